This is an optimization exercise on Yosys and OpenROAD, whose aim is small area and a short achievable clock period, not a production implementation.
Where RTL was checked, it was by simulation tests only, not by an equivalence proof against the original.
Order is by start time. A run may have started before the one above it ended, and the first run may already hold edits.
Some runs may be left out. An edit can pass the tests and still lose a function that they never use.
No functional check of the RTL was part of runs 3 to 11, 19 and 23.
Power is estimated from default activity; no workload was simulated.

==> design/flow/design.v <==
module layer_blend #(
    parameter logic [23:0] BG_RGB    = 24'h000000,
    parameter logic        SYNC_IDLE = 1'b1
) (
    input  logic        clk,
    input  logic        rst,
    input  logic [31:0] color_rgba_top,
    input  logic [31:0] color_rgba_mid,
    input  logic [31:0] color_rgba_bot,
    input  logic        bright_in,
    input  logic        hsync_in,
    input  logic        vsync_in,
    output logic [23:0] rgb_out,
    output logic        bright_out,
    output logic        hsync_out,
    output logic        vsync_out
);
    function automatic logic [7:0] blend_ch(input logic [7:0] fg, input logic [7:0] bg,
                                            input logic [7:0] a);
        logic [8:0]  a9;
        logic [8:0]  inv9;
        logic [15:0] sum;
        a9   = {1'b0, a} + {8'd0, a[7]};
        inv9 = 9'd256 - a9;
        sum  = ({8'd0, fg} * {7'd0, a9}) + ({8'd0, bg} * {7'd0, inv9});
        blend_ch = sum[15:8];
    endfunction
    function automatic logic [23:0] blend_px(input logic [31:0] fg_rgba, input logic [23:0] bg);
        blend_px = {blend_ch(fg_rgba[31:24], bg[23:16], fg_rgba[7:0]),
                blend_ch(fg_rgba[23:16], bg[15:8],  fg_rgba[7:0]),
                blend_ch(fg_rgba[15:8],  bg[7:0],   fg_rgba[7:0])};
    endfunction
    logic [23:0] s1_rgb_r;
    logic [23:0] s2_rgb_r;
    logic [31:0] mid_d1_r;
    logic [31:0] top_d1_r;
    logic [31:0] top_d2_r;
    logic [1:0]  bright_sr_r;
    logic [1:0]  hsync_sr_r;
    logic [1:0]  vsync_sr_r;
    logic [23:0] s3_rgb_s;
    always_ff @(posedge clk) begin
        if (rst) begin
            s1_rgb_r <= 24'h000000;
            mid_d1_r <= 32'h00000000;
            top_d1_r <= 32'h00000000;
        end else begin
            s1_rgb_r <= blend_px(color_rgba_bot, BG_RGB);
            mid_d1_r <= color_rgba_mid;
            top_d1_r <= color_rgba_top;
        end
    end
    always_ff @(posedge clk) begin
        if (rst) begin
            s2_rgb_r <= 24'h000000;
            top_d2_r <= 32'h00000000;
        end else begin
            s2_rgb_r <= blend_px(mid_d1_r, s1_rgb_r);
            top_d2_r <= top_d1_r;
        end
    end
    always_comb begin
        s3_rgb_s = 24'h000000;
        if (bright_sr_r[1]) begin
            s3_rgb_s = blend_px(top_d2_r, s2_rgb_r);
        end else begin
            s3_rgb_s = 24'h000000;
        end
    end
    always_ff @(posedge clk) begin
        if (rst) begin
            bright_sr_r <= 2'b00;
            hsync_sr_r  <= {2{SYNC_IDLE}};
            vsync_sr_r  <= {2{SYNC_IDLE}};
        end else begin
            bright_sr_r <= {bright_sr_r[0], bright_in};
            hsync_sr_r  <= {hsync_sr_r[0], hsync_in};
            vsync_sr_r  <= {vsync_sr_r[0], vsync_in};
        end
    end
    always_ff @(posedge clk) begin
        if (rst) begin
            rgb_out    <= 24'h000000;
            bright_out <= 1'b0;
            hsync_out  <= SYNC_IDLE;
            vsync_out  <= SYNC_IDLE;
        end else begin
            rgb_out    <= s3_rgb_s;
            bright_out <= bright_sr_r[1];
            hsync_out  <= hsync_sr_r[1];
            vsync_out  <= vsync_sr_r[1];
        end
    end
endmodule
==> design/flow/run.sh <==
#!/bin/bash
# synth_recipe.tcl (not shown) runs the flow's synth.tcl, then flattens the netlist and writes it again
# the make line also repeats each setting of config.mk as NAME=value (left out here)
make -C /OpenROAD-flow-scripts/flow DESIGN_CONFIG=/design/flow/config.mk WORK_HOME=/design/flow/orfs CLKGATE_MAP_FILE= SYNTH_SCRIPT=/design/flow/synth_recipe.tcl finish
==> design/flow/config.mk <==
export PLATFORM = sky130hd
export DESIGN_NAME = layer_blend
export DESIGN_NICKNAME = layer_blend
export VERILOG_FILES = /design/flow/design.v
export SDC_FILE = /design/flow/constraint.sdc
export NUM_CORES = 4
export LEC_CHECK = 0
export CAP_MARGIN = 20
export CORE_MARGIN = 2
export CORE_UTILIZATION = 40
export SLEW_MARGIN = 20
==> design/flow/constraint.sdc <==
create_clock -name core_clock -period 8.0 [get_ports {clk}]
set_input_delay 1.6000 -clock core_clock [delete_from_list [all_inputs] [get_ports {clk}]]
set_output_delay 1.6000 -clock core_clock [all_outputs]
set_load 0.01 [all_outputs]
==> flow_summary.ini, run 1 <==
[logic_synthesis]
syn_avg_cell_area_um2 = 9.113
seq_area_frac_synth = 0.09168
synth_edf_count = 0
synth_area_um2 = 38650
ys_warn_count = 1
synthArstFlopShare = 0
synthFlopType = dfxtp_1
synth_cell_types = 70
ys_ff_latch = 177
syn_nets = 5552
postSynthCellCount = 4241

[cts]
clock-sinks = 177
cts_setup_buffers = 0
cts_tree = built
clkTransAtPathRegs_ns = 0.08
root_buffer = clkbuf_16
cts_buffers = 17
postCtsHoldBufs = 0
cts.htree.levels = 4
clk_latency_ns = 0.53
clockBufferDepth = 2

[finish]
n_fill_cell = 9505
syn_to_final_growth_pct = 8.906
final_cell_mix = inv_1, fa_1, and2_1
nets = 5607
layout_commonest_cell = inv_1
antenna_cells = 0
final_area_um2 = 42090
drive_above_1_share = 0.03272

[pwr]
powerDensity_nw_per_um2 = 299.6
swShare = 0.5330
combinationalPowerShare = 0.819
clkPwrFrac = 0.073
p_switching_w = 0.006722
seqPwrFrac = 0.109
leakage_nw = 21.68
p_int_w = 0.005890
total_power_w = 0.01261
ir_drop_mv = 0.4952

[routing]
vias = 26907
drt_iter0_markers = 1169
vias_per_cell = 4.818
ant_nets = 0
drt-pass1-iter-count = 7
routedWlPerCell_um = 16.54
drc = 0
routed_wl_um = 92360

[placement]
port_buffers = 127
place_congestion = 0.8567
pre_cts_ws_ns = 0.3520
placed_area_um2 = 41470
dp_hpwl_um = 74920

[floorplanning]
num_rows = 114
die_h_um = 314.8
start_util = 0.4014
core_area_um2 = 96280
pin_count = 128
die-area_um2 = 99120
die_width_um = 314.8

[setup_path]
crit_required_ns = 8.40
cp.arrival_ns = 7.95
critPathKind = reg -> reg
path_max_fanout = 11
end_kind = register
worstReg2RegEnd = rgb_out[23]
rrSetupSlack_ns = 0.45
worstReg2RegStart = top_d2_r[0]
reg2reg_depth = 25
cp-start-kind = register

[sta]
layout_setup_ws_ns = 0.4458
setup_viol = 0
hold_viol_final = 0
post-route-min-period_ns = 7.554
fmax_mhz = 132.4
slew_viol_final = 0
skew_ns = 0.02203
maxSlewHeadroom = 0.2787
rsz0062_at_grt = no
tns_ns = 0
timing.final.crit_share = 0.9443
worst_pin_slew_ns = 1.074

[worst_hold_path]
whs_path_depth = 1
hold_path.startpoint = top_d1_r[20]
holdPathEnd = top_d2_r[20]
hold_class = reg -> reg

[grt]
grtUsageTotal = 0.1971
grt_pass1_wl_um = 153300
grt_start_max_net_pins = 61
grt_pass1_vias = 29060
grt_antenna_before_repair = 1
grt_overflow_total = 0

[flow_run]
maxCapViolCount = 0

[outcome]
status = complete, no violations
## area by class of cell
type / count / area (µm²) / share of cell area
Multi-Input combinational cell: 2952 / 30980 / 0.7361
Inverter: 949 / 3562 / 0.08463
Sequential cell: 177 / 3543 / 0.08419
Timing Repair Buffer: 199 / 1813 / 0.04307
Tap cell: 1276 / 1597 / 0.03793
Clock buffer: 18 / 429.2 / 0.01020
Clock inverter: 14 / 163.9 / 0.003894
## sequential cells by signal, indices dropped and copies added, names as in the netlist, 2 cells and up
| name | flops |
|---|---|
| bright_sr_r | 2 |
| hsync_sr_r | 2 |
| mid_d1_r | 32 |
| rgb_out | 24 |
| s1_rgb_r | 24 |
| s2_rgb_r | 24 |
| top_d1_r | 32 |
| top_d2_r | 32 |
| vsync_sr_r | 2 |
## per-stage QoR
step / instances / hold slack [ns] / util
3_5_place_dp: 5553 / 0.4223 / 0.4307
5_1_grt: 5585 / 0.4564 / 0.4372
6_report: 5585 / 0.4374 / 0.4372
3_3_place_gp: 5553 / 0.4176 / 0.4307
4_1_cts: 5585 / 0.4406 / 0.4369
2_1_floorplan: 4241 / 0.3895 / -
## metal layers
layer / part of all wire / global-route usage / vias to the layer above
met1: 0.45 / 0.2605 / 13672
met3: 0.048 / 0.03394 / 92
met2: 0.48 / 0.3361 / 486
met4: 0.021 / 0.04665 / 0
li1: - / - / 12657
met5: 0 / 0 / -
## worst max-delay path, stage by stage, from the launching register on
cell,delay [ns]
dfxtp_1,0.32
ha_1,0.20
ha_1,0.31
xnor2_1,0.18
a31oi_1,0.45
nor4b_4,0.10
xnor2_1,0.69
buf_4,0.34
nand2_1,0.09
fa_1,0.47
fa_1,0.51
inv_1,0.05
fa_1,0.55
fa_1,0.43
fa_1,0.49
inv_1,0.05
fa_1,0.47
inv_1,0.04
ha_1,0.26
o21a_1,0.13
o2bb2ai_1,0.11
o41a_1,0.46
a2111oi_0,0.39
a211oi_1,0.10
xnor2_1,0.18
nor2_1,0.05
## cells by family after synthesis
| family | after synthesis | synth area share |
|---|---|---|
| buffers and inverters | 1112 | 0.1093 |
| XOR/XNOR | 139 | 0.03228 |
| adder cells (fa/ha/maj) | 1210 | 0.5386 |
| AO/OA/AOI/OAI | 193 | 0.03548 |
| AND/OR/NAND/NOR | 1402 | 0.1906 |
| flip-flops | 177 | 0.09168 |
| multiplexers | 8 | 0.002104 |
## power by group through the flow
stage	Combinational [W]	Clock (W)	Sequential (W)
global placement	0.0103	0	0.00139
finish	0.0103	0.000916	0.00137
CTS	0.0105	0.000963	0.00137
global route	0.0121	0.000978	0.00139
detailed placement	0.0104	0	0.00139
floorplan	0.00790	0	0.00118
## worst max-delay path by stage
stage	from	end	slack, ns
after floorplan	mid_d1_r[7]	s2_rgb_r[7]	0.79
after global placement	top_d2_r[0]	rgb_out[23]	0.47
after detailed placement	top_d2_r[0]	rgb_out[23]	0.35
after CTS	top_d2_r[0]	rgb_out[23]	0.34
after global routing	top_d2_r[0]	rgb_out[7]	0.06
final	top_d2_r[0]	rgb_out[23]	0.45
## cells in the mapped netlist (all sizes together), types with 7 or more instances
library cell,instances,share of area
a2111oi,7,0.0017
nand3b,10,0.0019
nor2b,185,0.030
a21o,22,0.0043
nor3,26,0.0035
or2,15,0.0024
nand2,478,0.046
clkbuf,123,0.012
a31oi,11,0.0018
fa,756,0.39
buf,40,0.0051
dfxtp,177,0.092
nand4,17,0.0031
a21oi,47,0.0061
nor2,98,0.0095
o21ai,25,0.0032
ha,454,0.15
and2,519,0.084
inv,949,0.092
o41ai,7,0.0016
nand3,14,0.0018
o21a,15,0.0029
xnor2,87,0.020
mux2i,7,0.0018
xor2,52,0.012
nand2b,20,0.0032
## repair_timing
item / in CTS / in global routing
resized for setup: 0 / 2
hold endpoints to repair: 0 / 0
endpoints found under the setup margin: 0 / 2
==> inputs of run 2 (changes only) <==
==> design/flow/design.v (replaced) <==
module layer_blend #(
    parameter logic [23:0] BG_RGB    = 24'h000000,
    parameter logic        SYNC_IDLE = 1'b1
) (
    input  logic        clk,
    input  logic        rst,
    input  logic [31:0] color_rgba_top,
    input  logic [31:0] color_rgba_mid,
    input  logic [31:0] color_rgba_bot,
    input  logic        bright_in,
    input  logic        hsync_in,
    input  logic        vsync_in,
    output logic [23:0] rgb_out,
    output logic        bright_out,
    output logic        hsync_out,
    output logic        vsync_out
);
    function automatic logic [7:0] blend_ch(input logic [7:0] fg, input logic [7:0] bg,
                                            input logic [7:0] a);
        logic [15:0] sum;
        sum = {8'd0, (a[7] ? fg : bg)};
        for (int i = 0; i < 8; i++)
            sum = sum + ({8'd0, (a[i] ? fg : bg)} << i);
        blend_ch = sum[15:8];
    endfunction
    function automatic logic [23:0] blend_px(input logic [31:0] fg_rgba, input logic [23:0] bg);
        blend_px = {blend_ch(fg_rgba[31:24], bg[23:16], fg_rgba[7:0]),
                    blend_ch(fg_rgba[23:16], bg[15:8],  fg_rgba[7:0]),
                    blend_ch(fg_rgba[15:8],  bg[7:0],   fg_rgba[7:0])};
    endfunction
    logic [23:0] s1_rgb_r;
    logic [23:0] s2_rgb_r;
    logic [31:0] mid_d1_r;
    logic [31:0] top_d1_r;
    logic [31:0] top_d2_r;
    logic [1:0]  bright_sr_r;
    logic [1:0]  hsync_sr_r;
    logic [1:0]  vsync_sr_r;
    always_ff @(posedge clk) begin
        s1_rgb_r <= blend_px(color_rgba_bot, BG_RGB);
        mid_d1_r <= color_rgba_mid;
        top_d1_r <= color_rgba_top;
        s2_rgb_r <= blend_px(mid_d1_r, s1_rgb_r);
        top_d2_r <= top_d1_r;
    end
    always_ff @(posedge clk) begin
        if (rst) begin
            bright_sr_r <= 2'b00;
            hsync_sr_r  <= {2{SYNC_IDLE}};
            vsync_sr_r  <= {2{SYNC_IDLE}};
            bright_out  <= 1'b0;
            hsync_out   <= SYNC_IDLE;
            vsync_out   <= SYNC_IDLE;
        end else begin
            bright_sr_r <= {bright_sr_r[0], bright_in};
            hsync_sr_r  <= {hsync_sr_r[0], hsync_in};
            vsync_sr_r  <= {vsync_sr_r[0], vsync_in};
            bright_out  <= bright_sr_r[1];
            hsync_out   <= hsync_sr_r[1];
            vsync_out   <= vsync_sr_r[1];
        end
    end
    always_ff @(posedge clk) begin
        if (rst || !bright_sr_r[1]) rgb_out <= 24'h000000;
        else                        rgb_out <= blend_px(top_d2_r, s2_rgb_r);
    end
endmodule
==> flow_summary.ini, run 2 <==
[setup_path]
cp.arrival_ns = 6.65
end_kind = register
crit_required_ns = 8.36
worstReg2RegEnd = s2_rgb_r[15]
path_max_fanout = 27
rrSetupSlack_ns = 2.43
worstReg2RegStart = mid_d1_r[3]
critPathKind = in -> reg
cp-start-kind = input port
reg2reg_depth = 15
startpoint = color_rgba_bot[7]

[grt]
grt_pass1_vias = 17773
grt_overflow_total = 0
grt_pass1_wl_um = 93570
grt_antenna_before_repair = 1
grt_start_max_net_pins = 29
grtUsageTotal = 0.1870

[sta]
rsz0062_at_grt = no
setup_viol = 0
skew_ns = 0.01389
tns_ns = 0
timing.final.crit_share = 0.7862
worst_pin_slew_ns = 1.036
slew_viol_final = 0
post-route-min-period_ns = 6.289
fmax_mhz = 159.0
maxSlewHeadroom = 0.3070
hold_viol_final = 0

[finish]
syn_to_final_growth_pct = 11.07
top_regs = mid_d1_r (32), top_d1_r (32), top_d2_r (32)
final_util = 0.4478
antenna_cells = 0
layout_commonest_cell = inv_1
nets = 3147
final_cell_mix = inv_1, fa_1, ha_1
drive_above_1_share = 0.09125

[logic_synthesis]
synthTopCellsByCount = inv_1, fa_1, ha_1, mux2i_1, dfxtp_1
synth.area.mux_share = 0.1657
ys_warn_count = 1
syn_avg_cell_area_um2 = 10.48
synth_simple_gate_area_frac = 0.08191
synthArstFlopShare = 0
synth_xor_area_frac = 0.01951
synth_fa_ha_area_frac = 0.4571
postSynthCellCount = 2313
synth_comb_area_leader = adder cells
synth_most_common_cell = inv_1
synth_area_leaders = fa_1, dfxtp_1, ha_1
synth_edf_count = 0
synth_top_area_share = 0.3270
ys_ff_latch = 177
synth_area_um2 = 24240
seq_area_frac_synth = 0.1462
synthFlopType = dfxtp_1
synth_top_area_cell = fa_1
synth_compound_area_frac = 0.04888
syn_nets = 3062
synth_cell_types = 63

[routing]
drc = 0
ant_nets = 0
drt_iter0_markers = 669
routed_wl_um = 56130
drt-pass1-iter-count = 8
vias_per_cell = 5.046
routedWlPerCell_um = 17.58
vias = 16113

[floorplanning]
start_util = 0.4031
die_h_um = 250.2
die-area_um2 = 62590
die_width_um = 250.2
pin_count = 128
core_area_um2 = 60130
num_rows = 90

[placement]
dp_hpwl_um = 45590
place_congestion = 0.8761
port_buffers = 127

[cts]
cts_setup_buffers = 0
root_buffer = clkbuf_16
clock-sinks = 177
cts_buffers = 17
cts_tree = built
clockBufferDepth = 2
clk_latency_ns = 0.47
clkTransAtPathRegs_ns = 0.08
postCtsHoldBufs = 0
cts.htree.levels = 4
postCtsResizedCells = 0

[outcome]
status = complete, no violations

[worst_hold_path]
hold_class = reg -> reg
hold_path.startpoint = top_d1_r[13]
holdPathEnd = top_d2_r[13]
whs_path_depth = 0

[flow_run]
maxCapViolCount = 0
## run 2: cell types whose count changed in the layout (fill, tap and decap cells not counted), moves of 76 or more
cell	previous run	this run
and2_1	519	135
fa_1	756	396
ha_1	454	252
inv_1	949	438
mux2_2	0	146
mux2i_1	7	237
nand2_1	477	90
nor2_1	98	22
nor2b_1	185	5
## run 2: layout make-up
cell class	instances	area [µm²]
fill	5717	33210
multi-input combinational	1618	18740
sequential	177	3545
inverter	438	1644
timing repair buffer	146	1414
tap	782	978.4
clock buffer	20	456.7
clock inverter	12	146.4
## run 2: worst max-delay path by stage
stage | slack, ns | end | cells after the start
floorplan | 2.40 | s1_rgb_r[15] | 15
global placement | 1.30 | s1_rgb_r[15] | 14
detailed placement | 1.26 | s1_rgb_r[15] | 14
CTS | 1.78 | s1_rgb_r[15] | 14
global route | 1.42 | s1_rgb_r[15] | 14
finish | 1.71 | s1_rgb_r[15] | 14
## run 2: stage by stage
| stage | instances | hold slack [ns] | cell area, µm² | setup WS, ns |
|---|---|---|---|---|
| 3_3_place_gp | 3161 | 0.3131 | 26320 | 1.302 |
| 2_1_floorplan | 2313 | 0.3096 | 24240 | 2.399 |
| 5_1_grt | 3193 | 0.3356 | 26920 | 1.417 |
| 4_1_cts | 3193 | 0.3293 | 26920 | 1.785 |
| 6_report | 3193 | 0.3273 | 26920 | 1.711 |
| 3_5_place_dp | 3161 | 0.3132 | 26320 | 1.259 |
## run 2: metal layers
metal	vias up	part of all wire	global-route usage
met3	62	0.035	0.02369
met1	8075	0.46	0.2501
met4	0	0.023	0.06022
met5	-	0	0
met2	318	0.48	0.3144
li1	7658	-	-
## run 2: critical path, cell delays in order
cell,delay [ns]
clkdlybuf4s50_1,1.16
nand2_1,0.23
fa_1,0.56
fa_1,0.52
inv_1,0.05
fa_1,0.55
fa_1,0.42
ha_1,0.20
nor3_1,0.18
o21ai_0,0.14
a31oi_1,0.41
o21ai_2,0.15
mux2i_1,0.13
a2111oi_0,0.36
## run 2: cells by family (layout without fill, tap and decap cells)
family | count (synthesis) | in the layout
adder cells (fa/ha/maj) | 648 | 648
XOR/XNOR | 54 | 54
buffers and inverters | 518 | 616
flip-flops | 177 | 177
AO/OA/AOI/OAI | 170 | 170
multiplexers | 383 | 383
AND/OR/NAND/NOR | 363 | 363
Power of run 2 is not shown: default switching activity piles up to over one toggle a cycle in this logic, so the estimate is an artifact.
==> inputs of run 3 (changes only) <==
==> design/flow/design.v (replaced) <==
module layer_blend #(
    parameter logic [23:0] BG_RGB    = 24'h000000,
    parameter logic        SYNC_IDLE = 1'b1
) (
    input  logic        clk,
    input  logic        rst,
    input  logic [31:0] color_rgba_top,
    input  logic [31:0] color_rgba_mid,
    input  logic [31:0] color_rgba_bot,
    input  logic        bright_in,
    input  logic        hsync_in,
    input  logic        vsync_in,
    output logic [23:0] rgb_out,
    output logic        bright_out,
    output logic        hsync_out,
    output logic        vsync_out
);
    logic [23:0] s1_rgb_r;
    logic [23:0] s2_rgb_r;
    logic [31:0] mid_d1_r;
    logic [31:0] top_d1_r;
    logic [31:0] top_d2_r;
    logic [1:0]  bright_sr_r;
    logic [1:0]  hsync_sr_r;
    logic [1:0]  vsync_sr_r;
    logic [23:0] c1, c2, c3;
    genvar ch;
    generate
        for (ch = 0; ch < 3; ch++) begin : g_ch
            if (BG_RGB == 24'h000000) begin : g_zero
                lb_blend0 u_b1 (.fg(color_rgba_bot[8*ch+15:8*ch+8]), .a(color_rgba_bot[7:0]),
                                .out(c1[8*ch+7:8*ch]));
            end else begin : g_bg
                lb_blend u_b1 (.fg(color_rgba_bot[8*ch+15:8*ch+8]), .bg(BG_RGB[8*ch+7:8*ch]),
                               .a(color_rgba_bot[7:0]), .out(c1[8*ch+7:8*ch]));
            end
            lb_blend u_b2 (.fg(mid_d1_r[8*ch+15:8*ch+8]), .bg(s1_rgb_r[8*ch+7:8*ch]),
                           .a(mid_d1_r[7:0]), .out(c2[8*ch+7:8*ch]));
            lb_blend u_b3 (.fg(top_d2_r[8*ch+15:8*ch+8]), .bg(s2_rgb_r[8*ch+7:8*ch]),
                           .a(top_d2_r[7:0]), .out(c3[8*ch+7:8*ch]));
        end
    endgenerate
    always_ff @(posedge clk) begin
        s1_rgb_r <= c1;
        mid_d1_r <= color_rgba_mid;
        top_d1_r <= color_rgba_top;
        s2_rgb_r <= c2;
        top_d2_r <= top_d1_r;
    end
    always_ff @(posedge clk) begin
        if (rst) begin
            bright_sr_r <= 2'b00;
            hsync_sr_r  <= {2{SYNC_IDLE}};
            vsync_sr_r  <= {2{SYNC_IDLE}};
            bright_out  <= 1'b0;
            hsync_out   <= SYNC_IDLE;
            vsync_out   <= SYNC_IDLE;
        end else begin
            bright_sr_r <= {bright_sr_r[0], bright_in};
            hsync_sr_r  <= {hsync_sr_r[0], hsync_in};
            vsync_sr_r  <= {vsync_sr_r[0], vsync_in};
            bright_out  <= bright_sr_r[1];
            hsync_out   <= hsync_sr_r[1];
            vsync_out   <= vsync_sr_r[1];
        end
    end
    always_ff @(posedge clk) begin
        if (rst || !bright_sr_r[1]) rgb_out <= 24'h000000;
        else                        rgb_out <= c3;
    end
endmodule
module lb_blend0 (input wire [7:0] fg, input wire [7:0] a, output wire [7:0] out);
    wire p0_0 = a[0] & fg[0];
    wire p0_1 = a[0] & fg[1];
    wire p0_2 = a[0] & fg[2];
    wire p0_3 = a[0] & fg[3];
    wire p0_4 = a[0] & fg[4];
    wire p0_5 = a[0] & fg[5];
    wire p0_6 = a[0] & fg[6];
    wire p0_7 = a[0] & fg[7];
    wire p1_0 = a[1] & fg[0];
    wire p1_1 = a[1] & fg[1];
    wire p1_2 = a[1] & fg[2];
    wire p1_3 = a[1] & fg[3];
    wire p1_4 = a[1] & fg[4];
    wire p1_5 = a[1] & fg[5];
    wire p1_6 = a[1] & fg[6];
    wire p1_7 = a[1] & fg[7];
    wire p2_0 = a[2] & fg[0];
    wire p2_1 = a[2] & fg[1];
    wire p2_2 = a[2] & fg[2];
    wire p2_3 = a[2] & fg[3];
    wire p2_4 = a[2] & fg[4];
    wire p2_5 = a[2] & fg[5];
    wire p2_6 = a[2] & fg[6];
    wire p2_7 = a[2] & fg[7];
    wire p3_0 = a[3] & fg[0];
    wire p3_1 = a[3] & fg[1];
    wire p3_2 = a[3] & fg[2];
    wire p3_3 = a[3] & fg[3];
    wire p3_4 = a[3] & fg[4];
    wire p3_5 = a[3] & fg[5];
    wire p3_6 = a[3] & fg[6];
    wire p3_7 = a[3] & fg[7];
    wire p4_0 = a[4] & fg[0];
    wire p4_1 = a[4] & fg[1];
    wire p4_2 = a[4] & fg[2];
    wire p4_3 = a[4] & fg[3];
    wire p4_4 = a[4] & fg[4];
    wire p4_5 = a[4] & fg[5];
    wire p4_6 = a[4] & fg[6];
    wire p4_7 = a[4] & fg[7];
    wire p5_0 = a[5] & fg[0];
    wire p5_1 = a[5] & fg[1];
    wire p5_2 = a[5] & fg[2];
    wire p5_3 = a[5] & fg[3];
    wire p5_4 = a[5] & fg[4];
    wire p5_5 = a[5] & fg[5];
    wire p5_6 = a[5] & fg[6];
    wire p5_7 = a[5] & fg[7];
    wire p6_0 = a[6] & fg[0];
    wire p6_1 = a[6] & fg[1];
    wire p6_2 = a[6] & fg[2];
    wire p6_3 = a[6] & fg[3];
    wire p6_4 = a[6] & fg[4];
    wire p6_5 = a[6] & fg[5];
    wire p6_6 = a[6] & fg[6];
    wire p6_7 = a[6] & fg[7];
    wire p7_0 = a[7] & fg[0];
    wire p7_1 = a[7] & fg[1];
    wire p7_2 = a[7] & fg[2];
    wire p7_3 = a[7] & fg[3];
    wire p7_4 = a[7] & fg[4];
    wire p7_5 = a[7] & fg[5];
    wire p7_6 = a[7] & fg[6];
    wire p7_7 = a[7] & fg[7];
    wire p8_0 = a[7] & fg[0];
    wire p8_1 = a[7] & fg[1];
    wire p8_2 = a[7] & fg[2];
    wire p8_3 = a[7] & fg[3];
    wire p8_4 = a[7] & fg[4];
    wire p8_5 = a[7] & fg[5];
    wire p8_6 = a[7] & fg[6];
    wire p8_7 = a[7] & fg[7];
    wire n1, n2;
    lb_ha u_n1 (.a(p0_5), .b(p1_4), .s(n1), .co(n2));
    wire n3, n4;
    lb_fa u_n3 (.a(p0_6), .b(p1_5), .c(p2_4), .s(n3), .co(n4));
    wire n5, n6;
    lb_ha u_n5 (.a(p3_3), .b(p4_2), .s(n5), .co(n6));
    wire n7, n8;
    lb_fa u_n7 (.a(p0_7), .b(p1_6), .c(p2_5), .s(n7), .co(n8));
    wire n9, n10;
    lb_fa u_n9 (.a(p3_4), .b(p4_3), .c(p5_2), .s(n9), .co(n10));
    wire n11, n12;
    lb_ha u_n11 (.a(p6_1), .b(p7_0), .s(n11), .co(n12));
    wire n13, n14;
    lb_fa u_n13 (.a(p1_7), .b(p2_6), .c(p3_5), .s(n13), .co(n14));
    wire n15, n16;
    lb_fa u_n15 (.a(p4_4), .b(p5_3), .c(p6_2), .s(n15), .co(n16));
    wire n17, n18;
    lb_fa u_n17 (.a(p2_7), .b(p3_6), .c(p4_5), .s(n17), .co(n18));
    wire n19, n20;
    lb_ha u_n19 (.a(p0_3), .b(p1_2), .s(n19), .co(n20));
    wire n21, n22;
    lb_fa u_n21 (.a(p0_4), .b(p1_3), .c(p2_2), .s(n21), .co(n22));
    wire n23, n24;
    lb_ha u_n23 (.a(p3_1), .b(p4_0), .s(n23), .co(n24));
    wire n25, n26;
    lb_fa u_n25 (.a(p2_3), .b(p3_2), .c(p4_1), .s(n25), .co(n26));
    wire n27, n28;
    lb_fa u_n27 (.a(p5_0), .b(p8_5), .c(n1), .s(n27), .co(n28));
    wire n29, n30;
    lb_fa u_n29 (.a(p5_1), .b(p6_0), .c(p8_6), .s(n29), .co(n30));
    wire n31, n32;
    lb_fa u_n31 (.a(n2), .b(n5), .c(n3), .s(n31), .co(n32));
    wire n33, n34;
    lb_fa u_n33 (.a(p8_7), .b(n6), .c(n11), .s(n33), .co(n34));
    wire n35, n36;
    lb_fa u_n35 (.a(n4), .b(n7), .c(n9), .s(n35), .co(n36));
    wire n37, n38;
    lb_fa u_n37 (.a(p7_1), .b(n12), .c(n8), .s(n37), .co(n38));
    wire n39, n40;
    lb_fa u_n39 (.a(n10), .b(n13), .c(n15), .s(n39), .co(n40));
    wire n41, n42;
    lb_fa u_n41 (.a(p5_4), .b(p6_3), .c(p7_2), .s(n41), .co(n42));
    wire n43, n44;
    lb_fa u_n43 (.a(n14), .b(n16), .c(n17), .s(n43), .co(n44));
    wire n45, n46;
    lb_fa u_n45 (.a(p3_7), .b(p4_6), .c(p5_5), .s(n45), .co(n46));
    wire n47, n48;
    lb_fa u_n47 (.a(p6_4), .b(p7_3), .c(n18), .s(n47), .co(n48));
    wire n49, n50;
    lb_fa u_n49 (.a(p4_7), .b(p5_6), .c(p6_5), .s(n49), .co(n50));
    wire n51, n52;
    lb_ha u_n51 (.a(p0_2), .b(p1_1), .s(n51), .co(n52));
    wire n53, n54;
    lb_fa u_n53 (.a(p2_1), .b(p3_0), .c(p8_3), .s(n53), .co(n54));
    wire n55, n56;
    lb_fa u_n55 (.a(p8_4), .b(n20), .c(n23), .s(n55), .co(n56));
    wire n57, n58;
    lb_fa u_n57 (.a(n24), .b(n22), .c(n25), .s(n57), .co(n58));
    wire n59, n60;
    lb_fa u_n59 (.a(n26), .b(n29), .c(n28), .s(n59), .co(n60));
    wire n61, n62;
    lb_fa u_n61 (.a(n30), .b(n33), .c(n32), .s(n61), .co(n62));
    wire n63, n64;
    lb_fa u_n63 (.a(n34), .b(n36), .c(n37), .s(n63), .co(n64));
    wire n65, n66;
    lb_fa u_n65 (.a(n41), .b(n38), .c(n40), .s(n65), .co(n66));
    wire n67, n68;
    lb_fa u_n67 (.a(n42), .b(n45), .c(n44), .s(n67), .co(n68));
    wire n69, n70;
    lb_fa u_n69 (.a(p7_4), .b(n46), .c(n49), .s(n69), .co(n70));
    wire n71, n72;
    lb_fa u_n71 (.a(p5_7), .b(p6_6), .c(p7_5), .s(n71), .co(n72));
    wire n73, n74;
    lb_ha u_n73 (.a(p0_1), .b(p1_0), .s(n73), .co(n74));
    wire n75, n76;
    lb_fa u_n75 (.a(p2_0), .b(p8_2), .c(n51), .s(n75), .co(n76));
    wire n77, n78;
    lb_fa u_n77 (.a(n52), .b(n19), .c(n53), .s(n77), .co(n78));
    wire n79, n80;
    lb_fa u_n79 (.a(n54), .b(n21), .c(n55), .s(n79), .co(n80));
    wire n81, n82;
    lb_fa u_n81 (.a(n56), .b(n27), .c(n57), .s(n81), .co(n82));
    wire n83, n84;
    lb_fa u_n83 (.a(n58), .b(n31), .c(n59), .s(n83), .co(n84));
    wire n85, n86;
    lb_fa u_n85 (.a(n35), .b(n60), .c(n61), .s(n85), .co(n86));
    wire n87, n88;
    lb_fa u_n87 (.a(n39), .b(n62), .c(n63), .s(n87), .co(n88));
    wire n89, n90;
    lb_fa u_n89 (.a(n43), .b(n64), .c(n65), .s(n89), .co(n90));
    wire n91, n92;
    lb_fa u_n91 (.a(n47), .b(n66), .c(n67), .s(n91), .co(n92));
    wire n93, n94;
    lb_fa u_n93 (.a(n48), .b(n69), .c(n68), .s(n93), .co(n94));
    wire n95, n96;
    lb_fa u_n95 (.a(n50), .b(n71), .c(n70), .s(n95), .co(n96));
    wire n97, n98;
    lb_fa u_n97 (.a(p6_7), .b(p7_6), .c(n72), .s(n97), .co(n98));
    wire [15:0] x = {1'b0, n98, n96, n94, n92, n90, n88, n86, n84, n82, n80, n78, n76, n74, n73, p0_0};
    wire [15:0] y = {1'b0, p7_7, n97, n95, n93, n91, n89, n87, n85, n83, n81, n79, n77, n75, p8_1, p8_0};
    wire [8:0] cy;
    assign cy[0] = 1'b0;
    wire [7:0] g = x[7:0] & y[7:0];
    wire [7:0] p = x[7:0] ^ y[7:0];
    genvar k;
    for (k = 0; k < 8; k++) begin : g_c
        assign cy[k+1] = g[k] | (p[k] & cy[k]);
    end
    assign out = x[15:8] + y[15:8] + {7'd0, cy[8]};
endmodule
module lb_blend (input wire [7:0] fg, input wire [7:0] bg, input wire [7:0] a, output wire [7:0] out);
    wire p0_0 = a[0] ? fg[0] : bg[0];
    wire p0_1 = a[0] ? fg[1] : bg[1];
    wire p0_2 = a[0] ? fg[2] : bg[2];
    wire p0_3 = a[0] ? fg[3] : bg[3];
    wire p0_4 = a[0] ? fg[4] : bg[4];
    wire p0_5 = a[0] ? fg[5] : bg[5];
    wire p0_6 = a[0] ? fg[6] : bg[6];
    wire p0_7 = a[0] ? fg[7] : bg[7];
    wire p1_0 = a[1] ? fg[0] : bg[0];
    wire p1_1 = a[1] ? fg[1] : bg[1];
    wire p1_2 = a[1] ? fg[2] : bg[2];
    wire p1_3 = a[1] ? fg[3] : bg[3];
    wire p1_4 = a[1] ? fg[4] : bg[4];
    wire p1_5 = a[1] ? fg[5] : bg[5];
    wire p1_6 = a[1] ? fg[6] : bg[6];
    wire p1_7 = a[1] ? fg[7] : bg[7];
    wire p2_0 = a[2] ? fg[0] : bg[0];
    wire p2_1 = a[2] ? fg[1] : bg[1];
    wire p2_2 = a[2] ? fg[2] : bg[2];
    wire p2_3 = a[2] ? fg[3] : bg[3];
    wire p2_4 = a[2] ? fg[4] : bg[4];
    wire p2_5 = a[2] ? fg[5] : bg[5];
    wire p2_6 = a[2] ? fg[6] : bg[6];
    wire p2_7 = a[2] ? fg[7] : bg[7];
    wire p3_0 = a[3] ? fg[0] : bg[0];
    wire p3_1 = a[3] ? fg[1] : bg[1];
    wire p3_2 = a[3] ? fg[2] : bg[2];
    wire p3_3 = a[3] ? fg[3] : bg[3];
    wire p3_4 = a[3] ? fg[4] : bg[4];
    wire p3_5 = a[3] ? fg[5] : bg[5];
    wire p3_6 = a[3] ? fg[6] : bg[6];
    wire p3_7 = a[3] ? fg[7] : bg[7];
    wire p4_0 = a[4] ? fg[0] : bg[0];
    wire p4_1 = a[4] ? fg[1] : bg[1];
    wire p4_2 = a[4] ? fg[2] : bg[2];
    wire p4_3 = a[4] ? fg[3] : bg[3];
    wire p4_4 = a[4] ? fg[4] : bg[4];
    wire p4_5 = a[4] ? fg[5] : bg[5];
    wire p4_6 = a[4] ? fg[6] : bg[6];
    wire p4_7 = a[4] ? fg[7] : bg[7];
    wire p5_0 = a[5] ? fg[0] : bg[0];
    wire p5_1 = a[5] ? fg[1] : bg[1];
    wire p5_2 = a[5] ? fg[2] : bg[2];
    wire p5_3 = a[5] ? fg[3] : bg[3];
    wire p5_4 = a[5] ? fg[4] : bg[4];
    wire p5_5 = a[5] ? fg[5] : bg[5];
    wire p5_6 = a[5] ? fg[6] : bg[6];
    wire p5_7 = a[5] ? fg[7] : bg[7];
    wire p6_0 = a[6] ? fg[0] : bg[0];
    wire p6_1 = a[6] ? fg[1] : bg[1];
    wire p6_2 = a[6] ? fg[2] : bg[2];
    wire p6_3 = a[6] ? fg[3] : bg[3];
    wire p6_4 = a[6] ? fg[4] : bg[4];
    wire p6_5 = a[6] ? fg[5] : bg[5];
    wire p6_6 = a[6] ? fg[6] : bg[6];
    wire p6_7 = a[6] ? fg[7] : bg[7];
    wire p7_0 = a[7] ? fg[0] : bg[0];
    wire p7_1 = a[7] ? fg[1] : bg[1];
    wire p7_2 = a[7] ? fg[2] : bg[2];
    wire p7_3 = a[7] ? fg[3] : bg[3];
    wire p7_4 = a[7] ? fg[4] : bg[4];
    wire p7_5 = a[7] ? fg[5] : bg[5];
    wire p7_6 = a[7] ? fg[6] : bg[6];
    wire p7_7 = a[7] ? fg[7] : bg[7];
    wire p8_0 = a[7] ? fg[0] : bg[0];
    wire p8_1 = a[7] ? fg[1] : bg[1];
    wire p8_2 = a[7] ? fg[2] : bg[2];
    wire p8_3 = a[7] ? fg[3] : bg[3];
    wire p8_4 = a[7] ? fg[4] : bg[4];
    wire p8_5 = a[7] ? fg[5] : bg[5];
    wire p8_6 = a[7] ? fg[6] : bg[6];
    wire p8_7 = a[7] ? fg[7] : bg[7];
    wire n1, n2;
    lb_ha u_n1 (.a(p0_5), .b(p1_4), .s(n1), .co(n2));
    wire n3, n4;
    lb_fa u_n3 (.a(p0_6), .b(p1_5), .c(p2_4), .s(n3), .co(n4));
    wire n5, n6;
    lb_ha u_n5 (.a(p3_3), .b(p4_2), .s(n5), .co(n6));
    wire n7, n8;
    lb_fa u_n7 (.a(p0_7), .b(p1_6), .c(p2_5), .s(n7), .co(n8));
    wire n9, n10;
    lb_fa u_n9 (.a(p3_4), .b(p4_3), .c(p5_2), .s(n9), .co(n10));
    wire n11, n12;
    lb_ha u_n11 (.a(p6_1), .b(p7_0), .s(n11), .co(n12));
    wire n13, n14;
    lb_fa u_n13 (.a(p1_7), .b(p2_6), .c(p3_5), .s(n13), .co(n14));
    wire n15, n16;
    lb_fa u_n15 (.a(p4_4), .b(p5_3), .c(p6_2), .s(n15), .co(n16));
    wire n17, n18;
    lb_fa u_n17 (.a(p2_7), .b(p3_6), .c(p4_5), .s(n17), .co(n18));
    wire n19, n20;
    lb_ha u_n19 (.a(p0_3), .b(p1_2), .s(n19), .co(n20));
    wire n21, n22;
    lb_fa u_n21 (.a(p0_4), .b(p1_3), .c(p2_2), .s(n21), .co(n22));
    wire n23, n24;
    lb_ha u_n23 (.a(p3_1), .b(p4_0), .s(n23), .co(n24));
    wire n25, n26;
    lb_fa u_n25 (.a(p2_3), .b(p3_2), .c(p4_1), .s(n25), .co(n26));
    wire n27, n28;
    lb_fa u_n27 (.a(p5_0), .b(p8_5), .c(n1), .s(n27), .co(n28));
    wire n29, n30;
    lb_fa u_n29 (.a(p5_1), .b(p6_0), .c(p8_6), .s(n29), .co(n30));
    wire n31, n32;
    lb_fa u_n31 (.a(n2), .b(n5), .c(n3), .s(n31), .co(n32));
    wire n33, n34;
    lb_fa u_n33 (.a(p8_7), .b(n6), .c(n11), .s(n33), .co(n34));
    wire n35, n36;
    lb_fa u_n35 (.a(n4), .b(n7), .c(n9), .s(n35), .co(n36));
    wire n37, n38;
    lb_fa u_n37 (.a(p7_1), .b(n12), .c(n8), .s(n37), .co(n38));
    wire n39, n40;
    lb_fa u_n39 (.a(n10), .b(n13), .c(n15), .s(n39), .co(n40));
    wire n41, n42;
    lb_fa u_n41 (.a(p5_4), .b(p6_3), .c(p7_2), .s(n41), .co(n42));
    wire n43, n44;
    lb_fa u_n43 (.a(n14), .b(n16), .c(n17), .s(n43), .co(n44));
    wire n45, n46;
    lb_fa u_n45 (.a(p3_7), .b(p4_6), .c(p5_5), .s(n45), .co(n46));
    wire n47, n48;
    lb_fa u_n47 (.a(p6_4), .b(p7_3), .c(n18), .s(n47), .co(n48));
    wire n49, n50;
    lb_fa u_n49 (.a(p4_7), .b(p5_6), .c(p6_5), .s(n49), .co(n50));
    wire n51, n52;
    lb_ha u_n51 (.a(p0_2), .b(p1_1), .s(n51), .co(n52));
    wire n53, n54;
    lb_fa u_n53 (.a(p2_1), .b(p3_0), .c(p8_3), .s(n53), .co(n54));
    wire n55, n56;
    lb_fa u_n55 (.a(p8_4), .b(n20), .c(n23), .s(n55), .co(n56));
    wire n57, n58;
    lb_fa u_n57 (.a(n24), .b(n22), .c(n25), .s(n57), .co(n58));
    wire n59, n60;
    lb_fa u_n59 (.a(n26), .b(n29), .c(n28), .s(n59), .co(n60));
    wire n61, n62;
    lb_fa u_n61 (.a(n30), .b(n33), .c(n32), .s(n61), .co(n62));
    wire n63, n64;
    lb_fa u_n63 (.a(n34), .b(n36), .c(n37), .s(n63), .co(n64));
    wire n65, n66;
    lb_fa u_n65 (.a(n41), .b(n38), .c(n40), .s(n65), .co(n66));
    wire n67, n68;
    lb_fa u_n67 (.a(n42), .b(n45), .c(n44), .s(n67), .co(n68));
    wire n69, n70;
    lb_fa u_n69 (.a(p7_4), .b(n46), .c(n49), .s(n69), .co(n70));
    wire n71, n72;
    lb_fa u_n71 (.a(p5_7), .b(p6_6), .c(p7_5), .s(n71), .co(n72));
    wire n73, n74;
    lb_ha u_n73 (.a(p0_1), .b(p1_0), .s(n73), .co(n74));
    wire n75, n76;
    lb_fa u_n75 (.a(p2_0), .b(p8_2), .c(n51), .s(n75), .co(n76));
    wire n77, n78;
    lb_fa u_n77 (.a(n52), .b(n19), .c(n53), .s(n77), .co(n78));
    wire n79, n80;
    lb_fa u_n79 (.a(n54), .b(n21), .c(n55), .s(n79), .co(n80));
    wire n81, n82;
    lb_fa u_n81 (.a(n56), .b(n27), .c(n57), .s(n81), .co(n82));
    wire n83, n84;
    lb_fa u_n83 (.a(n58), .b(n31), .c(n59), .s(n83), .co(n84));
    wire n85, n86;
    lb_fa u_n85 (.a(n35), .b(n60), .c(n61), .s(n85), .co(n86));
    wire n87, n88;
    lb_fa u_n87 (.a(n39), .b(n62), .c(n63), .s(n87), .co(n88));
    wire n89, n90;
    lb_fa u_n89 (.a(n43), .b(n64), .c(n65), .s(n89), .co(n90));
    wire n91, n92;
    lb_fa u_n91 (.a(n47), .b(n66), .c(n67), .s(n91), .co(n92));
    wire n93, n94;
    lb_fa u_n93 (.a(n48), .b(n69), .c(n68), .s(n93), .co(n94));
    wire n95, n96;
    lb_fa u_n95 (.a(n50), .b(n71), .c(n70), .s(n95), .co(n96));
    wire n97, n98;
    lb_fa u_n97 (.a(p6_7), .b(p7_6), .c(n72), .s(n97), .co(n98));
    wire [15:0] x = {1'b0, n98, n96, n94, n92, n90, n88, n86, n84, n82, n80, n78, n76, n74, n73, p0_0};
    wire [15:0] y = {1'b0, p7_7, n97, n95, n93, n91, n89, n87, n85, n83, n81, n79, n77, n75, p8_1, p8_0};
    wire [8:0] cy;
    assign cy[0] = 1'b0;
    wire [7:0] g = x[7:0] & y[7:0];
    wire [7:0] p = x[7:0] ^ y[7:0];
    genvar k;
    for (k = 0; k < 8; k++) begin : g_c
        assign cy[k+1] = g[k] | (p[k] & cy[k]);
    end
    assign out = x[15:8] + y[15:8] + {7'd0, cy[8]};
endmodule
module lb_fa (input wire a, input wire b, input wire c, output wire s, output wire co);
    assign s  = a ^ b ^ c;
    assign co = (a & b) | (a & c) | (b & c);
endmodule
module lb_ha (input wire a, input wire b, output wire s, output wire co);
    assign s  = a ^ b;
    assign co = a & b;
endmodule
--- a/design/flow/config.mk
+++ b/design/flow/config.mk
@@ -10,2 +10,4 @@
 export CORE_UTILIZATION = 40
 export SLEW_MARGIN = 20
+export SYNTH_HIERARCHICAL = 1
+export SYNTH_MINIMUM_KEEP_SIZE = 0
==> flow_summary.ini, run 3 <==
[setup_path]
critPathKind = in -> reg
crit_required_ns = 8.42
path_delay_family = adder cells
cpMaxStageDelayCell = clkdlybuf4s50_1
startpoint = color_rgba_bot[7]
max_stage_delay_ns = 0.93
cp.arrival_ns = 6.68
path_max_fanout = 27
path_cells = clkdlybuf4s50_1, and2_1, ha_1, fa_1, fa_1, fa_1, ha_1, o311ai_1, nand2_1, fa_1, fa_1, a211oi_2, o21bai_1, a21oi_2, xnor2_1
cp-start-kind = input port
end_kind = register
path_buf_inv = 1
cp_common_cell = fa_1
worstReg2RegStart = mid_d1_r[3]

[finish]
drive_above_1_share = 0.2371
nets = 2511
multi_input_area_um2 = 17810
syn_to_final_growth_pct = 12.00
layout_commonest_cell = fa_1
antenna_cells = 0
final_area_um2 = 24300
n_fill_cell = 4867
final_cell_mix = fa_1, mux2_2, and2_1
top_regs = mid_d1_r (32), top_d1_r (32), top_d2_r (32)
regArea_um2 = 3545

[grt]
grt_pass1_wl_um = 84260
grt_overflow_total = 0
grt_start_max_net_pins = 34
grtUsageTotal = 0.1920
grt_antenna_before_repair = 1
grt_pass1_vias = 15212

[logic_synthesis]
synth_area_leaders = fa_1, mux2_2, dfxtp_1
synthFlopType = dfxtp_1
synth_cell_types = 39
synth_top_area_share = 0.3655
ys_warn_count = 7
ys_ff_latch = 177
synthArstFlopShare = 0
synthTopCellsByCount = fa_1, mux2_2, and2_1, ha_1, dfxtp_1
postSynthCellCount = 1721
synth_most_common_cell = fa_1
synth_edf_count = 0
synth_area_um2 = 21690
syn_avg_cell_area_um2 = 12.60
syn_nets = 2398
synth_top_area_cell = fa_1
seq_area_frac_synth = 0.1634

[flow_run]
maxCapViolCount = 0

[sta]
hold_viol_final = 0
post-route-min-period_ns = 6.252
timing.final.crit_share = 0.7815
maxSlewHeadroom = 0.2720
tns_ns = 0
rsz0062_at_grt = no
layout_setup_ws_ns = 1.748
skew_ns = 0.01275
worst_pin_slew_ns = 1.091
slew_viol_final = 0
fmax_mhz = 159.9
setup_viol = 0

[routing]
drt-pass1-iter-count = 5
drt_iter0_markers = 587
routedWlPerCell_um = 20.32
vias = 13612
vias_per_cell = 5.353
drc = 0
ant_nets = 0
routed_wl_um = 51680

[worst_hold_path]
hold_class = reg -> reg
hold_path.startpoint = top_d1_r[12]

[placement]
port_buffers = 127
pre_cts_ws_ns = 1.256
dp_hpwl_um = 40600
place_congestion = 0.8490
placed_area_um2 = 23670

[floorplanning]
start_util = 0.4039
die_width_um = 236.9
core_area_um2 = 53710
die-area_um2 = 56110
die_h_um = 236.9
pin_count = 128
num_rows = 85

[cts]
cts_setup_buffers = 0
clk_latency_ns = 0.49
clock-sinks = 177
clockBufferDepth = 2
root_buffer = clkbuf_16
clkTransAtPathRegs_ns = 0.08
cts_tree = built
cts.htree.levels = 4
postCtsHoldBufs = 0
cts_buffers = 17
postCtsResizedCells = 0

[outcome]
status = complete, no violations
run 3: cell types whose count changed after synthesis, sizes merged, moves of 18 or more:
cell,delta
mux2,+232
nand2,-72
nor2,+20
inv,-432
nor3,-18
mux2i,-237
and2,+53
ha,-72
and3b,+23
run 3: metrics by stage:
stage | hold slack, ns | util | instances
6_report | 0.3299 | 0.4524 | 2543
5_1_grt | 0.3304 | 0.4524 | 2543
4_1_cts | 0.3311 | 0.4524 | 2543
3_5_place_dp | 0.3121 | 0.4407 | 2511
3_3_place_gp | 0.3105 | 0.4407 | 2511
2_1_floorplan | 0.3096 | - | 1721
run 3: layer usage:
layer / GRT usage / vias to the layer above / routed length, µm
met5: 0 / - / 0
met1: 0.2600 / 7069 / 24510
li1: - / 6276 / -
met4: 0.05619 / 0 / 942
met2: 0.3183 / 223 / 24490
met3: 0.02996 / 44 / 1742
run 3: final timing paths:
path,slack [ns],cells past startpoint,to
worst max-delay path,1.75,15,s1_rgb_r[6]
worst min-delay path,0.33,0,top_d2_r[12]
worst max register to register,2.17,16,s2_rgb_r[22]
worst min register to register,0.33,0,top_d2_r[12]
run 3: kinds of logic after synthesis:
kind of cell	synth area share
muxes	0.1962
buffers and inverters	0.01552
and+or+nand+nor	0.08796
xor gates and xnor gates	0.01332
adders and majority gates	0.4693
DFF	0.1634
AOI/OAI and AO/OA	0.05434
run 3: Yosys stat by module, one instance, submodules excluded:
module / area, µm² / times used
lb_fa: 20.02 / 378
lb_blend: 1177 / 6
lb_ha: 12.51 / 63
lb_blend0: 805.8 / 3
layer_blend: 3855 / 1
run 3: layout make-up:
cell class / instances / share of cell area
Multi-Input combinational cell: 1485 / 0.7331
Sequential cell: 177 / 0.1459
Inverter: 6 / 0.0009270
Timing Repair Buffer: 147 / 0.05850
Clock inverter: 15 / 0.008188
Clock buffer: 17 / 0.01751
Tap cell: 696 / 0.03584
Power of run 3 is left out for the same reason.
==> inputs of run 4 (changes only) <==
--- a/design/flow/config.mk
+++ b/design/flow/config.mk
@@ -9,4 +9,5 @@
 export CORE_MARGIN = 2
 export CORE_UTILIZATION = 40
+export SETUP_SLACK_MARGIN = 3.5
 export SLEW_MARGIN = 20
 export SYNTH_HIERARCHICAL = 1
==> flow_summary.ini, run 4 <==
[outcome]
status = complete, no violations

[logic_synthesis]
seq_area_frac_synth = 0.1634
synth_edf_count = 0
synth_area_leaders = fa_1, mux2_2, dfxtp_1
postSynthCellCount = 1721
ys_warn_count = 7
synth_cell_types = 39
synthFlopType = dfxtp_1
synth_most_common_cell = fa_1
synth_top_area_share = 0.3655
syn_nets = 2398
synth_top_area_cell = fa_1
syn_avg_cell_area_um2 = 12.60
synthTopCellsByCount = fa_1, mux2_2, and2_1, ha_1, dfxtp_1
synth_area_um2 = 21690
ys_ff_latch = 177
synthArstFlopShare = 0

[setup_path]
end_kind = register
max_stage_delay_ns = 0.54
cp-start-kind = input port
path_cells = buf_8, buf_12, and2_4, fa_1, fa_2, fa_1, fa_1, ha_4, a21oi_2, nand2_2, fa_2, fa_2, a211oi_2, o21bai_1, a21oi_2, xnor2_1
path_buf_inv = 2
critPathKind = in -> reg
crit_required_ns = 8.44
path_max_fanout = 7
path_delay_family = adder cells
cpMaxStageDelayCell = fa_1
cp.arrival_ns = 5.61

[grt]
grt_overflow_total = 0
grtUsageTotal = 0.2103
grt_pass1_wl_um = 90400
grt_start_max_net_pins = 34
grt_pass1_vias = 15846
grt_antenna_before_repair = 0

[floorplanning]
num_rows = 85
start_util = 0.4039
pin_count = 128
die-area_um2 = 56110
core_area_um2 = 53710
die_width_um = 236.9
die_h_um = 236.9

[placement]
dp_hpwl_um = 40420
port_buffers = 127
placed_area_um2 = 23770
pre_cts_ws_ns = 1.417
place_congestion = 0.8410

[finish]
nets = 2627
drive_above_1_share = 0.3805
antenna_cells = 0
top_regs = mid_d1_r (32), top_d1_r (32), top_d2_r (32)
final_area_um2 = 26520
layout_commonest_cell = mux2_2
multi_input_area_um2 = 18670
final_cell_mix = mux2_2, fa_1, and2_1
syn_to_final_growth_pct = 22.28
regArea_um2 = 3593
n_fill_cell = 4678

[sta]
slew_viol_final = 0
worst_pin_slew_ns = 0.7626
post-route-min-period_ns = 5.173
fmax_mhz = 193.3
hold_viol_final = 0
skew_ns = 0.01857
tns_ns = 0
setup_viol = 0
layout_setup_ws_ns = 2.827
rsz0062_at_grt = yes
maxSlewHeadroom = 0.4909
timing.final.crit_share = 0.6467

[routing]
drc = 0
routed_wl_um = 56960
vias_per_cell = 5.368
vias = 14273
drt_iter0_markers = 495
ant_nets = 0
routedWlPerCell_um = 21.42
drt-pass1-iter-count = 5

[worst_hold_path]
hold_class = reg -> reg

[cts]
postCtsHoldBufs = 0
clock-sinks = 177
cts_tree = built
clkTransAtPathRegs_ns = 0.07
root_buffer = clkbuf_16
clk_latency_ns = 0.51
clockBufferDepth = 2
cts_buffers = 17
cts.htree.levels = 4

[flow_run]
maxCapViolCount = 0
run 4: changes by cell type in the layout (fill, tap and decap cells not counted), sizes merged:
cell / delta
buf: +140
clkdlybuf4s50: -33
bufbuf: +6
inv: -4
clkinv: +3
dlygate4sd2: +2
bufinv: +1
clkbuf: +1
run 4: layout make-up:
cell class                      instances  share of cell area
Multi-Input combinational cell       1485              0.7039
Sequential cell                       177              0.1355
Timing Repair Buffer                  263              0.1043
Tap cell                              696             0.03283
Clock buffer                           17             0.01604
Clock inverter                         15            0.006510
Inverter                                6           0.0008491
run 4: worst paths after layout:
check                          from           end  slack, ns  cells after the start
hold / removal         top_d1_r[13]  top_d2_r[13]       0.32                      0
setup reg to reg        top_d2_r[2]   rgb_out[14]       3.08                     18
hold reg to reg        top_d1_r[13]  top_d2_r[13]       0.32                      0
setup / recovery  color_rgba_bot[0]  s1_rgb_r[14]       2.83                     16
run 4: kinds of logic (layout without fill, tap and decap cells):
family | Yosys count | count (layout) | share of synthesized area
mux | 378 | 378 | 0.1962
fa+ha+maj | 576 | 576 | 0.4693
buf+inv | 59 | 301 | 0.01552
flops | 177 | 177 | 0.1634
simple gates | 321 | 321 | 0.08796
compound gates | 177 | 177 | 0.05434
xor+xnor | 33 | 33 | 0.01332
run 4: Yosys stat by module, one instance, submodules excluded:
module	area (µm²)	flops+latches
layer_blend	3855	177
lb_blend	1177	0
lb_blend0	805.8	0
lb_ha	12.51	0
lb_fa	20.02	0
run 4: stage by stage:
step | utilization | hold slack [ns] | instances
final | 0.4939 | 0.3224 | 2659
after global routing | 0.4939 | 0.3361 | 2659
after CTS | 0.4757 | 0.3270 | 2616
after detailed placement | 0.4426 | 0.3120 | 2508
after global placement | 0.4426 | 0.3139 | 2508
after floorplan | - | 0.3095 | 1721
run 4: what timing repair did:
action	CTS	global route
gates cloned	6	0
resized for setup	270	126
pin swaps	70	78
endpoints found under the setup margin	72	67
setup buffers	70	43
run 4: layer usage:
| metal | global-route usage | share of wire | vias to the layer above |
|---|---|---|---|
| li1 | - | - | 6505 |
| met1 | 0.2739 | 0.44 | 7377 |
| met2 | 0.3488 | 0.49 | 306 |
| met3 | 0.03287 | 0.036 | 85 |
| met4 | 0.08899 | 0.032 | 0 |
| met5 | 0 | 0 | - |
Power of run 4 is left out for the same reason.
==> inputs of run 5 (changes only) <==
==> design/flow/design.v (replaced) <==
module layer_blend #(
    parameter logic [23:0] BG_RGB    = 24'h000000,
    parameter logic        SYNC_IDLE = 1'b1
) (
    input  logic        clk,
    input  logic        rst,
    input  logic [31:0] color_rgba_top,
    input  logic [31:0] color_rgba_mid,
    input  logic [31:0] color_rgba_bot,
    input  logic        bright_in,
    input  logic        hsync_in,
    input  logic        vsync_in,
    output logic [23:0] rgb_out,
    output logic        bright_out,
    output logic        hsync_out,
    output logic        vsync_out
);
    logic [31:0] mid_d1_r;
    logic [31:0] top_d1_r;
    logic [31:0] top_d2_r;
    logic [1:0]  bright_sr_r;
    logic [1:0]  hsync_sr_r;
    logic [1:0]  vsync_sr_r;
    logic [7:0]  mid_an, top_an;
    logic [23:0] hx1, hy1, hx2, hy2, hx3, hy3;
    logic [2:0]  k1, k2, k3;
    logic [23:0] c1, c2, c3;
    logic [23:0] s1_hxn_r, s1_hyn_r, s2_hxn_r, s2_hyn_r, s3_hx_r, s3_hy_r;
    logic [2:0]  s1_k_r, s2_k_r, s3_k_r;
    assign mid_an = ~mid_d1_r[7:0];
    assign top_an = ~top_d2_r[7:0];
    always_comb begin
        for (int ch = 0; ch < 3; ch++) begin
            c1[8*ch +: 8] = ~s1_hxn_r[8*ch +: 8] + ~s1_hyn_r[8*ch +: 8] + {7'd0, s1_k_r[ch]};
            c2[8*ch +: 8] = ~s2_hxn_r[8*ch +: 8] + ~s2_hyn_r[8*ch +: 8] + {7'd0, s2_k_r[ch]};
            c3[8*ch +: 8] = s3_hx_r[8*ch +: 8] + s3_hy_r[8*ch +: 8] + {7'd0, s3_k_r[ch]};
        end
    end
    genvar ch;
    generate
        for (ch = 0; ch < 3; ch++) begin : g_ch
            lb_blend0 u_b1 (.fg(color_rgba_bot[8*ch+15:8*ch+8]), .a(color_rgba_bot[7:0]),
                          .hxn(hx1[8*ch+7:8*ch]), .hyn(hy1[8*ch+7:8*ch]), .k(k1[ch]));
            lb_blend u_b2 (.fg(mid_d1_r[8*ch+15:8*ch+8]), .bg(c1[8*ch+7:8*ch]),
                         .a(mid_d1_r[7:0]), .an(mid_an),
                         .hxn(hx2[8*ch+7:8*ch]), .hyn(hy2[8*ch+7:8*ch]), .k(k2[ch]));
            lb_blend u_b3 (.fg(top_d2_r[8*ch+15:8*ch+8]), .bg(c2[8*ch+7:8*ch]),
                         .a(top_d2_r[7:0]), .an(top_an),
                         .hxn(hx3[8*ch+7:8*ch]), .hyn(hy3[8*ch+7:8*ch]), .k(k3[ch]));
        end
    endgenerate
    always_ff @(posedge clk) begin
        s1_hxn_r <= hx1;
        s1_hyn_r <= hy1;
        s1_k_r   <= k1;
        mid_d1_r <= color_rgba_mid;
        top_d1_r <= color_rgba_top;
        s2_hxn_r <= hx2;
        s2_hyn_r <= hy2;
        s2_k_r   <= k2;
        top_d2_r <= top_d1_r;
    end
    always_ff @(posedge clk) begin
        if (rst || !bright_sr_r[1]) begin
            s3_hx_r <= 24'h000000;
            s3_hy_r <= 24'h000000;
            s3_k_r  <= 3'b000;
        end else begin
            s3_hx_r <= ~hx3;
            s3_hy_r <= ~hy3;
            s3_k_r  <= k3;
        end
    end
    assign rgb_out = c3;
    always_ff @(posedge clk) begin
        if (rst) begin
            bright_sr_r <= 2'b00;
            hsync_sr_r  <= {2{SYNC_IDLE}};
            vsync_sr_r  <= {2{SYNC_IDLE}};
            bright_out  <= 1'b0;
            hsync_out   <= SYNC_IDLE;
            vsync_out   <= SYNC_IDLE;
        end else begin
            bright_sr_r <= {bright_sr_r[0], bright_in};
            hsync_sr_r  <= {hsync_sr_r[0], hsync_in};
            vsync_sr_r  <= {vsync_sr_r[0], vsync_in};
            bright_out  <= bright_sr_r[1];
            hsync_out   <= hsync_sr_r[1];
            vsync_out   <= vsync_sr_r[1];
        end
    end
endmodule
module lb_blend0 (
    input wire [7:0] fg, input wire [7:0] a,
    output wire [7:0] hxn, output wire [7:0] hyn, output wire k
);
    wire pn0_0 = ~(a[0] & fg[0]);
    wire pn0_1 = ~(a[0] & fg[1]);
    wire pn0_2 = ~(a[0] & fg[2]);
    wire pn0_3 = ~(a[0] & fg[3]);
    wire pn0_4 = ~(a[0] & fg[4]);
    wire pn0_5 = ~(a[0] & fg[5]);
    wire pn0_6 = ~(a[0] & fg[6]);
    wire pn0_7 = ~(a[0] & fg[7]);
    wire pn1_0 = ~(a[1] & fg[0]);
    wire pn1_1 = ~(a[1] & fg[1]);
    wire pn1_2 = ~(a[1] & fg[2]);
    wire pn1_3 = ~(a[1] & fg[3]);
    wire pn1_4 = ~(a[1] & fg[4]);
    wire pn1_5 = ~(a[1] & fg[5]);
    wire pn1_6 = ~(a[1] & fg[6]);
    wire pn1_7 = ~(a[1] & fg[7]);
    wire pn2_0 = ~(a[2] & fg[0]);
    wire pn2_1 = ~(a[2] & fg[1]);
    wire pn2_2 = ~(a[2] & fg[2]);
    wire pn2_3 = ~(a[2] & fg[3]);
    wire pn2_4 = ~(a[2] & fg[4]);
    wire pn2_5 = ~(a[2] & fg[5]);
    wire pn2_6 = ~(a[2] & fg[6]);
    wire pn2_7 = ~(a[2] & fg[7]);
    wire pn3_0 = ~(a[3] & fg[0]);
    wire pn3_1 = ~(a[3] & fg[1]);
    wire pn3_2 = ~(a[3] & fg[2]);
    wire pn3_3 = ~(a[3] & fg[3]);
    wire pn3_4 = ~(a[3] & fg[4]);
    wire pn3_5 = ~(a[3] & fg[5]);
    wire pn3_6 = ~(a[3] & fg[6]);
    wire pn3_7 = ~(a[3] & fg[7]);
    wire pn4_0 = ~(a[4] & fg[0]);
    wire pn4_1 = ~(a[4] & fg[1]);
    wire pn4_2 = ~(a[4] & fg[2]);
    wire pn4_3 = ~(a[4] & fg[3]);
    wire pn4_4 = ~(a[4] & fg[4]);
    wire pn4_5 = ~(a[4] & fg[5]);
    wire pn4_6 = ~(a[4] & fg[6]);
    wire pn4_7 = ~(a[4] & fg[7]);
    wire pn5_0 = ~(a[5] & fg[0]);
    wire pn5_1 = ~(a[5] & fg[1]);
    wire pn5_2 = ~(a[5] & fg[2]);
    wire pn5_3 = ~(a[5] & fg[3]);
    wire pn5_4 = ~(a[5] & fg[4]);
    wire pn5_5 = ~(a[5] & fg[5]);
    wire pn5_6 = ~(a[5] & fg[6]);
    wire pn5_7 = ~(a[5] & fg[7]);
    wire pn6_0 = ~(a[6] & fg[0]);
    wire pn6_1 = ~(a[6] & fg[1]);
    wire pn6_2 = ~(a[6] & fg[2]);
    wire pn6_3 = ~(a[6] & fg[3]);
    wire pn6_4 = ~(a[6] & fg[4]);
    wire pn6_5 = ~(a[6] & fg[5]);
    wire pn6_6 = ~(a[6] & fg[6]);
    wire pn6_7 = ~(a[6] & fg[7]);
    wire pn7_0 = ~(a[7] & fg[0]);
    wire pn7_1 = ~(a[7] & fg[1]);
    wire pn7_2 = ~(a[7] & fg[2]);
    wire pn7_3 = ~(a[7] & fg[3]);
    wire pn7_4 = ~(a[7] & fg[4]);
    wire pn7_5 = ~(a[7] & fg[5]);
    wire pn7_6 = ~(a[7] & fg[6]);
    wire pn7_7 = ~(a[7] & fg[7]);
    wire pn8_0 = ~(a[7] & fg[0]);
    wire pn8_1 = ~(a[7] & fg[1]);
    wire pn8_2 = ~(a[7] & fg[2]);
    wire pn8_3 = ~(a[7] & fg[3]);
    wire pn8_4 = ~(a[7] & fg[4]);
    wire pn8_5 = ~(a[7] & fg[5]);
    wire pn8_6 = ~(a[7] & fg[6]);
    wire pn8_7 = ~(a[7] & fg[7]);
    wire w1, w2;
    lb_han u_w1 (.an(pn0_1), .bn(pn1_0), .sn(w1), .con(w2));
    wire w3, w4;
    lb_fa u_w3 (.a(pn0_2), .b(pn1_1), .c(pn2_0), .s(w3), .co(w4));
    wire w5, w6;
    lb_han u_w5 (.an(pn8_2), .bn(w2), .sn(w5), .con(w6));
    wire w7, w8;
    lb_fa u_w7 (.a(pn0_3), .b(pn1_2), .c(pn2_1), .s(w7), .co(w8));
    wire w9, w10;
    lb_fa u_w9 (.a(pn3_0), .b(pn8_3), .c(w4), .s(w9), .co(w10));
    wire w11, w12;
    lb_han u_w11 (.an(w6), .bn(w7), .sn(w11), .con(w12));
    wire w13, w14;
    lb_fa u_w13 (.a(pn0_4), .b(pn1_3), .c(pn2_2), .s(w13), .co(w14));
    wire w15, w16;
    lb_fa u_w15 (.a(pn3_1), .b(pn4_0), .c(pn8_4), .s(w15), .co(w16));
    wire w17, w18;
    lb_fa u_w17 (.a(w8), .b(w13), .c(w15), .s(w17), .co(w18));
    wire w19, w20;
    lb_han u_w19 (.an(w12), .bn(w10), .sn(w19), .con(w20));
    wire w21, w22;
    lb_fa u_w21 (.a(pn0_5), .b(pn1_4), .c(pn2_3), .s(w21), .co(w22));
    wire w23, w24;
    lb_fa u_w23 (.a(pn3_2), .b(pn4_1), .c(pn5_0), .s(w23), .co(w24));
    wire w25, w26;
    lb_fa u_w25 (.a(pn8_5), .b(w14), .c(w16), .s(w25), .co(w26));
    wire w27, w28;
    lb_fa u_w27 (.a(w21), .b(w23), .c(w18), .s(w27), .co(w28));
    wire w29, w30;
    lb_han u_w29 (.an(w25), .bn(w20), .sn(w29), .con(w30));
    wire w31, w32;
    lb_fa u_w31 (.a(pn0_6), .b(pn1_5), .c(pn2_4), .s(w31), .co(w32));
    wire w33, w34;
    lb_fa u_w33 (.a(pn3_3), .b(pn4_2), .c(pn5_1), .s(w33), .co(w34));
    wire w35, w36;
    lb_fa u_w35 (.a(pn6_0), .b(pn8_6), .c(w22), .s(w35), .co(w36));
    wire w37, w38;
    lb_fa u_w37 (.a(w24), .b(w31), .c(w33), .s(w37), .co(w38));
    wire w39, w40;
    lb_fa u_w39 (.a(w26), .b(w35), .c(w37), .s(w39), .co(w40));
    wire w41, w42;
    lb_han u_w41 (.an(w30), .bn(w28), .sn(w41), .con(w42));
    wire w43, w44;
    lb_fa u_w43 (.a(pn0_7), .b(pn1_6), .c(pn2_5), .s(w43), .co(w44));
    wire w45, w46;
    lb_fa u_w45 (.a(pn3_4), .b(pn4_3), .c(pn5_2), .s(w45), .co(w46));
    wire w47, w48;
    lb_fa u_w47 (.a(pn6_1), .b(pn7_0), .c(pn8_7), .s(w47), .co(w48));
    wire w49, w50;
    lb_fa u_w49 (.a(w32), .b(w34), .c(w43), .s(w49), .co(w50));
    wire w51, w52;
    lb_fa u_w51 (.a(w45), .b(w47), .c(w36), .s(w51), .co(w52));
    wire w53, w54;
    lb_fa u_w53 (.a(w38), .b(w49), .c(w51), .s(w53), .co(w54));
    wire w55, w56;
    lb_han u_w55 (.an(w40), .bn(w42), .sn(w55), .con(w56));
    wire w57, w58;
    lb_fa u_w57 (.a(pn1_7), .b(pn2_6), .c(pn3_5), .s(w57), .co(w58));
    wire w59, w60;
    lb_fa u_w59 (.a(pn4_4), .b(pn5_3), .c(pn6_2), .s(w59), .co(w60));
    wire w61, w62;
    lb_fa u_w61 (.a(pn7_1), .b(w44), .c(w46), .s(w61), .co(w62));
    wire w63, w64;
    lb_fa u_w63 (.a(w48), .b(w57), .c(w59), .s(w63), .co(w64));
    wire w65, w66;
    lb_fa u_w65 (.a(w50), .b(w61), .c(w63), .s(w65), .co(w66));
    wire w67, w68;
    lb_fa u_w67 (.a(w52), .b(w65), .c(w56), .s(w67), .co(w68));
    wire w69, w70;
    lb_fa u_w69 (.a(pn2_7), .b(pn3_6), .c(pn4_5), .s(w69), .co(w70));
    wire w71, w72;
    lb_fa u_w71 (.a(pn5_4), .b(pn6_3), .c(pn7_2), .s(w71), .co(w72));
    wire w73, w74;
    lb_fa u_w73 (.a(w58), .b(w60), .c(w69), .s(w73), .co(w74));
    wire w75, w76;
    lb_fa u_w75 (.a(w71), .b(w62), .c(w64), .s(w75), .co(w76));
    wire w77, w78;
    lb_fa u_w77 (.a(w73), .b(w66), .c(w75), .s(w77), .co(w78));
    wire w79, w80;
    lb_fa u_w79 (.a(pn3_7), .b(pn4_6), .c(pn5_5), .s(w79), .co(w80));
    wire w81, w82;
    lb_fa u_w81 (.a(pn6_4), .b(pn7_3), .c(w70), .s(w81), .co(w82));
    wire w83, w84;
    lb_fa u_w83 (.a(w72), .b(w79), .c(w74), .s(w83), .co(w84));
    wire w85, w86;
    lb_fa u_w85 (.a(w81), .b(w76), .c(w83), .s(w85), .co(w86));
    wire w87, w88;
    lb_fa u_w87 (.a(pn4_7), .b(pn5_6), .c(pn6_5), .s(w87), .co(w88));
    wire w89, w90;
    lb_fa u_w89 (.a(pn7_4), .b(w80), .c(w87), .s(w89), .co(w90));
    wire w91, w92;
    lb_fa u_w91 (.a(w82), .b(w89), .c(w84), .s(w91), .co(w92));
    wire w93, w94;
    lb_fa u_w93 (.a(pn5_7), .b(pn6_6), .c(pn7_5), .s(w93), .co(w94));
    wire w95, w96;
    lb_fa u_w95 (.a(w88), .b(w93), .c(w90), .s(w95), .co(w96));
    wire w97, w98;
    lb_fa u_w97 (.a(pn6_7), .b(pn7_6), .c(w94), .s(w97), .co(w98));
    wire [8:0] cy;
    assign cy[0] = 1'b0;
    assign cy[1] = (~pn0_0 & ~pn8_0) | ((~pn0_0 | ~pn8_0) & cy[0]);
    assign cy[2] = (~pn8_1 & ~w1) | ((~pn8_1 | ~w1) & cy[1]);
    assign cy[3] = (~w3 & ~w5) | ((~w3 | ~w5) & cy[2]);
    assign cy[4] = (~w9 & ~w11) | ((~w9 | ~w11) & cy[3]);
    assign cy[5] = (~w17 & ~w19) | ((~w17 | ~w19) & cy[4]);
    assign cy[6] = (~w27 & ~w29) | ((~w27 | ~w29) & cy[5]);
    assign cy[7] = (~w39 & ~w41) | ((~w39 | ~w41) & cy[6]);
    assign cy[8] = (~w53 & ~w55) | ((~w53 | ~w55) & cy[7]);
    assign k = cy[8];
    assign hxn = {1'b1, pn7_7, w96, w92, w86, w78, w68, w54};
    assign hyn = {1'b1, w98, w97, w95, w91, w85, w77, w67};
endmodule
module lb_blend (
    input wire [7:0] fg, input wire [7:0] bg, input wire [7:0] a, input wire [7:0] an,
    output wire [7:0] hxn, output wire [7:0] hyn, output wire k
);
    wire pn0_0;
    lb_ppn u_pn0_0 (.s(a[0]), .sn(an[0]), .f(fg[0]), .b(bg[0]), .yn(pn0_0));
    wire pn0_1;
    lb_ppn u_pn0_1 (.s(a[0]), .sn(an[0]), .f(fg[1]), .b(bg[1]), .yn(pn0_1));
    wire pn0_2;
    lb_ppn u_pn0_2 (.s(a[0]), .sn(an[0]), .f(fg[2]), .b(bg[2]), .yn(pn0_2));
    wire pn0_3;
    lb_ppn u_pn0_3 (.s(a[0]), .sn(an[0]), .f(fg[3]), .b(bg[3]), .yn(pn0_3));
    wire pn0_4;
    lb_ppn u_pn0_4 (.s(a[0]), .sn(an[0]), .f(fg[4]), .b(bg[4]), .yn(pn0_4));
    wire pn0_5;
    lb_ppn u_pn0_5 (.s(a[0]), .sn(an[0]), .f(fg[5]), .b(bg[5]), .yn(pn0_5));
    wire pn0_6;
    lb_ppn u_pn0_6 (.s(a[0]), .sn(an[0]), .f(fg[6]), .b(bg[6]), .yn(pn0_6));
    wire pn0_7;
    lb_ppn u_pn0_7 (.s(a[0]), .sn(an[0]), .f(fg[7]), .b(bg[7]), .yn(pn0_7));
    wire pn1_0;
    lb_ppn u_pn1_0 (.s(a[1]), .sn(an[1]), .f(fg[0]), .b(bg[0]), .yn(pn1_0));
    wire pn1_1;
    lb_ppn u_pn1_1 (.s(a[1]), .sn(an[1]), .f(fg[1]), .b(bg[1]), .yn(pn1_1));
    wire pn1_2;
    lb_ppn u_pn1_2 (.s(a[1]), .sn(an[1]), .f(fg[2]), .b(bg[2]), .yn(pn1_2));
    wire pn1_3;
    lb_ppn u_pn1_3 (.s(a[1]), .sn(an[1]), .f(fg[3]), .b(bg[3]), .yn(pn1_3));
    wire pn1_4;
    lb_ppn u_pn1_4 (.s(a[1]), .sn(an[1]), .f(fg[4]), .b(bg[4]), .yn(pn1_4));
    wire pn1_5;
    lb_ppn u_pn1_5 (.s(a[1]), .sn(an[1]), .f(fg[5]), .b(bg[5]), .yn(pn1_5));
    wire pn1_6;
    lb_ppn u_pn1_6 (.s(a[1]), .sn(an[1]), .f(fg[6]), .b(bg[6]), .yn(pn1_6));
    wire pn1_7;
    lb_ppn u_pn1_7 (.s(a[1]), .sn(an[1]), .f(fg[7]), .b(bg[7]), .yn(pn1_7));
    wire pn2_0;
    lb_ppn u_pn2_0 (.s(a[2]), .sn(an[2]), .f(fg[0]), .b(bg[0]), .yn(pn2_0));
    wire pn2_1;
    lb_ppn u_pn2_1 (.s(a[2]), .sn(an[2]), .f(fg[1]), .b(bg[1]), .yn(pn2_1));
    wire pn2_2;
    lb_ppn u_pn2_2 (.s(a[2]), .sn(an[2]), .f(fg[2]), .b(bg[2]), .yn(pn2_2));
    wire pn2_3;
    lb_ppn u_pn2_3 (.s(a[2]), .sn(an[2]), .f(fg[3]), .b(bg[3]), .yn(pn2_3));
    wire pn2_4;
    lb_ppn u_pn2_4 (.s(a[2]), .sn(an[2]), .f(fg[4]), .b(bg[4]), .yn(pn2_4));
    wire pn2_5;
    lb_ppn u_pn2_5 (.s(a[2]), .sn(an[2]), .f(fg[5]), .b(bg[5]), .yn(pn2_5));
    wire pn2_6;
    lb_ppn u_pn2_6 (.s(a[2]), .sn(an[2]), .f(fg[6]), .b(bg[6]), .yn(pn2_6));
    wire pn2_7;
    lb_ppn u_pn2_7 (.s(a[2]), .sn(an[2]), .f(fg[7]), .b(bg[7]), .yn(pn2_7));
    wire pn3_0;
    lb_ppn u_pn3_0 (.s(a[3]), .sn(an[3]), .f(fg[0]), .b(bg[0]), .yn(pn3_0));
    wire pn3_1;
    lb_ppn u_pn3_1 (.s(a[3]), .sn(an[3]), .f(fg[1]), .b(bg[1]), .yn(pn3_1));
    wire pn3_2;
    lb_ppn u_pn3_2 (.s(a[3]), .sn(an[3]), .f(fg[2]), .b(bg[2]), .yn(pn3_2));
    wire pn3_3;
    lb_ppn u_pn3_3 (.s(a[3]), .sn(an[3]), .f(fg[3]), .b(bg[3]), .yn(pn3_3));
    wire pn3_4;
    lb_ppn u_pn3_4 (.s(a[3]), .sn(an[3]), .f(fg[4]), .b(bg[4]), .yn(pn3_4));
    wire pn3_5;
    lb_ppn u_pn3_5 (.s(a[3]), .sn(an[3]), .f(fg[5]), .b(bg[5]), .yn(pn3_5));
    wire pn3_6;
    lb_ppn u_pn3_6 (.s(a[3]), .sn(an[3]), .f(fg[6]), .b(bg[6]), .yn(pn3_6));
    wire pn3_7;
    lb_ppn u_pn3_7 (.s(a[3]), .sn(an[3]), .f(fg[7]), .b(bg[7]), .yn(pn3_7));
    wire pn4_0;
    lb_ppn u_pn4_0 (.s(a[4]), .sn(an[4]), .f(fg[0]), .b(bg[0]), .yn(pn4_0));
    wire pn4_1;
    lb_ppn u_pn4_1 (.s(a[4]), .sn(an[4]), .f(fg[1]), .b(bg[1]), .yn(pn4_1));
    wire pn4_2;
    lb_ppn u_pn4_2 (.s(a[4]), .sn(an[4]), .f(fg[2]), .b(bg[2]), .yn(pn4_2));
    wire pn4_3;
    lb_ppn u_pn4_3 (.s(a[4]), .sn(an[4]), .f(fg[3]), .b(bg[3]), .yn(pn4_3));
    wire pn4_4;
    lb_ppn u_pn4_4 (.s(a[4]), .sn(an[4]), .f(fg[4]), .b(bg[4]), .yn(pn4_4));
    wire pn4_5;
    lb_ppn u_pn4_5 (.s(a[4]), .sn(an[4]), .f(fg[5]), .b(bg[5]), .yn(pn4_5));
    wire pn4_6;
    lb_ppn u_pn4_6 (.s(a[4]), .sn(an[4]), .f(fg[6]), .b(bg[6]), .yn(pn4_6));
    wire pn4_7;
    lb_ppn u_pn4_7 (.s(a[4]), .sn(an[4]), .f(fg[7]), .b(bg[7]), .yn(pn4_7));
    wire pn5_0;
    lb_ppn u_pn5_0 (.s(a[5]), .sn(an[5]), .f(fg[0]), .b(bg[0]), .yn(pn5_0));
    wire pn5_1;
    lb_ppn u_pn5_1 (.s(a[5]), .sn(an[5]), .f(fg[1]), .b(bg[1]), .yn(pn5_1));
    wire pn5_2;
    lb_ppn u_pn5_2 (.s(a[5]), .sn(an[5]), .f(fg[2]), .b(bg[2]), .yn(pn5_2));
    wire pn5_3;
    lb_ppn u_pn5_3 (.s(a[5]), .sn(an[5]), .f(fg[3]), .b(bg[3]), .yn(pn5_3));
    wire pn5_4;
    lb_ppn u_pn5_4 (.s(a[5]), .sn(an[5]), .f(fg[4]), .b(bg[4]), .yn(pn5_4));
    wire pn5_5;
    lb_ppn u_pn5_5 (.s(a[5]), .sn(an[5]), .f(fg[5]), .b(bg[5]), .yn(pn5_5));
    wire pn5_6;
    lb_ppn u_pn5_6 (.s(a[5]), .sn(an[5]), .f(fg[6]), .b(bg[6]), .yn(pn5_6));
    wire pn5_7;
    lb_ppn u_pn5_7 (.s(a[5]), .sn(an[5]), .f(fg[7]), .b(bg[7]), .yn(pn5_7));
    wire pn6_0;
    lb_ppn u_pn6_0 (.s(a[6]), .sn(an[6]), .f(fg[0]), .b(bg[0]), .yn(pn6_0));
    wire pn6_1;
    lb_ppn u_pn6_1 (.s(a[6]), .sn(an[6]), .f(fg[1]), .b(bg[1]), .yn(pn6_1));
    wire pn6_2;
    lb_ppn u_pn6_2 (.s(a[6]), .sn(an[6]), .f(fg[2]), .b(bg[2]), .yn(pn6_2));
    wire pn6_3;
    lb_ppn u_pn6_3 (.s(a[6]), .sn(an[6]), .f(fg[3]), .b(bg[3]), .yn(pn6_3));
    wire pn6_4;
    lb_ppn u_pn6_4 (.s(a[6]), .sn(an[6]), .f(fg[4]), .b(bg[4]), .yn(pn6_4));
    wire pn6_5;
    lb_ppn u_pn6_5 (.s(a[6]), .sn(an[6]), .f(fg[5]), .b(bg[5]), .yn(pn6_5));
    wire pn6_6;
    lb_ppn u_pn6_6 (.s(a[6]), .sn(an[6]), .f(fg[6]), .b(bg[6]), .yn(pn6_6));
    wire pn6_7;
    lb_ppn u_pn6_7 (.s(a[6]), .sn(an[6]), .f(fg[7]), .b(bg[7]), .yn(pn6_7));
    wire pn7_0;
    lb_ppn u_pn7_0 (.s(a[7]), .sn(an[7]), .f(fg[0]), .b(bg[0]), .yn(pn7_0));
    wire pn7_1;
    lb_ppn u_pn7_1 (.s(a[7]), .sn(an[7]), .f(fg[1]), .b(bg[1]), .yn(pn7_1));
    wire pn7_2;
    lb_ppn u_pn7_2 (.s(a[7]), .sn(an[7]), .f(fg[2]), .b(bg[2]), .yn(pn7_2));
    wire pn7_3;
    lb_ppn u_pn7_3 (.s(a[7]), .sn(an[7]), .f(fg[3]), .b(bg[3]), .yn(pn7_3));
    wire pn7_4;
    lb_ppn u_pn7_4 (.s(a[7]), .sn(an[7]), .f(fg[4]), .b(bg[4]), .yn(pn7_4));
    wire pn7_5;
    lb_ppn u_pn7_5 (.s(a[7]), .sn(an[7]), .f(fg[5]), .b(bg[5]), .yn(pn7_5));
    wire pn7_6;
    lb_ppn u_pn7_6 (.s(a[7]), .sn(an[7]), .f(fg[6]), .b(bg[6]), .yn(pn7_6));
    wire pn7_7;
    lb_ppn u_pn7_7 (.s(a[7]), .sn(an[7]), .f(fg[7]), .b(bg[7]), .yn(pn7_7));
    wire pn8_0;
    lb_ppn u_pn8_0 (.s(a[7]), .sn(an[7]), .f(fg[0]), .b(bg[0]), .yn(pn8_0));
    wire pn8_1;
    lb_ppn u_pn8_1 (.s(a[7]), .sn(an[7]), .f(fg[1]), .b(bg[1]), .yn(pn8_1));
    wire pn8_2;
    lb_ppn u_pn8_2 (.s(a[7]), .sn(an[7]), .f(fg[2]), .b(bg[2]), .yn(pn8_2));
    wire pn8_3;
    lb_ppn u_pn8_3 (.s(a[7]), .sn(an[7]), .f(fg[3]), .b(bg[3]), .yn(pn8_3));
    wire pn8_4;
    lb_ppn u_pn8_4 (.s(a[7]), .sn(an[7]), .f(fg[4]), .b(bg[4]), .yn(pn8_4));
    wire pn8_5;
    lb_ppn u_pn8_5 (.s(a[7]), .sn(an[7]), .f(fg[5]), .b(bg[5]), .yn(pn8_5));
    wire pn8_6;
    lb_ppn u_pn8_6 (.s(a[7]), .sn(an[7]), .f(fg[6]), .b(bg[6]), .yn(pn8_6));
    wire pn8_7;
    lb_ppn u_pn8_7 (.s(a[7]), .sn(an[7]), .f(fg[7]), .b(bg[7]), .yn(pn8_7));
    wire w1, w2;
    lb_han u_w1 (.an(pn0_1), .bn(pn1_0), .sn(w1), .con(w2));
    wire w3, w4;
    lb_fa u_w3 (.a(pn0_2), .b(pn1_1), .c(pn2_0), .s(w3), .co(w4));
    wire w5, w6;
    lb_han u_w5 (.an(pn8_2), .bn(w2), .sn(w5), .con(w6));
    wire w7, w8;
    lb_fa u_w7 (.a(pn0_3), .b(pn1_2), .c(pn2_1), .s(w7), .co(w8));
    wire w9, w10;
    lb_fa u_w9 (.a(pn3_0), .b(pn8_3), .c(w4), .s(w9), .co(w10));
    wire w11, w12;
    lb_han u_w11 (.an(w6), .bn(w7), .sn(w11), .con(w12));
    wire w13, w14;
    lb_fa u_w13 (.a(pn0_4), .b(pn1_3), .c(pn2_2), .s(w13), .co(w14));
    wire w15, w16;
    lb_fa u_w15 (.a(pn3_1), .b(pn4_0), .c(pn8_4), .s(w15), .co(w16));
    wire w17, w18;
    lb_fa u_w17 (.a(w8), .b(w13), .c(w15), .s(w17), .co(w18));
    wire w19, w20;
    lb_han u_w19 (.an(w12), .bn(w10), .sn(w19), .con(w20));
    wire w21, w22;
    lb_fa u_w21 (.a(pn0_5), .b(pn1_4), .c(pn2_3), .s(w21), .co(w22));
    wire w23, w24;
    lb_fa u_w23 (.a(pn3_2), .b(pn4_1), .c(pn5_0), .s(w23), .co(w24));
    wire w25, w26;
    lb_fa u_w25 (.a(pn8_5), .b(w14), .c(w16), .s(w25), .co(w26));
    wire w27, w28;
    lb_fa u_w27 (.a(w21), .b(w23), .c(w18), .s(w27), .co(w28));
    wire w29, w30;
    lb_han u_w29 (.an(w25), .bn(w20), .sn(w29), .con(w30));
    wire w31, w32;
    lb_fa u_w31 (.a(pn0_6), .b(pn1_5), .c(pn2_4), .s(w31), .co(w32));
    wire w33, w34;
    lb_fa u_w33 (.a(pn3_3), .b(pn4_2), .c(pn5_1), .s(w33), .co(w34));
    wire w35, w36;
    lb_fa u_w35 (.a(pn6_0), .b(pn8_6), .c(w22), .s(w35), .co(w36));
    wire w37, w38;
    lb_fa u_w37 (.a(w24), .b(w31), .c(w33), .s(w37), .co(w38));
    wire w39, w40;
    lb_fa u_w39 (.a(w26), .b(w35), .c(w37), .s(w39), .co(w40));
    wire w41, w42;
    lb_han u_w41 (.an(w30), .bn(w28), .sn(w41), .con(w42));
    wire w43, w44;
    lb_fa u_w43 (.a(pn0_7), .b(pn1_6), .c(pn2_5), .s(w43), .co(w44));
    wire w45, w46;
    lb_fa u_w45 (.a(pn3_4), .b(pn4_3), .c(pn5_2), .s(w45), .co(w46));
    wire w47, w48;
    lb_fa u_w47 (.a(pn6_1), .b(pn7_0), .c(pn8_7), .s(w47), .co(w48));
    wire w49, w50;
    lb_fa u_w49 (.a(w32), .b(w34), .c(w43), .s(w49), .co(w50));
    wire w51, w52;
    lb_fa u_w51 (.a(w45), .b(w47), .c(w36), .s(w51), .co(w52));
    wire w53, w54;
    lb_fa u_w53 (.a(w38), .b(w49), .c(w51), .s(w53), .co(w54));
    wire w55, w56;
    lb_han u_w55 (.an(w40), .bn(w42), .sn(w55), .con(w56));
    wire w57, w58;
    lb_fa u_w57 (.a(pn1_7), .b(pn2_6), .c(pn3_5), .s(w57), .co(w58));
    wire w59, w60;
    lb_fa u_w59 (.a(pn4_4), .b(pn5_3), .c(pn6_2), .s(w59), .co(w60));
    wire w61, w62;
    lb_fa u_w61 (.a(pn7_1), .b(w44), .c(w46), .s(w61), .co(w62));
    wire w63, w64;
    lb_fa u_w63 (.a(w48), .b(w57), .c(w59), .s(w63), .co(w64));
    wire w65, w66;
    lb_fa u_w65 (.a(w50), .b(w61), .c(w63), .s(w65), .co(w66));
    wire w67, w68;
    lb_fa u_w67 (.a(w52), .b(w65), .c(w56), .s(w67), .co(w68));
    wire w69, w70;
    lb_fa u_w69 (.a(pn2_7), .b(pn3_6), .c(pn4_5), .s(w69), .co(w70));
    wire w71, w72;
    lb_fa u_w71 (.a(pn5_4), .b(pn6_3), .c(pn7_2), .s(w71), .co(w72));
    wire w73, w74;
    lb_fa u_w73 (.a(w58), .b(w60), .c(w69), .s(w73), .co(w74));
    wire w75, w76;
    lb_fa u_w75 (.a(w71), .b(w62), .c(w64), .s(w75), .co(w76));
    wire w77, w78;
    lb_fa u_w77 (.a(w73), .b(w66), .c(w75), .s(w77), .co(w78));
    wire w79, w80;
    lb_fa u_w79 (.a(pn3_7), .b(pn4_6), .c(pn5_5), .s(w79), .co(w80));
    wire w81, w82;
    lb_fa u_w81 (.a(pn6_4), .b(pn7_3), .c(w70), .s(w81), .co(w82));
    wire w83, w84;
    lb_fa u_w83 (.a(w72), .b(w79), .c(w74), .s(w83), .co(w84));
    wire w85, w86;
    lb_fa u_w85 (.a(w81), .b(w76), .c(w83), .s(w85), .co(w86));
    wire w87, w88;
    lb_fa u_w87 (.a(pn4_7), .b(pn5_6), .c(pn6_5), .s(w87), .co(w88));
    wire w89, w90;
    lb_fa u_w89 (.a(pn7_4), .b(w80), .c(w87), .s(w89), .co(w90));
    wire w91, w92;
    lb_fa u_w91 (.a(w82), .b(w89), .c(w84), .s(w91), .co(w92));
    wire w93, w94;
    lb_fa u_w93 (.a(pn5_7), .b(pn6_6), .c(pn7_5), .s(w93), .co(w94));
    wire w95, w96;
    lb_fa u_w95 (.a(w88), .b(w93), .c(w90), .s(w95), .co(w96));
    wire w97, w98;
    lb_fa u_w97 (.a(pn6_7), .b(pn7_6), .c(w94), .s(w97), .co(w98));
    wire [8:0] cy;
    assign cy[0] = 1'b0;
    assign cy[1] = (~pn0_0 & ~pn8_0) | ((~pn0_0 | ~pn8_0) & cy[0]);
    assign cy[2] = (~pn8_1 & ~w1) | ((~pn8_1 | ~w1) & cy[1]);
    assign cy[3] = (~w3 & ~w5) | ((~w3 | ~w5) & cy[2]);
    assign cy[4] = (~w9 & ~w11) | ((~w9 | ~w11) & cy[3]);
    assign cy[5] = (~w17 & ~w19) | ((~w17 | ~w19) & cy[4]);
    assign cy[6] = (~w27 & ~w29) | ((~w27 | ~w29) & cy[5]);
    assign cy[7] = (~w39 & ~w41) | ((~w39 | ~w41) & cy[6]);
    assign cy[8] = (~w53 & ~w55) | ((~w53 | ~w55) & cy[7]);
    assign k = cy[8];
    assign hxn = {1'b1, pn7_7, w96, w92, w86, w78, w68, w54};
    assign hyn = {1'b1, w98, w97, w95, w91, w85, w77, w67};
endmodule
module lb_fa (input wire a, input wire b, input wire c, output wire s, output wire co);
    assign s  = a ^ b ^ c;
    assign co = (a & b) | (a & c) | (b & c);
endmodule
module lb_han (input wire an, input wire bn, output wire sn, output wire con);
    assign sn  = ~(an ^ bn);
    assign con = an | bn;
endmodule
module lb_ppn (input wire s, input wire sn, input wire f, input wire b, output wire yn);
    assign yn = ~((s & f) | (sn & b));
endmodule
==> design/flow/flow/run.sh (new file) <==
#!/bin/bash
set -euo pipefail
bash standard.sh SYNTH_CANONICALIZE_TCL="$PWD/flow/leafmap.tcl" finish > make.log 2>&1
==> design/flow/flow/leafmap.tcl (new file) <==
# Replace the design's leaf modules (full adders, inverted mux bits) by their cells.
techmap -map [file dirname [info script]]/leafmap.v
hierarchy -check -top $::env(DESIGN_NAME)
==> design/flow/flow/leafmap.v (new file) <==
// Map the design's leaf modules one-to-one onto sky130hd cells.
module lb_fa (input wire a, input wire b, input wire c, output wire s, output wire co);
    sky130_fd_sc_hd__fa_1 _TECHMAP_REPLACE_ (.A(a), .B(b), .CIN(c), .SUM(s), .COUT(co));
endmodule

module lb_ppn (input wire s, input wire sn, input wire f, input wire b, output wire yn);
    sky130_fd_sc_hd__a22oi_1 _TECHMAP_REPLACE_ (.A1(s), .A2(f), .B1(sn), .B2(b), .Y(yn));
endmodule

module lb_han (input wire an, input wire bn, output wire sn, output wire con);
    sky130_fd_sc_hd__xnor2_1 x (.A(an), .B(bn), .Y(sn));
    sky130_fd_sc_hd__or2_1 o (.A(an), .B(bn), .X(con));
endmodule
==> design/flow/standard.sh (new file) <==
#!/bin/bash
# synth_recipe.tcl (not shown) runs the flow's synth.tcl, then flattens the netlist and writes it again
# the make line also repeats each setting of config.mk as NAME=value (left out here)
make -C /OpenROAD-flow-scripts/flow DESIGN_CONFIG=/design/flow/config.mk WORK_HOME=/design/flow/orfs CLKGATE_MAP_FILE= SYNTH_SCRIPT=/design/flow/synth_recipe.tcl "${@:-finish}"
--- a/design/flow/config.mk
+++ b/design/flow/config.mk
@@ -9,6 +9,4 @@
 export CORE_MARGIN = 2
 export CORE_UTILIZATION = 40
-export SETUP_SLACK_MARGIN = 3.5
+export SETUP_SLACK_MARGIN = 4.5
 export SLEW_MARGIN = 20
-export SYNTH_HIERARCHICAL = 1
-export SYNTH_MINIMUM_KEEP_SIZE = 0
removed: design/flow/run.sh
==> flow_summary.ini, run 5 <==
[outcome]
status = complete, no violations

[flow_run]
maxCapViolCount = 0

[logic_synthesis]
ys_ff_latch = 240
synthFlopType = dfxtp_1
synth_most_common_cell = a22oi_1
synthArstFlopShare = 0
synthTopCellsByCount = a22oi_1, fa_1, dfxtp_1, nand2_1, inv_1
synth.area.mux_share = 0
synth_comb_area_leader = adder cells
postSynthCellCount = 1943
synth_compound_area_frac = 0.2086
synth_xor_area_frac = 0.04496
syn_nets = 2494
synth_cell_types = 45
synth_fa_ha_area_frac = 0.4134
synth_edf_count = 0
synth_top_area_share = 0.3768
synth_simple_gate_area_frac = 0.07208
synth_top_area_cell = fa_1
syn_avg_cell_area_um2 = 10.83
ys_warn_count = 1
synth_area_um2 = 21040
synth_area_leaders = fa_1, dfxtp_1, a22oi_1
seq_area_frac_synth = 0.2284

[cts]
root_buffer = clkbuf_16
clk_latency_ns = 0.58
clkTransAtPathRegs_ns = 0.06
clock-sinks = 240
cts_buffers = 28
cts_tree = built
cts.htree.levels = 1
clockBufferDepth = 3

[setup_path]
cp_common_cell = fa_2
path_cells = inv_2, fa_2, inv_2, fa_2, a21o_1, a21oi_4, o21bai_1, a21oi_2, xnor2_4, buf_6, buf_6, a22oi_2, fa_1, fa_2, fa_2, fa_2, nor2_1
crit_required_ns = 8.43
path_max_fanout = 3
cp.arrival_ns = 4.93
max_stage_delay_ns = 0.59
end_kind = register
cpMaxStageDelayCell = fa_2
cp-start-kind = register
critPathKind = reg -> reg

[sta]
tns_ns = 0
hold_viol_final = 0
setup_viol = 0
rsz0062_at_grt = yes
post-route-min-period_ns = 4.493
skew_ns = 0.03438
timing.final.crit_share = 0.5617
worst_pin_slew_ns = 1.090
maxSlewHeadroom = 0.2728
slew_viol_final = 0
fmax_mhz = 222.6

[finish]
drive_above_1_share = 0.3190
antenna_cells = 0
layout_commonest_cell = a22oi_1
n_fill_cell = 4513
nets = 2769
top_regs = mid_d1_r (32), top_d1_r (32), top_d2_r (32)
final_cell_mix = a22oi_1, dfxtp_1, fa_2
syn_to_final_growth_pct = 30.86

[routing]
drt-pass1-iter-count = 6
drt_iter0_markers = 1600
vias_per_cell = 5.853
routed_wl_um = 61240
vias = 17125
drc = 0
ant_nets = 0
routedWlPerCell_um = 20.93

[grt]
grt_start_max_net_pins = 50
grtUsageTotal = 0.2214
grt_pass1_vias = 18209
grt_overflow_total = 0
grt_pass1_wl_um = 96330
grt_antenna_before_repair = 0

[floorplanning]
die_width_um = 233.3
die_h_um = 233.3
core_area_um2 = 52240
pin_count = 128
num_rows = 84
start_util = 0.4028
die-area_um2 = 54450

[worst_hold_path]
hold_class = reg -> reg

[placement]
place_congestion = 0.8594
port_buffers = 127
dp_hpwl_um = 41210
-- run 5: cell count changes in the layout (fill, tap and decap cells not counted), sizes merged, moves of 64 or more --
| cell | change |
|---|---|
| a22oi | +438 |
| and2 | -188 |
| ha | -126 |
| inv | +128 |
| mux2 | -378 |
| nand2 | +192 |
| or2 | +64 |
| xnor2 | +66 |
-- run 5: cell families (layout without fill, tap and decap cells) --
kind of cell	after synthesis	count (layout)
buffers and inverters	182	477
AOI/OAI and AO/OA	606	606
and+or+nand+nor	348	348
xor gates and xnor gates	108	108
DFF	240	240
adders and majority gates	459	459
-- run 5: layer usage --
layer  part of all wire  up-vias  GRT usage
li1                   -     7431          -
met1               0.39     8603     0.2901
met2               0.49      940     0.3756
met3              0.085      151    0.02991
met4              0.031        0    0.07763
met5                  0        -          0
-- run 5: area by class of cell --
class	count	area, µm²	share of cell area
Clock buffer	32	757.0	0.02750
Clock inverter	18	200.2	0.007271
Inverter	136	518.0	0.01881
Multi-Input combinational cell	1521	17370	0.6311
Sequential cell	240	4840	0.1758
Tap cell	688	860.8	0.03127
Timing Repair Buffer	291	2982	0.1083
-- run 5: path summary, 6_finish.rpt --
path | cells after the start | slack (ns) | start | end
max reg2reg | 17 | 3.51 | s2_k_r[2] | s3_hy_r[16]
min reg2reg | 0 | 0.33 | top_d1_r[29] | top_d2_r[29]
max | 17 | 3.51 | s2_k_r[2] | s3_hy_r[16]
min | 0 | 0.33 | top_d1_r[29] | top_d2_r[29]
-- run 5: critical path: cells and delay by family (launching register included) --
family / cells / cell delay (ns)
adders and majority gates: 6 / 2.61
AOI/OAI and AO/OA: 5 / 0.93
buffers and inverters: 4 / 0.35
DFF: 1 / 0.32
xor gates and xnor gates: 1 / 0.12
and+or+nand+nor: 1 / 0.03
-- run 5: what timing repair did --
| item | CTS | global route |
|---|---|---|
| pin swaps | 138 | 150 |
| hold buffers | 0 | 0 |
| setup endpoints to repair | 132 | 114 |
| cloned | 4 | 3 |
| setup buffers | 91 | 38 |
| resized for setup | 458 | 146 |
-- run 5: per-stage QoR --
stage / util / hold slack, ns / worst slack (ns) / cells / cell area [µm²]
floorplan: - / 0.3089 / 3.817 / 1943 / 22340
global placement: 0.4607 / 0.3131 / 2.537 / 2740 / 24060
detailed placement: 0.4607 / 0.3121 / 2.462 / 2740 / 24060
CTS: 0.5120 / 0.3261 / 3.580 / 2885 / 26750
global route: 0.5271 / 0.3332 / 3.323 / 2926 / 27530
finish: 0.5271 / 0.3254 / 3.507 / 2926 / 27530
Power of run 5 is left out for the same reason.
==> inputs of run 6 (changes only) <==
--- a/design/flow/config.mk
+++ b/design/flow/config.mk
@@ -9,4 +9,4 @@
 export CORE_MARGIN = 2
 export CORE_UTILIZATION = 40
-export SETUP_SLACK_MARGIN = 4.5
+export SETUP_SLACK_MARGIN = 3.5
 export SLEW_MARGIN = 20
==> flow_summary.ini, run 6 <==
[setup_path]
rrSetupSlack_ns = 3.56
critPathKind = reg -> reg
cp_common_cell = fa_2
max_stage_delay_ns = 0.55
end_kind = register
crit_required_ns = 8.47
path_cells = inv_2, fa_2, inv_2, fa_2, a21o_1, a21oi_4, o21bai_2, a21oi_2, xnor2_2, a22oi_2, fa_1, fa_1, fa_2, buf_4, nand2_1, a21oi_1, or4_1, o22ai_1
cpMaxStageDelayCell = fa_1
cp-start-kind = register
cp.arrival_ns = 4.91
path_max_fanout = 3

[worst_hold_path]
hold_class = reg -> reg

[finish]
antenna_cells = 0
syn_to_final_growth_pct = 19.14
layout_commonest_cell = a22oi_1
fin_cells = 2828
top_regs = mid_d1_r (32), top_d1_r (32), top_d2_r (32)
final_cell_mix = a22oi_1, fa_1, dfxtp_1
drive_above_1_share = 0.1047
nets = 2673

[grt]
grt_start_max_net_pins = 50
grt_overflow_total = 0
grtUsageTotal = 0.2057
grt_antenna_before_repair = 0
grt_pass1_vias = 17213
grt_pass1_wl_um = 90320

[floorplanning]
num_rows = 84
start_util = 0.4028
die_h_um = 233.3
die_width_um = 233.3
core_area_um2 = 52240
pin_count = 128
die-area_um2 = 54450

[routing]
drt-pass1-iter-count = 7
drt_iter0_markers = 1482
vias_per_cell = 5.860
ant_nets = 0
routedWlPerCell_um = 20.08
routed_wl_um = 56790
drc = 0
vias = 16572

[logic_synthesis]
postSynthCellCount = 1943
syn_avg_cell_area_um2 = 10.83
synth_top_area_cell = fa_1
syn_nets = 2494
synth_area_leaders = fa_1, dfxtp_1, a22oi_1
synth_most_common_cell = a22oi_1
seq_area_frac_synth = 0.2284
synthFlopType = dfxtp_1
ys_warn_count = 1
synth_area_um2 = 21040
synthTopCellsByCount = a22oi_1, fa_1, dfxtp_1, nand2_1, inv_1
synthArstFlopShare = 0
synth_top_area_share = 0.3768
ys_ff_latch = 240
synth_cell_types = 45
synth_edf_count = 0

[sta]
maxSlewHeadroom = 0.2719
setup_viol = 0
slew_viol_final = 0
rsz0062_at_grt = yes
timing.final.crit_share = 0.5549
worst_pin_slew_ns = 1.091
post-route-min-period_ns = 4.439
tns_ns = 0
fmax_mhz = 225.3
skew_ns = 0.01817
hold_viol_final = 0

[placement]
dp.cells = 2744
place_congestion = 0.8702
dp_hpwl_um = 40170
port_buffers = 127

[flow_run]
maxCapViolCount = 0

[cts]
postCtsHoldBufs = 0
cts_buffers = 26
clkTransAtPathRegs_ns = 0.07
clockBufferDepth = 3
clock-sinks = 240
root_buffer = clkbuf_16
cts_tree = built
cts.htree.levels = 1
clk_latency_ns = 0.56

[outcome]
status = complete, no violations
run 6: cell types whose count changed in the layout (fill, tap and decap cells not counted), moves of 21 or more:
| cell | change |
|---|---|
| buf_6 | -55 |
| dfxtp_1 | +22 |
| buf_2 | -23 |
| nand2_1 | +37 |
| dfxtp_2 | -21 |
| a22oi_2 | -53 |
| buf_4 | -36 |
| nand2_2 | -24 |
| fa_1 | +184 |
| fa_2 | -184 |
| a22oi_1 | +53 |
| clkdlybuf4s50_1 | +43 |
run 6: cells by family after synthesis:
group	count (synthesis)	synth area share
XOR/XNOR	108	0.04496
AND/OR/NAND/NOR	348	0.07208
AO/OA/AOI/OAI	606	0.2086
flip-flops	240	0.2284
buffers and inverters	182	0.03259
adder cells (fa/ha/maj)	459	0.4134
run 6: cell type report:
type	count	area [µm²]
inverter	136	514.2
fill	4775	27170
sequential	240	4810
tap	688	860.8
multi-input combinational	1521	16140
timing repair buffer	196	1834
clock inverter	11	142.6
clock buffer	35	755.7
timing repair inverter	1	5.005
run 6: what timing repair did:
action | CTS | global route
setup endpoints to repair | 38 | 33
pin swaps | 6 | 47
gates resized for setup | 46 | 94
gates cloned | 0 | 1
setup buffers | 7 | 30
run 6: final timing paths:
path	from	endpoint	cells after the start
worst max register to register	s2_k_r[2]	s3_k_r[2]	18
worst max-delay path	s2_k_r[2]	s3_k_r[2]	18
worst min register to register	top_d1_r[0]	top_d2_r[0]	0
worst min-delay path	top_d1_r[0]	top_d2_r[0]	0
run 6: critical path: cells and delay by family (launching register included):
family | cells | cell delay, ns
XOR/XNOR | 1 | 0.14
AND/OR/NAND/NOR | 2 | 0.53
buffers and inverters | 3 | 0.25
flip-flops | 1 | 0.32
adder cells (fa/ha/maj) | 5 | 2.11
AO/OA/AOI/OAI | 7 | 0.99
run 6: stage by stage:
step	area [µm²]	hold WS, ns	worst slack (ns)	utilization
2_1_floorplan	21040	0.3095	3.503	-
3_3_place_gp	23240	0.3122	2.601	0.4449
3_5_place_dp	23240	0.3128	2.521	0.4449
4_1_cts	24370	0.3268	3.330	0.4665
5_1_grt	25070	0.3304	3.370	0.4799
6_report	25070	0.3245	3.561	0.4799
run 6: routing by layer:
layer  GRT usage  vias up  part of all wire
met5           0        -                 0
met1      0.2755     8303              0.41
met3     0.03186      109             0.087
met2      0.3439      928              0.48
li1            -     7232                 -
met4     0.06131        0             0.024
Power of run 6 is left out for the same reason.
==> inputs of run 7 (changes only) <==
==> design/flow/design.v (replaced) <==
module layer_blend #(
    parameter logic [23:0] BG_RGB    = 24'h000000,
    parameter logic        SYNC_IDLE = 1'b1
) (
    input  logic        clk,
    input  logic        rst,
    input  logic [31:0] color_rgba_top,
    input  logic [31:0] color_rgba_mid,
    input  logic [31:0] color_rgba_bot,
    input  logic        bright_in,
    input  logic        hsync_in,
    input  logic        vsync_in,
    output logic [23:0] rgb_out,
    output logic        bright_out,
    output logic        hsync_out,
    output logic        vsync_out
);
    logic [23:0] s1_hx_n_r, s1_hy_n_r;    
    logic [2:0]  s1_k_n_r;
    logic [23:0] mid_rgb_n_r;             
    logic [7:0]  mid_a_r;
    logic [31:0] top_d1_r;
    logic [23:0] s2_hx_r, s2_hy_r;        
    logic [2:0]  s2_k_r;
    logic [31:0] top_d2_r;
    logic [23:0] s3_hx_n_r, s3_hy_n_r;    
    logic [2:0]  s3_k_n_r;
    logic [1:0]  bright_sr_r;
    logic [1:0]  hsync_sr_r;
    logic [1:0]  vsync_sr_r;
    logic [23:0] hx1_n, hy1_n, hx2, hy2, hx3_n, hy3_n;
    logic [2:0]  k1_n, k2, k3_n;
    logic [23:0] c1_n, c2, c3_n;
    always_comb begin
        for (int ch = 0; ch < 3; ch++) begin
            c1_n[8*ch +: 8] = s1_hx_n_r[8*ch +: 8] + s1_hy_n_r[8*ch +: 8] + {7'd0, s1_k_n_r[ch]};
            c2[8*ch +: 8]   = s2_hx_r[8*ch +: 8]   + s2_hy_r[8*ch +: 8]   + {7'd0, s2_k_r[ch]};
            c3_n[8*ch +: 8] = s3_hx_n_r[8*ch +: 8] + s3_hy_n_r[8*ch +: 8] + {7'd0, s3_k_n_r[ch]};
        end
    end
    genvar ch;
    generate
        for (ch = 0; ch < 3; ch++) begin : g_ch
            if (BG_RGB == 24'h000000) begin : g_black
                lb_rows_and_n u_b1 (.f(color_rgba_bot[8*ch+15:8*ch+8]), .a(color_rgba_bot[7:0]),
                               .hx(hx1_n[8*ch+7:8*ch]), .hy(hy1_n[8*ch+7:8*ch]), .k(k1_n[ch]));
            end else begin : g_colour
                lb_rows_mux_n u_b1 (.f(color_rgba_bot[8*ch+15:8*ch+8]), .b(BG_RGB[8*ch+7:8*ch]),
                               .a(color_rgba_bot[7:0]), .an(~color_rgba_bot[7:0]),
                               .hx(hx1_n[8*ch+7:8*ch]), .hy(hy1_n[8*ch+7:8*ch]), .k(k1_n[ch]));
            end
            lb_rows_mux_p u_b2 (.f(mid_rgb_n_r[8*ch+7:8*ch]), .b(c1_n[8*ch+7:8*ch]),
                           .a(mid_a_r), .an(~mid_a_r),
                           .hx(hx2[8*ch+7:8*ch]), .hy(hy2[8*ch+7:8*ch]), .k(k2[ch]));
            lb_rows_mux_n u_b3 (.f(top_d2_r[8*ch+15:8*ch+8]), .b(c2[8*ch+7:8*ch]),
                           .a(top_d2_r[7:0]), .an(~top_d2_r[7:0]),
                           .hx(hx3_n[8*ch+7:8*ch]), .hy(hy3_n[8*ch+7:8*ch]), .k(k3_n[ch]));
        end
    endgenerate
    always_ff @(posedge clk) begin
        s1_hx_n_r   <= hx1_n;
        s1_hy_n_r   <= hy1_n;
        s1_k_n_r    <= k1_n;
        mid_rgb_n_r <= ~color_rgba_mid[31:8];
        mid_a_r     <= color_rgba_mid[7:0];
        top_d1_r    <= color_rgba_top;
        s2_hx_r     <= hx2;
        s2_hy_r     <= hy2;
        s2_k_r      <= k2;
        top_d2_r    <= top_d1_r;
    end
    always_ff @(posedge clk) begin
        if (rst || !bright_sr_r[1]) begin
            s3_hx_n_r <= 24'hFFFFFF;
            s3_hy_n_r <= 24'h000000;
            s3_k_n_r  <= 3'b000;
        end else begin
            s3_hx_n_r <= hx3_n;
            s3_hy_n_r <= hy3_n;
            s3_k_n_r  <= k3_n;
        end
    end
    assign rgb_out = ~c3_n;
    always_ff @(posedge clk) begin
        if (rst) begin
            bright_sr_r <= 2'b00;
            hsync_sr_r  <= {2{SYNC_IDLE}};
            vsync_sr_r  <= {2{SYNC_IDLE}};
            bright_out  <= 1'b0;
            hsync_out   <= SYNC_IDLE;
            vsync_out   <= SYNC_IDLE;
        end else begin
            bright_sr_r <= {bright_sr_r[0], bright_in};
            hsync_sr_r  <= {hsync_sr_r[0], hsync_in};
            vsync_sr_r  <= {vsync_sr_r[0], vsync_in};
            bright_out  <= bright_sr_r[1];
            hsync_out   <= hsync_sr_r[1];
            vsync_out   <= vsync_sr_r[1];
        end
    end
endmodule
module lb_rows_and_n (
    input wire [7:0] f, input wire [7:0] a,
    output wire [7:0] hx, output wire [7:0] hy, output wire k
);
    wire pp0_0;
    lb_nd u_pp0_0 (.a(a[0]), .b(f[0]), .y(pp0_0));
    wire pp0_1;
    lb_nd u_pp0_1 (.a(a[0]), .b(f[1]), .y(pp0_1));
    wire pp0_2;
    lb_nd u_pp0_2 (.a(a[0]), .b(f[2]), .y(pp0_2));
    wire pp0_3;
    lb_nd u_pp0_3 (.a(a[0]), .b(f[3]), .y(pp0_3));
    wire pp0_4;
    lb_nd u_pp0_4 (.a(a[0]), .b(f[4]), .y(pp0_4));
    wire pp0_5;
    lb_nd u_pp0_5 (.a(a[0]), .b(f[5]), .y(pp0_5));
    wire pp0_6;
    lb_nd u_pp0_6 (.a(a[0]), .b(f[6]), .y(pp0_6));
    wire pp0_7;
    lb_nd u_pp0_7 (.a(a[0]), .b(f[7]), .y(pp0_7));
    wire pp1_0;
    lb_nd u_pp1_0 (.a(a[1]), .b(f[0]), .y(pp1_0));
    wire pp1_1;
    lb_nd u_pp1_1 (.a(a[1]), .b(f[1]), .y(pp1_1));
    wire pp1_2;
    lb_nd u_pp1_2 (.a(a[1]), .b(f[2]), .y(pp1_2));
    wire pp1_3;
    lb_nd u_pp1_3 (.a(a[1]), .b(f[3]), .y(pp1_3));
    wire pp1_4;
    lb_nd u_pp1_4 (.a(a[1]), .b(f[4]), .y(pp1_4));
    wire pp1_5;
    lb_nd u_pp1_5 (.a(a[1]), .b(f[5]), .y(pp1_5));
    wire pp1_6;
    lb_nd u_pp1_6 (.a(a[1]), .b(f[6]), .y(pp1_6));
    wire pp1_7;
    lb_nd u_pp1_7 (.a(a[1]), .b(f[7]), .y(pp1_7));
    wire pp2_0;
    lb_nd u_pp2_0 (.a(a[2]), .b(f[0]), .y(pp2_0));
    wire pp2_1;
    lb_nd u_pp2_1 (.a(a[2]), .b(f[1]), .y(pp2_1));
    wire pp2_2;
    lb_nd u_pp2_2 (.a(a[2]), .b(f[2]), .y(pp2_2));
    wire pp2_3;
    lb_nd u_pp2_3 (.a(a[2]), .b(f[3]), .y(pp2_3));
    wire pp2_4;
    lb_nd u_pp2_4 (.a(a[2]), .b(f[4]), .y(pp2_4));
    wire pp2_5;
    lb_nd u_pp2_5 (.a(a[2]), .b(f[5]), .y(pp2_5));
    wire pp2_6;
    lb_nd u_pp2_6 (.a(a[2]), .b(f[6]), .y(pp2_6));
    wire pp2_7;
    lb_nd u_pp2_7 (.a(a[2]), .b(f[7]), .y(pp2_7));
    wire pp3_0;
    lb_nd u_pp3_0 (.a(a[3]), .b(f[0]), .y(pp3_0));
    wire pp3_1;
    lb_nd u_pp3_1 (.a(a[3]), .b(f[1]), .y(pp3_1));
    wire pp3_2;
    lb_nd u_pp3_2 (.a(a[3]), .b(f[2]), .y(pp3_2));
    wire pp3_3;
    lb_nd u_pp3_3 (.a(a[3]), .b(f[3]), .y(pp3_3));
    wire pp3_4;
    lb_nd u_pp3_4 (.a(a[3]), .b(f[4]), .y(pp3_4));
    wire pp3_5;
    lb_nd u_pp3_5 (.a(a[3]), .b(f[5]), .y(pp3_5));
    wire pp3_6;
    lb_nd u_pp3_6 (.a(a[3]), .b(f[6]), .y(pp3_6));
    wire pp3_7;
    lb_nd u_pp3_7 (.a(a[3]), .b(f[7]), .y(pp3_7));
    wire pp4_0;
    lb_nd u_pp4_0 (.a(a[4]), .b(f[0]), .y(pp4_0));
    wire pp4_1;
    lb_nd u_pp4_1 (.a(a[4]), .b(f[1]), .y(pp4_1));
    wire pp4_2;
    lb_nd u_pp4_2 (.a(a[4]), .b(f[2]), .y(pp4_2));
    wire pp4_3;
    lb_nd u_pp4_3 (.a(a[4]), .b(f[3]), .y(pp4_3));
    wire pp4_4;
    lb_nd u_pp4_4 (.a(a[4]), .b(f[4]), .y(pp4_4));
    wire pp4_5;
    lb_nd u_pp4_5 (.a(a[4]), .b(f[5]), .y(pp4_5));
    wire pp4_6;
    lb_nd u_pp4_6 (.a(a[4]), .b(f[6]), .y(pp4_6));
    wire pp4_7;
    lb_nd u_pp4_7 (.a(a[4]), .b(f[7]), .y(pp4_7));
    wire pp5_0;
    lb_nd u_pp5_0 (.a(a[5]), .b(f[0]), .y(pp5_0));
    wire pp5_1;
    lb_nd u_pp5_1 (.a(a[5]), .b(f[1]), .y(pp5_1));
    wire pp5_2;
    lb_nd u_pp5_2 (.a(a[5]), .b(f[2]), .y(pp5_2));
    wire pp5_3;
    lb_nd u_pp5_3 (.a(a[5]), .b(f[3]), .y(pp5_3));
    wire pp5_4;
    lb_nd u_pp5_4 (.a(a[5]), .b(f[4]), .y(pp5_4));
    wire pp5_5;
    lb_nd u_pp5_5 (.a(a[5]), .b(f[5]), .y(pp5_5));
    wire pp5_6;
    lb_nd u_pp5_6 (.a(a[5]), .b(f[6]), .y(pp5_6));
    wire pp5_7;
    lb_nd u_pp5_7 (.a(a[5]), .b(f[7]), .y(pp5_7));
    wire pp6_0;
    lb_nd u_pp6_0 (.a(a[6]), .b(f[0]), .y(pp6_0));
    wire pp6_1;
    lb_nd u_pp6_1 (.a(a[6]), .b(f[1]), .y(pp6_1));
    wire pp6_2;
    lb_nd u_pp6_2 (.a(a[6]), .b(f[2]), .y(pp6_2));
    wire pp6_3;
    lb_nd u_pp6_3 (.a(a[6]), .b(f[3]), .y(pp6_3));
    wire pp6_4;
    lb_nd u_pp6_4 (.a(a[6]), .b(f[4]), .y(pp6_4));
    wire pp6_5;
    lb_nd u_pp6_5 (.a(a[6]), .b(f[5]), .y(pp6_5));
    wire pp6_6;
    lb_nd u_pp6_6 (.a(a[6]), .b(f[6]), .y(pp6_6));
    wire pp6_7;
    lb_nd u_pp6_7 (.a(a[6]), .b(f[7]), .y(pp6_7));
    wire pp7_0;
    lb_nd u_pp7_0 (.a(a[7]), .b(f[0]), .y(pp7_0));
    wire pp7_1;
    lb_nd u_pp7_1 (.a(a[7]), .b(f[1]), .y(pp7_1));
    wire pp7_2;
    lb_nd u_pp7_2 (.a(a[7]), .b(f[2]), .y(pp7_2));
    wire pp7_3;
    lb_nd u_pp7_3 (.a(a[7]), .b(f[3]), .y(pp7_3));
    wire pp7_4;
    lb_nd u_pp7_4 (.a(a[7]), .b(f[4]), .y(pp7_4));
    wire pp7_5;
    lb_nd u_pp7_5 (.a(a[7]), .b(f[5]), .y(pp7_5));
    wire pp7_6;
    lb_nd u_pp7_6 (.a(a[7]), .b(f[6]), .y(pp7_6));
    wire pp7_7;
    lb_nd u_pp7_7 (.a(a[7]), .b(f[7]), .y(pp7_7));
    wire pp8_0;
    lb_nd u_pp8_0 (.a(a[7]), .b(f[0]), .y(pp8_0));
    wire pp8_1;
    lb_nd u_pp8_1 (.a(a[7]), .b(f[1]), .y(pp8_1));
    wire pp8_2;
    lb_nd u_pp8_2 (.a(a[7]), .b(f[2]), .y(pp8_2));
    wire pp8_3;
    lb_nd u_pp8_3 (.a(a[7]), .b(f[3]), .y(pp8_3));
    wire pp8_4;
    lb_nd u_pp8_4 (.a(a[7]), .b(f[4]), .y(pp8_4));
    wire pp8_5;
    lb_nd u_pp8_5 (.a(a[7]), .b(f[5]), .y(pp8_5));
    wire pp8_6;
    lb_nd u_pp8_6 (.a(a[7]), .b(f[6]), .y(pp8_6));
    wire pp8_7;
    lb_nd u_pp8_7 (.a(a[7]), .b(f[7]), .y(pp8_7));
    wire w1, w2;
    lb_han u_w1 (.a(pp0_5), .b(pp1_4), .s(w1), .co(w2));
    wire w3, w4;
    lb_fa u_w3 (.a(pp0_6), .b(pp1_5), .c(pp2_4), .s(w3), .co(w4));
    wire w5, w6;
    lb_han u_w5 (.a(pp3_3), .b(pp4_2), .s(w5), .co(w6));
    wire w7, w8;
    lb_fa u_w7 (.a(pp0_7), .b(pp1_6), .c(pp2_5), .s(w7), .co(w8));
    wire w9, w10;
    lb_fa u_w9 (.a(pp3_4), .b(pp4_3), .c(pp5_2), .s(w9), .co(w10));
    wire w11, w12;
    lb_han u_w11 (.a(pp6_1), .b(pp7_0), .s(w11), .co(w12));
    wire w13, w14;
    lb_fa u_w13 (.a(pp1_7), .b(pp2_6), .c(pp3_5), .s(w13), .co(w14));
    wire w15, w16;
    lb_fa u_w15 (.a(pp4_4), .b(pp5_3), .c(pp6_2), .s(w15), .co(w16));
    wire w17, w18;
    lb_fa u_w17 (.a(pp2_7), .b(pp3_6), .c(pp4_5), .s(w17), .co(w18));
    wire w19, w20;
    lb_han u_w19 (.a(pp0_3), .b(pp1_2), .s(w19), .co(w20));
    wire w21, w22;
    lb_fa u_w21 (.a(pp0_4), .b(pp1_3), .c(pp2_2), .s(w21), .co(w22));
    wire w23, w24;
    lb_han u_w23 (.a(pp3_1), .b(pp4_0), .s(w23), .co(w24));
    wire w25, w26;
    lb_fa u_w25 (.a(pp2_3), .b(pp3_2), .c(pp4_1), .s(w25), .co(w26));
    wire w27, w28;
    lb_fa u_w27 (.a(pp5_0), .b(pp8_5), .c(w1), .s(w27), .co(w28));
    wire w29, w30;
    lb_fa u_w29 (.a(pp5_1), .b(pp6_0), .c(pp8_6), .s(w29), .co(w30));
    wire w31, w32;
    lb_fa u_w31 (.a(w2), .b(w5), .c(w3), .s(w31), .co(w32));
    wire w33, w34;
    lb_fa u_w33 (.a(pp8_7), .b(w6), .c(w11), .s(w33), .co(w34));
    wire w35, w36;
    lb_fa u_w35 (.a(w4), .b(w7), .c(w9), .s(w35), .co(w36));
    wire w37, w38;
    lb_fa u_w37 (.a(pp7_1), .b(w12), .c(w8), .s(w37), .co(w38));
    wire w39, w40;
    lb_fa u_w39 (.a(w10), .b(w13), .c(w15), .s(w39), .co(w40));
    wire w41, w42;
    lb_fa u_w41 (.a(pp5_4), .b(pp6_3), .c(pp7_2), .s(w41), .co(w42));
    wire w43, w44;
    lb_fa u_w43 (.a(w14), .b(w16), .c(w17), .s(w43), .co(w44));
    wire w45, w46;
    lb_fa u_w45 (.a(pp3_7), .b(pp4_6), .c(pp5_5), .s(w45), .co(w46));
    wire w47, w48;
    lb_fa u_w47 (.a(pp6_4), .b(pp7_3), .c(w18), .s(w47), .co(w48));
    wire w49, w50;
    lb_fa u_w49 (.a(pp4_7), .b(pp5_6), .c(pp6_5), .s(w49), .co(w50));
    wire w51, w52;
    lb_han u_w51 (.a(pp0_2), .b(pp1_1), .s(w51), .co(w52));
    wire w53, w54;
    lb_fa u_w53 (.a(pp2_1), .b(pp3_0), .c(pp8_3), .s(w53), .co(w54));
    wire w55, w56;
    lb_fa u_w55 (.a(pp8_4), .b(w20), .c(w23), .s(w55), .co(w56));
    wire w57, w58;
    lb_fa u_w57 (.a(w24), .b(w22), .c(w25), .s(w57), .co(w58));
    wire w59, w60;
    lb_fa u_w59 (.a(w26), .b(w29), .c(w28), .s(w59), .co(w60));
    wire w61, w62;
    lb_fa u_w61 (.a(w30), .b(w33), .c(w32), .s(w61), .co(w62));
    wire w63, w64;
    lb_fa u_w63 (.a(w34), .b(w36), .c(w37), .s(w63), .co(w64));
    wire w65, w66;
    lb_fa u_w65 (.a(w41), .b(w38), .c(w40), .s(w65), .co(w66));
    wire w67, w68;
    lb_fa u_w67 (.a(w42), .b(w45), .c(w44), .s(w67), .co(w68));
    wire w69, w70;
    lb_fa u_w69 (.a(pp7_4), .b(w46), .c(w49), .s(w69), .co(w70));
    wire w71, w72;
    lb_fa u_w71 (.a(pp5_7), .b(pp6_6), .c(pp7_5), .s(w71), .co(w72));
    wire w73, w74;
    lb_han u_w73 (.a(pp0_1), .b(pp1_0), .s(w73), .co(w74));
    wire w75, w76;
    lb_fa u_w75 (.a(pp2_0), .b(pp8_2), .c(w51), .s(w75), .co(w76));
    wire w77, w78;
    lb_fa u_w77 (.a(w52), .b(w19), .c(w53), .s(w77), .co(w78));
    wire w79, w80;
    lb_fa u_w79 (.a(w54), .b(w21), .c(w55), .s(w79), .co(w80));
    wire w81, w82;
    lb_fa u_w81 (.a(w56), .b(w27), .c(w57), .s(w81), .co(w82));
    wire w83, w84;
    lb_fa u_w83 (.a(w58), .b(w31), .c(w59), .s(w83), .co(w84));
    wire w85, w86;
    lb_fa u_w85 (.a(w35), .b(w60), .c(w61), .s(w85), .co(w86));
    wire w87, w88;
    lb_fa u_w87 (.a(w39), .b(w62), .c(w63), .s(w87), .co(w88));
    wire w89, w90;
    lb_fa u_w89 (.a(w43), .b(w64), .c(w65), .s(w89), .co(w90));
    wire w91, w92;
    lb_fa u_w91 (.a(w47), .b(w66), .c(w67), .s(w91), .co(w92));
    wire w93, w94;
    lb_fa u_w93 (.a(w48), .b(w69), .c(w68), .s(w93), .co(w94));
    wire w95, w96;
    lb_fa u_w95 (.a(w50), .b(w71), .c(w70), .s(w95), .co(w96));
    wire w97, w98;
    lb_fa u_w97 (.a(pp6_7), .b(pp7_6), .c(w72), .s(w97), .co(w98));
    wire [8:0] cy;
    assign cy[0] = 1'b0;
    assign cy[1] = (~pp0_0 & ~pp8_0) | ((~pp0_0 | ~pp8_0) & cy[0]);
    assign cy[2] = (~w73 & ~pp8_1) | ((~w73 | ~pp8_1) & cy[1]);
    assign cy[3] = (~w74 & ~w75) | ((~w74 | ~w75) & cy[2]);
    assign cy[4] = (~w76 & ~w77) | ((~w76 | ~w77) & cy[3]);
    assign cy[5] = (~w78 & ~w79) | ((~w78 | ~w79) & cy[4]);
    assign cy[6] = (~w80 & ~w81) | ((~w80 | ~w81) & cy[5]);
    assign cy[7] = (~w82 & ~w83) | ((~w82 | ~w83) & cy[6]);
    assign cy[8] = (~w84 & ~w85) | ((~w84 | ~w85) & cy[7]);
    assign k = ~cy[8];
    assign hx = {1'b1, w98, w96, w94, w92, w90, w88, w86};
    assign hy = {1'b1, pp7_7, w97, w95, w93, w91, w89, w87};
endmodule
module lb_rows_mux_p (
    input wire [7:0] f, input wire [7:0] b, input wire [7:0] a, input wire [7:0] an,
    output wire [7:0] hx, output wire [7:0] hy, output wire k
);
    wire pp0_0;
    lb_mx u_pp0_0 (.sn(an[0]), .f(f[0]), .s(a[0]), .b(b[0]), .y(pp0_0));
    wire pp0_1;
    lb_mx u_pp0_1 (.sn(an[0]), .f(f[1]), .s(a[0]), .b(b[1]), .y(pp0_1));
    wire pp0_2;
    lb_mx u_pp0_2 (.sn(an[0]), .f(f[2]), .s(a[0]), .b(b[2]), .y(pp0_2));
    wire pp0_3;
    lb_mx u_pp0_3 (.sn(an[0]), .f(f[3]), .s(a[0]), .b(b[3]), .y(pp0_3));
    wire pp0_4;
    lb_mx u_pp0_4 (.sn(an[0]), .f(f[4]), .s(a[0]), .b(b[4]), .y(pp0_4));
    wire pp0_5;
    lb_mx u_pp0_5 (.sn(an[0]), .f(f[5]), .s(a[0]), .b(b[5]), .y(pp0_5));
    wire pp0_6;
    lb_mx u_pp0_6 (.sn(an[0]), .f(f[6]), .s(a[0]), .b(b[6]), .y(pp0_6));
    wire pp0_7;
    lb_mx u_pp0_7 (.sn(an[0]), .f(f[7]), .s(a[0]), .b(b[7]), .y(pp0_7));
    wire pp1_0;
    lb_mx u_pp1_0 (.sn(an[1]), .f(f[0]), .s(a[1]), .b(b[0]), .y(pp1_0));
    wire pp1_1;
    lb_mx u_pp1_1 (.sn(an[1]), .f(f[1]), .s(a[1]), .b(b[1]), .y(pp1_1));
    wire pp1_2;
    lb_mx u_pp1_2 (.sn(an[1]), .f(f[2]), .s(a[1]), .b(b[2]), .y(pp1_2));
    wire pp1_3;
    lb_mx u_pp1_3 (.sn(an[1]), .f(f[3]), .s(a[1]), .b(b[3]), .y(pp1_3));
    wire pp1_4;
    lb_mx u_pp1_4 (.sn(an[1]), .f(f[4]), .s(a[1]), .b(b[4]), .y(pp1_4));
    wire pp1_5;
    lb_mx u_pp1_5 (.sn(an[1]), .f(f[5]), .s(a[1]), .b(b[5]), .y(pp1_5));
    wire pp1_6;
    lb_mx u_pp1_6 (.sn(an[1]), .f(f[6]), .s(a[1]), .b(b[6]), .y(pp1_6));
    wire pp1_7;
    lb_mx u_pp1_7 (.sn(an[1]), .f(f[7]), .s(a[1]), .b(b[7]), .y(pp1_7));
    wire pp2_0;
    lb_mx u_pp2_0 (.sn(an[2]), .f(f[0]), .s(a[2]), .b(b[0]), .y(pp2_0));
    wire pp2_1;
    lb_mx u_pp2_1 (.sn(an[2]), .f(f[1]), .s(a[2]), .b(b[1]), .y(pp2_1));
    wire pp2_2;
    lb_mx u_pp2_2 (.sn(an[2]), .f(f[2]), .s(a[2]), .b(b[2]), .y(pp2_2));
    wire pp2_3;
    lb_mx u_pp2_3 (.sn(an[2]), .f(f[3]), .s(a[2]), .b(b[3]), .y(pp2_3));
    wire pp2_4;
    lb_mx u_pp2_4 (.sn(an[2]), .f(f[4]), .s(a[2]), .b(b[4]), .y(pp2_4));
    wire pp2_5;
    lb_mx u_pp2_5 (.sn(an[2]), .f(f[5]), .s(a[2]), .b(b[5]), .y(pp2_5));
    wire pp2_6;
    lb_mx u_pp2_6 (.sn(an[2]), .f(f[6]), .s(a[2]), .b(b[6]), .y(pp2_6));
    wire pp2_7;
    lb_mx u_pp2_7 (.sn(an[2]), .f(f[7]), .s(a[2]), .b(b[7]), .y(pp2_7));
    wire pp3_0;
    lb_mx u_pp3_0 (.sn(an[3]), .f(f[0]), .s(a[3]), .b(b[0]), .y(pp3_0));
    wire pp3_1;
    lb_mx u_pp3_1 (.sn(an[3]), .f(f[1]), .s(a[3]), .b(b[1]), .y(pp3_1));
    wire pp3_2;
    lb_mx u_pp3_2 (.sn(an[3]), .f(f[2]), .s(a[3]), .b(b[2]), .y(pp3_2));
    wire pp3_3;
    lb_mx u_pp3_3 (.sn(an[3]), .f(f[3]), .s(a[3]), .b(b[3]), .y(pp3_3));
    wire pp3_4;
    lb_mx u_pp3_4 (.sn(an[3]), .f(f[4]), .s(a[3]), .b(b[4]), .y(pp3_4));
    wire pp3_5;
    lb_mx u_pp3_5 (.sn(an[3]), .f(f[5]), .s(a[3]), .b(b[5]), .y(pp3_5));
    wire pp3_6;
    lb_mx u_pp3_6 (.sn(an[3]), .f(f[6]), .s(a[3]), .b(b[6]), .y(pp3_6));
    wire pp3_7;
    lb_mx u_pp3_7 (.sn(an[3]), .f(f[7]), .s(a[3]), .b(b[7]), .y(pp3_7));
    wire pp4_0;
    lb_mx u_pp4_0 (.sn(an[4]), .f(f[0]), .s(a[4]), .b(b[0]), .y(pp4_0));
    wire pp4_1;
    lb_mx u_pp4_1 (.sn(an[4]), .f(f[1]), .s(a[4]), .b(b[1]), .y(pp4_1));
    wire pp4_2;
    lb_mx u_pp4_2 (.sn(an[4]), .f(f[2]), .s(a[4]), .b(b[2]), .y(pp4_2));
    wire pp4_3;
    lb_mx u_pp4_3 (.sn(an[4]), .f(f[3]), .s(a[4]), .b(b[3]), .y(pp4_3));
    wire pp4_4;
    lb_mx u_pp4_4 (.sn(an[4]), .f(f[4]), .s(a[4]), .b(b[4]), .y(pp4_4));
    wire pp4_5;
    lb_mx u_pp4_5 (.sn(an[4]), .f(f[5]), .s(a[4]), .b(b[5]), .y(pp4_5));
    wire pp4_6;
    lb_mx u_pp4_6 (.sn(an[4]), .f(f[6]), .s(a[4]), .b(b[6]), .y(pp4_6));
    wire pp4_7;
    lb_mx u_pp4_7 (.sn(an[4]), .f(f[7]), .s(a[4]), .b(b[7]), .y(pp4_7));
    wire pp5_0;
    lb_mx u_pp5_0 (.sn(an[5]), .f(f[0]), .s(a[5]), .b(b[0]), .y(pp5_0));
    wire pp5_1;
    lb_mx u_pp5_1 (.sn(an[5]), .f(f[1]), .s(a[5]), .b(b[1]), .y(pp5_1));
    wire pp5_2;
    lb_mx u_pp5_2 (.sn(an[5]), .f(f[2]), .s(a[5]), .b(b[2]), .y(pp5_2));
    wire pp5_3;
    lb_mx u_pp5_3 (.sn(an[5]), .f(f[3]), .s(a[5]), .b(b[3]), .y(pp5_3));
    wire pp5_4;
    lb_mx u_pp5_4 (.sn(an[5]), .f(f[4]), .s(a[5]), .b(b[4]), .y(pp5_4));
    wire pp5_5;
    lb_mx u_pp5_5 (.sn(an[5]), .f(f[5]), .s(a[5]), .b(b[5]), .y(pp5_5));
    wire pp5_6;
    lb_mx u_pp5_6 (.sn(an[5]), .f(f[6]), .s(a[5]), .b(b[6]), .y(pp5_6));
    wire pp5_7;
    lb_mx u_pp5_7 (.sn(an[5]), .f(f[7]), .s(a[5]), .b(b[7]), .y(pp5_7));
    wire pp6_0;
    lb_mx u_pp6_0 (.sn(an[6]), .f(f[0]), .s(a[6]), .b(b[0]), .y(pp6_0));
    wire pp6_1;
    lb_mx u_pp6_1 (.sn(an[6]), .f(f[1]), .s(a[6]), .b(b[1]), .y(pp6_1));
    wire pp6_2;
    lb_mx u_pp6_2 (.sn(an[6]), .f(f[2]), .s(a[6]), .b(b[2]), .y(pp6_2));
    wire pp6_3;
    lb_mx u_pp6_3 (.sn(an[6]), .f(f[3]), .s(a[6]), .b(b[3]), .y(pp6_3));
    wire pp6_4;
    lb_mx u_pp6_4 (.sn(an[6]), .f(f[4]), .s(a[6]), .b(b[4]), .y(pp6_4));
    wire pp6_5;
    lb_mx u_pp6_5 (.sn(an[6]), .f(f[5]), .s(a[6]), .b(b[5]), .y(pp6_5));
    wire pp6_6;
    lb_mx u_pp6_6 (.sn(an[6]), .f(f[6]), .s(a[6]), .b(b[6]), .y(pp6_6));
    wire pp6_7;
    lb_mx u_pp6_7 (.sn(an[6]), .f(f[7]), .s(a[6]), .b(b[7]), .y(pp6_7));
    wire pp7_0;
    lb_mx u_pp7_0 (.sn(an[7]), .f(f[0]), .s(a[7]), .b(b[0]), .y(pp7_0));
    wire pp7_1;
    lb_mx u_pp7_1 (.sn(an[7]), .f(f[1]), .s(a[7]), .b(b[1]), .y(pp7_1));
    wire pp7_2;
    lb_mx u_pp7_2 (.sn(an[7]), .f(f[2]), .s(a[7]), .b(b[2]), .y(pp7_2));
    wire pp7_3;
    lb_mx u_pp7_3 (.sn(an[7]), .f(f[3]), .s(a[7]), .b(b[3]), .y(pp7_3));
    wire pp7_4;
    lb_mx u_pp7_4 (.sn(an[7]), .f(f[4]), .s(a[7]), .b(b[4]), .y(pp7_4));
    wire pp7_5;
    lb_mx u_pp7_5 (.sn(an[7]), .f(f[5]), .s(a[7]), .b(b[5]), .y(pp7_5));
    wire pp7_6;
    lb_mx u_pp7_6 (.sn(an[7]), .f(f[6]), .s(a[7]), .b(b[6]), .y(pp7_6));
    wire pp7_7;
    lb_mx u_pp7_7 (.sn(an[7]), .f(f[7]), .s(a[7]), .b(b[7]), .y(pp7_7));
    wire pp8_0;
    lb_mx u_pp8_0 (.sn(an[7]), .f(f[0]), .s(a[7]), .b(b[0]), .y(pp8_0));
    wire pp8_1;
    lb_mx u_pp8_1 (.sn(an[7]), .f(f[1]), .s(a[7]), .b(b[1]), .y(pp8_1));
    wire pp8_2;
    lb_mx u_pp8_2 (.sn(an[7]), .f(f[2]), .s(a[7]), .b(b[2]), .y(pp8_2));
    wire pp8_3;
    lb_mx u_pp8_3 (.sn(an[7]), .f(f[3]), .s(a[7]), .b(b[3]), .y(pp8_3));
    wire pp8_4;
    lb_mx u_pp8_4 (.sn(an[7]), .f(f[4]), .s(a[7]), .b(b[4]), .y(pp8_4));
    wire pp8_5;
    lb_mx u_pp8_5 (.sn(an[7]), .f(f[5]), .s(a[7]), .b(b[5]), .y(pp8_5));
    wire pp8_6;
    lb_mx u_pp8_6 (.sn(an[7]), .f(f[6]), .s(a[7]), .b(b[6]), .y(pp8_6));
    wire pp8_7;
    lb_mx u_pp8_7 (.sn(an[7]), .f(f[7]), .s(a[7]), .b(b[7]), .y(pp8_7));
    wire w1, w2;
    lb_ha u_w1 (.a(pp0_5), .b(pp1_4), .s(w1), .co(w2));
    wire w3, w4;
    lb_fa u_w3 (.a(pp0_6), .b(pp1_5), .c(pp2_4), .s(w3), .co(w4));
    wire w5, w6;
    lb_ha u_w5 (.a(pp3_3), .b(pp4_2), .s(w5), .co(w6));
    wire w7, w8;
    lb_fa u_w7 (.a(pp0_7), .b(pp1_6), .c(pp2_5), .s(w7), .co(w8));
    wire w9, w10;
    lb_fa u_w9 (.a(pp3_4), .b(pp4_3), .c(pp5_2), .s(w9), .co(w10));
    wire w11, w12;
    lb_ha u_w11 (.a(pp6_1), .b(pp7_0), .s(w11), .co(w12));
    wire w13, w14;
    lb_fa u_w13 (.a(pp1_7), .b(pp2_6), .c(pp3_5), .s(w13), .co(w14));
    wire w15, w16;
    lb_fa u_w15 (.a(pp4_4), .b(pp5_3), .c(pp6_2), .s(w15), .co(w16));
    wire w17, w18;
    lb_fa u_w17 (.a(pp2_7), .b(pp3_6), .c(pp4_5), .s(w17), .co(w18));
    wire w19, w20;
    lb_ha u_w19 (.a(pp0_3), .b(pp1_2), .s(w19), .co(w20));
    wire w21, w22;
    lb_fa u_w21 (.a(pp0_4), .b(pp1_3), .c(pp2_2), .s(w21), .co(w22));
    wire w23, w24;
    lb_ha u_w23 (.a(pp3_1), .b(pp4_0), .s(w23), .co(w24));
    wire w25, w26;
    lb_fa u_w25 (.a(pp2_3), .b(pp3_2), .c(pp4_1), .s(w25), .co(w26));
    wire w27, w28;
    lb_fa u_w27 (.a(pp5_0), .b(pp8_5), .c(w1), .s(w27), .co(w28));
    wire w29, w30;
    lb_fa u_w29 (.a(pp5_1), .b(pp6_0), .c(pp8_6), .s(w29), .co(w30));
    wire w31, w32;
    lb_fa u_w31 (.a(w2), .b(w5), .c(w3), .s(w31), .co(w32));
    wire w33, w34;
    lb_fa u_w33 (.a(pp8_7), .b(w6), .c(w11), .s(w33), .co(w34));
    wire w35, w36;
    lb_fa u_w35 (.a(w4), .b(w7), .c(w9), .s(w35), .co(w36));
    wire w37, w38;
    lb_fa u_w37 (.a(pp7_1), .b(w12), .c(w8), .s(w37), .co(w38));
    wire w39, w40;
    lb_fa u_w39 (.a(w10), .b(w13), .c(w15), .s(w39), .co(w40));
    wire w41, w42;
    lb_fa u_w41 (.a(pp5_4), .b(pp6_3), .c(pp7_2), .s(w41), .co(w42));
    wire w43, w44;
    lb_fa u_w43 (.a(w14), .b(w16), .c(w17), .s(w43), .co(w44));
    wire w45, w46;
    lb_fa u_w45 (.a(pp3_7), .b(pp4_6), .c(pp5_5), .s(w45), .co(w46));
    wire w47, w48;
    lb_fa u_w47 (.a(pp6_4), .b(pp7_3), .c(w18), .s(w47), .co(w48));
    wire w49, w50;
    lb_fa u_w49 (.a(pp4_7), .b(pp5_6), .c(pp6_5), .s(w49), .co(w50));
    wire w51, w52;
    lb_ha u_w51 (.a(pp0_2), .b(pp1_1), .s(w51), .co(w52));
    wire w53, w54;
    lb_fa u_w53 (.a(pp2_1), .b(pp3_0), .c(pp8_3), .s(w53), .co(w54));
    wire w55, w56;
    lb_fa u_w55 (.a(pp8_4), .b(w20), .c(w23), .s(w55), .co(w56));
    wire w57, w58;
    lb_fa u_w57 (.a(w24), .b(w22), .c(w25), .s(w57), .co(w58));
    wire w59, w60;
    lb_fa u_w59 (.a(w26), .b(w29), .c(w28), .s(w59), .co(w60));
    wire w61, w62;
    lb_fa u_w61 (.a(w30), .b(w33), .c(w32), .s(w61), .co(w62));
    wire w63, w64;
    lb_fa u_w63 (.a(w34), .b(w36), .c(w37), .s(w63), .co(w64));
    wire w65, w66;
    lb_fa u_w65 (.a(w41), .b(w38), .c(w40), .s(w65), .co(w66));
    wire w67, w68;
    lb_fa u_w67 (.a(w42), .b(w45), .c(w44), .s(w67), .co(w68));
    wire w69, w70;
    lb_fa u_w69 (.a(pp7_4), .b(w46), .c(w49), .s(w69), .co(w70));
    wire w71, w72;
    lb_fa u_w71 (.a(pp5_7), .b(pp6_6), .c(pp7_5), .s(w71), .co(w72));
    wire w73, w74;
    lb_ha u_w73 (.a(pp0_1), .b(pp1_0), .s(w73), .co(w74));
    wire w75, w76;
    lb_fa u_w75 (.a(pp2_0), .b(pp8_2), .c(w51), .s(w75), .co(w76));
    wire w77, w78;
    lb_fa u_w77 (.a(w52), .b(w19), .c(w53), .s(w77), .co(w78));
    wire w79, w80;
    lb_fa u_w79 (.a(w54), .b(w21), .c(w55), .s(w79), .co(w80));
    wire w81, w82;
    lb_fa u_w81 (.a(w56), .b(w27), .c(w57), .s(w81), .co(w82));
    wire w83, w84;
    lb_fa u_w83 (.a(w58), .b(w31), .c(w59), .s(w83), .co(w84));
    wire w85, w86;
    lb_fa u_w85 (.a(w35), .b(w60), .c(w61), .s(w85), .co(w86));
    wire w87, w88;
    lb_fa u_w87 (.a(w39), .b(w62), .c(w63), .s(w87), .co(w88));
    wire w89, w90;
    lb_fa u_w89 (.a(w43), .b(w64), .c(w65), .s(w89), .co(w90));
    wire w91, w92;
    lb_fa u_w91 (.a(w47), .b(w66), .c(w67), .s(w91), .co(w92));
    wire w93, w94;
    lb_fa u_w93 (.a(w48), .b(w69), .c(w68), .s(w93), .co(w94));
    wire w95, w96;
    lb_fa u_w95 (.a(w50), .b(w71), .c(w70), .s(w95), .co(w96));
    wire w97, w98;
    lb_fa u_w97 (.a(pp6_7), .b(pp7_6), .c(w72), .s(w97), .co(w98));
    wire [8:0] cy;
    assign cy[0] = 1'b0;
    assign cy[1] = (pp0_0 & pp8_0) | ((pp0_0 | pp8_0) & cy[0]);
    assign cy[2] = (w73 & pp8_1) | ((w73 | pp8_1) & cy[1]);
    assign cy[3] = (w74 & w75) | ((w74 | w75) & cy[2]);
    assign cy[4] = (w76 & w77) | ((w76 | w77) & cy[3]);
    assign cy[5] = (w78 & w79) | ((w78 | w79) & cy[4]);
    assign cy[6] = (w80 & w81) | ((w80 | w81) & cy[5]);
    assign cy[7] = (w82 & w83) | ((w82 | w83) & cy[6]);
    assign cy[8] = (w84 & w85) | ((w84 | w85) & cy[7]);
    assign k = cy[8];
    assign hx = {1'b0, w98, w96, w94, w92, w90, w88, w86};
    assign hy = {1'b0, pp7_7, w97, w95, w93, w91, w89, w87};
endmodule
module lb_rows_mux_n (
    input wire [7:0] f, input wire [7:0] b, input wire [7:0] a, input wire [7:0] an,
    output wire [7:0] hx, output wire [7:0] hy, output wire k
);
    wire pp0_0;
    lb_mx u_pp0_0 (.sn(an[0]), .f(f[0]), .s(a[0]), .b(b[0]), .y(pp0_0));
    wire pp0_1;
    lb_mx u_pp0_1 (.sn(an[0]), .f(f[1]), .s(a[0]), .b(b[1]), .y(pp0_1));
    wire pp0_2;
    lb_mx u_pp0_2 (.sn(an[0]), .f(f[2]), .s(a[0]), .b(b[2]), .y(pp0_2));
    wire pp0_3;
    lb_mx u_pp0_3 (.sn(an[0]), .f(f[3]), .s(a[0]), .b(b[3]), .y(pp0_3));
    wire pp0_4;
    lb_mx u_pp0_4 (.sn(an[0]), .f(f[4]), .s(a[0]), .b(b[4]), .y(pp0_4));
    wire pp0_5;
    lb_mx u_pp0_5 (.sn(an[0]), .f(f[5]), .s(a[0]), .b(b[5]), .y(pp0_5));
    wire pp0_6;
    lb_mx u_pp0_6 (.sn(an[0]), .f(f[6]), .s(a[0]), .b(b[6]), .y(pp0_6));
    wire pp0_7;
    lb_mx u_pp0_7 (.sn(an[0]), .f(f[7]), .s(a[0]), .b(b[7]), .y(pp0_7));
    wire pp1_0;
    lb_mx u_pp1_0 (.sn(an[1]), .f(f[0]), .s(a[1]), .b(b[0]), .y(pp1_0));
    wire pp1_1;
    lb_mx u_pp1_1 (.sn(an[1]), .f(f[1]), .s(a[1]), .b(b[1]), .y(pp1_1));
    wire pp1_2;
    lb_mx u_pp1_2 (.sn(an[1]), .f(f[2]), .s(a[1]), .b(b[2]), .y(pp1_2));
    wire pp1_3;
    lb_mx u_pp1_3 (.sn(an[1]), .f(f[3]), .s(a[1]), .b(b[3]), .y(pp1_3));
    wire pp1_4;
    lb_mx u_pp1_4 (.sn(an[1]), .f(f[4]), .s(a[1]), .b(b[4]), .y(pp1_4));
    wire pp1_5;
    lb_mx u_pp1_5 (.sn(an[1]), .f(f[5]), .s(a[1]), .b(b[5]), .y(pp1_5));
    wire pp1_6;
    lb_mx u_pp1_6 (.sn(an[1]), .f(f[6]), .s(a[1]), .b(b[6]), .y(pp1_6));
    wire pp1_7;
    lb_mx u_pp1_7 (.sn(an[1]), .f(f[7]), .s(a[1]), .b(b[7]), .y(pp1_7));
    wire pp2_0;
    lb_mx u_pp2_0 (.sn(an[2]), .f(f[0]), .s(a[2]), .b(b[0]), .y(pp2_0));
    wire pp2_1;
    lb_mx u_pp2_1 (.sn(an[2]), .f(f[1]), .s(a[2]), .b(b[1]), .y(pp2_1));
    wire pp2_2;
    lb_mx u_pp2_2 (.sn(an[2]), .f(f[2]), .s(a[2]), .b(b[2]), .y(pp2_2));
    wire pp2_3;
    lb_mx u_pp2_3 (.sn(an[2]), .f(f[3]), .s(a[2]), .b(b[3]), .y(pp2_3));
    wire pp2_4;
    lb_mx u_pp2_4 (.sn(an[2]), .f(f[4]), .s(a[2]), .b(b[4]), .y(pp2_4));
    wire pp2_5;
    lb_mx u_pp2_5 (.sn(an[2]), .f(f[5]), .s(a[2]), .b(b[5]), .y(pp2_5));
    wire pp2_6;
    lb_mx u_pp2_6 (.sn(an[2]), .f(f[6]), .s(a[2]), .b(b[6]), .y(pp2_6));
    wire pp2_7;
    lb_mx u_pp2_7 (.sn(an[2]), .f(f[7]), .s(a[2]), .b(b[7]), .y(pp2_7));
    wire pp3_0;
    lb_mx u_pp3_0 (.sn(an[3]), .f(f[0]), .s(a[3]), .b(b[0]), .y(pp3_0));
    wire pp3_1;
    lb_mx u_pp3_1 (.sn(an[3]), .f(f[1]), .s(a[3]), .b(b[1]), .y(pp3_1));
    wire pp3_2;
    lb_mx u_pp3_2 (.sn(an[3]), .f(f[2]), .s(a[3]), .b(b[2]), .y(pp3_2));
    wire pp3_3;
    lb_mx u_pp3_3 (.sn(an[3]), .f(f[3]), .s(a[3]), .b(b[3]), .y(pp3_3));
    wire pp3_4;
    lb_mx u_pp3_4 (.sn(an[3]), .f(f[4]), .s(a[3]), .b(b[4]), .y(pp3_4));
    wire pp3_5;
    lb_mx u_pp3_5 (.sn(an[3]), .f(f[5]), .s(a[3]), .b(b[5]), .y(pp3_5));
    wire pp3_6;
    lb_mx u_pp3_6 (.sn(an[3]), .f(f[6]), .s(a[3]), .b(b[6]), .y(pp3_6));
    wire pp3_7;
    lb_mx u_pp3_7 (.sn(an[3]), .f(f[7]), .s(a[3]), .b(b[7]), .y(pp3_7));
    wire pp4_0;
    lb_mx u_pp4_0 (.sn(an[4]), .f(f[0]), .s(a[4]), .b(b[0]), .y(pp4_0));
    wire pp4_1;
    lb_mx u_pp4_1 (.sn(an[4]), .f(f[1]), .s(a[4]), .b(b[1]), .y(pp4_1));
    wire pp4_2;
    lb_mx u_pp4_2 (.sn(an[4]), .f(f[2]), .s(a[4]), .b(b[2]), .y(pp4_2));
    wire pp4_3;
    lb_mx u_pp4_3 (.sn(an[4]), .f(f[3]), .s(a[4]), .b(b[3]), .y(pp4_3));
    wire pp4_4;
    lb_mx u_pp4_4 (.sn(an[4]), .f(f[4]), .s(a[4]), .b(b[4]), .y(pp4_4));
    wire pp4_5;
    lb_mx u_pp4_5 (.sn(an[4]), .f(f[5]), .s(a[4]), .b(b[5]), .y(pp4_5));
    wire pp4_6;
    lb_mx u_pp4_6 (.sn(an[4]), .f(f[6]), .s(a[4]), .b(b[6]), .y(pp4_6));
    wire pp4_7;
    lb_mx u_pp4_7 (.sn(an[4]), .f(f[7]), .s(a[4]), .b(b[7]), .y(pp4_7));
    wire pp5_0;
    lb_mx u_pp5_0 (.sn(an[5]), .f(f[0]), .s(a[5]), .b(b[0]), .y(pp5_0));
    wire pp5_1;
    lb_mx u_pp5_1 (.sn(an[5]), .f(f[1]), .s(a[5]), .b(b[1]), .y(pp5_1));
    wire pp5_2;
    lb_mx u_pp5_2 (.sn(an[5]), .f(f[2]), .s(a[5]), .b(b[2]), .y(pp5_2));
    wire pp5_3;
    lb_mx u_pp5_3 (.sn(an[5]), .f(f[3]), .s(a[5]), .b(b[3]), .y(pp5_3));
    wire pp5_4;
    lb_mx u_pp5_4 (.sn(an[5]), .f(f[4]), .s(a[5]), .b(b[4]), .y(pp5_4));
    wire pp5_5;
    lb_mx u_pp5_5 (.sn(an[5]), .f(f[5]), .s(a[5]), .b(b[5]), .y(pp5_5));
    wire pp5_6;
    lb_mx u_pp5_6 (.sn(an[5]), .f(f[6]), .s(a[5]), .b(b[6]), .y(pp5_6));
    wire pp5_7;
    lb_mx u_pp5_7 (.sn(an[5]), .f(f[7]), .s(a[5]), .b(b[7]), .y(pp5_7));
    wire pp6_0;
    lb_mx u_pp6_0 (.sn(an[6]), .f(f[0]), .s(a[6]), .b(b[0]), .y(pp6_0));
    wire pp6_1;
    lb_mx u_pp6_1 (.sn(an[6]), .f(f[1]), .s(a[6]), .b(b[1]), .y(pp6_1));
    wire pp6_2;
    lb_mx u_pp6_2 (.sn(an[6]), .f(f[2]), .s(a[6]), .b(b[2]), .y(pp6_2));
    wire pp6_3;
    lb_mx u_pp6_3 (.sn(an[6]), .f(f[3]), .s(a[6]), .b(b[3]), .y(pp6_3));
    wire pp6_4;
    lb_mx u_pp6_4 (.sn(an[6]), .f(f[4]), .s(a[6]), .b(b[4]), .y(pp6_4));
    wire pp6_5;
    lb_mx u_pp6_5 (.sn(an[6]), .f(f[5]), .s(a[6]), .b(b[5]), .y(pp6_5));
    wire pp6_6;
    lb_mx u_pp6_6 (.sn(an[6]), .f(f[6]), .s(a[6]), .b(b[6]), .y(pp6_6));
    wire pp6_7;
    lb_mx u_pp6_7 (.sn(an[6]), .f(f[7]), .s(a[6]), .b(b[7]), .y(pp6_7));
    wire pp7_0;
    lb_mx u_pp7_0 (.sn(an[7]), .f(f[0]), .s(a[7]), .b(b[0]), .y(pp7_0));
    wire pp7_1;
    lb_mx u_pp7_1 (.sn(an[7]), .f(f[1]), .s(a[7]), .b(b[1]), .y(pp7_1));
    wire pp7_2;
    lb_mx u_pp7_2 (.sn(an[7]), .f(f[2]), .s(a[7]), .b(b[2]), .y(pp7_2));
    wire pp7_3;
    lb_mx u_pp7_3 (.sn(an[7]), .f(f[3]), .s(a[7]), .b(b[3]), .y(pp7_3));
    wire pp7_4;
    lb_mx u_pp7_4 (.sn(an[7]), .f(f[4]), .s(a[7]), .b(b[4]), .y(pp7_4));
    wire pp7_5;
    lb_mx u_pp7_5 (.sn(an[7]), .f(f[5]), .s(a[7]), .b(b[5]), .y(pp7_5));
    wire pp7_6;
    lb_mx u_pp7_6 (.sn(an[7]), .f(f[6]), .s(a[7]), .b(b[6]), .y(pp7_6));
    wire pp7_7;
    lb_mx u_pp7_7 (.sn(an[7]), .f(f[7]), .s(a[7]), .b(b[7]), .y(pp7_7));
    wire pp8_0;
    lb_mx u_pp8_0 (.sn(an[7]), .f(f[0]), .s(a[7]), .b(b[0]), .y(pp8_0));
    wire pp8_1;
    lb_mx u_pp8_1 (.sn(an[7]), .f(f[1]), .s(a[7]), .b(b[1]), .y(pp8_1));
    wire pp8_2;
    lb_mx u_pp8_2 (.sn(an[7]), .f(f[2]), .s(a[7]), .b(b[2]), .y(pp8_2));
    wire pp8_3;
    lb_mx u_pp8_3 (.sn(an[7]), .f(f[3]), .s(a[7]), .b(b[3]), .y(pp8_3));
    wire pp8_4;
    lb_mx u_pp8_4 (.sn(an[7]), .f(f[4]), .s(a[7]), .b(b[4]), .y(pp8_4));
    wire pp8_5;
    lb_mx u_pp8_5 (.sn(an[7]), .f(f[5]), .s(a[7]), .b(b[5]), .y(pp8_5));
    wire pp8_6;
    lb_mx u_pp8_6 (.sn(an[7]), .f(f[6]), .s(a[7]), .b(b[6]), .y(pp8_6));
    wire pp8_7;
    lb_mx u_pp8_7 (.sn(an[7]), .f(f[7]), .s(a[7]), .b(b[7]), .y(pp8_7));
    wire w1, w2;
    lb_han u_w1 (.a(pp0_5), .b(pp1_4), .s(w1), .co(w2));
    wire w3, w4;
    lb_fa u_w3 (.a(pp0_6), .b(pp1_5), .c(pp2_4), .s(w3), .co(w4));
    wire w5, w6;
    lb_han u_w5 (.a(pp3_3), .b(pp4_2), .s(w5), .co(w6));
    wire w7, w8;
    lb_fa u_w7 (.a(pp0_7), .b(pp1_6), .c(pp2_5), .s(w7), .co(w8));
    wire w9, w10;
    lb_fa u_w9 (.a(pp3_4), .b(pp4_3), .c(pp5_2), .s(w9), .co(w10));
    wire w11, w12;
    lb_han u_w11 (.a(pp6_1), .b(pp7_0), .s(w11), .co(w12));
    wire w13, w14;
    lb_fa u_w13 (.a(pp1_7), .b(pp2_6), .c(pp3_5), .s(w13), .co(w14));
    wire w15, w16;
    lb_fa u_w15 (.a(pp4_4), .b(pp5_3), .c(pp6_2), .s(w15), .co(w16));
    wire w17, w18;
    lb_fa u_w17 (.a(pp2_7), .b(pp3_6), .c(pp4_5), .s(w17), .co(w18));
    wire w19, w20;
    lb_han u_w19 (.a(pp0_3), .b(pp1_2), .s(w19), .co(w20));
    wire w21, w22;
    lb_fa u_w21 (.a(pp0_4), .b(pp1_3), .c(pp2_2), .s(w21), .co(w22));
    wire w23, w24;
    lb_han u_w23 (.a(pp3_1), .b(pp4_0), .s(w23), .co(w24));
    wire w25, w26;
    lb_fa u_w25 (.a(pp2_3), .b(pp3_2), .c(pp4_1), .s(w25), .co(w26));
    wire w27, w28;
    lb_fa u_w27 (.a(pp5_0), .b(pp8_5), .c(w1), .s(w27), .co(w28));
    wire w29, w30;
    lb_fa u_w29 (.a(pp5_1), .b(pp6_0), .c(pp8_6), .s(w29), .co(w30));
    wire w31, w32;
    lb_fa u_w31 (.a(w2), .b(w5), .c(w3), .s(w31), .co(w32));
    wire w33, w34;
    lb_fa u_w33 (.a(pp8_7), .b(w6), .c(w11), .s(w33), .co(w34));
    wire w35, w36;
    lb_fa u_w35 (.a(w4), .b(w7), .c(w9), .s(w35), .co(w36));
    wire w37, w38;
    lb_fa u_w37 (.a(pp7_1), .b(w12), .c(w8), .s(w37), .co(w38));
    wire w39, w40;
    lb_fa u_w39 (.a(w10), .b(w13), .c(w15), .s(w39), .co(w40));
    wire w41, w42;
    lb_fa u_w41 (.a(pp5_4), .b(pp6_3), .c(pp7_2), .s(w41), .co(w42));
    wire w43, w44;
    lb_fa u_w43 (.a(w14), .b(w16), .c(w17), .s(w43), .co(w44));
    wire w45, w46;
    lb_fa u_w45 (.a(pp3_7), .b(pp4_6), .c(pp5_5), .s(w45), .co(w46));
    wire w47, w48;
    lb_fa u_w47 (.a(pp6_4), .b(pp7_3), .c(w18), .s(w47), .co(w48));
    wire w49, w50;
    lb_fa u_w49 (.a(pp4_7), .b(pp5_6), .c(pp6_5), .s(w49), .co(w50));
    wire w51, w52;
    lb_han u_w51 (.a(pp0_2), .b(pp1_1), .s(w51), .co(w52));
    wire w53, w54;
    lb_fa u_w53 (.a(pp2_1), .b(pp3_0), .c(pp8_3), .s(w53), .co(w54));
    wire w55, w56;
    lb_fa u_w55 (.a(pp8_4), .b(w20), .c(w23), .s(w55), .co(w56));
    wire w57, w58;
    lb_fa u_w57 (.a(w24), .b(w22), .c(w25), .s(w57), .co(w58));
    wire w59, w60;
    lb_fa u_w59 (.a(w26), .b(w29), .c(w28), .s(w59), .co(w60));
    wire w61, w62;
    lb_fa u_w61 (.a(w30), .b(w33), .c(w32), .s(w61), .co(w62));
    wire w63, w64;
    lb_fa u_w63 (.a(w34), .b(w36), .c(w37), .s(w63), .co(w64));
    wire w65, w66;
    lb_fa u_w65 (.a(w41), .b(w38), .c(w40), .s(w65), .co(w66));
    wire w67, w68;
    lb_fa u_w67 (.a(w42), .b(w45), .c(w44), .s(w67), .co(w68));
    wire w69, w70;
    lb_fa u_w69 (.a(pp7_4), .b(w46), .c(w49), .s(w69), .co(w70));
    wire w71, w72;
    lb_fa u_w71 (.a(pp5_7), .b(pp6_6), .c(pp7_5), .s(w71), .co(w72));
    wire w73, w74;
    lb_han u_w73 (.a(pp0_1), .b(pp1_0), .s(w73), .co(w74));
    wire w75, w76;
    lb_fa u_w75 (.a(pp2_0), .b(pp8_2), .c(w51), .s(w75), .co(w76));
    wire w77, w78;
    lb_fa u_w77 (.a(w52), .b(w19), .c(w53), .s(w77), .co(w78));
    wire w79, w80;
    lb_fa u_w79 (.a(w54), .b(w21), .c(w55), .s(w79), .co(w80));
    wire w81, w82;
    lb_fa u_w81 (.a(w56), .b(w27), .c(w57), .s(w81), .co(w82));
    wire w83, w84;
    lb_fa u_w83 (.a(w58), .b(w31), .c(w59), .s(w83), .co(w84));
    wire w85, w86;
    lb_fa u_w85 (.a(w35), .b(w60), .c(w61), .s(w85), .co(w86));
    wire w87, w88;
    lb_fa u_w87 (.a(w39), .b(w62), .c(w63), .s(w87), .co(w88));
    wire w89, w90;
    lb_fa u_w89 (.a(w43), .b(w64), .c(w65), .s(w89), .co(w90));
    wire w91, w92;
    lb_fa u_w91 (.a(w47), .b(w66), .c(w67), .s(w91), .co(w92));
    wire w93, w94;
    lb_fa u_w93 (.a(w48), .b(w69), .c(w68), .s(w93), .co(w94));
    wire w95, w96;
    lb_fa u_w95 (.a(w50), .b(w71), .c(w70), .s(w95), .co(w96));
    wire w97, w98;
    lb_fa u_w97 (.a(pp6_7), .b(pp7_6), .c(w72), .s(w97), .co(w98));
    wire [8:0] cy;
    assign cy[0] = 1'b0;
    assign cy[1] = (~pp0_0 & ~pp8_0) | ((~pp0_0 | ~pp8_0) & cy[0]);
    assign cy[2] = (~w73 & ~pp8_1) | ((~w73 | ~pp8_1) & cy[1]);
    assign cy[3] = (~w74 & ~w75) | ((~w74 | ~w75) & cy[2]);
    assign cy[4] = (~w76 & ~w77) | ((~w76 | ~w77) & cy[3]);
    assign cy[5] = (~w78 & ~w79) | ((~w78 | ~w79) & cy[4]);
    assign cy[6] = (~w80 & ~w81) | ((~w80 | ~w81) & cy[5]);
    assign cy[7] = (~w82 & ~w83) | ((~w82 | ~w83) & cy[6]);
    assign cy[8] = (~w84 & ~w85) | ((~w84 | ~w85) & cy[7]);
    assign k = ~cy[8];
    assign hx = {1'b1, w98, w96, w94, w92, w90, w88, w86};
    assign hy = {1'b1, pp7_7, w97, w95, w93, w91, w89, w87};
endmodule
module lb_fa (input wire a, input wire b, input wire c, output wire s, output wire co);
    assign s  = a ^ b ^ c;
    assign co = (a & b) | (a & c) | (b & c);
endmodule
module lb_ha (input wire a, input wire b, output wire s, output wire co);
    assign s  = a ^ b;
    assign co = a & b;
endmodule
module lb_han (input wire a, input wire b, output wire s, output wire co);
    assign s  = ~(a ^ b);
    assign co = a | b;
endmodule
module lb_mx (input wire sn, input wire f, input wire s, input wire b, output wire y);
    assign y = ~((sn | f) & (s | b));
endmodule
module lb_nd (input wire a, input wire b, output wire y);
    assign y = ~(a & b);
endmodule
==> design/flow/flow/leafmap.v (replaced) <==
// Map the design's leaf modules one-to-one onto sky130hd cells.
module lb_fa (input wire a, input wire b, input wire c, output wire s, output wire co);
    sky130_fd_sc_hd__fa_1 _TECHMAP_REPLACE_ (.A(a), .B(b), .CIN(c), .SUM(s), .COUT(co));
endmodule

module lb_ha (input wire a, input wire b, output wire s, output wire co);
    sky130_fd_sc_hd__ha_1 _TECHMAP_REPLACE_ (.A(a), .B(b), .SUM(s), .COUT(co));
endmodule

module lb_han (input wire a, input wire b, output wire s, output wire co);
    sky130_fd_sc_hd__xnor2_1 x (.A(a), .B(b), .Y(s));
    sky130_fd_sc_hd__or2_1 o (.A(a), .B(b), .X(co));
endmodule

module lb_mx (input wire sn, input wire f, input wire s, input wire b, output wire y);
    sky130_fd_sc_hd__o22ai_1 _TECHMAP_REPLACE_ (.A1(sn), .A2(f), .B1(s), .B2(b), .Y(y));
endmodule

module lb_nd (input wire a, input wire b, output wire y);
    sky130_fd_sc_hd__nand2_1 _TECHMAP_REPLACE_ (.A(a), .B(b), .Y(y));
endmodule
--- a/design/flow/config.mk
+++ b/design/flow/config.mk
@@ -9,4 +9,4 @@
 export CORE_MARGIN = 2
 export CORE_UTILIZATION = 40
-export SETUP_SLACK_MARGIN = 3.5
+export SETUP_SLACK_MARGIN = 3.0
 export SLEW_MARGIN = 20
==> flow_summary.ini, run 7 <==
[cts]
root_buffer = clkbuf_16
clkTransAtPathRegs_ns = 0.05
clockBufferDepth = 3
cts_buffers = 28
clock-sinks = 241
clk_latency_ns = 0.57
cts.htree.levels = 1
cts_tree = built
postCtsHoldBufs = 0

[finish]
drive_above_1_share = 0.04839
syn_to_final_growth_pct = 16.37
regArea_um2 = 4825
antenna_cells = 0
multi_input_area_um2 = 15280
top_regs = top_d1_r (32), top_d2_r (32), mid_rgb_n_r (24)
final_cell_mix = o22ai_1, fa_1, dfxtp_1
layout_commonest_cell = o22ai_1
n_fill_cell = 4638
nets = 2638
final_util = 0.4722

[sta]
slew_viol_final = 0
skew_ns = 0.01937
maxSlewHeadroom = 0.2438
timing.final.crit_share = 0.6075
worst_pin_slew_ns = 1.122
setup_viol = 0
fmax_mhz = 205.8
rsz0062_at_grt = yes
post-route-min-period_ns = 4.860
hold_viol_final = 0
tns_ns = 0
layout_setup_ws_ns = 3.140

[routing]
routedWlPerCell_um = 19.29
routed_wl_um = 53230
drc = 0
drt-pass1-iter-count = 5
vias = 16139
ant_nets = 0
vias_per_cell = 5.850
drt_iter0_markers = 1103

[logic_synthesis]
synthArstFlopShare = 0
synthFlopType = dfxtp_1
ys_warn_count = 1
synth_top_area_cell = fa_1
syn_nets = 2448
synthTopCellsByCount = o22ai_1, fa_1, dfxtp_1, nand2_1, inv_1
synth_edf_count = 0
postSynthCellCount = 1876
synth_cell_types = 38
synth_top_area_share = 0.3887
syn_avg_cell_area_um2 = 10.87
ys_ff_latch = 241
synth_area_leaders = fa_1, dfxtp_1, o22ai_1
synth_area_um2 = 20400
seq_area_frac_synth = 0.2365
synth_most_common_cell = o22ai_1

[floorplanning]
core_area_um2 = 50270
pin_count = 128
die-area_um2 = 52810
num_rows = 82
die_width_um = 229.8
die_h_um = 229.8
start_util = 0.4057

[setup_path]
path_buf_inv = 2
cp-start-kind = input port
crit_required_ns = 8.43
path_delay_family = adder cells
worstReg2RegEnd = s3_k_n_r[0]
critPathKind = in -> reg
worstReg2RegStart = s2_hx_r[0]
reg2reg_depth = 15
path_max_fanout = 28
max_stage_delay_ns = 0.99
cpMaxStageDelayCell = clkdlybuf4s50_1
cp.arrival_ns = 5.29
path_cells = clkdlybuf4s50_1, buf_4, nand2_1, fa_1, fa_1, fa_1, nor2_1, nor3_1, a21oi_1, o31a_1, a31oi_1
end_kind = register
rrSetupSlack_ns = 3.18
cp_common_cell = fa_1

[grt]
grtUsageTotal = 0.2005
grt_pass1_wl_um = 87080
busiest_layer = met2
met1_usage = 0.2650
grt_start_max_net_pins = 50
grt_pass1_vias = 17078
grt_overflow_total = 0
grt.met3_usage = 0.04018
gr-usage-met2 = 0.3308
grt_antenna_before_repair = 1

[placement]
dp_hpwl_um = 38310
place_congestion = 0.8879
pre_cts_ws_ns = 2.453
port_buffers = 127

[worst_hold_path]
whs_path_depth = 0
holdPathEnd = top_d2_r[10]
hold_path.startpoint = top_d1_r[10]
hold_class = reg -> reg

[outcome]
status = complete, no violations

[flow_run]
maxCapViolCount = 0
run 7: cell count changes after synthesis, moves of 21 or more:
cell,previous run,this run
nand2b_1,1,24
and2_1,1,24
nand2_1,210,240
xnor2_1,90,63
nor2_1,53,25
clkbuf_1,31,5
o22ai_1,9,436
inv_1,136,88
ha_1,54,75
a22oi_1,438,4
run 7: per-layer routing:
layer / share of wire / vias up
met1: 0.42 / 7942
met5: 0 / -
met2: 0.46 / 876
li1: - / 7182
met4: 0.029 / 0
met3: 0.090 / 139
run 7: worst register-to-register path: cells and delay by family (launching register included):
family,cells,cell delay [ns]
xor+xnor,1,0.72
flops,1,0.31
fa+ha+maj,6,2.65
buf+inv,2,0.14
compound gates,6,0.91
run 7: per-stage QoR:
step	hold slack (ns)	cells	cell area, µm²
2_1_floorplan	0.3096	1876	20400
3_3_place_gp	0.3138	2706	22760
3_5_place_dp	0.3121	2706	22760
4_1_cts	0.3258	2757	23660
5_1_grt	0.3349	2759	23740
6_report	0.3237	2759	23740
run 7: cell families after synthesis:
family,count (synthesis),share of synthesized area
buffers and inverters,93,0.01711
adder cells (fa/ha/maj),489,0.4437
flip-flops,241,0.2365
AO/OA/AOI/OAI,586,0.1813
XOR/XNOR,90,0.03865
AND/OR/NAND/NOR,377,0.08269
run 7: worst max path at each step:
stage / from / end / cells past startpoint
final: color_rgba_bot[7] / s1_k_n_r[1] / 11
after detailed placement: color_rgba_bot[0] / s1_k_n_r[1] / 11
after global routing: s2_hx_r[0] / s3_k_n_r[0] / 16
after global placement: color_rgba_bot[0] / s1_k_n_r[0] / 11
after floorplan: s2_hx_r[0] / s3_k_n_r[0] / 16
after CTS: s2_hx_r[0] / s3_k_n_r[0] / 16
run 7: what timing repair did:
| action | CTS | global route |
|---|---|---|
| setup buffers | 0 | 2 |
| setup endpoints to repair | 0 | 8 |
| gates resized for setup | 0 | 9 |
run 7: layout make-up:
| cell class | instances | share of cell area |
|---|---|---|
| well taps | 672 | 0.03542 |
| multi-input cells | 1542 | 0.6437 |
| flip-flops and latches | 241 | 0.2033 |
| repair buffers | 165 | 0.06578 |
| clock inverters | 15 | 0.006747 |
| clock buffers | 36 | 0.03121 |
| inverters | 88 | 0.01392 |
Power of run 7 is left out for the same reason.
==> inputs of run 8 (changes only) <==
--- a/design/flow/config.mk
+++ b/design/flow/config.mk
@@ -9,4 +9,4 @@
 export CORE_MARGIN = 2
 export CORE_UTILIZATION = 40
-export SETUP_SLACK_MARGIN = 3.0
+export SETUP_SLACK_MARGIN = 3.5
 export SLEW_MARGIN = 20
==> flow_summary.ini, run 8 <==
[outcome]
status = complete, no violations

[sta]
maxSlewHeadroom = 0.2486
fmax_mhz = 223.9
post-route-min-period_ns = 4.466
setup_viol = 0
rsz0062_at_grt = yes
skew_ns = 0.007812
worst_pin_slew_ns = 1.126
timing.final.crit_share = 0.5583
hold_viol_final = 0
tns_ns = 0
slew_viol_final = 0
holdWs_ns = 0.3250

[finish]
drive_above_1_share = 0.1129
n_fill_cell = 4609
fin_cells = 2816
nets = 2695
top_regs = top_d1_r (32), top_d2_r (32), mid_rgb_n_r (24)
antenna_cells = 0
final_cell_mix = o22ai_1, fa_1, nand2_1, dfxtp_1, clkdlybuf4s50_1
layout_commonest_cell = o22ai_1
syn_to_final_growth_pct = 21.63
final_util = 0.4935

[logic_synthesis]
synth_edf_count = 0
synth_top_area_cell = fa_1
postSynthCellCount = 1876
ys_ff_latch = 241
synth_cell_types = 38
synthArstFlopShare = 0
synthFlopType = dfxtp_1
synthTopCellsByCount = o22ai_1, fa_1, dfxtp_1, nand2_1, inv_1
synth_area_um2 = 20400
synth_area_leaders = fa_1, dfxtp_1, o22ai_1
synth_most_common_cell = o22ai_1
synth_top_area_share = 0.3887
seq_area_frac_synth = 0.2365
syn_nets = 2448
syn_avg_cell_area_um2 = 10.87
ys_warn_count = 1

[worst_hold_path]
whs_path_depth = 0
hold_class = reg -> reg

[setup_path]
cpMaxStageDelayCell = xor2_1
max_stage_delay_ns = 0.67
cp_common_cell = fa_1
end_kind = register
critPathKind = reg -> reg
path_max_fanout = 9
path_buf_inv = 2
path_depth = 12
cp.arrival_ns = 4.91
reg2reg_depth = 12
path_cells = inv_1, fa_1, inv_1, fa_2, xor2_1, o22ai_1, or2_1, fa_1, fa_1, fa_1, maj3_1, a22o_1
cp-start-kind = register
crit_required_ns = 8.45
path_delay_family = adder cells

[placement]
place_congestion = 0.8924
dp.cells = 2706
port_buffers = 127
dp_hpwl_um = 38530

[cts]
cts.htree.levels = 1
clockBufferDepth = 3
cts_tree = built
clk_latency_ns = 0.56
root_buffer = clkbuf_16
clock-sinks = 241
cts_buffers = 28
postCtsHoldBufs = 0
clkTransAtPathRegs_ns = 0.06

[grt]
grt_start_max_net_pins = 50
grt_antenna_before_repair = 1
grt_pass1_wl_um = 89420
grtUsageTotal = 0.2064
grt_pass1_vias = 17075
grt_overflow_total = 0

[routing]
drc = 0
vias = 16436
ant_nets = 0
vias_per_cell = 5.837
drt-pass1-iter-count = 8
routed_wl_um = 54810
routedWlPerCell_um = 19.46
drt_iter0_markers = 1267

[floorplanning]
die-area_um2 = 52810
num_rows = 82
start_util = 0.4057
die_width_um = 229.8
pin_count = 128
die_h_um = 229.8
core_area_um2 = 50270

[flow_run]
maxCapViolCount = 0
[run 8: repair_timing]
| action | in CTS | in global routing |
|---|---|---|
| endpoints found under the setup margin | 33 | 19 |
| setup buffers | 20 | 37 |
| pin swaps | 15 | 59 |
| gates cloned | 0 | 2 |
| endpoints found under the hold margin | 0 | 0 |
| gates resized for setup | 62 | 83 |
[run 8: metrics by stage]
stage | worst slack [ns] | instance area (µm²)
2_1_floorplan | 3.510 | 20400
3_3_place_gp | 2.518 | 22770
3_5_place_dp | 2.481 | 22770
5_1_grt | 3.378 | 24810
6_report | 3.534 | 24810
4_1_cts | 3.398 | 24140
[run 8: kinds of logic after synthesis]
family          Yosys count  share of synthesized area
fa+ha+maj               489                     0.4437
xor+xnor                 90                    0.03865
compound gates          586                     0.1813
flops                   241                     0.2365
buf+inv                  93                    0.01711
simple gates            377                    0.08269
[run 8: layout make-up]
cell class / count / area, µm² / area share
clock buffers: 35 / 778.2 / 0.03137
clock inverters: 16 / 183.9 / 0.007414
inverters: 88 / 330.3 / 0.01331
multi-input cells: 1542 / 15720 / 0.6334
flip-flops and latches: 241 / 4826 / 0.1945
well taps: 672 / 840.8 / 0.03389
repair buffers: 222 / 2135 / 0.08604
[run 8: worst paths after layout]
path | start | end | slack [ns]
hold reg to reg | top_d1_r[27] | top_d2_r[27] | 0.32
setup reg to reg | s2_hx_r[8] | s3_k_n_r[1] | 3.53
hold / removal | top_d1_r[27] | top_d2_r[27] | 0.32
setup / recovery | s2_hx_r[8] | s3_k_n_r[1] | 3.53
[run 8: worst register-to-register path, cell delays in order (launching register included)]
cell	delay (ns)
dfxtp_1	0.30
inv_1	0.05
fa_1	0.40
inv_1	0.10
fa_2	0.21
xor2_1	0.67
o22ai_1	0.22
or2_1	0.29
fa_1	0.54
fa_1	0.45
fa_1	0.52
maj3_1	0.38
a22o_1	0.24
[run 8: metal layers]
layer | share of wire | vias up | track usage
li1 | - | 7280 | -
met2 | 0.47 | 916 | 0.3388
met5 | 0 | - | 0
met4 | 0.025 | 0 | 0.06653
met1 | 0.41 | 8110 | 0.2787
met3 | 0.093 | 130 | 0.03522
Power of run 8 is left out for the same reason.
==> inputs of run 9 (changes only) <==
==> design/flow/flow/run.sh (replaced) <==
#!/bin/bash
set -euo pipefail
extra=()
if [[ -f flow/make.args ]]; then
  while IFS= read -r line; do [[ -n "$line" ]] && extra+=("$line"); done < flow/make.args
fi
bash standard.sh SYNTH_CANONICALIZE_TCL="$PWD/flow/leafmap.tcl" "${extra[@]}" finish > make.log 2>&1
==> design/flow/flow/make.args (new file) <==
BUFFER_PORTS_ARGS=-buffer_cell sky130_fd_sc_hd__buf_1
--- a/design/flow/config.mk
+++ b/design/flow/config.mk
@@ -9,4 +9,5 @@
 export CORE_MARGIN = 2
 export CORE_UTILIZATION = 40
+export CTS_BUF_LIST = sky130_fd_sc_hd__clkbuf_4
 export SETUP_SLACK_MARGIN = 3.5
 export SLEW_MARGIN = 20
==> flow_summary.ini, run 9 <==
[floorplanning]
num_rows = 82
die_width_um = 229.8
start_util = 0.4057
core_area_um2 = 50270
die-area_um2 = 52810
die_h_um = 229.8
pin_count = 128

[grt]
grtUsageTotal = 0.2065
busiest_layer = met2
grt_start_max_net_pins = 50
grt_pass1_vias = 17490
grt_antenna_before_repair = 1
grt_overflow_total = 0
gr-usage-met2 = 0.3247
met1_usage = 0.2783
grt.met3_usage = 0.04551
grt_pass1_wl_um = 88970

[setup_path]
crit_required_ns = 8.61
cp-start-kind = register
reg2reg_depth = 13
critPathKind = reg -> reg
rrSetupSlack_ns = 3.53
path_max_fanout = 5
cpMaxStageDelayCell = fa_1
worstReg2RegStart = s2_hx_r[1]
cp.arrival_ns = 5.08
end_kind = register
cp_common_cell = fa_1
path_cells = ha_1, a21o_1, a21o_1, a21o_1, a21oi_1, xnor2_2, o22ai_1, fa_1, fa_1, fa_1, fa_1, maj3_1, a22o_1
max_stage_delay_ns = 0.51
worstReg2RegEnd = s3_k_n_r[0]

[placement]
dp.cells = 2703
place_congestion = 0.9206
dp_hpwl_um = 38010
pre_cts_ws_ns = 2.996
port_buffers = 127

[logic_synthesis]
postSynthCellCount = 1876
synthTopCellsByCount = o22ai_1, fa_1, dfxtp_1, nand2_1, inv_1
synth_edf_count = 0
syn_nets = 2448
synth_fa_ha_area_frac = 0.4437
seq_area_frac_synth = 0.2365
synth_top_area_share = 0.3887
synthArstFlopShare = 0
synthFlopType = dfxtp_1
synth_top_area_cell = fa_1
synth_comb_area_leader = adder cells
synth_compound_area_frac = 0.1813
synth_xor_area_frac = 0.03865
synth_most_common_cell = o22ai_1
synth_area_leaders = fa_1, dfxtp_1, o22ai_1
synth_cell_types = 38
synth.area.mux_share = 0
syn_avg_cell_area_um2 = 10.87
ys_warn_count = 1
synth_area_um2 = 20400
synth_simple_gate_area_frac = 0.08269
ys_ff_latch = 241

[sta]
rsz0062_at_grt = yes
holdWs_ns = 0.3195
timing.final.crit_share = 0.5588
maxSlewHeadroom = 0.2927
slew_viol_final = 0
skew_ns = 0.06489
layout_setup_ws_ns = 3.530
hold_viol_final = 0
tns_ns = 0
fmax_mhz = 223.7
setup_viol = 0
post-route-min-period_ns = 4.470
worst_pin_slew_ns = 1.060

[worst_hold_path]
whs_path_depth = 0
hold_path.startpoint = top_d1_r[3]
hold_class = reg -> reg
holdPathEnd = top_d2_r[3]

[routing]
drt_iter0_markers = 1363
vias_per_cell = 5.811
routed_wl_um = 54200
ant_nets = 0
routedWlPerCell_um = 18.90
drc = 0
vias = 16667
drt-pass1-iter-count = 6

[cts]
root_buffer = clkbuf_4
cts_buffers = 67
clockBufferDepth = 3
cts.htree.levels = 3
cts_tree = built
clk_latency_ns = 0.76
clock-sinks = 241
clkTransAtPathRegs_ns = 0.06

[finish]
n_fill_cell = 4728
regArea_um2 = 4826
syn_to_final_growth_pct = 16.18
drive_above_1_share = 0.1289
top_regs = top_d1_r (32), top_d2_r (32), mid_rgb_n_r (24)
final_cell_mix = o22ai_1, fa_1, nand2_1, dfxtp_1, buf_1
layout_commonest_cell = o22ai_1
nets = 2726
fin_cells = 2868
multi_input_area_um2 = 15760

[outcome]
status = complete, no violations

[flow_run]
maxCapViolCount = 0
[run 9: how the worst max path moves through the flow]
| stage | from | end | slack, ns | cells past startpoint |
|---|---|---|---|---|
| 6_report | s2_hx_r[1] | s3_k_n_r[0] | 3.53 | 13 |
| 5_1_grt | s2_hx_r[16] | s3_k_n_r[2] | 3.35 | 17 |
| 3_5_place_dp | color_rgba_bot[7] | s1_k_n_r[2] | 3.00 | 10 |
| 4_1_cts | s2_hx_r[8] | s3_k_n_r[1] | 3.40 | 16 |
| 2_1_floorplan | s2_hx_r[8] | s3_k_n_r[1] | 3.51 | 16 |
| 3_3_place_gp | color_rgba_bot[7] | s1_k_n_r[2] | 3.05 | 10 |
[run 9: layout make-up]
type / instances / area share
diodes: 1 / 0.0001056
clock buffers: 89 / 0.02819
clock inverters: 21 / 0.004699
inverters: 88 / 0.01394
multi-input cells: 1542 / 0.6652
flip-flops and latches: 241 / 0.2036
well taps: 672 / 0.03548
repair buffers: 214 / 0.04879
[run 9: critical path: cells and delay by family, from the launching register on]
| kind | cells | cell delay (ns) |
|---|---|---|
| fa+ha+maj | 6 | 2.50 |
| compound gates | 6 | 1.28 |
| flops | 1 | 0.33 |
| xor+xnor | 1 | 0.22 |
[run 9: routing by layer]
| layer | wire [µm] | vias to the layer above |
|---|---|---|
| li1 | - | 7381 |
| met1 | 22880 | 8197 |
| met2 | 24850 | 967 |
| met3 | 5298 | 122 |
| met4 | 1170 | 0 |
| met5 | 0 | - |
[run 9: cell families after synthesis]
logic type | Yosys count
AOI/OAI and AO/OA | 586
DFF | 241
buffers and inverters | 93
and+or+nand+nor | 377
xor gates and xnor gates | 90
adders and majority gates | 489
[run 9: through the flow]
| stage | cell area (µm²) | util |
|---|---|---|
| floorplan | 20400 | - |
| global placement | 21960 | 0.4368 |
| detailed placement | 21960 | 0.4368 |
| CTS | 22990 | 0.4573 |
| global route | 23700 | 0.4714 |
| finish | 23700 | 0.4714 |
[run 9: what timing repair did]
| item | 4_1_cts | 5_1_grt |
|---|---|---|
| endpoints found under the setup margin | 21 | 29 |
| hold buffers | 0 | 0 |
| setup buffers | 8 | 45 |
| resized for setup | 31 | 76 |
| pin swaps | 7 | 46 |
Power of run 9 is left out for the same reason.
==> inputs of run 10 (changes only) <==
--- a/design/flow/design.v
+++ b/design/flow/design.v
@@ -31,12 +31,17 @@
     logic [23:0] hx1_n, hy1_n, hx2, hy2, hx3_n, hy3_n;
     logic [2:0]  k1_n, k2, k3_n;
-    logic [23:0] c1_n, c2, c3_n;
-    always_comb begin
-        for (int ch = 0; ch < 3; ch++) begin
-            c1_n[8*ch +: 8] = s1_hx_n_r[8*ch +: 8] + s1_hy_n_r[8*ch +: 8] + {7'd0, s1_k_n_r[ch]};
-            c2[8*ch +: 8]   = s2_hx_r[8*ch +: 8]   + s2_hy_r[8*ch +: 8]   + {7'd0, s2_k_r[ch]};
-            c3_n[8*ch +: 8] = s3_hx_n_r[8*ch +: 8] + s3_hy_n_r[8*ch +: 8] + {7'd0, s3_k_n_r[ch]};
+    logic [23:0] c1_n, c2;
+    logic [23:0] rgb_s;
+    genvar ca;
+    generate
+        for (ca = 0; ca < 3; ca++) begin : g_add
+            lb_add8 u_a1 (.x({1'b0, s1_hx_n_r[8*ca +: 7]}), .y({1'b0, s1_hy_n_r[8*ca +: 7]}),
+                          .ci(s1_k_n_r[ca]), .s(c1_n[8*ca +: 8]));
+            lb_add8 u_a2 (.x({1'b0, s2_hx_r[8*ca +: 7]}), .y({1'b0, s2_hy_r[8*ca +: 7]}),
+                          .ci(s2_k_r[ca]), .s(c2[8*ca +: 8]));
+            lb_add8n u_a3 (.x({1'b0, s3_hx_n_r[8*ca +: 7]}), .y({1'b0, s3_hy_n_r[8*ca +: 7]}),
+                           .ci(s3_k_n_r[ca]), .s(rgb_s[8*ca +: 8]));
         end
-    end
+    endgenerate
     genvar ch;
     generate
@@ -72,7 +77,7 @@
     always_ff @(posedge clk) begin
         if (rst || !bright_sr_r[1]) begin
-            s3_hx_n_r <= 24'hFFFFFF;
-            s3_hy_n_r <= 24'h000000;
-            s3_k_n_r  <= 3'b000;
+            s3_hx_n_r <= 24'h7F7F7F;
+            s3_hy_n_r <= 24'h7F7F7F;
+            s3_k_n_r  <= 3'b111;
         end else begin
             s3_hx_n_r <= hx3_n;
@@ -81,5 +86,5 @@
         end
     end
-    assign rgb_out = ~c3_n;
+    assign rgb_out = rgb_s;
     always_ff @(posedge clk) begin
         if (rst) begin
@@ -880,4 +885,184 @@
     assign hy = {1'b1, pp7_7, w97, w95, w93, w91, w89, w87};
 endmodule
+module lb_add8 (input wire [7:0] x, input wire [7:0] y, input wire ci, output wire [7:0] s);
+    wire a1, a2;
+    lb_ha u_a1 (.a(x[0]), .b(y[0]), .s(a1), .co(a2));
+    wire a3, a4;
+    lb_ha u_a3 (.a(x[1]), .b(y[1]), .s(a3), .co(a4));
+    wire a5, a6;
+    lb_ha u_a5 (.a(x[2]), .b(y[2]), .s(a5), .co(a6));
+    wire a7, a8;
+    lb_ha u_a7 (.a(x[3]), .b(y[3]), .s(a7), .co(a8));
+    wire a9, a10;
+    lb_ha u_a9 (.a(x[4]), .b(y[4]), .s(a9), .co(a10));
+    wire a11, a12;
+    lb_ha u_a11 (.a(x[5]), .b(y[5]), .s(a11), .co(a12));
+    wire a13, a14;
+    lb_ha u_a13 (.a(x[6]), .b(y[6]), .s(a13), .co(a14));
+    wire a15;
+    lb_a21oi u_a15 (.a1(a1), .a2(ci), .b1(a2), .y(a15));
+    wire a16;
+    lb_a21oi u_a16 (.a1(a3), .a2(a2), .b1(a4), .y(a16));
+    wire a17;
+    lb_nand2 u_a17 (.a(a3), .b(a1), .y(a17));
+    wire a18;
+    lb_a21oi u_a18 (.a1(a5), .a2(a4), .b1(a6), .y(a18));
+    wire a19;
+    lb_nand2 u_a19 (.a(a5), .b(a3), .y(a19));
+    wire a20;
+    lb_a21oi u_a20 (.a1(a7), .a2(a6), .b1(a8), .y(a20));
+    wire a21;
+    lb_nand2 u_a21 (.a(a7), .b(a5), .y(a21));
+    wire a22;
+    lb_a21oi u_a22 (.a1(a9), .a2(a8), .b1(a10), .y(a22));
+    wire a23;
+    lb_nand2 u_a23 (.a(a9), .b(a7), .y(a23));
+    wire a24;
+    lb_a21oi u_a24 (.a1(a11), .a2(a10), .b1(a12), .y(a24));
+    wire a25;
+    lb_nand2 u_a25 (.a(a11), .b(a9), .y(a25));
+    wire a26;
+    lb_a21oi u_a26 (.a1(a13), .a2(a12), .b1(a14), .y(a26));
+    wire a27;
+    lb_nand2 u_a27 (.a(a13), .b(a11), .y(a27));
+    wire a28;
+    lb_inv u_a28 (.a(ci), .y(a28));
+    wire a29;
+    lb_o21ai u_a29 (.a1(a17), .a2(a28), .b1(a16), .y(a29));
+    wire a30;
+    lb_o21ai u_a30 (.a1(a19), .a2(a15), .b1(a18), .y(a30));
+    wire a31;
+    lb_o21ai u_a31 (.a1(a21), .a2(a16), .b1(a20), .y(a31));
+    wire a32;
+    lb_nor2 u_a32 (.a(a21), .b(a17), .y(a32));
+    wire a33;
+    lb_o21ai u_a33 (.a1(a23), .a2(a18), .b1(a22), .y(a33));
+    wire a34;
+    lb_nor2 u_a34 (.a(a23), .b(a19), .y(a34));
+    wire a35;
+    lb_o21ai u_a35 (.a1(a25), .a2(a20), .b1(a24), .y(a35));
+    wire a36;
+    lb_nor2 u_a36 (.a(a25), .b(a21), .y(a36));
+    wire a37;
+    lb_o21ai u_a37 (.a1(a27), .a2(a22), .b1(a26), .y(a37));
+    wire a38;
+    lb_nor2 u_a38 (.a(a27), .b(a23), .y(a38));
+    wire a39;
+    lb_inv u_a39 (.a(a15), .y(a39));
+    wire a40;
+    lb_a21oi u_a40 (.a1(a32), .a2(ci), .b1(a31), .y(a40));
+    wire a41;
+    lb_a21oi u_a41 (.a1(a34), .a2(a39), .b1(a33), .y(a41));
+    wire a42;
+    lb_a21oi u_a42 (.a1(a36), .a2(a29), .b1(a35), .y(a42));
+    wire a43;
+    lb_a21oi u_a43 (.a1(a38), .a2(a30), .b1(a37), .y(a43));
+    wire a44;
+    lb_xor2 u_a44 (.a(a1), .b(ci), .y(a44));
+    wire a45;
+    lb_xnor2 u_a45 (.a(a3), .b(a15), .y(a45));
+    wire a46;
+    lb_xor2 u_a46 (.a(a5), .b(a29), .y(a46));
+    wire a47;
+    lb_xor2 u_a47 (.a(a7), .b(a30), .y(a47));
+    wire a48;
+    lb_xnor2 u_a48 (.a(a9), .b(a40), .y(a48));
+    wire a49;
+    lb_xnor2 u_a49 (.a(a11), .b(a41), .y(a49));
+    wire a50;
+    lb_xnor2 u_a50 (.a(a13), .b(a42), .y(a50));
+    wire a51;
+    lb_inv u_a51 (.a(a43), .y(a51));
+    assign s = {a51, a50, a49, a48, a47, a46, a45, a44};
+endmodule
+module lb_add8n (input wire [7:0] x, input wire [7:0] y, input wire ci, output wire [7:0] s);
+    wire a1, a2;
+    lb_ha u_a1 (.a(x[0]), .b(y[0]), .s(a1), .co(a2));
+    wire a3, a4;
+    lb_ha u_a3 (.a(x[1]), .b(y[1]), .s(a3), .co(a4));
+    wire a5, a6;
+    lb_ha u_a5 (.a(x[2]), .b(y[2]), .s(a5), .co(a6));
+    wire a7, a8;
+    lb_ha u_a7 (.a(x[3]), .b(y[3]), .s(a7), .co(a8));
+    wire a9, a10;
+    lb_ha u_a9 (.a(x[4]), .b(y[4]), .s(a9), .co(a10));
+    wire a11, a12;
+    lb_ha u_a11 (.a(x[5]), .b(y[5]), .s(a11), .co(a12));
+    wire a13, a14;
+    lb_ha u_a13 (.a(x[6]), .b(y[6]), .s(a13), .co(a14));
+    wire a15;
+    lb_a21oi u_a15 (.a1(a1), .a2(ci), .b1(a2), .y(a15));
+    wire a16;
+    lb_a21oi u_a16 (.a1(a3), .a2(a2), .b1(a4), .y(a16));
+    wire a17;
+    lb_nand2 u_a17 (.a(a3), .b(a1), .y(a17));
+    wire a18;
+    lb_a21oi u_a18 (.a1(a5), .a2(a4), .b1(a6), .y(a18));
+    wire a19;
+    lb_nand2 u_a19 (.a(a5), .b(a3), .y(a19));
+    wire a20;
+    lb_a21oi u_a20 (.a1(a7), .a2(a6), .b1(a8), .y(a20));
+    wire a21;
+    lb_nand2 u_a21 (.a(a7), .b(a5), .y(a21));
+    wire a22;
+    lb_a21oi u_a22 (.a1(a9), .a2(a8), .b1(a10), .y(a22));
+    wire a23;
+    lb_nand2 u_a23 (.a(a9), .b(a7), .y(a23));
+    wire a24;
+    lb_a21oi u_a24 (.a1(a11), .a2(a10), .b1(a12), .y(a24));
+    wire a25;
+    lb_nand2 u_a25 (.a(a11), .b(a9), .y(a25));
+    wire a26;
+    lb_a21oi u_a26 (.a1(a13), .a2(a12), .b1(a14), .y(a26));
+    wire a27;
+    lb_nand2 u_a27 (.a(a13), .b(a11), .y(a27));
+    wire a28;
+    lb_inv u_a28 (.a(ci), .y(a28));
+    wire a29;
+    lb_o21ai u_a29 (.a1(a17), .a2(a28), .b1(a16), .y(a29));
+    wire a30;
+    lb_o21ai u_a30 (.a1(a19), .a2(a15), .b1(a18), .y(a30));
+    wire a31;
+    lb_o21ai u_a31 (.a1(a21), .a2(a16), .b1(a20), .y(a31));
+    wire a32;
+    lb_nor2 u_a32 (.a(a21), .b(a17), .y(a32));
+    wire a33;
+    lb_o21ai u_a33 (.a1(a23), .a2(a18), .b1(a22), .y(a33));
+    wire a34;
+    lb_nor2 u_a34 (.a(a23), .b(a19), .y(a34));
+    wire a35;
+    lb_o21ai u_a35 (.a1(a25), .a2(a20), .b1(a24), .y(a35));
+    wire a36;
+    lb_nor2 u_a36 (.a(a25), .b(a21), .y(a36));
+    wire a37;
+    lb_o21ai u_a37 (.a1(a27), .a2(a22), .b1(a26), .y(a37));
+    wire a38;
+    lb_nor2 u_a38 (.a(a27), .b(a23), .y(a38));
+    wire a39;
+    lb_inv u_a39 (.a(a15), .y(a39));
+    wire a40;
+    lb_a21oi u_a40 (.a1(a32), .a2(ci), .b1(a31), .y(a40));
+    wire a41;
+    lb_a21oi u_a41 (.a1(a34), .a2(a39), .b1(a33), .y(a41));
+    wire a42;
+    lb_a21oi u_a42 (.a1(a36), .a2(a29), .b1(a35), .y(a42));
+    wire a43;
+    lb_a21oi u_a43 (.a1(a38), .a2(a30), .b1(a37), .y(a43));
+    wire a44;
+    lb_xnor2 u_a44 (.a(a1), .b(ci), .y(a44));
+    wire a45;
+    lb_xor2 u_a45 (.a(a3), .b(a15), .y(a45));
+    wire a46;
+    lb_xnor2 u_a46 (.a(a5), .b(a29), .y(a46));
+    wire a47;
+    lb_xnor2 u_a47 (.a(a7), .b(a30), .y(a47));
+    wire a48;
+    lb_xor2 u_a48 (.a(a9), .b(a40), .y(a48));
+    wire a49;
+    lb_xor2 u_a49 (.a(a11), .b(a41), .y(a49));
+    wire a50;
+    lb_xor2 u_a50 (.a(a13), .b(a42), .y(a50));
+    assign s = {a43, a50, a49, a48, a47, a46, a45, a44};
+endmodule
 module lb_fa (input wire a, input wire b, input wire c, output wire s, output wire co);
     assign s  = a ^ b ^ c;
@@ -895,4 +1080,25 @@
     assign y = ~((sn | f) & (s | b));
 endmodule
+module lb_a21oi (input wire a1, input wire a2, input wire b1, output wire y);
+    assign y = ~((a1 & a2) | b1);
+endmodule
+module lb_o21ai (input wire a1, input wire a2, input wire b1, output wire y);
+    assign y = ~((a1 | a2) & b1);
+endmodule
+module lb_nand2 (input wire a, input wire b, output wire y);
+    assign y = ~(a & b);
+endmodule
+module lb_nor2 (input wire a, input wire b, output wire y);
+    assign y = ~(a | b);
+endmodule
+module lb_inv (input wire a, output wire y);
+    assign y = ~a;
+endmodule
+module lb_xor2 (input wire a, input wire b, output wire y);
+    assign y = a ^ b;
+endmodule
+module lb_xnor2 (input wire a, input wire b, output wire y);
+    assign y = ~(a ^ b);
+endmodule
 module lb_nd (input wire a, input wire b, output wire y);
     assign y = ~(a & b);
--- a/design/flow/flow/leafmap.v
+++ b/design/flow/flow/leafmap.v
@@ -20,2 +20,30 @@
     sky130_fd_sc_hd__nand2_1 _TECHMAP_REPLACE_ (.A(a), .B(b), .Y(y));
 endmodule
+
+module lb_a21oi (input wire a1, input wire a2, input wire b1, output wire y);
+    sky130_fd_sc_hd__a21oi_1 _TECHMAP_REPLACE_ (.A1(a1), .A2(a2), .B1(b1), .Y(y));
+endmodule
+
+module lb_o21ai (input wire a1, input wire a2, input wire b1, output wire y);
+    sky130_fd_sc_hd__o21ai_0 _TECHMAP_REPLACE_ (.A1(a1), .A2(a2), .B1(b1), .Y(y));
+endmodule
+
+module lb_nand2 (input wire a, input wire b, output wire y);
+    sky130_fd_sc_hd__nand2_1 _TECHMAP_REPLACE_ (.A(a), .B(b), .Y(y));
+endmodule
+
+module lb_nor2 (input wire a, input wire b, output wire y);
+    sky130_fd_sc_hd__nor2_1 _TECHMAP_REPLACE_ (.A(a), .B(b), .Y(y));
+endmodule
+
+module lb_inv (input wire a, output wire y);
+    sky130_fd_sc_hd__inv_1 _TECHMAP_REPLACE_ (.A(a), .Y(y));
+endmodule
+
+module lb_xor2 (input wire a, input wire b, output wire y);
+    sky130_fd_sc_hd__xor2_1 _TECHMAP_REPLACE_ (.A(a), .B(b), .X(y));
+endmodule
+
+module lb_xnor2 (input wire a, input wire b, output wire y);
+    sky130_fd_sc_hd__xnor2_1 _TECHMAP_REPLACE_ (.A(a), .B(b), .Y(y));
+endmodule
--- a/design/flow/config.mk
+++ b/design/flow/config.mk
@@ -9,5 +9,4 @@
 export CORE_MARGIN = 2
 export CORE_UTILIZATION = 40
-export CTS_BUF_LIST = sky130_fd_sc_hd__clkbuf_4
 export SETUP_SLACK_MARGIN = 3.5
 export SLEW_MARGIN = 20
removed: design/flow/flow/make.args
==> flow_summary.ini, run 10 <==
[routing]
vias_per_cell = 5.956
ant_nets = 0
routed_wl_um = 56880
routedWlPerCell_um = 19.46
vias = 17410
drc = 0
drt-pass1-iter-count = 6
drt_iter0_markers = 1612

[floorplanning]
num_rows = 83
die-area_um2 = 54150
die_width_um = 232.7
core_area_um2 = 51510
pin_count = 128
start_util = 0.4062
die_h_um = 232.7

[cts]
cts_buffers = 28
cts_tree = built
clock-sinks = 240
clk_latency_ns = 0.58
cts.htree.levels = 1
root_buffer = clkbuf_16
clkTransAtPathRegs_ns = 0.06
clockBufferDepth = 3

[grt]
grt_antenna_before_repair = 0
grt_pass1_wl_um = 93380
grt_start_max_net_pins = 50
grt_pass1_vias = 18129
grt_overflow_total = 0
grtUsageTotal = 0.2119

[logic_synthesis]
synth_fa_ha_area_frac = 0.4119
synthArstFlopShare = 0
synth_top_area_cell = fa_1
synth_cell_types = 35
synth_area_leaders = fa_1, dfxtp_1, o22ai_1
postSynthCellCount = 2037
synth_area_um2 = 20920
synthTopCellsByCount = o22ai_1, fa_1, nand2_1, dfxtp_1, a21oi_1
synth_compound_area_frac = 0.1988
synth_simple_gate_area_frac = 0.09364
syn_avg_cell_area_um2 = 10.27
synth_edf_count = 0
synth_top_area_share = 0.3617
synth_comb_area_leader = adder cells
synth.area.mux_share = 0
ys_ff_latch = 240
syn_nets = 2600
seq_area_frac_synth = 0.2296
synthFlopType = dfxtp_1
synth_most_common_cell = o22ai_1
synth_xor_area_frac = 0.04395
ys_warn_count = 1

[sta]
skew_ns = 0.03284
tns_ns = 0
timing.final.crit_share = 0.5460
layout_setup_ws_ns = 3.632
rsz0062_at_grt = yes
maxSlewHeadroom = 0.3300
hold_viol_final = 0
holdWs_ns = 0.3207
slew_viol_final = 0
fmax_mhz = 228.9
worst_pin_slew_ns = 1.004
post-route-min-period_ns = 4.368
setup_viol = 0

[setup_path]
cp.arrival_ns = 4.80
max_stage_delay_ns = 0.54
path_buf_inv = 1
path_cells = clkdlybuf4s18_2, nand2_1, fa_1, fa_1, fa_1, fa_1, o21ai_0, nor4_1, or3_1
cp-start-kind = input port
cp_common_cell = fa_1
path_delay_family = adder cells
crit_required_ns = 8.43
cpMaxStageDelayCell = clkdlybuf4s18_2
path_max_fanout = 24
critPathKind = in -> reg
end_kind = register

[placement]
pre_cts_ws_ns = 2.401
dp_hpwl_um = 41920
place_congestion = 0.8743
port_buffers = 127

[finish]
syn_to_final_growth_pct = 17.43
antenna_cells = 0
top_regs = top_d1_r (32), top_d2_r (32), mid_rgb_n_r (24)
nets = 2785
final_util = 0.4770
final_cell_mix = o22ai_1, fa_1, nand2_1
drive_above_1_share = 0.07133
n_fill_cell = 4911
layout_commonest_cell = o22ai_1

[outcome]
status = complete, no violations

[worst_hold_path]
hold_class = reg -> reg

[flow_run]
maxCapViolCount = 0
run 10: final cells by class:
type / count / area [µm²] / area share
well taps: 680 / 850.8 / 0.03463
clock inverters: 19 / 254.0 / 0.01034
repair buffers: 184 / 1734 / 0.07058
clock buffers: 32 / 745.7 / 0.03035
flip-flops and latches: 240 / 4806 / 0.1956
inverters: 70 / 262.8 / 0.01069
multi-input cells: 1698 / 15920 / 0.6478
run 10: metrics by stage:
stage / cells / cell area, µm²
global placement: 2852 / 23130
CTS: 2905 / 24220
floorplan: 2037 / 20930
finish: 2923 / 24570
detailed placement: 2852 / 23130
global route: 2923 / 24570
run 10: kinds of logic after synthesis:
family / Yosys count
buffers and inverters: 99
adder cells (fa/ha/maj): 462
AND/OR/NAND/NOR: 444
AO/OA/AOI/OAI: 687
XOR/XNOR: 105
flip-flops: 240
run 10: path summary, 6_finish.rpt:
kind,slack [ns],from,to,cells past startpoint
setup / recovery,3.63,color_rgba_bot[1],s1_k_n_r[2],9
hold / removal,0.32,top_d1_r[25],top_d2_r[25],0
setup reg to reg,3.69,g_add[0].u_a1.x[3],s2_k_r[0],14
hold reg to reg,0.32,top_d1_r[25],top_d2_r[25],0
run 10: what timing repair did:
item	CTS	global route
resized for setup	24	58
pin swaps	2	10
setup buffers	2	18
hold buffers	0	0
endpoints found under the setup margin	8	9
run 10: layer usage:
layer / share of wire / GRT usage / wire, µm / up-vias
met3: 0.087 / 0.03211 / 4941 / 142
li1: - / - / - / 7753
met1: 0.41 / 0.2850 / 23570 / 8604
met2: 0.47 / 0.3506 / 26740 / 911
met4: 0.029 / 0.06927 / 1633 / 0
met5: 0 / 0 / 0 / -
Power of run 10 is left out for the same reason.
==> inputs of run 11 (changes only) <==
--- a/design/flow/design.v
+++ b/design/flow/design.v
@@ -17,18 +17,18 @@
 );
     logic [23:0] s1_hx_n_r, s1_hy_n_r;    
-    logic [2:0]  s1_k_n_r;
+    logic [14:0] s1_k_n_r;
     logic [23:0] mid_rgb_n_r;             
     logic [7:0]  mid_a_r;
     logic [31:0] top_d1_r;
     logic [23:0] s2_hx_r, s2_hy_r;        
-    logic [2:0]  s2_k_r;
+    logic [14:0] s2_k_r;
     logic [31:0] top_d2_r;
     logic [23:0] s3_hx_n_r, s3_hy_n_r;    
-    logic [2:0]  s3_k_n_r;
+    logic [14:0] s3_k_n_r;
     logic [1:0]  bright_sr_r;
     logic [1:0]  hsync_sr_r;
     logic [1:0]  vsync_sr_r;
     logic [23:0] hx1_n, hy1_n, hx2, hy2, hx3_n, hy3_n;
-    logic [2:0]  k1_n, k2, k3_n;
+    logic [14:0] k1_n, k2, k3_n;       
     logic [23:0] c1_n, c2;
     logic [23:0] rgb_s;
@@ -37,9 +37,9 @@
         for (ca = 0; ca < 3; ca++) begin : g_add
             lb_add8 u_a1 (.x({1'b0, s1_hx_n_r[8*ca +: 7]}), .y({1'b0, s1_hy_n_r[8*ca +: 7]}),
-                          .ci(s1_k_n_r[ca]), .s(c1_n[8*ca +: 8]));
+                          .k(s1_k_n_r[5*ca +: 5]), .s(c1_n[8*ca +: 8]));
             lb_add8 u_a2 (.x({1'b0, s2_hx_r[8*ca +: 7]}), .y({1'b0, s2_hy_r[8*ca +: 7]}),
-                          .ci(s2_k_r[ca]), .s(c2[8*ca +: 8]));
+                          .k(s2_k_r[5*ca +: 5]), .s(c2[8*ca +: 8]));
             lb_add8n u_a3 (.x({1'b0, s3_hx_n_r[8*ca +: 7]}), .y({1'b0, s3_hy_n_r[8*ca +: 7]}),
-                           .ci(s3_k_n_r[ca]), .s(rgb_s[8*ca +: 8]));
+                           .k(s3_k_n_r[5*ca +: 5]), .s(rgb_s[8*ca +: 8]));
         end
     endgenerate
@@ -49,16 +49,16 @@
             if (BG_RGB == 24'h000000) begin : g_black
                 lb_rows_and_n u_b1 (.f(color_rgba_bot[8*ch+15:8*ch+8]), .a(color_rgba_bot[7:0]),
-                               .hx(hx1_n[8*ch+7:8*ch]), .hy(hy1_n[8*ch+7:8*ch]), .k(k1_n[ch]));
+                               .hx(hx1_n[8*ch+7:8*ch]), .hy(hy1_n[8*ch+7:8*ch]), .k(k1_n[5*ch+4:5*ch]));
             end else begin : g_colour
                 lb_rows_mux_n u_b1 (.f(color_rgba_bot[8*ch+15:8*ch+8]), .b(BG_RGB[8*ch+7:8*ch]),
                                .a(color_rgba_bot[7:0]), .an(~color_rgba_bot[7:0]),
-                               .hx(hx1_n[8*ch+7:8*ch]), .hy(hy1_n[8*ch+7:8*ch]), .k(k1_n[ch]));
+                               .hx(hx1_n[8*ch+7:8*ch]), .hy(hy1_n[8*ch+7:8*ch]), .k(k1_n[5*ch+4:5*ch]));
             end
             lb_rows_mux_p u_b2 (.f(mid_rgb_n_r[8*ch+7:8*ch]), .b(c1_n[8*ch+7:8*ch]),
                            .a(mid_a_r), .an(~mid_a_r),
-                           .hx(hx2[8*ch+7:8*ch]), .hy(hy2[8*ch+7:8*ch]), .k(k2[ch]));
+                           .hx(hx2[8*ch+7:8*ch]), .hy(hy2[8*ch+7:8*ch]), .k(k2[5*ch+4:5*ch]));
             lb_rows_mux_n u_b3 (.f(top_d2_r[8*ch+15:8*ch+8]), .b(c2[8*ch+7:8*ch]),
                            .a(top_d2_r[7:0]), .an(~top_d2_r[7:0]),
-                           .hx(hx3_n[8*ch+7:8*ch]), .hy(hy3_n[8*ch+7:8*ch]), .k(k3_n[ch]));
+                           .hx(hx3_n[8*ch+7:8*ch]), .hy(hy3_n[8*ch+7:8*ch]), .k(k3_n[5*ch+4:5*ch]));
         end
     endgenerate
@@ -76,15 +76,9 @@
     end
     always_ff @(posedge clk) begin
-        if (rst || !bright_sr_r[1]) begin
-            s3_hx_n_r <= 24'h7F7F7F;
-            s3_hy_n_r <= 24'h7F7F7F;
-            s3_k_n_r  <= 3'b111;
-        end else begin
-            s3_hx_n_r <= hx3_n;
-            s3_hy_n_r <= hy3_n;
-            s3_k_n_r  <= k3_n;
-        end
+        s3_hx_n_r <= hx3_n;
+        s3_hy_n_r <= hy3_n;
+        s3_k_n_r  <= k3_n;
     end
-    assign rgb_out = rgb_s;
+    assign rgb_out = bright_out ? rgb_s : 24'h000000;
     always_ff @(posedge clk) begin
         if (rst) begin
@@ -107,5 +101,5 @@
 module lb_rows_and_n (
     input wire [7:0] f, input wire [7:0] a,
-    output wire [7:0] hx, output wire [7:0] hy, output wire k
+    output wire [7:0] hx, output wire [7:0] hy, output wire [4:0] k
 );
     wire pp0_0;
@@ -361,5 +355,5 @@
     assign cy[7] = (~w82 & ~w83) | ((~w82 | ~w83) & cy[6]);
     assign cy[8] = (~w84 & ~w85) | ((~w84 | ~w85) & cy[7]);
-    assign k = ~cy[8];
+    assign k = {w82, w83, ~cy[6], w84, w85};
     assign hx = {1'b1, w98, w96, w94, w92, w90, w88, w86};
     assign hy = {1'b1, pp7_7, w97, w95, w93, w91, w89, w87};
@@ -367,5 +361,5 @@
 module lb_rows_mux_p (
     input wire [7:0] f, input wire [7:0] b, input wire [7:0] a, input wire [7:0] an,
-    output wire [7:0] hx, output wire [7:0] hy, output wire k
+    output wire [7:0] hx, output wire [7:0] hy, output wire [4:0] k
 );
     wire pp0_0;
@@ -621,5 +615,5 @@
     assign cy[7] = (w82 & w83) | ((w82 | w83) & cy[6]);
     assign cy[8] = (w84 & w85) | ((w84 | w85) & cy[7]);
-    assign k = cy[8];
+    assign k = {w82, w83, cy[6], w84, w85};
     assign hx = {1'b0, w98, w96, w94, w92, w90, w88, w86};
     assign hy = {1'b0, pp7_7, w97, w95, w93, w91, w89, w87};
@@ -627,5 +621,5 @@
 module lb_rows_mux_n (
     input wire [7:0] f, input wire [7:0] b, input wire [7:0] a, input wire [7:0] an,
-    output wire [7:0] hx, output wire [7:0] hy, output wire k
+    output wire [7:0] hx, output wire [7:0] hy, output wire [4:0] k
 );
     wire pp0_0;
@@ -881,9 +875,9 @@
     assign cy[7] = (~w82 & ~w83) | ((~w82 | ~w83) & cy[6]);
     assign cy[8] = (~w84 & ~w85) | ((~w84 | ~w85) & cy[7]);
-    assign k = ~cy[8];
+    assign k = {w82, w83, ~cy[6], w84, w85};
     assign hx = {1'b1, w98, w96, w94, w92, w90, w88, w86};
     assign hy = {1'b1, pp7_7, w97, w95, w93, w91, w89, w87};
 endmodule
-module lb_add8 (input wire [7:0] x, input wire [7:0] y, input wire ci, output wire [7:0] s);
+module lb_add8 (input wire [7:0] x, input wire [7:0] y, input wire [4:0] k, output wire [7:0] s);
     wire a1, a2;
     lb_ha u_a1 (.a(x[0]), .b(y[0]), .s(a1), .co(a2));
@@ -901,80 +895,104 @@
     lb_ha u_a13 (.a(x[6]), .b(y[6]), .s(a13), .co(a14));
     wire a15;
-    lb_a21oi u_a15 (.a1(a1), .a2(ci), .b1(a2), .y(a15));
+    lb_a21oi u_a15 (.a1(a3), .a2(a2), .b1(a4), .y(a15));
     wire a16;
-    lb_a21oi u_a16 (.a1(a3), .a2(a2), .b1(a4), .y(a16));
+    lb_nand2 u_a16 (.a(a3), .b(a1), .y(a16));
     wire a17;
-    lb_nand2 u_a17 (.a(a3), .b(a1), .y(a17));
+    lb_a21oi u_a17 (.a1(a5), .a2(a4), .b1(a6), .y(a17));
     wire a18;
-    lb_a21oi u_a18 (.a1(a5), .a2(a4), .b1(a6), .y(a18));
+    lb_nand2 u_a18 (.a(a5), .b(a3), .y(a18));
     wire a19;
-    lb_nand2 u_a19 (.a(a5), .b(a3), .y(a19));
+    lb_a21oi u_a19 (.a1(a7), .a2(a6), .b1(a8), .y(a19));
     wire a20;
-    lb_a21oi u_a20 (.a1(a7), .a2(a6), .b1(a8), .y(a20));
+    lb_nand2 u_a20 (.a(a7), .b(a5), .y(a20));
     wire a21;
-    lb_nand2 u_a21 (.a(a7), .b(a5), .y(a21));
+    lb_a21oi u_a21 (.a1(a9), .a2(a8), .b1(a10), .y(a21));
     wire a22;
-    lb_a21oi u_a22 (.a1(a9), .a2(a8), .b1(a10), .y(a22));
+    lb_nand2 u_a22 (.a(a9), .b(a7), .y(a22));
     wire a23;
-    lb_nand2 u_a23 (.a(a9), .b(a7), .y(a23));
+    lb_a21oi u_a23 (.a1(a11), .a2(a10), .b1(a12), .y(a23));
     wire a24;
-    lb_a21oi u_a24 (.a1(a11), .a2(a10), .b1(a12), .y(a24));
+    lb_nand2 u_a24 (.a(a11), .b(a9), .y(a24));
     wire a25;
-    lb_nand2 u_a25 (.a(a11), .b(a9), .y(a25));
+    lb_a21oi u_a25 (.a1(a13), .a2(a12), .b1(a14), .y(a25));
     wire a26;
-    lb_a21oi u_a26 (.a1(a13), .a2(a12), .b1(a14), .y(a26));
+    lb_nand2 u_a26 (.a(a13), .b(a11), .y(a26));
     wire a27;
-    lb_nand2 u_a27 (.a(a13), .b(a11), .y(a27));
+    lb_o21ai u_a27 (.a1(a20), .a2(a15), .b1(a19), .y(a27));
     wire a28;
-    lb_inv u_a28 (.a(ci), .y(a28));
+    lb_nor2 u_a28 (.a(a20), .b(a16), .y(a28));
     wire a29;
-    lb_o21ai u_a29 (.a1(a17), .a2(a28), .b1(a16), .y(a29));
+    lb_o21ai u_a29 (.a1(a22), .a2(a17), .b1(a21), .y(a29));
     wire a30;
-    lb_o21ai u_a30 (.a1(a19), .a2(a15), .b1(a18), .y(a30));
+    lb_nor2 u_a30 (.a(a22), .b(a18), .y(a30));
     wire a31;
-    lb_o21ai u_a31 (.a1(a21), .a2(a16), .b1(a20), .y(a31));
+    lb_o21ai u_a31 (.a1(a24), .a2(a19), .b1(a23), .y(a31));
     wire a32;
-    lb_nor2 u_a32 (.a(a21), .b(a17), .y(a32));
+    lb_nor2 u_a32 (.a(a24), .b(a20), .y(a32));
     wire a33;
-    lb_o21ai u_a33 (.a1(a23), .a2(a18), .b1(a22), .y(a33));
+    lb_o21ai u_a33 (.a1(a26), .a2(a21), .b1(a25), .y(a33));
     wire a34;
-    lb_nor2 u_a34 (.a(a23), .b(a19), .y(a34));
+    lb_nor2 u_a34 (.a(a26), .b(a22), .y(a34));
     wire a35;
-    lb_o21ai u_a35 (.a1(a25), .a2(a20), .b1(a24), .y(a35));
+    lb_inv u_a35 (.a(a2), .y(a35));
     wire a36;
-    lb_nor2 u_a36 (.a(a25), .b(a21), .y(a36));
+    lb_inv u_a36 (.a(a1), .y(a36));
     wire a37;
-    lb_o21ai u_a37 (.a1(a27), .a2(a22), .b1(a26), .y(a37));
+    lb_o21ai u_a37 (.a1(a18), .a2(a35), .b1(a17), .y(a37));
     wire a38;
-    lb_nor2 u_a38 (.a(a27), .b(a23), .y(a38));
+    lb_nor2 u_a38 (.a(a18), .b(a36), .y(a38));
     wire a39;
-    lb_inv u_a39 (.a(a15), .y(a39));
+    lb_a21oi u_a39 (.a1(a30), .a2(a2), .b1(a29), .y(a39));
     wire a40;
-    lb_a21oi u_a40 (.a1(a32), .a2(ci), .b1(a31), .y(a40));
+    lb_nand2 u_a40 (.a(a30), .b(a1), .y(a40));
     wire a41;
-    lb_a21oi u_a41 (.a1(a34), .a2(a39), .b1(a33), .y(a41));
+    lb_inv u_a41 (.a(a15), .y(a41));
     wire a42;
-    lb_a21oi u_a42 (.a1(a36), .a2(a29), .b1(a35), .y(a42));
+    lb_inv u_a42 (.a(a16), .y(a42));
     wire a43;
-    lb_a21oi u_a43 (.a1(a38), .a2(a30), .b1(a37), .y(a43));
+    lb_a21oi u_a43 (.a1(a32), .a2(a41), .b1(a31), .y(a43));
     wire a44;
-    lb_xor2 u_a44 (.a(a1), .b(ci), .y(a44));
+    lb_nand2 u_a44 (.a(a32), .b(a42), .y(a44));
     wire a45;
-    lb_xnor2 u_a45 (.a(a3), .b(a15), .y(a45));
+    lb_a21oi u_a45 (.a1(a34), .a2(a37), .b1(a33), .y(a45));
     wire a46;
-    lb_xor2 u_a46 (.a(a5), .b(a29), .y(a46));
+    lb_nand2 u_a46 (.a(a34), .b(a38), .y(a46));
     wire a47;
-    lb_xor2 u_a47 (.a(a7), .b(a30), .y(a47));
+    lb_maj u_a47 (.a(k[2]), .b(k[3]), .c(k[4]), .y(a47));
     wire a48;
-    lb_xnor2 u_a48 (.a(a9), .b(a40), .y(a48));
+    lb_maj u_a48 (.a(k[0]), .b(k[1]), .c(a47), .y(a48));
     wire a49;
-    lb_xnor2 u_a49 (.a(a11), .b(a41), .y(a49));
+    lb_a21oi u_a49 (.a1(a1), .a2(a48), .b1(a2), .y(a49));
     wire a50;
-    lb_xnor2 u_a50 (.a(a13), .b(a42), .y(a50));
+    lb_inv u_a50 (.a(a48), .y(a50));
     wire a51;
-    lb_inv u_a51 (.a(a43), .y(a51));
-    assign s = {a51, a50, a49, a48, a47, a46, a45, a44};
+    lb_o21ai u_a51 (.a1(a16), .a2(a50), .b1(a15), .y(a51));
+    wire a52;
+    lb_a21oi u_a52 (.a1(a38), .a2(a48), .b1(a37), .y(a52));
+    wire a53;
+    lb_a21oi u_a53 (.a1(a28), .a2(a48), .b1(a27), .y(a53));
+    wire a54;
+    lb_o21ai u_a54 (.a1(a40), .a2(a50), .b1(a39), .y(a54));
+    wire a55;
+    lb_o21ai u_a55 (.a1(a44), .a2(a50), .b1(a43), .y(a55));
+    wire a56;
+    lb_o21ai u_a56 (.a1(a46), .a2(a50), .b1(a45), .y(a56));
+    wire a57;
+    lb_xor2 u_a57 (.a(a1), .b(a48), .y(a57));
+    wire a58;
+    lb_xnor2 u_a58 (.a(a3), .b(a49), .y(a58));
+    wire a59;
+    lb_xor2 u_a59 (.a(a5), .b(a51), .y(a59));
+    wire a60;
+    lb_xnor2 u_a60 (.a(a7), .b(a52), .y(a60));
+    wire a61;
+    lb_xnor2 u_a61 (.a(a9), .b(a53), .y(a61));
+    wire a62;
+    lb_xor2 u_a62 (.a(a11), .b(a54), .y(a62));
+    wire a63;
+    lb_xor2 u_a63 (.a(a13), .b(a55), .y(a63));
+    assign s = {a56, a63, a62, a61, a60, a59, a58, a57};
 endmodule
-module lb_add8n (input wire [7:0] x, input wire [7:0] y, input wire ci, output wire [7:0] s);
+module lb_add8n (input wire [7:0] x, input wire [7:0] y, input wire [4:0] k, output wire [7:0] s);
     wire a1, a2;
     lb_ha u_a1 (.a(x[0]), .b(y[0]), .s(a1), .co(a2));
@@ -992,76 +1010,104 @@
     lb_ha u_a13 (.a(x[6]), .b(y[6]), .s(a13), .co(a14));
     wire a15;
-    lb_a21oi u_a15 (.a1(a1), .a2(ci), .b1(a2), .y(a15));
+    lb_a21oi u_a15 (.a1(a3), .a2(a2), .b1(a4), .y(a15));
     wire a16;
-    lb_a21oi u_a16 (.a1(a3), .a2(a2), .b1(a4), .y(a16));
+    lb_nand2 u_a16 (.a(a3), .b(a1), .y(a16));
     wire a17;
-    lb_nand2 u_a17 (.a(a3), .b(a1), .y(a17));
+    lb_a21oi u_a17 (.a1(a5), .a2(a4), .b1(a6), .y(a17));
     wire a18;
-    lb_a21oi u_a18 (.a1(a5), .a2(a4), .b1(a6), .y(a18));
+    lb_nand2 u_a18 (.a(a5), .b(a3), .y(a18));
     wire a19;
-    lb_nand2 u_a19 (.a(a5), .b(a3), .y(a19));
+    lb_a21oi u_a19 (.a1(a7), .a2(a6), .b1(a8), .y(a19));
     wire a20;
-    lb_a21oi u_a20 (.a1(a7), .a2(a6), .b1(a8), .y(a20));
+    lb_nand2 u_a20 (.a(a7), .b(a5), .y(a20));
     wire a21;
-    lb_nand2 u_a21 (.a(a7), .b(a5), .y(a21));
+    lb_a21oi u_a21 (.a1(a9), .a2(a8), .b1(a10), .y(a21));
     wire a22;
-    lb_a21oi u_a22 (.a1(a9), .a2(a8), .b1(a10), .y(a22));
+    lb_nand2 u_a22 (.a(a9), .b(a7), .y(a22));
     wire a23;
-    lb_nand2 u_a23 (.a(a9), .b(a7), .y(a23));
+    lb_a21oi u_a23 (.a1(a11), .a2(a10), .b1(a12), .y(a23));
     wire a24;
-    lb_a21oi u_a24 (.a1(a11), .a2(a10), .b1(a12), .y(a24));
+    lb_nand2 u_a24 (.a(a11), .b(a9), .y(a24));
     wire a25;
-    lb_nand2 u_a25 (.a(a11), .b(a9), .y(a25));
+    lb_a21oi u_a25 (.a1(a13), .a2(a12), .b1(a14), .y(a25));
     wire a26;
-    lb_a21oi u_a26 (.a1(a13), .a2(a12), .b1(a14), .y(a26));
+    lb_nand2 u_a26 (.a(a13), .b(a11), .y(a26));
     wire a27;
-    lb_nand2 u_a27 (.a(a13), .b(a11), .y(a27));
+    lb_o21ai u_a27 (.a1(a20), .a2(a15), .b1(a19), .y(a27));
     wire a28;
-    lb_inv u_a28 (.a(ci), .y(a28));
+    lb_nor2 u_a28 (.a(a20), .b(a16), .y(a28));
     wire a29;
-    lb_o21ai u_a29 (.a1(a17), .a2(a28), .b1(a16), .y(a29));
+    lb_o21ai u_a29 (.a1(a22), .a2(a17), .b1(a21), .y(a29));
     wire a30;
-    lb_o21ai u_a30 (.a1(a19), .a2(a15), .b1(a18), .y(a30));
+    lb_nor2 u_a30 (.a(a22), .b(a18), .y(a30));
     wire a31;
-    lb_o21ai u_a31 (.a1(a21), .a2(a16), .b1(a20), .y(a31));
+    lb_o21ai u_a31 (.a1(a24), .a2(a19), .b1(a23), .y(a31));
     wire a32;
-    lb_nor2 u_a32 (.a(a21), .b(a17), .y(a32));
+    lb_nor2 u_a32 (.a(a24), .b(a20), .y(a32));
     wire a33;
-    lb_o21ai u_a33 (.a1(a23), .a2(a18), .b1(a22), .y(a33));
+    lb_o21ai u_a33 (.a1(a26), .a2(a21), .b1(a25), .y(a33));
     wire a34;
-    lb_nor2 u_a34 (.a(a23), .b(a19), .y(a34));
+    lb_nor2 u_a34 (.a(a26), .b(a22), .y(a34));
     wire a35;
-    lb_o21ai u_a35 (.a1(a25), .a2(a20), .b1(a24), .y(a35));
+    lb_inv u_a35 (.a(a2), .y(a35));
     wire a36;
-    lb_nor2 u_a36 (.a(a25), .b(a21), .y(a36));
+    lb_inv u_a36 (.a(a1), .y(a36));
     wire a37;
-    lb_o21ai u_a37 (.a1(a27), .a2(a22), .b1(a26), .y(a37));
+    lb_o21ai u_a37 (.a1(a18), .a2(a35), .b1(a17), .y(a37));
     wire a38;
-    lb_nor2 u_a38 (.a(a27), .b(a23), .y(a38));
+    lb_nor2 u_a38 (.a(a18), .b(a36), .y(a38));
     wire a39;
-    lb_inv u_a39 (.a(a15), .y(a39));
+    lb_a21oi u_a39 (.a1(a30), .a2(a2), .b1(a29), .y(a39));
     wire a40;
-    lb_a21oi u_a40 (.a1(a32), .a2(ci), .b1(a31), .y(a40));
+    lb_nand2 u_a40 (.a(a30), .b(a1), .y(a40));
     wire a41;
-    lb_a21oi u_a41 (.a1(a34), .a2(a39), .b1(a33), .y(a41));
+    lb_inv u_a41 (.a(a15), .y(a41));
     wire a42;
-    lb_a21oi u_a42 (.a1(a36), .a2(a29), .b1(a35), .y(a42));
+    lb_inv u_a42 (.a(a16), .y(a42));
     wire a43;
-    lb_a21oi u_a43 (.a1(a38), .a2(a30), .b1(a37), .y(a43));
+    lb_a21oi u_a43 (.a1(a32), .a2(a41), .b1(a31), .y(a43));
     wire a44;
-    lb_xnor2 u_a44 (.a(a1), .b(ci), .y(a44));
+    lb_nand2 u_a44 (.a(a32), .b(a42), .y(a44));
     wire a45;
-    lb_xor2 u_a45 (.a(a3), .b(a15), .y(a45));
+    lb_a21oi u_a45 (.a1(a34), .a2(a37), .b1(a33), .y(a45));
     wire a46;
-    lb_xnor2 u_a46 (.a(a5), .b(a29), .y(a46));
+    lb_nand2 u_a46 (.a(a34), .b(a38), .y(a46));
     wire a47;
-    lb_xnor2 u_a47 (.a(a7), .b(a30), .y(a47));
+    lb_maj u_a47 (.a(k[2]), .b(k[3]), .c(k[4]), .y(a47));
     wire a48;
-    lb_xor2 u_a48 (.a(a9), .b(a40), .y(a48));
+    lb_maj u_a48 (.a(k[0]), .b(k[1]), .c(a47), .y(a48));
     wire a49;
-    lb_xor2 u_a49 (.a(a11), .b(a41), .y(a49));
+    lb_a21oi u_a49 (.a1(a1), .a2(a48), .b1(a2), .y(a49));
     wire a50;
-    lb_xor2 u_a50 (.a(a13), .b(a42), .y(a50));
-    assign s = {a43, a50, a49, a48, a47, a46, a45, a44};
+    lb_inv u_a50 (.a(a48), .y(a50));
+    wire a51;
+    lb_o21ai u_a51 (.a1(a16), .a2(a50), .b1(a15), .y(a51));
+    wire a52;
+    lb_a21oi u_a52 (.a1(a38), .a2(a48), .b1(a37), .y(a52));
+    wire a53;
+    lb_a21oi u_a53 (.a1(a28), .a2(a48), .b1(a27), .y(a53));
+    wire a54;
+    lb_o21ai u_a54 (.a1(a40), .a2(a50), .b1(a39), .y(a54));
+    wire a55;
+    lb_o21ai u_a55 (.a1(a44), .a2(a50), .b1(a43), .y(a55));
+    wire a56;
+    lb_o21ai u_a56 (.a1(a46), .a2(a50), .b1(a45), .y(a56));
+    wire a57;
+    lb_xnor2 u_a57 (.a(a1), .b(a48), .y(a57));
+    wire a58;
+    lb_xor2 u_a58 (.a(a3), .b(a49), .y(a58));
+    wire a59;
+    lb_xnor2 u_a59 (.a(a5), .b(a51), .y(a59));
+    wire a60;
+    lb_xor2 u_a60 (.a(a7), .b(a52), .y(a60));
+    wire a61;
+    lb_xor2 u_a61 (.a(a9), .b(a53), .y(a61));
+    wire a62;
+    lb_xnor2 u_a62 (.a(a11), .b(a54), .y(a62));
+    wire a63;
+    lb_xnor2 u_a63 (.a(a13), .b(a55), .y(a63));
+    wire a64;
+    lb_inv u_a64 (.a(a56), .y(a64));
+    assign s = {a64, a63, a62, a61, a60, a59, a58, a57};
 endmodule
 module lb_fa (input wire a, input wire b, input wire c, output wire s, output wire co);
@@ -1080,4 +1126,7 @@
     assign y = ~((sn | f) & (s | b));
 endmodule
+module lb_maj (input wire a, input wire b, input wire c, output wire y);
+    assign y = (a & b) | (a & c) | (b & c);
+endmodule
 module lb_a21oi (input wire a1, input wire a2, input wire b1, output wire y);
     assign y = ~((a1 & a2) | b1);
--- a/design/flow/flow/leafmap.v
+++ b/design/flow/flow/leafmap.v
@@ -48,2 +48,6 @@
     sky130_fd_sc_hd__xnor2_1 _TECHMAP_REPLACE_ (.A(a), .B(b), .Y(y));
 endmodule
+
+module lb_maj (input wire a, input wire b, input wire c, output wire y);
+    sky130_fd_sc_hd__maj3_1 _TECHMAP_REPLACE_ (.A(a), .B(b), .C(c), .X(y));
+endmodule
==> design/flow/flow/make.args (new file) <==
BUFFER_PORTS_ARGS=-buffer_cell sky130_fd_sc_hd__buf_1
--- a/design/flow/config.mk
+++ b/design/flow/config.mk
@@ -9,4 +9,7 @@
 export CORE_MARGIN = 2
 export CORE_UTILIZATION = 40
-export SETUP_SLACK_MARGIN = 3.5
+export CTS_BUF_LIST = sky130_fd_sc_hd__clkbuf_8
+export CTS_CLUSTER_DIAMETER = 60
+export CTS_CLUSTER_SIZE = 20
+export SETUP_SLACK_MARGIN = 4.0
 export SLEW_MARGIN = 20
==> flow_summary.ini, run 11 <==
[logic_synthesis]
syn_nets = 2618
ys_warn_count = 1
synth_top_area_cell = fa_1
postSynthCellCount = 2055
synth_most_common_cell = o22ai_1
syn_avg_cell_area_um2 = 10.48
synth_edf_count = 0
synth_area_leaders = fa_1, dfxtp_1, o22ai_1
seq_area_frac_synth = 0.2566
synth_area_um2 = 21530
synth_top_area_share = 0.3515
ys_ff_latch = 276
synthArstFlopShare = 0
synth_cell_types = 27
synthFlopType = dfxtp_1
synthTopCellsByCount = o22ai_1, fa_1, nand2_1, dfxtp_1, a21oi_1

[setup_path]
end_kind = register
cp-start-kind = register
crit_required_ns = 8.52
path_max_fanout = 25
critPathKind = reg -> reg
cp.arrival_ns = 4.43

[finish]
antenna_cells = 0
syn_to_final_growth_pct = 14.56
top_regs = top_d1_r (32), top_d2_r (32), mid_rgb_n_r (24)
final_cell_mix = o22ai_1, fa_1, nand2_1
final_util = 0.4611
fin_cells = 3004
drive_above_1_share = 0.1053
layout_commonest_cell = o22ai_1
nets = 2852

[routing]
vias = 17733
ant_nets = 0
vias_per_cell = 5.903
routed_wl_um = 58120
routedWlPerCell_um = 19.35
drc = 0
drt-pass1-iter-count = 6
drt_iter0_markers = 1544

[floorplanning]
start_util = 0.4025
die_width_um = 236.0
num_rows = 85
pin_count = 128
die_h_um = 236.0
core_area_um2 = 53500
die-area_um2 = 55700

[cts]
clk_latency_ns = 0.63
cts_tree = built
clockBufferDepth = 3
root_buffer = clkbuf_8
cts.htree.levels = 1
postCtsHoldBufs = 0
clock-sinks = 276
cts_buffers = 27
clkTransAtPathRegs_ns = 0.11

[sta]
slew_viol_final = 0
maxSlewHeadroom = 0.2917
rsz0062_at_grt = yes
setup_viol = 0
skew_ns = 0.02707
tns_ns = 0
worst_pin_slew_ns = 1.061
post-route-min-period_ns = 3.918
fmax_mhz = 255.2
hold_viol_final = 0
timing.final.crit_share = 0.4897
holdWs_ns = 0.3291

[grt]
grt_pass1_wl_um = 95290
grtUsageTotal = 0.2071
grt_start_max_net_pins = 50
grt_antenna_before_repair = 1
grt_overflow_total = 0
grt_pass1_vias = 18447

[placement]
dp_hpwl_um = 41220
dp.cells = 2902
port_buffers = 127
place_congestion = 0.8864

[outcome]
status = complete, no violations

[flow_run]
maxCapViolCount = 0

[worst_hold_path]
hold_class = reg -> reg
run 11: per-layer routing:
| metal | vias to the layer above | global-route usage | share of wire |
|---|---|---|---|
| met5 | - | 0 | 0.00022 |
| met4 | 2 | 0.06080 | 0.026 |
| met3 | 143 | 0.04365 | 0.091 |
| met2 | 942 | 0.3332 | 0.46 |
| met1 | 8759 | 0.2820 | 0.43 |
| li1 | 7887 | - | - |
run 11: repair_timing:
action                                  in CTS  in global routing
pin swaps                                   17                 28
endpoints found under the setup margin      85                 84
endpoints found under the hold margin        0                  0
setup buffers                               33                 21
gates resized for setup                     45                 85
run 11: final cells by class:
class / count / area, µm²
Fill cell: 5067 / 28830
Multi-Input combinational cell: 1689 / 16200
Sequential cell: 276 / 5530
Timing Repair Buffer: 207 / 1087
Tap cell: 696 / 870.8
Clock buffer: 27 / 371.6
Inverter: 88 / 330.3
Clock inverter: 21 / 274.0
run 11: worst max-delay path, cell delays in order, from the launching register on:
cell and delay [ns]:
dfxtp_1 0.32, buf_4 0.25, inv_1 0.80, o22ai_1 0.26, or2_1 0.31, fa_1 0.52, fa_1 0.44, a222oi_1 0.36
a22oi_1 0.14, maj3_1 0.38
run 11: logic make-up (layout without fill, tap and decap cells):
| group | Yosys count | after routing | synth area share |
|---|---|---|---|
| fa+ha+maj | 489 | 489 | 0.4130 |
| compound gates | 678 | 678 | 0.1906 |
| xor+xnor | 105 | 105 | 0.04271 |
| flops | 276 | 276 | 0.2566 |
| buf+inv | 90 | 343 | 0.01569 |
| simple gates | 417 | 417 | 0.08142 |
run 11: final timing paths:
| check | start | end | slack, ns | depth (start not counted) |
|---|---|---|---|---|
| worst max register to register | top_d2_r[1] | s3_k_n_r[2] | 4.08 | 9 |
| worst min register to register | top_d1_r[11] | top_d2_r[11] | 0.33 | 0 |
| worst max-delay path | top_d2_r[1] | s3_k_n_r[2] | 4.08 | 9 |
| worst min-delay path | top_d1_r[11] | top_d2_r[11] | 0.33 | 0 |
run 11: per-stage QoR:
| step | instance area (µm²) | setup slack (ns) |
|---|---|---|
| 6_report | 24670 | 4.082 |
| 5_1_grt | 24670 | 3.937 |
| 4_1_cts | 24220 | 3.991 |
| 3_5_place_dp | 23070 | 3.435 |
| 3_3_place_gp | 23070 | 3.063 |
| 2_1_floorplan | 21530 | 4.060 |
Power of run 11 is left out for the same reason.
## Run 12: large edit since run 11, in outline
design/flow/design.v: 1154 -> 1997 lines; modules unchanged: 16
  layer_blend: edited, 100 -> 1175 lines, shown in part
  removed: lb_add8, lb_add8n
==> module layer_blend, changes in run 12, first 34 of 1102 lines <==
@@ -33,15 +33,1090 @@
     logic [23:0] c1_n, c2;
     logic [23:0] rgb_s;
-    genvar ca;
-    generate
-        for (ca = 0; ca < 3; ca++) begin : g_add
-            lb_add8 u_a1 (.x({1'b0, s1_hx_n_r[8*ca +: 7]}), .y({1'b0, s1_hy_n_r[8*ca +: 7]}),
-                          .k(s1_k_n_r[5*ca +: 5]), .s(c1_n[8*ca +: 8]));
-            lb_add8 u_a2 (.x({1'b0, s2_hx_r[8*ca +: 7]}), .y({1'b0, s2_hy_r[8*ca +: 7]}),
-                          .k(s2_k_r[5*ca +: 5]), .s(c2[8*ca +: 8]));
-            lb_add8n u_a3 (.x({1'b0, s3_hx_n_r[8*ca +: 7]}), .y({1'b0, s3_hy_n_r[8*ca +: 7]}),
-                           .k(s3_k_n_r[5*ca +: 5]), .s(rgb_s[8*ca +: 8]));
-        end
-    endgenerate
+    wire ad1c0_1, ad1c0_2;
+    lb_ha u_ad1c0_1 (.a(s1_hx_n_r[0]), .b(s1_hy_n_r[0]), .s(ad1c0_1), .co(ad1c0_2));
+    wire ad1c0_3, ad1c0_4;
+    lb_ha u_ad1c0_3 (.a(s1_hx_n_r[1]), .b(s1_hy_n_r[1]), .s(ad1c0_3), .co(ad1c0_4));
+    wire ad1c0_5, ad1c0_6;
+    lb_ha u_ad1c0_5 (.a(s1_hx_n_r[2]), .b(s1_hy_n_r[2]), .s(ad1c0_5), .co(ad1c0_6));
+    wire ad1c0_7, ad1c0_8;
+    lb_ha u_ad1c0_7 (.a(s1_hx_n_r[3]), .b(s1_hy_n_r[3]), .s(ad1c0_7), .co(ad1c0_8));
+    wire ad1c0_9, ad1c0_10;
+    lb_ha u_ad1c0_9 (.a(s1_hx_n_r[4]), .b(s1_hy_n_r[4]), .s(ad1c0_9), .co(ad1c0_10));
+    wire ad1c0_11, ad1c0_12;
+    lb_ha u_ad1c0_11 (.a(s1_hx_n_r[5]), .b(s1_hy_n_r[5]), .s(ad1c0_11), .co(ad1c0_12));
+    wire ad1c0_13, ad1c0_14;
+    lb_ha u_ad1c0_13 (.a(s1_hx_n_r[6]), .b(s1_hy_n_r[6]), .s(ad1c0_13), .co(ad1c0_14));
+    wire ad1c0_15;
+    lb_a21oi u_ad1c0_15 (.a1(ad1c0_3), .a2(ad1c0_2), .b1(ad1c0_4), .y(ad1c0_15));
+    wire ad1c0_16;
+    lb_nand2 u_ad1c0_16 (.a(ad1c0_3), .b(ad1c0_1), .y(ad1c0_16));
+    wire ad1c0_17;
+    lb_a21oi u_ad1c0_17 (.a1(ad1c0_5), .a2(ad1c0_4), .b1(ad1c0_6), .y(ad1c0_17));
==> flow_summary.ini, run 12 <==
[cts]
postCtsHoldBufs = 0
clock-sinks = 276
cts.htree.levels = 1
clockBufferDepth = 3
cts_tree = built
clkTransAtPathRegs_ns = 0.11
root_buffer = clkbuf_8
clk_latency_ns = 0.66
cts_buffers = 30

[finish]
top_regs = top_d1_r (32), top_d2_r (32), mid_rgb_n_r (24)
layout_commonest_cell = o22ai_1
final_util = 0.4661
syn_to_final_growth_pct = 15.76
n_fill_cell = 5082
final_cell_mix = o22ai_1, fa_1, nand2_1
fin_cells = 3030
nets = 2874
drive_above_1_share = 0.1294

[sta]
maxSlewHeadroom = 0.2886
fmax_mhz = 252.3
setup_viol = 0
worst_pin_slew_ns = 1.060
tns_ns = 0
timing.final.crit_share = 0.4954
skew_ns = 0.04383
post-route-min-period_ns = 3.964
hold_viol_final = 0
rsz0062_at_grt = yes
layout_setup_ws_ns = 4.036
slew_viol_final = 0

[logic_synthesis]
synth_area_um2 = 21540
synth_top_area_share = 0.3514
synth_most_common_cell = o22ai_1
synthArstFlopShare = 0
ys_ff_latch = 276
syn_nets = 2619
synth_area_leaders = fa_1, dfxtp_1, o22ai_1
ys_warn_count = 1
synth_edf_count = 0
syn_avg_cell_area_um2 = 10.48
postSynthCellCount = 2056
synthFlopType = dfxtp_1
seq_area_frac_synth = 0.2566
synthTopCellsByCount = o22ai_1, fa_1, nand2_1, dfxtp_1, a21oi_1
synth_cell_types = 28
synth_top_area_cell = fa_1

[floorplanning]
pin_count = 128
start_util = 0.4026
die_width_um = 236.0
die_h_um = 236.0
die-area_um2 = 55710
num_rows = 85
core_area_um2 = 53500

[placement]
dp_hpwl_um = 41330
dp.cells = 2905
place_congestion = 0.8831
port_buffers = 127
pre_cts_ws_ns = 3.553

[routing]
drt-pass1-iter-count = 7
vias = 17966
vias_per_cell = 5.929
routedWlPerCell_um = 19.48
drt_iter0_markers = 1403
ant_nets = 0
routed_wl_um = 59010
drc = 0

[grt]
grt_pass1_vias = 18751
grt_overflow_total = 0
grt_start_max_net_pins = 50
grt_antenna_before_repair = 0
grtUsageTotal = 0.2089
grt_pass1_wl_um = 96010

[worst_hold_path]
hold_class = reg -> reg

[flow_run]
maxCapViolCount = 0

[setup_path]
cp.arrival_ns = 4.48
critPathKind = reg -> reg
end_kind = register
path_max_fanout = 9
cp-start-kind = register
crit_required_ns = 8.52

[outcome]
status = complete, no violations
==> run 12: changes by cell type in the layout (fill, tap and decap cells not counted), sizes merged, moves of 2 or more <==
cell,previous run,this run
o22a,3,7
o211a,3,1
inv,98,105
a22o,0,2
clkinv,10,4
clkbuf,28,40
a211o,6,3
buf,206,215
clkinvlp,0,2
==> run 12: cell families after synthesis <==
kind of cell,Yosys count,share of synthesized area
AO/OA/AOI/OAI,679,0.1907
AND/OR/NAND/NOR,417,0.08139
flip-flops,276,0.2566
adder cells (fa/ha/maj),489,0.4129
buffers and inverters,90,0.01569
XOR/XNOR,105,0.04270
==> run 12: critical path: stages, from the launching register on <==
cell and delay, ns:
dfxtp_1 0.32, maj3_1 0.35, maj3_2 0.38, a21oi_2 0.20
xnor2_2 0.25, o22ai_1 0.13, ha_1 0.34, fa_1 0.50
fa_1 0.45, a222oi_1 0.34, a22oi_1 0.16, maj3_1 0.41
==> run 12: path summary, 6_finish.rpt <==
| check | from | end | slack (ns) | cells past startpoint |
|---|---|---|---|---|
| worst min register to register | top_d1_r[27] | top_d2_r[27] | 0.31 | 0 |
| worst max register to register | s1_k_n_r[14] | s2_k_r[12] | 4.04 | 11 |
| worst min-delay path | top_d1_r[27] | top_d2_r[27] | 0.31 | 0 |
| worst max-delay path | s1_k_n_r[14] | s2_k_r[12] | 4.04 | 11 |
==> run 12: routing by layer <==
metal  GRT usage  share of wire
met5           0              0
met3     0.03710          0.088
met1      0.2811           0.42
met2      0.3435           0.46
met4     0.06505          0.025
==> run 12: stage by stage <==
| stage | cell area (µm²) | hold slack [ns] |
|---|---|---|
| 6_report | 24930 | 0.3123 |
| 5_1_grt | 24930 | 0.3320 |
| 4_1_cts | 24270 | 0.3327 |
| 3_5_place_dp | 23090 | 0.3121 |
| 3_3_place_gp | 23090 | 0.3129 |
| 2_1_floorplan | 21540 | 0.3096 |
==> run 12: cell type report <==
type	count	area [µm²]	share of cell area
antenna	1	2.502	0.0001004
inverter	88	339.1	0.01360
timing repair inverter	1	5.005	0.0002007
sequential	276	5533	0.2219
clock inverter	23	301.5	0.01209
multi-input combinational	1690	16220	0.6504
timing repair buffer	224	1237	0.04963
tap	696	870.8	0.03493
clock buffer	31	426.7	0.01711
==> run 12: timing repair <==
action | CTS | global route
cloned | 0 | 1
pin swaps | 14 | 44
resized for setup | 50 | 119
setup endpoints to repair | 86 | 84
setup buffers | 26 | 43
Power of run 12 is left out for the same reason.
==> inputs of run 13 (changes only) <==
--- a/design/flow/config.mk
+++ b/design/flow/config.mk
@@ -8,5 +8,5 @@
 export CAP_MARGIN = 20
 export CORE_MARGIN = 2
-export CORE_UTILIZATION = 40
+export CORE_UTILIZATION = 60
 export CTS_BUF_LIST = sky130_fd_sc_hd__clkbuf_8
 export CTS_CLUSTER_DIAMETER = 60
==> flow_summary.ini, run 13 <==
[setup_path]
end_kind = register
critPathKind = reg -> reg
cp-start-kind = register
cp.arrival_ns = 4.39
path_max_fanout = 6
crit_required_ns = 8.50

[logic_synthesis]
ys_warn_count = 1
synth_area_leaders = fa_1, dfxtp_1, o22ai_1
synthFlopType = dfxtp_1
synthArstFlopShare = 0
postSynthCellCount = 2056
synth_area_um2 = 21540
synth_top_area_share = 0.3514
synth_edf_count = 0
syn_avg_cell_area_um2 = 10.48
syn_nets = 2619
ys_ff_latch = 276
synth_cell_types = 28
synth_most_common_cell = o22ai_1
synth_top_area_cell = fa_1
synthTopCellsByCount = o22ai_1, fa_1, nand2_1, dfxtp_1, a21oi_1
seq_area_frac_synth = 0.2566

[placement]
dp.cells = 2670
port_buffers = 127
pre_cts_ws_ns = 3.436
place_congestion = 0.8769
dp_hpwl_um = 40180

[sta]
worst_pin_slew_ns = 1.047
setup_viol = 0
timing.final.crit_share = 0.4863
tns_ns = 0
rsz0062_at_grt = yes
hold_viol_final = 0
post-route-min-period_ns = 3.891
skew_ns = 0.01962
maxSlewHeadroom = 0.3012
fmax_mhz = 257.0
slew_viol_final = 0
layout_setup_ws_ns = 4.109

[grt]
grt_pass1_wl_um = 94100
grt_antenna_before_repair = 0
grt_start_max_net_pins = 50
grtUsageTotal = 0.3034
grt_overflow_total = 0
grt_pass1_vias = 18918

[cts]
root_buffer = clkbuf_8
clock-sinks = 276
cts.htree.levels = 1
postCtsHoldBufs = 0
clk_latency_ns = 0.62
clockBufferDepth = 3
cts_tree = built
clkTransAtPathRegs_ns = 0.11
cts_buffers = 25

[floorplanning]
die_h_um = 193.5
die_width_um = 193.5
core_area_um2 = 35480
die-area_um2 = 37430
pin_count = 128
start_util = 0.6070
num_rows = 69

[flow_run]
maxCapViolCount = 0

[finish]
drive_above_1_share = 0.1099
final_cell_mix = o22ai_1, fa_1, nand2_1
syn_to_final_growth_pct = 13.41
fin_cells = 2773
final_util = 0.6884
antenna_cells = 0
top_regs = top_d1_r (32), top_d2_r (32), mid_rgb_n_r (24)
layout_commonest_cell = o22ai_1
nets = 2857

[routing]
drc = 0
top_layer_used = met4
routedWlPerCell_um = 20.43
m1WireLength_um = 22230
ant_nets = 0
drt-pass1-iter-count = 6
met3_length_um = 5104
drt_iter0_markers = 1723
vias_per_cell = 6.457
routed_wl_um = 56660
vias = 17906
met2_length_um = 27710

[outcome]
status = complete, no violations

[worst_hold_path]
hold_class = reg -> reg
run 13: cell counts after synthesis:
No cell type changed its count.
run 13: path summary, 6_finish.rpt:
| check | cells past startpoint | end | start | slack [ns] |
|---|---|---|---|---|
| max reg2reg | 11 | s3_hy_n_r[17] | s2_k_r[12] | 4.11 |
| max | 11 | s3_hy_n_r[17] | s2_k_r[12] | 4.11 |
| min | 0 | top_d2_r[3] | top_d1_r[3] | 0.33 |
| min reg2reg | 0 | top_d2_r[3] | top_d1_r[3] | 0.33 |
run 13: metal layers:
| layer | track usage | vias up |
|---|---|---|
| li1 | - | 7897 |
| met1 | 0.3887 | 8813 |
| met2 | 0.5188 | 1025 |
| met3 | 0.05404 | 171 |
| met4 | 0.1108 | 0 |
| met5 | 0 | - |
run 13: cell type report:
class                   instances  area [µm²]
multi-input cells            1690       16230
fillers                      2880       11060
flip-flops and latches        276        5530
well taps                     461       576.8
clock buffers                  26       357.8
inverters                      88       330.3
repair buffers                213        1134
clock inverters                19       266.5
run 13: timing repair:
action,4_1_cts,5_1_grt
pin swaps,10,33
gates resized for setup,39,100
endpoints found under the setup margin,84,86
setup buffers,22,36
run 13: through the flow:
step / hold slack, ns / cell area [µm²]
2_1_floorplan: 0.3096 / 21540
3_3_place_gp: 0.3113 / 22800
3_5_place_dp: 0.3121 / 22800
4_1_cts: 0.3340 / 23820
5_1_grt: 0.3370 / 24420
6_report: 0.3313 / 24420
run 13: cell families (layout without fill, tap and decap cells):
| kind of cell | count (synthesis) | in the layout | share of synthesized area |
|---|---|---|---|
| adders and majority gates | 489 | 489 | 0.4129 |
| buffers and inverters | 90 | 346 | 0.01569 |
| AOI/OAI and AO/OA | 679 | 679 | 0.1907 |
| DFF | 276 | 276 | 0.2566 |
| and+or+nand+nor | 417 | 417 | 0.08139 |
| xor gates and xnor gates | 105 | 105 | 0.04270 |
run 13: critical path: stages, from the launching register on:
cell     delay, ns
dfxtp_1       0.34
maj3_1        0.35
maj3_2        0.38
inv_1         0.16
o21ai_0       0.17
xor2_2        0.17
buf_4         0.18
o22ai_1       0.17
fa_1          0.49
fa_1          0.42
fa_1          0.52
fa_1          0.41
Power of run 13 is left out for the same reason.
==> inputs of run 14 (changes only) <==
--- a/design/flow/design.v
+++ b/design/flow/design.v
@@ -385,6 +385,4 @@
     wire ad3c0_63;
     lb_xnor2 u_ad3c0_63 (.a(ad3c0_13), .b(ad3c0_55), .y(ad3c0_63));
-    wire ad3c0_64;
-    lb_inv u_ad3c0_64 (.a(ad3c0_56), .y(ad3c0_64));
     assign rgb_s[0] = ad3c0_57;
     assign rgb_s[1] = ad3c0_58;
@@ -394,5 +392,5 @@
     assign rgb_s[5] = ad3c0_62;
     assign rgb_s[6] = ad3c0_63;
-    assign rgb_s[7] = ad3c0_64;
+    assign rgb_s[7] = ~ad3c0_56;
     wire ad1c1_1, ad1c1_2;
     lb_ha u_ad1c1_1 (.a(s1_hx_n_r[8]), .b(s1_hy_n_r[8]), .s(ad1c1_1), .co(ad1c1_2));
@@ -747,6 +745,4 @@
     wire ad3c1_63;
     lb_xnor2 u_ad3c1_63 (.a(ad3c1_13), .b(ad3c1_55), .y(ad3c1_63));
-    wire ad3c1_64;
-    lb_inv u_ad3c1_64 (.a(ad3c1_56), .y(ad3c1_64));
     assign rgb_s[8] = ad3c1_57;
     assign rgb_s[9] = ad3c1_58;
@@ -756,5 +752,5 @@
     assign rgb_s[13] = ad3c1_62;
     assign rgb_s[14] = ad3c1_63;
-    assign rgb_s[15] = ad3c1_64;
+    assign rgb_s[15] = ~ad3c1_56;
     wire ad1c2_1, ad1c2_2;
     lb_ha u_ad1c2_1 (.a(s1_hx_n_r[16]), .b(s1_hy_n_r[16]), .s(ad1c2_1), .co(ad1c2_2));
@@ -1109,6 +1105,4 @@
     wire ad3c2_63;
     lb_xnor2 u_ad3c2_63 (.a(ad3c2_13), .b(ad3c2_55), .y(ad3c2_63));
-    wire ad3c2_64;
-    lb_inv u_ad3c2_64 (.a(ad3c2_56), .y(ad3c2_64));
     assign rgb_s[16] = ad3c2_57;
     assign rgb_s[17] = ad3c2_58;
@@ -1118,5 +1112,5 @@
     assign rgb_s[21] = ad3c2_62;
     assign rgb_s[22] = ad3c2_63;
-    assign rgb_s[23] = ad3c2_64;
+    assign rgb_s[23] = ~ad3c2_56;
     genvar ch;
     generate
@@ -1306,20 +1300,4 @@
     wire pp7_7;
     lb_nd u_pp7_7 (.a(a[7]), .b(f[7]), .y(pp7_7));
-    wire pp8_0;
-    lb_nd u_pp8_0 (.a(a[7]), .b(f[0]), .y(pp8_0));
-    wire pp8_1;
-    lb_nd u_pp8_1 (.a(a[7]), .b(f[1]), .y(pp8_1));
-    wire pp8_2;
-    lb_nd u_pp8_2 (.a(a[7]), .b(f[2]), .y(pp8_2));
-    wire pp8_3;
-    lb_nd u_pp8_3 (.a(a[7]), .b(f[3]), .y(pp8_3));
-    wire pp8_4;
-    lb_nd u_pp8_4 (.a(a[7]), .b(f[4]), .y(pp8_4));
-    wire pp8_5;
-    lb_nd u_pp8_5 (.a(a[7]), .b(f[5]), .y(pp8_5));
-    wire pp8_6;
-    lb_nd u_pp8_6 (.a(a[7]), .b(f[6]), .y(pp8_6));
-    wire pp8_7;
-    lb_nd u_pp8_7 (.a(a[7]), .b(f[7]), .y(pp8_7));
     wire w1, w2;
     lb_han u_w1 (.a(pp0_5), .b(pp1_4), .s(w1), .co(w2));
@@ -1349,11 +1327,11 @@
     lb_fa u_w25 (.a(pp2_3), .b(pp3_2), .c(pp4_1), .s(w25), .co(w26));
     wire w27, w28;
-    lb_fa u_w27 (.a(pp5_0), .b(pp8_5), .c(w1), .s(w27), .co(w28));
+    lb_fa u_w27 (.a(pp5_0), .b(pp7_5), .c(w1), .s(w27), .co(w28));
     wire w29, w30;
-    lb_fa u_w29 (.a(pp5_1), .b(pp6_0), .c(pp8_6), .s(w29), .co(w30));
+    lb_fa u_w29 (.a(pp5_1), .b(pp6_0), .c(pp7_6), .s(w29), .co(w30));
     wire w31, w32;
     lb_fa u_w31 (.a(w2), .b(w5), .c(w3), .s(w31), .co(w32));
     wire w33, w34;
-    lb_fa u_w33 (.a(pp8_7), .b(w6), .c(w11), .s(w33), .co(w34));
+    lb_fa u_w33 (.a(pp7_7), .b(w6), .c(w11), .s(w33), .co(w34));
     wire w35, w36;
     lb_fa u_w35 (.a(w4), .b(w7), .c(w9), .s(w35), .co(w36));
@@ -1375,7 +1353,7 @@
     lb_han u_w51 (.a(pp0_2), .b(pp1_1), .s(w51), .co(w52));
     wire w53, w54;
-    lb_fa u_w53 (.a(pp2_1), .b(pp3_0), .c(pp8_3), .s(w53), .co(w54));
+    lb_fa u_w53 (.a(pp2_1), .b(pp3_0), .c(pp7_3), .s(w53), .co(w54));
     wire w55, w56;
-    lb_fa u_w55 (.a(pp8_4), .b(w20), .c(w23), .s(w55), .co(w56));
+    lb_fa u_w55 (.a(pp7_4), .b(w20), .c(w23), .s(w55), .co(w56));
     wire w57, w58;
     lb_fa u_w57 (.a(w24), .b(w22), .c(w25), .s(w57), .co(w58));
@@ -1397,5 +1375,5 @@
     lb_han u_w73 (.a(pp0_1), .b(pp1_0), .s(w73), .co(w74));
     wire w75, w76;
-    lb_fa u_w75 (.a(pp2_0), .b(pp8_2), .c(w51), .s(w75), .co(w76));
+    lb_fa u_w75 (.a(pp2_0), .b(pp7_2), .c(w51), .s(w75), .co(w76));
     wire w77, w78;
     lb_fa u_w77 (.a(w52), .b(w19), .c(w53), .s(w77), .co(w78));
@@ -1422,6 +1400,6 @@
     wire [8:0] cy;
     assign cy[0] = 1'b0;
-    assign cy[1] = (~pp0_0 & ~pp8_0) | ((~pp0_0 | ~pp8_0) & cy[0]);
-    assign cy[2] = (~w73 & ~pp8_1) | ((~w73 | ~pp8_1) & cy[1]);
+    assign cy[1] = (~pp0_0 & ~pp7_0) | ((~pp0_0 | ~pp7_0) & cy[0]);
+    assign cy[2] = (~w73 & ~pp7_1) | ((~w73 | ~pp7_1) & cy[1]);
     assign cy[3] = (~w74 & ~w75) | ((~w74 | ~w75) & cy[2]);
     assign cy[4] = (~w76 & ~w77) | ((~w76 | ~w77) & cy[3]);
@@ -1566,20 +1544,4 @@
     wire pp7_7;
     lb_mx u_pp7_7 (.sn(an[7]), .f(f[7]), .s(a[7]), .b(b[7]), .y(pp7_7));
-    wire pp8_0;
-    lb_mx u_pp8_0 (.sn(an[7]), .f(f[0]), .s(a[7]), .b(b[0]), .y(pp8_0));
-    wire pp8_1;
-    lb_mx u_pp8_1 (.sn(an[7]), .f(f[1]), .s(a[7]), .b(b[1]), .y(pp8_1));
-    wire pp8_2;
-    lb_mx u_pp8_2 (.sn(an[7]), .f(f[2]), .s(a[7]), .b(b[2]), .y(pp8_2));
-    wire pp8_3;
-    lb_mx u_pp8_3 (.sn(an[7]), .f(f[3]), .s(a[7]), .b(b[3]), .y(pp8_3));
-    wire pp8_4;
-    lb_mx u_pp8_4 (.sn(an[7]), .f(f[4]), .s(a[7]), .b(b[4]), .y(pp8_4));
-    wire pp8_5;
-    lb_mx u_pp8_5 (.sn(an[7]), .f(f[5]), .s(a[7]), .b(b[5]), .y(pp8_5));
-    wire pp8_6;
-    lb_mx u_pp8_6 (.sn(an[7]), .f(f[6]), .s(a[7]), .b(b[6]), .y(pp8_6));
-    wire pp8_7;
-    lb_mx u_pp8_7 (.sn(an[7]), .f(f[7]), .s(a[7]), .b(b[7]), .y(pp8_7));
     wire w1, w2;
     lb_ha u_w1 (.a(pp0_5), .b(pp1_4), .s(w1), .co(w2));
@@ -1609,11 +1571,11 @@
     lb_fa u_w25 (.a(pp2_3), .b(pp3_2), .c(pp4_1), .s(w25), .co(w26));
     wire w27, w28;
-    lb_fa u_w27 (.a(pp5_0), .b(pp8_5), .c(w1), .s(w27), .co(w28));
+    lb_fa u_w27 (.a(pp5_0), .b(pp7_5), .c(w1), .s(w27), .co(w28));
     wire w29, w30;
-    lb_fa u_w29 (.a(pp5_1), .b(pp6_0), .c(pp8_6), .s(w29), .co(w30));
+    lb_fa u_w29 (.a(pp5_1), .b(pp6_0), .c(pp7_6), .s(w29), .co(w30));
     wire w31, w32;
     lb_fa u_w31 (.a(w2), .b(w5), .c(w3), .s(w31), .co(w32));
     wire w33, w34;
-    lb_fa u_w33 (.a(pp8_7), .b(w6), .c(w11), .s(w33), .co(w34));
+    lb_fa u_w33 (.a(pp7_7), .b(w6), .c(w11), .s(w33), .co(w34));
     wire w35, w36;
     lb_fa u_w35 (.a(w4), .b(w7), .c(w9), .s(w35), .co(w36));
@@ -1635,7 +1597,7 @@
     lb_ha u_w51 (.a(pp0_2), .b(pp1_1), .s(w51), .co(w52));
     wire w53, w54;
-    lb_fa u_w53 (.a(pp2_1), .b(pp3_0), .c(pp8_3), .s(w53), .co(w54));
+    lb_fa u_w53 (.a(pp2_1), .b(pp3_0), .c(pp7_3), .s(w53), .co(w54));
     wire w55, w56;
-    lb_fa u_w55 (.a(pp8_4), .b(w20), .c(w23), .s(w55), .co(w56));
+    lb_fa u_w55 (.a(pp7_4), .b(w20), .c(w23), .s(w55), .co(w56));
     wire w57, w58;
     lb_fa u_w57 (.a(w24), .b(w22), .c(w25), .s(w57), .co(w58));
@@ -1657,5 +1619,5 @@
     lb_ha u_w73 (.a(pp0_1), .b(pp1_0), .s(w73), .co(w74));
     wire w75, w76;
-    lb_fa u_w75 (.a(pp2_0), .b(pp8_2), .c(w51), .s(w75), .co(w76));
+    lb_fa u_w75 (.a(pp2_0), .b(pp7_2), .c(w51), .s(w75), .co(w76));
     wire w77, w78;
     lb_fa u_w77 (.a(w52), .b(w19), .c(w53), .s(w77), .co(w78));
@@ -1682,6 +1644,6 @@
     wire [8:0] cy;
     assign cy[0] = 1'b0;
-    assign cy[1] = (pp0_0 & pp8_0) | ((pp0_0 | pp8_0) & cy[0]);
-    assign cy[2] = (w73 & pp8_1) | ((w73 | pp8_1) & cy[1]);
+    assign cy[1] = (pp0_0 & pp7_0) | ((pp0_0 | pp7_0) & cy[0]);
+    assign cy[2] = (w73 & pp7_1) | ((w73 | pp7_1) & cy[1]);
     assign cy[3] = (w74 & w75) | ((w74 | w75) & cy[2]);
     assign cy[4] = (w76 & w77) | ((w76 | w77) & cy[3]);
@@ -1826,20 +1788,4 @@
     wire pp7_7;
     lb_mx u_pp7_7 (.sn(an[7]), .f(f[7]), .s(a[7]), .b(b[7]), .y(pp7_7));
-    wire pp8_0;
-    lb_mx u_pp8_0 (.sn(an[7]), .f(f[0]), .s(a[7]), .b(b[0]), .y(pp8_0));
-    wire pp8_1;
-    lb_mx u_pp8_1 (.sn(an[7]), .f(f[1]), .s(a[7]), .b(b[1]), .y(pp8_1));
-    wire pp8_2;
-    lb_mx u_pp8_2 (.sn(an[7]), .f(f[2]), .s(a[7]), .b(b[2]), .y(pp8_2));
-    wire pp8_3;
-    lb_mx u_pp8_3 (.sn(an[7]), .f(f[3]), .s(a[7]), .b(b[3]), .y(pp8_3));
-    wire pp8_4;
-    lb_mx u_pp8_4 (.sn(an[7]), .f(f[4]), .s(a[7]), .b(b[4]), .y(pp8_4));
-    wire pp8_5;
-    lb_mx u_pp8_5 (.sn(an[7]), .f(f[5]), .s(a[7]), .b(b[5]), .y(pp8_5));
-    wire pp8_6;
-    lb_mx u_pp8_6 (.sn(an[7]), .f(f[6]), .s(a[7]), .b(b[6]), .y(pp8_6));
-    wire pp8_7;
-    lb_mx u_pp8_7 (.sn(an[7]), .f(f[7]), .s(a[7]), .b(b[7]), .y(pp8_7));
     wire w1, w2;
     lb_han u_w1 (.a(pp0_5), .b(pp1_4), .s(w1), .co(w2));
@@ -1869,11 +1815,11 @@
     lb_fa u_w25 (.a(pp2_3), .b(pp3_2), .c(pp4_1), .s(w25), .co(w26));
     wire w27, w28;
-    lb_fa u_w27 (.a(pp5_0), .b(pp8_5), .c(w1), .s(w27), .co(w28));
+    lb_fa u_w27 (.a(pp5_0), .b(pp7_5), .c(w1), .s(w27), .co(w28));
     wire w29, w30;
-    lb_fa u_w29 (.a(pp5_1), .b(pp6_0), .c(pp8_6), .s(w29), .co(w30));
+    lb_fa u_w29 (.a(pp5_1), .b(pp6_0), .c(pp7_6), .s(w29), .co(w30));
     wire w31, w32;
     lb_fa u_w31 (.a(w2), .b(w5), .c(w3), .s(w31), .co(w32));
     wire w33, w34;
-    lb_fa u_w33 (.a(pp8_7), .b(w6), .c(w11), .s(w33), .co(w34));
+    lb_fa u_w33 (.a(pp7_7), .b(w6), .c(w11), .s(w33), .co(w34));
     wire w35, w36;
     lb_fa u_w35 (.a(w4), .b(w7), .c(w9), .s(w35), .co(w36));
@@ -1895,7 +1841,7 @@
     lb_han u_w51 (.a(pp0_2), .b(pp1_1), .s(w51), .co(w52));
     wire w53, w54;
-    lb_fa u_w53 (.a(pp2_1), .b(pp3_0), .c(pp8_3), .s(w53), .co(w54));
+    lb_fa u_w53 (.a(pp2_1), .b(pp3_0), .c(pp7_3), .s(w53), .co(w54));
     wire w55, w56;
-    lb_fa u_w55 (.a(pp8_4), .b(w20), .c(w23), .s(w55), .co(w56));
+    lb_fa u_w55 (.a(pp7_4), .b(w20), .c(w23), .s(w55), .co(w56));
     wire w57, w58;
     lb_fa u_w57 (.a(w24), .b(w22), .c(w25), .s(w57), .co(w58));
@@ -1917,5 +1863,5 @@
     lb_han u_w73 (.a(pp0_1), .b(pp1_0), .s(w73), .co(w74));
     wire w75, w76;
-    lb_fa u_w75 (.a(pp2_0), .b(pp8_2), .c(w51), .s(w75), .co(w76));
+    lb_fa u_w75 (.a(pp2_0), .b(pp7_2), .c(w51), .s(w75), .co(w76));
     wire w77, w78;
     lb_fa u_w77 (.a(w52), .b(w19), .c(w53), .s(w77), .co(w78));
@@ -1942,6 +1888,6 @@
     wire [8:0] cy;
     assign cy[0] = 1'b0;
-    assign cy[1] = (~pp0_0 & ~pp8_0) | ((~pp0_0 | ~pp8_0) & cy[0]);
-    assign cy[2] = (~w73 & ~pp8_1) | ((~w73 | ~pp8_1) & cy[1]);
+    assign cy[1] = (~pp0_0 & ~pp7_0) | ((~pp0_0 | ~pp7_0) & cy[0]);
+    assign cy[2] = (~w73 & ~pp7_1) | ((~w73 | ~pp7_1) & cy[1]);
     assign cy[3] = (~w74 & ~w75) | ((~w74 | ~w75) & cy[2]);
     assign cy[4] = (~w76 & ~w77) | ((~w76 | ~w77) & cy[3]);
--- a/design/flow/config.mk
+++ b/design/flow/config.mk
@@ -12,4 +12,4 @@
 export CTS_CLUSTER_DIAMETER = 60
 export CTS_CLUSTER_SIZE = 20
-export SETUP_SLACK_MARGIN = 4.0
+export SETUP_SLACK_MARGIN = 4.3
 export SLEW_MARGIN = 20
==> flow_summary.ini, run 14 <==
[outcome]
status = complete, no violations

[cts]
clk_latency_ns = 0.63
postCtsHoldBufs = 0
cts_buffers = 27
cts.htree.levels = 1
clockBufferDepth = 3
cts_tree = built
root_buffer = clkbuf_8
clkTransAtPathRegs_ns = 0.11
clock-sinks = 276

[setup_path]
path_buf_inv = 2
cp-start-kind = register
path_max_fanout = 26
path_delay_family = adder cells
critPathKind = reg -> reg
crit_required_ns = 8.51
cpMaxStageDelayCell = o22ai_1
max_stage_delay_ns = 0.62
cp_common_cell = fa_1
path_cells = buf_4, clkinvlp_4, o22ai_1, fa_1, fa_1, a222oi_1, a22oi_1, maj3_2
cp.arrival_ns = 4.39
end_kind = register

[routing]
drt-pass1-iter-count = 9
vias_per_cell = 6.647
drc = 0
m1WireLength_um = 23070
ant_nets = 0
routedWlPerCell_um = 23.07
drt_iter0_markers = 2175
met2_length_um = 29770
top_layer_used = met5
routed_wl_um = 63830
vias = 18391
met3_length_um = 7048

[sta]
rsz0062_at_grt = yes
post-route-min-period_ns = 3.874
timing.final.crit_share = 0.4842
tns_ns = 0
setup_viol = 0
holdWs_ns = 0.3332
hold_viol_final = 0
slew_viol_final = 0
fmax_mhz = 258.1
layout_setup_ws_ns = 4.126
maxSlewHeadroom = 0.2556
worst_pin_slew_ns = 1.115
skew_ns = 0.04848

[logic_synthesis]
synthFlopType = dfxtp_1
synthTopCellsByCount = o22ai_1, fa_1, dfxtp_1, nand2_1, a21oi_1
synth_top_area_share = 0.3580
ys_ff_latch = 276
synth_cell_types = 28
synth_top_area_cell = fa_1
seq_area_frac_synth = 0.2614
synth_area_um2 = 21140
synthArstFlopShare = 0
synth_most_common_cell = o22ai_1
syn_avg_cell_area_um2 = 10.67
synth_area_leaders = fa_1, dfxtp_1, o22ai_1
postSynthCellCount = 1981
ys_warn_count = 1
syn_nets = 2544
synth_edf_count = 0

[floorplanning]
num_rows = 68
die_h_um = 191.7
die_width_um = 191.7
pin_count = 128
core_area_um2 = 34630
die-area_um2 = 36740
start_util = 0.6103

[finish]
drive_above_1_share = 0.2816
antenna_cells = 0
layout_commonest_cell = fa_1
final_cell_mix = fa_1, o22ai_1, dfxtp_1
top_regs = top_d1_r (32), top_d2_r (32), mid_rgb_n_r (24)
syn_to_final_growth_pct = 26.72
nets = 2857

[placement]
dp_hpwl_um = 42020
port_buffers = 127
pre_cts_ws_ns = 3.738
place_congestion = 0.9067

[grt]
grtUsageTotal = 0.3244
grt_pass1_vias = 18071
grt_start_max_net_pins = 26
grt_antenna_before_repair = 1
grt_pass1_wl_um = 93560
grt_overflow_total = 0

[flow_run]
maxCapViolCount = 0

[worst_hold_path]
hold_class = reg -> reg
==> run 14: changes by cell type in the layout (fill, tap and decap cells not counted), sizes merged <==
cell      change
clkinvlp     +19
inv          -10
nor2b         +3
and2          -3
clkinv        -1
o22ai        -48
buf          +67
nand2        -24
clkbuf        -3
==> run 14: final cells by class <==
type	instances	area, µm²
fillers	2248	7845
flip-flops and latches	276	5540
multi-input cells	1618	17750
well taps	455	569.3
inverters	85	384.1
repair buffers	276	1785
clock inverters	20	302.8
repair inverters	10	75.07
clock buffers	27	371.6
==> run 14: cell families after synthesis <==
kind of cell,count (synthesis),synth area share
AOI/OAI and AO/OA,631,0.1801
adders and majority gates,489,0.4208
and+or+nand+nor,393,0.07868
DFF,276,0.2614
xor gates and xnor gates,105,0.04351
buffers and inverters,87,0.01545
==> run 14: per-layer routing <==
metal,GRT usage,up-vias
li1,-,7744
met1,0.4265,8878
met2,0.5337,1384
met3,0.05920,383
met4,0.1328,2
met5,0,-
==> run 14: stage by stage <==
step | instance area, µm² | instances | util
finish | 26780 | 2767 | 0.7735
global route | 26780 | 2767 | 0.7735
CTS | 24850 | 2708 | 0.7175
detailed placement | 22410 | 2585 | 0.6471
global placement | 22410 | 2585 | 0.6471
floorplan | 21190 | 1981 | -
==> run 14: repair_timing <==
action                                  4_1_cts  5_1_grt
pin swaps                                    91      125
endpoints found under the setup margin      101      101
cloned                                        0       10
setup buffers                                76       49
resized for setup                           279      318
==> run 14: path summary, 6_finish.rpt <==
kind / from / end / slack, ns / depth (start not counted)
min reg2reg: top_d1_r[7] / top_d2_r[7] / 0.33 / 0
max: mid_a_r[7] / s2_k_r[12] / 4.13 / 8
min: top_d1_r[7] / top_d2_r[7] / 0.33 / 0
max reg2reg: mid_a_r[7] / s2_k_r[12] / 4.13 / 8
Power of run 14 is left out for the same reason.
==> inputs of run 15 (changes only) <==
--- a/design/flow/config.mk
+++ b/design/flow/config.mk
@@ -12,4 +12,4 @@
 export CTS_CLUSTER_DIAMETER = 60
 export CTS_CLUSTER_SIZE = 20
-export SETUP_SLACK_MARGIN = 4.3
+export SETUP_SLACK_MARGIN = 4.15
 export SLEW_MARGIN = 20
==> flow_summary.ini, run 15 <==
[sta]
worst_pin_slew_ns = 1.109
skew_ns = 0.02511
rsz0062_at_grt = yes
setup_viol = 0
slew_viol_final = 0
timing.final.crit_share = 0.4840
maxSlewHeadroom = 0.2601
post-route-min-period_ns = 3.872
fmax_mhz = 258.2
tns_ns = 0
hold_viol_final = 0

[setup_path]
path_max_fanout = 5
worstReg2RegEnd = s2_k_r[7]
cpMaxStageDelayCell = fa_1
reg2reg_depth = 11
path_cells = maj3_1, maj3_2, a21oi_2, xnor2_2, o22ai_1, ha_1, fa_1, fa_1, a222oi_1, a22oi_1, maj3_2
critPathKind = reg -> reg
cp.arrival_ns = 4.40
crit_required_ns = 8.53
rrSetupSlack_ns = 4.13
cp-start-kind = register
worstReg2RegStart = s1_k_n_r[9]
end_kind = register
max_stage_delay_ns = 0.50

[logic_synthesis]
synthFlopType = dfxtp_1
synthArstFlopShare = 0
synth_area_leaders = fa_1, dfxtp_1, o22ai_1
ys_ff_latch = 276
syn_nets = 2544
seq_area_frac_synth = 0.2614
synth_top_area_share = 0.3580
synth_cell_types = 28
synth_most_common_cell = o22ai_1
syn_avg_cell_area_um2 = 10.67
synthTopCellsByCount = o22ai_1, fa_1, dfxtp_1, nand2_1, a21oi_1
synth_top_area_cell = fa_1
synth_area_um2 = 21140
ys_warn_count = 1
synth_edf_count = 0
postSynthCellCount = 1981

[cts]
cts.htree.levels = 1
cts_buffers = 27
clockBufferDepth = 3
cts_tree = built
clock-sinks = 276
clk_latency_ns = 0.64
clkTransAtPathRegs_ns = 0.11
postCtsHoldBufs = 0
root_buffer = clkbuf_8

[finish]
antenna_cells = 0
layout_commonest_cell = fa_1
syn_to_final_growth_pct = 18.78
final_cell_mix = fa_1, o22ai_1, nand2_1
nets = 2798
drive_above_1_share = 0.1906
top_regs = top_d1_r (32), top_d2_r (32), mid_rgb_n_r (24)

[routing]
drc = 0
ant_nets = 0
vias_per_cell = 6.473
routed_wl_um = 58180
drt-pass1-iter-count = 8
drt_iter0_markers = 1616
vias = 17549
routedWlPerCell_um = 21.46

[floorplanning]
start_util = 0.6103
pin_count = 128
die_width_um = 191.7
num_rows = 68
core_area_um2 = 34630
die-area_um2 = 36740
die_h_um = 191.7

[grt]
grt_antenna_before_repair = 0
grt_overflow_total = 0
grt_pass1_vias = 17909
grt_pass1_wl_um = 90690
grt_start_max_net_pins = 26
grtUsageTotal = 0.3113

[placement]
dp_hpwl_um = 40970
place_congestion = 0.9060
port_buffers = 127

[worst_hold_path]
whs_path_depth = 0
hold_class = reg -> reg
holdPathEnd = top_d2_r[0]
hold_path.startpoint = top_d1_r[0]

[flow_run]
maxCapViolCount = 0

[outcome]
status = complete, no violations
==> run 15: cell counts after synthesis <==
Identical to the previous run, type by type.
==> run 15: kinds of logic (layout without fill, tap and decap cells) <==
kind of cell | Yosys count | after routing | share of synthesized area
XOR/XNOR | 105 | 105 | 0.04351
adder cells (fa/ha/maj) | 489 | 489 | 0.4208
AO/OA/AOI/OAI | 631 | 631 | 0.1801
flip-flops | 276 | 276 | 0.2614
buffers and inverters | 87 | 362 | 0.01545
AND/OR/NAND/NOR | 393 | 393 | 0.07868
==> run 15: worst max-delay path by stage <==
stage / to / start / slack [ns]
2_1_floorplan: s2_k_r[12] / s1_k_n_r[14] / 4.24
4_1_cts: rgb_out[21] / s3_k_n_r[12] / 4.12
6_report: s2_k_r[7] / s1_k_n_r[9] / 4.13
3_5_place_dp: s1_k_n_r[2] / color_rgba_bot[11] / 3.66
5_1_grt: rgb_out[2] / s3_k_n_r[4] / 4.01
3_3_place_gp: s1_hy_n_r[9] / color_rgba_bot[2] / 3.34
==> run 15: cell type report <==
class | instances | area, µm²
tap | 455 | 569.3
fill | 2518 | 9524
timing repair buffer | 224 | 1270
timing repair inverter | 3 | 15.01
clock inverter | 22 | 306.5
clock buffer | 28 | 385.4
inverter | 85 | 342.8
sequential | 276 | 5537
multi-input combinational | 1618 | 16680
==> run 15: worst max-delay path, delay by kind of cell (launching register included) <==
| kind | cells | cell delay (ns) |
|---|---|---|
| xor gates and xnor gates | 1 | 0.16 |
| adders and majority gates | 6 | 2.45 |
| DFF | 1 | 0.32 |
| AOI/OAI and AO/OA | 4 | 0.85 |
==> run 15: per-stage QoR <==
| step | hold WS, ns | cell area (µm²) | setup slack (ns) | utilization | instances |
|---|---|---|---|---|---|
| after floorplan | 0.3096 | 21140 | 4.237 | - | 1981 |
| after global placement | 0.3101 | 22360 | 3.338 | 0.6458 | 2586 |
| after detailed placement | 0.3121 | 22360 | 3.662 | 0.6458 | 2586 |
| after CTS | 0.3347 | 23900 | 4.119 | 0.6903 | 2681 |
| after global routing | 0.3389 | 25100 | 4.012 | 0.7250 | 2711 |
| final | 0.3308 | 25100 | 4.128 | 0.7250 | 2711 |
==> run 15: repair_timing <==
item / CTS / global route
resized for setup: 126 / 234
pin swaps: 32 / 92
gates cloned: 0 / 3
setup buffers: 45 / 27
hold endpoints to repair: 0 / 0
setup endpoints to repair: 96 / 94
==> run 15: per-layer routing <==
metal	share of wire	GRT usage	vias up
li1	-	-	7641
met1	0.39	0.4088	8625
met2	0.49	0.5210	1084
met3	0.089	0.05500	199
met4	0.035	0.1130	0
met5	0	0	-
Power of run 15 is left out for the same reason.
==> inputs of run 16 (changes only) <==
--- a/design/flow/config.mk
+++ b/design/flow/config.mk
@@ -12,4 +12,5 @@
 export CTS_CLUSTER_DIAMETER = 60
 export CTS_CLUSTER_SIZE = 20
-export SETUP_SLACK_MARGIN = 4.15
+export GPL_TIMING_DRIVEN = 1
+export SETUP_SLACK_MARGIN = 4.0
 export SLEW_MARGIN = 20
==> flow_summary.ini, run 16 <==
[outcome]
status = complete, no violations

[sta]
post-route-min-period_ns = 3.932
rsz0062_at_grt = yes
worst_pin_slew_ns = 0.9988
fmax_mhz = 254.3
hold_viol_final = 0
skew_ns = 0.02536
tns_ns = 0
setup_viol = 0
maxSlewHeadroom = 0.3334
slew_viol_final = 0
timing.final.crit_share = 0.4916

[cts]
cts_buffers = 27
cts_tree = built
clockBufferDepth = 3
clkTransAtPathRegs_ns = 0.11
cts.htree.levels = 1
clock-sinks = 276
clk_latency_ns = 0.64
root_buffer = clkbuf_8

[finish]
layout_commonest_cell = o22ai_1
final_area_um2 = 23910
top_regs = top_d1_r (32), top_d2_r (32), mid_rgb_n_r (24)
nets = 2765
n_fill_cell = 2730
drive_above_1_share = 0.1066
antenna_cells = 0
final_cell_mix = o22ai_1, fa_1, nand2_1
syn_to_final_growth_pct = 13.13

[setup_path]
end_kind = register
worstReg2RegStart = s1_hy_n_r[9]
crit_required_ns = 8.48
crit_end = s2_k_r[5]
path_depth = 11
cpMaxStageDelayCell = fa_1
cp-start-kind = register
path_max_fanout = 6
reg2reg_depth = 11
path_buf_inv = 0
startpoint = s1_hy_n_r[9]
rrSetupSlack_ns = 4.07
critPathKind = reg -> reg
path_cells = ha_1, nand2_1, nor2_1, nand2_1, o21ai_2, xor2_2, o22ai_1, fa_1, fa_1, fa_1, fa_1
worstReg2RegEnd = s2_k_r[5]
path_delay_family = adder cells
cp.arrival_ns = 4.42
max_stage_delay_ns = 0.54
cp_common_cell = fa_1

[grt]
gr-usage-met2 = 0.5150
busiest_layer = met2
grtUsageTotal = 0.3080
grt.met3_usage = 0.05756
grt_antenna_before_repair = 0
grt_overflow_total = 0
grt_pass1_vias = 17610
grt_start_max_net_pins = 26
met1_usage = 0.4045
grt_pass1_wl_um = 89760

[routing]
drt_iter0_markers = 1492
routedWlPerCell_um = 20.92
ant_nets = 0
vias_per_cell = 6.466
drc = 0
routed_wl_um = 56010
drt-pass1-iter-count = 8
vias = 17316

[floorplanning]
die-area_um2 = 36740
pin_count = 128
die_h_um = 191.7
core_area_um2 = 34630
start_util = 0.6103
num_rows = 68
die_width_um = 191.7

[logic_synthesis]
synth_area_leaders = fa_1, dfxtp_1, o22ai_1
synth_edf_count = 0
postSynthCellCount = 1981
synth_top_area_share = 0.3580
synth_cell_types = 28
syn_nets = 2544
synthFlopType = dfxtp_1
synth_area_um2 = 21140
ys_ff_latch = 276
synth_top_area_cell = fa_1
synthTopCellsByCount = o22ai_1, fa_1, dfxtp_1, nand2_1, a21oi_1
syn_avg_cell_area_um2 = 10.67
synth_most_common_cell = o22ai_1
seq_area_frac_synth = 0.2614
synthArstFlopShare = 0
ys_warn_count = 1

[worst_hold_path]
hold_class = reg -> reg

[flow_run]
maxCapViolCount = 0

[placement]
placed_area_um2 = 22360
dp_hpwl_um = 40970
port_buffers = 127
place_congestion = 0.9060
run 16: cell counts after synthesis:
No cell type changed its count.
run 16: what timing repair did:
item | CTS | global route
endpoints found under the setup margin | 76 | 78
setup buffers | 25 | 17
hold buffers | 0 | 0
pin swaps | 11 | 20
resized for setup | 43 | 91
run 16: how the worst min path moves through the flow:
| stage | start | to | cells after the start |
|---|---|---|---|
| 2_1_floorplan | top_d1_r[0] | top_d2_r[0] | 0 |
| 3_3_place_gp | top_d1_r[8] | top_d2_r[8] | 0 |
| 3_5_place_dp | top_d1_r[3] | top_d2_r[3] | 0 |
| 4_1_cts | top_d1_r[0] | top_d2_r[0] | 0 |
| 5_1_grt | top_d1_r[7] | top_d2_r[7] | 0 |
| 6_report | top_d1_r[0] | top_d2_r[0] | 0 |
run 16: cell type report:
type	count	area [µm²]	share of cell area
inverter	85	319.1	0.01334
tap	455	569.3	0.02381
clock buffer	28	385.4	0.01612
multi-input combinational	1618	15810	0.6612
timing repair buffer	194	989.7	0.04139
clock inverter	22	306.5	0.01282
sequential	276	5530	0.2313
run 16: routing by layer:
metal / part of all wire / vias up
met5: 0 / -
met4: 0.032 / 0
met3: 0.091 / 184
met2: 0.48 / 1067
met1: 0.40 / 8488
li1: - / 7577
run 16: logic make-up (layout without fill, tap and decap cells):
family                     count (synthesis)  in the layout  synth area share
adders and majority gates                489            489            0.4208
DFF                                      276            276            0.2614
buffers and inverters                     87            329           0.01545
xor gates and xnor gates                 105            105           0.04351
and+or+nand+nor                          393            393           0.07868
AOI/OAI and AO/OA                        631            631            0.1801
run 16: metrics by stage:
step	setup slack (ns)	util	std cells	hold WS (ns)
2_1_floorplan	4.237	-	1981	0.3096
3_3_place_gp	3.338	0.6458	2586	0.3101
3_5_place_dp	3.662	0.6458	2586	0.3121
4_1_cts	3.995	0.6775	2661	0.3347
5_1_grt	3.950	0.6905	2678	0.3389
6_report	4.068	0.6905	2678	0.3287
Power of run 16 is left out for the same reason.
==> inputs of run 17 (changes only) <==
--- a/design/flow/config.mk
+++ b/design/flow/config.mk
@@ -12,5 +12,4 @@
 export CTS_CLUSTER_DIAMETER = 60
 export CTS_CLUSTER_SIZE = 20
-export GPL_TIMING_DRIVEN = 1
 export SETUP_SLACK_MARGIN = 4.0
 export SLEW_MARGIN = 20
==> flow_summary.ini, run 17 <==
[outcome]
status = complete, no violations

[cts]
clk_latency_ns = 0.64
cts_tree = built
root_buffer = clkbuf_8
cts.htree.levels = 1
cts_buffers = 27
clockBufferDepth = 3
postCtsHoldBufs = 0
clock-sinks = 276
clkTransAtPathRegs_ns = 0.11

[sta]
tns_ns = 0
setup_viol = 0
holdWs_ns = 0.3287
slew_viol_final = 0
rsz0062_at_grt = yes
maxSlewHeadroom = 0.3334
timing.final.crit_share = 0.4916
layout_setup_ws_ns = 4.068
fmax_mhz = 254.3
skew_ns = 0.02536
post-route-min-period_ns = 3.932
worst_pin_slew_ns = 0.9988
hold_viol_final = 0

[finish]
drive_above_1_share = 0.1066
fin_cells = 2678
layout_commonest_cell = o22ai_1
syn_to_final_growth_pct = 13.13
antenna_cells = 0
top_regs = top_d1_r (32), top_d2_r (32), mid_rgb_n_r (24)
nets = 2765
final_cell_mix = o22ai_1, fa_1, nand2_1
n_fill_cell = 2730

[routing]
drc = 0
routed_wl_um = 56010
routedWlPerCell_um = 20.92
ant_nets = 0
drt_iter0_markers = 1492
vias = 17316
drt-pass1-iter-count = 8
vias_per_cell = 6.466

[placement]
pre_cts_ws_ns = 3.662
dp_hpwl_um = 40970
port_buffers = 127
place_congestion = 0.9060
dp.cells = 2586

[logic_synthesis]
synthArstFlopShare = 0
synth_area_um2 = 21140
syn_avg_cell_area_um2 = 10.67
synth_most_common_cell = o22ai_1
synth_edf_count = 0
seq_area_frac_synth = 0.2614
synth_area_leaders = fa_1, dfxtp_1, o22ai_1
ys_warn_count = 1
postSynthCellCount = 1981
synth_top_area_cell = fa_1
synthFlopType = dfxtp_1
syn_nets = 2544
ys_ff_latch = 276
synth_cell_types = 28
synthTopCellsByCount = o22ai_1, fa_1, dfxtp_1, nand2_1, a21oi_1
synth_top_area_share = 0.3580

[setup_path]
max_stage_delay_ns = 0.54
path_cells = ha_1, nand2_1, nor2_1, nand2_1, o21ai_2, xor2_2, o22ai_1, fa_1, fa_1, fa_1, fa_1
crit_required_ns = 8.48
cpMaxStageDelayCell = fa_1
cp-start-kind = register
reg2reg_depth = 11
cp.arrival_ns = 4.42
startpoint = s1_hy_n_r[9]
path_max_fanout = 6
worstReg2RegStart = s1_hy_n_r[9]
end_kind = register
critPathKind = reg -> reg
cp_common_cell = fa_1

[worst_hold_path]
whs_path_depth = 0
hold_class = reg -> reg
hold_path.startpoint = top_d1_r[0]

[floorplanning]
die_width_um = 191.7
pin_count = 128
die_h_um = 191.7
num_rows = 68
die-area_um2 = 36740
start_util = 0.6103
core_area_um2 = 34630

[grt]
grtUsageTotal = 0.3080
grt_antenna_before_repair = 0
grt_pass1_wl_um = 89760
grt_pass1_vias = 17610
grt_overflow_total = 0
grt_start_max_net_pins = 26

[flow_run]
maxCapViolCount = 0
run 17: cell counts in the layout (fill, tap and decap cells not counted):
Identical to the previous run, type by type.
run 17: per-stage QoR:
stage | utilization | instance area [µm²]
after floorplan | - | 21140
after global placement | 0.6458 | 22360
after detailed placement | 0.6458 | 22360
after CTS | 0.6775 | 23460
after global routing | 0.6905 | 23910
final | 0.6905 | 23910
run 17: timing repair:
| action | CTS | global route |
|---|---|---|
| gates resized for setup | 43 | 91 |
| setup buffers | 25 | 17 |
| setup endpoints to repair | 76 | 78 |
| pin swaps | 11 | 20 |
run 17: area by class of cell:
type / instances / area, µm² / share of cell area
clock buffers: 28 / 385.4 / 0.01612
multi-input cells: 1618 / 15810 / 0.6612
inverters: 85 / 319.1 / 0.01334
well taps: 455 / 569.3 / 0.02381
repair buffers: 194 / 989.7 / 0.04139
flip-flops and latches: 276 / 5530 / 0.2313
clock inverters: 22 / 306.5 / 0.01282
run 17: cells by family after synthesis:
family                   synth area share
AO/OA/AOI/OAI                      0.1801
XOR/XNOR                          0.04351
adder cells (fa/ha/maj)            0.4208
buffers and inverters             0.01545
flip-flops                         0.2614
AND/OR/NAND/NOR                   0.07868
run 17: final timing paths:
kind	to	slack, ns
max	s2_k_r[5]	4.07
min	top_d2_r[0]	0.33
max reg2reg	s2_k_r[5]	4.07
min reg2reg	top_d2_r[0]	0.33
run 17: metal layers:
| layer | track usage | routed length (µm) | vias up | part of all wire |
|---|---|---|---|---|
| met1 | 0.4045 | 22310 | 8488 | 0.40 |
| met5 | 0 | 0 | - | 0 |
| met4 | 0.1074 | 1775 | 0 | 0.032 |
| li1 | - | - | 7577 | - |
| met3 | 0.05756 | 5091 | 184 | 0.091 |
| met2 | 0.5150 | 26840 | 1067 | 0.48 |
run 17: critical path, delay by kind of cell, from the launching register on:
| kind | cells | cell delay [ns] |
|---|---|---|
| simple gates | 3 | 0.43 |
| fa+ha+maj | 5 | 2.39 |
| xor+xnor | 1 | 0.28 |
| flops | 1 | 0.32 |
| compound gates | 2 | 0.37 |
Power of run 17 is left out for the same reason.
==> run 18: too many edits to list; what changed since run 17 <==
design/flow/design.v: 1943 -> 2273 lines; modules unchanged: 16
  layer_blend: edited, 1169 -> 1493 lines, shown in part
  lb_and2: new, 3 lines
  lb_or2: new, 3 lines
==> module layer_blend, changes in run 18, first 36 of 2048 lines <==
@@ -33,1084 +33,1408 @@
     logic [23:0] c1_n, c2;
     logic [23:0] rgb_s;
-    wire ad1c0_1, ad1c0_2;
-    lb_ha u_ad1c0_1 (.a(s1_hx_n_r[0]), .b(s1_hy_n_r[0]), .s(ad1c0_1), .co(ad1c0_2));
-    wire ad1c0_3, ad1c0_4;
-    lb_ha u_ad1c0_3 (.a(s1_hx_n_r[1]), .b(s1_hy_n_r[1]), .s(ad1c0_3), .co(ad1c0_4));
-    wire ad1c0_5, ad1c0_6;
-    lb_ha u_ad1c0_5 (.a(s1_hx_n_r[2]), .b(s1_hy_n_r[2]), .s(ad1c0_5), .co(ad1c0_6));
-    wire ad1c0_7, ad1c0_8;
-    lb_ha u_ad1c0_7 (.a(s1_hx_n_r[3]), .b(s1_hy_n_r[3]), .s(ad1c0_7), .co(ad1c0_8));
-    wire ad1c0_9, ad1c0_10;
-    lb_ha u_ad1c0_9 (.a(s1_hx_n_r[4]), .b(s1_hy_n_r[4]), .s(ad1c0_9), .co(ad1c0_10));
-    wire ad1c0_11, ad1c0_12;
-    lb_ha u_ad1c0_11 (.a(s1_hx_n_r[5]), .b(s1_hy_n_r[5]), .s(ad1c0_11), .co(ad1c0_12));
-    wire ad1c0_13, ad1c0_14;
-    lb_ha u_ad1c0_13 (.a(s1_hx_n_r[6]), .b(s1_hy_n_r[6]), .s(ad1c0_13), .co(ad1c0_14));
+    wire ad1c0_1;
+    lb_nand2 u_ad1c0_1 (.a(s1_hx_n_r[0]), .b(s1_hy_n_r[0]), .y(ad1c0_1));
+    wire ad1c0_2;
+    lb_nor2 u_ad1c0_2 (.a(s1_hx_n_r[0]), .b(s1_hy_n_r[0]), .y(ad1c0_2));
+    wire ad1c0_3;
+    lb_xor2 u_ad1c0_3 (.a(s1_hx_n_r[0]), .b(s1_hy_n_r[0]), .y(ad1c0_3));
+    wire ad1c0_4;
+    lb_nand2 u_ad1c0_4 (.a(s1_hx_n_r[1]), .b(s1_hy_n_r[1]), .y(ad1c0_4));
+    wire ad1c0_5;
+    lb_nor2 u_ad1c0_5 (.a(s1_hx_n_r[1]), .b(s1_hy_n_r[1]), .y(ad1c0_5));
+    wire ad1c0_6;
+    lb_xor2 u_ad1c0_6 (.a(s1_hx_n_r[1]), .b(s1_hy_n_r[1]), .y(ad1c0_6));
+    wire ad1c0_7;
+    lb_nand2 u_ad1c0_7 (.a(s1_hx_n_r[2]), .b(s1_hy_n_r[2]), .y(ad1c0_7));
+    wire ad1c0_8;
+    lb_nor2 u_ad1c0_8 (.a(s1_hx_n_r[2]), .b(s1_hy_n_r[2]), .y(ad1c0_8));
+    wire ad1c0_9;
+    lb_xor2 u_ad1c0_9 (.a(s1_hx_n_r[2]), .b(s1_hy_n_r[2]), .y(ad1c0_9));
+    wire ad1c0_10;
==> module lb_and2 as of run 18 <==
module lb_and2 (input wire a, input wire b, output wire y);
    assign y = a & b;
endmodule
==> module lb_or2 as of run 18 <==
module lb_or2 (input wire a, input wire b, output wire y);
    assign y = a | b;
endmodule
--- a/design/flow/flow/leafmap.v
+++ b/design/flow/flow/leafmap.v
@@ -52,2 +52,10 @@
     sky130_fd_sc_hd__maj3_1 _TECHMAP_REPLACE_ (.A(a), .B(b), .C(c), .X(y));
 endmodule
+
+module lb_and2 (input wire a, input wire b, output wire y);
+    sky130_fd_sc_hd__and2_1 _TECHMAP_REPLACE_ (.A(a), .B(b), .X(y));
+endmodule
+
+module lb_or2 (input wire a, input wire b, output wire y);
+    sky130_fd_sc_hd__or2_1 _TECHMAP_REPLACE_ (.A(a), .B(b), .X(y));
+endmodule
--- a/design/flow/config.mk
+++ b/design/flow/config.mk
@@ -14,2 +14,3 @@
 export SETUP_SLACK_MARGIN = 4.0
 export SLEW_MARGIN = 20
+export TNS_END_PERCENT = 10
==> flow_summary.ini, run 18 <==
[finish]
layout_commonest_cell = o22ai_1
n_fill_cell = 2876
final_cell_mix = o22ai_1, fa_1, nand2_1
nets = 2854
multi_input_area_um2 = 15870
drive_above_1_share = 0.06448
top_regs = top_d1_r (32), top_d2_r (32), mid_rgb_n_r (24)
antenna_cells = 0
syn_to_final_growth_pct = 10.98
regArea_um2 = 5527

[grt]
grtUsageTotal = 0.3106
grt_start_max_net_pins = 26
grt.met3_usage = 0.04358
met1_usage = 0.4060
grt_overflow_total = 0
grt_pass1_wl_um = 93850
grt_antenna_before_repair = 0
gr-usage-met2 = 0.5135
busiest_layer = met2
grt_pass1_vias = 18646

[logic_synthesis]
syn_avg_cell_area_um2 = 9.998
ys_ff_latch = 276
ys_warn_count = 1
synth_area_leaders = fa_1, dfxtp_1, o22ai_1
synth_cell_types = 28
seq_area_frac_synth = 0.2572
synthTopCellsByCount = o22ai_1, fa_1, nand2_1, dfxtp_1, nor2_1
synth_top_area_cell = fa_1
synth_top_area_share = 0.3522
synth_edf_count = 0
synthFlopType = dfxtp_1
synth_most_common_cell = o22ai_1
synth_area_um2 = 21490
syn_nets = 2649
synthArstFlopShare = 0
postSynthCellCount = 2149

[routing]
vias = 17898
ant_nets = 0
routed_wl_um = 57890
drt_iter0_markers = 1985
vias_per_cell = 6.315
drc = 0
routedWlPerCell_um = 20.43
drt-pass1-iter-count = 6

[cts]
cts_buffers = 26
root_buffer = clkbuf_8
clock-sinks = 276
cts_tree = built
clkTransAtPathRegs_ns = 0.10
postCtsHoldBufs = 0
clk_latency_ns = 0.62
cts.htree.levels = 1
clockBufferDepth = 3

[worst_hold_path]
whs_path_depth = 0
hold_path.startpoint = top_d1_r[9]
hold_class = reg -> reg
holdPathEnd = top_d2_r[9]

[floorplanning]
die_width_um = 193.2
core_area_um2 = 35400
die_h_um = 193.2
pin_count = 128
num_rows = 69
die-area_um2 = 37340
start_util = 0.6070

[sta]
fmax_mhz = 253.2
worst_pin_slew_ns = 1.031
rsz0062_at_grt = yes
setup_viol = 0
holdWs_ns = 0.3309
post-route-min-period_ns = 3.949
hold_viol_final = 0
skew_ns = 0.02698
tns_ns = 0
slew_viol_final = 0
timing.final.crit_share = 0.4937
maxSlewHeadroom = 0.3116

[setup_path]
cpMaxStageDelayCell = xnor2_1
cp.arrival_ns = 4.46
worstReg2RegEnd = s3_hy_n_r[16]
worstReg2RegStart = s2_hy_r[16]
reg2reg_depth = 11
cp-start-kind = register
path_max_fanout = 8
crit_required_ns = 8.51
cp_common_cell = fa_1
max_stage_delay_ns = 0.62
path_cells = nand2_1, o21ai_0, inv_1, o21ai_0, a21oi_1, xnor2_1, o22ai_1, fa_1, fa_1, fa_1, fa_1
rrSetupSlack_ns = 4.05
end_kind = register
critPathKind = reg -> reg

[flow_run]
maxCapViolCount = 0

[outcome]
status = complete, no violations

[placement]
dp_hpwl_um = 43160
port_buffers = 127
place_congestion = 0.9080
[run 18: cell count changes after synthesis, sizes merged, moves of 12 or more]
cell | before | now
a21oi | 112 | 94
o21ai | 90 | 126
xor2 | 33 | 96
ha | 84 | 21
maj3 | 27 | 9
nor2 | 45 | 153
nand2 | 273 | 309
and2 | 21 | 33
[run 18: area by class of cell]
type | count | share of cell area
Multi-Input combinational cell | 1780 | 0.6654
Sequential cell | 276 | 0.2318
Timing Repair Buffer | 179 | 0.03741
Tap cell | 461 | 0.02419
Clock buffer | 28 | 0.01616
Inverter | 91 | 0.01464
Clock inverter | 19 | 0.01039
[run 18: critical path: cells and delay by family, from the launching register on]
kind | cells | cell delay [ns]
adders and majority gates | 4 | 1.90
DFF | 1 | 0.37
buffers and inverters | 1 | 0.07
xor gates and xnor gates | 1 | 0.62
and+or+nand+nor | 1 | 0.13
AOI/OAI and AO/OA | 4 | 0.75
[run 18: worst max path at each step]
stage | endpoint | start | slack, ns
after floorplan | s3_k_n_r[2] | s2_k_r[4] | 4.21
after global placement | s3_k_n_r[7] | s2_k_r[9] | 3.43
after detailed placement | s3_k_n_r[7] | s2_k_r[9] | 3.37
after CTS | rgb_out[20] | s3_k_n_r[14] | 3.81
after global routing | s2_k_r[7] | s1_k_n_r[8] | 3.88
final | s3_hy_n_r[16] | s2_hy_r[16] | 4.05
[run 18: logic make-up after synthesis]
logic type / synth area share
AO/OA/AOI/OAI: 0.1815
XOR/XNOR: 0.06848
adder cells (fa/ha/maj): 0.3689
buffers and inverters: 0.01625
flip-flops: 0.2572
AND/OR/NAND/NOR: 0.1078
[run 18: repair_timing]
item / 4_1_cts / 5_1_grt
setup buffers: 0 / 24
pin swaps: 0 / 8
cloned: 0 / 0
setup endpoints to repair: 87 / 82
gates resized for setup: 20 / 31
[run 18: layer usage]
layer	vias up	share of wire	wire (µm)
met1	8604	0.40	23050
met5	-	0	0
li1	7961	-	-
met3	218	0.084	4834
met2	1115	0.47	27400
met4	0	0.045	2605
[run 18: through the flow]
step	cell area (µm²)	cells	utilization	setup slack, ns
floorplan	21490	2149	-	4.208
global placement	22740	2763	0.6425	3.428
detailed placement	22740	2763	0.6425	3.365
CTS	23450	2810	0.6625	3.805
global route	23840	2834	0.6736	3.878
finish	23840	2834	0.6736	4.051
Power of run 18 is left out for the same reason.
==> inputs of run 19 (changes only) <==
--- a/design/flow/design.v
+++ b/design/flow/design.v
@@ -20,8 +20,10 @@
     logic [23:0] mid_rgb_n_r;             
     logic [7:0]  mid_a_r;
+    logic [7:0]  mid_a_n_r;               
     logic [31:0] top_d1_r;
     logic [23:0] s2_hx_r, s2_hy_r;        
     logic [14:0] s2_k_r;
     logic [31:0] top_d2_r;
+    logic [7:0]  top_a_n_d2_r;            
     logic [23:0] s3_hx_n_r, s3_hy_n_r;    
     logic [14:0] s3_k_n_r;
@@ -1449,8 +1451,8 @@
             end
             lb_rows_mux_p u_b2 (.f(mid_rgb_n_r[8*ch+7:8*ch]), .b(c1_n[8*ch+7:8*ch]),
-                           .a(mid_a_r), .an(~mid_a_r),
+                           .a(mid_a_r), .an(mid_a_n_r),
                            .hx(hx2[8*ch+7:8*ch]), .hy(hy2[8*ch+7:8*ch]), .k(k2[5*ch+4:5*ch]));
             lb_rows_mux_n u_b3 (.f(top_d2_r[8*ch+15:8*ch+8]), .b(c2[8*ch+7:8*ch]),
-                           .a(top_d2_r[7:0]), .an(~top_d2_r[7:0]),
+                           .a(top_d2_r[7:0]), .an(top_a_n_d2_r),
                            .hx(hx3_n[8*ch+7:8*ch]), .hy(hy3_n[8*ch+7:8*ch]), .k(k3_n[5*ch+4:5*ch]));
         end
@@ -1462,4 +1464,5 @@
         mid_rgb_n_r <= ~color_rgba_mid[31:8];
         mid_a_r     <= color_rgba_mid[7:0];
+        mid_a_n_r   <= ~color_rgba_mid[7:0];
         top_d1_r    <= color_rgba_top;
         s2_hx_r     <= hx2;
@@ -1467,4 +1470,5 @@
         s2_k_r      <= k2;
         top_d2_r    <= top_d1_r;
+        top_a_n_d2_r <= ~top_d1_r[7:0];
     end
     always_ff @(posedge clk) begin
--- a/design/flow/config.mk
+++ b/design/flow/config.mk
@@ -14,3 +14,2 @@
 export SETUP_SLACK_MARGIN = 4.0
 export SLEW_MARGIN = 20
-export TNS_END_PERCENT = 10
==> flow_summary.ini, run 19 <==
[outcome]
status = complete, no violations

[cts]
cts_buffers = 26
root_buffer = clkbuf_8
cts_tree = built
cts.htree.levels = 1
clkTransAtPathRegs_ns = 0.11
clockBufferDepth = 3
postCtsHoldBufs = 0
clk_latency_ns = 0.62
clock-sinks = 292

[placement]
place_congestion = 0.9404
port_buffers = 127
dp.cells = 2772
dp_hpwl_um = 41960

[floorplanning]
num_rows = 69
start_util = 0.6119
die_width_um = 194.7
die-area_um2 = 37900
pin_count = 128
core_area_um2 = 35660
die_h_um = 194.7

[logic_synthesis]
synthTopCellsByCount = o22ai_1, fa_1, nand2_1, dfxtp_1, nor2_1
synth_area_um2 = 21820
synth_top_area_cell = fa_1
synth_top_area_share = 0.3469
synth_edf_count = 0
syn_nets = 2666
synth_cell_types = 27
ys_warn_count = 1
postSynthCellCount = 2166
ys_ff_latch = 292
seq_area_frac_synth = 0.2680
synthArstFlopShare = 0
synthFlopType = dfxtp_1
syn_avg_cell_area_um2 = 10.07
synth_most_common_cell = o22ai_1
synth_area_leaders = fa_1, dfxtp_1, o22ai_1

[setup_path]
max_stage_delay_ns = 0.47
crit_required_ns = 8.50
cp_common_cell = fa_1
rrSetupSlack_ns = 4.13
cpMaxStageDelayCell = fa_1
cp-start-kind = register
worstReg2RegEnd = s3_k_n_r[7]
reg2reg_depth = 13
startpoint = s2_k_r[9]
cp.arrival_ns = 4.37
crit_end = s3_k_n_r[7]
end_kind = register
critPathKind = reg -> reg
worstReg2RegStart = s2_k_r[9]
path_cells = and2_1, a21oi_1, o21ai_2, inv_1, o21ai_0, xor2_2, o22ai_1, xnor2_1, fa_1, fa_1, a222oi_1, a22oi_1, maj3_1
path_max_fanout = 7

[routing]
vias = 17891
m1WireLength_um = 22120
drc = 0
routedWlPerCell_um = 19.78
vias_per_cell = 6.282
met2_length_um = 26880
met3_length_um = 4856
ant_nets = 0
drt_iter0_markers = 1704
drt-pass1-iter-count = 7
top_layer_used = met4
routed_wl_um = 56340

[finish]
top_regs = top_d1_r (32), top_d2_r (32), mid_rgb_n_r (24)
layout_commonest_cell = o22ai_1
drive_above_1_share = 0.06703
syn_to_final_growth_pct = 10.76
antenna_cells = 0
final_cell_mix = o22ai_1, fa_1, nand2_1
nets = 2869
fin_cells = 2848
n_fill_cell = 2900

[sta]
setup_viol = 0
maxSlewHeadroom = 0.2184
post-route-min-period_ns = 3.870
worst_pin_slew_ns = 1.171
skew_ns = 0.02898
rsz0062_at_grt = yes
timing.final.crit_share = 0.4837
hold_viol_final = 0
slew_viol_final = 0
fmax_mhz = 258.4
tns_ns = 0

[grt]
grt_pass1_vias = 18561
grt_overflow_total = 0
grt_start_max_net_pins = 26
grtUsageTotal = 0.2990
grt_antenna_before_repair = 0
grt_pass1_wl_um = 91660

[worst_hold_path]
hold_class = reg -> reg

[flow_run]
maxCapViolCount = 0
-- run 19: worst max-delay path: cells and delay by family (launching register included) --
| kind | cells | cell delay [ns] |
|---|---|---|
| DFF | 1 | 0.34 |
| and+or+nand+nor | 1 | 0.12 |
| adders and majority gates | 3 | 1.30 |
| buffers and inverters | 1 | 0.11 |
| AOI/OAI and AO/OA | 6 | 1.23 |
| xor gates and xnor gates | 2 | 0.65 |
-- run 19: how the worst min path moves through the flow --
stage	start	depth (start not counted)	end
floorplan	top_d1_r[10]	0	top_d2_r[10]
global placement	top_d1_r[22]	0	top_d2_r[22]
detailed placement	top_d1_r[20]	0	top_d2_r[20]
CTS	top_d1_r[19]	0	top_d2_r[19]
global route	top_d1_r[16]	0	top_d2_r[16]
finish	top_d1_r[19]	0	top_d2_r[19]
-- run 19: cell type report --
class	count	area, µm²	share of cell area
well taps	461	576.8	0.02387
flip-flops and latches	292	5846	0.2419
multi-input cells	1781	15940	0.6598
clock buffers	27	371.6	0.01538
clock inverters	19	217.7	0.009010
inverters	91	341.6	0.01414
repair buffers	177	867.1	0.03588
-- run 19: stage by stage --
step | instance area [µm²] | util | hold slack, ns | worst slack [ns]
after CTS | 23770 | 0.6667 | 0.3345 | 4.010
after floorplan | 21820 | - | 0.3096 | 4.209
after detailed placement | 23010 | 0.6454 | 0.3121 | 3.310
final | 24160 | 0.6777 | 0.3297 | 4.130
after global routing | 24160 | 0.6777 | 0.3461 | 3.953
after global placement | 23010 | 0.6454 | 0.3104 | 3.320
-- run 19: metal layers --
layer  vias to the layer above  track usage
li1                       7995            -
met1                      8605       0.3850
met2                      1055       0.5023
met3                       236      0.04459
met4                         0       0.1382
met5                         -            0
-- run 19: cells by family (layout without fill, tap and decap cells) --
| kind of cell | count (synthesis) | in the layout | synth area share |
|---|---|---|---|
| compound gates | 650 | 650 | 0.1791 |
| xor+xnor | 168 | 168 | 0.06745 |
| simple gates | 555 | 555 | 0.1062 |
| buf+inv | 93 | 314 | 0.01600 |
| flops | 292 | 292 | 0.2680 |
| fa+ha+maj | 408 | 408 | 0.3633 |
-- run 19: what timing repair did --
item	CTS	global route
endpoints found under the setup margin	83	77
pin swaps	0	8
gates cloned	0	0
resized for setup	32	31
setup buffers	2	28
Power of run 19 is left out for the same reason.
==> inputs of run 20 (changes only) <==
--- a/design/flow/design.v
+++ b/design/flow/design.v
@@ -20,10 +20,8 @@
     logic [23:0] mid_rgb_n_r;             
     logic [7:0]  mid_a_r;
-    logic [7:0]  mid_a_n_r;               
     logic [31:0] top_d1_r;
     logic [23:0] s2_hx_r, s2_hy_r;        
     logic [14:0] s2_k_r;
     logic [31:0] top_d2_r;
-    logic [7:0]  top_a_n_d2_r;            
     logic [23:0] s3_hx_n_r, s3_hy_n_r;    
     logic [14:0] s3_k_n_r;
@@ -1451,8 +1449,8 @@
             end
             lb_rows_mux_p u_b2 (.f(mid_rgb_n_r[8*ch+7:8*ch]), .b(c1_n[8*ch+7:8*ch]),
-                           .a(mid_a_r), .an(mid_a_n_r),
+                           .a(mid_a_r), .an(~mid_a_r),
                            .hx(hx2[8*ch+7:8*ch]), .hy(hy2[8*ch+7:8*ch]), .k(k2[5*ch+4:5*ch]));
             lb_rows_mux_n u_b3 (.f(top_d2_r[8*ch+15:8*ch+8]), .b(c2[8*ch+7:8*ch]),
-                           .a(top_d2_r[7:0]), .an(top_a_n_d2_r),
+                           .a(top_d2_r[7:0]), .an(~top_d2_r[7:0]),
                            .hx(hx3_n[8*ch+7:8*ch]), .hy(hy3_n[8*ch+7:8*ch]), .k(k3_n[5*ch+4:5*ch]));
         end
@@ -1464,5 +1462,4 @@
         mid_rgb_n_r <= ~color_rgba_mid[31:8];
         mid_a_r     <= color_rgba_mid[7:0];
-        mid_a_n_r   <= ~color_rgba_mid[7:0];
         top_d1_r    <= color_rgba_top;
         s2_hx_r     <= hx2;
@@ -1470,5 +1467,4 @@
         s2_k_r      <= k2;
         top_d2_r    <= top_d1_r;
-        top_a_n_d2_r <= ~top_d1_r[7:0];
     end
     always_ff @(posedge clk) begin
--- a/design/flow/config.mk
+++ b/design/flow/config.mk
@@ -12,4 +12,4 @@
 export CTS_CLUSTER_DIAMETER = 60
 export CTS_CLUSTER_SIZE = 20
-export SETUP_SLACK_MARGIN = 4.0
+export SETUP_SLACK_MARGIN = 4.1
 export SLEW_MARGIN = 20
==> flow_summary.ini, run 20 <==
[sta]
hold_viol_final = 0
maxSlewHeadroom = 0.3177
holdWs_ns = 0.3308
post-route-min-period_ns = 3.859
worst_pin_slew_ns = 1.022
skew_ns = 0.03034
rsz0062_at_grt = yes
tns_ns = 0
fmax_mhz = 259.1
slew_viol_final = 0
timing.final.crit_share = 0.4824
setup_viol = 0

[setup_path]
cp.arrival_ns = 4.37
path_delay_family = adder cells
cp_common_cell = fa_1
cp-start-kind = register
path_max_fanout = 25
end_kind = register
cpMaxStageDelayCell = dfxtp_2
critPathKind = reg -> reg
max_stage_delay_ns = 0.76
crit_required_ns = 8.51
path_cells = inv_1, o22ai_1, fa_1, fa_1, fa_1, fa_1
path_buf_inv = 1

[logic_synthesis]
ys_warn_count = 1
synth.area.mux_share = 0
synth_cell_types = 28
synth_top_area_share = 0.3522
syn_nets = 2649
synth_comb_area_leader = adder cells
seq_area_frac_synth = 0.2572
ys_ff_latch = 276
synth_area_leaders = fa_1, dfxtp_1, o22ai_1
synthTopCellsByCount = o22ai_1, fa_1, nand2_1, dfxtp_1, nor2_1
synth_edf_count = 0
synth_simple_gate_area_frac = 0.1078
synth_fa_ha_area_frac = 0.3689
synth_compound_area_frac = 0.1815
postSynthCellCount = 2149
synthFlopType = dfxtp_1
syn_avg_cell_area_um2 = 9.998
synth_top_area_cell = fa_1
synth_area_um2 = 21490
synth_most_common_cell = o22ai_1
synthArstFlopShare = 0
synth_xor_area_frac = 0.06848

[finish]
top_regs = top_d1_r (32), top_d2_r (32), mid_rgb_n_r (24)
layout_commonest_cell = o22ai_1
nets = 2881
regArea_um2 = 5528
final_cell_mix = o22ai_1, fa_1, nand2_1
antenna_cells = 0
syn_to_final_growth_pct = 12.69
multi_input_area_um2 = 16030
n_fill_cell = 2838
drive_above_1_share = 0.08833

[placement]
place_congestion = 0.9080
port_buffers = 127
dp_hpwl_um = 43160

[routing]
routed_wl_um = 58250
drt-pass1-iter-count = 6
drc = 0
routedWlPerCell_um = 20.36
vias_per_cell = 6.339
drt_iter0_markers = 2057
vias = 18136
ant_nets = 0

[floorplanning]
core_area_um2 = 35400
num_rows = 69
pin_count = 128
start_util = 0.6070
die-area_um2 = 37340
die_width_um = 193.2
die_h_um = 193.2

[cts]
root_buffer = clkbuf_8
clock-sinks = 276
cts_tree = built
cts_buffers = 26
clk_latency_ns = 0.62
cts.htree.levels = 1
clockBufferDepth = 3
clkTransAtPathRegs_ns = 0.11
postCtsHoldBufs = 0

[grt]
grt_overflow_total = 0
grtUsageTotal = 0.3116
grt_start_max_net_pins = 26
grt_pass1_wl_um = 94190
grt_antenna_before_repair = 0
grt_pass1_vias = 18748

[worst_hold_path]
hold_class = reg -> reg

[flow_run]
maxCapViolCount = 0

[outcome]
status = complete, no violations
[run 20: path summary, 6_finish.rpt]
path	from	to	slack, ns	cells past startpoint
worst max register to register	mid_a_r[2]	s2_hy_r[16]	4.14	6
worst min-delay path	top_d1_r[9]	top_d2_r[9]	0.33	0
worst max-delay path	mid_a_r[2]	s2_hy_r[16]	4.14	6
worst min register to register	top_d1_r[9]	top_d2_r[9]	0.33	0
[run 20: worst register-to-register path, stage by stage (launching register included)]
cell and delay, ns:
dfxtp_2 0.76, inv_1 0.66, o22ai_1 0.45, fa_1 0.50, fa_1 0.43, fa_1 0.54
fa_1 0.41
[run 20: metal layers]
metal  global-route usage  vias to the layer above  part of all wire
met5                    0                        -                 0
met4               0.1498                        0             0.045
met3              0.04480                      241             0.087
met2               0.5159                     1130              0.47
met1               0.4069                     8755              0.39
li1                     -                     8010                 -
[run 20: layout make-up]
cell class                      count  area share
Inverter                           91     0.01442
Tap cell                          461     0.02382
Clock inverter                     19     0.01023
Multi-Input combinational cell   1780      0.6620
Clock buffer                       28     0.01592
Timing Repair Buffer              206     0.04532
Sequential cell                   276      0.2283
[run 20: metrics by stage]
stage	cell area [µm²]	utilization	setup slack, ns	cells
after floorplan	21490	-	4.208	2149
after global placement	22740	0.6425	3.428	2763
after detailed placement	22740	0.6425	3.365	2763
after CTS	23610	0.6670	3.932	2815
after global routing	24210	0.6840	3.993	2861
final	24210	0.6840	4.141	2861
[run 20: repair_timing]
action,in CTS,in global routing
setup endpoints to repair,93,79
setup buffers,5,46
pin swaps,0,22
resized for setup,40,63
[run 20: cell families (layout without fill, tap and decap cells)]
group | after synthesis | in the layout
AOI/OAI and AO/OA | 649 | 649
and+or+nand+nor | 555 | 555
adders and majority gates | 408 | 408
DFF | 276 | 276
xor gates and xnor gates | 168 | 168
buffers and inverters | 93 | 344
Power of run 20 is left out for the same reason.
==> inputs of run 21 (changes only) <==
--- a/design/flow/config.mk
+++ b/design/flow/config.mk
@@ -12,4 +12,4 @@
 export CTS_CLUSTER_DIAMETER = 60
 export CTS_CLUSTER_SIZE = 20
-export SETUP_SLACK_MARGIN = 4.1
+export SETUP_SLACK_MARGIN = 4.0
 export SLEW_MARGIN = 20
==> flow_summary.ini, run 21 <==
[logic_synthesis]
synthFlopType = dfxtp_1
synth_most_common_cell = o22ai_1
synth_area_leaders = fa_1, dfxtp_1, o22ai_1
syn_nets = 2649
synthTopCellsByCount = o22ai_1, fa_1, nand2_1, dfxtp_1, nor2_1
synth_cell_types = 28
ys_ff_latch = 276
seq_area_frac_synth = 0.2572
synthArstFlopShare = 0
synth_top_area_share = 0.3522
ys_warn_count = 1
synth_area_um2 = 21490
synth_top_area_cell = fa_1
postSynthCellCount = 2149
synth_edf_count = 0
syn_avg_cell_area_um2 = 9.998

[grt]
grtUsageTotal = 0.3115
grt_pass1_wl_um = 94140
grt_overflow_total = 0
grt_start_max_net_pins = 26
grt_pass1_vias = 18707
grt_antenna_before_repair = 0

[finish]
antenna_cells = 0
top_regs = top_d1_r (32), top_d2_r (32), mid_rgb_n_r (24)
syn_to_final_growth_pct = 11.34
final_util = 0.6759
layout_commonest_cell = o22ai_1
final_cell_mix = o22ai_1, fa_1, nand2_1
nets = 2856
drive_above_1_share = 0.06821

[cts]
clkTransAtPathRegs_ns = 0.11
clock-sinks = 276
clk_latency_ns = 0.62
cts.htree.levels = 1
root_buffer = clkbuf_8
cts_buffers = 26
clockBufferDepth = 3
cts_tree = built

[floorplanning]
core_area_um2 = 35400
die_h_um = 193.2
pin_count = 128
die-area_um2 = 37340
start_util = 0.6070
num_rows = 69
die_width_um = 193.2

[worst_hold_path]
hold_class = reg -> reg
whs_path_depth = 0

[outcome]
status = complete, no violations

[routing]
m1WireLength_um = 22900
drc = 0
drt_iter0_markers = 2063
top_layer_used = met4
vias = 17990
drt-pass1-iter-count = 8
vias_per_cell = 6.343
routedWlPerCell_um = 20.49
met3_length_um = 4939
ant_nets = 0
routed_wl_um = 58120
met2_length_um = 27420

[setup_path]
cp-start-kind = register
cp_common_cell = fa_1
crit_required_ns = 8.52
reg2reg_depth = 11
path_cells = nor2_1, o21ai_0, a21oi_1, o21ai_0, a21oi_1, inv_1, o22ai_1, fa_1, fa_1, fa_1, fa_1
cp.arrival_ns = 4.39
cpMaxStageDelayCell = fa_1
end_kind = register
max_stage_delay_ns = 0.55
path_max_fanout = 8
critPathKind = reg -> reg

[flow_run]
maxCapViolCount = 0

[sta]
maxSlewHeadroom = 0.2981
slew_viol_final = 0
fmax_mhz = 258.0
setup_viol = 0
timing.final.crit_share = 0.4845
hold_viol_final = 0
post-route-min-period_ns = 3.876
worst_pin_slew_ns = 1.052
rsz0062_at_grt = yes
tns_ns = 0
skew_ns = 0.02936

[placement]
port_buffers = 127
place_congestion = 0.9080
dp_hpwl_um = 43160
## run 21: cell families after synthesis
group | after synthesis | synth area share
buf+inv | 93 | 0.01625
compound gates | 649 | 0.1815
flops | 276 | 0.2572
simple gates | 555 | 0.1078
xor+xnor | 168 | 0.06848
fa+ha+maj | 408 | 0.3689
## run 21: worst paths after layout
path,from,to,slack (ns)
setup reg to reg,s1_hx_n_r[10],s2_hy_r[8],4.12
hold / removal,top_d1_r[9],top_d2_r[9],0.33
hold reg to reg,top_d1_r[9],top_d2_r[9],0.33
setup / recovery,s1_hx_n_r[10],s2_hy_r[8],4.12
## run 21: routing by layer
| metal | vias to the layer above | global-route usage |
|---|---|---|
| li1 | 7961 | - |
| met1 | 8661 | 0.4075 |
| met2 | 1112 | 0.5160 |
| met3 | 256 | 0.04411 |
| met4 | 0 | 0.1484 |
| met5 | - | 0 |
## run 21: what timing repair did
action,CTS,global route
setup buffers,3,23
hold buffers,0,0
pin swaps,0,10
setup endpoints to repair,87,68
gates resized for setup,32,29
## run 21: cell type report
class                   count  area (µm²)
repair buffers            181       907.1
clock inverters            19       247.7
inverters                  91       341.6
clock buffers              28       385.4
well taps                 461       576.8
fillers                  2868       11470
multi-input cells        1780       15940
flip-flops and latches    276        5527
## run 21: worst max-delay path, delay by kind of cell (launching register included)
kind                     cells  cell delay [ns]
adder cells (fa/ha/maj)      4             1.86
AO/OA/AOI/OAI                5             1.11
flip-flops                   1             0.34
buffers and inverters        1             0.28
AND/OR/NAND/NOR              1             0.20
## run 21: per-stage QoR
stage	cells	worst slack, ns	area, µm²	hold WS, ns
after global placement	2763	3.428	22740	0.3098
after floorplan	2149	4.208	21490	0.3096
after global routing	2836	3.892	23920	0.3408
final	2836	4.124	23920	0.3312
after CTS	2813	3.932	23550	0.3364
after detailed placement	2763	3.365	22740	0.3121
Power of run 21 is left out for the same reason.
==> inputs of run 22 (changes only) <==
--- a/design/flow/design.v
+++ b/design/flow/design.v
@@ -1722,15 +1722,43 @@
     wire w97, w98;
     lb_fa u_w97 (.a(pp6_7), .b(pp7_6), .c(w72), .s(w97), .co(w98));
-    wire [8:0] cy;
-    assign cy[0] = 1'b0;
-    assign cy[1] = (~pp0_0 & ~pp7_0) | ((~pp0_0 | ~pp7_0) & cy[0]);
-    assign cy[2] = (~w73 & ~pp7_1) | ((~w73 | ~pp7_1) & cy[1]);
-    assign cy[3] = (~w74 & ~w75) | ((~w74 | ~w75) & cy[2]);
-    assign cy[4] = (~w76 & ~w77) | ((~w76 | ~w77) & cy[3]);
-    assign cy[5] = (~w78 & ~w79) | ((~w78 | ~w79) & cy[4]);
-    assign cy[6] = (~w80 & ~w81) | ((~w80 | ~w81) & cy[5]);
-    assign cy[7] = (~w82 & ~w83) | ((~w82 | ~w83) & cy[6]);
-    assign cy[8] = (~w84 & ~w85) | ((~w84 | ~w85) & cy[7]);
-    assign k = {w82, w83, ~cy[6], w84, w85};
+    wire lc1;
+    lb_nand2 u_lc1 (.a(w73), .b(pp7_1), .y(lc1));
+    wire lc2;
+    lb_nand2 u_lc2 (.a(w74), .b(w75), .y(lc2));
+    wire lc3;
+    lb_nand2 u_lc3 (.a(w76), .b(w77), .y(lc3));
+    wire lc4;
+    lb_nand2 u_lc4 (.a(w78), .b(w79), .y(lc4));
+    wire lc5;
+    lb_nand2 u_lc5 (.a(w80), .b(w81), .y(lc5));
+    wire lc6;
+    lb_nor2 u_lc6 (.a(w73), .b(pp7_1), .y(lc6));
+    wire lc7;
+    lb_nor2 u_lc7 (.a(w74), .b(w75), .y(lc7));
+    wire lc8;
+    lb_nor2 u_lc8 (.a(w76), .b(w77), .y(lc8));
+    wire lc9;
+    lb_nor2 u_lc9 (.a(w78), .b(w79), .y(lc9));
+    wire lc10;
+    lb_nor2 u_lc10 (.a(w80), .b(w81), .y(lc10));
+    wire lc11;
+    lb_nor2 u_lc11 (.a(pp0_0), .b(pp7_0), .y(lc11));
+    wire lc12;
+    lb_o21ai u_lc12 (.a1(lc6), .a2(lc11), .b1(lc1), .y(lc12));
+    wire lc13;
+    lb_inv u_lc13 (.a(lc2), .y(lc13));
+    wire lc14;
+    lb_inv u_lc14 (.a(lc7), .y(lc14));
+    wire lc15;
+    lb_a21oi u_lc15 (.a1(lc14), .a2(lc12), .b1(lc13), .y(lc15));
+    wire lc16;
+    lb_o21ai u_lc16 (.a1(lc8), .a2(lc15), .b1(lc3), .y(lc16));
+    wire lc17;
+    lb_o21ai u_lc17 (.a1(lc10), .a2(lc4), .b1(lc5), .y(lc17));
+    wire lc18;
+    lb_nor2 u_lc18 (.a(lc10), .b(lc9), .y(lc18));
+    wire lc19;
+    lb_a21o u_lc19 (.a1(lc18), .a2(lc16), .b1(lc17), .y(lc19));
+    assign k = {w82, w83, lc19, w84, w85};
     assign hx = {1'b1, w98, w96, w94, w92, w90, w88, w86};
     assign hy = {1'b1, pp7_7, w97, w95, w93, w91, w89, w87};
@@ -1966,15 +1994,43 @@
     wire w97, w98;
     lb_fa u_w97 (.a(pp6_7), .b(pp7_6), .c(w72), .s(w97), .co(w98));
-    wire [8:0] cy;
-    assign cy[0] = 1'b0;
-    assign cy[1] = (pp0_0 & pp7_0) | ((pp0_0 | pp7_0) & cy[0]);
-    assign cy[2] = (w73 & pp7_1) | ((w73 | pp7_1) & cy[1]);
-    assign cy[3] = (w74 & w75) | ((w74 | w75) & cy[2]);
-    assign cy[4] = (w76 & w77) | ((w76 | w77) & cy[3]);
-    assign cy[5] = (w78 & w79) | ((w78 | w79) & cy[4]);
-    assign cy[6] = (w80 & w81) | ((w80 | w81) & cy[5]);
-    assign cy[7] = (w82 & w83) | ((w82 | w83) & cy[6]);
-    assign cy[8] = (w84 & w85) | ((w84 | w85) & cy[7]);
-    assign k = {w82, w83, cy[6], w84, w85};
+    wire lc1;
+    lb_nand2 u_lc1 (.a(w73), .b(pp7_1), .y(lc1));
+    wire lc2;
+    lb_nand2 u_lc2 (.a(w74), .b(w75), .y(lc2));
+    wire lc3;
+    lb_nand2 u_lc3 (.a(w76), .b(w77), .y(lc3));
+    wire lc4;
+    lb_nand2 u_lc4 (.a(w78), .b(w79), .y(lc4));
+    wire lc5;
+    lb_nand2 u_lc5 (.a(w80), .b(w81), .y(lc5));
+    wire lc6;
+    lb_nor2 u_lc6 (.a(w73), .b(pp7_1), .y(lc6));
+    wire lc7;
+    lb_nor2 u_lc7 (.a(w74), .b(w75), .y(lc7));
+    wire lc8;
+    lb_nor2 u_lc8 (.a(w76), .b(w77), .y(lc8));
+    wire lc9;
+    lb_nor2 u_lc9 (.a(w78), .b(w79), .y(lc9));
+    wire lc10;
+    lb_nor2 u_lc10 (.a(w80), .b(w81), .y(lc10));
+    wire lc11;
+    lb_nand2 u_lc11 (.a(pp0_0), .b(pp7_0), .y(lc11));
+    wire lc12;
+    lb_o21ai u_lc12 (.a1(lc6), .a2(lc11), .b1(lc1), .y(lc12));
+    wire lc13;
+    lb_inv u_lc13 (.a(lc2), .y(lc13));
+    wire lc14;
+    lb_inv u_lc14 (.a(lc7), .y(lc14));
+    wire lc15;
+    lb_a21oi u_lc15 (.a1(lc14), .a2(lc12), .b1(lc13), .y(lc15));
+    wire lc16;
+    lb_o21ai u_lc16 (.a1(lc8), .a2(lc15), .b1(lc3), .y(lc16));
+    wire lc17;
+    lb_o21ai u_lc17 (.a1(lc10), .a2(lc4), .b1(lc5), .y(lc17));
+    wire lc18;
+    lb_nor2 u_lc18 (.a(lc10), .b(lc9), .y(lc18));
+    wire lc19;
+    lb_a21o u_lc19 (.a1(lc18), .a2(lc16), .b1(lc17), .y(lc19));
+    assign k = {w82, w83, lc19, w84, w85};
     assign hx = {1'b0, w98, w96, w94, w92, w90, w88, w86};
     assign hy = {1'b0, pp7_7, w97, w95, w93, w91, w89, w87};
@@ -2210,15 +2266,43 @@
     wire w97, w98;
     lb_fa u_w97 (.a(pp6_7), .b(pp7_6), .c(w72), .s(w97), .co(w98));
-    wire [8:0] cy;
-    assign cy[0] = 1'b0;
-    assign cy[1] = (~pp0_0 & ~pp7_0) | ((~pp0_0 | ~pp7_0) & cy[0]);
-    assign cy[2] = (~w73 & ~pp7_1) | ((~w73 | ~pp7_1) & cy[1]);
-    assign cy[3] = (~w74 & ~w75) | ((~w74 | ~w75) & cy[2]);
-    assign cy[4] = (~w76 & ~w77) | ((~w76 | ~w77) & cy[3]);
-    assign cy[5] = (~w78 & ~w79) | ((~w78 | ~w79) & cy[4]);
-    assign cy[6] = (~w80 & ~w81) | ((~w80 | ~w81) & cy[5]);
-    assign cy[7] = (~w82 & ~w83) | ((~w82 | ~w83) & cy[6]);
-    assign cy[8] = (~w84 & ~w85) | ((~w84 | ~w85) & cy[7]);
-    assign k = {w82, w83, ~cy[6], w84, w85};
+    wire lc1;
+    lb_nand2 u_lc1 (.a(w73), .b(pp7_1), .y(lc1));
+    wire lc2;
+    lb_nand2 u_lc2 (.a(w74), .b(w75), .y(lc2));
+    wire lc3;
+    lb_nand2 u_lc3 (.a(w76), .b(w77), .y(lc3));
+    wire lc4;
+    lb_nand2 u_lc4 (.a(w78), .b(w79), .y(lc4));
+    wire lc5;
+    lb_nand2 u_lc5 (.a(w80), .b(w81), .y(lc5));
+    wire lc6;
+    lb_nor2 u_lc6 (.a(w73), .b(pp7_1), .y(lc6));
+    wire lc7;
+    lb_nor2 u_lc7 (.a(w74), .b(w75), .y(lc7));
+    wire lc8;
+    lb_nor2 u_lc8 (.a(w76), .b(w77), .y(lc8));
+    wire lc9;
+    lb_nor2 u_lc9 (.a(w78), .b(w79), .y(lc9));
+    wire lc10;
+    lb_nor2 u_lc10 (.a(w80), .b(w81), .y(lc10));
+    wire lc11;
+    lb_nor2 u_lc11 (.a(pp0_0), .b(pp7_0), .y(lc11));
+    wire lc12;
+    lb_o21ai u_lc12 (.a1(lc6), .a2(lc11), .b1(lc1), .y(lc12));
+    wire lc13;
+    lb_inv u_lc13 (.a(lc2), .y(lc13));
+    wire lc14;
+    lb_inv u_lc14 (.a(lc7), .y(lc14));
+    wire lc15;
+    lb_a21oi u_lc15 (.a1(lc14), .a2(lc12), .b1(lc13), .y(lc15));
+    wire lc16;
+    lb_o21ai u_lc16 (.a1(lc8), .a2(lc15), .b1(lc3), .y(lc16));
+    wire lc17;
+    lb_o21ai u_lc17 (.a1(lc10), .a2(lc4), .b1(lc5), .y(lc17));
+    wire lc18;
+    lb_nor2 u_lc18 (.a(lc10), .b(lc9), .y(lc18));
+    wire lc19;
+    lb_a21o u_lc19 (.a1(lc18), .a2(lc16), .b1(lc17), .y(lc19));
+    assign k = {w82, w83, lc19, w84, w85};
     assign hx = {1'b1, w98, w96, w94, w92, w90, w88, w86};
     assign hy = {1'b1, pp7_7, w97, w95, w93, w91, w89, w87};
@@ -2239,4 +2323,7 @@
     assign y = ~((sn | f) & (s | b));
 endmodule
+module lb_a21o (input wire a1, input wire a2, input wire b1, output wire y);
+    assign y = (a1 & a2) | b1;
+endmodule
 module lb_and2 (input wire a, input wire b, output wire y);
     assign y = a & b;
--- a/design/flow/flow/leafmap.v
+++ b/design/flow/flow/leafmap.v
@@ -60,2 +60,6 @@
     sky130_fd_sc_hd__or2_1 _TECHMAP_REPLACE_ (.A(a), .B(b), .X(y));
 endmodule
+
+module lb_a21o (input wire a1, input wire a2, input wire b1, output wire y);
+    sky130_fd_sc_hd__a21o_1 _TECHMAP_REPLACE_ (.A1(a1), .A2(a2), .B1(b1), .X(y));
+endmodule
--- a/design/flow/config.mk
+++ b/design/flow/config.mk
@@ -12,4 +12,4 @@
 export CTS_CLUSTER_DIAMETER = 60
 export CTS_CLUSTER_SIZE = 20
-export SETUP_SLACK_MARGIN = 4.0
+export SETUP_SLACK_MARGIN = 4.2
 export SLEW_MARGIN = 20
==> flow_summary.ini, run 22 <==
[logic_synthesis]
synth_area_um2 = 21690
ys_warn_count = 1
synthFlopType = dfxtp_1
synthArstFlopShare = 0
synth_cell_types = 18
postSynthCellCount = 2253
syn_nets = 2753
synth_most_common_cell = o22ai_1
synthTopCellsByCount = o22ai_1, fa_1, nand2_1, dfxtp_1, nor2_1
synth_edf_count = 0
synth_area_leaders = fa_1, dfxtp_1, o22ai_1
seq_area_frac_synth = 0.2548
ys_ff_latch = 276
syn_avg_cell_area_um2 = 9.626
synth_top_area_share = 0.3489
synth_top_area_cell = fa_1

[cts]
cts.htree.levels = 1
root_buffer = clkbuf_8
clkTransAtPathRegs_ns = 0.11
cts_buffers = 26
clock-sinks = 276
clk_latency_ns = 0.63
cts_tree = built
clockBufferDepth = 3

[finish]
syn_to_final_growth_pct = 13.73
n_fill_cell = 2879
drive_above_1_share = 0.1118
top_regs = top_d1_r (32), top_d2_r (32), mid_rgb_n_r (24)
antenna_cells = 0
nets = 3004
layout_commonest_cell = o22ai_1
final_cell_mix = o22ai_1, fa_1, nand2_1

[setup_path]
reg2reg_depth = 13
crit_required_ns = 6.40
worstReg2RegEnd = s3_hy_n_r[9]
critPathKind = reg -> out
path_max_fanout = 6
cp-start-kind = register
end_kind = output pin
rrSetupSlack_ns = 4.31
cp.arrival_ns = 2.18
worstReg2RegStart = s2_k_r[8]

[grt]
grt_pass1_vias = 18389
grt_antenna_before_repair = 0
grtUsageTotal = 0.2934
grt_start_max_net_pins = 26
grt_overflow_total = 0
grt_pass1_wl_um = 90480

[routing]
routedWlPerCell_um = 18.80
drt-pass1-iter-count = 8
ant_nets = 0
vias_per_cell = 6.133
drt_iter0_markers = 1777
drc = 0
vias = 18301
routed_wl_um = 56110

[worst_hold_path]
whs_path_depth = 0
hold_path.startpoint = top_d1_r[1]
hold_class = reg -> reg
holdPathEnd = top_d2_r[1]

[floorplanning]
die-area_um2 = 37680
core_area_um2 = 35570
die_h_um = 194.1
die_width_um = 194.1
pin_count = 128
num_rows = 69
start_util = 0.6098

[sta]
setup_viol = 0
rsz0062_at_grt = yes
skew_ns = 0.04263
worst_pin_slew_ns = 1.056
post-route-min-period_ns = 3.782
slew_viol_final = 0
tns_ns = 0
timing.final.crit_share = 0.4728
hold_viol_final = 0
fmax_mhz = 264.4
maxSlewHeadroom = 0.2950

[outcome]
status = complete, no violations

[placement]
dp_hpwl_um = 41450
place_congestion = 0.9381
port_buffers = 127

[flow_run]
maxCapViolCount = 0
-- run 22: what timing repair did --
| item | 4_1_cts | 5_1_grt |
|---|---|---|
| setup buffers | 4 | 65 |
| setup endpoints to repair | 106 | 100 |
| hold buffers | 0 | 0 |
| resized for setup | 52 | 121 |
| endpoints found under the hold margin | 0 | 0 |
| cloned | 0 | 2 |
| pin swaps | 4 | 45 |
-- run 22: layout make-up --
type / count / area [µm²] / area share
clock buffer: 27 / 371.6 / 0.01507
clock inverter: 20 / 307.8 / 0.01248
inverter: 109 / 416.7 / 0.01689
multi-input combinational: 1866 / 16230 / 0.6580
sequential: 276 / 5537 / 0.2245
tap: 461 / 576.8 / 0.02338
timing repair buffer: 223 / 1217 / 0.04936
timing repair inverter: 2 / 10.01 / 0.0004058
-- run 22: routing by layer --
metal | GRT usage | up-vias | share of wire
met1 | 0.3825 | 8759 | 0.39
met4 | 0.1047 | 0 | 0.034
li1 | - | 8279 | -
met2 | 0.4929 | 1067 | 0.48
met5 | 0 | - | 0
met3 | 0.05531 | 196 | 0.094
-- run 22: cells by family (layout without fill, tap and decap cells) --
logic type,Yosys count,count (layout),share of synthesized area
AO/OA/AOI/OAI,636,636,0.1700
XOR/XNOR,168,168,0.06784
buffers and inverters,111,381,0.01990
AND/OR/NAND/NOR,663,663,0.1265
adder cells (fa/ha/maj),399,399,0.3610
flip-flops,276,276,0.2548
-- run 22: worst max path at each step --
stage	start	endpoint	slack (ns)
after floorplan	s1_k_n_r[4]	s2_hy_r[0]	4.34
after global placement	color_rgba_bot[4]	s1_hy_n_r[8]	3.34
after detailed placement	color_rgba_bot[7]	s1_hy_n_r[8]	3.49
after CTS	s3_k_n_r[9]	rgb_out[12]	4.16
after global routing	s3_hx_n_r[8]	rgb_out[12]	4.07
final	s3_k_n_r[9]	rgb_out[13]	4.22
-- run 22: critical path, cell delays in order, from the launching register on --
cell and delay [ns]:
dfxtp_2 0.33, or2_1 0.23, a21oi_2 0.17, o21ai_4 0.10, buf_4 0.15, a21oi_2 0.16
xor2_1 0.14, and2_2 0.14, clkbuf_2 0.12
-- run 22: per-stage QoR --
step                        util  std cells  instance area [µm²]  setup WS (ns)  hold slack, ns
after floorplan                -       2253                21690          4.337          0.3096
after global placement    0.6444       2866                22920          3.345          0.3102
after detailed placement  0.6445       2866                22920          3.485          0.3132
after CTS                 0.6705       2917                23850          4.157          0.3386
after global routing      0.6935       2984                24670          4.067          0.3453
final                     0.6935       2984                24670          4.218          0.3334
Power of run 22 is left out for the same reason.
==> inputs of run 23 (changes only) <==
--- a/design/flow/design.v
+++ b/design/flow/design.v
@@ -152,41 +152,53 @@
     lb_o21ai u_ad1c0_59 (.a1(ad1c0_58), .a2(ad1c0_56), .b1(ad1c0_57), .y(ad1c0_59));
     wire ad1c0_60;
-    lb_inv u_ad1c0_60 (.a(ad1c0_59), .y(ad1c0_60));
+    lb_nand2 u_ad1c0_60 (.a(s1_k_n_r[3]), .b(s1_k_n_r[4]), .y(ad1c0_60));
     wire ad1c0_61;
-    lb_o21ai u_ad1c0_61 (.a1(ad1c0_2), .a2(ad1c0_60), .b1(ad1c0_1), .y(ad1c0_61));
+    lb_nor2 u_ad1c0_61 (.a(s1_k_n_r[3]), .b(s1_k_n_r[4]), .y(ad1c0_61));
     wire ad1c0_62;
-    lb_a21oi u_ad1c0_62 (.a1(ad1c0_23), .a2(ad1c0_59), .b1(ad1c0_22), .y(ad1c0_62));
+    lb_inv u_ad1c0_62 (.a(s1_k_n_r[2]), .y(ad1c0_62));
     wire ad1c0_63;
-    lb_o21ai u_ad1c0_63 (.a1(ad1c0_45), .a2(ad1c0_60), .b1(ad1c0_44), .y(ad1c0_63));
+    lb_o21ai u_ad1c0_63 (.a1(ad1c0_61), .a2(ad1c0_62), .b1(ad1c0_60), .y(ad1c0_63));
     wire ad1c0_64;
-    lb_o21ai u_ad1c0_64 (.a1(ad1c0_35), .a2(ad1c0_60), .b1(ad1c0_34), .y(ad1c0_64));
+    lb_and2 u_ad1c0_64 (.a(s1_k_n_r[0]), .b(s1_k_n_r[1]), .y(ad1c0_64));
     wire ad1c0_65;
-    lb_a21oi u_ad1c0_65 (.a1(ad1c0_47), .a2(ad1c0_59), .b1(ad1c0_46), .y(ad1c0_65));
+    lb_or2 u_ad1c0_65 (.a(s1_k_n_r[0]), .b(s1_k_n_r[1]), .y(ad1c0_65));
     wire ad1c0_66;
-    lb_a21oi u_ad1c0_66 (.a1(ad1c0_51), .a2(ad1c0_59), .b1(ad1c0_50), .y(ad1c0_66));
+    lb_a21oi u_ad1c0_66 (.a1(ad1c0_65), .a2(ad1c0_63), .b1(ad1c0_64), .y(ad1c0_66));
     wire ad1c0_67;
-    lb_a21oi u_ad1c0_67 (.a1(ad1c0_53), .a2(ad1c0_59), .b1(ad1c0_52), .y(ad1c0_67));
+    lb_o21ai u_ad1c0_67 (.a1(ad1c0_2), .a2(ad1c0_66), .b1(ad1c0_1), .y(ad1c0_67));
     wire ad1c0_68;
-    lb_xor2 u_ad1c0_68 (.a(ad1c0_3), .b(ad1c0_59), .y(ad1c0_68));
+    lb_a21oi u_ad1c0_68 (.a1(ad1c0_23), .a2(ad1c0_59), .b1(ad1c0_22), .y(ad1c0_68));
     wire ad1c0_69;
-    lb_xor2 u_ad1c0_69 (.a(ad1c0_6), .b(ad1c0_61), .y(ad1c0_69));
+    lb_o21ai u_ad1c0_69 (.a1(ad1c0_45), .a2(ad1c0_66), .b1(ad1c0_44), .y(ad1c0_69));
     wire ad1c0_70;
-    lb_xnor2 u_ad1c0_70 (.a(ad1c0_9), .b(ad1c0_62), .y(ad1c0_70));
+    lb_o21ai u_ad1c0_70 (.a1(ad1c0_35), .a2(ad1c0_66), .b1(ad1c0_34), .y(ad1c0_70));
     wire ad1c0_71;
-    lb_xor2 u_ad1c0_71 (.a(ad1c0_12), .b(ad1c0_63), .y(ad1c0_71));
+    lb_a21oi u_ad1c0_71 (.a1(ad1c0_47), .a2(ad1c0_59), .b1(ad1c0_46), .y(ad1c0_71));
     wire ad1c0_72;
-    lb_xor2 u_ad1c0_72 (.a(ad1c0_15), .b(ad1c0_64), .y(ad1c0_72));
+    lb_a21oi u_ad1c0_72 (.a1(ad1c0_51), .a2(ad1c0_59), .b1(ad1c0_50), .y(ad1c0_72));
     wire ad1c0_73;
-    lb_xnor2 u_ad1c0_73 (.a(ad1c0_18), .b(ad1c0_65), .y(ad1c0_73));
+    lb_a21oi u_ad1c0_73 (.a1(ad1c0_53), .a2(ad1c0_59), .b1(ad1c0_52), .y(ad1c0_73));
     wire ad1c0_74;
-    lb_xnor2 u_ad1c0_74 (.a(ad1c0_21), .b(ad1c0_66), .y(ad1c0_74));
-    assign c1_n[0] = ad1c0_68;
-    assign c1_n[1] = ad1c0_69;
-    assign c1_n[2] = ad1c0_70;
-    assign c1_n[3] = ad1c0_71;
-    assign c1_n[4] = ad1c0_72;
-    assign c1_n[5] = ad1c0_73;
-    assign c1_n[6] = ad1c0_74;
-    assign c1_n[7] = ~ad1c0_67;
+    lb_xor2 u_ad1c0_74 (.a(ad1c0_3), .b(ad1c0_59), .y(ad1c0_74));
+    wire ad1c0_75;
+    lb_xor2 u_ad1c0_75 (.a(ad1c0_6), .b(ad1c0_67), .y(ad1c0_75));
+    wire ad1c0_76;
+    lb_xnor2 u_ad1c0_76 (.a(ad1c0_9), .b(ad1c0_68), .y(ad1c0_76));
+    wire ad1c0_77;
+    lb_xor2 u_ad1c0_77 (.a(ad1c0_12), .b(ad1c0_69), .y(ad1c0_77));
+    wire ad1c0_78;
+    lb_xor2 u_ad1c0_78 (.a(ad1c0_15), .b(ad1c0_70), .y(ad1c0_78));
+    wire ad1c0_79;
+    lb_xnor2 u_ad1c0_79 (.a(ad1c0_18), .b(ad1c0_71), .y(ad1c0_79));
+    wire ad1c0_80;
+    lb_xnor2 u_ad1c0_80 (.a(ad1c0_21), .b(ad1c0_72), .y(ad1c0_80));
+    assign c1_n[0] = ad1c0_74;
+    assign c1_n[1] = ad1c0_75;
+    assign c1_n[2] = ad1c0_76;
+    assign c1_n[3] = ad1c0_77;
+    assign c1_n[4] = ad1c0_78;
+    assign c1_n[5] = ad1c0_79;
+    assign c1_n[6] = ad1c0_80;
+    assign c1_n[7] = ~ad1c0_73;
     wire ad2c0_1;
     lb_nand2 u_ad2c0_1 (.a(s2_hx_r[0]), .b(s2_hy_r[0]), .y(ad2c0_1));
@@ -308,41 +320,53 @@
     lb_o21ai u_ad2c0_59 (.a1(ad2c0_58), .a2(ad2c0_56), .b1(ad2c0_57), .y(ad2c0_59));
     wire ad2c0_60;
-    lb_inv u_ad2c0_60 (.a(ad2c0_59), .y(ad2c0_60));
+    lb_nand2 u_ad2c0_60 (.a(s2_k_r[3]), .b(s2_k_r[4]), .y(ad2c0_60));
     wire ad2c0_61;
-    lb_o21ai u_ad2c0_61 (.a1(ad2c0_2), .a2(ad2c0_60), .b1(ad2c0_1), .y(ad2c0_61));
+    lb_nor2 u_ad2c0_61 (.a(s2_k_r[3]), .b(s2_k_r[4]), .y(ad2c0_61));
     wire ad2c0_62;
-    lb_a21oi u_ad2c0_62 (.a1(ad2c0_23), .a2(ad2c0_59), .b1(ad2c0_22), .y(ad2c0_62));
+    lb_inv u_ad2c0_62 (.a(s2_k_r[2]), .y(ad2c0_62));
     wire ad2c0_63;
-    lb_o21ai u_ad2c0_63 (.a1(ad2c0_45), .a2(ad2c0_60), .b1(ad2c0_44), .y(ad2c0_63));
+    lb_o21ai u_ad2c0_63 (.a1(ad2c0_61), .a2(ad2c0_62), .b1(ad2c0_60), .y(ad2c0_63));
     wire ad2c0_64;
-    lb_o21ai u_ad2c0_64 (.a1(ad2c0_35), .a2(ad2c0_60), .b1(ad2c0_34), .y(ad2c0_64));
+    lb_and2 u_ad2c0_64 (.a(s2_k_r[0]), .b(s2_k_r[1]), .y(ad2c0_64));
     wire ad2c0_65;
-    lb_a21oi u_ad2c0_65 (.a1(ad2c0_47), .a2(ad2c0_59), .b1(ad2c0_46), .y(ad2c0_65));
+    lb_or2 u_ad2c0_65 (.a(s2_k_r[0]), .b(s2_k_r[1]), .y(ad2c0_65));
     wire ad2c0_66;
-    lb_a21oi u_ad2c0_66 (.a1(ad2c0_51), .a2(ad2c0_59), .b1(ad2c0_50), .y(ad2c0_66));
+    lb_a21oi u_ad2c0_66 (.a1(ad2c0_65), .a2(ad2c0_63), .b1(ad2c0_64), .y(ad2c0_66));
     wire ad2c0_67;
-    lb_a21oi u_ad2c0_67 (.a1(ad2c0_53), .a2(ad2c0_59), .b1(ad2c0_52), .y(ad2c0_67));
+    lb_o21ai u_ad2c0_67 (.a1(ad2c0_2), .a2(ad2c0_66), .b1(ad2c0_1), .y(ad2c0_67));
     wire ad2c0_68;
-    lb_xor2 u_ad2c0_68 (.a(ad2c0_3), .b(ad2c0_59), .y(ad2c0_68));
+    lb_a21oi u_ad2c0_68 (.a1(ad2c0_23), .a2(ad2c0_59), .b1(ad2c0_22), .y(ad2c0_68));
     wire ad2c0_69;
-    lb_xor2 u_ad2c0_69 (.a(ad2c0_6), .b(ad2c0_61), .y(ad2c0_69));
+    lb_o21ai u_ad2c0_69 (.a1(ad2c0_45), .a2(ad2c0_66), .b1(ad2c0_44), .y(ad2c0_69));
     wire ad2c0_70;
-    lb_xnor2 u_ad2c0_70 (.a(ad2c0_9), .b(ad2c0_62), .y(ad2c0_70));
+    lb_o21ai u_ad2c0_70 (.a1(ad2c0_35), .a2(ad2c0_66), .b1(ad2c0_34), .y(ad2c0_70));
     wire ad2c0_71;
-    lb_xor2 u_ad2c0_71 (.a(ad2c0_12), .b(ad2c0_63), .y(ad2c0_71));
+    lb_a21oi u_ad2c0_71 (.a1(ad2c0_47), .a2(ad2c0_59), .b1(ad2c0_46), .y(ad2c0_71));
     wire ad2c0_72;
-    lb_xor2 u_ad2c0_72 (.a(ad2c0_15), .b(ad2c0_64), .y(ad2c0_72));
+    lb_a21oi u_ad2c0_72 (.a1(ad2c0_51), .a2(ad2c0_59), .b1(ad2c0_50), .y(ad2c0_72));
     wire ad2c0_73;
-    lb_xnor2 u_ad2c0_73 (.a(ad2c0_18), .b(ad2c0_65), .y(ad2c0_73));
+    lb_a21oi u_ad2c0_73 (.a1(ad2c0_53), .a2(ad2c0_59), .b1(ad2c0_52), .y(ad2c0_73));
     wire ad2c0_74;
-    lb_xnor2 u_ad2c0_74 (.a(ad2c0_21), .b(ad2c0_66), .y(ad2c0_74));
-    assign c2[0] = ad2c0_68;
-    assign c2[1] = ad2c0_69;
-    assign c2[2] = ad2c0_70;
-    assign c2[3] = ad2c0_71;
-    assign c2[4] = ad2c0_72;
-    assign c2[5] = ad2c0_73;
-    assign c2[6] = ad2c0_74;
-    assign c2[7] = ~ad2c0_67;
+    lb_xor2 u_ad2c0_74 (.a(ad2c0_3), .b(ad2c0_59), .y(ad2c0_74));
+    wire ad2c0_75;
+    lb_xor2 u_ad2c0_75 (.a(ad2c0_6), .b(ad2c0_67), .y(ad2c0_75));
+    wire ad2c0_76;
+    lb_xnor2 u_ad2c0_76 (.a(ad2c0_9), .b(ad2c0_68), .y(ad2c0_76));
+    wire ad2c0_77;
+    lb_xor2 u_ad2c0_77 (.a(ad2c0_12), .b(ad2c0_69), .y(ad2c0_77));
+    wire ad2c0_78;
+    lb_xor2 u_ad2c0_78 (.a(ad2c0_15), .b(ad2c0_70), .y(ad2c0_78));
+    wire ad2c0_79;
+    lb_xnor2 u_ad2c0_79 (.a(ad2c0_18), .b(ad2c0_71), .y(ad2c0_79));
+    wire ad2c0_80;
+    lb_xnor2 u_ad2c0_80 (.a(ad2c0_21), .b(ad2c0_72), .y(ad2c0_80));
+    assign c2[0] = ad2c0_74;
+    assign c2[1] = ad2c0_75;
+    assign c2[2] = ad2c0_76;
+    assign c2[3] = ad2c0_77;
+    assign c2[4] = ad2c0_78;
+    assign c2[5] = ad2c0_79;
+    assign c2[6] = ad2c0_80;
+    assign c2[7] = ~ad2c0_73;
     wire ad3c0_1;
     lb_nand2 u_ad3c0_1 (.a(s3_hx_n_r[0]), .b(s3_hy_n_r[0]), .y(ad3c0_1));
@@ -464,41 +488,53 @@
     lb_o21ai u_ad3c0_59 (.a1(ad3c0_58), .a2(ad3c0_56), .b1(ad3c0_57), .y(ad3c0_59));
     wire ad3c0_60;
-    lb_inv u_ad3c0_60 (.a(ad3c0_59), .y(ad3c0_60));
+    lb_nand2 u_ad3c0_60 (.a(s3_k_n_r[3]), .b(s3_k_n_r[4]), .y(ad3c0_60));
     wire ad3c0_61;
-    lb_o21ai u_ad3c0_61 (.a1(ad3c0_2), .a2(ad3c0_60), .b1(ad3c0_1), .y(ad3c0_61));
+    lb_nor2 u_ad3c0_61 (.a(s3_k_n_r[3]), .b(s3_k_n_r[4]), .y(ad3c0_61));
     wire ad3c0_62;
-    lb_a21oi u_ad3c0_62 (.a1(ad3c0_23), .a2(ad3c0_59), .b1(ad3c0_22), .y(ad3c0_62));
+    lb_inv u_ad3c0_62 (.a(s3_k_n_r[2]), .y(ad3c0_62));
     wire ad3c0_63;
-    lb_o21ai u_ad3c0_63 (.a1(ad3c0_45), .a2(ad3c0_60), .b1(ad3c0_44), .y(ad3c0_63));
+    lb_o21ai u_ad3c0_63 (.a1(ad3c0_61), .a2(ad3c0_62), .b1(ad3c0_60), .y(ad3c0_63));
     wire ad3c0_64;
-    lb_o21ai u_ad3c0_64 (.a1(ad3c0_35), .a2(ad3c0_60), .b1(ad3c0_34), .y(ad3c0_64));
+    lb_and2 u_ad3c0_64 (.a(s3_k_n_r[0]), .b(s3_k_n_r[1]), .y(ad3c0_64));
     wire ad3c0_65;
-    lb_a21oi u_ad3c0_65 (.a1(ad3c0_47), .a2(ad3c0_59), .b1(ad3c0_46), .y(ad3c0_65));
+    lb_or2 u_ad3c0_65 (.a(s3_k_n_r[0]), .b(s3_k_n_r[1]), .y(ad3c0_65));
     wire ad3c0_66;
-    lb_a21oi u_ad3c0_66 (.a1(ad3c0_51), .a2(ad3c0_59), .b1(ad3c0_50), .y(ad3c0_66));
+    lb_a21oi u_ad3c0_66 (.a1(ad3c0_65), .a2(ad3c0_63), .b1(ad3c0_64), .y(ad3c0_66));
     wire ad3c0_67;
-    lb_a21oi u_ad3c0_67 (.a1(ad3c0_53), .a2(ad3c0_59), .b1(ad3c0_52), .y(ad3c0_67));
+    lb_o21ai u_ad3c0_67 (.a1(ad3c0_2), .a2(ad3c0_66), .b1(ad3c0_1), .y(ad3c0_67));
     wire ad3c0_68;
-    lb_xnor2 u_ad3c0_68 (.a(ad3c0_3), .b(ad3c0_59), .y(ad3c0_68));
+    lb_a21oi u_ad3c0_68 (.a1(ad3c0_23), .a2(ad3c0_59), .b1(ad3c0_22), .y(ad3c0_68));
     wire ad3c0_69;
-    lb_xnor2 u_ad3c0_69 (.a(ad3c0_6), .b(ad3c0_61), .y(ad3c0_69));
+    lb_o21ai u_ad3c0_69 (.a1(ad3c0_45), .a2(ad3c0_66), .b1(ad3c0_44), .y(ad3c0_69));
     wire ad3c0_70;
-    lb_xor2 u_ad3c0_70 (.a(ad3c0_9), .b(ad3c0_62), .y(ad3c0_70));
+    lb_o21ai u_ad3c0_70 (.a1(ad3c0_35), .a2(ad3c0_66), .b1(ad3c0_34), .y(ad3c0_70));
     wire ad3c0_71;
-    lb_xnor2 u_ad3c0_71 (.a(ad3c0_12), .b(ad3c0_63), .y(ad3c0_71));
+    lb_a21oi u_ad3c0_71 (.a1(ad3c0_47), .a2(ad3c0_59), .b1(ad3c0_46), .y(ad3c0_71));
     wire ad3c0_72;
-    lb_xnor2 u_ad3c0_72 (.a(ad3c0_15), .b(ad3c0_64), .y(ad3c0_72));
+    lb_a21oi u_ad3c0_72 (.a1(ad3c0_51), .a2(ad3c0_59), .b1(ad3c0_50), .y(ad3c0_72));
     wire ad3c0_73;
-    lb_xor2 u_ad3c0_73 (.a(ad3c0_18), .b(ad3c0_65), .y(ad3c0_73));
+    lb_a21oi u_ad3c0_73 (.a1(ad3c0_53), .a2(ad3c0_59), .b1(ad3c0_52), .y(ad3c0_73));
     wire ad3c0_74;
-    lb_xor2 u_ad3c0_74 (.a(ad3c0_21), .b(ad3c0_66), .y(ad3c0_74));
-    assign rgb_s[0] = ad3c0_68;
-    assign rgb_s[1] = ad3c0_69;
-    assign rgb_s[2] = ad3c0_70;
-    assign rgb_s[3] = ad3c0_71;
-    assign rgb_s[4] = ad3c0_72;
-    assign rgb_s[5] = ad3c0_73;
-    assign rgb_s[6] = ad3c0_74;
-    assign rgb_s[7] = ad3c0_67;
+    lb_xnor2 u_ad3c0_74 (.a(ad3c0_3), .b(ad3c0_59), .y(ad3c0_74));
+    wire ad3c0_75;
+    lb_xnor2 u_ad3c0_75 (.a(ad3c0_6), .b(ad3c0_67), .y(ad3c0_75));
+    wire ad3c0_76;
+    lb_xor2 u_ad3c0_76 (.a(ad3c0_9), .b(ad3c0_68), .y(ad3c0_76));
+    wire ad3c0_77;
+    lb_xnor2 u_ad3c0_77 (.a(ad3c0_12), .b(ad3c0_69), .y(ad3c0_77));
+    wire ad3c0_78;
+    lb_xnor2 u_ad3c0_78 (.a(ad3c0_15), .b(ad3c0_70), .y(ad3c0_78));
+    wire ad3c0_79;
+    lb_xor2 u_ad3c0_79 (.a(ad3c0_18), .b(ad3c0_71), .y(ad3c0_79));
+    wire ad3c0_80;
+    lb_xor2 u_ad3c0_80 (.a(ad3c0_21), .b(ad3c0_72), .y(ad3c0_80));
+    assign rgb_s[0] = ad3c0_74;
+    assign rgb_s[1] = ad3c0_75;
+    assign rgb_s[2] = ad3c0_76;
+    assign rgb_s[3] = ad3c0_77;
+    assign rgb_s[4] = ad3c0_78;
+    assign rgb_s[5] = ad3c0_79;
+    assign rgb_s[6] = ad3c0_80;
+    assign rgb_s[7] = ad3c0_73;
     wire ad1c1_1;
     lb_nand2 u_ad1c1_1 (.a(s1_hx_n_r[8]), .b(s1_hy_n_r[8]), .y(ad1c1_1));
@@ -620,41 +656,53 @@
     lb_o21ai u_ad1c1_59 (.a1(ad1c1_58), .a2(ad1c1_56), .b1(ad1c1_57), .y(ad1c1_59));
     wire ad1c1_60;
-    lb_inv u_ad1c1_60 (.a(ad1c1_59), .y(ad1c1_60));
+    lb_nand2 u_ad1c1_60 (.a(s1_k_n_r[8]), .b(s1_k_n_r[9]), .y(ad1c1_60));
     wire ad1c1_61;
-    lb_o21ai u_ad1c1_61 (.a1(ad1c1_2), .a2(ad1c1_60), .b1(ad1c1_1), .y(ad1c1_61));
+    lb_nor2 u_ad1c1_61 (.a(s1_k_n_r[8]), .b(s1_k_n_r[9]), .y(ad1c1_61));
     wire ad1c1_62;
-    lb_a21oi u_ad1c1_62 (.a1(ad1c1_23), .a2(ad1c1_59), .b1(ad1c1_22), .y(ad1c1_62));
+    lb_inv u_ad1c1_62 (.a(s1_k_n_r[7]), .y(ad1c1_62));
     wire ad1c1_63;
-    lb_o21ai u_ad1c1_63 (.a1(ad1c1_45), .a2(ad1c1_60), .b1(ad1c1_44), .y(ad1c1_63));
+    lb_o21ai u_ad1c1_63 (.a1(ad1c1_61), .a2(ad1c1_62), .b1(ad1c1_60), .y(ad1c1_63));
     wire ad1c1_64;
-    lb_o21ai u_ad1c1_64 (.a1(ad1c1_35), .a2(ad1c1_60), .b1(ad1c1_34), .y(ad1c1_64));
+    lb_and2 u_ad1c1_64 (.a(s1_k_n_r[5]), .b(s1_k_n_r[6]), .y(ad1c1_64));
     wire ad1c1_65;
-    lb_a21oi u_ad1c1_65 (.a1(ad1c1_47), .a2(ad1c1_59), .b1(ad1c1_46), .y(ad1c1_65));
+    lb_or2 u_ad1c1_65 (.a(s1_k_n_r[5]), .b(s1_k_n_r[6]), .y(ad1c1_65));
     wire ad1c1_66;
-    lb_a21oi u_ad1c1_66 (.a1(ad1c1_51), .a2(ad1c1_59), .b1(ad1c1_50), .y(ad1c1_66));
+    lb_a21oi u_ad1c1_66 (.a1(ad1c1_65), .a2(ad1c1_63), .b1(ad1c1_64), .y(ad1c1_66));
     wire ad1c1_67;
-    lb_a21oi u_ad1c1_67 (.a1(ad1c1_53), .a2(ad1c1_59), .b1(ad1c1_52), .y(ad1c1_67));
+    lb_o21ai u_ad1c1_67 (.a1(ad1c1_2), .a2(ad1c1_66), .b1(ad1c1_1), .y(ad1c1_67));
     wire ad1c1_68;
-    lb_xor2 u_ad1c1_68 (.a(ad1c1_3), .b(ad1c1_59), .y(ad1c1_68));
+    lb_a21oi u_ad1c1_68 (.a1(ad1c1_23), .a2(ad1c1_59), .b1(ad1c1_22), .y(ad1c1_68));
     wire ad1c1_69;
-    lb_xor2 u_ad1c1_69 (.a(ad1c1_6), .b(ad1c1_61), .y(ad1c1_69));
+    lb_o21ai u_ad1c1_69 (.a1(ad1c1_45), .a2(ad1c1_66), .b1(ad1c1_44), .y(ad1c1_69));
     wire ad1c1_70;
-    lb_xnor2 u_ad1c1_70 (.a(ad1c1_9), .b(ad1c1_62), .y(ad1c1_70));
+    lb_o21ai u_ad1c1_70 (.a1(ad1c1_35), .a2(ad1c1_66), .b1(ad1c1_34), .y(ad1c1_70));
     wire ad1c1_71;
-    lb_xor2 u_ad1c1_71 (.a(ad1c1_12), .b(ad1c1_63), .y(ad1c1_71));
+    lb_a21oi u_ad1c1_71 (.a1(ad1c1_47), .a2(ad1c1_59), .b1(ad1c1_46), .y(ad1c1_71));
     wire ad1c1_72;
-    lb_xor2 u_ad1c1_72 (.a(ad1c1_15), .b(ad1c1_64), .y(ad1c1_72));
+    lb_a21oi u_ad1c1_72 (.a1(ad1c1_51), .a2(ad1c1_59), .b1(ad1c1_50), .y(ad1c1_72));
     wire ad1c1_73;
-    lb_xnor2 u_ad1c1_73 (.a(ad1c1_18), .b(ad1c1_65), .y(ad1c1_73));
+    lb_a21oi u_ad1c1_73 (.a1(ad1c1_53), .a2(ad1c1_59), .b1(ad1c1_52), .y(ad1c1_73));
     wire ad1c1_74;
-    lb_xnor2 u_ad1c1_74 (.a(ad1c1_21), .b(ad1c1_66), .y(ad1c1_74));
-    assign c1_n[8] = ad1c1_68;
-    assign c1_n[9] = ad1c1_69;
-    assign c1_n[10] = ad1c1_70;
-    assign c1_n[11] = ad1c1_71;
-    assign c1_n[12] = ad1c1_72;
-    assign c1_n[13] = ad1c1_73;
-    assign c1_n[14] = ad1c1_74;
-    assign c1_n[15] = ~ad1c1_67;
+    lb_xor2 u_ad1c1_74 (.a(ad1c1_3), .b(ad1c1_59), .y(ad1c1_74));
+    wire ad1c1_75;
+    lb_xor2 u_ad1c1_75 (.a(ad1c1_6), .b(ad1c1_67), .y(ad1c1_75));
+    wire ad1c1_76;
+    lb_xnor2 u_ad1c1_76 (.a(ad1c1_9), .b(ad1c1_68), .y(ad1c1_76));
+    wire ad1c1_77;
+    lb_xor2 u_ad1c1_77 (.a(ad1c1_12), .b(ad1c1_69), .y(ad1c1_77));
+    wire ad1c1_78;
+    lb_xor2 u_ad1c1_78 (.a(ad1c1_15), .b(ad1c1_70), .y(ad1c1_78));
+    wire ad1c1_79;
+    lb_xnor2 u_ad1c1_79 (.a(ad1c1_18), .b(ad1c1_71), .y(ad1c1_79));
+    wire ad1c1_80;
+    lb_xnor2 u_ad1c1_80 (.a(ad1c1_21), .b(ad1c1_72), .y(ad1c1_80));
+    assign c1_n[8] = ad1c1_74;
+    assign c1_n[9] = ad1c1_75;
+    assign c1_n[10] = ad1c1_76;
+    assign c1_n[11] = ad1c1_77;
+    assign c1_n[12] = ad1c1_78;
+    assign c1_n[13] = ad1c1_79;
+    assign c1_n[14] = ad1c1_80;
+    assign c1_n[15] = ~ad1c1_73;
     wire ad2c1_1;
     lb_nand2 u_ad2c1_1 (.a(s2_hx_r[8]), .b(s2_hy_r[8]), .y(ad2c1_1));
@@ -776,41 +824,53 @@
     lb_o21ai u_ad2c1_59 (.a1(ad2c1_58), .a2(ad2c1_56), .b1(ad2c1_57), .y(ad2c1_59));
     wire ad2c1_60;
-    lb_inv u_ad2c1_60 (.a(ad2c1_59), .y(ad2c1_60));
+    lb_nand2 u_ad2c1_60 (.a(s2_k_r[8]), .b(s2_k_r[9]), .y(ad2c1_60));
     wire ad2c1_61;
-    lb_o21ai u_ad2c1_61 (.a1(ad2c1_2), .a2(ad2c1_60), .b1(ad2c1_1), .y(ad2c1_61));
+    lb_nor2 u_ad2c1_61 (.a(s2_k_r[8]), .b(s2_k_r[9]), .y(ad2c1_61));
     wire ad2c1_62;
-    lb_a21oi u_ad2c1_62 (.a1(ad2c1_23), .a2(ad2c1_59), .b1(ad2c1_22), .y(ad2c1_62));
+    lb_inv u_ad2c1_62 (.a(s2_k_r[7]), .y(ad2c1_62));
     wire ad2c1_63;
-    lb_o21ai u_ad2c1_63 (.a1(ad2c1_45), .a2(ad2c1_60), .b1(ad2c1_44), .y(ad2c1_63));
+    lb_o21ai u_ad2c1_63 (.a1(ad2c1_61), .a2(ad2c1_62), .b1(ad2c1_60), .y(ad2c1_63));
     wire ad2c1_64;
-    lb_o21ai u_ad2c1_64 (.a1(ad2c1_35), .a2(ad2c1_60), .b1(ad2c1_34), .y(ad2c1_64));
+    lb_and2 u_ad2c1_64 (.a(s2_k_r[5]), .b(s2_k_r[6]), .y(ad2c1_64));
     wire ad2c1_65;
-    lb_a21oi u_ad2c1_65 (.a1(ad2c1_47), .a2(ad2c1_59), .b1(ad2c1_46), .y(ad2c1_65));
+    lb_or2 u_ad2c1_65 (.a(s2_k_r[5]), .b(s2_k_r[6]), .y(ad2c1_65));
     wire ad2c1_66;
-    lb_a21oi u_ad2c1_66 (.a1(ad2c1_51), .a2(ad2c1_59), .b1(ad2c1_50), .y(ad2c1_66));
+    lb_a21oi u_ad2c1_66 (.a1(ad2c1_65), .a2(ad2c1_63), .b1(ad2c1_64), .y(ad2c1_66));
     wire ad2c1_67;
-    lb_a21oi u_ad2c1_67 (.a1(ad2c1_53), .a2(ad2c1_59), .b1(ad2c1_52), .y(ad2c1_67));
+    lb_o21ai u_ad2c1_67 (.a1(ad2c1_2), .a2(ad2c1_66), .b1(ad2c1_1), .y(ad2c1_67));
     wire ad2c1_68;
-    lb_xor2 u_ad2c1_68 (.a(ad2c1_3), .b(ad2c1_59), .y(ad2c1_68));
+    lb_a21oi u_ad2c1_68 (.a1(ad2c1_23), .a2(ad2c1_59), .b1(ad2c1_22), .y(ad2c1_68));
     wire ad2c1_69;
-    lb_xor2 u_ad2c1_69 (.a(ad2c1_6), .b(ad2c1_61), .y(ad2c1_69));
+    lb_o21ai u_ad2c1_69 (.a1(ad2c1_45), .a2(ad2c1_66), .b1(ad2c1_44), .y(ad2c1_69));
     wire ad2c1_70;
-    lb_xnor2 u_ad2c1_70 (.a(ad2c1_9), .b(ad2c1_62), .y(ad2c1_70));
+    lb_o21ai u_ad2c1_70 (.a1(ad2c1_35), .a2(ad2c1_66), .b1(ad2c1_34), .y(ad2c1_70));
     wire ad2c1_71;
-    lb_xor2 u_ad2c1_71 (.a(ad2c1_12), .b(ad2c1_63), .y(ad2c1_71));
+    lb_a21oi u_ad2c1_71 (.a1(ad2c1_47), .a2(ad2c1_59), .b1(ad2c1_46), .y(ad2c1_71));
     wire ad2c1_72;
-    lb_xor2 u_ad2c1_72 (.a(ad2c1_15), .b(ad2c1_64), .y(ad2c1_72));
+    lb_a21oi u_ad2c1_72 (.a1(ad2c1_51), .a2(ad2c1_59), .b1(ad2c1_50), .y(ad2c1_72));
     wire ad2c1_73;
-    lb_xnor2 u_ad2c1_73 (.a(ad2c1_18), .b(ad2c1_65), .y(ad2c1_73));
+    lb_a21oi u_ad2c1_73 (.a1(ad2c1_53), .a2(ad2c1_59), .b1(ad2c1_52), .y(ad2c1_73));
     wire ad2c1_74;
-    lb_xnor2 u_ad2c1_74 (.a(ad2c1_21), .b(ad2c1_66), .y(ad2c1_74));
-    assign c2[8] = ad2c1_68;
-    assign c2[9] = ad2c1_69;
-    assign c2[10] = ad2c1_70;
-    assign c2[11] = ad2c1_71;
-    assign c2[12] = ad2c1_72;
-    assign c2[13] = ad2c1_73;
-    assign c2[14] = ad2c1_74;
-    assign c2[15] = ~ad2c1_67;
+    lb_xor2 u_ad2c1_74 (.a(ad2c1_3), .b(ad2c1_59), .y(ad2c1_74));
+    wire ad2c1_75;
+    lb_xor2 u_ad2c1_75 (.a(ad2c1_6), .b(ad2c1_67), .y(ad2c1_75));
+    wire ad2c1_76;
+    lb_xnor2 u_ad2c1_76 (.a(ad2c1_9), .b(ad2c1_68), .y(ad2c1_76));
+    wire ad2c1_77;
+    lb_xor2 u_ad2c1_77 (.a(ad2c1_12), .b(ad2c1_69), .y(ad2c1_77));
+    wire ad2c1_78;
+    lb_xor2 u_ad2c1_78 (.a(ad2c1_15), .b(ad2c1_70), .y(ad2c1_78));
+    wire ad2c1_79;
+    lb_xnor2 u_ad2c1_79 (.a(ad2c1_18), .b(ad2c1_71), .y(ad2c1_79));
+    wire ad2c1_80;
+    lb_xnor2 u_ad2c1_80 (.a(ad2c1_21), .b(ad2c1_72), .y(ad2c1_80));
+    assign c2[8] = ad2c1_74;
+    assign c2[9] = ad2c1_75;
+    assign c2[10] = ad2c1_76;
+    assign c2[11] = ad2c1_77;
+    assign c2[12] = ad2c1_78;
+    assign c2[13] = ad2c1_79;
+    assign c2[14] = ad2c1_80;
+    assign c2[15] = ~ad2c1_73;
     wire ad3c1_1;
     lb_nand2 u_ad3c1_1 (.a(s3_hx_n_r[8]), .b(s3_hy_n_r[8]), .y(ad3c1_1));
@@ -932,41 +992,53 @@
     lb_o21ai u_ad3c1_59 (.a1(ad3c1_58), .a2(ad3c1_56), .b1(ad3c1_57), .y(ad3c1_59));
     wire ad3c1_60;
-    lb_inv u_ad3c1_60 (.a(ad3c1_59), .y(ad3c1_60));
+    lb_nand2 u_ad3c1_60 (.a(s3_k_n_r[8]), .b(s3_k_n_r[9]), .y(ad3c1_60));
     wire ad3c1_61;
-    lb_o21ai u_ad3c1_61 (.a1(ad3c1_2), .a2(ad3c1_60), .b1(ad3c1_1), .y(ad3c1_61));
+    lb_nor2 u_ad3c1_61 (.a(s3_k_n_r[8]), .b(s3_k_n_r[9]), .y(ad3c1_61));
     wire ad3c1_62;
-    lb_a21oi u_ad3c1_62 (.a1(ad3c1_23), .a2(ad3c1_59), .b1(ad3c1_22), .y(ad3c1_62));
+    lb_inv u_ad3c1_62 (.a(s3_k_n_r[7]), .y(ad3c1_62));
     wire ad3c1_63;
-    lb_o21ai u_ad3c1_63 (.a1(ad3c1_45), .a2(ad3c1_60), .b1(ad3c1_44), .y(ad3c1_63));
+    lb_o21ai u_ad3c1_63 (.a1(ad3c1_61), .a2(ad3c1_62), .b1(ad3c1_60), .y(ad3c1_63));
     wire ad3c1_64;
-    lb_o21ai u_ad3c1_64 (.a1(ad3c1_35), .a2(ad3c1_60), .b1(ad3c1_34), .y(ad3c1_64));
+    lb_and2 u_ad3c1_64 (.a(s3_k_n_r[5]), .b(s3_k_n_r[6]), .y(ad3c1_64));
     wire ad3c1_65;
-    lb_a21oi u_ad3c1_65 (.a1(ad3c1_47), .a2(ad3c1_59), .b1(ad3c1_46), .y(ad3c1_65));
+    lb_or2 u_ad3c1_65 (.a(s3_k_n_r[5]), .b(s3_k_n_r[6]), .y(ad3c1_65));
     wire ad3c1_66;
-    lb_a21oi u_ad3c1_66 (.a1(ad3c1_51), .a2(ad3c1_59), .b1(ad3c1_50), .y(ad3c1_66));
+    lb_a21oi u_ad3c1_66 (.a1(ad3c1_65), .a2(ad3c1_63), .b1(ad3c1_64), .y(ad3c1_66));
     wire ad3c1_67;
-    lb_a21oi u_ad3c1_67 (.a1(ad3c1_53), .a2(ad3c1_59), .b1(ad3c1_52), .y(ad3c1_67));
+    lb_o21ai u_ad3c1_67 (.a1(ad3c1_2), .a2(ad3c1_66), .b1(ad3c1_1), .y(ad3c1_67));
     wire ad3c1_68;
-    lb_xnor2 u_ad3c1_68 (.a(ad3c1_3), .b(ad3c1_59), .y(ad3c1_68));
+    lb_a21oi u_ad3c1_68 (.a1(ad3c1_23), .a2(ad3c1_59), .b1(ad3c1_22), .y(ad3c1_68));
     wire ad3c1_69;
-    lb_xnor2 u_ad3c1_69 (.a(ad3c1_6), .b(ad3c1_61), .y(ad3c1_69));
+    lb_o21ai u_ad3c1_69 (.a1(ad3c1_45), .a2(ad3c1_66), .b1(ad3c1_44), .y(ad3c1_69));
     wire ad3c1_70;
-    lb_xor2 u_ad3c1_70 (.a(ad3c1_9), .b(ad3c1_62), .y(ad3c1_70));
+    lb_o21ai u_ad3c1_70 (.a1(ad3c1_35), .a2(ad3c1_66), .b1(ad3c1_34), .y(ad3c1_70));
     wire ad3c1_71;
-    lb_xnor2 u_ad3c1_71 (.a(ad3c1_12), .b(ad3c1_63), .y(ad3c1_71));
+    lb_a21oi u_ad3c1_71 (.a1(ad3c1_47), .a2(ad3c1_59), .b1(ad3c1_46), .y(ad3c1_71));
     wire ad3c1_72;
-    lb_xnor2 u_ad3c1_72 (.a(ad3c1_15), .b(ad3c1_64), .y(ad3c1_72));
+    lb_a21oi u_ad3c1_72 (.a1(ad3c1_51), .a2(ad3c1_59), .b1(ad3c1_50), .y(ad3c1_72));
     wire ad3c1_73;
-    lb_xor2 u_ad3c1_73 (.a(ad3c1_18), .b(ad3c1_65), .y(ad3c1_73));
+    lb_a21oi u_ad3c1_73 (.a1(ad3c1_53), .a2(ad3c1_59), .b1(ad3c1_52), .y(ad3c1_73));
     wire ad3c1_74;
-    lb_xor2 u_ad3c1_74 (.a(ad3c1_21), .b(ad3c1_66), .y(ad3c1_74));
-    assign rgb_s[8] = ad3c1_68;
-    assign rgb_s[9] = ad3c1_69;
-    assign rgb_s[10] = ad3c1_70;
-    assign rgb_s[11] = ad3c1_71;
-    assign rgb_s[12] = ad3c1_72;
-    assign rgb_s[13] = ad3c1_73;
-    assign rgb_s[14] = ad3c1_74;
-    assign rgb_s[15] = ad3c1_67;
+    lb_xnor2 u_ad3c1_74 (.a(ad3c1_3), .b(ad3c1_59), .y(ad3c1_74));
+    wire ad3c1_75;
+    lb_xnor2 u_ad3c1_75 (.a(ad3c1_6), .b(ad3c1_67), .y(ad3c1_75));
+    wire ad3c1_76;
+    lb_xor2 u_ad3c1_76 (.a(ad3c1_9), .b(ad3c1_68), .y(ad3c1_76));
+    wire ad3c1_77;
+    lb_xnor2 u_ad3c1_77 (.a(ad3c1_12), .b(ad3c1_69), .y(ad3c1_77));
+    wire ad3c1_78;
+    lb_xnor2 u_ad3c1_78 (.a(ad3c1_15), .b(ad3c1_70), .y(ad3c1_78));
+    wire ad3c1_79;
+    lb_xor2 u_ad3c1_79 (.a(ad3c1_18), .b(ad3c1_71), .y(ad3c1_79));
+    wire ad3c1_80;
+    lb_xor2 u_ad3c1_80 (.a(ad3c1_21), .b(ad3c1_72), .y(ad3c1_80));
+    assign rgb_s[8] = ad3c1_74;
+    assign rgb_s[9] = ad3c1_75;
+    assign rgb_s[10] = ad3c1_76;
+    assign rgb_s[11] = ad3c1_77;
+    assign rgb_s[12] = ad3c1_78;
+    assign rgb_s[13] = ad3c1_79;
+    assign rgb_s[14] = ad3c1_80;
+    assign rgb_s[15] = ad3c1_73;
     wire ad1c2_1;
     lb_nand2 u_ad1c2_1 (.a(s1_hx_n_r[16]), .b(s1_hy_n_r[16]), .y(ad1c2_1));
@@ -1088,41 +1160,53 @@
     lb_o21ai u_ad1c2_59 (.a1(ad1c2_58), .a2(ad1c2_56), .b1(ad1c2_57), .y(ad1c2_59));
     wire ad1c2_60;
-    lb_inv u_ad1c2_60 (.a(ad1c2_59), .y(ad1c2_60));
+    lb_nand2 u_ad1c2_60 (.a(s1_k_n_r[13]), .b(s1_k_n_r[14]), .y(ad1c2_60));
     wire ad1c2_61;
-    lb_o21ai u_ad1c2_61 (.a1(ad1c2_2), .a2(ad1c2_60), .b1(ad1c2_1), .y(ad1c2_61));
+    lb_nor2 u_ad1c2_61 (.a(s1_k_n_r[13]), .b(s1_k_n_r[14]), .y(ad1c2_61));
     wire ad1c2_62;
-    lb_a21oi u_ad1c2_62 (.a1(ad1c2_23), .a2(ad1c2_59), .b1(ad1c2_22), .y(ad1c2_62));
+    lb_inv u_ad1c2_62 (.a(s1_k_n_r[12]), .y(ad1c2_62));
     wire ad1c2_63;
-    lb_o21ai u_ad1c2_63 (.a1(ad1c2_45), .a2(ad1c2_60), .b1(ad1c2_44), .y(ad1c2_63));
+    lb_o21ai u_ad1c2_63 (.a1(ad1c2_61), .a2(ad1c2_62), .b1(ad1c2_60), .y(ad1c2_63));
     wire ad1c2_64;
-    lb_o21ai u_ad1c2_64 (.a1(ad1c2_35), .a2(ad1c2_60), .b1(ad1c2_34), .y(ad1c2_64));
+    lb_and2 u_ad1c2_64 (.a(s1_k_n_r[10]), .b(s1_k_n_r[11]), .y(ad1c2_64));
     wire ad1c2_65;
-    lb_a21oi u_ad1c2_65 (.a1(ad1c2_47), .a2(ad1c2_59), .b1(ad1c2_46), .y(ad1c2_65));
+    lb_or2 u_ad1c2_65 (.a(s1_k_n_r[10]), .b(s1_k_n_r[11]), .y(ad1c2_65));
     wire ad1c2_66;
-    lb_a21oi u_ad1c2_66 (.a1(ad1c2_51), .a2(ad1c2_59), .b1(ad1c2_50), .y(ad1c2_66));
+    lb_a21oi u_ad1c2_66 (.a1(ad1c2_65), .a2(ad1c2_63), .b1(ad1c2_64), .y(ad1c2_66));
     wire ad1c2_67;
-    lb_a21oi u_ad1c2_67 (.a1(ad1c2_53), .a2(ad1c2_59), .b1(ad1c2_52), .y(ad1c2_67));
+    lb_o21ai u_ad1c2_67 (.a1(ad1c2_2), .a2(ad1c2_66), .b1(ad1c2_1), .y(ad1c2_67));
     wire ad1c2_68;
-    lb_xor2 u_ad1c2_68 (.a(ad1c2_3), .b(ad1c2_59), .y(ad1c2_68));
+    lb_a21oi u_ad1c2_68 (.a1(ad1c2_23), .a2(ad1c2_59), .b1(ad1c2_22), .y(ad1c2_68));
     wire ad1c2_69;
-    lb_xor2 u_ad1c2_69 (.a(ad1c2_6), .b(ad1c2_61), .y(ad1c2_69));
+    lb_o21ai u_ad1c2_69 (.a1(ad1c2_45), .a2(ad1c2_66), .b1(ad1c2_44), .y(ad1c2_69));
     wire ad1c2_70;
-    lb_xnor2 u_ad1c2_70 (.a(ad1c2_9), .b(ad1c2_62), .y(ad1c2_70));
+    lb_o21ai u_ad1c2_70 (.a1(ad1c2_35), .a2(ad1c2_66), .b1(ad1c2_34), .y(ad1c2_70));
     wire ad1c2_71;
-    lb_xor2 u_ad1c2_71 (.a(ad1c2_12), .b(ad1c2_63), .y(ad1c2_71));
+    lb_a21oi u_ad1c2_71 (.a1(ad1c2_47), .a2(ad1c2_59), .b1(ad1c2_46), .y(ad1c2_71));
     wire ad1c2_72;
-    lb_xor2 u_ad1c2_72 (.a(ad1c2_15), .b(ad1c2_64), .y(ad1c2_72));
+    lb_a21oi u_ad1c2_72 (.a1(ad1c2_51), .a2(ad1c2_59), .b1(ad1c2_50), .y(ad1c2_72));
     wire ad1c2_73;
-    lb_xnor2 u_ad1c2_73 (.a(ad1c2_18), .b(ad1c2_65), .y(ad1c2_73));
+    lb_a21oi u_ad1c2_73 (.a1(ad1c2_53), .a2(ad1c2_59), .b1(ad1c2_52), .y(ad1c2_73));
     wire ad1c2_74;
-    lb_xnor2 u_ad1c2_74 (.a(ad1c2_21), .b(ad1c2_66), .y(ad1c2_74));
-    assign c1_n[16] = ad1c2_68;
-    assign c1_n[17] = ad1c2_69;
-    assign c1_n[18] = ad1c2_70;
-    assign c1_n[19] = ad1c2_71;
-    assign c1_n[20] = ad1c2_72;
-    assign c1_n[21] = ad1c2_73;
-    assign c1_n[22] = ad1c2_74;
-    assign c1_n[23] = ~ad1c2_67;
+    lb_xor2 u_ad1c2_74 (.a(ad1c2_3), .b(ad1c2_59), .y(ad1c2_74));
+    wire ad1c2_75;
+    lb_xor2 u_ad1c2_75 (.a(ad1c2_6), .b(ad1c2_67), .y(ad1c2_75));
+    wire ad1c2_76;
+    lb_xnor2 u_ad1c2_76 (.a(ad1c2_9), .b(ad1c2_68), .y(ad1c2_76));
+    wire ad1c2_77;
+    lb_xor2 u_ad1c2_77 (.a(ad1c2_12), .b(ad1c2_69), .y(ad1c2_77));
+    wire ad1c2_78;
+    lb_xor2 u_ad1c2_78 (.a(ad1c2_15), .b(ad1c2_70), .y(ad1c2_78));
+    wire ad1c2_79;
+    lb_xnor2 u_ad1c2_79 (.a(ad1c2_18), .b(ad1c2_71), .y(ad1c2_79));
+    wire ad1c2_80;
+    lb_xnor2 u_ad1c2_80 (.a(ad1c2_21), .b(ad1c2_72), .y(ad1c2_80));
+    assign c1_n[16] = ad1c2_74;
+    assign c1_n[17] = ad1c2_75;
+    assign c1_n[18] = ad1c2_76;
+    assign c1_n[19] = ad1c2_77;
+    assign c1_n[20] = ad1c2_78;
+    assign c1_n[21] = ad1c2_79;
+    assign c1_n[22] = ad1c2_80;
+    assign c1_n[23] = ~ad1c2_73;
     wire ad2c2_1;
     lb_nand2 u_ad2c2_1 (.a(s2_hx_r[16]), .b(s2_hy_r[16]), .y(ad2c2_1));
@@ -1244,41 +1328,53 @@
     lb_o21ai u_ad2c2_59 (.a1(ad2c2_58), .a2(ad2c2_56), .b1(ad2c2_57), .y(ad2c2_59));
     wire ad2c2_60;
-    lb_inv u_ad2c2_60 (.a(ad2c2_59), .y(ad2c2_60));
+    lb_nand2 u_ad2c2_60 (.a(s2_k_r[13]), .b(s2_k_r[14]), .y(ad2c2_60));
     wire ad2c2_61;
-    lb_o21ai u_ad2c2_61 (.a1(ad2c2_2), .a2(ad2c2_60), .b1(ad2c2_1), .y(ad2c2_61));
+    lb_nor2 u_ad2c2_61 (.a(s2_k_r[13]), .b(s2_k_r[14]), .y(ad2c2_61));
     wire ad2c2_62;
-    lb_a21oi u_ad2c2_62 (.a1(ad2c2_23), .a2(ad2c2_59), .b1(ad2c2_22), .y(ad2c2_62));
+    lb_inv u_ad2c2_62 (.a(s2_k_r[12]), .y(ad2c2_62));
     wire ad2c2_63;
-    lb_o21ai u_ad2c2_63 (.a1(ad2c2_45), .a2(ad2c2_60), .b1(ad2c2_44), .y(ad2c2_63));
+    lb_o21ai u_ad2c2_63 (.a1(ad2c2_61), .a2(ad2c2_62), .b1(ad2c2_60), .y(ad2c2_63));
     wire ad2c2_64;
-    lb_o21ai u_ad2c2_64 (.a1(ad2c2_35), .a2(ad2c2_60), .b1(ad2c2_34), .y(ad2c2_64));
+    lb_and2 u_ad2c2_64 (.a(s2_k_r[10]), .b(s2_k_r[11]), .y(ad2c2_64));
     wire ad2c2_65;
-    lb_a21oi u_ad2c2_65 (.a1(ad2c2_47), .a2(ad2c2_59), .b1(ad2c2_46), .y(ad2c2_65));
+    lb_or2 u_ad2c2_65 (.a(s2_k_r[10]), .b(s2_k_r[11]), .y(ad2c2_65));
     wire ad2c2_66;
-    lb_a21oi u_ad2c2_66 (.a1(ad2c2_51), .a2(ad2c2_59), .b1(ad2c2_50), .y(ad2c2_66));
+    lb_a21oi u_ad2c2_66 (.a1(ad2c2_65), .a2(ad2c2_63), .b1(ad2c2_64), .y(ad2c2_66));
     wire ad2c2_67;
-    lb_a21oi u_ad2c2_67 (.a1(ad2c2_53), .a2(ad2c2_59), .b1(ad2c2_52), .y(ad2c2_67));
+    lb_o21ai u_ad2c2_67 (.a1(ad2c2_2), .a2(ad2c2_66), .b1(ad2c2_1), .y(ad2c2_67));
     wire ad2c2_68;
-    lb_xor2 u_ad2c2_68 (.a(ad2c2_3), .b(ad2c2_59), .y(ad2c2_68));
+    lb_a21oi u_ad2c2_68 (.a1(ad2c2_23), .a2(ad2c2_59), .b1(ad2c2_22), .y(ad2c2_68));
     wire ad2c2_69;
-    lb_xor2 u_ad2c2_69 (.a(ad2c2_6), .b(ad2c2_61), .y(ad2c2_69));
+    lb_o21ai u_ad2c2_69 (.a1(ad2c2_45), .a2(ad2c2_66), .b1(ad2c2_44), .y(ad2c2_69));
     wire ad2c2_70;
-    lb_xnor2 u_ad2c2_70 (.a(ad2c2_9), .b(ad2c2_62), .y(ad2c2_70));
+    lb_o21ai u_ad2c2_70 (.a1(ad2c2_35), .a2(ad2c2_66), .b1(ad2c2_34), .y(ad2c2_70));
     wire ad2c2_71;
-    lb_xor2 u_ad2c2_71 (.a(ad2c2_12), .b(ad2c2_63), .y(ad2c2_71));
+    lb_a21oi u_ad2c2_71 (.a1(ad2c2_47), .a2(ad2c2_59), .b1(ad2c2_46), .y(ad2c2_71));
     wire ad2c2_72;
-    lb_xor2 u_ad2c2_72 (.a(ad2c2_15), .b(ad2c2_64), .y(ad2c2_72));
+    lb_a21oi u_ad2c2_72 (.a1(ad2c2_51), .a2(ad2c2_59), .b1(ad2c2_50), .y(ad2c2_72));
     wire ad2c2_73;
-    lb_xnor2 u_ad2c2_73 (.a(ad2c2_18), .b(ad2c2_65), .y(ad2c2_73));
+    lb_a21oi u_ad2c2_73 (.a1(ad2c2_53), .a2(ad2c2_59), .b1(ad2c2_52), .y(ad2c2_73));
     wire ad2c2_74;
-    lb_xnor2 u_ad2c2_74 (.a(ad2c2_21), .b(ad2c2_66), .y(ad2c2_74));
-    assign c2[16] = ad2c2_68;
-    assign c2[17] = ad2c2_69;
-    assign c2[18] = ad2c2_70;
-    assign c2[19] = ad2c2_71;
-    assign c2[20] = ad2c2_72;
-    assign c2[21] = ad2c2_73;
-    assign c2[22] = ad2c2_74;
-    assign c2[23] = ~ad2c2_67;
+    lb_xor2 u_ad2c2_74 (.a(ad2c2_3), .b(ad2c2_59), .y(ad2c2_74));
+    wire ad2c2_75;
+    lb_xor2 u_ad2c2_75 (.a(ad2c2_6), .b(ad2c2_67), .y(ad2c2_75));
+    wire ad2c2_76;
+    lb_xnor2 u_ad2c2_76 (.a(ad2c2_9), .b(ad2c2_68), .y(ad2c2_76));
+    wire ad2c2_77;
+    lb_xor2 u_ad2c2_77 (.a(ad2c2_12), .b(ad2c2_69), .y(ad2c2_77));
+    wire ad2c2_78;
+    lb_xor2 u_ad2c2_78 (.a(ad2c2_15), .b(ad2c2_70), .y(ad2c2_78));
+    wire ad2c2_79;
+    lb_xnor2 u_ad2c2_79 (.a(ad2c2_18), .b(ad2c2_71), .y(ad2c2_79));
+    wire ad2c2_80;
+    lb_xnor2 u_ad2c2_80 (.a(ad2c2_21), .b(ad2c2_72), .y(ad2c2_80));
+    assign c2[16] = ad2c2_74;
+    assign c2[17] = ad2c2_75;
+    assign c2[18] = ad2c2_76;
+    assign c2[19] = ad2c2_77;
+    assign c2[20] = ad2c2_78;
+    assign c2[21] = ad2c2_79;
+    assign c2[22] = ad2c2_80;
+    assign c2[23] = ~ad2c2_73;
     wire ad3c2_1;
     lb_nand2 u_ad3c2_1 (.a(s3_hx_n_r[16]), .b(s3_hy_n_r[16]), .y(ad3c2_1));
@@ -1400,41 +1496,53 @@
     lb_o21ai u_ad3c2_59 (.a1(ad3c2_58), .a2(ad3c2_56), .b1(ad3c2_57), .y(ad3c2_59));
     wire ad3c2_60;
-    lb_inv u_ad3c2_60 (.a(ad3c2_59), .y(ad3c2_60));
+    lb_nand2 u_ad3c2_60 (.a(s3_k_n_r[13]), .b(s3_k_n_r[14]), .y(ad3c2_60));
     wire ad3c2_61;
-    lb_o21ai u_ad3c2_61 (.a1(ad3c2_2), .a2(ad3c2_60), .b1(ad3c2_1), .y(ad3c2_61));
+    lb_nor2 u_ad3c2_61 (.a(s3_k_n_r[13]), .b(s3_k_n_r[14]), .y(ad3c2_61));
     wire ad3c2_62;
-    lb_a21oi u_ad3c2_62 (.a1(ad3c2_23), .a2(ad3c2_59), .b1(ad3c2_22), .y(ad3c2_62));
+    lb_inv u_ad3c2_62 (.a(s3_k_n_r[12]), .y(ad3c2_62));
     wire ad3c2_63;
-    lb_o21ai u_ad3c2_63 (.a1(ad3c2_45), .a2(ad3c2_60), .b1(ad3c2_44), .y(ad3c2_63));
+    lb_o21ai u_ad3c2_63 (.a1(ad3c2_61), .a2(ad3c2_62), .b1(ad3c2_60), .y(ad3c2_63));
     wire ad3c2_64;
-    lb_o21ai u_ad3c2_64 (.a1(ad3c2_35), .a2(ad3c2_60), .b1(ad3c2_34), .y(ad3c2_64));
+    lb_and2 u_ad3c2_64 (.a(s3_k_n_r[10]), .b(s3_k_n_r[11]), .y(ad3c2_64));
     wire ad3c2_65;
-    lb_a21oi u_ad3c2_65 (.a1(ad3c2_47), .a2(ad3c2_59), .b1(ad3c2_46), .y(ad3c2_65));
+    lb_or2 u_ad3c2_65 (.a(s3_k_n_r[10]), .b(s3_k_n_r[11]), .y(ad3c2_65));
     wire ad3c2_66;
-    lb_a21oi u_ad3c2_66 (.a1(ad3c2_51), .a2(ad3c2_59), .b1(ad3c2_50), .y(ad3c2_66));
+    lb_a21oi u_ad3c2_66 (.a1(ad3c2_65), .a2(ad3c2_63), .b1(ad3c2_64), .y(ad3c2_66));
     wire ad3c2_67;
-    lb_a21oi u_ad3c2_67 (.a1(ad3c2_53), .a2(ad3c2_59), .b1(ad3c2_52), .y(ad3c2_67));
+    lb_o21ai u_ad3c2_67 (.a1(ad3c2_2), .a2(ad3c2_66), .b1(ad3c2_1), .y(ad3c2_67));
     wire ad3c2_68;
-    lb_xnor2 u_ad3c2_68 (.a(ad3c2_3), .b(ad3c2_59), .y(ad3c2_68));
+    lb_a21oi u_ad3c2_68 (.a1(ad3c2_23), .a2(ad3c2_59), .b1(ad3c2_22), .y(ad3c2_68));
     wire ad3c2_69;
-    lb_xnor2 u_ad3c2_69 (.a(ad3c2_6), .b(ad3c2_61), .y(ad3c2_69));
+    lb_o21ai u_ad3c2_69 (.a1(ad3c2_45), .a2(ad3c2_66), .b1(ad3c2_44), .y(ad3c2_69));
     wire ad3c2_70;
-    lb_xor2 u_ad3c2_70 (.a(ad3c2_9), .b(ad3c2_62), .y(ad3c2_70));
+    lb_o21ai u_ad3c2_70 (.a1(ad3c2_35), .a2(ad3c2_66), .b1(ad3c2_34), .y(ad3c2_70));
     wire ad3c2_71;
-    lb_xnor2 u_ad3c2_71 (.a(ad3c2_12), .b(ad3c2_63), .y(ad3c2_71));
+    lb_a21oi u_ad3c2_71 (.a1(ad3c2_47), .a2(ad3c2_59), .b1(ad3c2_46), .y(ad3c2_71));
     wire ad3c2_72;
-    lb_xnor2 u_ad3c2_72 (.a(ad3c2_15), .b(ad3c2_64), .y(ad3c2_72));
+    lb_a21oi u_ad3c2_72 (.a1(ad3c2_51), .a2(ad3c2_59), .b1(ad3c2_50), .y(ad3c2_72));
     wire ad3c2_73;
-    lb_xor2 u_ad3c2_73 (.a(ad3c2_18), .b(ad3c2_65), .y(ad3c2_73));
+    lb_a21oi u_ad3c2_73 (.a1(ad3c2_53), .a2(ad3c2_59), .b1(ad3c2_52), .y(ad3c2_73));
     wire ad3c2_74;
-    lb_xor2 u_ad3c2_74 (.a(ad3c2_21), .b(ad3c2_66), .y(ad3c2_74));
-    assign rgb_s[16] = ad3c2_68;
-    assign rgb_s[17] = ad3c2_69;
-    assign rgb_s[18] = ad3c2_70;
-    assign rgb_s[19] = ad3c2_71;
-    assign rgb_s[20] = ad3c2_72;
-    assign rgb_s[21] = ad3c2_73;
-    assign rgb_s[22] = ad3c2_74;
-    assign rgb_s[23] = ad3c2_67;
+    lb_xnor2 u_ad3c2_74 (.a(ad3c2_3), .b(ad3c2_59), .y(ad3c2_74));
+    wire ad3c2_75;
+    lb_xnor2 u_ad3c2_75 (.a(ad3c2_6), .b(ad3c2_67), .y(ad3c2_75));
+    wire ad3c2_76;
+    lb_xor2 u_ad3c2_76 (.a(ad3c2_9), .b(ad3c2_68), .y(ad3c2_76));
+    wire ad3c2_77;
+    lb_xnor2 u_ad3c2_77 (.a(ad3c2_12), .b(ad3c2_69), .y(ad3c2_77));
+    wire ad3c2_78;
+    lb_xnor2 u_ad3c2_78 (.a(ad3c2_15), .b(ad3c2_70), .y(ad3c2_78));
+    wire ad3c2_79;
+    lb_xor2 u_ad3c2_79 (.a(ad3c2_18), .b(ad3c2_71), .y(ad3c2_79));
+    wire ad3c2_80;
+    lb_xor2 u_ad3c2_80 (.a(ad3c2_21), .b(ad3c2_72), .y(ad3c2_80));
+    assign rgb_s[16] = ad3c2_74;
+    assign rgb_s[17] = ad3c2_75;
+    assign rgb_s[18] = ad3c2_76;
+    assign rgb_s[19] = ad3c2_77;
+    assign rgb_s[20] = ad3c2_78;
+    assign rgb_s[21] = ad3c2_79;
+    assign rgb_s[22] = ad3c2_80;
+    assign rgb_s[23] = ad3c2_73;
     genvar ch;
     generate
--- a/design/flow/config.mk
+++ b/design/flow/config.mk
@@ -12,4 +12,4 @@
 export CTS_CLUSTER_DIAMETER = 60
 export CTS_CLUSTER_SIZE = 20
-export SETUP_SLACK_MARGIN = 4.2
+export SETUP_SLACK_MARGIN = 4.1
 export SLEW_MARGIN = 20
==> flow_summary.ini, run 23 <==
[outcome]
status = complete, no violations

[routing]
vias_per_cell = 6.158
vias = 18420
routedWlPerCell_um = 18.79
m1WireLength_um = 22760
met2_length_um = 27220
drt-pass1-iter-count = 6
drt_iter0_markers = 1714
drc = 0
ant_nets = 0
top_layer_used = met4
routed_wl_um = 56200
met3_length_um = 4562

[logic_synthesis]
synth_area_um2 = 21960
synth_top_area_share = 0.3446
ys_ff_latch = 276
syn_avg_cell_area_um2 = 9.518
syn_nets = 2807
synthArstFlopShare = 0
synth_most_common_cell = o22ai_1
synth_edf_count = 0
synth_top_area_cell = fa_1
seq_area_frac_synth = 0.2516
postSynthCellCount = 2307
synth_area_leaders = fa_1, dfxtp_1, o22ai_1
ys_warn_count = 1
synth_cell_types = 18
synthFlopType = dfxtp_1
synthTopCellsByCount = o22ai_1, fa_1, nand2_1, dfxtp_1, nor2_1

[cts]
cts_tree = built
clkTransAtPathRegs_ns = 0.11
clock-sinks = 276
cts_buffers = 26
root_buffer = clkbuf_8
cts.htree.levels = 1
clockBufferDepth = 3
clk_latency_ns = 0.62

[sta]
timing.final.crit_share = 0.4726
setup_viol = 0
layout_setup_ws_ns = 4.219
fmax_mhz = 264.5
holdWs_ns = 0.3219
post-route-min-period_ns = 3.781
hold_viol_final = 0
tns_ns = 0
worst_pin_slew_ns = 1.079
skew_ns = 0.02723
rsz0062_at_grt = yes
slew_viol_final = 0
maxSlewHeadroom = 0.2800

[placement]
pre_cts_ws_ns = 3.324
place_congestion = 0.9230
port_buffers = 127
dp_hpwl_um = 41930

[finish]
syn_to_final_growth_pct = 10.38
antenna_cells = 0
drive_above_1_share = 0.06342
final_cell_mix = o22ai_1, fa_1, nand2_1
nets = 3004
top_regs = top_d1_r (32), top_d2_r (32), mid_rgb_n_r (24)
layout_commonest_cell = o22ai_1

[setup_path]
crit_required_ns = 8.48
path_cells = inv_1, o22ai_1, fa_1, fa_1, fa_1, fa_1
critPathKind = reg -> reg
cpMaxStageDelayCell = dfxtp_2
rrSetupSlack_ns = 4.22
end_kind = register
cp_common_cell = fa_1
path_delay_family = adder cells
cp.arrival_ns = 4.26
max_stage_delay_ns = 0.74
worstReg2RegStart = mid_a_r[2]
reg2reg_depth = 6
path_buf_inv = 1
cp-start-kind = register
worstReg2RegEnd = s2_hy_r[17]
path_max_fanout = 25

[grt]
grt_antenna_before_repair = 0
grt_overflow_total = 0
grt_pass1_vias = 18792
grt_pass1_wl_um = 91720
grt_start_max_net_pins = 26
grtUsageTotal = 0.2970

[floorplanning]
die_h_um = 195.3
pin_count = 128
num_rows = 70
start_util = 0.6041
core_area_um2 = 36350
die-area_um2 = 38140
die_width_um = 195.3

[worst_hold_path]
hold_path.startpoint = top_d1_r[9]
whs_path_depth = 0
hold_class = reg -> reg
holdPathEnd = top_d2_r[9]

[flow_run]
maxCapViolCount = 0
[run 23: changes by cell type after synthesis, sizes merged]
| cell | previous run | this run |
|---|---|---|
| nand2 | 357 | 366 |
| or2 | 57 | 66 |
| nor2 | 213 | 222 |
| o21ai | 144 | 153 |
| and2 | 33 | 42 |
| a21oi | 99 | 108 |
[run 23: worst max path at each step]
stage,depth (start not counted),endpoint,start,slack (ns)
2_1_floorplan,5,s1_hy_n_r[0],color_rgba_bot[15],4.38
3_3_place_gp,6,s1_hy_n_r[16],color_rgba_bot[4],3.40
3_5_place_dp,6,s1_hy_n_r[17],color_rgba_bot[4],3.32
4_1_cts,10,s3_hy_n_r[8],s2_hy_r[8],4.11
5_1_grt,12,s3_k_n_r[2],s2_k_r[3],4.03
6_report,6,s2_hy_r[17],mid_a_r[2],4.22
[run 23: layout make-up]
| class | instances | area [µm²] |
|---|---|---|
| multi-input cells | 1920 | 16280 |
| fillers | 3028 | 12110 |
| flip-flops and latches | 276 | 5529 |
| repair buffers | 171 | 827.0 |
| well taps | 468 | 585.6 |
| inverters | 109 | 409.1 |
| clock buffers | 27 | 371.6 |
| clock inverters | 20 | 232.7 |
[run 23: routing by layer]
metal,vias up,GRT usage
li1,8347,-
met1,8879,0.3832
met2,1028,0.5115
met3,166,0.04456
met4,0,0.1088
met5,-,0
[run 23: per-stage QoR]
stage	instance area (µm²)	utilization	cells
after floorplan	21960	-	2307
after global placement	23160	0.6373	2922
after detailed placement	23160	0.6373	2922
after CTS	23910	0.6579	2969
after global routing	24240	0.6669	2991
final	24240	0.6669	2991
[run 23: repair_timing]
item                       in CTS  in global routing
hold endpoints to repair        0                  0
setup endpoints to repair      83                 68
pin swaps                       0                 14
setup buffers                   0                 22
gates resized for setup        30                 31
hold buffers                    0                  0
[run 23: worst reg2reg max path, delay by kind of cell, from the launching register on]
family                     cells  cell delay [ns]
buffers and inverters          1             0.65
DFF                            1             0.74
adders and majority gates      4             1.86
AOI/OAI and AO/OA              1             0.41
[run 23: logic make-up (layout without fill, tap and decap cells)]
group / after synthesis / in the layout / share of synthesized area
fa+ha+maj: 399 / 399 / 0.3566
buf+inv: 111 / 327 / 0.01966
compound gates: 654 / 654 / 0.1720
simple gates: 699 / 699 / 0.1332
flops: 276 / 276 / 0.2516
xor+xnor: 168 / 168 / 0.06701
Power of run 23 is left out for the same reason.
==> inputs of run 24 (changes only) <==
==> design/flow/design.v: back to that of run 22 <==
--- a/design/flow/config.mk
+++ b/design/flow/config.mk
@@ -12,4 +12,4 @@
 export CTS_CLUSTER_DIAMETER = 60
 export CTS_CLUSTER_SIZE = 20
-export SETUP_SLACK_MARGIN = 4.1
+export SETUP_SLACK_MARGIN = 4.0
 export SLEW_MARGIN = 20
==> flow_summary.ini, run 24 <==
[logic_synthesis]
syn_avg_cell_area_um2 = 9.626
ys_warn_count = 1
synth_cell_types = 18
synth_area_um2 = 21690
synth_top_area_cell = fa_1
ys_ff_latch = 276
synth_edf_count = 0
synthArstFlopShare = 0
synth_comb_area_leader = adder cells
synth_top_area_share = 0.3489
synth_most_common_cell = o22ai_1
synth_fa_ha_area_frac = 0.3610
synth_compound_area_frac = 0.1700
synth_simple_gate_area_frac = 0.1265
synthFlopType = dfxtp_1
synth_xor_area_frac = 0.06784
seq_area_frac_synth = 0.2548
synthTopCellsByCount = o22ai_1, fa_1, nand2_1, dfxtp_1, nor2_1
synth_area_leaders = fa_1, dfxtp_1, o22ai_1
postSynthCellCount = 2253
syn_nets = 2753
synth.area.mux_share = 0

[cts]
cts_buffers = 26
cts_tree = built
clock-sinks = 276
clkTransAtPathRegs_ns = 0.11
clk_latency_ns = 0.63
postCtsHoldBufs = 0
clockBufferDepth = 3
root_buffer = clkbuf_8
cts.htree.levels = 1

[sta]
hold_viol_final = 0
skew_ns = 0.04256
worst_pin_slew_ns = 1.058
tns_ns = 0
slew_viol_final = 0
rsz0062_at_grt = no
setup_viol = 0
post-route-min-period_ns = 3.859
maxSlewHeadroom = 0.2942
fmax_mhz = 259.1
timing.final.crit_share = 0.4824

[grt]
grt_start_max_net_pins = 26
grt_pass1_vias = 18295
grtUsageTotal = 0.2926
grt_antenna_before_repair = 0
grt_overflow_total = 0
grt_pass1_wl_um = 90210

[routing]
vias_per_cell = 6.146
ant_nets = 0
routedWlPerCell_um = 18.72
drt-pass1-iter-count = 8
vias = 18009
drt_iter0_markers = 1602
routed_wl_um = 54850
drc = 0

[finish]
final_cell_mix = o22ai_1, fa_1, nand2_1
drive_above_1_share = 0.06318
n_fill_cell = 2935
final_area_um2 = 23990
multi_input_area_um2 = 15990
antenna_cells = 0
top_regs = top_d1_r (32), top_d2_r (32), mid_rgb_n_r (24)
fin_cells = 2930
nets = 2950
syn_to_final_growth_pct = 10.63
layout_commonest_cell = o22ai_1
regArea_um2 = 5525

[placement]
dp.cells = 2866
port_buffers = 127
place_congestion = 0.9381
placed_area_um2 = 22920
dp_hpwl_um = 41450

[flow_run]
maxCapViolCount = 0

[setup_path]
worstReg2RegEnd = s3_hy_n_r[8]
worstReg2RegStart = s2_hx_r[8]
rrSetupSlack_ns = 4.21
cp.arrival_ns = 2.26
crit_required_ns = 6.40
reg2reg_depth = 11
cp-start-kind = register
end_kind = output pin
critPathKind = reg -> out
path_max_fanout = 4

[worst_hold_path]
hold_class = reg -> reg
whs_path_depth = 0
hold_path.startpoint = top_d1_r[1]
holdPathEnd = top_d2_r[1]

[floorplanning]
num_rows = 69
die_h_um = 194.1
pin_count = 128
die_width_um = 194.1
core_area_um2 = 35570
die-area_um2 = 37680
start_util = 0.6098

[outcome]
status = complete, no violations
-- run 24: cell type report --
type,count,share of cell area
clock inverters,20,0.01283
inverters,109,0.01705
clock buffers,27,0.01549
well taps,461,0.02404
multi-input cells,1866,0.6666
repair buffers,171,0.03374
flip-flops and latches,276,0.2303
-- run 24: metal layers --
metal	global-route usage	vias up	routed length (µm)
li1	-	8167	-
met1	0.3826	8665	21840
met5	0	-	0
met4	0.1063	0	1959
met2	0.4898	977	26140
met3	0.05427	200	4906
-- run 24: how the worst max path moves through the flow --
| stage | from | endpoint | slack, ns | cells past startpoint |
|---|---|---|---|---|
| 5_1_grt | s1_k_n_r[9] | s2_k_r[5] | 3.99 | 11 |
| 6_report | s3_k_n_r[8] | rgb_out[13] | 4.14 | 8 |
| 4_1_cts | s1_k_n_r[9] | s2_k_r[5] | 4.01 | 11 |
| 3_5_place_dp | color_rgba_bot[7] | s1_hy_n_r[8] | 3.49 | 6 |
| 3_3_place_gp | color_rgba_bot[4] | s1_hy_n_r[8] | 3.34 | 6 |
| 2_1_floorplan | s1_k_n_r[4] | s2_hy_r[0] | 4.34 | 11 |
-- run 24: cells by family (layout without fill, tap and decap cells) --
group | count (synthesis) | in the layout
compound gates | 636 | 636
xor+xnor | 168 | 168
fa+ha+maj | 399 | 399
buf+inv | 111 | 327
flops | 276 | 276
simple gates | 663 | 663
-- run 24: repair_timing --
action                     in CTS  in global routing
pin swaps                       0                  6
gates resized for setup        17                 34
gates cloned                    0                  0
setup buffers                   0                 17
hold endpoints to repair        0                  0
setup endpoints to repair      66                 76
-- run 24: worst max-delay path: stages, from the launching register on --
cell     delay [ns]
dfxtp_1        0.32
or2_1          0.22
a21oi_1        0.17
o21ai_2        0.11
buf_4          0.15
a21oi_1        0.23
xor2_1         0.15
and2_2         0.14
buf_1          0.14
-- run 24: metrics by stage --
| stage | util | hold slack (ns) | worst slack (ns) |
|---|---|---|---|
| floorplan | - | 0.3096 | 4.337 |
| global placement | 0.6444 | 0.3102 | 3.345 |
| detailed placement | 0.6445 | 0.3132 | 3.485 |
| CTS | 0.6654 | 0.3386 | 4.007 |
| global route | 0.6746 | 0.3451 | 3.993 |
| finish | 0.6746 | 0.3339 | 4.141 |
Power of run 24 is left out for the same reason.

==> separate check: timing with driven ports <==
In the flow no input, the clock included, has a driving cell. The finished layouts below were timed again as built, in two steps. Step 1 sets driving cells, clkbuf_16 on the clock port and buf_2 on the other inputs (assumed; they add their load-dependent delay and slew). Step 2, shift: input delay + t, output delay - t, t = (earliest + latest rising clock arrival at the registers) / 2. This alone moves slack from input paths to output paths. Three values: ideal, step 1, step 2; two values: the first two.
run | t (ns) | setup slack, ns | worst register clock-pin slew, ns | cell pins on the clock port's net
run 1 | 0.577 | 0.446 / 0.446 / 0.446 | 0.10 / 0.10 | 1
run 2 | 0.524 | 1.711 / 1.743 / 1.219 | 0.08 / 0.08 | 1
run 3 | 0.538 | 1.748 / 1.781 / 1.243 | 0.08 / 0.08 | 1
run 4 | 0.558 | 2.827 / 2.845 / 2.287 | 0.08 / 0.08 | 1
run 5 | 0.612 | 3.507 / 3.507 / 3.507 | 0.07 / 0.07 | 1
run 6 | 0.598 | 3.561 / 3.561 / 3.003 | 0.07 / 0.07 | 1
run 7 | 0.615 | 3.140 / 3.171 / 2.557 | 0.06 / 0.06 | 1
run 8 | 0.604 | 3.534 / 3.534 / 3.084 | 0.06 / 0.06 | 1
run 9 | 0.786 | 3.530 / 3.530 / 3.009 | 0.07 / 0.07 | 1
run 10 | 0.616 | 3.632 / 3.657 / 3.041 | 0.07 / 0.07 | 1
run 11 | 0.662 | 4.082 / 4.082 / 3.496 | 0.11 / 0.11 | 1
run 12 | 0.693 | 4.036 / 4.021 / 3.561 | 0.11 / 0.11 | 1
run 13 | 0.655 | 4.109 / 4.064 / 3.728 | 0.11 / 0.11 | 1
run 14 | 0.659 | 4.126 / 4.113 / 3.785 | 0.12 / 0.12 | 1
run 15 | 0.683 | 4.128 / 4.099 / 3.632 | 0.11 / 0.11 | 1
run 16 | 0.682 | 4.068 / 4.057 / 3.640 | 0.11 / 0.11 | 1
run 17 | 0.682 | 4.068 / 4.057 / 3.640 | 0.11 / 0.11 | 1
run 18 | 0.653 | 4.051 / 4.051 / 3.675 | 0.11 / 0.11 | 1
run 19 | 0.655 | 4.130 / 4.127 / 3.701 | 0.11 / 0.11 | 1
run 20 | 0.660 | 4.141 / 4.141 / 3.684 | 0.11 / 0.11 | 1
run 21 | 0.657 | 4.124 / 4.124 / 3.671 | 0.11 / 0.11 | 1
run 22 | 0.664 | 4.218 / 4.165 / 3.805 | 0.11 / 0.11 | 1
run 23 | 0.656 | 4.219 / 4.197 / 3.655 | 0.12 / 0.12 | 1
run 24 | 0.660 | 4.141 / 4.088 / 3.806 | 0.11 / 0.11 | 1
After both steps setup and hold are still met in every run listed. For run 10, which loses most, drivers alone change the setup slack by +0.025 ns; drivers and shift together by -0.591 ns.
